This design comes from an exercise in tuning for small area and a short achievable clock period on the open sky130 flow, not from production work.
Where RTL was checked, it was by simulation tests only, not by an equivalence proof against the original.
The runs stand in the order in which they began. Some may have run side by side, so a run need not build on the results above it, and the first need not be the original design.
Not every run is shown, and edits may drop behaviour that the tests do not exercise.
No functional check of the RTL was part of runs 3 to 6, 12 to 15, 17 to 19 and 25 to 31.
In runs 22 to 36 the design's own scripts or RTL, not TritonCTS, make the clock network.
No driver is modelled on the clock port, so clock power and skew are understated where the tree is cut down; a real chip needs a root buffer or a tree.
No activity file was given, so power comes from the tool's default toggle rates.

File: run.sh
#!/bin/bash
# synth_recipe.tcl (not shown) runs the flow's synth.tcl, then flattens the netlist and writes it again
# the make line also repeats each setting of config.mk as NAME=value (left out here)
make -C /OpenROAD-flow-scripts/flow DESIGN_CONFIG=/design/flow/config.mk WORK_HOME=/design/flow/orfs CLKGATE_MAP_FILE= SYNTH_SCRIPT=/design/flow/synth_recipe.tcl finish
File: config.mk
export PLATFORM = sky130hd
export DESIGN_NAME = video_frame_top
export DESIGN_NICKNAME = video_frame_top
export VERILOG_FILES = /design/flow/design.v
export SDC_FILE = /design/flow/constraint.sdc
export NUM_CORES = 4
export LEC_CHECK = 0
export CAP_MARGIN = 20
export CORE_MARGIN = 2
export CORE_UTILIZATION = 40
export SLEW_MARGIN = 20
File: constraint.sdc
create_clock -name core_clock -period 3.5 [get_ports {clk}]
set_input_delay 0.7000 -clock core_clock [delete_from_list [all_inputs] [get_ports {clk}]]
set_output_delay 0.7000 -clock core_clock [all_outputs]
set_load 0.01 [all_outputs]
File: design.v
package video_pkg;
   typedef enum logic [1:0] {
      mode_view,
      mode_source,
      mode_copy,
      mode_result
   } mode_t;
   typedef logic [7:0] pixel_t;
   typedef logic [$clog2(16 * 8)-1:0] vaddr_t;
   typedef logic [$clog2(64)-1:0] hcount_t;
   typedef logic [$clog2(30)-1:0] vcount_t;
endpackage
`timescale 1ns/1ps
module raster_timing
(
   input  logic    clk,
   input  logic    arst_n,
   output video_pkg::hcount_t hcount,
   output video_pkg::vcount_t vcount,
   output logic    hsync,
   output logic    vsync,
   output logic    blank
);
   logic hblank;
   logic vblank;
   logic hblank_on;
   logic hsync_on;
   logic hsync_off;
   logic hreset;
   logic vblank_on;
   logic vsync_on;
   logic vsync_off;
   logic vreset;
   logic next_hblank;
   logic next_vblank;
   assign hblank_on = (hcount == video_pkg::hcount_t'(48 - 1));
   assign hsync_on  = (hcount == video_pkg::hcount_t'(52 - 1));
   assign hsync_off = (hcount == video_pkg::hcount_t'(58 - 1));
   assign hreset    = (hcount == video_pkg::hcount_t'(64 - 1));
   assign vblank_on = hreset && (vcount == video_pkg::vcount_t'(24 - 1));
   assign vsync_on  = hreset && (vcount == video_pkg::vcount_t'(26 - 1));
   assign vsync_off = hreset && (vcount == video_pkg::vcount_t'(28 - 1));
   assign vreset    = hreset && (vcount == video_pkg::vcount_t'(30 - 1));
   assign next_hblank = hreset ? 1'b0 : (hblank_on ? 1'b1 : hblank);
   assign next_vblank = vreset ? 1'b0 : (vblank_on ? 1'b1 : vblank);
   always_ff @(posedge clk or negedge arst_n) begin
      if (!arst_n) begin
         hcount <= '0;
         vcount <= '0;
         hblank <= 1'b0;
         vblank <= 1'b0;
         hsync  <= 1'b1;
         vsync  <= 1'b1;
         blank  <= 1'b1;
      end else begin
         hcount <= hreset ? '0 : hcount + 1'b1;
         if (hreset) begin
            vcount <= vreset ? '0 : vcount + 1'b1;
         end
         hblank <= next_hblank;
         vblank <= next_vblank;
         hsync  <= hsync_on ? 1'b0 : (hsync_off ? 1'b1 : hsync);
         vsync  <= vsync_on ? 1'b0 : (vsync_off ? 1'b1 : vsync);
         blank  <= next_vblank | next_hblank;
      end
   end
endmodule
`timescale 1ns/1ps
module frame_reader
(
   input  logic    clk,
   input  logic    arst_n,
   input  video_pkg::hcount_t hcount,
   input  video_pkg::vcount_t vcount,
   input  logic    hsync,
   input  logic    vsync,
   input  logic    blank,
   output video_pkg::vaddr_t  rd_addr,
   input  video_pkg::pixel_t  rd_data,
   output video_pkg::pixel_t  vid_pixel,
   output logic    vid_hsync,
   output logic    vid_vsync,
   output logic    vid_blank
);
   localparam int HW     = $clog2(64) + 1;
   localparam int X_BITS = $clog2(16);
   localparam int Y_BITS = $clog2(8);
   logic [HW-1:0]      h_ahead;
   logic               line_wrap;
   video_pkg::hcount_t            h_fc;
   video_pkg::vcount_t            v_fc;
   video_pkg::hcount_t            x_img;
   video_pkg::vcount_t            y_img;
   logic               in_win;
   logic [2-1:0] in_win_q;
   assign h_ahead   = {1'b0, hcount} + HW'(2);
   assign line_wrap = (h_ahead >= HW'(64));
   assign h_fc      = line_wrap ? video_pkg::hcount_t'(h_ahead - HW'(64)) : video_pkg::hcount_t'(h_ahead);
   always_comb begin
      if (!line_wrap) begin
         v_fc = vcount;
      end else if (vcount == video_pkg::vcount_t'(30 - 1)) begin
         v_fc = '0;
      end else begin
         v_fc = vcount + 1'b1;
      end
   end
   assign x_img  = h_fc - video_pkg::hcount_t'(8);
   assign y_img  = v_fc - video_pkg::vcount_t'(4);
   assign in_win = (h_fc >= video_pkg::hcount_t'(8)) && (x_img < video_pkg::hcount_t'(16)) &&
                   (v_fc >= video_pkg::vcount_t'(4)) && (y_img < video_pkg::vcount_t'(8));
   assign rd_addr = {y_img[Y_BITS-1:0], x_img[X_BITS-1:0]};
   always_ff @(posedge clk or negedge arst_n) begin
      if (!arst_n) begin
         in_win_q  <= '0;
         vid_pixel <= '0;
         vid_hsync <= 1'b1;
         vid_vsync <= 1'b1;
         vid_blank <= 1'b1;
      end else begin
         in_win_q[0] <= in_win;
         for (int i = 1; i < 2; i++) begin
            in_win_q[i] <= in_win_q[i-1];
         end
         vid_hsync <= hsync;
         vid_vsync <= vsync;
         vid_blank <= blank;
         if (blank) begin
            vid_pixel <= '0;
         end else if (in_win_q[2-1]) begin
            vid_pixel <= rd_data;
         end else begin
            vid_pixel <= video_pkg::pixel_t'(8'h80);
         end
      end
   end
endmodule
`timescale 1ns/1ps
module camera_writer
(
   input  logic   clk,
   input  logic   arst_n,
   input  logic   cam_valid,
   input  logic   cam_frame_start,
   input  video_pkg::pixel_t cam_pixel,
   output video_pkg::vaddr_t cam_addr,
   output video_pkg::pixel_t cam_data,
   output logic   cam_we
);
   localparam int N_PIX = 16 * 8;
   video_pkg::vaddr_t wr_ptr;
   video_pkg::vaddr_t this_addr;
   assign this_addr = cam_frame_start ? '0 : wr_ptr;
   always_ff @(posedge clk or negedge arst_n) begin
      if (!arst_n) begin
         wr_ptr <= '0;
         cam_we <= 1'b0;
      end else begin
         cam_we <= cam_valid;
         if (cam_valid) begin
            wr_ptr <= (this_addr == video_pkg::vaddr_t'(N_PIX - 1)) ? '0 : this_addr + 1'b1;
         end else if (cam_frame_start) begin
            wr_ptr <= '0;
         end
      end
   end
   always_ff @(posedge clk) begin
      if (cam_valid) begin
         cam_addr <= this_addr;
         cam_data <= cam_pixel;
      end
   end
endmodule
`timescale 1ns/1ps
module frame_mirror
(
   input  logic   clk,
   input  logic   arst_n,
   input  logic   copy_start,
   output video_pkg::vaddr_t src_addr,
   input  video_pkg::pixel_t src_data,
   output video_pkg::vaddr_t dst_addr,
   output video_pkg::pixel_t dst_data,
   output logic   dst_we,
   output logic   copy_done
);
   localparam int N_PIX  = 16 * 8;
   localparam int X_BITS = $clog2(16);
   typedef enum logic [1:0] {
      st_idle,
      st_run,
      st_drain
   } state_t;
   state_t             state;
   video_pkg::vaddr_t             src_cnt;
   logic               issue;
   logic               last_issue;
   video_pkg::vaddr_t             mirror_addr;
   logic [2-1:0] vld_q;
   logic [2-1:0] last_q;
   video_pkg::vaddr_t             dst_q [2];
   assign issue      = (state == st_run);
   assign last_issue = issue && (src_cnt == video_pkg::vaddr_t'(N_PIX - 1));
   assign src_addr   = src_cnt;
   assign mirror_addr = {src_cnt[$clog2(16 * 8)-1:X_BITS], ~src_cnt[X_BITS-1:0]};
   always_ff @(posedge clk or negedge arst_n) begin
      if (!arst_n) begin
         state     <= st_idle;
         src_cnt   <= '0;
         vld_q     <= '0;
         last_q    <= '0;
         copy_done <= 1'b0;
      end else begin
         case (state)
            st_idle: begin
               if (copy_start) begin
                  state   <= st_run;
                  src_cnt <= '0;
               end
            end
            st_run: begin
               src_cnt <= src_cnt + 1'b1;
               if (last_issue) begin
                  state <= st_drain;
               end
            end
            st_drain: begin
               if (last_q[2-1]) begin
                  state <= st_idle;
               end
            end
            default: state <= st_idle;
         endcase
         vld_q[0]  <= issue;
         last_q[0] <= last_issue;
         for (int i = 1; i < 2; i++) begin
            vld_q[i]  <= vld_q[i-1];
            last_q[i] <= last_q[i-1];
         end
         copy_done <= last_q[2-1];
      end
   end
   always_ff @(posedge clk) begin
      dst_q[0] <= mirror_addr;
      for (int i = 1; i < 2; i++) begin
         dst_q[i] <= dst_q[i-1];
      end
   end
   assign dst_addr = dst_q[2-1];
   assign dst_data = src_data;
   assign dst_we   = vld_q[2-1];
endmodule
`timescale 1ns/1ps
module bank_arbiter
(
   input  video_pkg::mode_t  mode,
   input  video_pkg::vaddr_t cam_addr,
   input  video_pkg::pixel_t cam_data,
   input  logic   cam_we,
   input  video_pkg::vaddr_t rd_addr,
   input  video_pkg::vaddr_t src_addr,
   input  video_pkg::vaddr_t dst_addr,
   input  video_pkg::pixel_t dst_data,
   input  logic   dst_we,
   output video_pkg::vaddr_t bank0_addr,
   output video_pkg::pixel_t bank0_wdata,
   output logic   bank0_we,
   output video_pkg::vaddr_t bank1_addr,
   output video_pkg::pixel_t bank1_wdata,
   output logic   bank1_we,
   input  video_pkg::pixel_t bank0_rdata,
   input  video_pkg::pixel_t bank1_rdata,
   output video_pkg::pixel_t rd_data,
   output video_pkg::pixel_t src_data
);
   always_comb begin
      bank0_addr  = '0;
      bank0_wdata = '0;
      bank0_we    = 1'b0;
      bank1_addr  = '0;
      bank1_wdata = '0;
      bank1_we    = 1'b0;
      rd_data     = '0;
      src_data    = '0;
      case (mode)
         video_pkg::mode_view: begin
            bank0_addr  = cam_addr;
            bank0_wdata = cam_data;
            bank0_we    = cam_we;
         end
         video_pkg::mode_source: begin
            bank0_addr = rd_addr;
            rd_data    = bank0_rdata;
         end
         video_pkg::mode_copy: begin
            bank0_addr  = src_addr;
            src_data    = bank0_rdata;
            bank1_addr  = dst_addr;
            bank1_wdata = dst_data;
            bank1_we    = dst_we;
         end
         video_pkg::mode_result: begin
            bank1_addr = rd_addr;
            rd_data    = bank1_rdata;
         end
         default: ;
      endcase
   end
endmodule
`timescale 1ns/1ps
module zbt_bank (
   input  logic                                clk,
   input  logic [$clog2(16 * 8)-1:0] addr,
   input  logic [7:0]                          wdata,
   input  logic                                we,
   output logic [7:0]                          rdata
);
   localparam int DEPTH = 16 * 8;
   logic [7:0]               mem [DEPTH];
   logic [$clog2(DEPTH)-1:0] addr_q;
   always_ff @(posedge clk) begin
      if (we) begin
         mem[addr] <= wdata;
      end
      addr_q <= addr;
      rdata  <= mem[addr_q];
   end
endmodule
`timescale 1ns/1ps
module video_frame_top
(
   input  logic   clk,
   input  logic   arst_n,
   input  video_pkg::mode_t  mode,
   input  logic   cam_valid,
   input  logic   cam_frame_start,
   input  video_pkg::pixel_t cam_pixel,
   input  logic   copy_start,
   output logic   copy_done,
   output video_pkg::pixel_t vid_pixel,
   output logic   vid_hsync,
   output logic   vid_vsync,
   output logic   vid_blank
);
   video_pkg::hcount_t hcount;
   video_pkg::vcount_t vcount;
   logic    hsync;
   logic    vsync;
   logic    blank;
   video_pkg::vaddr_t  rd_addr;
   video_pkg::pixel_t  rd_data;
   video_pkg::vaddr_t  cam_addr;
   video_pkg::pixel_t  cam_data;
   logic    cam_we;
   video_pkg::vaddr_t  src_addr;
   video_pkg::pixel_t  src_data;
   video_pkg::vaddr_t  dst_addr;
   video_pkg::pixel_t  dst_data;
   logic    dst_we;
   video_pkg::vaddr_t  bank0_addr;
   video_pkg::pixel_t  bank0_wdata;
   logic    bank0_we;
   video_pkg::pixel_t  bank0_rdata;
   video_pkg::vaddr_t  bank1_addr;
   video_pkg::pixel_t  bank1_wdata;
   logic    bank1_we;
   video_pkg::pixel_t  bank1_rdata;
   raster_timing timing (
      .clk    (clk),
      .arst_n (arst_n),
      .hcount (hcount),
      .vcount (vcount),
      .hsync  (hsync),
      .vsync  (vsync),
      .blank  (blank)
   );
   frame_reader reader (
      .clk       (clk),
      .arst_n    (arst_n),
      .hcount    (hcount),
      .vcount    (vcount),
      .hsync     (hsync),
      .vsync     (vsync),
      .blank     (blank),
      .rd_addr   (rd_addr),
      .rd_data   (rd_data),
      .vid_pixel (vid_pixel),
      .vid_hsync (vid_hsync),
      .vid_vsync (vid_vsync),
      .vid_blank (vid_blank)
   );
   camera_writer cam_wr (
      .clk             (clk),
      .arst_n          (arst_n),
      .cam_valid       (cam_valid),
      .cam_frame_start (cam_frame_start),
      .cam_pixel       (cam_pixel),
      .cam_addr        (cam_addr),
      .cam_data        (cam_data),
      .cam_we          (cam_we)
   );
   frame_mirror mirror (
      .clk        (clk),
      .arst_n     (arst_n),
      .copy_start (copy_start),
      .src_addr   (src_addr),
      .src_data   (src_data),
      .dst_addr   (dst_addr),
      .dst_data   (dst_data),
      .dst_we     (dst_we),
      .copy_done  (copy_done)
   );
   bank_arbiter arbiter (
      .mode        (mode),
      .cam_addr    (cam_addr),
      .cam_data    (cam_data),
      .cam_we      (cam_we),
      .rd_addr     (rd_addr),
      .src_addr    (src_addr),
      .dst_addr    (dst_addr),
      .dst_data    (dst_data),
      .dst_we      (dst_we),
      .bank0_addr  (bank0_addr),
      .bank0_wdata (bank0_wdata),
      .bank0_we    (bank0_we),
      .bank1_addr  (bank1_addr),
      .bank1_wdata (bank1_wdata),
      .bank1_we    (bank1_we),
      .bank0_rdata (bank0_rdata),
      .bank1_rdata (bank1_rdata),
      .rd_data     (rd_data),
      .src_data    (src_data)
   );
   zbt_bank bank0 (
      .clk   (clk),
      .addr  (bank0_addr),
      .wdata (bank0_wdata),
      .we    (bank0_we),
      .rdata (bank0_rdata)
   );
   zbt_bank bank1 (
      .clk   (clk),
      .addr  (bank1_addr),
      .wdata (bank1_wdata),
      .we    (bank1_we),
      .rdata (bank1_rdata)
   );
endmodule
==> results of run 1 <==
-- power by group through the flow --
stage | logic, W | registers, W | clock network (W)
finish | 0.00217 | 0.0285 | 0.0221
global route | 0.00228 | 0.0285 | 0.0235
CTS | 0.00220 | 0.0285 | 0.0225
detailed placement | 0.00221 | 0.0290 | 0
global placement | 0.00217 | 0.0290 | 0
floorplan | 0.00121 | 0.0290 | 0
-- layer usage --
layer | vias to the layer above | share of wire | routed length [um]
li1 | 16500 | - | -
met1 | 21200 | 0.43 | 84900
met2 | 1338 | 0.49 | 96000
met3 | 230 | 0.061 | 12000
met4 | 0 | 0.021 | 4050
met5 | - | 0 | 0
-- flip-flops by register name, indices dropped and copies added (netlist names), 8 cells and up --
name	cells
bank0.mem	1024
bank1.mem	1024
bank1.rdata	8
bank0.rdata	8
cam_wr.cam_data	8
reader.vid_pixel	8
mirror.dst_q	14
-- cell type report --
cell class	count	share of cell area
flip-flops and latches	2158	0.657
multi-input cells	1224	0.188
clock buffers	250	0.0549
inverters	27	0.00104
repair buffers	528	0.0507
clock inverters	129	0.0132
diodes	1	0.0000256
well taps	2788	0.0357
-- final timing paths --
path,slack [ns],startpoint,to,cells after the start
max,0.19,timing.vcount[1]$_DFFE_PN0P_,bank0.mem[109][5]$_DFFE_PP_,11
min,0.33,mirror.dst_q[0][1]$_DFF_P_,mirror.dst_q[1][1]$_DFF_P_,0
max reg2reg,0.19,timing.vcount[1]$_DFFE_PN0P_,bank0.mem[109][5]$_DFFE_PP_,11
min reg2reg,0.33,mirror.dst_q[0][1]$_DFF_P_,mirror.dst_q[1][1]$_DFF_P_,0
max in group asynchronous,2.20,arst_n,mirror.src_cnt[5]$_DFFE_PN0P_,3
min in group asynchronous,0.52,arst_n,cam_wr.wr_ptr[6]$_DFF_PN0_,2
-- logic make-up (layout without fill, tap and decap cells) --
group,Yosys count,in the layout
buf+inv,249,934
mux,708,708
simple gates,422,422
fa+ha+maj,12,12
other cells,0,1
flops,2158,2158
xor+xnor,12,12
compound gates,70,70
-- cell usage in the layout (no fill, tap or decap), types with 6 or more instances in the layout --
cell / instances
mux2_2: 21
xnor2_1: 7
buf_12: 74
nand3_1: 24
nor2b_1: 8
ha_1: 12
clkinv_1: 51
nor3_1: 189
bufinv_16: 24
dfrtp_1: 45
nand2_1: 46
nand2b_1: 6
nand4_1: 6
nor3_2: 6
mux4_2: 672
dfxtp_1: 36
o21ai_0: 15
edfxtp_1: 2063
a21oi_1: 11
clkinv_2: 32
dfxtp_4: 8
inv_1: 27
clkbuf_1: 42
dfstp_2: 6
clkdlybuf4s50_1: 25
or3_1: 6
clkinvlp_4: 9
and2_4: 16
mux2i_1: 15
clkbuf_16: 208
o2111ai_1: 8
buf_4: 427
nor2_1: 100
-- critical path, cell delays in order, from the launching register on --
cell	delay, ns
dfrtp_1	0.43
inv_1	0.11
ha_1	0.19
a41oi_1	0.17
o31ai_1	0.28
buf_4	0.18
a32o_1	0.25
o21ai_2	0.10
buf_12	0.16
buf_4	0.16
nor3_1	0.71
buf_4	0.27
-- metrics by stage --
stage | TNS, ns | hold WS, ns | total power [W] | worst slack [ns] | std cells
3_3_place_gp | -85.69 | 0.310 | 0.0312 | -0.440 | 6724
3_5_place_dp | -45.13 | 0.315 | 0.0312 | -0.329 | 6724
4_1_cts | 0 | 0.322 | 0.0532 | 0.117 | 7104
5_1_grt | 0 | 0.321 | 0.0543 | 0.00344 | 7105
6_report | 0 | 0.326 | 0.0527 | 0.191 | 7105
2_1_floorplan | 0 | 0.310 | 0.0302 | 0.0383 | 3631
-- repair_timing --
action                     in CTS  in global routing
hold endpoints to repair       29                  0
resized for setup               0                  2
setup endpoints to repair       0                  8
hold buffers                    1                  0
setup buffers                   0                  0
==> impl_metrics.ini, run 1 <==
[status]
status = complete, no violations

[logic_synthesis]
synth_cells = 3631
synth_edf_count = 2063
synth-compound-area-share = 0.00576
synth_area_um2 = 83400
synthTopCellsByCount = edfxtp_1, mux4_2, nor3_1
synth_comb_area_leader = multiplexers
yosys_warnings = 7
async_flop_share = 0.0236
yosys.area.top_type = edfxtp_1
synth-xor-area-share = 0.00126
syn_avg_cell_area_um2 = 23.0
synth_top_area_frac = 0.742
synth_most_common_cell = edfxtp_1
yosysUniqueCellTypes = 51
syn_nets = 3658
synth_seq_cells = 2158
synth_seq_area_share = 0.768
synthFlopType = edfxtp_1
yosys.area_share.simple = 0.0240
synth-adder-area-share = 0.00180
synth_mux_area_frac = 0.186
synthTopCellsByArea = edfxtp_1, mux4_2, dfrtp_1

[power_and_ir_drop]
combPwrFrac = 0.041
switching_share = 0.206
peakVddDrop_mv = 0.540
total_leakage_power_nw = 30.8
p_int_w = 0.0419
seqPwrFrac = 0.540
p_sw_w = 0.0109
p_clk_frac = 0.419
p_per_area_nw_per_um2 = 540

[layout]
fin_area_um2 = 97700
final_util = 0.471
regArea_um2 = 64100
fill_cells = 17000
nets = 4169
syn2layout_area_growth_pct = 17.1
multi_input_area_um2 = 18400
drive_above_1_share = 0.353

[sta]
fin_crit_ns = 3.31
hold_violations = 0
setup_violations = 0
max_clock_freq_mhz = 302
grt_setup_unrepaired = false
fin_worst_skew_ns = 0.0334
relSlewSlack = 0.405
maxSlewViolCount = 0
worst_pin_slew_ns = 0.892
period_share = 0.945

[detailed_routing]
ant_nets = 0
vias = 39200
via_per_inst = 5.52
drc = 0
routedWlPerCell_um = 27.7
firstDrtPassIters = 5
drt_iter0_drc = 4593
wl_um = 197000

[setup_path]
crit_arrival_ns = 3.85
crit_type = flop to flop
endpoint_kind = flop
required_ns = 4.04
critPathMaxFanout = 12
startpoint_type = flop

[placement]
dpl-instance-area_um2 = 91000
placement.io_buffers = 26
place_congestion = 0.808
hpwl_um = 121000

[floorplan]
die-area_um2 = 212000
rows = 167
start_util = 0.403
io_pins = 27
fp.dieH_um = 461
die_w_um = 461
fp.coreArea_um2 = 207000

[clocking]
cts_tree = built
htree_levels = 4
clockBufferDepth = 3
cts_buffers = 203
cts-root-buf = clkbuf_16
cts_sinks = 2158
insertion_delay_ns = 0.83
path_clk_slew_ns = 0.06

[grt]
antenna_found_initial = 2
grt.met1_usage = 0.272
grt_overflow = 0
top_usage_layer = met2
grt_max_degree = 129
grt_usage = 0.187
grt_pass1_wl_um = 287000
grt_util_met2 = 0.298
grtUsageMet3 = 0.0283
grt_pass1_vias = 39900

[run]
drv_cap = 0

[min_path]
hold_class = flop to flop
==> run 2, diff against run 1 <==
==> design.v (replaced) <==
package video_pkg;
   typedef enum logic [1:0] {
      mode_view,
      mode_source,
      mode_copy,
      mode_result
   } mode_t;
   typedef logic [7:0] pixel_t;
   typedef logic [$clog2(16 * 8)-1:0] vaddr_t;
   typedef logic [$clog2(64)-1:0] hcount_t;
   typedef logic [$clog2(30)-1:0] vcount_t;
endpackage
`timescale 1ns/1ps
module video_frame_top
(
   input  logic   clk,
   input  logic   arst_n,
   input  video_pkg::mode_t  mode,
   input  logic   cam_valid,
   input  logic   cam_frame_start,
   input  video_pkg::pixel_t cam_pixel,
   input  logic   copy_start,
   output logic   copy_done,
   output video_pkg::pixel_t vid_pixel,
   output logic   vid_hsync,
   output logic   vid_vsync,
   output logic   vid_blank
);
   logic [5:0] hcount;
   logic [4:0] vcount;
   logic       hblank, vblank, hsync, vsync, blank;
   logic       hwin, vwin;
   logic       next_hblank, next_vblank, next_hwin, next_vwin;
   logic       hreset, vreset;
   assign hreset = (hcount == 6'(64 - 1));
   assign vreset = hreset && (vcount == 5'(30 - 1));
   assign next_hblank = hreset ? 1'b0 : ((hcount == 6'(48 - 1)) ? 1'b1 : hblank);
   assign next_vblank = vreset ? 1'b0 :
                        ((hreset && vcount == 5'(24 - 1)) ? 1'b1 : vblank);
   assign next_hwin   = (hcount == 6'(8 - 1)) ? 1'b1 :
                        ((hcount == 6'(8 + 16 - 1)) ? 1'b0 : hwin);
   assign next_vwin   = (hreset && vcount == 5'(4 - 1)) ? 1'b1 :
                        ((hreset && vcount == 5'(4 + 8 - 1)) ? 1'b0 : vwin);
   video_pkg::mode_t mode_q;
   logic sel_data, sel_fill;
   always_ff @(posedge clk or negedge arst_n) begin
      if (!arst_n) begin
         hcount   <= '0;
         vcount   <= '0;
         hblank   <= 1'b0;
         vblank   <= 1'b0;
         hwin     <= 1'b0;
         vwin     <= 1'b0;
         hsync    <= 1'b1;
         vsync    <= 1'b1;
         blank    <= 1'b1;
         sel_data <= 1'b0;
         sel_fill <= 1'b0;
         mode_q   <= video_pkg::mode_view;
      end else begin
         hcount <= hreset ? '0 : hcount + 1'b1;
         if (hreset) begin
            vcount <= vreset ? '0 : vcount + 1'b1;
         end
         hblank <= next_hblank;
         vblank <= next_vblank;
         hwin   <= next_hwin;
         vwin   <= next_vwin;
         hsync  <= (hcount == 6'(52 - 1)) ? 1'b0 :
                   ((hcount == 6'(58 - 1)) ? 1'b1 : hsync);
         vsync  <= (hreset && vcount == 5'(26 - 1)) ? 1'b0 :
                   ((hreset && vcount == 5'(28 - 1)) ? 1'b1 : vsync);
         blank  <= next_vblank | next_hblank;
         sel_data <= next_hwin && next_vwin && mode_q[0];
         sel_fill <= !(next_vblank || next_hblank) && !(next_hwin && next_vwin);
         mode_q   <= mode;
      end
   end
   logic       cv_q, cfs_q;
   logic [7:0] cpix_q;
   logic [6:0] wr_ptr;
   logic [6:0] this_addr;
   logic [3:0] wslot_idx;
   logic [7:0] wdat;
   logic [7:0] wrow;
   logic [15:0] wslot;
   assign this_addr = cfs_q ? '0 : wr_ptr;
   assign wslot_idx = this_addr[3:0] - hcount[3:0] - 4'd11;
   always_ff @(posedge clk or negedge arst_n) begin
      if (!arst_n) begin
         cv_q   <= 1'b0;
         cfs_q  <= 1'b0;
         wr_ptr <= '0;
         wrow   <= '0;
      end else begin
         cv_q  <= cam_valid;
         cfs_q <= cam_frame_start;
         if (cv_q) begin
            wr_ptr <= this_addr + 1'b1;
         end else if (cfs_q) begin
            wr_ptr <= '0;
         end
         for (int r = 0; r < 8; r++) begin
            wrow[r] <= cv_q && (mode_q == video_pkg::mode_view) && (this_addr[6:4] == 3'(r));
         end
      end
   end
   always_ff @(posedge clk) begin
      cpix_q <= cam_pixel;
      wdat   <= cpix_q;
      for (int s = 0; s < 16; s++) begin
         wslot[s] <= (wslot_idx == 4'(s));
      end
   end
   logic       cs_q;
   logic       active;
   logic [8:0] cnt;
   logic [2:0] crow;
   logic [5:0] ck;
   logic       ld;
   logic       last;
   logic [7:0] cdata;
   logic [7:0] rd_q;
   logic [7:0] bufr [16];
   logic [3:0] bsel;
   logic [7:0] we1;
   assign crow = cnt[8:6];
   assign ck   = cnt[5:0];
   assign ld   = active && (ck >= 6'd1) && (ck <= 6'd16);
   assign last = active && (cnt == {3'd7, 6'd33});
   assign bsel = 4'd13 - {hcount[2:0], 1'b0};
   always_ff @(posedge clk or negedge arst_n) begin
      if (!arst_n) begin
         cs_q      <= 1'b0;
         active    <= 1'b0;
         cnt       <= '0;
         copy_done <= 1'b0;
      end else begin
         cs_q <= copy_start;
         if (active) begin
            cnt <= cnt + 1'b1;
            if (last) active <= 1'b0;
         end else if (cs_q) begin
            active <= 1'b1;
            cnt    <= '0;
         end
         copy_done <= last;
      end
   end
   always_comb begin
      for (int r = 0; r < 8; r++) begin
         we1[r] = active && (ck >= 6'd18) && (ck <= 6'd33) && (crow == 3'(r));
      end
   end
   always_ff @(posedge clk) begin
      for (int j = 0; j < 15; j++) begin
         bufr[j] <= bufr[j+1];
      end
      bufr[15] <= ld ? rd_q : bufr[0];
      cdata    <= bufr[bsel];
   end
   logic [7:0] b0 [8][16];
   logic [7:0] b1 [8][16];
   always_ff @(posedge clk) begin
      for (int r = 0; r < 8; r++) begin
         for (int j = 0; j < 16; j++) begin
            if (wrow[r] && wslot[j]) begin
               b0[r][j] <= wdat;
            end else begin
               b0[r][j] <= b0[r][(j + 1) % 16];
            end
         end
         for (int j = 0; j < 15; j++) begin
            b1[r][j] <= b1[r][j+1];
         end
         b1[r][15] <= we1[r] ? cdata : b1[r][0];
      end
   end
   logic [2:0] rsel;
   logic       bsel1;
   assign rsel  = active ? crow : (vcount[2:0] ^ 3'd4);
   assign bsel1 = !active && (mode_q == video_pkg::mode_result);
   always_ff @(posedge clk) begin
      rd_q <= bsel1 ? b1[rsel][0] : b0[rsel][0];
   end
   always_ff @(posedge clk or negedge arst_n) begin
      if (!arst_n) begin
         vid_pixel <= '0;
         vid_hsync <= 1'b1;
         vid_vsync <= 1'b1;
         vid_blank <= 1'b1;
      end else begin
         vid_hsync <= hsync;
         vid_vsync <= vsync;
         vid_blank <= blank;
         vid_pixel <= sel_data ? rd_q : {sel_fill, 7'd0};
      end
   end
endmodule
==> run 2 against run 1 <==
  * Worst hold slack got worse by 0.051 ns
  * Clock-buffer cell count rose by 38
  * Still clean on timing, DRC and antenna
  * Non-clock buffer count fell by 464
  * Sequential share of layout area fell by 1.8 points
  * Sequential cell count rose by 128
  * Synthesized cell count rose by 14%
  * Critical endpoint is now vid_blank
  * Die area fell by 25%
  * Routed wire length fell by 37%
  * Clock skew rose by 0.029 ns
==> impl_metrics.ini, run 2 <==
[floorplan]
start_util = 0.402
die-area_um2 = 160000
die_w_um = 400
io_pins = 27
fp.coreArea_um2 = 156000
rows = 145
fp.dieH_um = 400

[detailed_routing]
firstDrtPassIters = 5
drc = 0
wl_um = 123000
drt_iter0_drc = 1492
ant_nets = 0
routedWlPerCell_um = 19.1
via_per_inst = 4.56
vias = 29500

[sta]
setup_violations = 0
worst_pin_slew_ns = 1.03
fin_setup_tns_ns = 0
fin_ws_ns = 0.775
period_share = 0.779
hold_violations = 0
fin_worst_skew_ns = 0.0625
relSlewSlack = 0.314
maxSlewViolCount = 0
fin_crit_ns = 2.72
max_clock_freq_mhz = 367
grt_setup_unrepaired = false

[logic_synthesis]
synth_seq_cells = 2286
yosys.area.top_type = dfxtp_1
synthTopCellsByCount = dfxtp_1, mux2_2, nand2_1
synth_most_common_cell = dfxtp_1
synth_edf_count = 0
yosys_warnings = 4
syn_nets = 4182
async_flop_share = 0.0271
synthTopCellsByArea = dfxtp_1, mux2_2, dfrtp_1
synth_cells = 4153
yosysUniqueCellTypes = 63
synth_seq_area_share = 0.736
synth_area_um2 = 62600
synth_top_area_frac = 0.711
synthFlopType = dfxtp_1
syn_avg_cell_area_um2 = 15.1

[setup_path]
endpoint_kind = output port
required_ns = 2.80
crit_arrival_ns = 2.02
startpoint_type = flop
crit_path_cell_trace = clkdlybuf4s50_1
crit_family = flip-flops
critPathMaxFanout = 1
worst-path-buf-inv = 1
crit_type = flop to output port
slowest_stage = dfstp_2
slowest_delay_ns = 0.62

[power_and_ir_drop]
switching_share = 0.215
seqPwrFrac = 0.538
peakVddDrop_mv = 0.581
p_total_w = 0.0516
total_leakage_power_nw = 30.1
combPwrFrac = 0.023
p_int_w = 0.0405
p_clk_frac = 0.439
p_sw_w = 0.0111
p_per_area_nw_per_um2 = 715

[placement]
place_congestion = 0.859
dpl.cell_count = 6090
placement.io_buffers = 26
hpwl_um = 74500
pre_cts_ws_ns = 0.918
dpl-instance-area_um2 = 65100

[grt]
grt_max_degree = 129
antenna_found_initial = 2
grt_usage = 0.156
grt_pass1_wl_um = 189000
grt_overflow = 0
grt_pass1_vias = 30700

[clocking]
cts_sinks = 2286
cts_buffers = 203
cts_tree = built
clockBufferDepth = 3
cts-root-buf = clkbuf_16
path_clk_slew_ns = 0.07
cts_resized = 0
htree_levels = 4
insertion_delay_ns = 0.85

[layout]
syn2layout_area_growth_pct = 15.3
fin_area_um2 = 72200
layout_common_cells = dfxtp_1, mux2_2, clkbuf_16
reg_top3 = b0 (1024), b1 (1024), bufr (128)
layout.cells.non_filler = 6467
final_common_cell = dfxtp_1
nets = 4267
drive_above_1_share = 0.341

[run]
drv_cap = 0

[min_path]
hold_class = flop to flop

[status]
status = complete, no violations
run 2: cell count changes after synthesis, sizes merged, moves of 14 or more:
cell	before	now
nor2	100	45
inv	27	13
mux4	672	0
nand2	46	198
nand3	24	40
edfxtp	2063	0
buf	96	16
clkbuf	126	168
a22oi	1	29
mux2	21	1107
dfxtp	44	2224
nor3	195	12
run 2: layout make-up:
class                   count  area, um2
clock buffers             288       5820
diodes                      2       5.00
well taps                2058       2570
inverters                  14       52.6
repair buffers             64        633
flip-flops and latches   2286      46100
clock inverters            86       1210
multi-input cells        1669      15800
fillers                 13500      83700
run 2: power groups by stage:
stage | clock network [W] | logic, W | registers (W)
2_1_floorplan | 0 | 0.000911 | 0.0279
3_3_place_gp | 0 | 0.00118 | 0.0283
3_5_place_dp | 0 | 0.00119 | 0.0283
4_1_cts | 0.0232 | 0.00120 | 0.0278
5_1_grt | 0.0242 | 0.00131 | 0.0279
6_report | 0.0226 | 0.00119 | 0.0278
run 2: worst register-to-register path, cell delays in order (launching register included):
cell and delay, ns:
dfrtp_1 0.59, nand2b_1 0.22, xnor2_1 0.13, ha_1 0.17
inv_1 0.05, fa_1 0.43, xnor2_1 0.19, xnor2_1 0.16
xnor2_1 0.13, or2_2 0.33, nor3_1 0.13
run 2: per-layer routing:
layer	vias to the layer above	routed length, um	global-route usage	part of all wire
li1	14300	-	-	-
met1	14400	59900	0.215	0.49
met2	480	55400	0.243	0.45
met3	223	4280	0.0273	0.035
met4	0	3700	0.0579	0.030
met5	-	0	0	0
run 2: stage by stage:
stage                     hold slack, ns  utilization
after floorplan                    0.310            -
after global placement             0.310        0.418
after detailed placement           0.312        0.418
after CTS                          0.233        0.463
after global routing               0.264        0.463
final                              0.275        0.463
run 2: path summary, 6_finish.rpt:
path | from | endpoint | slack, ns | cells past startpoint
max reg2reg | cfs_q$_DFF_PN0_ | wslot[8]$_DFF_P_ | 0.90 | 10
max in group asynchronous | arst_n | wrow[5]$_DFF_PN0_ | 2.36 | 2
min reg2reg | b1[7][0]$_DFF_P_ | b1[6][0]$_DFF_P_ | 0.28 | 0
min in group asynchronous | arst_n | vid_pixel[6]$_DFF_PN0_ | 0.48 | 2
max | vid_blank$_DFF_PN1_ | vid_blank | 0.78 | 1
min | b1[7][0]$_DFF_P_ | b1[6][0]$_DFF_P_ | 0.28 | 0
run 2: timing repair:
| item | in CTS | in global routing |
|---|---|---|
| hold buffers | 1 | 0 |
| hold endpoints to repair | 44 | 0 |
| setup buffers | 0 | 0 |
run 2: kinds of logic after synthesis:
kind of cell / synth area share
and+or+nand+nor: 0.0261
buffers and inverters: 0.0123
adders and majority gates: 0.00292
xor gates and xnor gates: 0.00222
DFF: 0.736
AOI/OAI and AO/OA: 0.0180
muxes: 0.202
==> run 3, diff against run 2 <==
--- a/design.v
+++ b/design.v
@@ -81,10 +81,13 @@
    logic [6:0] wr_ptr;
    logic [6:0] this_addr;
+   logic       wv_q;
+   logic [6:0] wa_q;
+   logic [7:0] wd_q;
    logic [3:0] wslot_idx;
-   logic [7:0] wdat;
+   logic [7:0] wdat, wdat_n;
    logic [7:0] wrow;
    logic [15:0] wslot;
    assign this_addr = cfs_q ? '0 : wr_ptr;
-   assign wslot_idx = this_addr[3:0] - hcount[3:0] - 4'd11;
+   assign wslot_idx = wa_q[3:0] - hcount[3:0] - 4'd11;
    always_ff @(posedge clk or negedge arst_n) begin
       if (!arst_n) begin
@@ -92,4 +95,5 @@
          cfs_q  <= 1'b0;
          wr_ptr <= '0;
+         wv_q   <= 1'b0;
          wrow   <= '0;
       end else begin
@@ -101,6 +105,7 @@
             wr_ptr <= '0;
          end
+         wv_q <= cv_q && (mode_q == video_pkg::mode_view);
          for (int r = 0; r < 8; r++) begin
-            wrow[r] <= cv_q && (mode_q == video_pkg::mode_view) && (this_addr[6:4] == 3'(r));
+            wrow[r] <= wv_q && (wa_q[6:4] == 3'(r));
          end
       end
@@ -108,5 +113,8 @@
    always_ff @(posedge clk) begin
       cpix_q <= cam_pixel;
-      wdat   <= cpix_q;
+      wa_q   <= this_addr;
+      wd_q   <= cpix_q;
+      wdat   <= wd_q;
+      wdat_n <= ~wd_q;
       for (int s = 0; s < 16; s++) begin
          wslot[s] <= (wslot_idx == 4'(s));
@@ -127,6 +135,6 @@
    assign crow = cnt[8:6];
    assign ck   = cnt[5:0];
-   assign ld   = active && (ck >= 6'd1) && (ck <= 6'd16);
-   assign last = active && (cnt == {3'd7, 6'd33});
+   assign ld   = active && (ck >= 6'd2) && (ck <= 6'd17);
+   assign last = active && (cnt == {3'd7, 6'd34});
    assign bsel = 4'd13 - {hcount[2:0], 1'b0};
    always_ff @(posedge clk or negedge arst_n) begin
@@ -150,5 +158,5 @@
    always_comb begin
       for (int r = 0; r < 8; r++) begin
-         we1[r] = active && (ck >= 6'd18) && (ck <= 6'd33) && (crow == 3'(r));
+         we1[r] = active && (ck >= 6'd19) && (ck <= 6'd34) && (crow == 3'(r));
       end
    end
@@ -166,7 +174,7 @@
          for (int j = 0; j < 16; j++) begin
             if (wrow[r] && wslot[j]) begin
-               b0[r][j] <= wdat;
+               b0[r][j] <= (j % 2 == 1) ? ~wdat : ~wdat_n;
             end else begin
-               b0[r][j] <= b0[r][(j + 1) % 16];
+               b0[r][j] <= ~b0[r][(j + 1) % 16];
             end
          end
@@ -179,8 +187,8 @@
    logic [2:0] rsel;
    logic       bsel1;
-   assign rsel  = active ? crow : (vcount[2:0] ^ 3'd4);
-   assign bsel1 = !active && (mode_q == video_pkg::mode_result);
-   always_ff @(posedge clk) begin
-      rd_q <= bsel1 ? b1[rsel][0] : b0[rsel][0];
+   always_ff @(posedge clk) begin
+      rsel  <= active ? crow : (vcount[2:0] ^ 3'd4);
+      bsel1 <= !active && (mode_q == video_pkg::mode_result);
+      rd_q  <= bsel1 ? b1[rsel][0] : b0[rsel][0];
    end
    always_ff @(posedge clk or negedge arst_n) begin
==> run 3 against run 2 <==
  * Still clean on timing, DRC and antenna
  * Register-to-register slack lost 0.11 ns
  * Worst hold slack gained 0.035 ns
  * Routed wire length is 8.6% higher
  * Final area decreased by 1.2%
  * Setup slack better by 0.0035 ns
  * Sequential share of layout area is 1.6 points higher
  * Largest power group unchanged
==> impl_metrics.ini, run 3 <==
[detailed_routing]
wl_um = 134000
routedWlPerCell_um = 20.6
via_per_inst = 4.59
drt_iter0_drc = 1751
ant_nets = 0
drc = 0
firstDrtPassIters = 5
vias = 29700

[sta]
hold_violations = 0
maxSlewViolCount = 0
period_share = 0.778
worst_pin_slew_ns = 1.08
fin_worst_skew_ns = 0.0306
setup_violations = 0
fin_crit_ns = 2.72
max_clock_freq_mhz = 367
grt_setup_unrepaired = false
fin_setup_tns_ns = 0
relSlewSlack = 0.276

[floorplan]
fp.dieH_um = 397
die-area_um2 = 158000
die_w_um = 397
fp.coreArea_um2 = 154000
io_pins = 27
rows = 144
start_util = 0.402

[power_and_ir_drop]
p_int_w = 0.0414
switching_share = 0.213
peakVddDrop_mv = 0.480
total_leakage_power_nw = 35.9
p_sw_w = 0.0112
p_per_area_nw_per_um2 = 738
p_clk_frac = 0.431
seqPwrFrac = 0.547
combPwrFrac = 0.023

[logic_synthesis]
synthTopCellsByCount = dfxtp_1, mux2i_1, nand2_1
syn_nets = 4216
synth_top_area_frac = 0.729
synth_cells = 4184
synth_edf_count = 0
yosys_warnings = 4
synth_most_common_cell = dfxtp_1
synth_seq_area_share = 0.754
synth_area_um2 = 61800
synth_seq_cells = 2314
syn_avg_cell_area_um2 = 14.8
async_flop_share = 0.0272
synthFlopType = dfxtp_1
synthTopCellsByArea = dfxtp_1, mux2i_1, dfrtp_1
yosys.area.top_type = dfxtp_1
yosysUniqueCellTypes = 55

[min_path]
worstHoldEndpoint = bufr[9][3]$_DFF_P_
worstHoldStart = bufr[10][3]$_DFF_P_
whs_path_depth = 0
hold_class = flop to flop

[grt]
grt_pass1_wl_um = 200000
grt_pass1_vias = 30400
grt_overflow = 0
grt_max_degree = 65
grt_usage = 0.170
antenna_found_initial = 6

[placement]
place_congestion = 0.860
placement.io_buffers = 26
dpl-instance-area_um2 = 64400
hpwl_um = 79300

[layout]
layout_common_cells = dfxtp_1, mux2i_1, clkbuf_16
n_antenna_cell = 0
syn2layout_area_growth_pct = 15.3
nets = 4304
final_util = 0.463
fin_area_um2 = 71300
final_common_cell = dfxtp_1
reg_top3 = b0 (1024), b1 (1024), bufr (128)
drive_above_1_share = 0.111

[setup_path]
worst-path-buf-inv = 1
r2r_slack_ns = 0.79
critPathMaxFanout = 1
slowest_delay_ns = 0.63
crit_arrival_ns = 2.02
crit_family = flip-flops
crit_path_cell_trace = clkdlybuf4s50_1
r2r-start = rsel[2]$_DFF_P_
slowest_stage = dfstp_2
startpoint_type = flop
crit_type = flop to output port
required_ns = 2.80
worstRegToRegCells = 4
endpoint_kind = output port
r2r-end = rd_q[2]$_DFF_P_

[clocking]
cts_sinks = 2314
htree_levels = 4
clockBufferDepth = 3
cts-root-buf = clkbuf_16
postCtsSetupRepairBufs = 0
path_clk_slew_ns = 0.06
cts_buffers = 200
cts_tree = built
insertion_delay_ns = 0.83

[status]
status = complete, no violations

[run]
drv_cap = 0
-- run 3: logic make-up after synthesis --
group,Yosys count,synth area share
compound gates,173,0.0199
xor+xnor,14,0.00198
fa+ha+maj,17,0.00356
buf+inv,217,0.0135
flops,2314,0.754
mux,1117,0.183
simple gates,332,0.0237
-- run 3: final cells by class --
| class | instances | area, um2 |
|---|---|---|
| clock buffers | 299 | 5930 |
| clock inverters | 71 | 996 |
| fillers | 13500 | 82600 |
| inverters | 31 | 116 |
| multi-input cells | 1653 | 14400 |
| flip-flops and latches | 2314 | 46700 |
| well taps | 2044 | 2560 |
| repair buffers | 72 | 618 |
-- run 3: metrics by stage --
step,setup WS (ns),std cells,power (W),hold WS (ns)
global placement,0.991,6113,0.0305,0.310
detailed placement,0.888,6113,0.0305,0.312
CTS,0.710,6484,0.0531,0.245
floorplan,1.43,4184,0.0296,0.310
finish,0.779,6484,0.0526,0.310
global route,0.644,6484,0.0544,0.274
-- run 3: per-layer routing --
layer  share of wire  global-route usage  vias to the layer above
met5         0.00012                   0                        -
li1                -                   -                    14400
met4           0.031              0.0670                        4
met1            0.48               0.234                    14600
met2            0.44               0.263                      573
met3           0.046              0.0351                      225
-- run 3: worst max-delay path by stage --
stage,from,to,depth (start not counted)
final,vid_vsync$_DFF_PN1_,vid_vsync,1
after global routing,rsel[2]$_DFF_P_,rd_q[2]$_DFF_P_,4
after CTS,vid_vsync$_DFF_PN1_,vid_vsync,1
after detailed placement,rsel[2]$_DFF_P_,rd_q[7]$_DFF_P_,5
after global placement,hcount[1]$_DFF_PN0_,cdata[6]$_DFF_P_,8
after floorplan,cnt[2]$_DFFE_PN0P_,b1[79][0]$_DFF_P_,7
-- run 3: power groups by stage --
stage / Combinational, W / Clock, W / Sequential (W)
2_1_floorplan: 0.00101 / 0 / 0.0286
3_3_place_gp: 0.00117 / 0 / 0.0293
3_5_place_dp: 0.00118 / 0 / 0.0293
4_1_cts: 0.00119 / 0.0231 / 0.0288
5_1_grt: 0.00129 / 0.0242 / 0.0289
6_report: 0.00119 / 0.0226 / 0.0288
-- run 3: what timing repair did --
item                      CTS  global route
hold endpoints to repair   57             0
hold buffers                1             0
gates resized for setup     0             0
==> run 4, diff against run 3 <==
--- a/config.mk
+++ b/config.mk
@@ -9,3 +9,4 @@
 export CORE_MARGIN = 2
 export CORE_UTILIZATION = 40
+export SETUP_SLACK_MARGIN = 1.6
 export SLEW_MARGIN = 20
==> run 4 against run 3 <==
  * Still clean on timing, DRC and antenna
  * Total power increased by 2.3%
  * Die area unchanged
  * Critical path depth unchanged
  * Final area increased by 2.2%
  * Routed wire length decreased by 0.17%
  * Non-clock buffer count increased by 66
  * Combinational power increased by 42%
  * Final cell count increased by 1.1%
  * Clock power increased by 4%
  * Via count increased by 2.2%
  * First-iteration DRC count decreased by 3.1%
  * Fmax increased by 21%
  * Critical endpoint unchanged
  * Largest power group unchanged
==> impl_metrics.ini, run 4 <==
[floorplan]
fp.dieH_um = 397
io_pins = 27
fp.coreArea_um2 = 154000
rows = 144
die-area_um2 = 158000
die_w_um = 397
start_util = 0.402

[power_and_ir_drop]
p_clk_frac = 0.436
p_per_area_nw_per_um2 = 739
seqPwrFrac = 0.533
p_int_w = 0.0422
peakVddDrop_mv = 0.526
combPwrFrac = 0.031
total_leakage_power_nw = 36.5
p_total_w = 0.0538
p_sw_w = 0.0116
switching_share = 0.215

[setup_path]
crit_type = flop to output port
r2r_slack_ns = 1.34
crit_family = flip-flops
critPathMaxFanout = 1
slowest_delay_ns = 0.61
slowest_stage = dfstp_2
required_ns = 2.80
crit_arrival_ns = 1.56
path_depth = 1
worst-path-buf-inv = 1
worstRegToRegCells = 7
crit_path_cell_trace = buf_6
startpoint_type = flop
endpoint_kind = output port

[clocking]
cts_sinks = 2314
cts_buffers = 200
cts_tree = built
cts-root-buf = clkbuf_16
insertion_delay_ns = 0.83
htree_levels = 4
clockBufferDepth = 3
path_clk_slew_ns = 0.06

[logic_synthesis]
synthTopCellsByCount = dfxtp_1, mux2i_1, nand2_1
syn_nets = 4216
async_flop_share = 0.0272
synth_seq_area_share = 0.754
synthFlopType = dfxtp_1
syn_avg_cell_area_um2 = 14.8
synth_edf_count = 0
yosys.area.top_type = dfxtp_1
synth_most_common_cell = dfxtp_1
synth_top_area_frac = 0.729
synth_area_um2 = 61800
synthTopCellsByArea = dfxtp_1, mux2i_1, dfrtp_1
synth_seq_cells = 2314
yosys_warnings = 4
synth_cells = 4184
yosysUniqueCellTypes = 55

[detailed_routing]
wl_um = 134000
firstDrtPassIters = 6
drt_iter0_drc = 1696
routedWlPerCell_um = 20.4
drc = 0
via_per_inst = 4.64
vias = 30400
ant_nets = 0

[grt]
grt_overflow = 0
top_usage_layer = met2
grt.met1_usage = 0.239
grt_max_degree = 56
grt_pass1_wl_um = 198000
grt_usage = 0.168
grt_util_met2 = 0.260
antenna_found_initial = 0
grtUsageMet3 = 0.0311
grt_pass1_vias = 30300

[sta]
fin_worst_skew_ns = 0.0310
max_clock_freq_mhz = 443
relSlewSlack = 0.242
grt_setup_unrepaired = true
hold_violations = 0
period_share = 0.644
fin_crit_ns = 2.26
maxSlewViolCount = 0
setup_violations = 0
fin_setup_tns_ns = 0
worst_pin_slew_ns = 1.14

[run]
drv_cap = 0

[layout]
layout_common_cells = dfxtp_1, mux2i_1, clkbuf_16
drive_above_1_share = 0.144
syn2layout_area_growth_pct = 17.8
final_common_cell = dfxtp_1
reg_top3 = b0 (1024), b1 (1024), bufr (128)
fill_cells = 13200
fin_area_um2 = 72800
nets = 4370
final_util = 0.473

[status]
status = complete, no violations

[placement]
placement.io_buffers = 26
place_congestion = 0.832
hpwl_um = 77600
dpl-instance-area_um2 = 64400

[min_path]
hold_class = flop to flop
whs_path_depth = 0
## run 4: cell counts after synthesis
Identical to the previous run, type by type.
## run 4: logic make-up (layout without fill, tap and decap cells)
family	count (synthesis)	count (layout)	synth area share
AOI/OAI and AO/OA	173	173	0.0199
xor gates and xnor gates	14	14	0.00198
adders and majority gates	17	17	0.00356
buffers and inverters	217	544	0.0135
DFF	2314	2314	0.754
muxes	1117	1117	0.183
other	0	3	0
and+or+nand+nor	332	332	0.0237
## run 4: metal layers
metal,vias up,wire [um]
met1,15100,65200
met2,630,59700
met4,0,2600
met5,-,0
li1,14500,-
met3,182,6120
## run 4: path summary, 6_finish.rpt
kind                                     start                endpoint
max in group asynchronous               arst_n       vsync$_DFFE_PN1P_
min                          b1[90][1]$_DFF_P_       b1[89][1]$_DFF_P_
max                        vid_vsync$_DFF_PN1_               vid_vsync
min reg2reg                  b1[90][1]$_DFF_P_       b1[89][1]$_DFF_P_
min in group asynchronous               arst_n  vid_pixel[5]$_DFF_PN0_
max reg2reg                 cnt[5]$_DFFE_PN0P_       b1[15][6]$_DFF_P_
## run 4: what timing repair did
item / CTS / global route
setup buffers: 25 / 39
hold buffers: 1 / 0
endpoints found under the setup margin: 185 / 128
resized for setup: 130 / 93
gates cloned: 0 / 1
hold endpoints to repair: 37 / 0
pin swaps: 15 / 32
## run 4: stage by stage
step	std cells	setup WS, ns	hold WS (ns)
finish	6558	1.24	0.306
global route	6555	1.21	0.279
CTS	6515	1.19	0.252
detailed placement	6114	0.953	0.312
global placement	6114	0.942	0.310
floorplan	4184	1.48	0.310
## run 4: area by class of cell
| type | instances | area (um2) | area share |
|---|---|---|---|
| antenna | 3 | 7.51 | 0.000103 |
| tap | 2044 | 2560 | 0.0351 |
| clock buffer | 288 | 5800 | 0.0796 |
| multi-input combinational | 1653 | 14900 | 0.205 |
| inverter | 31 | 130 | 0.00179 |
| timing repair buffer | 138 | 1280 | 0.0176 |
| sequential | 2314 | 46700 | 0.642 |
| clock inverter | 87 | 1400 | 0.0192 |
## run 4: worst reg2reg max path: stages (launching register included)
cell and delay, ns:
dfrtp_1 0.52, a21bo_2 0.29, o22ai_4 0.21, buf_6 0.13, buf_6 0.10, nand2_8 0.06
or3_4 0.42, mux2_2 0.32
## run 4: power by group through the flow
stage          Combinational (W)  Clock [W]  Sequential (W)
2_1_floorplan            0.00103          0          0.0286
3_3_place_gp             0.00121          0          0.0293
3_5_place_dp             0.00122          0          0.0293
4_1_cts                  0.00142     0.0239          0.0287
5_1_grt                  0.00180     0.0251          0.0288
6_report                 0.00169     0.0234          0.0287
==> run 5, diff against run 4 <==
--- a/design.v
+++ b/design.v
@@ -126,5 +126,5 @@
    logic [2:0] crow;
    logic [5:0] ck;
-   logic       ld;
+   logic       ld;     
    logic       last;
    logic [7:0] cdata;
@@ -135,5 +135,4 @@
    assign crow = cnt[8:6];
    assign ck   = cnt[5:0];
-   assign ld   = active && (ck >= 6'd2) && (ck <= 6'd17);
    assign last = active && (cnt == {3'd7, 6'd34});
    assign bsel = 4'd13 - {hcount[2:0], 1'b0};
@@ -156,7 +155,13 @@
       end
    end
-   always_comb begin
-      for (int r = 0; r < 8; r++) begin
-         we1[r] = active && (ck >= 6'd19) && (ck <= 6'd34) && (crow == 3'(r));
+   always_ff @(posedge clk or negedge arst_n) begin
+      if (!arst_n) begin
+         ld  <= 1'b0;
+         we1 <= '0;
+      end else begin
+         ld <= active && (ck >= 6'd1) && (ck <= 6'd16);
+         for (int r = 0; r < 8; r++) begin
+            we1[r] <= active && (ck >= 6'd18) && (ck <= 6'd33) && (crow == 3'(r));
+         end
       end
    end
@@ -192,14 +197,18 @@
       rd_q  <= bsel1 ? b1[rsel][0] : b0[rsel][0];
    end
-   always_ff @(posedge clk or negedge arst_n) begin
-      if (!arst_n) begin
-         vid_pixel <= '0;
-         vid_hsync <= 1'b1;
-         vid_vsync <= 1'b1;
-         vid_blank <= 1'b1;
-      end else begin
-         vid_hsync <= hsync;
-         vid_vsync <= vsync;
-         vid_blank <= blank;
+   logic vid_hsync_n, vid_vsync_n, vid_blank_n;
+   assign vid_hsync = ~vid_hsync_n;
+   assign vid_vsync = ~vid_vsync_n;
+   assign vid_blank = ~vid_blank_n;
+   always_ff @(posedge clk or negedge arst_n) begin
+      if (!arst_n) begin
+         vid_pixel   <= '0;
+         vid_hsync_n <= 1'b0;
+         vid_vsync_n <= 1'b0;
+         vid_blank_n <= 1'b0;
+      end else begin
+         vid_hsync_n <= ~hsync;
+         vid_vsync_n <= ~vsync;
+         vid_blank_n <= ~blank;
          vid_pixel <= sel_data ? rd_q : {sel_fill, 7'd0};
       end
--- a/config.mk
+++ b/config.mk
@@ -9,4 +9,6 @@
 export CORE_MARGIN = 2
 export CORE_UTILIZATION = 40
-export SETUP_SLACK_MARGIN = 1.6
+export CTS_CLUSTER_DIAMETER = 60
+export CTS_CLUSTER_SIZE = 24
+export SETUP_SLACK_MARGIN = 2.0
 export SLEW_MARGIN = 20
==> run 5 against run 4 <==
  * Still clean
  * Sequential power is essentially flat
  * Synthesized area grew 0.44%
  * Highest routed layer is now met5
  * Utilization shrank 1.2 points
  * Register-to-register slack gained 0.19 ns
  * Sequential cell count grew 9
  * Via count shrank 1.1%
  * Total power shrank 12%
  * Setup slack gained 0.12 ns
  * Sequential share of layout area grew 2.0 points
  * Critical endpoint unchanged
  * Die area grew 0.43%
  * Final area shrank 2.4%
  * Routed wire length grew 1.9%
==> impl_metrics.ini, run 5 <==
[status]
status = complete, no violations

[logic_synthesis]
synthTopCellsByArea = dfxtp_1, mux2i_1, dfrtp_1
synthFlopType = dfxtp_1
yosys.area.top_type = dfxtp_1
syn_nets = 4218
yosys_warnings = 4
synth_edf_count = 0
synth_top_area_frac = 0.726
syn_avg_cell_area_um2 = 14.8
yosysUniqueCellTypes = 64
synth_seq_cells = 2323
synth_cells = 4186
synth_most_common_cell = dfxtp_1
synthTopCellsByCount = dfxtp_1, mux2i_1, nand2_1
synth_seq_area_share = 0.755
synth_area_um2 = 62100
async_flop_share = 0.0310

[layout]
final_common_cell = dfxtp_1
syn2layout_area_growth_pct = 14.4
final_util = 0.461
drive_above_1_share = 0.152
reg_top3 = b0 (1024), b1 (1024), bufr (128)
fill_cells = 13400
nets = 4330
layout_common_cells = dfxtp_1, mux2i_1, clkbuf_16
fin_area_um2 = 71100

[placement]
hpwl_um = 77100
placement.io_buffers = 26
dpl-instance-area_um2 = 64500
place_congestion = 0.815

[grt]
grt_usage = 0.170
grt_pass1_vias = 30100
grt_pass1_wl_um = 200000
antenna_found_initial = 2
grt_overflow = 0
grt_max_degree = 73

[setup_path]
endpoint_kind = output port
startpoint_type = flop
r2r-start = hcount[1]$_DFF_PN0_
critPathMaxFanout = 1
crit_arrival_ns = 1.43
r2r-end = wslot[14]$_DFF_P_
required_ns = 2.80
crit_type = flop to output port
r2r_slack_ns = 1.53
worstRegToRegCells = 9

[power_and_ir_drop]
p_total_w = 0.0476
p_per_area_nw_per_um2 = 669
peakVddDrop_mv = 0.615
total_leakage_power_nw = 35.4

[floorplan]
fp.dieH_um = 398
die_w_um = 398
die-area_um2 = 158000
io_pins = 27
fp.coreArea_um2 = 154000
rows = 144
start_util = 0.403

[run]
drv_cap = 0

[detailed_routing]
drt_iter0_drc = 1696
drc = 0
ant_nets = 0
wl_um = 136000
routedWlPerCell_um = 21.2
firstDrtPassIters = 8
via_per_inst = 4.68
vias = 30100

[sta]
max_clock_freq_mhz = 469
maxSlewViolCount = 0
worst_pin_slew_ns = 0.976
relSlewSlack = 0.350
setup_violations = 0
hold_violations = 0
fin_crit_ns = 2.13
period_share = 0.610
grt_setup_unrepaired = true
fin_worst_skew_ns = 0.0283
fin_setup_tns_ns = 0

[clocking]
ctsHoldBuffers = 0
path_clk_slew_ns = 0.09
cts-root-buf = clkbuf_16
htree_levels = 4
cts_tree = built
clockBufferDepth = 3
insertion_delay_ns = 0.80
cts_buffers = 136
cts_sinks = 2323

[min_path]
hold_class = primary input to asynchronous set/reset pin
run 5: changes by cell type after synthesis, moves of 13 or more:
cell	change
nand2_1	-19
a22o_1	-13
clkbuf_1	-18
nand2b_1	+15
buf_2	+15
a22oi_1	-17
mux2i_1	+14
a211oi_1	+13
run 5: timing repair:
item                                    4_1_cts  5_1_grt
resized for setup                           224      121
gates cloned                                  3        0
setup buffers                                62       38
pin swaps                                    35       49
endpoints found under the setup margin     1092      140
run 5: logic make-up after synthesis:
| kind of cell | share of synthesized area |
|---|---|
| AND/OR/NAND/NOR | 0.0249 |
| AO/OA/AOI/OAI | 0.0184 |
| flip-flops | 0.755 |
| buffers and inverters | 0.0147 |
| XOR/XNOR | 0.00197 |
| adder cells (fa/ha/maj) | 0.00355 |
| multiplexers | 0.182 |
run 5: per-layer routing:
layer / routed length (um) / vias to the layer above / GRT usage / part of all wire
met3: 5050 / 191 / 0.0268 / 0.037
met1: 65500 / 15000 / 0.238 / 0.48
li1: - / 14300 / - / -
met5: 14 / - / 0 / 0.00010
met2: 62200 / 525 / 0.270 / 0.46
met4: 3370 / 2 / 0.0532 / 0.025
run 5: worst max path at each step:
stage	to	from	cells after the start	slack, ns
after floorplan	wslot[12]$_DFF_P_	hcount[1]$_DFF_PN0_	9	1.57
after global placement	rd_q[6]$_DFF_P_	rsel[1]$_DFF_P_	4	1.24
after detailed placement	rd_q[6]$_DFF_P_	rsel[1]$_DFF_P_	4	1.16
after CTS	vid_vsync	vid_vsync_n$_DFF_PN0_	2	1.30
after global routing	vid_vsync	vid_vsync_n$_DFF_PN0_	2	1.32
final	vid_vsync	vid_vsync_n$_DFF_PN0_	2	1.37
run 5: area by class of cell:
cell class | instances | area [um2] | share of cell area
sequential | 2323 | 47000 | 0.661
timing repair inverter | 1 | 7.51 | 0.000106
timing repair buffer | 160 | 1620 | 0.0228
tap | 2044 | 2560 | 0.0360
inverter | 36 | 163 | 0.00229
antenna | 5 | 12.5 | 0.000176
multi-input combinational | 1640 | 15200 | 0.214
clock inverter | 74 | 1010 | 0.0142
clock buffer | 148 | 3510 | 0.0494
run 5: stage by stage:
| stage | setup WS (ns) | hold WS [ns] | instances |
|---|---|---|---|
| CTS | 1.30 | 0.0251 | 6388 |
| global route | 1.32 | 0.0906 | 6426 |
| global placement | 1.24 | 0.309 | 6101 |
| detailed placement | 1.16 | 0.312 | 6101 |
| floorplan | 1.57 | 0.310 | 4186 |
| finish | 1.37 | 0.0469 | 6431 |
run 5: critical path, stage by stage, from the launching register on:
cell and delay, ns:
dfrtp_2 0.47, inv_2 0.07, buf_6 0.09
run 5: where the power goes:
group	internal [W]	total (W)	switching, W
clock	0.00821	0.0172	0.00904
combinational	0.000825	0.00169	0.000868
sequential	0.0277	0.0286	0.000900
==> run 6, diff against run 5 <==
--- a/config.mk
+++ b/config.mk
@@ -9,6 +9,4 @@
 export CORE_MARGIN = 2
 export CORE_UTILIZATION = 40
-export CTS_CLUSTER_DIAMETER = 60
-export CTS_CLUSTER_SIZE = 24
 export SETUP_SLACK_MARGIN = 2.0
 export SLEW_MARGIN = 20
==> run 6 against run 5 <==
  * Still clean
  * Setup slack worse by 0.027 ns
  * Critical path depth unchanged
  * Synthesized area unchanged
  * First-iteration DRC count increased by 2.7%
  * Final cell count is 2.3% higher
  * Worst hold slack got worse by 0.035 ns
  * Register-to-register slack is essentially flat
  * Total power up 12%
  * Critical path type unchanged
  * Largest cell class unchanged
  * Largest power group unchanged
  * Highest routed layer unchanged
==> impl_metrics.ini, run 6 <==
[setup_path]
crit_type = flop to output port
required_ns = 2.80
startpoint_type = flop
slowest_delay_ns = 0.47
slowest_stage = dfrtp_2
crit_path_cell_trace = inv_2 > buf_6
crit_family = flip-flops
r2r_slack_ns = 1.54
endpoint_kind = output port
crit_arrival_ns = 1.46
critPathMaxFanout = 1
worst-path-buf-inv = 2

[logic_synthesis]
synth_area_um2 = 62100
synth_top_area_frac = 0.726
synthFlopType = dfxtp_1
synth_seq_area_share = 0.755
synth_cells = 4186
yosys.area.top_type = dfxtp_1
synthTopCellsByCount = dfxtp_1, mux2i_1, nand2_1
syn_nets = 4218
synth_edf_count = 0
async_flop_share = 0.0310
synthTopCellsByArea = dfxtp_1, mux2i_1, dfrtp_1
synth_seq_cells = 2323
synth_most_common_cell = dfxtp_1
yosysUniqueCellTypes = 64
yosys_warnings = 4
syn_avg_cell_area_um2 = 14.8

[clocking]
cts_sinks = 2323
path_clk_slew_ns = 0.06
cts_tree = built
clockBufferDepth = 3
cts_buffers = 206
htree_levels = 4
cts-root-buf = clkbuf_16
insertion_delay_ns = 0.84

[sta]
setup_violations = 0
hold_violations = 0
fin_crit_ns = 2.16
max_clock_freq_mhz = 463
grt_setup_unrepaired = true
fin_ws_ns = 1.34
holdWs_ns = 0.0121
fin_worst_skew_ns = 0.0579
maxSlewViolCount = 0
worst_pin_slew_ns = 0.973
period_share = 0.617
relSlewSlack = 0.351
fin_setup_tns_ns = 0

[detailed_routing]
wl_um = 138000
routedWlPerCell_um = 20.9
drc = 0
vias = 30600
ant_nets = 0
drt_iter0_drc = 1741
via_per_inst = 4.65
firstDrtPassIters = 5

[floorplan]
io_pins = 27
die_w_um = 398
die-area_um2 = 158000
start_util = 0.403
rows = 144
fp.dieH_um = 398
fp.coreArea_um2 = 154000

[power_and_ir_drop]
p_total_w = 0.0531
total_leakage_power_nw = 36.7
switching_share = 0.217
p_int_w = 0.0416
peakVddDrop_mv = 0.735
combPwrFrac = 0.029
seqPwrFrac = 0.540
p_per_area_nw_per_um2 = 722
p_sw_w = 0.0115
p_clk_frac = 0.432

[layout]
nets = 4389
reg_top3 = b0 (1024), b1 (1024), bufr (128)
drive_above_1_share = 0.175
layout.cells.non_filler = 6580
final_common_cell = dfxtp_1
syn2layout_area_growth_pct = 18.4
layout_common_cells = dfxtp_1, mux2i_1, clkbuf_16

[placement]
hpwl_um = 77100
place_congestion = 0.815
pre_cts_ws_ns = 1.16
placement.io_buffers = 26
dpl.cell_count = 6101

[min_path]
hold_class = primary input to asynchronous set/reset pin

[grt]
grt_max_degree = 73
grt_usage = 0.172
grt_pass1_wl_um = 203000
antenna_found_initial = 1
grt_overflow = 0
grt_pass1_vias = 30900

[status]
status = complete, no violations

[run]
drv_cap = 0
run 6: cell counts after synthesis:
No cell type changed its count.
run 6: logic make-up after synthesis:
group,share of synthesized area
buffers and inverters,0.0147
and+or+nand+nor,0.0249
muxes,0.182
xor gates and xnor gates,0.00197
adders and majority gates,0.00355
DFF,0.755
AOI/OAI and AO/OA,0.0184
run 6: final cells by class:
class                           instances  area [um2]
Fill cell                           13100       80500
Timing Repair inverter                  1        7.51
Sequential cell                      2323       47000
Antenna cell                            3        7.51
Tap cell                             2044        2560
Timing Repair Buffer                  149        1520
Inverter                               36         158
Clock inverter                         90         998
Multi-Input combinational cell       1640       15200
Clock buffer                          294        6090
run 6: power by group through the flow:
| stage | registers, W | clock network (W) | logic, W |
|---|---|---|---|
| 6_report | 0.0287 | 0.0229 | 0.00152 |
| 3_3_place_gp | 0.0293 | 0 | 0.000904 |
| 2_1_floorplan | 0.0286 | 0 | 0.000852 |
| 3_5_place_dp | 0.0293 | 0 | 0.000919 |
| 5_1_grt | 0.0288 | 0.0245 | 0.00162 |
| 4_1_cts | 0.0287 | 0.0234 | 0.00136 |
run 6: worst paths after layout:
path / start / end / depth (start not counted)
min: arst_n / vcount[3]$_DFFE_PN0N_ / 1
max reg2reg: hcount[1]$_DFF_PN0_ / wslot[14]$_DFF_P_ / 9
max: vid_vsync_n$_DFF_PN0_ / vid_vsync / 2
max in group asynchronous: arst_n / wrow[4]$_DFF_PN0_ / 1
min in group core_clock: b1[105][6]$_DFF_P_ / b1[104][6]$_DFF_P_ / 0
min reg2reg: b1[105][6]$_DFF_P_ / b1[104][6]$_DFF_P_ / 0
run 6: metrics by stage:
step	cell area, um2	utilization
2_1_floorplan	62200	-
3_3_place_gp	64500	0.419
3_5_place_dp	64500	0.419
4_1_cts	72700	0.472
5_1_grt	73500	0.477
6_report	73600	0.477
run 6: repair_timing:
item	in CTS	in global routing
cloned	1	2
endpoints found under the setup margin	1088	172
setup buffers	51	38
resized for setup	226	114
pin swaps	32	47
hold buffers	0	0
run 6: metal layers:
metal  global-route usage  wire length (um)
met3               0.0291              6190
met1                0.237             64800
met5                    0                14
met4               0.0596              4010
met2                0.272             62600
==> run 7, diff against run 6 <==
--- a/design.v
+++ b/design.v
@@ -86,8 +86,11 @@
    logic [3:0] wslot_idx;
    logic [7:0] wdat, wdat_n;
-   logic [7:0] wrow;
+   logic [2:0] wtag, wtag_n;
+   logic       wr0;       
+   logic       wrw;       
    logic [15:0] wslot;
+   logic [7:0] rd_q;
+   logic       active;
    assign this_addr = cfs_q ? '0 : wr_ptr;
-   assign wslot_idx = wa_q[3:0] - hcount[3:0] - 4'd11;
    always_ff @(posedge clk or negedge arst_n) begin
       if (!arst_n) begin
@@ -96,5 +99,6 @@
          wr_ptr <= '0;
          wv_q   <= 1'b0;
-         wrow   <= '0;
+         wr0    <= 1'b0;
+         wrw    <= 1'b0;
       end else begin
          cv_q  <= cam_valid;
@@ -106,7 +110,6 @@
          end
          wv_q <= cv_q && (mode_q == video_pkg::mode_view);
-         for (int r = 0; r < 8; r++) begin
-            wrow[r] <= wv_q && (wa_q[6:4] == 3'(r));
-         end
+         wr0  <= wv_q && (wa_q[6:4] == 3'd0);
+         wrw  <= wv_q && (wa_q[6:4] != 3'd0);
       end
    end
@@ -114,7 +117,10 @@
       cpix_q <= cam_pixel;
       wa_q   <= this_addr;
+      wslot_idx <= this_addr[3:0] - hcount[3:0] - 4'd12;
       wd_q   <= cpix_q;
-      wdat   <= wd_q;
-      wdat_n <= ~wd_q;
+      wdat   <= active ? rd_q : wd_q;
+      wdat_n <= active ? ~rd_q : ~wd_q;
+      wtag   <= wa_q[6:4];
+      wtag_n <= ~wa_q[6:4];
       for (int s = 0; s < 16; s++) begin
          wslot[s] <= (wslot_idx == 4'(s));
@@ -122,5 +128,4 @@
    end
    logic       cs_q;
-   logic       active;
    logic [8:0] cnt;
    logic [2:0] crow;
@@ -129,12 +134,9 @@
    logic       last;
    logic [7:0] cdata;
-   logic [7:0] rd_q;
-   logic [7:0] bufr [16];
    logic [3:0] bsel;
    logic [7:0] we1;
    assign crow = cnt[8:6];
    assign ck   = cnt[5:0];
-   assign last = active && (cnt == {3'd7, 6'd34});
-   assign bsel = 4'd13 - {hcount[2:0], 1'b0};
+   assign last = active && (cnt == {3'd7, 6'd58});
    always_ff @(posedge clk or negedge arst_n) begin
       if (!arst_n) begin
@@ -160,28 +162,59 @@
          we1 <= '0;
       end else begin
-         ld <= active && (ck >= 6'd1) && (ck <= 6'd16);
+         ld <= active && (ck >= 6'd25) && (ck <= 6'd40);
          for (int r = 0; r < 8; r++) begin
-            we1[r] <= active && (ck >= 6'd18) && (ck <= 6'd33) && (crow == 3'(r));
-         end
-      end
-   end
-   always_ff @(posedge clk) begin
-      for (int j = 0; j < 15; j++) begin
-         bufr[j] <= bufr[j+1];
-      end
-      bufr[15] <= ld ? rd_q : bufr[0];
-      cdata    <= bufr[bsel];
+            we1[r] <= active && (ck >= 6'd42) && (ck <= 6'd57) && (crow == 3'(r));
+         end
+      end
+   end
+   logic [7:0] wh_d [16];
+   logic [2:0] wh_t [16];
+   logic [15:0] wh_v;
+   logic [15:0] wh_in;
+   always_comb begin
+      for (int j = 0; j < 16; j++) begin
+         wh_in[j] = (wrw && wslot[j]) || (j == 15 && ld);
+      end
+   end
+   always_ff @(posedge clk or negedge arst_n) begin
+      if (!arst_n) begin
+         wh_v <= '0;
+      end else begin
+         for (int j = 0; j < 15; j++) begin
+            wh_v[j] <= (wrw && wslot[j]) || wh_v[j+1];
+         end
+         wh_v[15] <= wrw && wslot[15];
+      end
+   end
+   always_ff @(posedge clk) begin
+      for (int j = 0; j < 16; j++) begin
+         if (wh_in[j]) begin
+            wh_d[j] <= (j % 2 == 1) ? ~wdat : ~wdat_n;
+            wh_t[j] <= (j % 2 == 1) ? ~wtag : ~wtag_n;
+         end else begin
+            wh_d[j] <= ~wh_d[(j + 1) % 16];
+            wh_t[j] <= ~wh_t[(j + 1) % 16];
+         end
+      end
+      bsel  <= 4'd12 - {hcount[2:0], 1'b0};
+      cdata <= wh_d[bsel];
    end
    logic [7:0] b0 [8][16];
    logic [7:0] b1 [8][16];
    always_ff @(posedge clk) begin
+      for (int j = 0; j < 16; j++) begin
+         if (wr0 && wslot[j]) begin
+            b0[0][j] <= (j % 2 == 1) ? ~wdat : ~wdat_n;
+         end else begin
+            b0[0][j] <= ~b0[0][(j + 1) % 16];
+         end
+      end
+      for (int r = 1; r < 8; r++) begin
+         for (int j = 0; j < 15; j++) begin
+            b0[r][j] <= b0[r][j+1];
+         end
+         b0[r][15] <= (wh_v[0] && wh_t[0] == 3'(r)) ? wh_d[0] : b0[r][0];
+      end
       for (int r = 0; r < 8; r++) begin
-         for (int j = 0; j < 16; j++) begin
-            if (wrow[r] && wslot[j]) begin
-               b0[r][j] <= (j % 2 == 1) ? ~wdat : ~wdat_n;
-            end else begin
-               b0[r][j] <= ~b0[r][(j + 1) % 16];
-            end
-         end
          for (int j = 0; j < 15; j++) begin
             b1[r][j] <= b1[r][j+1];
--- a/config.mk
+++ b/config.mk
@@ -9,4 +9,6 @@
 export CORE_MARGIN = 2
 export CORE_UTILIZATION = 40
+export CTS_CLUSTER_DIAMETER = 60
+export CTS_CLUSTER_SIZE = 24
 export SETUP_SLACK_MARGIN = 2.0
 export SLEW_MARGIN = 20
==> run 7 against run 6 <==
  * Routed wire length is 32% lower
  * Sequential share of layout area grew 12 points
  * Non-clock buffer count decreased by 51
  * Sequential cell count increased by 67
  * Clock power shrank 36%
  * Combinational power shrank 5%
  * First-iteration DRC count fell by 32%
  * Register-to-register slack better by 0.13 ns
==> impl_metrics.ini, run 7 <==
[status]
status = complete, no violations

[layout]
final_common_cell = dfxtp_1
fill_cells = 12200
drive_above_1_share = 0.146
fin_area_um2 = 63500
syn2layout_area_growth_pct = 12.4
layout_common_cells = dfxtp_1, mux2i_1, mux2_2
reg_top3 = b0 (1024), b1 (1024), wh_d (128)
final_util = 0.454
nets = 3575
layout.cells.non_filler = 5467

[sta]
worst_pin_slew_ns = 1.02
period_share = 0.583
hold_violations = 0
grt_setup_unrepaired = true
setup_violations = 0
fin_ws_ns = 1.46
max_clock_freq_mhz = 490
fin_worst_skew_ns = 0.0372
fin_crit_ns = 2.04
maxSlewViolCount = 0
fin_setup_tns_ns = 0
relSlewSlack = 0.317

[clocking]
htree_levels = 3
cts_tree = built
cts_buffers = 119
cts-root-buf = clkbuf_16
cts_sinks = 2390
clockBufferDepth = 3
insertion_delay_ns = 0.76
path_clk_slew_ns = 0.09

[logic_synthesis]
yosys.area.top_type = dfxtp_1
yosysUniqueCellTypes = 64
synthTopCellsByCount = dfxtp_1, mux2i_1, mux2_2
synth_seq_area_share = 0.854
synth_seq_cells = 2390
synth_edf_count = 0
syn_avg_cell_area_um2 = 16.5
synthFlopType = dfxtp_1
yosys_warnings = 5
synth_cells = 3422
async_flop_share = 0.0343
syn_nets = 3451
synthTopCellsByArea = dfxtp_1, mux2i_1, dfrtp_1
synth_top_area_frac = 0.818
synth_most_common_cell = dfxtp_1
synth_area_um2 = 56500

[setup_path]
crit_arrival_ns = 1.34
slowest_stage = dfrtp_2
endpoint_kind = output port
r2r-start = cfs_q$_DFF_PN0_
crit_family = flip-flops
startpoint_type = flop
crit_start = copy_done$_DFF_PN0_
required_ns = 2.80
slowest_delay_ns = 0.46
worstRegToRegCells = 7
crit_type = flop to output port
critPathMaxFanout = 1
crit_path_cell_trace = buf_6
r2r_slack_ns = 1.67
r2r-end = wslot_idx[3]$_DFF_P_
worst-path-buf-inv = 1

[placement]
dpl.cell_count = 5238
place_congestion = 0.787
dpl-instance-area_um2 = 58800
hpwl_um = 59900
placement.io_buffers = 26
pre_cts_ws_ns = 1.17

[grt]
grt_max_degree = 61
grt_pass1_vias = 22400
top_usage_layer = met2
grt_overflow = 0
grt_pass1_wl_um = 140000
grt.met1_usage = 0.189
grtUsageMet3 = 0.0254
grt_util_met2 = 0.192
grt_usage = 0.129
antenna_found_initial = 4

[min_path]
worstHoldStart = b1[1][2]$_DFF_P_
whs_path_depth = 0
worstHoldEndpoint = b1[0][2]$_DFF_P_
hold_class = flop to flop

[power_and_ir_drop]
peakVddDrop_mv = 0.565
total_leakage_power_nw = 27.6
p_per_area_nw_per_um2 = 717

[floorplan]
io_pins = 27
die-area_um2 = 144000
start_util = 0.404
fp.coreArea_um2 = 140000
rows = 137
die_w_um = 380
fp.dieH_um = 380

[detailed_routing]
vias = 23400
wl_um = 93800
via_per_inst = 4.28
ant_nets = 0
drt_iter0_drc = 1192
drc = 0
firstDrtPassIters = 5
routedWlPerCell_um = 17.2

[run]
drv_cap = 0
[run 7: changes by cell type in the layout (fill, tap and decap cells not counted), moves of 44 or more]
cell       delta
nand2_1      -51
clkbuf_8     -44
dfxtp_1      +84
clkbuf_16    -92
mux2_2       +50
mux2i_1     -718
clkinv_2     -46
[run 7: worst max-delay path by stage]
stage / endpoint / slack [ns] / cells past startpoint
finish: copy_done / 1.46 / 1
global route: copy_done / 1.37 / 1
CTS: copy_done / 1.39 / 1
detailed placement: rd_q[3]$_DFF_P_ / 1.17 / 4
global placement: rd_q[1]$_DFF_P_ / 1.32 / 4
floorplan: wslot_idx[3]$_DFF_P_ / 1.63 / 7
[run 7: kinds of logic (layout without fill, tap and decap cells)]
kind of cell | Yosys count | in the layout | share of synthesized area
and+or+nand+nor | 251 | 252 | 0.0225
AOI/OAI and AO/OA | 151 | 151 | 0.0202
other | 0 | 4 | 0
muxes | 455 | 455 | 0.0857
adders and majority gates | 14 | 14 | 0.00323
buffers and inverters | 145 | 309 | 0.0116
xor gates and xnor gates | 16 | 16 | 0.00248
DFF | 2390 | 2390 | 0.854
[run 7: cell type report]
| class | count | area (um2) | area share |
|---|---|---|---|
| Antenna cell | 4 | 10.0 | 0.000158 |
| Clock buffer | 132 | 3110 | 0.0489 |
| Clock inverter | 30 | 367 | 0.00577 |
| Inverter | 49 | 191 | 0.00301 |
| Multi-Input combinational cell | 888 | 8210 | 0.129 |
| Sequential cell | 2390 | 48300 | 0.760 |
| Tap cell | 1876 | 2350 | 0.0370 |
| Timing Repair Buffer | 98 | 976 | 0.0154 |
[run 7: report_power, final]
group / leakage [nW] / switching [W] / internal (W)
combinational: 6.11 / 0.000649 / 0.000796
clock: 1.70 / 0.00821 / 0.00650
sequential: 19.8 / 0.00102 / 0.0284
[run 7: layer usage]
metal / wire length (um) / vias to the layer above / part of all wire
met5: 0 / - / 0
met4: 2870 / 0 / 0.031
met1: 47500 / 11500 / 0.51
met3: 3520 / 185 / 0.038
met2: 39900 / 355 / 0.43
li1: - / 11400 / -
[run 7: through the flow]
stage | power, W | hold WS, ns
3_3_place_gp | 0.0311 | 0.310
6_report | 0.0455 | 0.299
2_1_floorplan | 0.0304 | 0.310
4_1_cts | 0.0459 | 0.311
5_1_grt | 0.0473 | 0.316
3_5_place_dp | 0.0311 | 0.312
[run 7: repair_timing]
action | in CTS | in global routing
endpoints found under the setup margin | 423 | 86
gates cloned | 3 | 0
pin swaps | 39 | 33
hold endpoints to repair | 2 | 0
resized for setup | 170 | 64
setup buffers | 49 | 10
hold buffers | 1 | 0
==> run 8, diff against run 7 <==
--- a/config.mk
+++ b/config.mk
@@ -9,6 +9,6 @@
 export CORE_MARGIN = 2
 export CORE_UTILIZATION = 40
-export CTS_CLUSTER_DIAMETER = 60
-export CTS_CLUSTER_SIZE = 24
+export CTS_CLUSTER_DIAMETER = 80
+export CTS_CLUSTER_SIZE = 32
 export SETUP_SLACK_MARGIN = 2.0
 export SLEW_MARGIN = 20
==> run 8 against run 7 <==
  * Synthesized area unchanged
  * Global-route usage down 0.14 points
  * Routed wire length down 0.24%
  * Die area unchanged
  * Synthesized cell count unchanged
  * Clock-buffer cell count down 33
  * Setup slack better by 0.027 ns
  * Critical endpoint unchanged
  * Largest cell class unchanged
  * Highest routed layer unchanged
==> impl_metrics.ini, run 8 <==
[status]
status = complete, no violations

[setup_path]
critPathMaxFanout = 1
startpoint_type = flop
r2r-start = cfs_q$_DFF_PN0_
endpoint_kind = output port
r2r-end = wslot_idx[3]$_DFF_P_
required_ns = 2.80
worstRegToRegCells = 7
crit_type = flop to output port
crit_family = flip-flops
crit_path_cell_trace = buf_6
crit_end = copy_done
crit_start = copy_done$_DFF_PN0_
path_depth = 1
slowest_delay_ns = 0.47
crit_arrival_ns = 1.31
worst-path-buf-inv = 1
slowest_stage = dfrtp_2
r2r_slack_ns = 1.66

[power_and_ir_drop]
total_leakage_power_nw = 27.1
peakVddDrop_mv = 0.505
p_per_area_nw_per_um2 = 694

[sta]
hold_violations = 0
worst_pin_slew_ns = 1.00
period_share = 0.575
relSlewSlack = 0.329
max_clock_freq_mhz = 497
fin_crit_ns = 2.01
maxSlewViolCount = 0
fin_setup_tns_ns = 0
fin_worst_skew_ns = 0.0542
grt_setup_unrepaired = true
setup_violations = 0

[logic_synthesis]
synth_cells = 3422
synth_comb_area_leader = multiplexers
async_flop_share = 0.0343
synth_top_area_frac = 0.818
synthTopCellsByCount = dfxtp_1, mux2i_1, mux2_2
yosysUniqueCellTypes = 64
synth_area_um2 = 56500
yosys_warnings = 5
synth-xor-area-share = 0.00248
synth-compound-area-share = 0.0202
synth_seq_cells = 2390
syn_nets = 3451
synthTopCellsByArea = dfxtp_1, mux2i_1, dfrtp_1
synth_most_common_cell = dfxtp_1
yosys.area_share.simple = 0.0225
synth_mux_area_frac = 0.0857
syn_avg_cell_area_um2 = 16.5
synthFlopType = dfxtp_1
synth_seq_area_share = 0.854
synth_edf_count = 0
synth-adder-area-share = 0.00323
yosys.area.top_type = dfxtp_1

[layout]
reg_top3 = b0 (1024), b1 (1024), wh_d (128)
fin_area_um2 = 62700
layout_common_cells = dfxtp_1, mux2i_1, mux2_2
final_util = 0.448
drive_above_1_share = 0.139
nets = 3554
syn2layout_area_growth_pct = 11.0
final_common_cell = dfxtp_1

[floorplan]
fp.coreArea_um2 = 140000
rows = 137
fp.dieH_um = 380
io_pins = 27
start_util = 0.404
die-area_um2 = 144000
die_w_um = 380

[clocking]
insertion_delay_ns = 0.73
htree_levels = 3
path_clk_slew_ns = 0.12
cts_buffers = 88
cts_tree = built
clockBufferDepth = 3
cts-root-buf = clkbuf_16
cts_sinks = 2390

[placement]
place_congestion = 0.787
dpl-instance-area_um2 = 58800
hpwl_um = 59900
placement.io_buffers = 26

[grt]
grt_max_degree = 61
antenna_found_initial = 3
grt_pass1_vias = 22000
grt_pass1_wl_um = 139000
grt_overflow = 0
grt_usage = 0.128

[detailed_routing]
vias = 23200
firstDrtPassIters = 5
ant_nets = 0
wl_um = 93600
drc = 0
drt_iter0_drc = 1241
via_per_inst = 4.27
routedWlPerCell_um = 17.2

[run]
drv_cap = 0

[min_path]
hold_class = primary input to asynchronous set/reset pin
==> run 8: cells by family after synthesis <==
group / after synthesis
and+or+nand+nor: 251
AOI/OAI and AO/OA: 151
adders and majority gates: 14
muxes: 455
DFF: 2390
xor gates and xnor gates: 16
buffers and inverters: 145
==> run 8: area by class of cell <==
cell class / count / area [um2]
Fill cell: 12300 / 77200
Sequential cell: 2390 / 48300
Multi-Input combinational cell: 888 / 8210
Tap cell: 1876 / 2350
Clock buffer: 99 / 2260
Timing Repair Buffer: 108 / 1080
Clock inverter: 21 / 300
Inverter: 49 / 195
Antenna cell: 4 / 10.0
==> run 8: how the worst min path moves through the flow <==
stage / from / depth (start not counted) / to / slack [ns]
final: arst_n / 1 / wv_q$_DFF_PN0_ / 0.04
after global routing: arst_n / 1 / wr_ptr[5]$_DFF_PN0_ / 0.06
after CTS: arst_n / 1 / wv_q$_DFF_PN0_ / 0.02
after detailed placement: b0[113][2]$_DFF_P_ / 0 / b0[112][2]$_DFF_P_ / 0.31
after global placement: b1[120][5]$_DFF_P_ / 0 / b1[119][5]$_DFF_P_ / 0.31
after floorplan: b0[101][0]$_DFF_P_ / 0 / b0[100][0]$_DFF_P_ / 0.31
==> run 8: metrics by stage <==
step                      setup WS, ns  cells  power [W]  hold slack (ns)
after global routing              1.40   5431     0.0452           0.0572
after floorplan                   1.63   3422     0.0304            0.310
after detailed placement          1.17   5238     0.0311            0.312
after global placement            1.32   5238     0.0311            0.310
after CTS                         1.41   5414     0.0439           0.0155
final                             1.49   5435     0.0435           0.0380
==> run 8: layer usage <==
metal,global-route usage,wire length (um)
met5,0,0
met3,0.0224,3070
met1,0.190,48100
met2,0.189,39600
met4,0.0416,2780
==> run 8: what timing repair did <==
action                     4_1_cts  5_1_grt
setup buffers                   53       17
gates resized for setup        160       70
gates cloned                     3        0
pin swaps                       34       29
hold buffers                     0        0
setup endpoints to repair      423       97
==> run 8: power by group <==
part / total, W / switching (W) / internal [W]
Clock: 0.0127 / 0.00771 / 0.00494
Sequential: 0.0294 / 0.00102 / 0.0284
Combinational: 0.00149 / 0.000652 / 0.000842
Total: 0.0435 / 0.00939 / 0.0342
==> run 9, diff against run 8 <==
--- a/design.v
+++ b/design.v
@@ -77,5 +77,4 @@
       end
    end
-   logic       cv_q, cfs_q;
    logic [7:0] cpix_q;
    logic [6:0] wr_ptr;
@@ -83,8 +82,8 @@
    logic       wv_q;
    logic [6:0] wa_q;
-   logic [7:0] wd_q;
    logic [3:0] wslot_idx;
    logic [7:0] wdat, wdat_n;
-   logic [2:0] wtag, wtag_n;
+   logic [2:0] wtag;
+   logic [3:0] wx;
    logic       wr0;       
    logic       wrw;       
@@ -92,9 +91,7 @@
    logic [7:0] rd_q;
    logic       active;
-   assign this_addr = cfs_q ? '0 : wr_ptr;
-   always_ff @(posedge clk or negedge arst_n) begin
-      if (!arst_n) begin
-         cv_q   <= 1'b0;
-         cfs_q  <= 1'b0;
+   assign this_addr = cam_frame_start ? '0 : wr_ptr;
+   always_ff @(posedge clk or negedge arst_n) begin
+      if (!arst_n) begin
          wr_ptr <= '0;
          wv_q   <= 1'b0;
@@ -102,12 +99,10 @@
          wrw    <= 1'b0;
       end else begin
-         cv_q  <= cam_valid;
-         cfs_q <= cam_frame_start;
-         if (cv_q) begin
+         if (cam_valid) begin
             wr_ptr <= this_addr + 1'b1;
-         end else if (cfs_q) begin
+         end else if (cam_frame_start) begin
             wr_ptr <= '0;
          end
-         wv_q <= cv_q && (mode_q == video_pkg::mode_view);
+         wv_q <= cam_valid && (mode == video_pkg::mode_view);
          wr0  <= wv_q && (wa_q[6:4] == 3'd0);
          wrw  <= wv_q && (wa_q[6:4] != 3'd0);
@@ -118,14 +113,12 @@
       wa_q   <= this_addr;
       wslot_idx <= this_addr[3:0] - hcount[3:0] - 4'd12;
-      wd_q   <= cpix_q;
-      wdat   <= active ? rd_q : wd_q;
-      wdat_n <= active ? ~rd_q : ~wd_q;
+      wdat   <= active ? rd_q : cpix_q;
+      wdat_n <= active ? ~rd_q : ~cpix_q;
       wtag   <= wa_q[6:4];
-      wtag_n <= ~wa_q[6:4];
+      wx     <= wa_q[3:0];
       for (int s = 0; s < 16; s++) begin
          wslot[s] <= (wslot_idx == 4'(s));
       end
    end
-   logic       cs_q;
    logic [8:0] cnt;
    logic [2:0] crow;
@@ -141,14 +134,12 @@
    always_ff @(posedge clk or negedge arst_n) begin
       if (!arst_n) begin
-         cs_q      <= 1'b0;
          active    <= 1'b0;
          cnt       <= '0;
          copy_done <= 1'b0;
       end else begin
-         cs_q <= copy_start;
          if (active) begin
             cnt <= cnt + 1'b1;
             if (last) active <= 1'b0;
-         end else if (cs_q) begin
+         end else if (copy_start) begin
             active <= 1'b1;
             cnt    <= '0;
@@ -169,7 +160,11 @@
    end
    logic [7:0] wh_d [16];
-   logic [2:0] wh_t [16];
    logic [15:0] wh_v;
    logic [15:0] wh_in;
+   logic [3:0] xl, xl_n;
+   logic [2:0] rl, rl_n, rlm, rlm_n;
+   logic [3:0] xc_n;
+   logic [2:0] ctag_n;
+   logic [7:1] ctag;
    always_comb begin
       for (int j = 0; j < 16; j++) begin
@@ -177,4 +172,9 @@
       end
    end
+   assign xl_n   = wrw ? wx : xl;
+   assign rl_n   = wrw ? wtag : rl;
+   assign rlm_n  = wrw ? wtag - 3'd1 : rlm;
+   assign xc_n   = hcount[3:0] + 4'd10;
+   assign ctag_n = (xc_n <= xl_n) ? rl_n : rlm_n;
    always_ff @(posedge clk or negedge arst_n) begin
       if (!arst_n) begin
@@ -191,9 +191,13 @@
          if (wh_in[j]) begin
             wh_d[j] <= (j % 2 == 1) ? ~wdat : ~wdat_n;
-            wh_t[j] <= (j % 2 == 1) ? ~wtag : ~wtag_n;
          end else begin
             wh_d[j] <= ~wh_d[(j + 1) % 16];
-            wh_t[j] <= ~wh_t[(j + 1) % 16];
-         end
+         end
+      end
+      xl  <= xl_n;
+      rl  <= rl_n;
+      rlm <= rlm_n;
+      for (int r = 1; r < 8; r++) begin
+         ctag[r] <= (ctag_n == 3'(r));
       end
       bsel  <= 4'd12 - {hcount[2:0], 1'b0};
@@ -214,5 +218,5 @@
             b0[r][j] <= b0[r][j+1];
          end
-         b0[r][15] <= (wh_v[0] && wh_t[0] == 3'(r)) ? wh_d[0] : b0[r][0];
+         b0[r][15] <= (wh_v[0] && ctag[r]) ? wh_d[0] : b0[r][0];
       end
       for (int r = 0; r < 8; r++) begin
==> run 9 against run 8 <==
  * Largest cell class unchanged
  * Clock skew shrank 0.020 ns
  * Sequential cell count shrank 37
  * Combinational power grew 110%
  * Highest routed layer unchanged
==> impl_metrics.ini, run 9 <==
[sta]
fin_setup_tns_ns = 0
grt_setup_unrepaired = true
hold_violations = 0
max_clock_freq_mhz = 496
relSlewSlack = 0.321
worst_pin_slew_ns = 1.02
fin_crit_ns = 2.01
maxSlewViolCount = 0
fin_worst_skew_ns = 0.0341
period_share = 0.576
setup_violations = 0

[logic_synthesis]
synth_seq_area_share = 0.855
syn_avg_cell_area_um2 = 16.4
synth_most_common_cell = dfxtp_1
synth_seq_cells = 2353
synthTopCellsByCount = dfxtp_1, mux2i_1, mux2_2
synth_edf_count = 0
syn_nets = 3421
synthFlopType = dfxtp_1
yosys_warnings = 4
synth_cells = 3385
yosys.area.top_type = dfxtp_1
synth_top_area_frac = 0.819
async_flop_share = 0.0336
yosysUniqueCellTypes = 64
synth_area_um2 = 55600
synthTopCellsByArea = dfxtp_1, mux2i_1, dfrtp_1

[placement]
dpl-instance-area_um2 = 57800
hpwl_um = 58600
placement.io_buffers = 26
place_congestion = 0.807

[setup_path]
required_ns = 2.80
slowest_stage = dfrtp_1
critPathMaxFanout = 1
endpoint_kind = output port
crit_type = flop to output port
startpoint_type = flop
slowest_delay_ns = 0.45
crit_path_cell_trace = buf_2
crit_family = flip-flops
worst-path-buf-inv = 1
crit_arrival_ns = 1.31

[floorplan]
fp.coreArea_um2 = 138000
die_w_um = 377
io_pins = 27
fp.dieH_um = 377
die-area_um2 = 142000
rows = 136
start_util = 0.404

[clocking]
ctsHoldBuffers = 0
clockBufferDepth = 3
cts_sinks = 2353
cts_tree = built
htree_levels = 3
cts_buffers = 87
path_clk_slew_ns = 0.12
insertion_delay_ns = 0.70
cts-root-buf = clkbuf_16

[status]
status = complete, no violations

[detailed_routing]
routedWlPerCell_um = 16.8
ant_nets = 0
drc = 0
drt_iter0_drc = 1259
vias = 23100
firstDrtPassIters = 5
wl_um = 89900
via_per_inst = 4.31

[power_and_ir_drop]
p_per_area_nw_per_um2 = 786
p_total_w = 0.0486
total_leakage_power_nw = 26.4
peakVddDrop_mv = 0.400

[layout]
drive_above_1_share = 0.137
reg_top3 = b0 (1024), b1 (1024), wh_d (128)
final_common_cell = dfxtp_1
fin_area_um2 = 61900
layout_common_cells = dfxtp_1, mux2i_1, mux2_2
fill_cells = 11900
nets = 3555
syn2layout_area_growth_pct = 11.3

[run]
drv_cap = 0

[grt]
grt_overflow = 0
grt_pass1_vias = 22300
grt_usage = 0.126
grt_pass1_wl_um = 134000
grt_max_degree = 49
antenna_found_initial = 7

[min_path]
hold_class = primary input to asynchronous set/reset pin
[run 9: changes by cell type after synthesis, moves of 7 or more]
cell      before   now
inv_1         49    67
mux2i_1      313   273
clkbuf_1      45    37
ha_1          13    20
mux2_2       123   132
buf_2         31    13
nand3_1        8    17
dfxtp_1     2308  2274
a21oi_1       11    24
[run 9: area by class of cell]
cell class                 count  area [um2]  share of cell area
tap                         1794        2240              0.0363
clock inverter                16         228             0.00368
inverter                      67         259             0.00419
antenna                        2        5.00           0.0000809
clock buffer                 104        2310              0.0374
sequential                  2353       47500               0.769
multi-input combinational    890        8050               0.130
timing repair buffer         120        1220              0.0198
[run 9: stage by stage]
stage,cells,util,hold slack [ns],setup WS (ns)
after floorplan,3385,-,0.310,1.44
after global placement,5135,0.420,0.310,0.819
after detailed placement,5135,0.420,0.312,0.830
after CTS,5324,0.446,0.0345,1.43
after global routing,5344,0.449,0.0540,1.42
final,5346,0.449,0.0594,1.49
[run 9: timing repair]
action                     in CTS  in global routing
setup buffers                  64                 20
pin swaps                      32                 23
cloned                          5                  0
setup endpoints to repair     333                141
resized for setup             156                 77
[run 9: per-layer routing]
metal  track usage  part of all wire
met5             0                 0
met4        0.0368             0.028
met3        0.0219             0.036
met2         0.190              0.43
met1         0.183              0.51
[run 9: kinds of logic after synthesis]
family | share of synthesized area
AO/OA/AOI/OAI | 0.0227
flip-flops | 0.855
buffers and inverters | 0.0115
AND/OR/NAND/NOR | 0.0244
multiplexers | 0.0790
XOR/XNOR | 0.00284
adder cells (fa/ha/maj) | 0.00486
[run 9: worst paths after layout]
path	from	endpoint	slack, ns	depth (start not counted)
setup / recovery	copy_done$_DFF_PN0_	copy_done	1.49	1
hold / removal	arst_n	wh_v[6]$_DFF_PN0_	0.06	1
setup reg to reg	wrw$_DFF_PN0_	ctag[4]$_DFF_P_	1.60	7
hold reg to reg	b0[72][0]$_DFF_P_	b0[71][0]$_DFF_P_	0.31	0
max in group asynchronous	arst_n	cnt[1]$_DFFE_PN0P_	2.64	2
min in group core_clock	b0[72][0]$_DFF_P_	b0[71][0]$_DFF_P_	0.31	0
[run 9: power by group]
part / switching [W] / total (W) / internal (W)
registers: 0.00219 / 0.0331 / 0.0309
clock network: 0.00749 / 0.0124 / 0.00492
logic: 0.00145 / 0.00312 / 0.00167
==> run 10, diff against run 9 <==
--- a/config.mk
+++ b/config.mk
@@ -8,7 +8,8 @@
 export CAP_MARGIN = 20
 export CORE_MARGIN = 2
-export CORE_UTILIZATION = 40
+export CORE_UTILIZATION = 65
 export CTS_CLUSTER_DIAMETER = 80
 export CTS_CLUSTER_SIZE = 32
+export PLACE_DENSITY = 0.75
 export SETUP_SLACK_MARGIN = 2.0
 export SLEW_MARGIN = 20
==> run 10 against run 9 <==
  * Still clean on timing, DRC and antenna
  * Sequential power is essentially flat
  * Utilization is 27 points higher
  * Setup slack gained 0.036 ns
  * Die area shrank 38%
  * Clock power about the same
  * Routed wire length up 8.7%
  * Critical endpoint is now vid_pixel[1]
  * Largest cell class unchanged
  * Largest power group unchanged
==> impl_metrics.ini, run 10 <==
[logic_synthesis]
synth_top_area_frac = 0.819
synth_most_common_cell = dfxtp_1
async_flop_share = 0.0336
synthTopCellsByArea = dfxtp_1, mux2i_1, dfrtp_1
synth_seq_area_share = 0.855
yosysUniqueCellTypes = 64
synth_area_um2 = 55600
synth_edf_count = 0
yosys.area.top_type = dfxtp_1
synthTopCellsByCount = dfxtp_1, mux2i_1, mux2_2
synth_seq_cells = 2353
synthFlopType = dfxtp_1
syn_avg_cell_area_um2 = 16.4
synth_cells = 3385
yosys_warnings = 4
syn_nets = 3421

[grt]
antenna_found_initial = 2
grt_max_degree = 48
grt.met1_usage = 0.310
grt_pass1_vias = 24000
top_usage_layer = met2
grtUsageMet3 = 0.0303
grt_usage = 0.223
grt_util_met2 = 0.367
grt_overflow = 0
grt_pass1_wl_um = 145000

[power_and_ir_drop]
p_sw_w = 0.0112
p_clk_frac = 0.250
combPwrFrac = 0.061
p_per_area_nw_per_um2 = 793
peakVddDrop_mv = 0.631
total_leakage_power_nw = 26.4
p_int_w = 0.0371
switching_share = 0.233
seqPwrFrac = 0.688

[min_path]
hold_class = primary input to asynchronous set/reset pin

[clocking]
insertion_delay_ns = 0.69
cts-root-buf = clkbuf_16
cts_sinks = 2353
cts_tree = built
clockBufferDepth = 3
htree_levels = 3
cts_buffers = 84
path_clk_slew_ns = 0.12
ctsHoldBuffers = 0

[setup_path]
worstRegToRegCells = 7
startpoint_type = flop
r2r-start = wrw$_DFF_PN0_
endpoint_kind = output port
crit_start = vid_pixel[1]$_DFF_PN0_
r2r_slack_ns = 1.55
crit_arrival_ns = 1.28
crit_family = flip-flops
slowest_delay_ns = 0.45
critPathMaxFanout = 1
crit_type = flop to output port
r2r-end = ctag[3]$_DFF_P_
required_ns = 2.80
slowest_stage = dfrtp_1
worst-path-buf-inv = 1
crit_path_cell_trace = buf_6

[sta]
worst_pin_slew_ns = 0.955
max_clock_freq_mhz = 505
maxSlewViolCount = 0
holdWs_ns = 0.0415
fin_crit_ns = 1.98
setup_violations = 0
fin_setup_tns_ns = 0
hold_violations = 0
grt_setup_unrepaired = true
relSlewSlack = 0.362
period_share = 0.565
fin_worst_skew_ns = 0.0265

[status]
status = complete, no violations

[layout]
layout_common_cells = dfxtp_1, mux2i_1, mux2_2
fill_cells = 5071
reg_top3 = b0 (1024), b1 (1024), wh_d (128)
drive_above_1_share = 0.140
final_common_cell = dfxtp_1
syn2layout_area_growth_pct = 9.71
nets = 3541

[detailed_routing]
vias = 23500
wl_um = 97700
drt_iter0_drc = 1432
routedWlPerCell_um = 20.9
drc = 0
ant_nets = 0
via_per_inst = 5.04
firstDrtPassIters = 6

[floorplan]
die-area_um2 = 87900
fp.coreArea_um2 = 85000
io_pins = 27
die_w_um = 296
rows = 107
start_util = 0.654
fp.dieH_um = 296

[placement]
place_congestion = 0.886
placement.io_buffers = 26
hpwl_um = 60500

[run]
drv_cap = 0
run 10: cell counts after synthesis:
No cell type changed its count.
run 10: what timing repair did:
item,4_1_cts,5_1_grt
cloned,2,1
pin swaps,46,33
gates resized for setup,192,80
setup buffers,51,23
setup endpoints to repair,366,114
run 10: metal layers:
metal	wire length [um]	up-vias
li1	-	11200
met1	45000	11700
met2	45900	456
met3	3550	179
met4	3260	0
met5	0	-
run 10: layout make-up:
class | count | area, um2 | share of cell area
repair buffers | 110 | 1120 | 0.0184
well taps | 1144 | 1430 | 0.0235
flip-flops and latches | 2353 | 47500 | 0.780
inverters | 67 | 267 | 0.00437
diodes | 1 | 2.50 | 0.0000410
multi-input cells | 889 | 8270 | 0.136
clock inverters | 7 | 95.1 | 0.00156
clock buffers | 100 | 2250 | 0.0368
run 10: metrics by stage:
stage	cell area (um2)	total power, W	worst slack (ns)	util	instances
after floorplan	55700	0.0343	1.44	-	3385
after global placement	57000	0.0356	0.866	0.671	4486
after detailed placement	57000	0.0359	0.788	0.671	4486
after CTS	60400	0.0484	1.48	0.710	4646
after global routing	61000	0.0500	1.46	0.717	4670
final	61000	0.0483	1.52	0.717	4671
run 10: worst max path at each step:
stage,to,slack (ns),cells after the start
after floorplan,ctag[1]$_DFF_P_,1.44,9
after global placement,wslot_idx[3]$_DFF_P_,0.87,7
after detailed placement,wslot_idx[3]$_DFF_P_,0.79,7
after CTS,vid_pixel[1],1.48,1
after global routing,vid_vsync,1.46,2
final,vid_pixel[1],1.52,1
run 10: logic make-up (layout without fill, tap and decap cells):
| family | Yosys count | count (layout) | share of synthesized area |
|---|---|---|---|
| flops | 2353 | 2353 | 0.855 |
| simple gates | 262 | 263 | 0.0244 |
| xor+xnor | 18 | 18 | 0.00284 |
| other cells | 0 | 1 | 0 |
| mux | 417 | 417 | 0.0790 |
| compound gates | 170 | 170 | 0.0227 |
| buf+inv | 144 | 284 | 0.0115 |
| fa+ha+maj | 21 | 21 | 0.00486 |
run 10: power groups by stage:
stage,combinational (W),sequential (W),clock (W)
4_1_cts,0.00274,0.0333,0.0123
3_5_place_dp,0.00204,0.0338,0
5_1_grt,0.00318,0.0337,0.0132
2_1_floorplan,0.00203,0.0323,0
6_report,0.00296,0.0333,0.0121
3_3_place_gp,0.00193,0.0336,0
==> run 11, diff against run 10 <==
--- a/config.mk
+++ b/config.mk
@@ -12,4 +12,4 @@
 export CTS_CLUSTER_SIZE = 32
 export PLACE_DENSITY = 0.75
-export SETUP_SLACK_MARGIN = 2.0
+export SETUP_SLACK_MARGIN = 1.0
 export SLEW_MARGIN = 20
==> run 11 against run 10 <==
  * Combinational power down 29%
  * Global-route usage down 1.9 points
  * Sequential share of layout area rose by 2.1 points
  * Largest power group unchanged
  * Critical endpoint is now vid_vsync
  * Clock-buffer cell count decreased by 3
  * Total power shrank 2.4%
==> impl_metrics.ini, run 11 <==
[power_and_ir_drop]
p_per_area_nw_per_um2 = 796
combPwrFrac = 0.044
switching_share = 0.230
total_leakage_power_nw = 25.6
seqPwrFrac = 0.704
p_sw_w = 0.0108
p_clk_frac = 0.251
peakVddDrop_mv = 0.707
p_int_w = 0.0364
p_total_w = 0.0472

[logic_synthesis]
synth_area_um2 = 55600
synth_most_common_cell = dfxtp_1
synth_edf_count = 0
syn_nets = 3421
yosys.area.top_type = dfxtp_1
synthTopCellsByArea = dfxtp_1, mux2i_1, dfrtp_1
synth_cells = 3385
syn_avg_cell_area_um2 = 16.4
synth_top_area_frac = 0.819
yosys_warnings = 4
yosysUniqueCellTypes = 64
synthTopCellsByCount = dfxtp_1, mux2i_1, mux2_2
synth_seq_area_share = 0.855
synth_seq_cells = 2353
synthFlopType = dfxtp_1
async_flop_share = 0.0336

[setup_path]
crit_type = flop to output port
crit_end = vid_vsync
r2r-end = rd_q[4]$_DFF_P_
crit_start = vid_vsync_n$_DFF_PN0_
crit_arrival_ns = 1.66
slowest_stage = clkdlybuf4s50_1
required_ns = 2.80
crit_family = buffers and inverters
crit_path_cell_trace = inv_1 > clkdlybuf4s50_1
slowest_delay_ns = 0.52
worst-path-buf-inv = 2
critPathMaxFanout = 1
worstRegToRegCells = 4
endpoint_kind = output port
r2r_slack_ns = 1.21
startpoint_type = flop
r2r-start = rsel[1]$_DFF_P_
path_depth = 2

[layout]
syn2layout_area_growth_pct = 6.70
layout_common_cells = dfxtp_1, mux2i_1, mux2_2
drive_above_1_share = 0.0762
final_common_cell = dfxtp_1
regArea_um2 = 47500
fin_area_um2 = 59300
fill_cells = 5343
multi_input_area_um2 = 7440
nets = 3467
reg_top3 = b0 (1024), b1 (1024), wh_d (128)

[clocking]
cts-root-buf = clkbuf_16
path_clk_slew_ns = 0.11
cts_tree = built
htree_levels = 3
clockBufferDepth = 3
cts_sinks = 2353
cts_buffers = 83
insertion_delay_ns = 0.70

[detailed_routing]
vias = 22600
via_per_inst = 4.92
wl_um = 88700
routedWlPerCell_um = 19.3
ant_nets = 0
firstDrtPassIters = 5
drt_iter0_drc = 1235
drc = 0

[sta]
maxSlewViolCount = 0
fin_setup_tns_ns = 0
relSlewSlack = 0.328
worst_pin_slew_ns = 1.01
fin_worst_skew_ns = 0.0396
period_share = 0.673
setup_violations = 0
fin_crit_ns = 2.36
grt_setup_unrepaired = false
hold_violations = 0
max_clock_freq_mhz = 424

[grt]
grt_overflow = 0
grt_max_degree = 80
antenna_found_initial = 2
grt_pass1_vias = 22900
grt_pass1_wl_um = 135000
grt_usage = 0.204

[floorplan]
start_util = 0.654
fp.dieH_um = 296
fp.coreArea_um2 = 85000
die_w_um = 296
rows = 107
io_pins = 27
die-area_um2 = 87900

[status]
status = complete, no violations

[placement]
hpwl_um = 57100
place_congestion = 0.856
placement.io_buffers = 26
dpl-instance-area_um2 = 57000

[min_path]
hold_class = flop to flop

[run]
drv_cap = 0
run 11: changes by cell type in the layout (fill, tap and decap cells not counted), sizes merged, moves of 3 or more:
cell / before / now
buf: 96 / 12
clkdlybuf4s50: 12 / 25
clkbuf: 102 / 97
clkinv: 2 / 5
run 11: timing repair:
item | in CTS | in global routing
setup endpoints to repair | 0 | 5
hold endpoints to repair | 5 | 0
setup buffers | 0 | 3
hold buffers | 1 | 0
gates resized for setup | 0 | 1
run 11: layout make-up:
cell class,instances,area share
multi-input cells,888,0.125
flip-flops and latches,2353,0.801
clock inverters,9,0.00287
repair buffers,38,0.00633
clock buffers,97,0.0359
inverters,67,0.00424
diodes,2,0.0000844
well taps,1144,0.0241
run 11: worst min path at each step:
stage / endpoint / start / depth (start not counted) / slack, ns
global placement: b0[103][1]$_DFF_P_ / b0[104][1]$_DFF_P_ / 0 / 0.31
CTS: b1[42][7]$_DFF_P_ / b1[43][7]$_DFF_P_ / 0 / 0.30
detailed placement: b0[46][7]$_DFF_P_ / b0[47][7]$_DFF_P_ / 0 / 0.31
finish: b1[45][7]$_DFF_P_ / b1[46][7]$_DFF_P_ / 0 / 0.30
global route: b1[45][7]$_DFF_P_ / b1[46][7]$_DFF_P_ / 0 / 0.32
floorplan: b0[100][0]$_DFF_P_ / b0[101][0]$_DFF_P_ / 0 / 0.31
run 11: power by group through the flow:
| stage | sequential (W) | clock (W) | combinational, W |
|---|---|---|---|
| global placement | 0.0336 | 0 | 0.00192 |
| global route | 0.0336 | 0.0129 | 0.00230 |
| finish | 0.0332 | 0.0119 | 0.00209 |
| CTS | 0.0333 | 0.0121 | 0.00206 |
| floorplan | 0.0322 | 0 | 0.00200 |
| detailed placement | 0.0338 | 0 | 0.00203 |
run 11: cells by family (layout without fill, tap and decap cells):
logic type | after synthesis | in the layout | share of synthesized area
and+or+nand+nor | 262 | 262 | 0.0244
muxes | 417 | 417 | 0.0790
AOI/OAI and AO/OA | 170 | 170 | 0.0227
buffers and inverters | 144 | 211 | 0.0115
DFF | 2353 | 2353 | 0.855
xor gates and xnor gates | 18 | 18 | 0.00284
other | 0 | 2 | 0
adders and majority gates | 21 | 21 | 0.00486
run 11: per-layer routing:
metal	wire length, um	up-vias	GRT usage
met5	0	-	0
met1	42800	11100	0.291
met4	2500	0	0.0606
met2	40900	343	0.331
met3	2500	142	0.0267
li1	-	11000	-
run 11: worst register-to-register path: cells and delay by family (launching register included):
kind	cells	cell delay, ns
AOI/OAI and AO/OA	3	1.06
DFF	1	0.85
and+or+nand+nor	1	0.26
run 11: metrics by stage:
stage	hold WS (ns)	cells	util	setup WS, ns
final	0.303	4598	0.698	1.14
after global routing	0.318	4596	0.698	1.07
after CTS	0.305	4593	0.697	1.03
after detailed placement	0.312	4486	0.670	0.685
after global placement	0.310	4486	0.670	0.790
after floorplan	0.310	3385	-	1.24
==> run 12, diff against run 11 <==
--- a/design.v
+++ b/design.v
@@ -77,9 +77,6 @@
       end
    end
-   logic [7:0] cpix_q;
    logic [6:0] wr_ptr;
    logic [6:0] this_addr;
-   logic       wv_q;
-   logic [6:0] wa_q;
    logic [3:0] wslot_idx;
    logic [7:0] wdat, wdat_n;
@@ -91,9 +88,11 @@
    logic [7:0] rd_q;
    logic       active;
+   logic       cam_store;
    assign this_addr = cam_frame_start ? '0 : wr_ptr;
+   assign cam_store = cam_valid && (mode == video_pkg::mode_view);
+   assign wslot_idx = this_addr[3:0] - hcount[3:0] - 4'd11;
    always_ff @(posedge clk or negedge arst_n) begin
       if (!arst_n) begin
          wr_ptr <= '0;
-         wv_q   <= 1'b0;
          wr0    <= 1'b0;
          wrw    <= 1'b0;
@@ -104,17 +103,13 @@
             wr_ptr <= '0;
          end
-         wv_q <= cam_valid && (mode == video_pkg::mode_view);
-         wr0  <= wv_q && (wa_q[6:4] == 3'd0);
-         wrw  <= wv_q && (wa_q[6:4] != 3'd0);
-      end
-   end
-   always_ff @(posedge clk) begin
-      cpix_q <= cam_pixel;
-      wa_q   <= this_addr;
-      wslot_idx <= this_addr[3:0] - hcount[3:0] - 4'd12;
-      wdat   <= active ? rd_q : cpix_q;
-      wdat_n <= active ? ~rd_q : ~cpix_q;
-      wtag   <= wa_q[6:4];
-      wx     <= wa_q[3:0];
+         wr0 <= cam_store && (this_addr[6:4] == 3'd0);
+         wrw <= cam_store && (this_addr[6:4] != 3'd0);
+      end
+   end
+   always_ff @(posedge clk) begin
+      wdat   <= active ? rd_q : cam_pixel;
+      wdat_n <= active ? ~rd_q : ~cam_pixel;
+      wtag   <= this_addr[6:4];
+      wx     <= this_addr[3:0];
       for (int s = 0; s < 16; s++) begin
          wslot[s] <= (wslot_idx == 4'(s));
@@ -128,4 +123,5 @@
    logic [7:0] cdata;
    logic [3:0] bsel;
+   logic       wwin;   
    logic [7:0] we1;
    assign crow = cnt[8:6];
@@ -148,13 +144,16 @@
       end
    end
-   always_ff @(posedge clk or negedge arst_n) begin
-      if (!arst_n) begin
-         ld  <= 1'b0;
-         we1 <= '0;
+   always_comb begin
+      for (int r = 0; r < 8; r++) begin
+         we1[r] = wwin && (crow == 3'(r));
+      end
+   end
+   always_ff @(posedge clk or negedge arst_n) begin
+      if (!arst_n) begin
+         ld   <= 1'b0;
+         wwin <= 1'b0;
       end else begin
          ld <= active && (ck >= 6'd25) && (ck <= 6'd40);
-         for (int r = 0; r < 8; r++) begin
-            we1[r] <= active && (ck >= 6'd42) && (ck <= 6'd57) && (crow == 3'(r));
-         end
+         wwin <= active && (ck >= 6'd42) && (ck <= 6'd57);
       end
    end
--- a/config.mk
+++ b/config.mk
@@ -12,4 +12,4 @@
 export CTS_CLUSTER_SIZE = 32
 export PLACE_DENSITY = 0.75
-export SETUP_SLACK_MARGIN = 1.0
+export SETUP_SLACK_MARGIN = 1.8
 export SLEW_MARGIN = 20
==> run 12 against run 11 <==
  * Still clean on timing, DRC and antenna
  * Sequential power fell by 8.7%
  * Die area fell by 1.4%
  * Sequential cell count fell by 27
  * Non-clock buffer count rose by 50
  * Setup slack improved by 0.051 ns
  * Sequential share of layout area fell by 1.6 points
  * Clock-buffer cell count fell by 3
  * Combinational power rose by 22%
  * Clock skew fell by 0.0090 ns
  * Utilization rose by 1.8 points
  * Largest cell class unchanged
  * Largest power group unchanged
==> impl_metrics.ini, run 12 <==
[detailed_routing]
via_per_inst = 5.05
wl_um = 92700
ant_nets = 0
drc = 0
vias = 22800
drt_iter0_drc = 1470
firstDrtPassIters = 5
routedWlPerCell_um = 20.5

[logic_synthesis]
yosys_warnings = 4
synth_cells = 3313
synthTopCellsByCount = dfxtp_1, mux2i_1, mux2_2
synthTopCellsByArea = dfxtp_1, mux2i_1, mux2_2
synth_edf_count = 0
async_flop_share = 0.0305
syn_nets = 3349
synthFlopType = dfxtp_1
synth_seq_cells = 2326
synth_top_area_frac = 0.824
yosysUniqueCellTypes = 62
yosys.area.top_type = dfxtp_1
synth_most_common_cell = dfxtp_1
syn_avg_cell_area_um2 = 16.5
synth_seq_area_share = 0.856
synth_area_um2 = 54800

[layout]
reg_top3 = b0 (1024), b1 (1024), wh_d (128)
multi_input_area_um2 = 8010
fill_cells = 4993
final_common_cell = dfxtp_1
syn2layout_area_growth_pct = 9.06
drive_above_1_share = 0.133
regArea_um2 = 47000
nets = 3453
layout_common_cells = dfxtp_1, mux2i_1, mux2_2

[placement]
placement.io_buffers = 26
hpwl_um = 55200
place_congestion = 0.831
pre_cts_ws_ns = 0.0335

[grt]
grt_usage = 0.214
antenna_found_initial = 4
grt_pass1_wl_um = 139000
grt_util_met2 = 0.341
grt_pass1_vias = 23300
grtUsageMet3 = 0.0299
top_usage_layer = met2
grt.met1_usage = 0.309
grt_max_degree = 72
grt_overflow = 0

[clocking]
cts_tree = built
clockBufferDepth = 3
insertion_delay_ns = 0.70
ctsHoldBuffers = 0
htree_levels = 3
cts_sinks = 2326
path_clk_slew_ns = 0.12
cts-root-buf = clkbuf_16
cts_buffers = 82

[setup_path]
required_ns = 4.12
slowest_delay_ns = 0.43
critPathMaxFanout = 4
crit_type = flop to flop
crit_path_cell_trace = nand2b_4 > ha_4 > inv_2 > ha_4 > inv_2 > fa_2 > xor2_2 > xnor2_2 > xnor2_2 > nand2_2 > nor3_2
slowest_stage = dfrtp_1
crit_family = adder cells
startpoint_type = flop
crit_arrival_ns = 2.93
worst-path-buf-inv = 2
endpoint_kind = flop

[floorplan]
start_util = 0.656
die-area_um2 = 86700
fp.dieH_um = 294
fp.coreArea_um2 = 83600
rows = 106
io_pins = 27
die_w_um = 294

[sta]
hold_violations = 0
fin_setup_tns_ns = 0
max_clock_freq_mhz = 434
period_share = 0.659
maxSlewViolCount = 0
setup_violations = 0
grt_setup_unrepaired = true
worst_pin_slew_ns = 1.01
fin_worst_skew_ns = 0.0306
fin_ws_ns = 1.19
fin_crit_ns = 2.31
relSlewSlack = 0.328

[power_and_ir_drop]
total_leakage_power_nw = 25.9
p_clk_frac = 0.263
switching_share = 0.231
p_int_w = 0.0343
combPwrFrac = 0.057
p_per_area_nw_per_um2 = 746
peakVddDrop_mv = 0.711
seqPwrFrac = 0.680
p_sw_w = 0.0103

[min_path]
hold_class = primary input to asynchronous set/reset pin

[status]
status = complete, no violations

[run]
drv_cap = 0
-- run 12: area by class of cell --
cell class                      instances  share of cell area
Antenna cell                            1           0.0000419
Clock buffer                           94              0.0352
Clock inverter                          8             0.00226
Inverter                               43             0.00270
Multi-Input combinational cell        876               0.134
Sequential cell                      2326               0.785
Tap cell                             1080              0.0226
Timing Repair Buffer                   88              0.0178
-- run 12: path summary, 6_finish.rpt --
check | slack [ns] | from | cells past startpoint | to
setup / recovery | 1.19 | wr_ptr[1]$_DFF_PN0_ | 11 | wslot[0]$_DFF_P_
hold / removal | 0.12 | arst_n | 1 | wh_v[0]$_DFF_PN0_
setup reg to reg | 1.19 | wr_ptr[1]$_DFF_PN0_ | 11 | wslot[0]$_DFF_P_
hold reg to reg | 0.31 | b1[51][0]$_DFF_P_ | 0 | b1[50][0]$_DFF_P_
max in group asynchronous | 2.57 | arst_n | 1 | active$_DFF_PN0_
min in group core_clock | 0.31 | b1[51][0]$_DFF_P_ | 0 | b1[50][0]$_DFF_P_
-- run 12: cell families (layout without fill, tap and decap cells) --
| kind of cell | count (synthesis) | after routing | synth area share |
|---|---|---|---|
| adders and majority gates | 21 | 21 | 0.00493 |
| other | 0 | 1 | 0 |
| xor gates and xnor gates | 17 | 17 | 0.00272 |
| and+or+nand+nor | 246 | 246 | 0.0226 |
| muxes | 429 | 429 | 0.0841 |
| AOI/OAI and AO/OA | 162 | 163 | 0.0205 |
| DFF | 2326 | 2326 | 0.856 |
| buffers and inverters | 112 | 233 | 0.00908 |
-- run 12: metrics by stage --
stage	total power [W]	hold slack, ns	utilization	std cells	instance area (um2)
floorplan	0.0314	0.310	-	3313	54900
global placement	0.0325	0.310	0.673	4359	56300
detailed placement	0.0327	0.312	0.673	4359	56300
CTS	0.0444	0.146	0.709	4494	59200
global route	0.0460	0.181	0.715	4515	59800
finish	0.0446	0.123	0.715	4516	59800
-- run 12: worst reg2reg max path, delay by kind of cell, from the launching register on --
kind,cells,cell delay (ns)
buffers and inverters,2,0.09
adder cells (fa/ha/maj),3,0.67
flip-flops,1,0.43
XOR/XNOR,3,0.62
AND/OR/NAND/NOR,3,0.42
-- run 12: timing repair --
item,CTS,global route
setup buffers,29,18
gates resized for setup,136,66
pin swaps,21,31
setup endpoints to repair,174,73
cloned,4,3
-- run 12: power by group through the flow --
stage	Clock, W	Combinational [W]	Sequential, W
4_1_cts	0.0119	0.00218	0.0303
5_1_grt	0.0127	0.00271	0.0305
6_report	0.0117	0.00254	0.0303
3_5_place_dp	0	0.00180	0.0309
2_1_floorplan	0	0.00164	0.0297
3_3_place_gp	0	0.00171	0.0307
-- run 12: routing by layer --
layer,wire (um),share of wire
met5,24,0.00026
met4,2510,0.027
met3,3500,0.038
met2,42500,0.46
met1,44100,0.48
==> run 13, diff against run 12 <==
--- a/config.mk
+++ b/config.mk
@@ -12,4 +12,4 @@
 export CTS_CLUSTER_SIZE = 32
 export PLACE_DENSITY = 0.75
-export SETUP_SLACK_MARGIN = 1.8
+export SETUP_SLACK_MARGIN = 1.6
 export SLEW_MARGIN = 20
==> run 13 against run 12 <==
  * Synthesized area unchanged
  * Sequential power about the same
  * Clock skew increased by 0.013 ns
  * Sequential share of layout area increased by 0.95 points
  * Combinational power decreased by about 20%
  * Critical path type unchanged
  * First-iteration DRC count decreased by 11%
  * Total power decreased by 0.75%
  * Register-to-register slack improved by 0.03 ns
==> impl_metrics.ini, run 13 <==
[setup_path]
crit_family = adder cells
required_ns = 4.10
startpoint_type = flop
endpoint_kind = flop
crit_type = flop to flop
crit_path_cell_trace = ha_4 > inv_4 > ha_4 > inv_2 > fa_2 > xor2_2 > xnor2_2 > xnor2_2 > nand2b_4 > nor3_2
slowest_delay_ns = 0.46
critPathMaxFanout = 4
slowest_stage = dfrtp_2
worst-path-buf-inv = 2
crit_arrival_ns = 2.88

[clocking]
cts_tree = built
cts_buffers = 83
cts-root-buf = clkbuf_16
htree_levels = 3
insertion_delay_ns = 0.70
ctsHoldBuffers = 0
clockBufferDepth = 3
cts_sinks = 2326
path_clk_slew_ns = 0.11

[sta]
fin_worst_skew_ns = 0.0438
max_clock_freq_mhz = 439
maxSlewViolCount = 0
hold_violations = 0
grt_setup_unrepaired = true
setup_violations = 0
relSlewSlack = 0.402
fin_crit_ns = 2.28
worst_pin_slew_ns = 0.896
period_share = 0.651
fin_setup_tns_ns = 0

[logic_synthesis]
yosysUniqueCellTypes = 62
syn_avg_cell_area_um2 = 16.5
synth_area_um2 = 54800
synth_most_common_cell = dfxtp_1
synth_seq_area_share = 0.856
yosys_warnings = 4
synth_top_area_frac = 0.824
syn_nets = 3349
synth_seq_cells = 2326
synthTopCellsByCount = dfxtp_1, mux2i_1, mux2_2
synth_edf_count = 0
yosys.area.top_type = dfxtp_1
synth_cells = 3313
synthFlopType = dfxtp_1
synthTopCellsByArea = dfxtp_1, mux2i_1, mux2_2
async_flop_share = 0.0305

[power_and_ir_drop]
peakVddDrop_mv = 0.641
p_per_area_nw_per_um2 = 749
total_leakage_power_nw = 25.6

[layout]
layout_common_cells = dfxtp_1, mux2i_1, mux2_2
fill_cells = 5131
nets = 3427
final_common_cell = dfxtp_1
fin_area_um2 = 59100
reg_top3 = b0 (1024), b1 (1024), wh_d (128)
drive_above_1_share = 0.114
multi_input_area_um2 = 7680
regArea_um2 = 47000
syn2layout_area_growth_pct = 7.75

[detailed_routing]
drt_iter0_drc = 1309
via_per_inst = 5.06
ant_nets = 0
drc = 0
wl_um = 90100
firstDrtPassIters = 5
vias = 22700
routedWlPerCell_um = 20.1

[floorplan]
fp.coreArea_um2 = 83600
io_pins = 27
fp.dieH_um = 294
die-area_um2 = 86700
rows = 106
start_util = 0.656
die_w_um = 294

[grt]
grt_usage = 0.210
grt_overflow = 0
grt_max_degree = 61
grt_pass1_wl_um = 138000
antenna_found_initial = 3
grt_pass1_vias = 23500

[placement]
dpl-instance-area_um2 = 56200
hpwl_um = 55000
placement.io_buffers = 26
place_congestion = 0.845

[min_path]
hold_class = primary input to asynchronous set/reset pin

[run]
drv_cap = 0

[status]
status = complete, no violations
==> run 13: cell count changes in the layout (fill, tap and decap cells not counted), sizes merged <==
cell / change
buf: -23
clkbuf: -3
inv: +3
bufbuf: -2
diode: +1
o21ai: -1
==> run 13: per-layer routing <==
metal	up-vias	track usage	routed length [um]	part of all wire
met4	0	0.0626	2640	0.029
met1	11300	0.301	43100	0.48
li1	10900	-	-	-
met5	-	0	0	0
met2	415	0.336	41600	0.46
met3	161	0.0292	2830	0.031
==> run 13: metrics by stage <==
stage                     std cells  worst slack, ns  power, W   util  hold WS, ns
after global routing           4489             1.16    0.0457  0.707       0.0928
after detailed placement       4361           0.0227    0.0326  0.673        0.312
after global placement         4361            0.202    0.0324  0.673        0.310
after floorplan                3313            0.991    0.0314      -        0.310
final                          4491             1.22    0.0442  0.707       0.0672
after CTS                      4482             1.17    0.0443  0.704       0.0901
==> run 13: cell type report <==
type	count	share of cell area
Timing Repair Buffer	62	0.0102
Multi-Input combinational cell	875	0.130
Clock buffer	92	0.0357
Sequential cell	2326	0.795
Clock inverter	11	0.00330
Inverter	43	0.00278
Antenna cell	2	0.0000847
Tap cell	1080	0.0229
==> run 13: kinds of logic after synthesis <==
| group | Yosys count | synth area share |
|---|---|---|
| buffers and inverters | 112 | 0.00908 |
| multiplexers | 429 | 0.0841 |
| AND/OR/NAND/NOR | 246 | 0.0226 |
| AO/OA/AOI/OAI | 162 | 0.0205 |
| flip-flops | 2326 | 0.856 |
| XOR/XNOR | 17 | 0.00272 |
| adder cells (fa/ha/maj) | 21 | 0.00493 |
==> run 13: repair_timing <==
item	CTS	global route
cloned	0	2
gates resized for setup	87	40
setup buffers	18	5
hold endpoints to repair	0	0
endpoints found under the setup margin	120	66
pin swaps	7	8
==> run 13: path summary, 6_finish.rpt <==
kind                                      end  slack [ns]                start  cells after the start
max                         wslot[12]$_DFF_P_        1.22  hcount[1]$_DFF_PN0_                     10
min                         wh_v[1]$_DFF_PN0_        0.07               arst_n                      1
max reg2reg                 wslot[12]$_DFF_P_        1.22  hcount[1]$_DFF_PN0_                     10
min reg2reg                 b0[94][1]$_DFF_P_        0.31    b0[95][1]$_DFF_P_                      0
max in group asynchronous  wh_v[10]$_DFF_PN0_        2.64               arst_n                      2
min in group core_clock     b0[94][1]$_DFF_P_        0.31    b0[95][1]$_DFF_P_                      0
==> run 13: worst reg2reg max path, cell delays in order, from the launching register on <==
cell	delay, ns
dfrtp_2	0.46
ha_4	0.26
inv_4	0.05
ha_4	0.11
inv_2	0.03
fa_2	0.35
xor2_2	0.17
xnor2_2	0.16
xnor2_2	0.30
nand2b_4	0.23
nor3_2	0.06
==> run 13: power by group <==
part	switching (W)	internal (W)	total (W)
sequential	0.00174	0.0286	0.0303
combinational	0.00105	0.000991	0.00204
clock	0.00743	0.00447	0.0119
total	0.0102	0.0340	0.0442
==> run 14, diff against run 13 <==
--- a/design.v
+++ b/design.v
@@ -80,4 +80,5 @@
    logic [6:0] this_addr;
    logic [3:0] wslot_idx;
+   logic [3:0] phc;       
    logic [7:0] wdat, wdat_n;
    logic [2:0] wtag;
@@ -86,16 +87,18 @@
    logic       wrw;       
    logic [15:0] wslot;
-   logic [7:0] rd_q;
+   logic [7:0] tap;
    logic       active;
    logic       cam_store;
    assign this_addr = cam_frame_start ? '0 : wr_ptr;
    assign cam_store = cam_valid && (mode == video_pkg::mode_view);
-   assign wslot_idx = this_addr[3:0] - hcount[3:0] - 4'd11;
-   always_ff @(posedge clk or negedge arst_n) begin
-      if (!arst_n) begin
+   assign wslot_idx = this_addr[3:0] + phc;
+   always_ff @(posedge clk or negedge arst_n) begin
+      if (!arst_n) begin
+         phc    <= 4'd6;
          wr_ptr <= '0;
          wr0    <= 1'b0;
          wrw    <= 1'b0;
       end else begin
+         phc <= phc - 1'b1;
          if (cam_valid) begin
             wr_ptr <= this_addr + 1'b1;
@@ -108,6 +111,6 @@
    end
    always_ff @(posedge clk) begin
-      wdat   <= active ? rd_q : cam_pixel;
-      wdat_n <= active ? ~rd_q : ~cam_pixel;
+      wdat   <= active ? tap : cam_pixel;
+      wdat_n <= active ? ~tap : ~cam_pixel;
       wtag   <= this_addr[6:4];
       wx     <= this_addr[3:0];
@@ -174,5 +177,5 @@
    assign rl_n   = wrw ? wtag : rl;
    assign rlm_n  = wrw ? wtag - 3'd1 : rlm;
-   assign xc_n   = hcount[3:0] + 4'd10;
+   assign xc_n   = ~phc;   
    assign ctag_n = (xc_n <= xl_n) ? rl_n : rlm_n;
    always_ff @(posedge clk or negedge arst_n) begin
@@ -200,6 +203,6 @@
          ctag[r] <= (ctag_n == 3'(r));
       end
-      bsel  <= 4'd12 - {hcount[2:0], 1'b0};
-      cdata <= wh_d[bsel];
+      bsel  <= {phc[2:0], 1'b1};   
+      cdata <= ~wh_d[bsel];
    end
    logic [7:0] b0 [8][16];
@@ -231,6 +234,6 @@
       rsel  <= active ? crow : (vcount[2:0] ^ 3'd4);
       bsel1 <= !active && (mode_q == video_pkg::mode_result);
-      rd_q  <= bsel1 ? b1[rsel][0] : b0[rsel][0];
-   end
+   end
+   assign tap = bsel1 ? b1[rsel][0] : b0[rsel][0];
    logic vid_hsync_n, vid_vsync_n, vid_blank_n;
    assign vid_hsync = ~vid_hsync_n;
@@ -247,5 +250,5 @@
          vid_vsync_n <= ~vsync;
          vid_blank_n <= ~blank;
-         vid_pixel <= sel_data ? rd_q : {sel_fill, 7'd0};
+         vid_pixel <= sel_data ? tap : {sel_fill, 7'd0};
       end
    end
--- a/config.mk
+++ b/config.mk
@@ -8,8 +8,8 @@
 export CAP_MARGIN = 20
 export CORE_MARGIN = 2
-export CORE_UTILIZATION = 65
+export CORE_UTILIZATION = 75
 export CTS_CLUSTER_DIAMETER = 80
 export CTS_CLUSTER_SIZE = 32
-export PLACE_DENSITY = 0.75
+export PLACE_DENSITY = 0.85
 export SETUP_SLACK_MARGIN = 1.6
 export SLEW_MARGIN = 20
==> run 14 against run 13 <==
  * Still clean
  * Total power increased by 4.9%
  * Critical endpoint is now wdat_n[6]$_DFF_P_
  * Highest routed layer unchanged
  * Fmax increased by 6.6%
  * Largest power group unchanged
  * Final area increased by 0.91%
  * Final cell count decreased by 1.8%
  * Largest cell class unchanged
  * Via count increased by 9.3%
  * Register-to-register slack improved by 0.14 ns
  * Sequential cell count shrank 4
  * Sequential power increased by 2%
  * Global-route usage is 9.6 points higher
  * Non-clock buffer count rose by 25
==> impl_metrics.ini, run 14 <==
[status]
status = complete, no violations

[logic_synthesis]
syn_nets = 3357
async_flop_share = 0.0323
synth_area_um2 = 54800
synthFlopType = dfxtp_1
synth_seq_cells = 2322
yosys.area.top_type = dfxtp_1
synth_top_area_frac = 0.820
synth_edf_count = 0
syn_avg_cell_area_um2 = 16.5
yosys_warnings = 4
yosysUniqueCellTypes = 79
synth_seq_area_share = 0.854
synth_most_common_cell = dfxtp_1
synth_cells = 3322
synthTopCellsByArea = dfxtp_1, mux2i_1, dfrtp_1
synthTopCellsByCount = dfxtp_1, mux2i_1, mux2_2

[grt]
antenna_found_initial = 4
grt_max_degree = 76
grt_usage = 0.306
grt_pass1_wl_um = 167000
grt_overflow = 0
grt_pass1_vias = 25600

[clocking]
cts_sinks = 2322
cts_tree = built
cts_buffers = 82
ctsHoldBuffers = 0
clockBufferDepth = 3
cts-root-buf = clkbuf_16
htree_levels = 3
path_clk_slew_ns = 0.12
insertion_delay_ns = 0.69

[layout]
drive_above_1_share = 0.123
syn2layout_area_growth_pct = 8.66
regArea_um2 = 46900
fill_cells = 3110
multi_input_area_um2 = 8140
final_util = 0.820
nets = 3466
reg_top3 = b0 (1024), b1 (1024), wh_d (128)
final_common_cell = dfxtp_1
layout_common_cells = dfxtp_1, mux2i_1, mux2_2

[setup_path]
startpoint_type = flop
critPathMaxFanout = 12
crit_arrival_ns = 2.72
slowest_stage = a211oi_2
crit_path_cell_trace = buf_4 > buf_12 > mux2i_1 > a211oi_2 > o221ai_4 > a31o_1
slowest_delay_ns = 0.63
crit_family = compound AO/OA/AOI/OAI gates
required_ns = 4.08
worst-path-buf-inv = 2
crit_type = flop to flop
endpoint_kind = flop

[sta]
period_share = 0.611
fin_setup_tns_ns = 0
max_clock_freq_mhz = 468
fin_crit_ns = 2.14
fin_worst_skew_ns = 0.0311
worst_pin_slew_ns = 1.15
holdWs_ns = 0.0489
maxSlewViolCount = 0
relSlewSlack = 0.231
grt_setup_unrepaired = true
setup_violations = 0
hold_violations = 0

[floorplan]
die-area_um2 = 75300
die_w_um = 274
io_pins = 27
rows = 99
start_util = 0.754
fp.dieH_um = 274
fp.coreArea_um2 = 72700

[placement]
placement.io_buffers = 26
place_congestion = 0.924
hpwl_um = 65100

[power_and_ir_drop]
p_per_area_nw_per_um2 = 779
p_total_w = 0.0464
peakVddDrop_mv = 0.754
total_leakage_power_nw = 25.7

[detailed_routing]
firstDrtPassIters = 8
wl_um = 122000
drt_iter0_drc = 2090
vias = 24900
ant_nets = 0
routedWlPerCell_um = 27.6
drc = 0
via_per_inst = 5.63

[run]
drv_cap = 0

[min_path]
hold_class = primary input to asynchronous set/reset pin
[run 14: cell types whose count changed after synthesis, moves of 10 or more]
cell,before,now
a21boi_0,15,1
a22o_1,17,7
a31o_1,0,10
inv_1,43,32
mux2_2,153,130
mux2i_1,266,288
nand2b_1,22,33
nor2_1,67,44
o21ai_0,29,19
o31ai_1,23,9
[run 14: repair_timing]
item,4_1_cts,5_1_grt
pin swaps,11,31
gates cloned,1,2
endpoints found under the setup margin,274,86
setup buffers,18,35
gates resized for setup,106,93
[run 14: worst register-to-register path, stage by stage (launching register included)]
cell and delay (ns):
dfxtp_4 0.40, buf_4 0.15, buf_12 0.14, mux2i_1 0.22
a211oi_2 0.64, o221ai_4 0.21, a31o_1 0.27
[run 14: logic make-up (layout without fill, tap and decap cells)]
family          Yosys count  in the layout  synth area share
other cells               0              1                 0
xor+xnor                 17             17           0.00271
compound gates          185            185            0.0254
mux                     426            426            0.0811
flops                  2322           2322             0.854
fa+ha+maj                20             20           0.00470
simple gates            254            255            0.0240
buf+inv                  98            226           0.00757
[run 14: final cells by class]
type	count	share of cell area
diodes	1	0.0000420
clock buffers	100	0.0373
clock inverters	4	0.00118
inverters	35	0.00220
multi-input cells	903	0.136
flip-flops and latches	2322	0.787
well taps	959	0.0201
repair buffers	87	0.0157
[run 14: layer usage]
metal | global-route usage | vias to the layer above | part of all wire
met4 | 0.121 | 0 | 0.046
li1 | - | 11100 | -
met1 | 0.407 | 12500 | 0.41
met3 | 0.0520 | 307 | 0.058
met2 | 0.508 | 998 | 0.48
met5 | 0 | - | 0
[run 14: report_power, final]
part	internal (W)	switching [W]	total [W]
combinational	0.00144	0.00164	0.00308
clock	0.00461	0.00774	0.0124
sequential	0.0287	0.00225	0.0310
[run 14: final timing paths]
check / slack (ns) / end / from / depth (start not counted)
min: 0.05 / copy_done$_DFF_PN0_ / arst_n / 1
min in group core_clock: 0.33 / b0[41][6]$_DFF_P_ / b0[42][6]$_DFF_P_ / 0
max reg2reg: 1.36 / wdat_n[6]$_DFF_P_ / rsel[0]$_DFF_P_ / 6
min reg2reg: 0.33 / b0[41][6]$_DFF_P_ / b0[42][6]$_DFF_P_ / 0
max in group asynchronous: 2.84 / wrw$_DFF_PN0_ / arst_n / 1
max: 1.36 / wdat_n[6]$_DFF_P_ / rsel[0]$_DFF_P_ / 6
[run 14: metrics by stage]
| step | instance area, um2 | worst slack, ns | std cells |
|---|---|---|---|
| after floorplan | 54900 | 1.56 | 3322 |
| after global placement | 56100 | 0.795 | 4250 |
| after detailed placement | 56100 | 0.556 | 4250 |
| after CTS | 58800 | 1.47 | 4373 |
| after global routing | 59600 | 1.34 | 4410 |
| final | 59600 | 1.36 | 4411 |
==> run 15, diff against run 14 <==
--- a/config.mk
+++ b/config.mk
@@ -8,8 +8,8 @@
 export CAP_MARGIN = 20
 export CORE_MARGIN = 2
-export CORE_UTILIZATION = 75
+export CORE_UTILIZATION = 65
 export CTS_CLUSTER_DIAMETER = 80
 export CTS_CLUSTER_SIZE = 32
-export PLACE_DENSITY = 0.85
+export PLACE_DENSITY = 0.75
 export SETUP_SLACK_MARGIN = 1.6
 export SLEW_MARGIN = 20
==> run 15 against run 14 <==
  * Die area increased by 15%
  * Clock-buffer cell count fell by 6
  * Final area down 0.85%
  * Via count is 8.0% lower
  * Synthesized area is the same
  * Sequential share of layout area rose by 0.67 points
  * Clock power fell by 4%
  * Setup slack better by 0.019 ns
  * Clock skew is 0.0045 ns higher
  * Critical path depth is 4 lower
  * Sequential power fell by 1%
  * Fmax up 0.89%
  * Critical endpoint is now vid_hsync
  * Largest power group unchanged
==> impl_metrics.ini, run 15 <==
[logic_synthesis]
async_flop_share = 0.0323
synth_area_um2 = 54800
synth_seq_area_share = 0.854
synth_top_area_frac = 0.820
yosysUniqueCellTypes = 79
synth_edf_count = 0
synthFlopType = dfxtp_1
synthTopCellsByCount = dfxtp_1, mux2i_1, mux2_2
synth_most_common_cell = dfxtp_1
yosys.area.top_type = dfxtp_1
synth_seq_cells = 2322
syn_nets = 3357
synth_cells = 3322
syn_avg_cell_area_um2 = 16.5
yosys_warnings = 4
synthTopCellsByArea = dfxtp_1, mux2i_1, dfrtp_1

[detailed_routing]
vias = 22900
drt_iter0_drc = 1354
firstDrtPassIters = 6
ant_nets = 0
routedWlPerCell_um = 20.9
wl_um = 94000
via_per_inst = 5.08
drc = 0

[layout]
final_util = 0.707
syn2layout_area_growth_pct = 7.74
reg_top3 = b0 (1024), b1 (1024), wh_d (128)
layout_common_cells = dfxtp_1, mux2i_1, mux2_2
nets = 3431
final_common_cell = dfxtp_1
drive_above_1_share = 0.103

[clocking]
cts_tree = built
ctsHoldBuffers = 0
clockBufferDepth = 3
insertion_delay_ns = 0.69
htree_levels = 3
path_clk_slew_ns = 0.12
cts_buffers = 83
cts-root-buf = clkbuf_16
cts_sinks = 2322

[setup_path]
endpoint_kind = output port
r2r-start = wrw$_DFF_PN0_
startpoint_type = flop
crit_type = flop to output port
r2r_slack_ns = 1.60
r2r-end = ctag[1]$_DFF_P_
worst-path-buf-inv = 2
crit_arrival_ns = 1.42
crit_family = flip-flops
critPathMaxFanout = 1
slowest_stage = dfrtp_2
worstRegToRegCells = 7
crit_path_cell_trace = inv_2 > buf_6
required_ns = 2.80
slowest_delay_ns = 0.53

[floorplan]
fp.coreArea_um2 = 83600
io_pins = 27
fp.dieH_um = 294
die-area_um2 = 86700
die_w_um = 294
rows = 106
start_util = 0.656

[run]
drv_cap = 0

[sta]
setup_violations = 0
hold_violations = 0
fin_setup_tns_ns = 0
period_share = 0.605
worst_pin_slew_ns = 0.978
relSlewSlack = 0.347
grt_setup_unrepaired = true
fin_crit_ns = 2.12
maxSlewViolCount = 0
max_clock_freq_mhz = 472
fin_worst_skew_ns = 0.0356

[placement]
place_congestion = 0.900
placement.io_buffers = 26
hpwl_um = 60600

[grt]
grt_usage = 0.219
grt_pass1_wl_um = 142000
grt_pass1_vias = 23100
antenna_found_initial = 7
grt_overflow = 0
grt_max_degree = 76

[power_and_ir_drop]
peakVddDrop_mv = 0.581
p_per_area_nw_per_um2 = 757
total_leakage_power_nw = 25.4
p_total_w = 0.0448

[status]
status = complete, no violations

[min_path]
hold_class = primary input to asynchronous set/reset pin
==> run 15: cell counts after synthesis <==
No cell type changed its count.
==> run 15: metrics by stage <==
| step | setup slack [ns] | hold WS [ns] | std cells | area [um2] |
|---|---|---|---|---|
| global placement | 0.786 | 0.309 | 4368 | 56300 |
| floorplan | 1.56 | 0.310 | 3322 | 54900 |
| CTS | 1.35 | 0.180 | 4490 | 58800 |
| global route | 1.34 | 0.0675 | 4497 | 59100 |
| detailed placement | 0.567 | 0.312 | 4368 | 56300 |
| finish | 1.38 | 0.0309 | 4500 | 59100 |
==> run 15: worst max path at each step <==
stage          depth (start not counted)               end                  start  slack, ns
3_3_place_gp                           7  wslot[7]$_DFF_P_        cam_frame_start       0.79
5_1_grt                                2         vid_hsync  vid_hsync_n$_DFF_PN0_       1.34
2_1_floorplan                         10   ctag[2]$_DFF_P_          wrw$_DFF_PN0_       1.56
6_report                               2         vid_hsync  vid_hsync_n$_DFF_PN0_       1.38
4_1_cts                                2         vid_hsync  vid_hsync_n$_DFF_PN0_       1.35
3_5_place_dp                           6  wslot[4]$_DFF_P_        cam_frame_start       0.57
==> run 15: final cells by class <==
cell class              instances  area, um2
clock inverters                12        190
fillers                      5039      24500
flip-flops and latches       2322      46900
diodes                          3       7.51
multi-input cells             902       7860
well taps                    1080       1350
inverters                      35        131
clock buffers                  94       2140
repair buffers                 52        515
==> run 15: power breakdown <==
part / internal [W] / switching, W
clock: 0.00457 / 0.00735
sequential: 0.0287 / 0.00193
combinational: 0.00110 / 0.00109
total: 0.0344 / 0.0104
==> run 15: cells by family after synthesis <==
family          count (synthesis)  synth area share
flops                        2322             0.854
mux                           426            0.0811
simple gates                  254            0.0240
compound gates                185            0.0254
buf+inv                        98           0.00757
fa+ha+maj                      20           0.00470
xor+xnor                       17           0.00271
==> run 15: per-layer routing <==
metal / up-vias / track usage / wire length, um
met4: 0 / 0.0540 / 2070
met3: 136 / 0.0287 / 3720
li1: 11000 / - / -
met5: - / 0 / 0
met1: 11300 / 0.336 / 47100
met2: 435 / 0.333 / 41100
==> run 15: what timing repair did <==
action	4_1_cts	5_1_grt
setup endpoints to repair	249	61
setup buffers	16	7
pin swaps	9	10
endpoints found under the hold margin	0	0
resized for setup	90	41
==> run 16, diff against run 15 <==
==> design.v: back to that of run 9 <==
==> run 16 against run 15 <==
  * Combinational power up 5%
  * Non-clock buffer count up 5
  * Total power up 6.2%
  * Register-to-register slack worse by 0.06 ns
  * Synthesized cell count grew 1.9%
  * Worst hold slack improved by 0.28 ns
  * Final cell count is 2.6% higher
  * Via count increased by 0.39%
==> impl_metrics.ini, run 16 <==
[status]
status = complete, no violations

[setup_path]
required_ns = 4.12
critPathMaxFanout = 7
r2r_slack_ns = 1.54
r2r-end = ctag[7]$_DFF_P_
crit_arrival_ns = 2.58
endpoint_kind = flop
startpoint_type = flop
crit_type = flop to flop
worstRegToRegCells = 7
r2r-start = wrw$_DFF_PN0_

[logic_synthesis]
synth_edf_count = 0
yosys_warnings = 4
synth_most_common_cell = dfxtp_1
synthTopCellsByArea = dfxtp_1, mux2i_1, dfrtp_1
synthTopCellsByCount = dfxtp_1, mux2i_1, mux2_2
syn_avg_cell_area_um2 = 16.4
synth_seq_area_share = 0.855
async_flop_share = 0.0336
synthFlopType = dfxtp_1
synth_area_um2 = 55600
synth_top_area_frac = 0.819
synth_seq_cells = 2353
yosysUniqueCellTypes = 64
yosys.area.top_type = dfxtp_1
synth_cells = 3385
syn_nets = 3421

[power_and_ir_drop]
total_leakage_power_nw = 25.8
peakVddDrop_mv = 0.464
p_per_area_nw_per_um2 = 796
p_total_w = 0.0475

[grt]
grt_overflow = 0
grt_pass1_wl_um = 139000
grt_usage = 0.210
grt_max_degree = 80
grt_pass1_vias = 23300
antenna_found_initial = 0

[sta]
maxSlewViolCount = 0
relSlewSlack = 0.324
fin_worst_skew_ns = 0.0479
grt_setup_unrepaired = true
hold_violations = 0
period_share = 0.560
setup_violations = 0
fin_setup_tns_ns = 0
worst_pin_slew_ns = 1.01
max_clock_freq_mhz = 510
fin_crit_ns = 1.96

[detailed_routing]
vias = 23000
drt_iter0_drc = 1260
drc = 0
routedWlPerCell_um = 19.6
wl_um = 90600
via_per_inst = 4.97
ant_nets = 0
firstDrtPassIters = 5

[layout]
syn2layout_area_growth_pct = 7.33
layout_common_cells = dfxtp_1, mux2i_1, mux2_2
reg_top3 = b0 (1024), b1 (1024), wh_d (128)
fill_cells = 5301
final_common_cell = dfxtp_1
nets = 3487
drive_above_1_share = 0.0947

[floorplan]
io_pins = 27
fp.dieH_um = 296
die_w_um = 296
start_util = 0.654
rows = 107
fp.coreArea_um2 = 85000
die-area_um2 = 87900

[clocking]
cts_buffers = 83
htree_levels = 3
path_clk_slew_ns = 0.12
clockBufferDepth = 3
cts_tree = built
cts-root-buf = clkbuf_16
cts_sinks = 2353
insertion_delay_ns = 0.70

[min_path]
worstHoldEndpoint = b1[8][4]$_DFF_P_
worstHoldStart = b1[9][4]$_DFF_P_
hold_class = flop to flop
whs_path_depth = 0

[run]
drv_cap = 0

[placement]
hpwl_um = 56500
place_congestion = 0.870
placement.io_buffers = 26
-- run 16: cell types whose count changed after synthesis, moves of 9 or more --
cell | before | now
dfxtp_1 | 2247 | 2274
inv_1 | 32 | 67
nand2_1 | 75 | 90
mux2_4 | 0 | 10
o21ai_0 | 19 | 28
buf_1 | 1 | 12
a31o_1 | 10 | 0
a221oi_1 | 10 | 21
a22oi_1 | 19 | 2
a22o_1 | 7 | 40
mux2i_1 | 288 | 273
-- run 16: worst max-delay path: stages, from the launching register on --
cell and delay (ns):
dfrtp_4 0.53, buf_6 0.14, mux2i_2 0.21, ha_1 0.29, a21o_1 0.21, o21ai_4 0.17
buf_12 0.14, mux2i_1 0.20
-- run 16: cells by family (layout without fill, tap and decap cells) --
logic type | Yosys count | in the layout | synth area share
and+or+nand+nor | 262 | 263 | 0.0244
buffers and inverters | 144 | 231 | 0.0115
other | 0 | 2 | 0
adders and majority gates | 21 | 21 | 0.00486
xor gates and xnor gates | 18 | 18 | 0.00284
muxes | 417 | 417 | 0.0790
DFF | 2353 | 2353 | 0.855
AOI/OAI and AO/OA | 170 | 170 | 0.0227
-- run 16: worst max path at each step --
stage	to	from
6_report	ctag[7]$_DFF_P_	wrw$_DFF_PN0_
5_1_grt	ctag[6]$_DFF_P_	wrw$_DFF_PN0_
4_1_cts	vid_blank	vid_blank_n$_DFF_PN0_
3_5_place_dp	wslot_idx[3]$_DFF_P_	cam_frame_start
3_3_place_gp	wslot_idx[3]$_DFF_P_	cam_frame_start
2_1_floorplan	ctag[1]$_DFF_P_	wrw$_DFF_PN0_
-- run 16: layout make-up --
| cell class | count | area (um2) | share of cell area |
|---|---|---|---|
| tap | 1144 | 1430 | 0.0240 |
| sequential | 2353 | 47500 | 0.797 |
| clock buffer | 98 | 2130 | 0.0358 |
| timing repair buffer | 57 | 538 | 0.00902 |
| multi-input combinational | 889 | 7590 | 0.127 |
| antenna | 2 | 5.00 | 0.0000839 |
| inverter | 67 | 251 | 0.00422 |
| clock inverter | 9 | 184 | 0.00308 |
-- run 16: where the power goes --
part	internal, W	leakage (nW)	switching (W)
combinational	0.00112	5.20	0.00119
sequential	0.0309	19.5	0.00240
clock	0.00448	1.12	0.00744
total	0.0365	25.8	0.0110
-- run 16: what timing repair did --
action | 4_1_cts | 5_1_grt
pin swaps | 2 | 5
hold endpoints to repair | 6 | 0
hold buffers | 1 | 0
resized for setup | 79 | 18
endpoints found under the setup margin | 188 | 30
gates cloned | 0 | 1
setup buffers | 16 | 7
-- run 16: metrics by stage --
stage	area, um2	hold slack, ns	utilization	worst slack (ns)	instances
6_report	59700	0.314	0.702	1.54	4619
5_1_grt	59700	0.315	0.702	1.48	4617
4_1_cts	59500	0.313	0.700	1.52	4609
3_5_place_dp	57000	0.312	0.670	0.773	4485
3_3_place_gp	57000	0.310	0.670	0.882	4485
2_1_floorplan	55600	0.310	-	1.44	3385
-- run 16: per-layer routing --
| metal | routed length [um] | GRT usage | part of all wire | up-vias |
|---|---|---|---|---|
| li1 | - | - | - | 11100 |
| met1 | 42800 | 0.296 | 0.47 | 11300 |
| met2 | 42000 | 0.339 | 0.46 | 415 |
| met3 | 2990 | 0.0290 | 0.033 | 178 |
| met4 | 2790 | 0.0669 | 0.031 | 0 |
| met5 | 0 | 0 | 0 | - |
==> run 17, diff against run 16 <==
==> design.v: back to that of run 14 <==
==> flow/run.sh (new file) <==
#!/bin/bash
# Standard layout, with one extra step before detailed placement: each
# output port's register (and the inverter after it, if any) is moved next
# to the port's output buffer, so the register drives a short wire.
set -euo pipefail
here=$(pwd)
export PRE_DETAIL_PLACE_TCL="$here/flow/out_regs.tcl"
bash standard.sh > "$here/standard.log" 2>&1
==> flow/out_regs.tcl (new file) <==
# Move the cells that drive each output buffer next to that buffer.
set block [ord::get_db_block]
proc out_driver { net } {
  foreach it [$net getITerms] {
    if {[$it isOutputSignal]} { return [$it getInst] }
  }
  return ""
}
set moved 0
foreach bt [$block getBTerms] {
  if {[$bt getIoType] ne "OUTPUT"} { continue }
  set net [$bt getNet]
  if {$net eq "NULL"} { continue }
  set buf [out_driver $net]
  if {$buf eq ""} { continue }
  set loc [$buf getLocation]
  set inst $buf
  for {set k 0} {$k < 3} {incr k} {
    set in_net ""
    foreach it [$inst getITerms] {
      if {[$it isInputSignal] && [$it getNet] ne "NULL"} { set in_net [$it getNet] }
    }
    if {$in_net eq ""} { break }
    if {[llength [$in_net getITerms]] != 2 || [llength [$in_net getBTerms]] != 0} { break }
    set d [out_driver $in_net]
    if {$d eq ""} { break }
    $d setLocation [lindex $loc 0] [lindex $loc 1]
    incr moved
    puts "out_regs: [$d getName] -> next to [$buf getName]"
    if {[[$d getMaster] isSequential]} { break }
    set inst $d
  }
}
puts "out_regs: moved $moved cells"
==> standard.sh (new file) <==
#!/bin/bash
# synth_recipe.tcl (not shown) runs the flow's synth.tcl, then flattens the netlist and writes it again
# the make line also repeats each setting of config.mk as NAME=value (left out here)
make -C /OpenROAD-flow-scripts/flow DESIGN_CONFIG=/design/flow/config.mk WORK_HOME=/design/flow/orfs CLKGATE_MAP_FILE= SYNTH_SCRIPT=/design/flow/synth_recipe.tcl "${@:-finish}"
removed: run.sh
==> run 17 against run 16 <==
  * Now fails the layout checks on antenna rules
  * Combinational power increased by 8%
  * Non-clock buffer count rose by 14
  * Utilization grew 0.90 points
  * Largest cell class unchanged
  * Largest power group unchanged
==> impl_metrics.ini, run 17 <==
[run]
drv_cap = 0

[floorplan]
die-area_um2 = 86700
die_w_um = 294
start_util = 0.656
fp.coreArea_um2 = 83600
fp.dieH_um = 294
io_pins = 27
rows = 106

[grt]
grt_max_degree = 76
grt_pass1_vias = 23100
grt_pass1_wl_um = 142000
grt_util_met2 = 0.331
grt_overflow = 0
grtUsageMet3 = 0.0346
grt.met1_usage = 0.334
grt_usage = 0.221
antenna_found_initial = 14
top_usage_layer = met1

[setup_path]
endpoint_kind = flop
slowest_delay_ns = 0.42
required_ns = 4.06
crit_family = compound AO/OA/AOI/OAI gates
startpoint_type = flop
crit_path_cell_trace = buf_12 > buf_4 > clkbuf_16 > mux2_1 > a32oi_1 > a311o_1 > a21boi_2
critPathMaxFanout = 11
worst-path-buf-inv = 3
crit_type = flop to flop
slowest_stage = a311o_1
crit_arrival_ns = 2.56

[sta]
fin_setup_tns_ns = 0
setup_violations = 0
holdWs_ns = 0.0542
relSlewSlack = 0.347
worst_pin_slew_ns = 0.978
fin_worst_skew_ns = 0.0365
period_share = 0.570
hold_violations = 0
fin_crit_ns = 2.00
grt_setup_unrepaired = true
maxSlewViolCount = 0
max_clock_freq_mhz = 501

[layout]
syn2layout_area_growth_pct = 8.28
fin_area_um2 = 59400
final_common_cell = dfxtp_1
nets = 3450
regArea_um2 = 46900
layout_common_cells = dfxtp_1, mux2i_1, mux2_2
fill_cells = 5050
drive_above_1_share = 0.109
reg_top3 = b0 (1024), b1 (1024), wh_d (128)
multi_input_area_um2 = 8030

[clocking]
cts_sinks = 2322
cts_tree = built
cts-root-buf = clkbuf_16
htree_levels = 3
path_clk_slew_ns = 0.11
insertion_delay_ns = 0.68
ctsHoldBuffers = 0
cts_buffers = 83
clockBufferDepth = 3

[placement]
hpwl_um = 60500
placement.io_buffers = 26
place_congestion = 0.900
dpl-instance-area_um2 = 56300

[logic_synthesis]
synth-xor-area-share = 0.00271
synth_seq_cells = 2322
synth_comb_area_leader = multiplexers
syn_avg_cell_area_um2 = 16.5
synth_edf_count = 0
synth_area_um2 = 54800
yosys_warnings = 4
synth_mux_area_frac = 0.0811
async_flop_share = 0.0323
yosysUniqueCellTypes = 79
syn_nets = 3357
synth_seq_area_share = 0.854
synth_cells = 3322
synthTopCellsByArea = dfxtp_1, mux2i_1, dfrtp_1
yosys.area_share.simple = 0.0240
synth_top_area_frac = 0.820
synth_most_common_cell = dfxtp_1
synth-adder-area-share = 0.00470
synthTopCellsByCount = dfxtp_1, mux2i_1, mux2_2
synthFlopType = dfxtp_1
synth-compound-area-share = 0.0254
yosys.area.top_type = dfxtp_1

[detailed_routing]
vias = 23100
ant_nets = 1
drc = 0
via_per_inst = 5.10
drt_iter0_drc = 1460
wl_um = 95700
routedWlPerCell_um = 21.2
firstDrtPassIters = 5

[min_path]
hold_class = primary input to asynchronous set/reset pin

[power_and_ir_drop]
total_leakage_power_nw = 25.5
p_per_area_nw_per_um2 = 757
peakVddDrop_mv = 0.626

[status]
violations = antenna rules
status = finished with violations
-- run 17: cell count changes in the layout (fill, tap and decap cells not counted), moves of 9 or more --
cell	previous run	this run
a211oi_2	11	1
mux2_4	10	1
nand2_1	90	73
mux2i_1	270	285
dfxtp_1	2268	2242
a22oi_1	2	18
a221oi_1	21	10
buf_4	21	30
inv_1	67	31
a31o_1	0	9
a22o_1	40	7
-- run 17: path summary, 6_finish.rpt --
check                             startpoint                      to  slack, ns  depth (start not counted)
setup / recovery             rsel[0]$_DFF_P_  vid_pixel[2]$_DFF_PN0_       1.50                          7
hold / removal                        arst_n     hcount[5]$_DFF_PN0_       0.05                          1
setup reg to reg             rsel[0]$_DFF_P_  vid_pixel[2]$_DFF_PN0_       1.50                          7
hold reg to reg            b1[29][5]$_DFF_P_       b1[28][5]$_DFF_P_       0.31                          0
max in group asynchronous             arst_n           wrw$_DFF_PN0_       2.79                          1
min in group core_clock    b1[29][5]$_DFF_P_       b1[28][5]$_DFF_P_       0.31                          0
-- run 17: metrics by stage --
step / power (W) / utilization / cells / setup WS (ns)
after floorplan: 0.0317 / - / 3322 / 1.56
after global placement: 0.0330 / 0.673 / 4368 / 0.786
after detailed placement: 0.0331 / 0.673 / 4368 / 0.547
after CTS: 0.0448 / 0.704 / 4486 / 1.48
after global routing: 0.0464 / 0.711 / 4514 / 1.49
final: 0.0450 / 0.711 / 4520 / 1.50
-- run 17: cells by family after synthesis --
kind of cell	Yosys count
and+or+nand+nor	254
DFF	2322
buffers and inverters	98
adders and majority gates	20
AOI/OAI and AO/OA	185
xor gates and xnor gates	17
muxes	426
-- run 17: report_power, final --
part / internal, W / leakage, nW / switching, W
Clock: 0.00448 / 1.11 / 0.00736
Sequential: 0.0287 / 19.2 / 0.00191
Combinational: 0.00127 / 5.24 / 0.00122
Total: 0.0345 / 25.5 / 0.0105
-- run 17: timing repair --
item | CTS | global route
resized for setup | 95 | 53
pin swaps | 9 | 18
endpoints found under the setup margin | 245 | 90
setup buffers | 14 | 26
cloned | 0 | 2
-- run 17: layer usage --
metal,part of all wire,up-vias
met5,0.00020,-
li1,-,11100
met3,0.048,161
met1,0.49,11300
met2,0.43,549
met4,0.030,4
-- run 17: final cells by class --
class                           count  share of cell area
Sequential cell                  2322               0.789
Multi-Input combinational cell    902               0.135
Clock buffer                       94              0.0360
Tap cell                         1080              0.0228
Timing Repair Buffer               71              0.0119
Inverter                           35             0.00221
Clock inverter                     10             0.00217
Antenna cell                        6            0.000253
-- run 17: worst register-to-register path, stage by stage (launching register included) --
cell	delay, ns
dfxtp_4	0.38
buf_12	0.14
buf_4	0.15
clkbuf_16	0.16
mux2_1	0.22
a32oi_1	0.07
a311o_1	0.42
a21boi_2	0.33
==> run 18, diff against run 17 <==
--- a/design.v
+++ b/design.v
@@ -81,4 +81,6 @@
    logic [3:0] wslot_idx;
    logic [3:0] phc;       
+   logic [3:0] wps;       
+   logic [2:0] wtagm;
    logic [7:0] wdat, wdat_n;
    logic [2:0] wtag;
@@ -87,13 +89,14 @@
    logic       wrw;       
    logic [15:0] wslot;
-   logic [7:0] tap;
+   logic [7:0] rd_q;
    logic       active;
    logic       cam_store;
    assign this_addr = cam_frame_start ? '0 : wr_ptr;
    assign cam_store = cam_valid && (mode == video_pkg::mode_view);
-   assign wslot_idx = this_addr[3:0] + phc;
-   always_ff @(posedge clk or negedge arst_n) begin
-      if (!arst_n) begin
-         phc    <= 4'd6;
+   assign wslot_idx = cam_frame_start ? phc : wps;
+   always_ff @(posedge clk or negedge arst_n) begin
+      if (!arst_n) begin
+         phc    <= 4'd5;
+         wps    <= 4'd5;
          wr_ptr <= '0;
          wr0    <= 1'b0;
@@ -103,6 +106,10 @@
          if (cam_valid) begin
             wr_ptr <= this_addr + 1'b1;
+            wps    <= cam_frame_start ? phc : wps;
          end else if (cam_frame_start) begin
             wr_ptr <= '0;
+            wps    <= phc - 1'b1;
+         end else begin
+            wps    <= wps - 1'b1;
          end
          wr0 <= cam_store && (this_addr[6:4] == 3'd0);
@@ -111,7 +118,8 @@
    end
    always_ff @(posedge clk) begin
-      wdat   <= active ? tap : cam_pixel;
-      wdat_n <= active ? ~tap : ~cam_pixel;
+      wdat   <= active ? rd_q : cam_pixel;
+      wdat_n <= active ? ~rd_q : ~cam_pixel;
       wtag   <= this_addr[6:4];
+      wtagm  <= this_addr[6:4] - 1'b1;
       wx     <= this_addr[3:0];
       for (int s = 0; s < 16; s++) begin
@@ -176,7 +184,7 @@
    assign xl_n   = wrw ? wx : xl;
    assign rl_n   = wrw ? wtag : rl;
-   assign rlm_n  = wrw ? wtag - 3'd1 : rlm;
+   assign rlm_n  = wrw ? wtagm : rlm;
    assign xc_n   = ~phc;   
-   assign ctag_n = (xc_n <= xl_n) ? rl_n : rlm_n;
+   assign ctag_n = wrw ? ((xc_n <= wx) ? wtag : wtagm) : ((xc_n <= xl) ? rl : rlm);
    always_ff @(posedge clk or negedge arst_n) begin
       if (!arst_n) begin
@@ -203,6 +211,6 @@
          ctag[r] <= (ctag_n == 3'(r));
       end
-      bsel  <= {phc[2:0], 1'b1};   
-      cdata <= ~wh_d[bsel];
+      bsel  <= {phc[2:0] + 3'd1, 1'b0};   
+      cdata <= wh_d[bsel];
    end
    logic [7:0] b0 [8][16];
@@ -234,6 +242,6 @@
       rsel  <= active ? crow : (vcount[2:0] ^ 3'd4);
       bsel1 <= !active && (mode_q == video_pkg::mode_result);
-   end
-   assign tap = bsel1 ? b1[rsel][0] : b0[rsel][0];
+      rd_q  <= bsel1 ? b1[rsel][0] : b0[rsel][0];
+   end
    logic vid_hsync_n, vid_vsync_n, vid_blank_n;
    assign vid_hsync = ~vid_hsync_n;
@@ -250,5 +258,5 @@
          vid_vsync_n <= ~vsync;
          vid_blank_n <= ~blank;
-         vid_pixel <= sel_data ? tap : {sel_fill, 7'd0};
+         vid_pixel <= sel_data ? rd_q : {sel_fill, 7'd0};
       end
    end
--- a/flow/run.sh
+++ b/flow/run.sh
@@ -6,3 +6,5 @@
 here=$(pwd)
 export PRE_DETAIL_PLACE_TCL="$here/flow/out_regs.tcl"
+# CTS as configured in config.mk, without dummy loads
+export CTS_ARGS="-sink_clustering_enable -repair_clock_nets -sink_clustering_size 32 -sink_clustering_max_diameter 80 -dont_use_dummy_load"
 bash standard.sh > "$here/standard.log" 2>&1
--- a/config.mk
+++ b/config.mk
@@ -12,4 +12,4 @@
 export CTS_CLUSTER_SIZE = 32
 export PLACE_DENSITY = 0.75
-export SETUP_SLACK_MARGIN = 1.6
+export SETUP_SLACK_MARGIN = 1.8
 export SLEW_MARGIN = 20
==> run 18 against run 17 <==
  * The run now finishes clean
  * Via count is 0.49% higher
  * Critical path depth increased by 1
  * Sequential power about the same
  * Routed wire length fell by 4.0%
  * Clock skew grew 0.016 ns
  * Worst hold slack better by 0.12 ns
  * Die area up 0.82%
  * Critical endpoint is now ctag[1]$_DFF_P_
==> impl_metrics.ini, run 18 <==
[detailed_routing]
ant_nets = 0
via_per_inst = 5.01
routedWlPerCell_um = 19.9
firstDrtPassIters = 5
vias = 23200
drc = 0
drt_iter0_drc = 1502
wl_um = 91900

[sta]
holdWs_ns = 0.175
relSlewSlack = 0.351
setup_violations = 0
period_share = 0.586
maxSlewViolCount = 0
worst_pin_slew_ns = 0.974
fin_setup_tns_ns = 0
hold_violations = 0
fin_worst_skew_ns = 0.0524
grt_setup_unrepaired = true
fin_crit_ns = 2.05
max_clock_freq_mhz = 488

[layout]
drive_above_1_share = 0.127
final_common_cell = dfxtp_1
final_util = 0.716
syn2layout_area_growth_pct = 8.67
n_antenna_cell = 0
reg_top3 = b0 (1024), b1 (1024), wh_d (128)
nets = 3532
layout_common_cells = dfxtp_1, mux2i_1, mux2_2
layout.cells.non_filler = 4625

[clocking]
cts_tree = built
cts_buffers = 83
cts-root-buf = clkbuf_16
ctsHoldBuffers = 0
htree_levels = 3
insertion_delay_ns = 0.68
path_clk_slew_ns = 0.11
clockBufferDepth = 3
cts_sinks = 2337

[power_and_ir_drop]
p_per_area_nw_per_um2 = 749
p_total_w = 0.0450
peakVddDrop_mv = 0.623
total_leakage_power_nw = 26.0

[floorplan]
start_util = 0.659
io_pins = 27
rows = 106
fp.dieH_um = 296
fp.coreArea_um2 = 84000
die_w_um = 296
die-area_um2 = 87400

[placement]
placement.io_buffers = 26
dpl.cell_count = 4475
place_congestion = 0.832
hpwl_um = 56800

[setup_path]
crit_arrival_ns = 2.60
critPathMaxFanout = 7
endpoint_kind = flop
startpoint_type = flop
required_ns = 4.05
crit_type = flop to flop

[logic_synthesis]
async_flop_share = 0.0338
yosys.area.top_type = dfxtp_1
syn_avg_cell_area_um2 = 16.4
syn_nets = 3405
synth_edf_count = 10
yosys_warnings = 4
synthTopCellsByCount = dfxtp_1, mux2i_1, mux2_2
synth_area_um2 = 55300
synthTopCellsByArea = dfxtp_1, mux2i_1, dfrtp_1
synth_most_common_cell = dfxtp_1
synth_seq_cells = 2337
yosysUniqueCellTypes = 62
synth_seq_area_share = 0.855
synthFlopType = dfxtp_1
synth_top_area_frac = 0.814
synth_cells = 3366

[grt]
grt_pass1_vias = 23700
grt_max_degree = 64
grt_usage = 0.211
grt_overflow = 0
grt_pass1_wl_um = 139000
antenna_found_initial = 5

[min_path]
hold_class = primary input to asynchronous set/reset pin

[status]
status = complete, no violations

[run]
drv_cap = 0
==> run 18: final timing paths <==
| path | from | end | slack [ns] | depth (start not counted) |
|---|---|---|---|---|
| setup / recovery | phc[2]$_DFF_PN1_ | ctag[1]$_DFF_P_ | 1.45 | 8 |
| hold / removal | arst_n | vid_vsync_n$_DFF_PN0_ | 0.17 | 1 |
| setup reg to reg | phc[2]$_DFF_PN1_ | ctag[1]$_DFF_P_ | 1.45 | 8 |
| hold reg to reg | b1[85][4]$_DFF_P_ | b1[84][4]$_DFF_P_ | 0.30 | 0 |
| max in group asynchronous | arst_n | wps[0]$_DFF_PN1_ | 2.50 | 2 |
| min in group core_clock | b1[85][4]$_DFF_P_ | b1[84][4]$_DFF_P_ | 0.30 | 0 |
==> run 18: worst max-delay path, stage by stage, from the launching register on <==
cell      delay [ns]
dfstp_2         0.58
inv_6           0.05
ha_4            0.26
o211ai_1        0.09
buf_4           0.16
a21o_1          0.19
a22oi_1         0.14
o211ai_1        0.24
and3b_1         0.28
==> run 18: routing by layer <==
layer	global-route usage	routed length (um)	vias up
met5	0	0	-
met4	0.0560	2270	0
met3	0.0355	3860	148
met2	0.339	42400	438
met1	0.299	43400	11400
li1	-	-	11200
==> run 18: stage by stage <==
step | area (um2) | setup slack [ns]
3_3_place_gp | 56900 | 1.03
3_5_place_dp | 56900 | 0.926
6_report | 60100 | 1.45
2_1_floorplan | 55400 | 1.56
5_1_grt | 60100 | 1.33
4_1_cts | 59600 | 1.45
==> run 18: cells by family after synthesis <==
family | after synthesis | synth area share
DFF | 2337 | 0.855
muxes | 439 | 0.0857
and+or+nand+nor | 268 | 0.0244
AOI/OAI and AO/OA | 164 | 0.0183
buffers and inverters | 117 | 0.00833
adders and majority gates | 24 | 0.00543
xor gates and xnor gates | 17 | 0.00269
==> run 18: timing repair <==
action	CTS	global route
endpoints found under the setup margin	251	65
pin swaps	25	17
cloned	1	3
resized for setup	134	48
setup buffers	31	32
==> run 18: area by class of cell <==
type,instances,area (um2)
Sequential cell,2337,47300
Fill cell,5063,23900
Multi-Input combinational cell,912,8000
Clock buffer,83,2080
Tap cell,1134,1420
Timing Repair Buffer,104,1050
Inverter,55,224
==> run 18: power by group <==
group	switching [W]	internal [W]	leakage, nW	total (W)
Sequential	0.00166	0.0290	19.3	0.0307
Clock	0.00714	0.00431	1.02	0.0114
Combinational	0.00143	0.00143	5.67	0.00286
==> run 19, diff against run 18 <==
--- a/config.mk
+++ b/config.mk
@@ -12,4 +12,4 @@
 export CTS_CLUSTER_SIZE = 32
 export PLACE_DENSITY = 0.75
-export SETUP_SLACK_MARGIN = 1.8
+export SETUP_SLACK_MARGIN = 1.6
 export SLEW_MARGIN = 20
==> run 19 against run 18 <==
  * Still clean
  * Clock power about the same
  * Sequential share of layout area increased by 0.73 points
  * Via count decreased by 1.6%
  * Global-route usage decreased by 0.60 points
  * Highest routed layer unchanged
==> impl_metrics.ini, run 19 <==
[clocking]
insertion_delay_ns = 0.68
cts_sinks = 2337
cts_tree = built
clockBufferDepth = 3
ctsHoldBuffers = 0
htree_levels = 3
path_clk_slew_ns = 0.11
cts-root-buf = clkbuf_16
cts_buffers = 83

[logic_synthesis]
synth_area_um2 = 55300
syn_nets = 3405
synth-adder-area-share = 0.00543
synthTopCellsByArea = dfxtp_1, mux2i_1, dfrtp_1
synth_most_common_cell = dfxtp_1
synth-compound-area-share = 0.0183
synth_cells = 3366
yosys_warnings = 4
async_flop_share = 0.0338
synth_edf_count = 10
synth_comb_area_leader = multiplexers
syn_avg_cell_area_um2 = 16.4
yosys.area.top_type = dfxtp_1
yosysUniqueCellTypes = 62
synth_mux_area_frac = 0.0857
synthFlopType = dfxtp_1
yosys.area_share.simple = 0.0244
synth_top_area_frac = 0.814
synth-xor-area-share = 0.00269
synthTopCellsByCount = dfxtp_1, mux2i_1, mux2_2
synth_seq_cells = 2337
synth_seq_area_share = 0.855

[floorplan]
die_w_um = 296
die-area_um2 = 87400
rows = 106
start_util = 0.659
fp.dieH_um = 296
io_pins = 27
fp.coreArea_um2 = 84000

[layout]
syn2layout_area_growth_pct = 7.64
reg_top3 = b0 (1024), b1 (1024), wh_d (128)
fill_cells = 5185
drive_above_1_share = 0.107
regArea_um2 = 47300
final_common_cell = dfxtp_1
multi_input_area_um2 = 7820
layout_common_cells = dfxtp_1, mux2i_1, mux2_2
nets = 3498

[detailed_routing]
routedWlPerCell_um = 19.4
vias = 22800
via_per_inst = 4.96
drc = 0
ant_nets = 0
firstDrtPassIters = 5
wl_um = 89000
drt_iter0_drc = 1162

[setup_path]
crit_path_cell_trace = inv_4 > ha_4 > nor2b_4 > o211ai_1 > nand2_1 > buf_4 > a22oi_2 > o211ai_1 > buf_4 > and3b_1
critPathMaxFanout = 7
crit_type = flop to flop
required_ns = 4.07
crit_arrival_ns = 2.81
slowest_delay_ns = 0.44
r2r-start = phc[1]$_DFF_PN0_
startpoint_type = flop
slowest_stage = dfrtp_2
worstRegToRegCells = 10
crit_end = ctag[4]$_DFF_P_
crit_family = compound AO/OA/AOI/OAI gates
endpoint_kind = flop
path_depth = 10
crit_start = phc[1]$_DFF_PN0_
r2r-end = ctag[4]$_DFF_P_
worst-path-buf-inv = 3
r2r_slack_ns = 1.26

[grt]
grt_max_degree = 80
grt_pass1_wl_um = 136000
antenna_found_initial = 1
grt_pass1_vias = 23700
grt_overflow = 0
grt_usage = 0.205

[sta]
max_clock_freq_mhz = 446
fin_worst_skew_ns = 0.0696
setup_violations = 0
holdWs_ns = 0.0545
fin_crit_ns = 2.24
grt_setup_unrepaired = true
maxSlewViolCount = 0
hold_violations = 0
fin_setup_tns_ns = 0
worst_pin_slew_ns = 0.965
period_share = 0.641
relSlewSlack = 0.355

[power_and_ir_drop]
peakVddDrop_mv = 0.520
p_per_area_nw_per_um2 = 753
total_leakage_power_nw = 25.8

[placement]
hpwl_um = 54500
place_congestion = 0.804
placement.io_buffers = 26

[status]
status = complete, no violations

[run]
drv_cap = 0

[min_path]
hold_class = primary input to asynchronous set/reset pin
## run 19: cell counts after synthesis
No cell type changed its count.
## run 19: where the power goes
group / total, W / internal [W] / switching (W)
sequential: 0.0308 / 0.0290 / 0.00175
clock: 0.0114 / 0.00431 / 0.00709
combinational: 0.00266 / 0.00124 / 0.00142
## run 19: layout make-up
class | instances | share of cell area
clock buffers | 83 | 0.0349
repair buffers | 70 | 0.0115
inverters | 55 | 0.00368
diodes | 1 | 0.0000420
multi-input cells | 912 | 0.131
flip-flops and latches | 2337 | 0.795
well taps | 1134 | 0.0238
## run 19: per-stage QoR
step	setup slack (ns)	cell area [um2]	instances	utilization	total power, W
4_1_cts	1.32	59300	4576	0.706	0.0449
3_3_place_gp	0.675	56900	4472	0.677	0.0333
5_1_grt	1.18	59500	4591	0.709	0.0464
3_5_place_dp	0.657	56900	4472	0.677	0.0336
2_1_floorplan	1.56	55400	3366	-	0.0320
6_report	1.26	59500	4592	0.709	0.0448
## run 19: worst min path at each step
stage,from,endpoint,slack (ns)
6_report,arst_n,wps[1]$_DFF_PN0_,0.05
5_1_grt,arst_n,wps[3]$_DFF_PN0_,0.07
4_1_cts,arst_n,wrw$_DFF_PN0_,0.20
3_5_place_dp,b0[122][1]$_DFF_P_,b0[121][1]$_DFF_P_,0.31
3_3_place_gp,b1[90][0]$_DFF_P_,b1[89][0]$_DFF_P_,0.31
2_1_floorplan,b0[101][0]$_DFF_P_,b0[100][0]$_DFF_P_,0.31
## run 19: kinds of logic (layout without fill, tap and decap cells)
kind of cell / Yosys count / count (layout)
xor gates and xnor gates: 17 / 17
AOI/OAI and AO/OA: 164 / 164
DFF: 2337 / 2337
other: 0 / 1
and+or+nand+nor: 268 / 268
adders and majority gates: 24 / 24
muxes: 439 / 439
buffers and inverters: 117 / 208
## run 19: layer usage
metal	GRT usage	wire length [um]	share of wire	up-vias
li1	-	-	-	11100
met1	0.286	42100	0.47	11300
met2	0.340	42100	0.47	325
met3	0.0266	2740	0.031	123
met4	0.0555	1960	0.022	0
met5	0	0	0	-
## run 19: timing repair
action | 4_1_cts | 5_1_grt
endpoints found under the setup margin | 227 | 129
setup buffers | 20 | 14
resized for setup | 92 | 21
cloned | 1 | 1
pin swaps | 21 | 15
==> run 20, diff against run 19 <==
--- a/design.v
+++ b/design.v
@@ -174,5 +174,6 @@
    logic [3:0] xl, xl_n;
    logic [2:0] rl, rl_n, rlm, rlm_n;
-   logic [3:0] xc_n;
+   logic [3:0] xq;        
+   logic       cmp_q, cmpw_q;
    logic [2:0] ctag_n;
    logic [7:1] ctag;
@@ -185,10 +186,11 @@
    assign rl_n   = wrw ? wtag : rl;
    assign rlm_n  = wrw ? wtagm : rlm;
-   assign xc_n   = ~phc;   
-   assign ctag_n = wrw ? ((xc_n <= wx) ? wtag : wtagm) : ((xc_n <= xl) ? rl : rlm);
-   always_ff @(posedge clk or negedge arst_n) begin
-      if (!arst_n) begin
+   assign ctag_n = wrw ? (cmpw_q ? wtag : wtagm) : (cmp_q ? rl : rlm);
+   always_ff @(posedge clk or negedge arst_n) begin
+      if (!arst_n) begin
+         xq   <= 4'd11;
          wh_v <= '0;
       end else begin
+         xq <= xq + 1'b1;
          for (int j = 0; j < 15; j++) begin
             wh_v[j] <= (wrw && wslot[j]) || wh_v[j+1];
@@ -205,4 +207,6 @@
          end
       end
+      cmp_q  <= (xq <= xl_n);
+      cmpw_q <= (xq <= this_addr[3:0]);
       xl  <= xl_n;
       rl  <= rl_n;
--- a/config.mk
+++ b/config.mk
@@ -6,4 +6,5 @@
 export NUM_CORES = 4
 export LEC_CHECK = 0
+export ABC_AREA = 1
 export CAP_MARGIN = 20
 export CORE_MARGIN = 2
==> run 20 against run 19 <==
  * Still clean
  * Synthesized area up 0.50%
  * Utilization fell by 1.3 points
  * Worst hold slack gained 0.042 ns
  * Combinational power is 2% higher
  * Critical path depth decreased by 7
  * Clock skew fell by 0.018 ns
  * Non-clock buffer count is 30 lower
==> impl_metrics.ini, run 20 <==
[status]
status = complete, no violations

[layout]
nets = 4081
reg_top3 = b0 (1024), b1 (1024), wh_d (128)
syn2layout_area_growth_pct = 6.43
final_common_cell = dfxtp_1
final_util = 0.696
layout_common_cells = dfxtp_1, nand2_1, inv_1
drive_above_1_share = 0.0418

[grt]
antenna_found_initial = 5
grt_usage = 0.214
grt_pass1_vias = 24500
grt_overflow = 0
grt_max_degree = 43
grt_pass1_wl_um = 140000

[setup_path]
crit_path_cell_trace = nor3_1 > nand2_1 > nand3_1
required_ns = 4.05
endpoint_kind = flop
slowest_stage = nor3_1
critPathMaxFanout = 8
worstRegToRegCells = 3
slowest_delay_ns = 0.98
crit_arrival_ns = 2.45
crit_type = flop to flop
startpoint_type = flop

[logic_synthesis]
synth_most_common_cell = dfxtp_1
syn_avg_cell_area_um2 = 13.9
synth_seq_cells = 2343
synthTopCellsByCount = dfxtp_1, nand2_1, inv_1
yosysUniqueCellTypes = 40
synth_cells = 4000
async_flop_share = 0.0354
yosys_warnings = 4
synth_area_um2 = 55600
synth_seq_area_share = 0.853
synthFlopType = dfxtp_1
synth_top_area_frac = 0.812
yosys.area.top_type = dfxtp_1
synthTopCellsByArea = dfxtp_1, dfrtp_1, nand2_1
syn_nets = 4039
synth_edf_count = 6

[detailed_routing]
vias = 25700
via_per_inst = 4.95
routedWlPerCell_um = 18.0
wl_um = 93300
drc = 0
ant_nets = 0
drt_iter0_drc = 1945
firstDrtPassIters = 6

[sta]
max_clock_freq_mhz = 525
maxSlewViolCount = 0
grt_setup_unrepaired = true
fin_worst_skew_ns = 0.0517
holdWs_ns = 0.0966
hold_violations = 0
fin_setup_tns_ns = 0
worst_pin_slew_ns = 1.20
relSlewSlack = 0.195
period_share = 0.544
setup_violations = 0
fin_crit_ns = 1.90

[power_and_ir_drop]
total_leakage_power_nw = 25.5
switching_share = 0.232
peakVddDrop_mv = 0.533
p_per_area_nw_per_um2 = 756
p_sw_w = 0.0104
p_total_w = 0.0447
p_clk_frac = 0.257
seqPwrFrac = 0.682
p_int_w = 0.0343
combPwrFrac = 0.061

[clocking]
cts_tree = built
cts-root-buf = clkbuf_16
insertion_delay_ns = 0.69
path_clk_slew_ns = 0.11
clockBufferDepth = 3
htree_levels = 3
cts_sinks = 2343
ctsHoldBuffers = 0
cts_buffers = 84

[placement]
placement.io_buffers = 26
hpwl_um = 60100
place_congestion = 0.858

[floorplan]
rows = 107
die_w_um = 296
fp.coreArea_um2 = 85000
io_pins = 27
fp.dieH_um = 296
die-area_um2 = 87900
start_util = 0.654

[run]
drv_cap = 0

[min_path]
hold_class = primary input to asynchronous set/reset pin
-- run 20: cell count changes in the layout (fill, tap and decap cells not counted), moves of 13 or more --
cell	before	now
mux2_2	144	1
nand4_1	6	53
nor2_1	55	221
a21oi_1	30	105
nand2_1	90	399
inv_2	1	15
nand2b_1	23	0
nand3_1	11	46
o21ai_1	2	112
buf_4	34	12
mux2i_1	280	128
inv_1	50	233
mux4_2	13	0
o21ai_0	48	165
-- run 20: critical path: cells and delay by family, from the launching register on --
kind / cells / cell delay, ns
simple gates: 3 / 1.38
flops: 1 / 0.42
-- run 20: cell families (layout without fill, tap and decap cells) --
family                     count (synthesis)  count (layout)  share of synthesized area
buffers and inverters                    335             375                     0.0238
xor gates and xnor gates                  14              14                    0.00221
AOI/OAI and AO/OA                        394             394                     0.0359
adders and majority gates                 24              24                    0.00540
and+or+nand+nor                          761             761                     0.0568
DFF                                     2343            2343                      0.853
other                                      0               4                          0
muxes                                    129             129                     0.0233
-- run 20: power groups by stage --
| stage | Sequential [W] | Clock (W) | Combinational, W |
|---|---|---|---|
| final | 0.0305 | 0.0115 | 0.00272 |
| after global routing | 0.0307 | 0.0126 | 0.00302 |
| after CTS | 0.0305 | 0.0117 | 0.00269 |
| after global placement | 0.0310 | 0 | 0.00254 |
| after floorplan | 0.0303 | 0 | 0.00194 |
| after detailed placement | 0.0311 | 0 | 0.00263 |
-- run 20: routing by layer --
metal | global-route usage | share of wire | vias up
met4 | 0.0678 | 0.029 | 2
met5 | 0 | 0.00014 | -
li1 | - | - | 12600
met3 | 0.0332 | 0.053 | 178
met2 | 0.329 | 0.44 | 663
met1 | 0.317 | 0.48 | 12300
-- run 20: timing repair --
action                                  in CTS  in global routing
resized for setup                           55                  7
pin swaps                                    1                  1
setup buffers                                2                  4
cloned                                       0                  1
endpoints found under the setup margin      25                 28
-- run 20: final cells by class --
type | instances | area [um2]
Clock buffer | 84 | 2100
Inverter | 251 | 947
Multi-Input combinational cell | 1322 | 6910
Tap cell | 1144 | 1430
Sequential cell | 2343 | 47400
Fill cell | 5619 | 25900
Antenna cell | 4 | 10.0
Timing Repair Buffer | 40 | 358
-- run 20: worst paths after layout --
path                                   start                     to  slack [ns]
setup / recovery             bsel[1]$_DFF_P_       cdata[3]$_DFF_P_        1.60
hold / removal                        arst_n  vcount[2]$_DFFE_PN0N_         0.1
setup reg to reg             bsel[1]$_DFF_P_       cdata[3]$_DFF_P_        1.60
hold reg to reg            b1[75][3]$_DFF_P_      b1[74][3]$_DFF_P_        0.30
max in group asynchronous             arst_n      hsync$_DFFE_PN1P_        2.41
min in group core_clock    b1[75][3]$_DFF_P_      b1[74][3]$_DFF_P_        0.30
-- run 20: through the flow --
| step | area [um2] | setup slack [ns] | instances |
|---|---|---|---|
| finish | 59200 | 1.60 | 5188 |
| global route | 59100 | 1.53 | 5184 |
| CTS | 59100 | 1.56 | 5179 |
| detailed placement | 57000 | 0.870 | 5093 |
| global placement | 57000 | 0.861 | 5093 |
| floorplan | 55600 | 1.62 | 4000 |
==> run 21, diff against run 20 <==
--- a/config.mk
+++ b/config.mk
@@ -6,5 +6,4 @@
 export NUM_CORES = 4
 export LEC_CHECK = 0
-export ABC_AREA = 1
 export CAP_MARGIN = 20
 export CORE_MARGIN = 2
==> run 21 against run 20 <==
  * Utilization rose by 0.25 points
  * Setup slack worse by 0.026 ns
  * Routed wire length down 2.7%
  * Total power down 0.41%
  * Synthesized cell count decreased by 16%
  * Synthesized area hardly changed
  * Via count fell by 12%
  * Sequential cell count stayed put
  * Clock power about the same
  * Critical path type is now flop to output port
  * Largest cell class unchanged
  * Highest routed layer is now met4
==> impl_metrics.ini, run 21 <==
[power_and_ir_drop]
peakVddDrop_mv = 0.484
seqPwrFrac = 0.694
p_int_w = 0.0343
p_per_area_nw_per_um2 = 752
p_sw_w = 0.0102
p_clk_frac = 0.256
combPwrFrac = 0.050
total_leakage_power_nw = 25.6
switching_share = 0.229

[logic_synthesis]
synth_area_um2 = 55600
synth-adder-area-share = 0.00541
synth_comb_area_leader = multiplexers
yosys.area_share.simple = 0.0255
synth-xor-area-share = 0.00347
synth_most_common_cell = dfxtp_1
synth_cells = 3360
synth-compound-area-share = 0.0178
syn_avg_cell_area_um2 = 16.5
synth_seq_cells = 2343
synth_mux_area_frac = 0.0859
synth_seq_area_share = 0.853
yosysUniqueCellTypes = 62
yosys_warnings = 4
synth_top_area_frac = 0.812
async_flop_share = 0.0354
synthTopCellsByArea = dfxtp_1, mux2i_1, dfrtp_1
synthTopCellsByCount = dfxtp_1, mux2i_1, mux2_2
synthFlopType = dfxtp_1
synth_edf_count = 6
syn_nets = 3399
yosys.area.top_type = dfxtp_1

[sta]
relSlewSlack = 0.303
setup_violations = 0
worst_pin_slew_ns = 1.04
fin_worst_skew_ns = 0.0594
fin_crit_ns = 1.93
hold_violations = 0
period_share = 0.552
grt_setup_unrepaired = true
fin_setup_tns_ns = 0
max_clock_freq_mhz = 518
maxSlewViolCount = 0

[grt]
antenna_found_initial = 0
grt_pass1_vias = 23100
grt_pass1_wl_um = 138000
grt_max_degree = 71
grt_overflow = 0
grt_usage = 0.210

[detailed_routing]
drc = 0
wl_um = 90800
routedWlPerCell_um = 19.9
via_per_inst = 4.96
drt_iter0_drc = 1207
vias = 22700
ant_nets = 0
firstDrtPassIters = 5

[status]
status = complete, no violations

[clocking]
cts_tree = built
cts_sinks = 2343
cts-root-buf = clkbuf_16
clockBufferDepth = 3
htree_levels = 3
path_clk_slew_ns = 0.11
insertion_delay_ns = 0.69
cts_buffers = 83
ctsHoldBuffers = 0

[layout]
syn2layout_area_growth_pct = 6.69
drive_above_1_share = 0.0928
final_util = 0.698
final_common_cell = dfxtp_1
nets = 3467
n_antenna_cell = 0
layout_common_cells = dfxtp_1, mux2i_1, mux2_2
reg_top3 = b0 (1024), b1 (1024), wh_d (128)

[floorplan]
fp.dieH_um = 296
die-area_um2 = 87800
fp.coreArea_um2 = 84900
start_util = 0.655
io_pins = 27
die_w_um = 296
rows = 107

[setup_path]
startpoint_type = flop
crit_type = flop to output port
required_ns = 2.80
critPathMaxFanout = 1
crit_arrival_ns = 1.23
endpoint_kind = output port

[placement]
place_congestion = 0.824
placement.io_buffers = 26
hpwl_um = 58600

[min_path]
hold_class = primary input to asynchronous set/reset pin

[run]
drv_cap = 0
run 21: cell count changes in the layout (fill, tap and decap cells not counted), moves of 28 or more:
cell	delta
o21ai_1	-110
nand2_1	-301
nand3_1	-33
a21oi_1	-84
nand4_1	-47
inv_1	-191
o21ai_0	-142
mux2i_1	+164
o22ai_1	+28
nor2_1	-182
mux2_2	+137
run 21: repair_timing:
action | in CTS | in global routing
setup endpoints to repair | 208 | 42
setup buffers | 9 | 9
gates resized for setup | 71 | 12
pin swaps | 3 | 3
run 21: path summary, 6_finish.rpt:
kind / end / from / cells past startpoint / slack [ns]
max in group asynchronous: wh_v[2]$_DFF_PN0_ / arst_n / 2 / 2.73
hold reg to reg: b1[91][4]$_DFF_P_ / b1[92][4]$_DFF_P_ / 0 / 0.29
hold / removal: xq[2]$_DFF_PN0_ / arst_n / 1 / 0.05
min in group core_clock: b1[91][4]$_DFF_P_ / b1[92][4]$_DFF_P_ / 0 / 0.29
setup / recovery: vid_blank / vid_blank_n$_DFF_PN0_ / 2 / 1.57
setup reg to reg: rd_q[0]$_DFF_P_ / rsel[2]$_DFF_P_ / 4 / 1.64
run 21: cell families (layout without fill, tap and decap cells):
group / count (synthesis) / after routing
flip-flops: 2343 / 2343
multiplexers: 443 / 443
AND/OR/NAND/NOR: 272 / 272
AO/OA/AOI/OAI: 143 / 143
buffers and inverters: 113 / 179
adder cells (fa/ha/maj): 24 / 24
XOR/XNOR: 22 / 22
run 21: power by group through the flow:
stage	Combinational, W	Sequential, W	Clock [W]
after global placement	0.00196	0.0314	0
after floorplan	0.00199	0.0301	0
final	0.00223	0.0309	0.0114
after global routing	0.00241	0.0311	0.0125
after CTS	0.00215	0.0309	0.0116
after detailed placement	0.00205	0.0315	0
run 21: area by class of cell:
type | instances | area [um2]
sequential | 2343 | 47400
fill | 5373 | 25600
multi-input combinational | 904 | 7730
clock buffer | 83 | 2080
tap | 1144 | 1430
timing repair buffer | 51 | 445
inverter | 45 | 169
run 21: stage by stage:
step | hold WS [ns] | setup WS [ns] | area [um2] | cells | power (W)
after global placement | 0.309 | 0.776 | 57000 | 4469 | 0.0334
after global routing | 0.0917 | 1.50 | 59300 | 4570 | 0.0460
after detailed placement | 0.312 | 0.740 | 57000 | 4469 | 0.0335
after CTS | 0.221 | 1.51 | 59100 | 4561 | 0.0447
final | 0.0494 | 1.57 | 59300 | 4570 | 0.0445
after floorplan | 0.310 | 1.60 | 55600 | 3360 | 0.0321
run 21: worst max-delay path, cell delays in order (launching register included):
cell     delay, ns
dfrtp_1       0.40
inv_2         0.06
buf_6         0.09
run 21: metal layers:
layer / GRT usage / share of wire / vias to the layer above
met5: 0 / 0 / -
met4: 0.0593 / 0.026 / 0
met3: 0.0255 / 0.030 / 130
met2: 0.348 / 0.47 / 343
met1: 0.295 / 0.47 / 11200
li1: - / - / 11000
==> run 22, diff against run 21 <==
==> flow/run.sh (replaced) <==
#!/bin/bash
# Standard layout with two extra steps:
#  - before CTS, a hand-built two-level clock tree (flow/pre_cts.tcl)
#    replaces TritonCTS; the rest of the CTS step (legalisation, setup and
#    hold repair) runs as usual;
#  - before detailed placement, each output port's register (and the
#    inverter after it, if any) is moved next to the port's output buffer.
set -euo pipefail
here=$(pwd)
export PRE_DETAIL_PLACE_TCL="$here/flow/out_regs.tcl"
export PRE_CTS_TCL="$here/flow/pre_cts.tcl"
bash standard.sh > "$here/standard.log" 2>&1
==> flow/manual_cts.tcl (new file) <==
# Manual two-level clock tree: the clock port feeds NR root buffers; each
# root feeds a group of leaf buffers; each leaf feeds a compact cluster of
# about CL register clock pins. All buffers are clkbuf_16.
proc mcts_build { {CL 30} {NR 4} } {
  set db [ord::get_db]
  set block [ord::get_db_block]
  set master [$db findMaster sky130_fd_sc_hd__clkbuf_16]
  set clk [$block findNet clk]
  set sinks {}
  foreach it [$clk getITerms] {
    set inst [$it getInst]
    set bb [$inst getBBox]
    set x [expr {([$bb xMin] + [$bb xMax]) / 2}]
    set y [expr {([$bb yMin] + [$bb yMax]) / 2}]
    lappend sinks [list $x $y $it]
  }
  set n [llength $sinks]
  set nleaf [expr {int(ceil(double($n) / $CL))}]
  set nb [expr {max(1, int(round(sqrt($nleaf))))}]
  # bands by y, chunks by x
  set sinks [lsort -integer -index 1 $sinks]
  set per_band [expr {int(ceil(double($n) / $nb))}]
  set clusters {}
  for {set b 0} {$b < $nb} {incr b} {
    set band [lrange $sinks [expr {$b * $per_band}] [expr {($b + 1) * $per_band - 1}]]
    if {[llength $band] == 0} { continue }
    set band [lsort -integer -index 0 $band]
    set nc [expr {int(ceil(double([llength $band]) / $CL))}]
    set per [expr {int(ceil(double([llength $band]) / $nc))}]
    # snake order so that neighbouring clusters stay close
    for {set c 0} {$c < $nc} {incr c} {
      set cl [lrange $band [expr {$c * $per}] [expr {($c + 1) * $per - 1}]]
      if {[llength $cl] > 0} { lappend clusters $cl }
    }
  }
  # leaf buffers at cluster centroids
  set leaves {}
  set k 0
  foreach cl $clusters {
    set sx 0; set sy 0
    foreach s $cl { incr sx [lindex $s 0]; incr sy [lindex $s 1] }
    set cx [expr {$sx / [llength $cl]}]
    set cy [expr {$sy / [llength $cl]}]
    set inst [odb::dbInst_create $block $master "mcts_leaf_$k"]
    set net [odb::dbNet_create $block "mcts_leaf_net_$k"]
    $net setSigType CLOCK
    [$inst findITerm X] connect $net
    foreach s $cl {
      set it [lindex $s 2]
      $it disconnect
      $it connect $net
    }
    $inst setLocation [expr {$cx - [$master getWidth] / 2}] [expr {$cy - [$master getHeight] / 2}]
    $inst setPlacementStatus PLACED
    lappend leaves [list $cx $cy $inst]
    incr k
  }
  # roots: split leaves into NR groups (2x2 by median) and buffer each group
  set leaves [lsort -integer -index 1 $leaves]
  set half [expr {[llength $leaves] / 2}]
  set groups {}
  foreach part [list [lrange $leaves 0 [expr {$half - 1}]] [lrange $leaves $half end]] {
    set part [lsort -integer -index 0 $part]
    set h2 [expr {[llength $part] / 2}]
    lappend groups [lrange $part 0 [expr {$h2 - 1}]] [lrange $part $h2 end]
  }
  set r 0
  foreach g $groups {
    set sx 0; set sy 0
    foreach l $g { incr sx [lindex $l 0]; incr sy [lindex $l 1] }
    set cx [expr {$sx / [llength $g]}]
    set cy [expr {$sy / [llength $g]}]
    set inst [odb::dbInst_create $block $master "mcts_root_$r"]
    set net [odb::dbNet_create $block "mcts_root_net_$r"]
    $net setSigType CLOCK
    [$inst findITerm X] connect $net
    foreach l $g { [[lindex $l 2] findITerm A] connect $net }
    [$inst findITerm A] connect $clk
    $inst setLocation [expr {$cx - [$master getWidth] / 2}] [expr {$cy - [$master getHeight] / 2}]
    $inst setPlacementStatus PLACED
    incr r
  }
  $clk setSigType CLOCK
  puts "mcts: $n sinks, [llength $clusters] leaves, $r roots"
}
==> flow/pre_cts.tcl (new file) <==
# Build the clock tree by hand (see manual_cts.tcl) in place of TritonCTS:
# the clock port feeds four root buffers, each root a group of leaf
# buffers, each leaf a compact cluster of about 32 register clock pins.
source [file join [file dirname [info script]] manual_cts.tcl]
mcts_build 32 4
# the flow's CTS call then only marks the clock as propagated
proc clock_tree_synthesis { args } {
  set_propagated_clock [all_clocks]
  puts "clock tree built by manual_cts.tcl"
}
==> run 22 against run 21 <==
  * Global-route usage fell by 0.59 points
  * Clock skew shrank 0.015 ns
  * Register-to-register slack got worse by 0.02 ns
  * Via count barely moved
  * Sequential share of layout area fell by 0.097 points
  * Utilization up 0.083 points
  * Routed wire length shrank 0.53%
  * Setup slack gained 0.054 ns
  * Synthesized area did not move
  * Critical path depth grew 2
  * Largest cell class unchanged
==> impl_metrics.ini, run 22 <==
[status]
status = complete, no violations

[setup_path]
r2r_slack_ns = 1.62
critPathMaxFanout = 24
crit_arrival_ns = 2.30
slowest_stage = dfxtp_4
startpoint_type = flop
crit_path_cell_trace = nand2b_1 > o22ai_1 > o32ai_1 > o22ai_1
slowest_delay_ns = 0.58
required_ns = 3.93
crit_family = compound AO/OA/AOI/OAI gates
crit_type = flop to flop
cp_common_cell = o22ai_1
endpoint_kind = flop
worst-path-buf-inv = 0

[logic_synthesis]
synth_seq_area_share = 0.853
synth_top_area_frac = 0.812
synth_edf_count = 6
synth_most_common_cell = dfxtp_1
async_flop_share = 0.0354
synth-compound-area-share = 0.0178
synth_cells = 3360
synth_seq_cells = 2343
synth_area_um2 = 55600
syn_nets = 3399
yosys.area.top_type = dfxtp_1
synth-xor-area-share = 0.00347
yosysUniqueCellTypes = 62
synthTopCellsByArea = dfxtp_1, mux2i_1, dfrtp_1
yosys_warnings = 4
synthTopCellsByCount = dfxtp_1, mux2i_1, mux2_2
synthFlopType = dfxtp_1
yosys.area_share.simple = 0.0255
synth-adder-area-share = 0.00541
syn_avg_cell_area_um2 = 16.5
synth_mux_area_frac = 0.0859
synth_comb_area_leader = multiplexers

[layout]
final_common_cell = dfxtp_1
syn2layout_area_growth_pct = 6.81
n_antenna_cell = 0
regArea_um2 = 47400
fin_area_um2 = 59300
multi_input_area_um2 = 7730
drive_above_1_share = 0.0902
reg_top3 = b0 (1024), b1 (1024), wh_d (128)
nets = 3467
layout_common_cells = dfxtp_1, mux2i_1, mux2_2
fill_cells = 5383

[floorplan]
die_w_um = 296
die-area_um2 = 87800
start_util = 0.655
rows = 107
fp.dieH_um = 296
io_pins = 27
fp.coreArea_um2 = 84900

[detailed_routing]
ant_nets = 0
firstDrtPassIters = 5
wl_um = 90300
drt_iter0_drc = 1191
drc = 0
vias = 22700
routedWlPerCell_um = 19.8
via_per_inst = 4.96

[grt]
grt_pass1_wl_um = 136000
grt_max_degree = 71
antenna_found_initial = 0
grt_overflow = 0
grt_pass1_vias = 22900
grt_usage = 0.204

[sta]
worst_pin_slew_ns = 1.02
grt_setup_unrepaired = false
maxSlewViolCount = 0
max_clock_freq_mhz = 533
fin_setup_tns_ns = 0
holdWs_ns = 0.159
period_share = 0.536
setup_violations = 0
fin_crit_ns = 1.88
relSlewSlack = 0.318
fin_worst_skew_ns = 0.0442
hold_violations = 0

[placement]
place_congestion = 0.824
hpwl_um = 58600
placement.io_buffers = 26
dpl-instance-area_um2 = 57000

[clocking]
path_clk_slew_ns = 0.10
ctsHoldBuffers = 0
insertion_delay_ns = 0.55

[power_and_ir_drop]
p_per_area_nw_per_um2 = 748
peakVddDrop_mv = 0.632
total_leakage_power_nw = 25.6

[run]
drv_cap = 0

[min_path]
hold_class = primary input to asynchronous set/reset pin
==> run 22: cell count changes in the layout (fill, tap and decap cells not counted), sizes merged <==
cell           before  now
clkdlybuf4s15       0    6
dlymetal6s2s        0    2
clkdlybuf4s50      13   11
clkbuf             83   87
buf                38   28
==> run 22: final timing paths <==
kind,endpoint,from,depth (start not counted)
min in group core_clock,b1[92][7]$_DFF_P_,b1[93][7]$_DFF_P_,0
min reg2reg,b1[92][7]$_DFF_P_,b1[93][7]$_DFF_P_,0
min,xq[2]$_DFF_PN0_,arst_n,1
max in group asynchronous,wh_v[6]$_DFF_PN0_,arst_n,2
max,rd_q[7]$_DFF_P_,rsel[1]$_DFF_P_,4
max reg2reg,rd_q[7]$_DFF_P_,rsel[1]$_DFF_P_,4
==> run 22: metrics by stage <==
step | setup WS, ns | cells | utilization | power (W)
final | 1.62 | 4570 | 0.699 | 0.0444
after global routing | 1.60 | 4570 | 0.699 | 0.0458
after CTS | 1.60 | 4562 | 0.698 | 0.0445
after detailed placement | 0.740 | 4469 | 0.671 | 0.0335
after global placement | 0.776 | 4469 | 0.671 | 0.0334
after floorplan | 1.60 | 3360 | - | 0.0321
==> run 22: what timing repair did <==
item | 4_1_cts | 5_1_grt
setup buffers | 9 | 7
hold endpoints to repair | 0 | 0
cloned | 0 | 1
pin swaps | 3 | 4
resized for setup | 57 | 10
setup endpoints to repair | 205 | 40
==> run 22: logic make-up after synthesis <==
logic type | after synthesis
xor gates and xnor gates | 22
AOI/OAI and AO/OA | 143
buffers and inverters | 113
and+or+nand+nor | 272
adders and majority gates | 24
DFF | 2343
muxes | 443
==> run 22: metal layers <==
layer	part of all wire	GRT usage
met1	0.47	0.292
met2	0.47	0.342
met3	0.028	0.0164
met4	0.029	0.0510
met5	0	0
==> run 22: power breakdown <==
group | internal, W | switching, W | total (W)
combinational | 0.00112 | 0.00109 | 0.00221
clock | 0.00427 | 0.00699 | 0.0113
sequential | 0.0289 | 0.00199 | 0.0309
total | 0.0343 | 0.0101 | 0.0444
==> run 22: area by class of cell <==
cell class | instances | share of cell area
multi-input combinational | 904 | 0.130
inverter | 45 | 0.00285
buffer | 84 | 0.0354
tap | 1144 | 0.0241
sequential | 2343 | 0.799
timing repair buffer | 50 | 0.00835
==> run 23, diff against run 22 <==
--- a/config.mk
+++ b/config.mk
@@ -9,7 +9,5 @@
 export CORE_MARGIN = 2
 export CORE_UTILIZATION = 65
-export CTS_CLUSTER_DIAMETER = 80
-export CTS_CLUSTER_SIZE = 32
 export PLACE_DENSITY = 0.75
-export SETUP_SLACK_MARGIN = 1.6
+export SETUP_SLACK_MARGIN = 1.9
 export SLEW_MARGIN = 20
==> run 23 against run 22 <==
  * Routed wire length is 1.3% higher
  * Setup slack better by 0.087 ns
  * Global-route usage rose by 0.19 points
==> impl_metrics.ini, run 23 <==
[min_path]
hold_class = primary input to asynchronous set/reset pin

[setup_path]
r2r_slack_ns = 1.80
crit_type = flop to output port
endpoint_kind = output port
r2r-start = wrw$_DFF_PN0_
crit_arrival_ns = 1.09
critPathMaxFanout = 1
required_ns = 2.80
worstRegToRegCells = 7
crit_path_cell_trace = inv_1 > buf_6
slowest_delay_ns = 0.38
startpoint_type = flop
r2r-end = cmp_q$_DFF_P_
slowest_stage = dfrtp_1

[grt]
grt_overflow = 0
antenna_found_initial = 3
grt_max_degree = 55
grt_pass1_vias = 23200
grt_usage = 0.206
grt_pass1_wl_um = 138000

[logic_synthesis]
synthTopCellsByArea = dfxtp_1, mux2i_1, dfrtp_1
synth_edf_count = 6
synth_area_um2 = 55600
synth_seq_cells = 2343
syn_avg_cell_area_um2 = 16.5
yosys_warnings = 4
synthFlopType = dfxtp_1
synth-compound-area-share = 0.0178
yosys.area.top_type = dfxtp_1
async_flop_share = 0.0354
synth_most_common_cell = dfxtp_1
synth_cells = 3360
synthTopCellsByCount = dfxtp_1, mux2i_1, mux2_2
synth_seq_area_share = 0.853
synth-adder-area-share = 0.00541
yosysUniqueCellTypes = 62
synth-xor-area-share = 0.00347
synth_comb_area_leader = multiplexers
syn_nets = 3399
synth_mux_area_frac = 0.0859
synth_top_area_frac = 0.812
yosys.area_share.simple = 0.0255

[layout]
final_common_cell = dfxtp_1
drive_above_1_share = 0.120
reg_top3 = b0 (1024), b1 (1024), wh_d (128)
layout_common_cells = dfxtp_1, mux2i_1, mux2_2
fin_area_um2 = 60100
n_antenna_cell = 0
fill_cells = 5236
multi_input_area_um2 = 8030
syn2layout_area_growth_pct = 8.11
nets = 3505
final_util = 0.708
regArea_um2 = 47400

[sta]
worst_pin_slew_ns = 0.970
fin_crit_ns = 1.79
holdWs_ns = 0.213
relSlewSlack = 0.353
fin_worst_skew_ns = 0.0407
period_share = 0.511
hold_violations = 0
maxSlewViolCount = 0
setup_violations = 0
fin_setup_tns_ns = 0
max_clock_freq_mhz = 559
grt_setup_unrepaired = true

[detailed_routing]
routed.top_layer = met4
routedWlPerCell_um = 19.9
via_per_inst = 5.00
wl_met2_um = 43300
met3_wirelength_um = 3100
drt_iter0_drc = 1319
ant_nets = 0
drc = 0
wl_um = 91500
drt-met1-wl_um = 43000
vias = 23100
firstDrtPassIters = 7

[power_and_ir_drop]
peakVddDrop_mv = 0.507
total_leakage_power_nw = 25.9
p_per_area_nw_per_um2 = 746

[run]
drv_cap = 0

[clocking]
path_clk_slew_ns = 0.11
ctsHoldBuffers = 0
insertion_delay_ns = 0.55

[floorplan]
fp.coreArea_um2 = 84900
start_util = 0.655
die_w_um = 296
rows = 107
io_pins = 27
fp.dieH_um = 296
die-area_um2 = 87800

[placement]
placement.io_buffers = 26
hpwl_um = 58400
dpl-instance-area_um2 = 57000
place_congestion = 0.892

[status]
status = complete, no violations
-- run 23: cell counts after synthesis --
No cell type changed its count.
-- run 23: power breakdown --
| part | leakage, nW | internal [W] | switching, W | total, W |
|---|---|---|---|---|
| registers | 19.4 | 0.0289 | 0.00196 | 0.0309 |
| clock network | 1.04 | 0.00427 | 0.00696 | 0.0112 |
| logic | 5.48 | 0.00142 | 0.00125 | 0.00267 |
-- run 23: critical path: cells and delay by family (launching register included) --
kind,cells,cell delay [ns]
DFF,1,0.38
buffers and inverters,2,0.16
-- run 23: worst max path at each step --
stage / startpoint / to / slack [ns] / cells past startpoint
6_report: vid_blank_n$_DFF_PN0_ / vid_blank / 1.71 / 2
3_3_place_gp: cam_frame_start / cmpw_q$_DFF_P_ / 1.02 / 8
3_5_place_dp: rsel[2]$_DFF_P_ / rd_q[2]$_DFF_P_ / 1.02 / 4
4_1_cts: vid_blank_n$_DFF_PN0_ / vid_blank / 1.68 / 2
5_1_grt: vid_blank_n$_DFF_PN0_ / vid_blank / 1.66 / 2
2_1_floorplan: wrw$_DFF_PN0_ / cmp_q$_DFF_P_ / 1.75 / 8
-- run 23: repair_timing --
| item | 4_1_cts | 5_1_grt |
|---|---|---|
| gates resized for setup | 118 | 47 |
| setup buffers | 41 | 12 |
| pin swaps | 19 | 22 |
| cloned | 2 | 1 |
| endpoints found under the setup margin | 265 | 175 |
-- run 23: kinds of logic (layout without fill, tap and decap cells) --
| group | after synthesis | after routing |
|---|---|---|
| flip-flops | 2343 | 2343 |
| multiplexers | 443 | 443 |
| AND/OR/NAND/NOR | 272 | 273 |
| AO/OA/AOI/OAI | 143 | 143 |
| buffers and inverters | 113 | 216 |
| adder cells (fa/ha/maj) | 24 | 24 |
| XOR/XNOR | 22 | 22 |
-- run 23: metal layers --
metal / vias to the layer above / track usage
met3: 135 / 0.0181
li1: 11100 / -
met1: 11400 / 0.295
met2: 425 / 0.347
met4: 0 / 0.0427
met5: - / 0
-- run 23: per-stage QoR --
stage               cells  power [W]  setup slack [ns]
floorplan            3360     0.0321              1.75
global placement     4468     0.0332              1.02
detailed placement   4468     0.0335              1.02
CTS                  4595     0.0447              1.68
global route         4608     0.0462              1.66
finish               4608     0.0448              1.71
-- run 23: area by class of cell --
class,instances,share of cell area
Timing Repair Buffer,87,0.0147
Multi-Input combinational cell,905,0.134
Inverter,45,0.00296
Buffer,84,0.0350
Sequential cell,2343,0.790
Tap cell,1144,0.0238
==> run 24, diff against run 23 <==
--- a/config.mk
+++ b/config.mk
@@ -10,4 +10,4 @@
 export CORE_UTILIZATION = 65
 export PLACE_DENSITY = 0.75
-export SETUP_SLACK_MARGIN = 1.9
+export SETUP_SLACK_MARGIN = 1.75
 export SLEW_MARGIN = 20
==> run 24 against run 23 <==
  * Still clean
  * Total power down 0.46%
  * Final area down 0.63%
  * Combinational power shrank 7%
  * Clock skew is 0.0097 ns lower
  * Sequential share of layout area up 0.48 points
  * Worst hold slack worse by 0.044 ns
  * Via count fell by 1.1%
  * Final cell count shrank 0.63%
  * Largest power group unchanged
==> impl_metrics.ini, run 24 <==
[setup_path]
crit_type = flop to output port
critPathMaxFanout = 1
endpoint_kind = output port
crit_arrival_ns = 1.08
startpoint_type = flop
required_ns = 2.80

[grt]
grt_max_degree = 48
grt_usage = 0.208
grt_overflow = 0
antenna_found_initial = 4
grt_pass1_wl_um = 138000
grt_pass1_vias = 22900

[logic_synthesis]
syn_avg_cell_area_um2 = 16.5
synth_seq_cells = 2343
synthTopCellsByArea = dfxtp_1, mux2i_1, dfrtp_1
yosys_warnings = 4
syn_nets = 3399
synth_seq_area_share = 0.853
yosysUniqueCellTypes = 62
synth_most_common_cell = dfxtp_1
yosys.area.top_type = dfxtp_1
synth_area_um2 = 55600
synth_cells = 3360
synth_top_area_frac = 0.812
synthFlopType = dfxtp_1
synth_edf_count = 6
async_flop_share = 0.0354
synthTopCellsByCount = dfxtp_1, mux2i_1, mux2_2

[floorplan]
die_w_um = 296
fp.coreArea_um2 = 84900
rows = 107
fp.dieH_um = 296
io_pins = 27
die-area_um2 = 87800
start_util = 0.655

[placement]
dpl.cell_count = 4467
hpwl_um = 59400
placement.io_buffers = 26
place_congestion = 0.854

[layout]
final_common_cell = dfxtp_1
nets = 3476
layout_common_cells = dfxtp_1, mux2i_1, mux2_2
layout.cells.non_filler = 4579
n_antenna_cell = 0
drive_above_1_share = 0.104
reg_top3 = b0 (1024), b1 (1024), wh_d (128)
fill_cells = 5301
syn2layout_area_growth_pct = 7.42

[sta]
max_clock_freq_mhz = 561
maxSlewViolCount = 0
fin_setup_tns_ns = 0
relSlewSlack = 0.381
worst_pin_slew_ns = 0.928
period_share = 0.510
hold_violations = 0
setup_violations = 0
grt_setup_unrepaired = true
fin_worst_skew_ns = 0.0310
fin_crit_ns = 1.78

[min_path]
hold_class = primary input to asynchronous set/reset pin

[detailed_routing]
via_per_inst = 4.98
drt_iter0_drc = 1312
ant_nets = 0
vias = 22800
wl_um = 92300
drc = 0
firstDrtPassIters = 6
routedWlPerCell_um = 20.2

[status]
status = complete, no violations

[power_and_ir_drop]
total_leakage_power_nw = 25.7
peakVddDrop_mv = 0.481
p_per_area_nw_per_um2 = 747

[clocking]
ctsHoldBuffers = 0
path_clk_slew_ns = 0.10
insertion_delay_ns = 0.55

[run]
drv_cap = 0
[run 24: cell counts after synthesis]
No cell type changed its count.
[run 24: final timing paths]
kind	startpoint	to	slack, ns	cells after the start
max in group asynchronous	arst_n	vsync$_DFFE_PN1P_	2.62	2
hold reg to reg	b1[4][2]$_DFF_P_	b1[3][2]$_DFF_P_	0.32	0
setup reg to reg	wrw$_DFF_PN0_	wh_d[11][1]$_DFF_P_	1.79	3
setup / recovery	vid_hsync_n$_DFF_PN0_	vid_hsync	1.72	2
hold / removal	arst_n	wr_ptr[6]$_DFF_PN0_	0.17	1
min in group core_clock	b1[4][2]$_DFF_P_	b1[3][2]$_DFF_P_	0.32	0
[run 24: critical path: stages (launching register included)]
cell	delay, ns
dfrtp_1	0.39
inv_2	0.05
buf_6	0.09
[run 24: per-stage QoR]
| stage | instance area (um2) | hold slack [ns] | setup slack [ns] | util | power, W |
|---|---|---|---|---|---|
| after global routing | 59700 | 0.184 | 1.63 | 0.703 | 0.0460 |
| after CTS | 59400 | 0.165 | 1.68 | 0.700 | 0.0446 |
| final | 59700 | 0.169 | 1.72 | 0.703 | 0.0446 |
| after global placement | 57000 | 0.310 | 1.03 | 0.672 | 0.0332 |
| after floorplan | 55600 | 0.310 | 1.75 | - | 0.0321 |
| after detailed placement | 57000 | 0.312 | 0.938 | 0.672 | 0.0334 |
[run 24: power breakdown]
| group | switching, W | internal (W) | total, W |
|---|---|---|---|
| combinational | 0.00117 | 0.00132 | 0.00249 |
| clock | 0.00699 | 0.00427 | 0.0113 |
| sequential | 0.00192 | 0.0289 | 0.0308 |
[run 24: cell families after synthesis]
| group | after synthesis | synth area share |
|---|---|---|
| fa+ha+maj | 24 | 0.00541 |
| xor+xnor | 22 | 0.00347 |
| mux | 443 | 0.0859 |
| compound gates | 143 | 0.0178 |
| buf+inv | 113 | 0.00892 |
| flops | 2343 | 0.853 |
| simple gates | 272 | 0.0255 |
[run 24: cell type report]
| class | instances | area [um2] | area share |
|---|---|---|---|
| multi-input cells | 905 | 7920 | 0.133 |
| well taps | 1144 | 1430 | 0.0240 |
| flip-flops and latches | 2343 | 47400 | 0.795 |
| plain buffers | 84 | 2100 | 0.0352 |
| repair buffers | 58 | 632 | 0.0106 |
| inverters | 45 | 171 | 0.00287 |
[run 24: timing repair]
action / 4_1_cts / 5_1_grt
setup endpoints to repair: 216 / 45
cloned: 3 / 1
pin swaps: 5 / 8
gates resized for setup: 91 / 29
setup buffers: 15 / 9
[run 24: layer usage]
metal  routed length (um)  track usage  vias up
li1                     -            -    11100
met1                43100        0.291    11200
met2                44100        0.356      391
met3                 2900       0.0201      143
met4                 2250       0.0432        0
met5                    0            0        -
==> run 25, diff against run 24 <==
--- a/design.v
+++ b/design.v
@@ -241,10 +241,17 @@
       end
    end
-   logic [2:0] rsel;
-   logic       bsel1;
-   always_ff @(posedge clk) begin
-      rsel  <= active ? crow : (vcount[2:0] ^ 3'd4);
-      bsel1 <= !active && (mode_q == video_pkg::mode_result);
-      rd_q  <= bsel1 ? b1[rsel][0] : b0[rsel][0];
+   logic [2:0] rsel, rsel_n;     
+   logic       bsel1, bsel1_n;   
+   always_ff @(posedge clk) begin
+      rsel    <= active ? crow : (vcount[2:0] ^ 3'd4);
+      rsel_n  <= ~(active ? crow : (vcount[2:0] ^ 3'd4));
+      bsel1   <= !active && (mode_q == video_pkg::mode_result);
+      bsel1_n <= !(!active && (mode_q == video_pkg::mode_result));
+      for (int i = 0; i < 4; i++) begin
+         rd_q[i] <= bsel1 ? b1[rsel][0][i] : b0[rsel][0][i];
+      end
+      for (int i = 4; i < 8; i++) begin
+         rd_q[i] <= !bsel1_n ? b1[~rsel_n][0][i] : b0[~rsel_n][0][i];
+      end
    end
    logic vid_hsync_n, vid_vsync_n, vid_blank_n;
==> run 25 against run 24 <==
  * Still clean on timing, DRC and antenna
  * Worst hold slack better by 0.027 ns
  * Clock power hardly changed
  * Register-to-register slack worse by 0.09 ns
  * Critical path type unchanged
  * Largest cell class unchanged
==> impl_metrics.ini, run 25 <==
[layout]
regArea_um2 = 47500
multi_input_area_um2 = 7890
final_common_cell = dfxtp_1
n_antenna_cell = 0
final_util = 0.702
nets = 3512
fill_cells = 5212
reg_top3 = b0 (1024), b1 (1024), wh_d (128)
syn2layout_area_growth_pct = 7.35
layout_common_cells = dfxtp_1, mux2i_1, mux2_2
drive_above_1_share = 0.100
layout.cells.non_filler = 4615

[power_and_ir_drop]
total_leakage_power_nw = 25.9
peakVddDrop_mv = 0.524
p_per_area_nw_per_um2 = 731

[logic_synthesis]
synthFlopType = dfxtp_1
synth_most_common_cell = dfxtp_1
synth_top_area_frac = 0.813
syn_avg_cell_area_um2 = 16.4
synth_cells = 3395
synth_seq_area_share = 0.854
yosysUniqueCellTypes = 65
yosys.area.top_type = dfxtp_1
syn_nets = 3434
synth_area_um2 = 55600
synth_edf_count = 6
synthTopCellsByArea = dfxtp_1, mux2i_1, dfrtp_1
synthTopCellsByCount = dfxtp_1, mux2i_1, mux2_2
async_flop_share = 0.0354
yosys_warnings = 4
synth_seq_cells = 2347

[floorplan]
die_w_um = 296
start_util = 0.654
fp.coreArea_um2 = 85000
rows = 107
fp.dieH_um = 296
io_pins = 27
die-area_um2 = 87900

[placement]
place_congestion = 0.852
dpl.cell_count = 4509
placement.io_buffers = 26
hpwl_um = 56900

[setup_path]
r2r-end = cmp_q$_DFF_P_
required_ns = 2.80
startpoint_type = flop
endpoint_kind = output port
crit_end = vid_hsync
worstRegToRegCells = 7
crit_arrival_ns = 1.15
crit_type = flop to output port
r2r-start = wrw$_DFF_PN0_
critPathMaxFanout = 1
r2r_slack_ns = 1.70
crit_start = vid_hsync_n$_DFF_PN0_

[clocking]
insertion_delay_ns = 0.56
ctsHoldBuffers = 0
path_clk_slew_ns = 0.11

[sta]
setup_violations = 0
worst_pin_slew_ns = 0.902
maxSlewViolCount = 0
period_share = 0.528
fin_setup_tns_ns = 0
hold_violations = 0
fin_worst_skew_ns = 0.0484
max_clock_freq_mhz = 541
fin_crit_ns = 1.85
relSlewSlack = 0.398
grt_setup_unrepaired = true

[min_path]
hold_class = primary input to asynchronous set/reset pin

[detailed_routing]
drt_iter0_drc = 1244
wl_um = 88700
drc = 0
ant_nets = 0
via_per_inst = 4.98
vias = 23000
routedWlPerCell_um = 19.2
firstDrtPassIters = 5

[run]
drv_cap = 0

[grt]
antenna_found_initial = 0
grt_max_degree = 84
grt_pass1_wl_um = 134000
grt_usage = 0.199
grt_pass1_vias = 23400
grt_overflow = 0

[status]
status = complete, no violations
run 25: changes by cell type after synthesis, moves of 6 or more:
cell      change
a32o_1       -15
a31oi_1       +6
nor3_1        -9
inv_1        +11
nor2b_1      -10
o21ai_0      +22
o22ai_1      -27
a221oi_1     +11
nor2_1       +37
a21oi_1       +7
a22o_1        +7
run 25: power by group:
group	leakage (nW)	switching [W]	internal (W)	total, W
registers	19.4	0.00180	0.0287	0.0305
clock network	1.05	0.00698	0.00432	0.0113
logic	5.43	0.000877	0.000935	0.00181
total	25.9	0.00966	0.0340	0.0436
run 25: layout make-up:
type	instances	area share
buffer	85	0.0356
inverter	56	0.00354
multi-input combinational	928	0.132
sequential	2347	0.796
tap	1144	0.0240
timing repair buffer	55	0.00874
run 25: worst min path at each step:
stage | start | endpoint | slack (ns) | depth (start not counted)
3_5_place_dp | b0[110][5]$_DFF_P_ | b0[109][5]$_DFF_P_ | 0.31 | 0
4_1_cts | b0[79][2]$_DFF_P_ | b0[78][2]$_DFF_P_ | 0.31 | 0
2_1_floorplan | b0[101][0]$_DFF_P_ | b0[100][0]$_DFF_P_ | 0.31 | 0
6_report | arst_n | phc[1]$_DFF_PN0_ | 0.20 | 1
5_1_grt | arst_n | phc[1]$_DFF_PN0_ | 0.26 | 1
3_3_place_gp | b1[25][0]$_DFF_P_ | b1[24][0]$_DFF_P_ | 0.31 | 0
run 25: logic make-up after synthesis:
kind of cell,share of synthesized area
AO/OA/AOI/OAI,0.0196
XOR/XNOR,0.00299
adder cells (fa/ha/maj),0.00540
buffers and inverters,0.00873
flip-flops,0.854
multiplexers,0.0850
AND/OR/NAND/NOR,0.0244
run 25: layer usage:
layer  track usage  vias to the layer above  wire length (um)
met1         0.276                    11300             41100
met3        0.0232                      155              3090
met5             0                        -                 0
met2         0.334                      408             41800
li1              -                    11200                 -
met4        0.0579                        0              2650
run 25: worst max-delay path: stages, from the launching register on:
cell	delay (ns)
dfrtp_1	0.39
inv_1	0.07
buf_2	0.13
run 25: what timing repair did:
item	CTS	global route
endpoints found under the setup margin	165	60
endpoints found under the hold margin	0	0
setup buffers	12	9
pin swaps	6	4
resized for setup	98	26
run 25: per-stage QoR:
step	cell area [um2]	worst slack, ns	hold slack, ns	total power [W]
3_5_place_dp	57100	0.942	0.312	0.0328
5_1_grt	59700	1.62	0.256	0.0451
4_1_cts	59500	1.63	0.307	0.0438
2_1_floorplan	55700	1.68	0.310	0.0315
3_3_place_gp	57100	1.04	0.309	0.0326
6_report	59700	1.65	0.196	0.0436
==> run 26, diff against run 25 <==
--- a/design.v
+++ b/design.v
@@ -215,7 +215,7 @@
          ctag[r] <= (ctag_n == 3'(r));
       end
-      bsel  <= {phc[2:0] + 3'd1, 1'b0};   
-      cdata <= wh_d[bsel];
-   end
+      bsel  <= {phc[2:0] + 3'd1, 1'b1};   
+   end
+   assign cdata = ~wh_d[bsel];
    logic [7:0] b0 [8][16];
    logic [7:0] b1 [8][16];
@@ -241,17 +241,10 @@
       end
    end
-   logic [2:0] rsel, rsel_n;     
-   logic       bsel1, bsel1_n;   
-   always_ff @(posedge clk) begin
-      rsel    <= active ? crow : (vcount[2:0] ^ 3'd4);
-      rsel_n  <= ~(active ? crow : (vcount[2:0] ^ 3'd4));
-      bsel1   <= !active && (mode_q == video_pkg::mode_result);
-      bsel1_n <= !(!active && (mode_q == video_pkg::mode_result));
-      for (int i = 0; i < 4; i++) begin
-         rd_q[i] <= bsel1 ? b1[rsel][0][i] : b0[rsel][0][i];
-      end
-      for (int i = 4; i < 8; i++) begin
-         rd_q[i] <= !bsel1_n ? b1[~rsel_n][0][i] : b0[~rsel_n][0][i];
-      end
+   logic [2:0] rsel;
+   logic       bsel1;
+   always_ff @(posedge clk) begin
+      rsel  <= active ? crow : (vcount[2:0] ^ 3'd4);
+      bsel1 <= !active && (mode_q == video_pkg::mode_result);
+      rd_q  <= bsel1 ? b1[rsel][0] : b0[rsel][0];
    end
    logic vid_hsync_n, vid_vsync_n, vid_blank_n;
==> run 26 against run 25 <==
  * Still clean on timing, DRC and antenna
  * Worst hold slack worse by 0.0064 ns
  * Final area grew 0.30%
  * Routed wire length is 5.8% higher
  * Largest power group unchanged
==> impl_metrics.ini, run 26 <==
[status]
status = complete, no violations

[logic_synthesis]
synth_top_area_frac = 0.812
syn_avg_cell_area_um2 = 16.1
synthTopCellsByArea = dfxtp_1, mux2i_1, dfrtp_1
yosysUniqueCellTypes = 72
async_flop_share = 0.0355
synth_seq_area_share = 0.852
yosys_warnings = 4
synth_seq_cells = 2335
synth_area_um2 = 55400
synthTopCellsByCount = dfxtp_1, mux2i_1, nand2_1
syn_nets = 3475
synthFlopType = dfxtp_1
yosys.area.top_type = dfxtp_1
synth_most_common_cell = dfxtp_1
synth_cells = 3436
synth_edf_count = 6

[sta]
fin_crit_ns = 1.86
worst_pin_slew_ns = 1.03
setup_violations = 0
maxSlewViolCount = 0
fin_setup_tns_ns = 0
hold_violations = 0
max_clock_freq_mhz = 538
relSlewSlack = 0.316
period_share = 0.531
fin_ws_ns = 1.64
grt_setup_unrepaired = true
fin_worst_skew_ns = 0.0556

[placement]
hpwl_um = 57500
dpl-instance-area_um2 = 56800
place_congestion = 0.873
pre_cts_ws_ns = 0.873
placement.io_buffers = 26

[layout]
layout_common_cells = dfxtp_1, mux2i_1, nand2_1
drive_above_1_share = 0.0925
final_util = 0.705
syn2layout_area_growth_pct = 8.04
nets = 3566
reg_top3 = b0 (1024), b1 (1024), wh_d (128)
final_common_cell = dfxtp_1
fin_area_um2 = 59900

[floorplan]
die-area_um2 = 87600
fp.dieH_um = 296
die_w_um = 296
io_pins = 27
fp.coreArea_um2 = 84900
start_util = 0.653
rows = 107

[grt]
grt_overflow = 0
grt_pass1_vias = 23900
antenna_found_initial = 5
grt_pass1_wl_um = 140000
grt_max_degree = 84
grt_usage = 0.211

[detailed_routing]
firstDrtPassIters = 5
wl_met2_um = 43700
drc = 0
wl_um = 93800
met3_wirelength_um = 3840
via_per_inst = 5.04
drt_iter0_drc = 1471
vias = 23500
routedWlPerCell_um = 20.1
ant_nets = 0
drt-met1-wl_um = 43300
routed.top_layer = met4

[setup_path]
crit_arrival_ns = 2.26
endpoint_kind = flop
crit_type = flop to flop
critPathMaxFanout = 6
required_ns = 3.90
startpoint_type = flop

[power_and_ir_drop]
p_clk_frac = 0.250
p_per_area_nw_per_um2 = 753
switching_share = 0.233
p_int_w = 0.0346
peakVddDrop_mv = 0.720
seqPwrFrac = 0.683
p_sw_w = 0.0105
total_leakage_power_nw = 25.7
combPwrFrac = 0.067
p_total_w = 0.0451

[clocking]
path_clk_slew_ns = 0.11
insertion_delay_ns = 0.57
ctsHoldBuffers = 0

[run]
drv_cap = 0

[min_path]
hold_class = primary input to asynchronous set/reset pin
==> run 26: cell count changes after synthesis, sizes merged, moves of 7 or more <==
cell and change:
a221oi +7, nor2 -27, a22o +23, a21oi -18, nor3b +9, mux2i -10, a211oi +14, o21ai +52
nand2 +58, buf +7, dfxtp -12, mux2 -47, inv +7
==> run 26: final timing paths <==
check                                      start                to  slack (ns)  cells past startpoint
worst max register to register   rsel[0]$_DFF_P_   rd_q[0]$_DFF_P_        1.64                      9
min in group core_clock         b1[3][5]$_DFF_P_  b1[2][5]$_DFF_P_        0.30                      0
max in group asynchronous                 arst_n     wrw$_DFF_PN0_        2.73                      1
worst min-delay path                      arst_n  phc[1]$_DFF_PN0_        0.19                      1
worst min register to register  b1[3][5]$_DFF_P_  b1[2][5]$_DFF_P_        0.30                      0
worst max-delay path             rsel[0]$_DFF_P_   rd_q[0]$_DFF_P_        1.64                      9
==> run 26: worst max-delay path, stage by stage, from the launching register on <==
cell and delay [ns]:
dfxtp_4 0.43, buf_12 0.13, buf_16 0.12, buf_12 0.11, nor3b_4 0.04, buf_6 0.13, clkbuf_16 0.16, a22o_1 0.22
a211oi_2 0.27, o32ai_1 0.12
==> run 26: per-stage QoR <==
stage	std cells	hold slack, ns
finish	4674	0.190
global route	4669	0.243
CTS	4655	0.305
detailed placement	4539	0.312
global placement	4539	0.310
floorplan	3436	0.310
==> run 26: area by class of cell <==
cell class	instances	area [um2]
buffer	84	2100
inverter	62	236
sequential	2335	47300
antenna	5	12.5
tap	1144	1430
multi-input combinational	967	7990
timing repair buffer	77	826
fill	5292	25000
==> run 26: cell families (layout without fill, tap and decap cells) <==
kind of cell / Yosys count / in the layout / share of synthesized area
flip-flops: 2335 / 2335 / 0.852
multiplexers: 375 / 375 / 0.0714
AND/OR/NAND/NOR: 329 / 330 / 0.0289
AO/OA/AOI/OAI: 219 / 219 / 0.0278
buffers and inverters: 135 / 223 / 0.0110
adder cells (fa/ha/maj): 24 / 24 / 0.00542
XOR/XNOR: 19 / 19 / 0.00300
other: 0 / 5 / 0
==> run 26: power by group through the flow <==
stage / Sequential [W] / Clock (W) / Combinational [W]
finish: 0.0308 / 0.0113 / 0.00300
global route: 0.0310 / 0.0123 / 0.00320
CTS: 0.0308 / 0.0115 / 0.00282
detailed placement: 0.0314 / 0 / 0.00214
global placement: 0.0313 / 0 / 0.00205
floorplan: 0.0301 / 0 / 0.00193
==> run 26: per-layer routing <==
metal / up-vias / global-route usage
met2: 440 / 0.346
li1: 11300 / -
met5: - / 0
met3: 171 / 0.0292
met1: 11600 / 0.298
met4: 0 / 0.0597
==> run 26: what timing repair did <==
action | in CTS | in global routing
pin swaps | 13 | 25
setup buffers | 29 | 13
hold endpoints to repair | 0 | 0
gates cloned | 3 | 1
gates resized for setup | 110 | 48
endpoints found under the setup margin | 192 | 71
==> run 27, diff against run 26 <==
--- a/config.mk
+++ b/config.mk
@@ -10,4 +10,4 @@
 export CORE_UTILIZATION = 65
 export PLACE_DENSITY = 0.75
-export SETUP_SLACK_MARGIN = 1.75
+export SETUP_SLACK_MARGIN = 1.65
 export SLEW_MARGIN = 20
==> run 27 against run 26 <==
  * Still clean on timing, DRC and antenna
  * Register-to-register slack got worse by 0.19 ns
  * Setup slack got worse by 0.19 ns
  * Critical path depth shrank 3
  * Global-route usage hardly changed
  * Sequential cell count stayed put
  * Clock power about the same
  * Total power up 0.24%
  * First-iteration DRC count fell by 3.9%
  * Routed wire length down 1.0%
  * Final cell count shrank 0.11%
  * Largest power group unchanged
==> impl_metrics.ini, run 27 <==
[setup_path]
crit_type = flop to flop
r2r-start = rsel[0]$_DFF_P_
startpoint_type = flop
worstRegToRegCells = 6
critPathMaxFanout = 8
r2r_slack_ns = 1.45
crit_path_cell_trace = buf_12 > buf_12 > mux2_4 > a22o_1 > a211oi_4 > o32ai_2
slowest_delay_ns = 0.53
slowest_stage = dfxtp_4
endpoint_kind = flop
required_ns = 3.92
crit_arrival_ns = 2.47
r2r-end = rd_q[5]$_DFF_P_
cp_common_cell = buf_12

[logic_synthesis]
yosys_warnings = 4
synthTopCellsByArea = dfxtp_1, mux2i_1, dfrtp_1
synthFlopType = dfxtp_1
synth_top_area_frac = 0.812
yosys.area.top_type = dfxtp_1
synthTopCellsByCount = dfxtp_1, mux2i_1, nand2_1
synth_most_common_cell = dfxtp_1
synth_edf_count = 6
synth_seq_cells = 2335
syn_avg_cell_area_um2 = 16.1
syn_nets = 3475
synth_seq_area_share = 0.852
async_flop_share = 0.0355
synth_cells = 3436
yosysUniqueCellTypes = 72
synth_area_um2 = 55400

[detailed_routing]
via_per_inst = 5.04
drc = 0
wl_um = 92800
firstDrtPassIters = 5
routedWlPerCell_um = 19.9
ant_nets = 0
drt_iter0_drc = 1413
vias = 23500

[floorplan]
rows = 107
die_w_um = 296
io_pins = 27
fp.dieH_um = 296
start_util = 0.653
fp.coreArea_um2 = 84900
die-area_um2 = 87600

[power_and_ir_drop]
combPwrFrac = 0.071
peakVddDrop_mv = 0.720
p_clk_frac = 0.249
total_leakage_power_nw = 25.7
switching_share = 0.234
p_per_area_nw_per_um2 = 756
p_int_w = 0.0346
p_sw_w = 0.0106
seqPwrFrac = 0.680

[sta]
max_clock_freq_mhz = 488
maxSlewViolCount = 0
hold_violations = 0
period_share = 0.586
setup_violations = 0
grt_setup_unrepaired = true
worst_pin_slew_ns = 0.870
fin_setup_tns_ns = 0
fin_crit_ns = 2.05
fin_ws_ns = 1.45
relSlewSlack = 0.419
fin_worst_skew_ns = 0.0548

[grt]
grt_usage = 0.211
grt_overflow = 0
grt_pass1_wl_um = 140000
grt_max_degree = 67
grt_pass1_vias = 23800
antenna_found_initial = 6

[placement]
pre_cts_ws_ns = 0.404
dpl-instance-area_um2 = 56800
hpwl_um = 55000
place_congestion = 0.868
placement.io_buffers = 26

[run]
drv_cap = 0

[layout]
final_common_cell = dfxtp_1
fill_cells = 5326
fin_area_um2 = 59800
nets = 3562
reg_top3 = b0 (1024), b1 (1024), wh_d (128)
syn2layout_area_growth_pct = 7.92
layout_common_cells = dfxtp_1, mux2i_1, nand2_1
regArea_um2 = 47300
drive_above_1_share = 0.0906
multi_input_area_um2 = 7980

[clocking]
ctsHoldBuffers = 0
insertion_delay_ns = 0.57
path_clk_slew_ns = 0.11

[status]
status = complete, no violations

[min_path]
hold_class = primary input to asynchronous set/reset pin
-- run 27: power by group through the flow --
stage	Combinational (W)	Sequential (W)	Clock, W
floorplan	0.00192	0.0301	0
global placement	0.00208	0.0312	0
detailed placement	0.00218	0.0313	0
CTS	0.00307	0.0307	0.0114
global route	0.00340	0.0309	0.0123
finish	0.00323	0.0307	0.0113
-- run 27: logic make-up (layout without fill, tap and decap cells) --
logic type / after synthesis / after routing / synth area share
buf+inv: 135 / 218 / 0.0110
mux: 375 / 375 / 0.0714
other cells: 0 / 4 / 0
flops: 2335 / 2335 / 0.852
fa+ha+maj: 24 / 24 / 0.00542
simple gates: 329 / 331 / 0.0289
compound gates: 219 / 219 / 0.0278
xor+xnor: 19 / 19 / 0.00300
-- run 27: how the worst max path moves through the flow --
| stage | startpoint | endpoint | slack (ns) | depth (start not counted) |
|---|---|---|---|---|
| 2_1_floorplan | wrw$_DFF_PN0_ | cmp_q$_DFF_P_ | 1.62 | 8 |
| 3_3_place_gp | rsel[0]$_DFF_P_ | rd_q[7]$_DFF_P_ | 0.46 | 4 |
| 3_5_place_dp | rsel[0]$_DFF_P_ | rd_q[7]$_DFF_P_ | 0.40 | 4 |
| 4_1_cts | rsel[0]$_DFF_P_ | rd_q[7]$_DFF_P_ | 1.51 | 7 |
| 5_1_grt | rsel[0]$_DFF_P_ | rd_q[3]$_DFF_P_ | 1.45 | 6 |
| 6_report | rsel[0]$_DFF_P_ | rd_q[5]$_DFF_P_ | 1.45 | 6 |
-- run 27: final cells by class --
type | instances | area share
Antenna cell | 4 | 0.000167
Buffer | 84 | 0.0352
Inverter | 62 | 0.00389
Multi-Input combinational cell | 968 | 0.133
Sequential cell | 2335 | 0.790
Tap cell | 1144 | 0.0239
Timing Repair Buffer | 72 | 0.0130
-- run 27: timing repair --
item,in CTS,in global routing
cloned,3,0
endpoints found under the setup margin,239,80
setup buffers,27,10
pin swaps,19,8
gates resized for setup,126,31
-- run 27: routing by layer --
| layer | up-vias | routed length (um) | track usage |
|---|---|---|---|
| li1 | 11300 | - | - |
| met1 | 11600 | 42800 | 0.299 |
| met2 | 440 | 43100 | 0.345 |
| met3 | 148 | 4180 | 0.0268 |
| met4 | 6 | 2650 | 0.0602 |
| met5 | - | 41 | 0 |
-- run 27: critical path, delay by kind of cell, from the launching register on --
family | cells | cell delay [ns]
compound gates | 3 | 0.79
buf+inv | 2 | 0.27
flops | 1 | 0.53
mux | 1 | 0.30
-- run 27: stage by stage --
step	cells	hold slack [ns]	total power, W	utilization
after floorplan	3436	0.310	0.0320	-
after global placement	4541	0.310	0.0333	0.669
after detailed placement	4541	0.312	0.0335	0.669
after CTS	4655	0.251	0.0452	0.702
after global routing	4665	0.271	0.0467	0.704
final	4669	0.219	0.0452	0.704
==> run 28, diff against run 27 <==
--- a/design.v
+++ b/design.v
@@ -241,10 +241,22 @@
       end
    end
-   logic [2:0] rsel;
-   logic       bsel1;
-   always_ff @(posedge clk) begin
-      rsel  <= active ? crow : (vcount[2:0] ^ 3'd4);
-      bsel1 <= !active && (mode_q == video_pkg::mode_result);
-      rd_q  <= bsel1 ? b1[rsel][0] : b0[rsel][0];
+   logic [2:0] rsel_nx;      
+   logic       bsel1_nx;
+   logic [7:0] rs0, rs1;     
+   logic [7:0] tap;
+   assign rsel_nx  = active ? crow : (vcount[2:0] ^ 3'd4);
+   assign bsel1_nx = !active && (mode_q == video_pkg::mode_result);
+   always_comb begin
+      tap = '0;
+      for (int r = 0; r < 8; r++) begin
+         tap = tap | ({8{rs0[r]}} & b0[r][0]) | ({8{rs1[r]}} & b1[r][0]);
+      end
+   end
+   always_ff @(posedge clk) begin
+      for (int r = 0; r < 8; r++) begin
+         rs0[r] <= !bsel1_nx && (rsel_nx == 3'(r));
+         rs1[r] <= bsel1_nx && (rsel_nx == 3'(r));
+      end
+      rd_q <= tap;
    end
    logic vid_hsync_n, vid_vsync_n, vid_blank_n;
--- a/config.mk
+++ b/config.mk
@@ -10,4 +10,4 @@
 export CORE_UTILIZATION = 65
 export PLACE_DENSITY = 0.75
-export SETUP_SLACK_MARGIN = 1.65
+export SETUP_SLACK_MARGIN = 1.75
 export SLEW_MARGIN = 20
==> run 28 against run 27 <==
  * Still clean on timing, DRC and antenna
  * Final area down 0.77%
  * Clock power hardly changed
  * Critical path depth decreased by 4
  * Synthesized area decreased by 0.36%
  * Total power shrank 5.7%
  * Synthesized cell count down 1.1%
  * Worst hold slack better by 0.039 ns
  * Critical path type is now flop to output port
  * Final cell count down 1.2%
  * Routed wire length is 6.0% higher
  * Via count increased by 0.65%
==> impl_metrics.ini, run 28 <==
[logic_synthesis]
synthTopCellsByArea = dfxtp_1, mux2i_1, dfrtp_1
synth_seq_cells = 2347
synth_top_area_frac = 0.819
syn_nets = 3437
syn_avg_cell_area_um2 = 16.2
yosys.area.top_type = dfxtp_1
async_flop_share = 0.0354
synth_edf_count = 6
synth_seq_area_share = 0.860
synthTopCellsByCount = dfxtp_1, mux2i_1, nand2_1
synth_most_common_cell = dfxtp_1
synthFlopType = dfxtp_1
yosys_warnings = 4
yosysUniqueCellTypes = 64
synth_cells = 3398
synth_area_um2 = 55200

[setup_path]
endpoint_kind = output port
crit_arrival_ns = 1.11
critPathMaxFanout = 1
startpoint_type = flop
crit_type = flop to output port
crit_family = flip-flops
crit_path_cell_trace = inv_2 > buf_6
slowest_stage = dfrtp_1
worst-path-buf-inv = 2
required_ns = 2.80
slowest_delay_ns = 0.40

[detailed_routing]
wl_um = 98400
routedWlPerCell_um = 21.3
drt_iter0_drc = 1612
vias = 23700
drc = 0
via_per_inst = 5.13
ant_nets = 0
firstDrtPassIters = 6

[layout]
fin_area_um2 = 59300
reg_top3 = b0 (1024), b1 (1024), wh_d (128)
final_util = 0.708
nets = 3518
syn2layout_area_growth_pct = 7.47
drive_above_1_share = 0.0857
final_common_cell = dfxtp_1
layout_common_cells = dfxtp_1, mux2i_1, nand2_1

[sta]
fin_worst_skew_ns = 0.0464
worst_pin_slew_ns = 1.02
hold_violations = 0
fin_setup_tns_ns = 0
fin_crit_ns = 1.81
setup_violations = 0
max_clock_freq_mhz = 551
relSlewSlack = 0.319
grt_setup_unrepaired = true
period_share = 0.518
fin_ws_ns = 1.69
maxSlewViolCount = 0

[placement]
hpwl_um = 63800
dpl-instance-area_um2 = 56700
placement.io_buffers = 26
pre_cts_ws_ns = 0.980
place_congestion = 0.871

[status]
status = complete, no violations

[clocking]
ctsHoldBuffers = 0
path_clk_slew_ns = 0.11
insertion_delay_ns = 0.56

[power_and_ir_drop]
total_leakage_power_nw = 25.4
p_per_area_nw_per_um2 = 718
peakVddDrop_mv = 0.711

[grt]
grt_pass1_vias = 24000
grt_overflow = 0
grt_pass1_wl_um = 147000
grt_max_degree = 69
grt_usage = 0.225
antenna_found_initial = 11

[floorplan]
rows = 106
start_util = 0.659
fp.coreArea_um2 = 83800
fp.dieH_um = 295
die_w_um = 295
die-area_um2 = 87300
io_pins = 27

[run]
drv_cap = 0

[min_path]
hold_class = primary input to asynchronous set/reset pin
[run 28: logic make-up (layout without fill, tap and decap cells)]
group,count (synthesis),count (layout),synth area share
XOR/XNOR,19,19,0.00301
other,0,4,0
AO/OA/AOI/OAI,215,215,0.0276
adder cells (fa/ha/maj),24,24,0.00544
buffers and inverters,120,199,0.00907
AND/OR/NAND/NOR,324,324,0.0281
flip-flops,2347,2347,0.860
multiplexers,349,349,0.0669
[run 28: timing repair]
action,CTS,global route
gates resized for setup,89,37
pin swaps,4,9
endpoints found under the setup margin,249,88
setup buffers,13,16
cloned,1,0
[run 28: area by class of cell]
cell class	instances	area, um2
diodes	4	10.0
well taps	1134	1420
fillers	5261	24500
inverters	48	184
plain buffers	85	2130
flip-flops and latches	2347	47500
repair buffers	66	603
multi-input cells	931	7490
[run 28: metrics by stage]
step | std cells | hold WS [ns] | total power (W)
final | 4615 | 0.258 | 0.0426
after global routing | 4611 | 0.316 | 0.0440
after CTS | 4595 | 0.275 | 0.0428
after detailed placement | 4496 | 0.312 | 0.0318
after global placement | 4496 | 0.310 | 0.0316
after floorplan | 3398 | 0.310 | 0.0307
[run 28: routing by layer]
layer	track usage	vias up	part of all wire
met4	0.0566	2	0.030
met3	0.0241	183	0.043
li1	-	11200	-
met5	0	-	0.00013
met2	0.364	567	0.46
met1	0.328	11700	0.47
[run 28: worst paths after layout]
kind	start	to	slack, ns	depth (start not counted)
setup / recovery	vid_vsync_n$_DFF_PN0_	vid_vsync	1.69	2
hold / removal	arst_n	hcount[1]$_DFF_PN0_	0.26	1
setup reg to reg	cnt[8]$_DFFE_PN0P_	b1[79][6]$_DFF_P_	1.72	3
hold reg to reg	b1[118][7]$_DFF_P_	b1[117][7]$_DFF_P_	0.31	0
max in group asynchronous	arst_n	vid_pixel[1]$_DFF_PN0_	2.40	2
min in group core_clock	b1[118][7]$_DFF_P_	b1[117][7]$_DFF_P_	0.31	0
[run 28: power breakdown]
| part | switching [W] | total, W | internal [W] |
|---|---|---|---|
| registers | 0.00152 | 0.0301 | 0.0286 |
| logic | 0.000604 | 0.00115 | 0.000545 |
| clock network | 0.00703 | 0.0114 | 0.00432 |
==> run 29, diff against run 28 <==
--- a/config.mk
+++ b/config.mk
@@ -10,4 +10,4 @@
 export CORE_UTILIZATION = 65
 export PLACE_DENSITY = 0.75
-export SETUP_SLACK_MARGIN = 1.75
+export SETUP_SLACK_MARGIN = 1.85
 export SLEW_MARGIN = 20
==> run 29 against run 28 <==
  * Still clean
  * Combinational power rose by 4%
  * Utilization rose by 0.55 points
  * Final cell count rose by 0.11%
  * Setup slack got worse by 0.081 ns
  * Fmax fell by 4.3%
  * Clock power barely moved
  * Register-to-register slack got worse by 0.12 ns
  * Via count rose by 0.17%
  * Critical endpoint is now b0[31][5]$_DFF_P_
==> impl_metrics.ini, run 29 <==
[floorplan]
rows = 106
fp.coreArea_um2 = 83800
die_w_um = 295
start_util = 0.659
io_pins = 27
fp.dieH_um = 295
die-area_um2 = 87300

[logic_synthesis]
synth_seq_area_share = 0.860
async_flop_share = 0.0354
yosysUniqueCellTypes = 64
synth_cells = 3398
synth-compound-area-share = 0.0276
yosys.area_share.simple = 0.0281
synth_edf_count = 6
synthTopCellsByArea = dfxtp_1, mux2i_1, dfrtp_1
synth-xor-area-share = 0.00301
yosys_warnings = 4
synthFlopType = dfxtp_1
synth_comb_area_leader = multiplexers
synth_most_common_cell = dfxtp_1
synth_mux_area_frac = 0.0669
synth_top_area_frac = 0.819
synth_area_um2 = 55200
syn_avg_cell_area_um2 = 16.2
synthTopCellsByCount = dfxtp_1, mux2i_1, nand2_1
synth_seq_cells = 2347
syn_nets = 3437
synth-adder-area-share = 0.00544
yosys.area.top_type = dfxtp_1

[sta]
worst_pin_slew_ns = 1.14
period_share = 0.542
fin_worst_skew_ns = 0.0328
maxSlewViolCount = 0
setup_violations = 0
holdWs_ns = 0.255
fin_setup_tns_ns = 0
grt_setup_unrepaired = true
relSlewSlack = 0.239
hold_violations = 0
fin_crit_ns = 1.90
max_clock_freq_mhz = 528

[setup_path]
startpoint_type = flop
r2r_slack_ns = 1.60
critPathMaxFanout = 8
required_ns = 3.92
crit_type = flop to flop
endpoint_kind = flop
crit_arrival_ns = 2.32

[detailed_routing]
drt_iter0_drc = 1751
ant_nets = 0
vias = 23700
wl_um = 97900
firstDrtPassIters = 7
drc = 0
routedWlPerCell_um = 21.2
via_per_inst = 5.14

[grt]
grt_usage = 0.222
grt_max_degree = 66
antenna_found_initial = 6
grt_pass1_vias = 23600
grt_pass1_wl_um = 145000
grt_overflow = 0

[layout]
layout_common_cells = dfxtp_1, mux2i_1, nand2_1
syn2layout_area_growth_pct = 8.31
drive_above_1_share = 0.104
final_common_cell = dfxtp_1
fill_cells = 5135
fin_area_um2 = 59800
reg_top3 = b0 (1024), b1 (1024), wh_d (128)
nets = 3524

[placement]
dpl-instance-area_um2 = 56700
placement.io_buffers = 26
hpwl_um = 63200
place_congestion = 0.870

[power_and_ir_drop]
p_per_area_nw_per_um2 = 713
p_sw_w = 0.00915
combPwrFrac = 0.028
peakVddDrop_mv = 0.633
p_clk_frac = 0.266
total_leakage_power_nw = 25.6
seqPwrFrac = 0.706
p_int_w = 0.0335
switching_share = 0.215

[clocking]
ctsHoldBuffers = 0
insertion_delay_ns = 0.55
path_clk_slew_ns = 0.11

[min_path]
hold_class = primary input to asynchronous set/reset pin

[run]
drv_cap = 0

[status]
status = complete, no violations
-- run 29: cell counts after synthesis --
Identical to the previous run, type by type.
-- run 29: worst max-delay path, stage by stage (launching register included) --
cell     delay (ns)
dfrtp_1        0.61
nand2_1        0.66
mux2_2         0.51
-- run 29: stage by stage --
step | worst slack (ns) | power (W) | instances | util
floorplan | 1.60 | 0.0307 | 3398 | -
global placement | 1.04 | 0.0316 | 4498 | 0.676
detailed placement | 0.950 | 0.0317 | 4498 | 0.676
CTS | 1.64 | 0.0428 | 4607 | 0.708
global route | 1.61 | 0.0440 | 4617 | 0.713
finish | 1.60 | 0.0427 | 4620 | 0.713
-- run 29: final cells by class --
| class | instances | area [um2] | share of cell area |
|---|---|---|---|
| Buffer | 85 | 2130 | 0.0356 |
| Tap cell | 1134 | 1420 | 0.0237 |
| Multi-Input combinational cell | 931 | 7800 | 0.130 |
| Inverter | 48 | 186 | 0.00312 |
| Timing Repair Buffer | 72 | 748 | 0.0125 |
| Antenna cell | 3 | 7.51 | 0.000126 |
| Sequential cell | 2347 | 47500 | 0.794 |
-- run 29: worst paths after layout --
check	start	to	cells past startpoint
min in group core_clock	b1[124][4]$_DFF_P_	b1[123][4]$_DFF_P_	0
worst min-delay path	arst_n	xq[2]$_DFF_PN0_	1
worst max-delay path	wh_v[0]$_DFF_PN0_	b0[31][5]$_DFF_P_	2
worst max register to register	wh_v[0]$_DFF_PN0_	b0[31][5]$_DFF_P_	2
max in group asynchronous	arst_n	vid_pixel[0]$_DFF_PN0_	2
worst min register to register	b1[124][4]$_DFF_P_	b1[123][4]$_DFF_P_	0
-- run 29: cells by family after synthesis --
| group | count (synthesis) |
|---|---|
| buffers and inverters | 120 |
| AO/OA/AOI/OAI | 215 |
| XOR/XNOR | 19 |
| multiplexers | 349 |
| AND/OR/NAND/NOR | 324 |
| adder cells (fa/ha/maj) | 24 |
| flip-flops | 2347 |
-- run 29: routing by layer --
| metal | track usage | wire, um |
|---|---|---|
| met1 | 0.330 | 46100 |
| met4 | 0.0402 | 2020 |
| met3 | 0.0250 | 4830 |
| met5 | 0 | 13 |
| met2 | 0.360 | 44900 |
-- run 29: power groups by stage --
stage / sequential (W) / clock [W] / combinational, W
2_1_floorplan: 0.0297 / 0 / 0.00105
3_3_place_gp: 0.0306 / 0 / 0.00103
3_5_place_dp: 0.0307 / 0 / 0.00109
4_1_cts: 0.0301 / 0.0115 / 0.00117
5_1_grt: 0.0303 / 0.0124 / 0.00131
6_report: 0.0301 / 0.0113 / 0.00120
-- run 29: timing repair --
action | in CTS | in global routing
pin swaps | 11 | 40
setup buffers | 21 | 9
hold endpoints to repair | 0 | 0
gates resized for setup | 130 | 98
gates cloned | 3 | 1
endpoints found under the setup margin | 297 | 215
==> run 30, diff against run 29 <==
--- a/design.v
+++ b/design.v
@@ -134,6 +134,5 @@
    logic [7:0] cdata;
    logic [3:0] bsel;
-   logic       wwin;   
-   logic [7:0] we1;
+   logic [7:0] we1;    
    assign crow = cnt[8:6];
    assign ck   = cnt[5:0];
@@ -155,20 +154,17 @@
       end
    end
-   always_comb begin
-      for (int r = 0; r < 8; r++) begin
-         we1[r] = wwin && (crow == 3'(r));
-      end
-   end
    always_ff @(posedge clk or negedge arst_n) begin
       if (!arst_n) begin
          ld   <= 1'b0;
-         wwin <= 1'b0;
+         we1  <= '0;
       end else begin
          ld <= active && (ck >= 6'd25) && (ck <= 6'd40);
-         wwin <= active && (ck >= 6'd42) && (ck <= 6'd57);
+         for (int r = 0; r < 8; r++) begin
+            we1[r] <= active && (ck >= 6'd42) && (ck <= 6'd57) && (crow == 3'(r));
+         end
       end
    end
    logic [7:0] wh_d [16];
-   logic [15:0] wh_v;
+   logic [15:1] wh_v;
    logic [15:0] wh_in;
    logic [3:0] xl, xl_n;
@@ -177,5 +173,5 @@
    logic       cmp_q, cmpw_q;
    logic [2:0] ctag_n;
-   logic [7:1] ctag;
+   logic [7:1] cm;        
    always_comb begin
       for (int j = 0; j < 16; j++) begin
@@ -191,8 +187,12 @@
          xq   <= 4'd11;
          wh_v <= '0;
+         cm   <= '0;
       end else begin
          xq <= xq + 1'b1;
-         for (int j = 0; j < 15; j++) begin
+         for (int j = 1; j < 15; j++) begin
             wh_v[j] <= (wrw && wslot[j]) || wh_v[j+1];
+         end
+         for (int r = 1; r < 8; r++) begin
+            cm[r] <= ((wrw && wslot[0]) || wh_v[1]) && (ctag_n == 3'(r));
          end
          wh_v[15] <= wrw && wslot[15];
@@ -212,7 +212,4 @@
       rl  <= rl_n;
       rlm <= rlm_n;
-      for (int r = 1; r < 8; r++) begin
-         ctag[r] <= (ctag_n == 3'(r));
-      end
       bsel  <= {phc[2:0] + 3'd1, 1'b1};   
    end
@@ -232,5 +229,5 @@
             b0[r][j] <= b0[r][j+1];
          end
-         b0[r][15] <= (wh_v[0] && ctag[r]) ? wh_d[0] : b0[r][0];
+         b0[r][15] <= cm[r] ? wh_d[0] : b0[r][0];
       end
       for (int r = 0; r < 8; r++) begin
--- a/config.mk
+++ b/config.mk
@@ -10,4 +10,4 @@
 export CORE_UTILIZATION = 65
 export PLACE_DENSITY = 0.75
-export SETUP_SLACK_MARGIN = 1.85
+export SETUP_SLACK_MARGIN = 1.75
 export SLEW_MARGIN = 20
==> run 30 against run 29 <==
  * Still clean on timing, DRC and antenna
  * Die area grew 0.82%
  * Combinational power grew 7%
  * Fmax grew 5.5%
  * Register-to-register slack gained 0.099 ns
  * Via count shrank 0.99%
  * Sequential cell count grew 6
  * Final area grew 0.63%
  * Clock power is essentially flat
  * Synthesized area grew 0.83%
  * Clock skew grew 0.018 ns
  * Critical path type unchanged
  * Critical endpoint is now b1[15][7]$_DFF_P_
  * Largest cell class unchanged
  * Largest power group unchanged
  * Highest routed layer unchanged
==> impl_metrics.ini, run 30 <==
[detailed_routing]
ant_nets = 0
firstDrtPassIters = 5
drt_iter0_drc = 1637
wl_um = 103000
routedWlPerCell_um = 22.3
drc = 0
via_per_inst = 5.11
vias = 23500

[sta]
period_share = 0.513
fin_worst_skew_ns = 0.0512
setup_violations = 0
maxSlewViolCount = 0
grt_setup_unrepaired = true
fin_setup_tns_ns = 0
relSlewSlack = 0.353
max_clock_freq_mhz = 557
hold_violations = 0
fin_ws_ns = 1.70
worst_pin_slew_ns = 0.969
fin_crit_ns = 1.80

[logic_synthesis]
synthTopCellsByArea = dfxtp_1, mux2i_1, dfrtp_1
syn_avg_cell_area_um2 = 16.5
async_flop_share = 0.0408
synthFlopType = dfxtp_1
synth_cells = 3364
yosys_warnings = 4
synth_area_um2 = 55700
yosys.area.top_type = dfxtp_1
synth_top_area_frac = 0.810
yosysUniqueCellTypes = 74
synth_most_common_cell = dfxtp_1
synthTopCellsByCount = dfxtp_1, mux2i_1, mux2_2
syn_nets = 3403
synth_edf_count = 6
synth_seq_area_share = 0.856
synth_seq_cells = 2353

[setup_path]
r2r_slack_ns = 1.70
r2r-start = bsel[2]$_DFF_P_
critPathMaxFanout = 8
crit_start = bsel[2]$_DFF_P_
worstRegToRegCells = 5
required_ns = 3.98
startpoint_type = flop
crit_arrival_ns = 2.28
r2r-end = b1[15][7]$_DFF_P_
crit_type = flop to flop
endpoint_kind = flop

[floorplan]
io_pins = 27
start_util = 0.655
rows = 107
fp.dieH_um = 297
die_w_um = 297
die-area_um2 = 88000
fp.coreArea_um2 = 85000

[power_and_ir_drop]
peakVddDrop_mv = 0.734
p_total_w = 0.0426
p_per_area_nw_per_um2 = 708
total_leakage_power_nw = 26.1

[grt]
grt_overflow = 0
grt_pass1_wl_um = 149000
grt_max_degree = 66
antenna_found_initial = 8
grt_usage = 0.232
grt_pass1_vias = 23300

[layout]
nets = 3489
final_common_cell = dfxtp_1
reg_top3 = b0 (1024), b1 (1024), wh_d (128)
layout_common_cells = dfxtp_1, mux2i_1, mux2_2
fill_cells = 5169
drive_above_1_share = 0.105
syn2layout_area_growth_pct = 8.09

[placement]
pre_cts_ws_ns = 0.988
hpwl_um = 67100
placement.io_buffers = 26
place_congestion = 0.942

[status]
status = complete, no violations

[min_path]
hold_class = primary input to asynchronous set/reset pin

[clocking]
path_clk_slew_ns = 0.11
insertion_delay_ns = 0.56

[run]
drv_cap = 0
run 30: kinds of logic after synthesis:
logic type / after synthesis / share of synthesized area
simple gates: 273 / 0.0254
fa+ha+maj: 24 / 0.00539
buf+inv: 125 / 0.00928
flops: 2353 / 0.856
compound gates: 159 / 0.0234
mux: 412 / 0.0775
xor+xnor: 18 / 0.00283
run 30: worst max-delay path by stage:
stage	end	slack, ns	depth (start not counted)
6_report	b1[15][7]$_DFF_P_	1.70	5
3_3_place_gp	b1[31][4]$_DFF_P_	1.06	5
2_1_floorplan	cmpw_q$_DFF_P_	1.58	8
3_5_place_dp	b1[127][5]$_DFF_P_	0.99	4
4_1_cts	vid_vsync	1.67	2
5_1_grt	vid_hsync	1.64	2
run 30: what timing repair did:
action | in CTS | in global routing
setup buffers | 21 | 20
setup endpoints to repair | 227 | 129
hold buffers | 0 | 0
resized for setup | 114 | 84
pin swaps | 14 | 23
gates cloned | 1 | 1
hold endpoints to repair | 0 | 0
run 30: final cells by class:
type	instances	area (um2)	area share
plain buffers	85	2130	0.0354
multi-input cells	886	7920	0.132
flip-flops and latches	2353	47700	0.792
diodes	3	7.51	0.000125
inverters	48	191	0.00318
repair buffers	76	816	0.0136
well taps	1144	1430	0.0238
run 30: metrics by stage:
step	cells	area, um2	utilization	hold WS (ns)
CTS	4571	59600	0.701	0.272
global route	4592	60200	0.708	0.300
finish	4595	60200	0.708	0.252
detailed placement	4464	57100	0.672	0.312
global placement	4464	57100	0.672	0.310
floorplan	3364	55700	-	0.310
run 30: where the power goes:
part / internal (W) / switching, W
Sequential: 0.0283 / 0.00163
Clock: 0.00432 / 0.00709
Combinational: 0.000676 / 0.000606
Total: 0.0333 / 0.00932
run 30: routing by layer:
layer / up-vias / share of wire / global-route usage
met1: 11600 / 0.48 / 0.354
met3: 177 / 0.050 / 0.0266
met2: 540 / 0.44 / 0.359
li1: 11100 / - / -
met5: - / 0.00037 / 0
met4: 6 / 0.029 / 0.0542
run 30: worst max-delay path, cell delays in order (launching register included):
cell,delay (ns)
dfxtp_4,0.40
buf_6,0.14
mux2_4,0.30
a221o_1,0.35
a22oi_4,0.33
mux2_4,0.22
==> run 31, diff against run 30 <==
--- a/config.mk
+++ b/config.mk
@@ -10,4 +10,4 @@
 export CORE_UTILIZATION = 65
 export PLACE_DENSITY = 0.75
-export SETUP_SLACK_MARGIN = 1.75
+export SETUP_SLACK_MARGIN = 1.7
 export SLEW_MARGIN = 20
==> run 31 against run 30 <==
  * Via count decreased by 0.54%
  * Largest cell class unchanged
  * Critical path type is now flop to output port
  * First-iteration DRC count increased by 10%
  * Clock power about the same
  * Register-to-register slack about the same
  * Critical endpoint is now vid_blank
  * Clock skew decreased by 0.0071 ns
  * Still clean
  * Sequential cell count unchanged
  * Largest power group unchanged
  * Final cell count decreased by 0.26%
  * Synthesized cell count unchanged
==> impl_metrics.ini, run 31 <==
[status]
status = complete, no violations

[setup_path]
crit_type = flop to output port
crit_path_cell_trace = inv_1 > buf_6
slowest_stage = dfrtp_1
endpoint_kind = output port
crit_arrival_ns = 1.10
required_ns = 2.80
slowest_delay_ns = 0.39
startpoint_type = flop
r2r_slack_ns = 1.70
critPathMaxFanout = 1

[placement]
place_congestion = 0.925
hpwl_um = 66800
placement.io_buffers = 26
dpl-instance-area_um2 = 57100

[sta]
fin_crit_ns = 1.80
max_clock_freq_mhz = 555
grt_setup_unrepaired = true
fin_setup_tns_ns = 0
worst_pin_slew_ns = 1.04
setup_violations = 0
period_share = 0.515
relSlewSlack = 0.308
fin_worst_skew_ns = 0.0441
maxSlewViolCount = 0
hold_violations = 0

[layout]
nets = 3477
fin_area_um2 = 59600
layout_common_cells = dfxtp_1, mux2i_1, mux2_2
final_common_cell = dfxtp_1
reg_top3 = b0 (1024), b1 (1024), wh_d (128)
drive_above_1_share = 0.0914
syn2layout_area_growth_pct = 6.98
final_util = 0.701

[power_and_ir_drop]
p_per_area_nw_per_um2 = 716
p_int_w = 0.0333
switching_share = 0.220
peakVddDrop_mv = 0.679
p_sw_w = 0.00936
p_clk_frac = 0.268
p_total_w = 0.0426
combPwrFrac = 0.030
total_leakage_power_nw = 25.9
seqPwrFrac = 0.701

[grt]
grt_util_met2 = 0.364
top_usage_layer = met2
grt_overflow = 0
grt_max_degree = 56
grt_usage = 0.229
grtUsageMet3 = 0.0220
grt_pass1_wl_um = 148000
antenna_found_initial = 6
grt_pass1_vias = 23300
grt.met1_usage = 0.346

[clocking]
path_clk_slew_ns = 0.11
ctsHoldBuffers = 0
insertion_delay_ns = 0.56

[detailed_routing]
via_per_inst = 5.10
firstDrtPassIters = 5
routedWlPerCell_um = 22.1
wl_um = 101000
drt_iter0_drc = 1800
drc = 0
ant_nets = 0
vias = 23400

[logic_synthesis]
synth_cells = 3364
syn_avg_cell_area_um2 = 16.5
synth_top_area_frac = 0.810
synth_most_common_cell = dfxtp_1
synthTopCellsByCount = dfxtp_1, mux2i_1, mux2_2
synth_seq_cells = 2353
synthTopCellsByArea = dfxtp_1, mux2i_1, dfrtp_1
synthFlopType = dfxtp_1
synth_seq_area_share = 0.856
yosys.area.top_type = dfxtp_1
synth_edf_count = 6
yosys_warnings = 4
yosysUniqueCellTypes = 74
syn_nets = 3403
synth_area_um2 = 55700
async_flop_share = 0.0408

[floorplan]
io_pins = 27
rows = 107
die_w_um = 297
die-area_um2 = 88000
start_util = 0.655
fp.dieH_um = 297
fp.coreArea_um2 = 85000

[run]
drv_cap = 0

[min_path]
hold_class = primary input to asynchronous set/reset pin
run 31: cell type report:
| cell class | count | area [um2] |
|---|---|---|
| antenna | 3 | 7.51 |
| buffer | 85 | 2130 |
| fill | 5217 | 25500 |
| inverter | 48 | 181 |
| multi-input combinational | 886 | 7600 |
| sequential | 2353 | 47700 |
| tap | 1144 | 1430 |
| timing repair buffer | 64 | 532 |
run 31: path summary, 6_finish.rpt:
| path | startpoint | end | depth (start not counted) |
|---|---|---|---|
| setup / recovery | vid_blank_n$_DFF_PN0_ | vid_blank | 2 |
| hold / removal | arst_n | vwin$_DFF_PN0_ | 1 |
| setup reg to reg | bsel[2]$_DFF_P_ | b1[15][7]$_DFF_P_ | 5 |
| hold reg to reg | b1[122][3]$_DFF_P_ | b1[121][3]$_DFF_P_ | 0 |
| max in group asynchronous | arst_n | wps[0]$_DFF_PN1_ | 2 |
| min in group core_clock | b1[122][3]$_DFF_P_ | b1[121][3]$_DFF_P_ | 0 |
run 31: kinds of logic after synthesis:
family	Yosys count	synth area share
fa+ha+maj	24	0.00539
buf+inv	125	0.00928
mux	412	0.0775
simple gates	273	0.0254
xor+xnor	18	0.00283
compound gates	159	0.0234
flops	2353	0.856
run 31: repair_timing:
item                                    in CTS  in global routing
setup buffers                               11                 16
pin swaps                                    7                  3
endpoints found under the setup margin     155                 50
gates resized for setup                     68                 20
run 31: per-stage QoR:
| stage | std cells | setup WS [ns] | hold slack [ns] |
|---|---|---|---|
| 2_1_floorplan | 3364 | 1.58 | 0.310 |
| 3_3_place_gp | 4468 | 0.992 | 0.309 |
| 3_5_place_dp | 4468 | 0.894 | 0.312 |
| 4_1_cts | 4564 | 1.67 | 0.210 |
| 5_1_grt | 4580 | 1.64 | 0.258 |
| 6_report | 4583 | 1.70 | 0.205 |
run 31: power by group through the flow:
| stage | registers (W) | logic, W | clock network, W |
|---|---|---|---|
| after floorplan | 0.0293 | 0.00120 | 0 |
| after global placement | 0.0304 | 0.00118 | 0 |
| after detailed placement | 0.0305 | 0.00123 | 0 |
| after CTS | 0.0299 | 0.00126 | 0.0116 |
| after global routing | 0.0300 | 0.00140 | 0.0124 |
| final | 0.0299 | 0.00129 | 0.0114 |
run 31: per-layer routing:
| metal | wire length, um | vias up |
|---|---|---|
| met5 | 34 | - |
| met4 | 2240 | 6 |
| met3 | 4590 | 160 |
| met2 | 45500 | 501 |
| met1 | 48800 | 11600 |
| li1 | - | 11100 |
run 31: critical path, delay by kind of cell (launching register included):
kind	cells	cell delay (ns)
flops	1	0.39
buf+inv	2	0.17
==> run 32, diff against run 31 <==
--- a/design.v
+++ b/design.v
@@ -57,5 +57,4 @@
          sel_data <= 1'b0;
          sel_fill <= 1'b0;
-         mode_q   <= video_pkg::mode_view;
       end else begin
          hcount <= hreset ? '0 : hcount + 1'b1;
@@ -74,6 +73,8 @@
          sel_data <= next_hwin && next_vwin && mode_q[0];
          sel_fill <= !(next_vblank || next_hblank) && !(next_hwin && next_vwin);
-         mode_q   <= mode;
-      end
+      end
+   end
+   always_ff @(posedge clk) begin
+      mode_q <= mode;
    end
    logic [6:0] wr_ptr;
@@ -141,26 +142,21 @@
       if (!arst_n) begin
          active    <= 1'b0;
-         cnt       <= '0;
          copy_done <= 1'b0;
       end else begin
          if (active) begin
-            cnt <= cnt + 1'b1;
             if (last) active <= 1'b0;
          end else if (copy_start) begin
             active <= 1'b1;
-            cnt    <= '0;
          end
          copy_done <= last;
       end
    end
-   always_ff @(posedge clk or negedge arst_n) begin
-      if (!arst_n) begin
-         ld   <= 1'b0;
-         we1  <= '0;
-      end else begin
-         ld <= active && (ck >= 6'd25) && (ck <= 6'd40);
-         for (int r = 0; r < 8; r++) begin
-            we1[r] <= active && (ck >= 6'd42) && (ck <= 6'd57) && (crow == 3'(r));
-         end
+   always_ff @(posedge clk) begin
+      cnt <= active ? cnt + 1'b1 : '0;
+   end
+   always_ff @(posedge clk) begin
+      ld <= active && (ck >= 6'd25) && (ck <= 6'd40);
+      for (int r = 0; r < 8; r++) begin
+         we1[r] <= active && (ck >= 6'd42) && (ck <= 6'd57) && (crow == 3'(r));
       end
    end
==> run 32 against run 31 <==
  * Final area down 0.75%
  * Clock skew shrank 0.0084 ns
  * Synthesized area decreased by 0.58%
  * Highest routed layer unchanged
==> impl_metrics.ini, run 32 <==
[status]
status = complete, no violations

[logic_synthesis]
yosys_warnings = 4
yosys.area.top_type = dfxtp_1
synthTopCellsByCount = dfxtp_1, mux2i_1, mux2_2
async_flop_share = 0.0323
synth_cells = 3330
syn_avg_cell_area_um2 = 16.6
syn_nets = 3369
synth_area_um2 = 55300
synth_mux_area_frac = 0.0819
synth_seq_cells = 2353
synthFlopType = dfxtp_1
synth-adder-area-share = 0.00543
synth_top_area_frac = 0.821
synth_seq_area_share = 0.859
yosysUniqueCellTypes = 59
synth_most_common_cell = dfxtp_1
synth-xor-area-share = 0.00332
synth-compound-area-share = 0.0193
synth_comb_area_leader = multiplexers
yosys.area_share.simple = 0.0221
synthTopCellsByArea = dfxtp_1, mux2i_1, dfrtp_1
synth_edf_count = 6

[grt]
grt_overflow = 0
antenna_found_initial = 5
grt_pass1_wl_um = 142000
grt_usage = 0.215
grt_max_degree = 77
grt_pass1_vias = 23200

[power_and_ir_drop]
switching_share = 0.214
combPwrFrac = 0.030
peakVddDrop_mv = 0.634
total_leakage_power_nw = 25.8
p_per_area_nw_per_um2 = 716
p_int_w = 0.0333
p_sw_w = 0.00908
seqPwrFrac = 0.701
p_clk_frac = 0.269

[placement]
placement.io_buffers = 26
dpl-instance-area_um2 = 56800
place_congestion = 0.894
hpwl_um = 59900

[setup_path]
required_ns = 2.80
worstRegToRegCells = 4
startpoint_type = flop
crit_type = flop to output port
endpoint_kind = output port
r2r_slack_ns = 1.71
r2r-end = b1[111][1]$_DFF_P_
crit_arrival_ns = 1.09
r2r-start = bsel[2]$_DFF_P_
critPathMaxFanout = 1

[sta]
period_share = 0.511
maxSlewViolCount = 0
relSlewSlack = 0.435
setup_violations = 0
grt_setup_unrepaired = true
max_clock_freq_mhz = 559
worst_pin_slew_ns = 0.845
fin_setup_tns_ns = 0
hold_violations = 0
fin_worst_skew_ns = 0.0358
fin_crit_ns = 1.79

[floorplan]
rows = 107
die_w_um = 296
start_util = 0.653
fp.dieH_um = 296
die-area_um2 = 87500
io_pins = 27
fp.coreArea_um2 = 84700

[detailed_routing]
wl_um = 95100
via_per_inst = 5.05
drt_iter0_drc = 1312
firstDrtPassIters = 5
drc = 0
routedWlPerCell_um = 21.0
ant_nets = 0
vias = 22900

[layout]
regArea_um2 = 47600
fill_cells = 5266
layout_common_cells = dfxtp_1, mux2i_1, mux2_2
drive_above_1_share = 0.0842
syn2layout_area_growth_pct = 6.80
multi_input_area_um2 = 7390
fin_area_um2 = 59100
nets = 3425
reg_top3 = b0 (1024), b1 (1024), wh_d (128)
final_common_cell = dfxtp_1

[clocking]
path_clk_slew_ns = 0.11
insertion_delay_ns = 0.55
ctsHoldBuffers = 0

[min_path]
hold_class = primary input to asynchronous set/reset pin

[run]
drv_cap = 0
-- run 32: cell types whose count changed in the layout (fill, tap and decap cells not counted), sizes merged, moves of 9 or more --
cell / change
nor2: -9
dfxtp: +20
buf: -23
nand3b: -13
mux2i: +26
dfrtp: -20
a22oi: +13
-- run 32: critical path: stages (launching register included) --
cell and delay [ns]:
dfrtp_1 0.39, inv_1 0.05, buf_2 0.12
-- run 32: per-stage QoR --
| stage | hold WS, ns | power (W) | instances | util | setup slack (ns) |
|---|---|---|---|---|---|
| final | 0.0531 | 0.0423 | 4532 | 0.697 | 1.71 |
| after global routing | 0.0476 | 0.0437 | 4528 | 0.697 | 1.66 |
| after CTS | 0.306 | 0.0425 | 4525 | 0.696 | 1.67 |
| after detailed placement | 0.312 | 0.0315 | 4433 | 0.670 | 0.972 |
| after global placement | 0.310 | 0.0314 | 4433 | 0.670 | 0.946 |
| after floorplan | 0.310 | 0.0305 | 3330 | - | 1.63 |
-- run 32: area by class of cell --
type                    count  area share
diodes                      4    0.000169
inverters                  42     0.00267
multi-input cells         862       0.125
plain buffers              85      0.0360
well taps                1144      0.0242
flip-flops and latches   2353       0.805
repair buffers             42     0.00711
-- run 32: how the worst max path moves through the flow --
stage | start | end
2_1_floorplan | cam_frame_start | cmpw_q$_DFF_P_
3_3_place_gp | cam_frame_start | wr_ptr[4]$_DFF_PN0_
3_5_place_dp | cam_frame_start | wr_ptr[4]$_DFF_PN0_
4_1_cts | vid_hsync_n$_DFF_PN0_ | vid_hsync
5_1_grt | vid_hsync_n$_DFF_PN0_ | vid_hsync
6_report | vid_hsync_n$_DFF_PN0_ | vid_hsync
-- run 32: power by group through the flow --
stage          clock (W)  sequential [W]  combinational, W
2_1_floorplan          0          0.0293           0.00119
3_3_place_gp           0          0.0302           0.00118
3_5_place_dp           0          0.0303           0.00125
4_1_cts           0.0115          0.0297           0.00126
5_1_grt           0.0125          0.0298           0.00138
6_report          0.0114          0.0297           0.00128
-- run 32: routing by layer --
layer	vias up	track usage	part of all wire	wire, um
li1	10900	-	-	-
met1	11400	0.316	0.47	45000
met2	416	0.344	0.46	43600
met3	154	0.0233	0.036	3400
met4	2	0.0597	0.033	3100
met5	-	0	0.00014	13
-- run 32: kinds of logic after synthesis --
kind of cell | after synthesis
simple gates | 245
buf+inv | 115
flops | 2353
xor+xnor | 21
fa+ha+maj | 24
mux | 435
compound gates | 137
-- run 32: timing repair --
action                     CTS  global route
gates resized for setup     64            12
pin swaps                    0             1
cloned                       1             0
setup endpoints to repair  185            39
setup buffers                6             2
==> run 33, diff against run 32 <==
--- a/config.mk
+++ b/config.mk
@@ -10,4 +10,4 @@
 export CORE_UTILIZATION = 65
 export PLACE_DENSITY = 0.75
-export SETUP_SLACK_MARGIN = 1.7
+export SETUP_SLACK_MARGIN = 1.75
 export SLEW_MARGIN = 20
==> run 33 against run 32 <==
  * Still clean
  * Clock skew decreased by 0.0024 ns
  * Synthesized cell count unchanged
  * Sequential share of layout area about the same
  * Setup slack about the same
  * Final area about the same
  * Combinational power about the same
  * Register-to-register slack improved by 0.08 ns
  * Utilization about the same
  * Critical path depth unchanged
  * Critical path type unchanged
  * Critical endpoint is now vid_blank
==> impl_metrics.ini, run 33 <==
[sta]
grt_setup_unrepaired = true
fin_crit_ns = 1.79
period_share = 0.512
worst_pin_slew_ns = 0.881
hold_violations = 0
relSlewSlack = 0.413
fin_setup_tns_ns = 0
holdWs_ns = 0.242
fin_worst_skew_ns = 0.0334
maxSlewViolCount = 0
max_clock_freq_mhz = 559
setup_violations = 0

[setup_path]
crit_type = flop to output port
startpoint_type = flop
required_ns = 2.80
critPathMaxFanout = 1
crit_start = vid_blank_n$_DFF_PN0_
r2r_slack_ns = 1.79
crit_arrival_ns = 1.09
endpoint_kind = output port
r2r-start = active$_DFF_PN0_

[logic_synthesis]
synth_mux_area_frac = 0.0819
async_flop_share = 0.0323
yosysUniqueCellTypes = 59
synth_area_um2 = 55300
synth-compound-area-share = 0.0193
synth-adder-area-share = 0.00543
synth_seq_cells = 2353
synthTopCellsByArea = dfxtp_1, mux2i_1, dfrtp_1
synth_top_area_frac = 0.821
yosys.area_share.simple = 0.0221
yosys_warnings = 4
synth_edf_count = 6
yosys.area.top_type = dfxtp_1
synthFlopType = dfxtp_1
synth-xor-area-share = 0.00332
synth_most_common_cell = dfxtp_1
synth_comb_area_leader = multiplexers
syn_nets = 3369
syn_avg_cell_area_um2 = 16.6
synth_seq_area_share = 0.859
synth_cells = 3330
synthTopCellsByCount = dfxtp_1, mux2i_1, mux2_2

[clocking]
path_clk_slew_ns = 0.11
insertion_delay_ns = 0.55
ctsHoldBuffers = 0

[floorplan]
die-area_um2 = 87500
die_w_um = 296
io_pins = 27
rows = 107
fp.coreArea_um2 = 84700
start_util = 0.653
fp.dieH_um = 296

[placement]
place_congestion = 0.907
hpwl_um = 59900
placement.io_buffers = 26

[detailed_routing]
via_per_inst = 5.05
firstDrtPassIters = 5
drc = 0
routedWlPerCell_um = 20.7
ant_nets = 0
drt_iter0_drc = 1248
vias = 22900
wl_um = 93600

[power_and_ir_drop]
p_per_area_nw_per_um2 = 716
total_leakage_power_nw = 25.8
peakVddDrop_mv = 0.701

[min_path]
hold_class = primary input to asynchronous set/reset pin

[grt]
grt_usage = 0.214
grt_pass1_wl_um = 140000
grt_max_degree = 67
grt.met1_usage = 0.313
grt_pass1_vias = 23100
antenna_found_initial = 5
grt_util_met2 = 0.346
top_usage_layer = met2
grtUsageMet3 = 0.0202
grt_overflow = 0

[run]
drv_cap = 0

[layout]
fill_cells = 5214
syn2layout_area_growth_pct = 6.78
final_common_cell = dfxtp_1
reg_top3 = b0 (1024), b1 (1024), wh_d (128)
layout_common_cells = dfxtp_1, mux2i_1, mux2_2
drive_above_1_share = 0.0860
n_antenna_cell = 0
nets = 3425

[status]
status = complete, no violations
run 33: path summary, 6_finish.rpt:
check                                              to  cells past startpoint
worst max-delay path                        vid_blank                      2
max in group asynchronous           hsync$_DFFE_PN1P_                      2
worst min-delay path            vid_vsync_n$_DFF_PN0_                      1
worst min register to register      b0[92][6]$_DFF_P_                      0
min in group core_clock             b0[92][6]$_DFF_P_                      0
worst max register to register       active$_DFF_PN0_                      3
run 33: final cells by class:
| cell class | count | area (um2) | area share |
|---|---|---|---|
| multi-input cells | 862 | 7410 | 0.125 |
| repair buffers | 42 | 394 | 0.00667 |
| flip-flops and latches | 2353 | 47600 | 0.805 |
| well taps | 1144 | 1430 | 0.0242 |
| inverters | 42 | 161 | 0.00273 |
| plain buffers | 85 | 2130 | 0.0360 |
run 33: layer usage:
metal	routed length, um	share of wire
met5	0	0
met3	3520	0.038
met1	44700	0.48
met4	2810	0.030
met2	42600	0.45
run 33: timing repair:
item / CTS / global route
setup buffers: 4 / 6
hold endpoints to repair: 0 / 0
gates resized for setup: 66 / 13
setup endpoints to repair: 181 / 59
gates cloned: 1 / 0
run 33: cells by family after synthesis:
group,Yosys count
buffers and inverters,115
and+or+nand+nor,245
DFF,2353
adders and majority gates,24
AOI/OAI and AO/OA,137
muxes,435
xor gates and xnor gates,21
run 33: critical path: stages (launching register included):
cell     delay, ns
dfrtp_1       0.38
inv_1         0.05
buf_2         0.12
run 33: power breakdown:
group	internal (W)	switching, W	total, W
Clock	0.00432	0.00705	0.0114
Combinational	0.000642	0.000631	0.00127
Sequential	0.0283	0.00136	0.0296
Total	0.0332	0.00904	0.0423
run 33: metrics by stage:
| stage | util | instances | instance area, um2 | power (W) | setup slack, ns |
|---|---|---|---|---|---|
| after global routing | 0.697 | 4528 | 59100 | 0.0436 | 1.63 |
| after floorplan | - | 3330 | 55400 | 0.0305 | 1.63 |
| final | 0.697 | 4528 | 59100 | 0.0423 | 1.71 |
| after CTS | 0.696 | 4522 | 59000 | 0.0425 | 1.65 |
| after global placement | 0.670 | 4432 | 56800 | 0.0313 | 0.952 |
| after detailed placement | 0.670 | 4432 | 56800 | 0.0315 | 0.972 |
==> run 34, diff against run 33 <==
--- a/config.mk
+++ b/config.mk
@@ -8,6 +8,6 @@
 export CAP_MARGIN = 20
 export CORE_MARGIN = 2
-export CORE_UTILIZATION = 65
-export PLACE_DENSITY = 0.75
+export CORE_UTILIZATION = 72
+export PLACE_DENSITY = 0.82
 export SETUP_SLACK_MARGIN = 1.75
 export SLEW_MARGIN = 20
==> run 34 against run 33 <==
  * Die area is 9.6% lower
  * Still clean on timing, DRC and antenna
  * First-iteration DRC count is 37% higher
  * Final cell count is 2.5% lower
  * Clock skew is 0.0021 ns lower
  * Critical path type unchanged
  * Fmax is 1.1% lower
  * Total power is 0.55% higher
  * Sequential power hardly changed
  * Sequential cell count stayed put
  * Utilization is 7.8 points higher
  * Highest routed layer is now met5
  * Routed wire length is 10% higher
  * Clock power hardly changed
  * Largest power group unchanged
  * Final area is 0.18% lower
==> impl_metrics.ini, run 34 <==
[setup_path]
critPathMaxFanout = 1
endpoint_kind = output port
crit_type = flop to output port
crit_arrival_ns = 1.11
crit_path_cell_trace = inv_1 > buf_2
required_ns = 2.80
slowest_stage = dfrtp_1
slowest_delay_ns = 0.38
startpoint_type = flop

[placement]
placement.io_buffers = 26
dpl-instance-area_um2 = 56600
place_congestion = 0.941
hpwl_um = 64900
pre_cts_ws_ns = 0.962

[grt]
grt_usage = 0.264
antenna_found_initial = 8
grt_pass1_vias = 24700
grt_pass1_wl_um = 154000
grt_overflow = 0
grt_max_degree = 77

[floorplan]
io_pins = 27
fp.coreArea_um2 = 76100
fp.dieH_um = 281
rows = 101
die-area_um2 = 79100
start_util = 0.727
die_w_um = 281

[clocking]
path_clk_slew_ns = 0.11
insertion_delay_ns = 0.55

[sta]
grt_setup_unrepaired = true
setup_violations = 0
maxSlewViolCount = 0
period_share = 0.517
fin_ws_ns = 1.69
fin_crit_ns = 1.81
max_clock_freq_mhz = 552
hold_violations = 0
fin_setup_tns_ns = 0
holdWs_ns = 0.162
fin_worst_skew_ns = 0.0312
relSlewSlack = 0.408
worst_pin_slew_ns = 0.888

[logic_synthesis]
synth_area_um2 = 55300
syn_avg_cell_area_um2 = 16.6
synth_most_common_cell = dfxtp_1
synthTopCellsByCount = dfxtp_1, mux2i_1, mux2_2
synth_seq_cells = 2353
synthTopCellsByArea = dfxtp_1, mux2i_1, dfrtp_1
async_flop_share = 0.0323
synth_top_area_frac = 0.821
syn_nets = 3369
synth_cells = 3330
yosys.area.top_type = dfxtp_1
yosys_warnings = 4
synth_seq_area_share = 0.859
synthFlopType = dfxtp_1
synth_edf_count = 6
yosysUniqueCellTypes = 59

[power_and_ir_drop]
p_per_area_nw_per_um2 = 721
p_total_w = 0.0425
total_leakage_power_nw = 25.8
peakVddDrop_mv = 0.693

[detailed_routing]
routed.top_layer = met5
wl_um = 103000
drt_iter0_drc = 1710
routedWlPerCell_um = 23.3
drt-met1-wl_um = 44600
firstDrtPassIters = 7
wl_met2_um = 49600
met3_wirelength_um = 5000
ant_nets = 0
drc = 0
vias = 23500
via_per_inst = 5.32

[status]
status = complete, no violations

[layout]
layout_common_cells = dfxtp_1, mux2i_1, mux2_2
reg_top3 = b0 (1024), b1 (1024), wh_d (128)
nets = 3425
syn2layout_area_growth_pct = 6.59
fin_area_um2 = 59000
final_common_cell = dfxtp_1
drive_above_1_share = 0.0878

[min_path]
hold_class = primary input to asynchronous set/reset pin

[run]
drv_cap = 0
-- run 34: cell counts after synthesis --
Identical to the previous run, type by type.
-- run 34: final timing paths --
path / cells after the start / start / slack, ns / to
setup / recovery: 2 / vid_hsync_n$_DFF_PN0_ / 1.69 / vid_hsync
hold / removal: 1 / arst_n / 0.16 / hcount[3]$_DFF_PN0_
setup reg to reg: 5 / hcount[0]$_DFF_PN0_ / 1.72 / vcount[4]$_DFFE_PN0P_
hold reg to reg: 0 / b1[20][1]$_DFF_P_ / 0.32 / b1[19][1]$_DFF_P_
max in group asynchronous: 1 / arst_n / 2.72 / wrw$_DFF_PN0_
min in group core_clock: 0 / b1[20][1]$_DFF_P_ / 0.32 / b1[19][1]$_DFF_P_
-- run 34: metal layers --
metal | global-route usage | up-vias
li1 | - | 10900
met1 | 0.359 | 11800
met2 | 0.447 | 634
met3 | 0.0346 | 199
met4 | 0.0758 | 2
met5 | 0 | -
-- run 34: area by class of cell --
class | instances | area (um2)
Antenna cell | 3 | 7.51
Buffer | 85 | 2130
Fill cell | 3948 | 17100
Inverter | 42 | 158
Multi-Input combinational cell | 862 | 7430
Sequential cell | 2353 | 47600
Tap cell | 1030 | 1290
Timing Repair Buffer | 42 | 404
-- run 34: through the flow --
step           utilization  instances
6_report             0.775       4417
5_1_grt              0.775       4414
4_1_cts              0.774       4409
3_5_place_dp         0.744       4317
3_3_place_gp         0.744       4317
2_1_floorplan            -       3330
-- run 34: kinds of logic after synthesis --
logic type / Yosys count / synth area share
buffers and inverters: 115 / 0.00870
AND/OR/NAND/NOR: 245 / 0.0221
multiplexers: 435 / 0.0819
adder cells (fa/ha/maj): 24 / 0.00543
AO/OA/AOI/OAI: 137 / 0.0193
XOR/XNOR: 21 / 0.00332
flip-flops: 2353 / 0.859
-- run 34: power breakdown --
group	leakage (nW)	switching [W]	internal [W]
combinational	5.30	0.000648	0.000643
sequential	19.4	0.00142	0.0283
clock	1.05	0.00719	0.00432
total	25.8	0.00926	0.0333
-- run 34: critical path: cells and delay by family (launching register included) --
family	cells	cell delay (ns)
buf+inv	2	0.20
flops	1	0.38
-- run 34: repair_timing --
action / 4_1_cts / 5_1_grt
setup buffers: 6 / 5
hold buffers: 0 / 0
pin swaps: 0 / 2
hold endpoints to repair: 0 / 0
endpoints found under the setup margin: 190 / 79
cloned: 1 / 0
gates resized for setup: 73 / 16
==> run 35, diff against run 34 <==
==> flow/pre_cts.tcl (replaced) <==
# Build the clock tree by hand (see manual_cts.tcl) in place of TritonCTS:
# the clock port feeds four root buffers, each root a group of leaf
# buffers, each leaf a compact cluster of about 36 register clock pins.
source [file join [file dirname [info script]] manual_cts.tcl]
mcts_build 36 4
# the flow's CTS call then only marks the clock as propagated
proc clock_tree_synthesis { args } {
  set_propagated_clock [all_clocks]
  puts "clock tree built by manual_cts.tcl"
}
--- a/config.mk
+++ b/config.mk
@@ -8,6 +8,6 @@
 export CAP_MARGIN = 20
 export CORE_MARGIN = 2
-export CORE_UTILIZATION = 72
-export PLACE_DENSITY = 0.82
+export CORE_UTILIZATION = 65
+export PLACE_DENSITY = 0.75
 export SETUP_SLACK_MARGIN = 1.75
 export SLEW_MARGIN = 20
==> run 35 against run 34 <==
  * Critical endpoint is now vid_pixel[6]
  * Die area is 11% higher
  * Setup slack better by 0.043 ns
  * Worst hold slack improved by 0.11 ns
  * Largest power group unchanged
  * Combinational power barely moved
  * Clock skew is 0.031 ns higher
  * Via count shrank 3.4%
  * Synthesized area is the same
  * Register-to-register slack better by 0.08 ns
  * Synthesized cell count did not move
  * Total power is 1.9% lower
  * Sequential share of layout area grew 0.22 points
  * Critical path depth decreased by 1
==> impl_metrics.ini, run 35 <==
[status]
status = complete, no violations

[grt]
grt_usage = 0.212
grt_util_met2 = 0.342
grt_pass1_vias = 22900
grt_max_degree = 67
grtUsageMet3 = 0.0190
grt_pass1_wl_um = 140000
grt_overflow = 0
grt.met1_usage = 0.313
top_usage_layer = met2
antenna_found_initial = 6

[logic_synthesis]
syn_nets = 3369
synth_seq_area_share = 0.859
synth_most_common_cell = dfxtp_1
synth_area_um2 = 55300
synth_top_area_frac = 0.821
yosys.area.top_type = dfxtp_1
yosysUniqueCellTypes = 59
synth_seq_cells = 2353
async_flop_share = 0.0323
synthFlopType = dfxtp_1
synthTopCellsByArea = dfxtp_1, mux2i_1, dfrtp_1
synth_cells = 3330
synth_edf_count = 6
syn_avg_cell_area_um2 = 16.6
synthTopCellsByCount = dfxtp_1, mux2i_1, mux2_2
yosys_warnings = 4

[power_and_ir_drop]
p_clk_frac = 0.259
p_total_w = 0.0417
seqPwrFrac = 0.711
p_per_area_nw_per_um2 = 709
combPwrFrac = 0.031
peakVddDrop_mv = 0.941
p_sw_w = 0.00893
p_int_w = 0.0328
switching_share = 0.214
total_leakage_power_nw = 25.6

[setup_path]
critPathMaxFanout = 1
slowest_delay_ns = 0.39
slowest_stage = dfrtp_1
r2r-start = bsel[3]$_DFF_P_
crit_type = flop to output port
crit_family = flip-flops
crit_arrival_ns = 1.07
crit_start = vid_pixel[6]$_DFF_PN0_
crit_path_cell_trace = buf_2
required_ns = 2.80
worst-path-buf-inv = 1
startpoint_type = flop
endpoint_kind = output port

[floorplan]
io_pins = 27
die-area_um2 = 87500
fp.dieH_um = 296
die_w_um = 296
start_util = 0.653
rows = 107
fp.coreArea_um2 = 84700

[detailed_routing]
routedWlPerCell_um = 20.6
firstDrtPassIters = 5
drt_iter0_drc = 1263
vias = 22700
wl_um = 92900
via_per_inst = 5.03
ant_nets = 0
drc = 0

[layout]
final_util = 0.694
nets = 3411
reg_top3 = b0 (1024), b1 (1024), wh_d (128)
layout_common_cells = dfxtp_1, mux2i_1, mux2_2
multi_input_area_um2 = 7420
final_common_cell = dfxtp_1
regArea_um2 = 47600
layout.cells.non_filler = 4515
syn2layout_area_growth_pct = 6.29
drive_above_1_share = 0.0822
fill_cells = 5247

[sta]
hold_violations = 0
setup_violations = 0
maxSlewViolCount = 0
period_share = 0.505
worst_pin_slew_ns = 0.884
max_clock_freq_mhz = 566
fin_crit_ns = 1.77
grt_setup_unrepaired = true
fin_ws_ns = 1.73
relSlewSlack = 0.411
fin_setup_tns_ns = 0
fin_worst_skew_ns = 0.0624

[clocking]
insertion_delay_ns = 0.55
path_clk_slew_ns = 0.11

[placement]
placement.io_buffers = 26
dpl.cell_count = 4432
hpwl_um = 59900
place_congestion = 0.907
pre_cts_ws_ns = 0.972

[min_path]
hold_class = primary input to asynchronous set/reset pin

[run]
drv_cap = 0
## run 35: logic make-up after synthesis
group                    after synthesis  synth area share
flip-flops                          2353             0.859
AND/OR/NAND/NOR                      245            0.0221
AO/OA/AOI/OAI                        137            0.0193
buffers and inverters                115           0.00870
adder cells (fa/ha/maj)               24           0.00543
XOR/XNOR                              21           0.00332
multiplexers                         435            0.0819
## run 35: routing by layer
layer,up-vias,part of all wire
met3,132,0.038
li1,10900,-
met1,11200,0.48
met4,0,0.028
met2,464,0.45
met5,-,0
## run 35: cell type report
| cell class | instances | share of cell area |
|---|---|---|
| diodes | 1 | 0.0000425 |
| plain buffers | 75 | 0.0319 |
| repair buffers | 38 | 0.00619 |
| flip-flops and latches | 2353 | 0.809 |
| well taps | 1144 | 0.0243 |
| multi-input cells | 862 | 0.126 |
| inverters | 42 | 0.00274 |
## run 35: power by group through the flow
stage	Clock [W]	Combinational, W	Sequential, W
global route	0.0118	0.00138	0.0298
detailed placement	0	0.00122	0.0302
floorplan	0	0.00119	0.0293
finish	0.0108	0.00128	0.0296
CTS	0.0110	0.00126	0.0297
global placement	0	0.00116	0.0301
## run 35: through the flow
stage	hold slack, ns	area [um2]
2_1_floorplan	0.310	55400
3_3_place_gp	0.310	56800
3_5_place_dp	0.312	56800
4_1_cts	0.280	58800
5_1_grt	0.314	58800
6_report	0.270	58800
## run 35: timing repair
item	CTS	global route
cloned	1	0
gates resized for setup	69	12
hold buffers	0	0
setup buffers	3	3
endpoints found under the setup margin	200	53
endpoints found under the hold margin	0	0
## run 35: path summary, 6_finish.rpt
path,slack [ns],depth (start not counted),endpoint
worst max-delay path,1.73,1,vid_pixel[6]
worst min-delay path,0.27,1,vid_pixel[4]$_DFF_PN0_
worst max register to register,1.80,4,b1[127][7]$_DFF_P_
worst min register to register,0.31,0,b1[84][7]$_DFF_P_
max in group asynchronous,2.45,2,hsync$_DFFE_PN1P_
min in group core_clock,0.31,0,b1[84][7]$_DFF_P_
==> run 36, diff against run 35 <==
--- a/config.mk
+++ b/config.mk
@@ -10,4 +10,4 @@
 export CORE_UTILIZATION = 65
 export PLACE_DENSITY = 0.75
-export SETUP_SLACK_MARGIN = 1.75
+export SETUP_SLACK_MARGIN = 1.8
 export SLEW_MARGIN = 20
==> run 36 against run 35 <==
  * Synthesized cell count did not move
  * First-iteration DRC count rose by 11%
  * Clock skew fell by 0.0071 ns
  * Routed wire length rose by 0.93%
  * Sequential cell count did not move
  * Still clean
  * Via count rose by 0.30%
  * Combinational power barely moved
  * Final area rose by 0.38%
  * Largest cell class unchanged
  * Register-to-register slack barely moved
  * Critical endpoint unchanged
==> impl_metrics.ini, run 36 <==
[status]
status = complete, no violations

[grt]
grt_pass1_wl_um = 141000
antenna_found_initial = 5
grt_overflow = 0
grt_max_degree = 69
grt_usage = 0.215
grt_pass1_vias = 23400

[detailed_routing]
vias = 22800
via_per_inst = 5.03
ant_nets = 0
wl_um = 93800
routedWlPerCell_um = 20.7
drt_iter0_drc = 1398
drc = 0
firstDrtPassIters = 5

[layout]
syn2layout_area_growth_pct = 6.70
layout_common_cells = dfxtp_1, mux2i_1, mux2_2
final_util = 0.697
nets = 3415
reg_top3 = b0 (1024), b1 (1024), wh_d (128)
final_common_cell = dfxtp_1
drive_above_1_share = 0.0880

[clocking]
ctsHoldBuffers = 0
insertion_delay_ns = 0.54
path_clk_slew_ns = 0.11

[logic_synthesis]
synth_seq_cells = 2353
synth_area_um2 = 55300
synthFlopType = dfxtp_1
synthTopCellsByCount = dfxtp_1, mux2i_1, mux2_2
async_flop_share = 0.0323
synth_seq_area_share = 0.859
synthTopCellsByArea = dfxtp_1, mux2i_1, dfrtp_1
syn_nets = 3369
synth_cells = 3330
yosys_warnings = 4
synth_most_common_cell = dfxtp_1
synth_top_area_frac = 0.821
yosys.area.top_type = dfxtp_1
yosysUniqueCellTypes = 59
synth_edf_count = 6
syn_avg_cell_area_um2 = 16.6

[power_and_ir_drop]
total_leakage_power_nw = 25.7
seqPwrFrac = 0.710
p_total_w = 0.0417
p_sw_w = 0.00893
switching_share = 0.214
p_clk_frac = 0.258
p_per_area_nw_per_um2 = 707
combPwrFrac = 0.031
p_int_w = 0.0328
peakVddDrop_mv = 0.618

[sta]
period_share = 0.501
fin_crit_ns = 1.75
relSlewSlack = 0.395
max_clock_freq_mhz = 570
hold_violations = 0
grt_setup_unrepaired = true
fin_setup_tns_ns = 0
maxSlewViolCount = 0
fin_ws_ns = 1.75
worst_pin_slew_ns = 0.908
fin_worst_skew_ns = 0.0554
setup_violations = 0

[placement]
hpwl_um = 60200
place_congestion = 0.918
pre_cts_ws_ns = 0.934
placement.io_buffers = 26

[setup_path]
crit_type = flop to output port
crit_path_cell_trace = buf_2
slowest_delay_ns = 0.38
crit_arrival_ns = 1.05
r2r-start = bsel[1]$_DFF_P_
startpoint_type = flop
crit_family = flip-flops
slowest_stage = dfrtp_1
r2r_slack_ns = 1.79
critPathMaxFanout = 1
required_ns = 2.80
worst-path-buf-inv = 1
r2r-end = b1[127][5]$_DFF_P_
endpoint_kind = output port
worstRegToRegCells = 5

[floorplan]
io_pins = 27
fp.coreArea_um2 = 84700
fp.dieH_um = 296
rows = 107
die-area_um2 = 87500
start_util = 0.653
die_w_um = 296

[min_path]
hold_class = primary input to asynchronous set/reset pin

[run]
drv_cap = 0
## run 36: what timing repair did
action | CTS | global route
pin swaps | 1 | 9
setup buffers | 5 | 4
setup endpoints to repair | 234 | 81
resized for setup | 72 | 37
cloned | 1 | 2
## run 36: worst max path at each step
stage                                 startpoint                   to  depth (start not counted)
final                     vid_pixel[6]$_DFF_PN0_         vid_pixel[6]                          1
after detailed placement         cam_frame_start  wr_ptr[4]$_DFF_PN0_                          9
after global placement           cam_frame_start  wr_ptr[4]$_DFF_PN0_                          9
after CTS                 vid_pixel[6]$_DFF_PN0_         vid_pixel[6]                          1
after floorplan                  cam_frame_start       cmpw_q$_DFF_P_                          8
after global routing      vid_pixel[1]$_DFF_PN0_         vid_pixel[1]                          1
## run 36: power groups by stage
stage / Sequential, W / Combinational [W] / Clock [W]
floorplan: 0.0293 / 0.00119 / 0
global placement: 0.0302 / 0.00116 / 0
detailed placement: 0.0302 / 0.00124 / 0
CTS: 0.0297 / 0.00126 / 0.0110
global route: 0.0298 / 0.00142 / 0.0118
finish: 0.0297 / 0.00131 / 0.0108
## run 36: area by class of cell
class / count / area [um2]
Fill cell: 5215 / 25700
Inverter: 42 / 158
Timing Repair Buffer: 42 / 459
Multi-Input combinational cell: 862 / 7540
Buffer: 75 / 1880
Tap cell: 1144 / 1430
Sequential cell: 2353 / 47600
Antenna cell: 4 / 10.0
## run 36: cell families after synthesis
kind of cell             Yosys count  synth area share
flip-flops                      2353             0.859
AND/OR/NAND/NOR                  245            0.0221
multiplexers                     435            0.0819
AO/OA/AOI/OAI                    137            0.0193
adder cells (fa/ha/maj)           24           0.00543
buffers and inverters            115           0.00870
XOR/XNOR                          21           0.00332
## run 36: stage by stage
stage	instances	area, um2	hold WS [ns]
after floorplan	3330	55400	0.310
after global placement	4431	56800	0.310
after detailed placement	4431	56800	0.312
after CTS	4512	58800	0.312
after global routing	4518	59000	0.315
final	4522	59100	0.298
## run 36: layer usage
layer  GRT usage  up-vias  part of all wire
met4      0.0558        0             0.030
met2       0.350      407              0.46
met1       0.313    11300              0.48
met5           0        -                 0
li1            -    10900                 -
met3      0.0190      140             0.034

-- re-timing with driven ports --
How much do the figures lean on ideal ports? The routed layouts below were timed once more, with nothing changed but the port constraints.
Step 1: set_driving_cell puts a clkbuf_16 on clk and a buf_2 on each other input, an assumption about the parent block.
Step 2 moves the port delays by t, midway between the first and last clock arrival at a register: inputs arrive t later, outputs are due t later. That takes back most of the time a late clock gives input paths.
a / b / c = ideal ports / drivers / drivers and shift; a / b = the first two.
run	t (ns)	setup slack, ns	hold WS [ns]	worst setup path after step 2
run 1	0.902	0.191 / 0.191 / -0.305	0.326 / 0.326 / 0.326	input to register
run 2	0.886	0.775 / 0.700 / 0.905	0.275 / 0.248 / 0.275	register to register
run 3	0.888	0.779 / 0.704 / 0.794	0.310 / 0.263 / 0.310	register to register
run 4	0.895	1.245 / 1.168 / 1.340	0.306 / 0.254 / 0.306	register to register
run 5	0.853	1.366 / 1.298 / 1.531	0.047 / 0.002 / 0.314	register to register
run 6	0.879	1.339 / 1.266 / 1.537	0.012 / -0.038 / 0.286	register to register
run 7	0.816	1.460 / 1.390 / 1.461	0.299 / 0.299 / 0.299	input, reset recovery
run 8	0.776	1.487 / 1.413 / 1.656	0.038 / -0.014 / 0.310	register to register
run 9	0.742	1.486 / 1.416 / 1.182	0.059 / 0.013 / 0.305	input to register
run 10	0.741	1.522 / 1.458 / 1.368	0.042 / 0.003 / 0.323	input to register
run 11	0.742	1.143 / 1.080 / 0.669	0.303 / 0.303 / 0.303	input to register
run 12	0.748	1.195 / 1.195 / 0.507	0.123 / 0.123 / 0.313	input to register
run 13	0.750	1.220 / 1.220 / 0.528	0.067 / 0.051 / 0.310	input to register
run 14	0.747	1.362 / 1.362 / 1.046	0.049 / 0.025 / 0.325	input to register
run 15	0.734	1.381 / 1.317 / 0.972	0.031 / 0.005 / 0.312	input to register
run 16	0.746	1.539 / 1.490 / 1.108	0.314 / 0.314 / 0.314	input to register
run 17	0.728	1.504 / 1.504 / 1.132	0.054 / 0.031 / 0.308	input to register
run 18	0.714	1.450 / 1.450 / 1.199	0.175 / 0.138 / 0.297	input to register
run 19	0.710	1.257 / 1.257 / 0.992	0.055 / 0.030 / 0.278	input to register
run 20	0.719	1.596 / 1.534 / 1.185	0.097 / 0.052 / 0.297	input to register
run 21	0.715	1.569 / 1.504 / 0.982	0.049 / 0.030 / 0.286	input to register
run 22	0.673	1.623 / 1.489 / 1.274	0.159 / 0.064 / 0.306	input to register
run 23	0.666	1.710 / 1.570 / 1.443	0.213 / 0.128 / 0.309	input to register
run 24	0.668	1.716 / 1.580 / 1.241	0.169 / 0.076 / 0.324	input to register
run 25	0.669	1.652 / 1.516 / 1.284	0.196 / 0.099 / 0.296	input to register
run 26	0.682	1.640 / 1.562 / 1.336	0.190 / 0.089 / 0.296	input to register
run 27	0.674	1.449 / 1.449 / 1.273	0.219 / 0.109 / 0.292	input to register
run 28	0.671	1.686 / 1.548 / 1.279	0.258 / 0.145 / 0.310	input to register
run 29	0.670	1.605 / 1.562 / 1.402	0.255 / 0.138 / 0.313	input to register
run 30	0.672	1.703 / 1.580 / 1.438	0.252 / 0.139 / 0.305	input to register
run 31	0.666	1.698 / 1.564 / 1.384	0.205 / 0.097 / 0.310	input to register
run 32	0.661	1.710 / 1.576 / 1.260	0.053 / -0.057 / 0.312	input to register
run 33	0.667	1.710 / 1.573 / 1.251	0.242 / 0.130 / 0.316	input to register
run 34	0.662	1.690 / 1.560 / 1.350	0.162 / 0.076 / 0.320	input to register
run 35	0.648	1.732 / 1.600 / 1.321	0.270 / 0.162 / 0.309	input to register
run 36	0.650	1.746 / 1.611 / 1.368	0.298 / 0.192 / 0.313	input to register
Met with ideal ports but missed after step 2: setup timing in run 1. The setup slack of run 13, which loses most, moves by 0.000 ns with the drivers and by -0.692 ns with both steps. Setup slack includes reset recovery checks.
